What follows belongs to an exercise in optimizing a design on an open flow for small area, a short achievable clock period and few clock cycles per item; a production flow would make more cautious choices. RTL that was checked went through simulation tests only; none was proved equivalent to the original. Order is by start time. A run may have started before the one above it ended, and the first run may already hold edits. The series may have gaps, and a smaller design here may also do less where the tests do not look. The RTL of runs 2 to 5 and 7 was laid out without a check of its function. Power figures rest on the tool's default switching activity, not on a simulated workload.

[config.mk]
export PLATFORM = sky130hd
export DESIGN_NAME = multi_waveform_oscillator_mixer_core
export DESIGN_NICKNAME = multi_waveform_oscillator_mixer_core
export VERILOG_FILES = /design/flow/design.v
export SDC_FILE = /design/flow/constraint.sdc
export NUM_CORES = 4
export LEC_CHECK = 0
export CAP_MARGIN = 20
export CORE_MARGIN = 2
export CORE_UTILIZATION = 40
export SLEW_MARGIN = 20
export SYNTH_MEMORY_MAX_BITS = 32768
[mwo_sine_table.hex]
0000
0019
0032
004b
0065
007e
0097
00b0
00c9
00e2
00fb
0114
012e
0147
0160
0179
0192
01ab
01c4
01dd
01f7
0210
0229
0242
025b
0274
028d
02a6
02c0
02d9
02f2
030b
0324
033d
0356
036f
0388
03a1
03bb
03d4
03ed
0406
041f
0438
0451
046a
0483
049c
04b5
04ce
04e7
0500
051a
0533
054c
0565
057e
0597
05b0
05c9
05e2
05fb
0614
062d
0646
065f
0678
0691
06aa
06c3
06dc
06f5
070e
0727
0740
0759
0772
078b
07a4
07bd
07d6
07ef
0807
0820
0839
0852
086b
0884
089d
08b6
08cf
08e8
0901
0919
0932
094b
0964
097d
0996
09af
09c7
09e0
09f9
0a12
0a2b
0a44
0a5c
0a75
0a8e
0aa7
0ac0
0ad8
0af1
0b0a
0b23
0b3b
0b54
0b6d
0b85
0b9e
0bb7
0bd0
0be8
0c01
0c1a
0c32
0c4b
0c64
0c7c
0c95
0cae
0cc6
0cdf
0cf8
0d10
0d29
0d41
0d5a
0d72
0d8b
0da4
0dbc
0dd5
0ded
0e06
0e1e
0e37
0e4f
0e68
0e80
0e99
0eb1
0eca
0ee2
0efb
0f13
0f2b
0f44
0f5c
0f75
0f8d
0fa5
0fbe
0fd6
0fee
1007
101f
1037
1050
1068
1080
1099
10b1
10c9
10e1
10fa
1112
112a
1142
115a
1173
118b
11a3
11bb
11d3
11eb
1204
121c
1234
124c
1264
127c
1294
12ac
12c4
12dc
12f4
130c
1324
133c
1354
136c
1384
139c
13b4
13cc
13e4
13fb
1413
142b
1443
145b
1473
148b
14a2
14ba
14d2
14ea
1501
1519
1531
1549
1560
1578
1590
15a7
15bf
15d7
15ee
1606
161d
1635
164c
1664
167c
1693
16ab
16c2
16da
16f1
1709
1720
1737
174f
1766
177e
1795
17ac
17c4
17db
17f2
180a
1821
1838
184f
1867
187e
1895
18ac
18c3
18db
18f2
1909
1920
1937
194e
1965
197c
1993
19aa
19c1
19d8
19ef
1a06
1a1d
1a34
1a4b
1a62
1a79
1a90
1aa7
1abe
1ad4
1aeb
1b02
1b19
1b30
1b46
1b5d
1b74
1b8a
1ba1
1bb8
1bce
1be5
1bfc
1c12
1c29
1c3f
1c56
1c6c
1c83
1c99
1cb0
1cc6
1cdd
1cf3
1d0a
1d20
1d36
1d4d
1d63
1d79
1d90
1da6
1dbc
1dd3
1de9
1dff
1e15
1e2b
1e42
1e58
1e6e
1e84
1e9a
1eb0
1ec6
1edc
1ef2
1f08
1f1e
1f34
1f4a
1f60
1f76
1f8c
1fa2
1fb7
1fcd
1fe3
1ff9
200f
2024
203a
2050
2065
207b
2091
20a6
20bc
20d1
20e7
20fd
2112
2128
213d
2153
2168
217d
2193
21a8
21be
21d3
21e8
21fe
2213
2228
223d
2253
2268
227d
2292
22a7
22bc
22d2
22e7
22fc
2311
2326
233b
2350
2365
237a
238e
23a3
23b8
23cd
23e2
23f7
240b
2420
2435
244a
245e
2473
2488
249c
24b1
24c5
24da
24ef
2503
2518
252c
2541
2555
2569
257e
2592
25a6
25bb
25cf
25e3
25f8
260c
2620
2634
2648
265c
2671
2685
2699
26ad
26c1
26d5
26e9
26fd
2711
2724
2738
274c
2760
2774
2788
279b
27af
27c3
27d6
27ea
27fe
2811
2825
2838
284c
2860
2873
2886
289a
28ad
28c1
28d4
28e7
28fb
290e
2921
2935
2948
295b
296e
2981
2994
29a7
29bb
29ce
29e1
29f4
2a07
2a1a
2a2c
2a3f
2a52
2a65
2a78
2a8b
2a9d
2ab0
2ac3
2ad6
2ae8
2afb
2b0d
2b20
2b33
2b45
2b58
2b6a
2b7d
2b8f
2ba1
2bb4
2bc6
2bd8
2beb
2bfd
2c0f
2c21
2c34
2c46
2c58
2c6a
2c7c
2c8e
2ca0
2cb2
2cc4
2cd6
2ce8
2cfa
2d0c
2d1e
2d2f
2d41
2d53
2d65
2d76
2d88
2d9a
2dab
2dbd
2dcf
2de0
2df2
2e03
2e15
2e26
2e37
2e49
2e5a
2e6b
2e7d
2e8e
2e9f
2eb0
2ec2
2ed3
2ee4
2ef5
2f06
2f17
2f28
2f39
2f4a
2f5b
2f6c
2f7d
2f8d
2f9e
2faf
2fc0
2fd0
2fe1
2ff2
3002
3013
3024
3034
3045
3055
3066
3076
3087
3097
30a7
30b8
30c8
30d8
30e8
30f9
3109
3119
3129
3139
3149
3159
3169
3179
3189
3199
31a9
31b9
31c8
31d8
31e8
31f8
3207
3217
3227
3236
3246
3255
3265
3274
3284
3293
32a3
32b2
32c1
32d0
32e0
32ef
32fe
330d
331d
332c
333b
334a
3359
3368
3377
3386
3395
33a3
33b2
33c1
33d0
33df
33ed
33fc
340b
3419
3428
3436
3445
3453
3462
3470
347f
348d
349b
34aa
34b8
34c6
34d4
34e2
34f1
34ff
350d
351b
3529
3537
3545
3553
3561
356e
357c
358a
3598
35a5
35b3
35c1
35ce
35dc
35ea
35f7
3605
3612
3620
362d
363a
3648
3655
3662
366f
367d
368a
3697
36a4
36b1
36be
36cb
36d8
36e5
36f2
36ff
370c
3718
3725
3732
373f
374b
3758
3765
3771
377e
378a
3797
37a3
37b0
37bc
37c8
37d5
37e1
37ed
37f9
3805
3812
381e
382a
3836
3842
384e
385a
3866
3871
387d
3889
3895
38a1
38ac
38b8
38c3
38cf
38db
38e6
38f2
38fd
3909
3914
391f
392b
3936
3941
394c
3958
3963
396e
3979
3984
398f
399a
39a5
39b0
39bb
39c5
39d0
39db
39e6
39f0
39fb
3a06
3a10
3a1b
3a25
3a30
3a3a
3a45
3a4f
3a59
3a64
3a6e
3a78
3a82
3a8d
3a97
3aa1
3aab
3ab5
3abf
3ac9
3ad3
3add
3ae6
3af0
3afa
3b04
3b0e
3b17
3b21
3b2a
3b34
3b3e
3b47
3b50
3b5a
3b63
3b6d
3b76
3b7f
3b88
3b92
3b9b
3ba4
3bad
3bb6
3bbf
3bc8
3bd1
3bda
3be3
3bec
3bf5
3bfd
3c06
3c0f
3c17
3c20
3c29
3c31
3c3a
3c42
3c4b
3c53
3c5b
3c64
3c6c
3c74
3c7d
3c85
3c8d
3c95
3c9d
3ca5
3cad
3cb5
3cbd
3cc5
3ccd
3cd5
3cdd
3ce4
3cec
3cf4
3cfb
3d03
3d0b
3d12
3d1a
3d21
3d28
3d30
3d37
3d3f
3d46
3d4d
3d54
3d5b
3d63
3d6a
3d71
3d78
3d7f
3d86
3d8d
3d93
3d9a
3da1
3da8
3daf
3db5
3dbc
3dc2
3dc9
3dd0
3dd6
3ddd
3de3
3de9
3df0
3df6
3dfc
3e03
3e09
3e0f
3e15
3e1b
3e21
3e27
3e2d
3e33
3e39
3e3f
3e45
3e4a
3e50
3e56
3e5c
3e61
3e67
3e6c
3e72
3e77
3e7d
3e82
3e88
3e8d
3e92
3e98
3e9d
3ea2
3ea7
3eac
3eb1
3eb6
3ebb
3ec0
3ec5
3eca
3ecf
3ed4
3ed8
3edd
3ee2
3ee7
3eeb
3ef0
3ef4
3ef9
3efd
3f02
3f06
3f0a
3f0f
3f13
3f17
3f1c
3f20
3f24
3f28
3f2c
3f30
3f34
3f38
3f3c
3f40
3f43
3f47
3f4b
3f4f
3f52
3f56
3f5a
3f5d
3f61
3f64
3f68
3f6b
3f6e
3f72
3f75
3f78
3f7b
3f7f
3f82
3f85
3f88
3f8b
3f8e
3f91
3f94
3f97
3f99
3f9c
3f9f
3fa2
3fa4
3fa7
3faa
3fac
3faf
3fb1
3fb4
3fb6
3fb8
3fbb
3fbd
3fbf
3fc1
3fc4
3fc6
3fc8
3fca
3fcc
3fce
3fd0
3fd2
3fd4
3fd5
3fd7
3fd9
3fdb
3fdc
3fde
3fe0
3fe1
3fe3
3fe4
3fe6
3fe7
3fe8
3fea
3feb
3fec
3fed
3fef
3ff0
3ff1
3ff2
3ff3
3ff4
3ff5
3ff6
3ff7
3ff7
3ff8
3ff9
3ffa
3ffa
3ffb
3ffc
3ffc
3ffd
3ffd
3ffe
3ffe
3ffe
3fff
3fff
3fff
4000
4000
4000
4000
4000
4000
[run.sh]
#!/bin/bash
# synth_recipe.tcl (not shown) runs the flow's synth.tcl, then flattens the netlist and writes it again
# the make line also repeats each setting of config.mk as NAME=value (left out here)
make -C /OpenROAD-flow-scripts/flow DESIGN_CONFIG=/design/flow/config.mk WORK_HOME=/design/flow/orfs CLKGATE_MAP_FILE= SYNTH_SCRIPT=/design/flow/synth_recipe.tcl finish
[design.v]
package mwo_pkg;
   localparam int CSR_INDEX_BITS = 3;
   localparam int CSR_DATA_BITS  = 32;
   localparam logic [CSR_INDEX_BITS-1:0] CSR_PHASE_STEP    = 3'd0;
   localparam logic [CSR_INDEX_BITS-1:0] CSR_WAVE_SELECT   = 3'd1;
   localparam logic [CSR_INDEX_BITS-1:0] CSR_FOLD_ABSOLUTE = 3'd2;
   localparam logic [CSR_INDEX_BITS-1:0] CSR_VOLUME        = 3'd3;
   localparam logic [CSR_INDEX_BITS-1:0] CSR_MIX_PERCENT   = 3'd4;
   typedef enum logic [2:0] {
      WAVE_PARABOLA = 3'd0,
      WAVE_SINE     = 3'd1,
      WAVE_SQUARE   = 3'd2,
      WAVE_PULSE    = 3'd3,
      WAVE_TRIANGLE = 3'd4,
      WAVE_SAW      = 3'd5
   } wave_sel_type;
   typedef struct packed {
      logic [31:0] phase_step;
      logic [2:0]  wave_select;
      logic        fold_absolute;
      logic [15:0] volume;
      logic [6:0]  mix_percent;
   } cfg_type;
   localparam cfg_type CFG_RESET = {32'd0, 3'd1, 1'b0, 16'd0, 7'd0};
   localparam int WAVE_MAG_BITS = 15;
   typedef struct packed {
      logic                     neg;
      logic [WAVE_MAG_BITS-1:0] mag;
   } wave_type;
   localparam logic [14:0] Q14_ONE = 15'd16384;
   localparam logic [14:0] PARA_PEAK  = 15'd17967;
   localparam logic [43:0] PARA_ROUND = 44'd134217728;
   localparam logic [37:0] OSC_ROUND   = 38'd1638400;
   localparam logic [23:0] RECIP_100   = 24'd10737419;
   localparam logic [63:0] HALF_PI_Q30 = 64'd1686629713;
   localparam logic [55:0] TAYLOR_DIV = {8'd210, 8'd156, 8'd110, 8'd72,
                                         8'd42, 8'd20, 8'd6};
endpackage
module mwo_sine_rom #(
   parameter int ADDR_BITS = 10
) (
   input  logic               clock,
   input  logic               rd_en,
   input  logic [ADDR_BITS:0] rd_addr,
   output logic [14:0]        rd_data
);
   localparam int DEPTH = (1 << ADDR_BITS) + 1;
   logic [14:0] rom [DEPTH];
   logic [14:0] rd_data_ff;
   initial begin
      $readmemh("mwo_sine_table.hex", rom);
   end
   always_ff @(posedge clock) begin
      if (rd_en) begin
         rd_data_ff <= rom[rd_addr];
      end
   end
   assign rd_data = rd_data_ff;
endmodule
module mwo_fifo #(
   parameter int WIDTH = 48,
   parameter int DEPTH = 2
) (
   input  logic             clock,
   input  logic             reset,
   input  logic             push,
   input  logic [WIDTH-1:0] push_data,
   output logic             full,
   input  logic             pop,
   output logic [WIDTH-1:0] pop_data,
   output logic             empty
);
   localparam int PTR_BITS   = (DEPTH > 1) ? $clog2(DEPTH) : 1;
   localparam int COUNT_BITS = $clog2(DEPTH + 1);
   localparam logic [PTR_BITS-1:0]   LAST_PTR  = PTR_BITS'(DEPTH - 1);
   localparam logic [COUNT_BITS-1:0] FULL_CNT  = COUNT_BITS'(DEPTH);
   logic [WIDTH-1:0]      mem_ff [DEPTH];
   logic [PTR_BITS-1:0]   wr_ptr_ff;
   logic [PTR_BITS-1:0]   wr_ptr_in;
   logic [PTR_BITS-1:0]   rd_ptr_ff;
   logic [PTR_BITS-1:0]   rd_ptr_in;
   logic [COUNT_BITS-1:0] count_ff;
   logic [COUNT_BITS-1:0] count_in;
   always_comb begin
      wr_ptr_in = wr_ptr_ff;
      rd_ptr_in = rd_ptr_ff;
      count_in  = count_ff;
      if (push) begin
         wr_ptr_in = (wr_ptr_ff == LAST_PTR) ? '0 : wr_ptr_ff + 1'b1;
      end
      if (pop) begin
         rd_ptr_in = (rd_ptr_ff == LAST_PTR) ? '0 : rd_ptr_ff + 1'b1;
      end
      if (push && !pop) begin
         count_in = count_ff + 1'b1;
      end else if (pop && !push) begin
         count_in = count_ff - 1'b1;
      end
   end
   always_ff @(posedge clock) begin
      if (reset) begin
         wr_ptr_ff <= '0;
         rd_ptr_ff <= '0;
         count_ff  <= '0;
      end else begin
         wr_ptr_ff <= wr_ptr_in;
         rd_ptr_ff <= rd_ptr_in;
         count_ff  <= count_in;
      end
   end
   always_ff @(posedge clock) begin
      if (push) begin
         mem_ff[wr_ptr_ff] <= push_data;
      end
   end
   assign full     = (count_ff == FULL_CNT);
   assign empty    = (count_ff == '0);
   assign pop_data = mem_ff[rd_ptr_ff];
endmodule
module mwo_front #(
   parameter int PHASE_BITS           = 32,
   parameter int SINE_TABLE_ADDR_BITS = 10,
   parameter int SAMPLE_BITS          = 16,
   localparam int TDATA_BITS          = ((2 * SAMPLE_BITS + 7) / 8) * 8,
   localparam int ITEM_BITS           = 2 * SAMPLE_BITS + 1 + (mwo_pkg::WAVE_MAG_BITS + 1)
) (
   input  logic                  clock,
   input  logic                  reset,
   input  mwo_pkg::cfg_type               cfg,
   input  logic                  req_tvalid,
   output logic                  req_tready,
   input  logic [TDATA_BITS-1:0] req_tdata,    
   input  logic                  req_tlast,    
   output logic                  push,
   output logic [ITEM_BITS-1:0]  push_data,
   input  logic                  full
);
   localparam int AB = SINE_TABLE_ADDR_BITS;
   localparam logic [AB:0]           TBL_N   = {1'b1, {AB{1'b0}}};
   localparam logic [PHASE_BITS-1:0] QUARTER = {2'b01, {(PHASE_BITS - 2){1'b0}}};
   typedef enum logic {
      FR_IDLE,
      FR_SHAPE
   } state_type;
   state_type               state_ff;
   state_type               state_in;
   logic [PHASE_BITS-1:0]   phase_ff;
   logic [PHASE_BITS-1:0]   phase_in;
   logic [PHASE_BITS-1:0]   step;
   logic                    accept;
   logic [15:0]             p16;
   logic [14:0]             mir;
   logic [29:0]             mir_sq;
   logic [AB-1:0]           tbl_a;
   logic [AB:0]             tbl_idx;
   logic [SAMPLE_BITS-1:0]  left_ff;
   logic [SAMPLE_BITS-1:0]  right_ff;
   logic                    last_ff;
   logic [1:0]              quad_ff;
   logic [14:0]             mir_ff;
   logic [28:0]             dsq_ff;
   logic                    pulse_ff;
   logic [14:0]             top15_ff;
   logic [14:0]             sine_mag;
   logic [43:0]             para_full;
   logic [14:0]             para_mag;
   logic [14:0]             shape_mag;
   logic                    shape_neg;
   mwo_pkg::wave_type                wave;
   if (PHASE_BITS >= 32) begin : g_step_wide
      assign step = PHASE_BITS'(cfg.phase_step) << (PHASE_BITS - 32);
   end else begin : g_step_narrow
      assign step = PHASE_BITS'(cfg.phase_step >> (32 - PHASE_BITS));
   end
   assign req_tready = (state_ff == FR_IDLE);
   assign accept     = req_tvalid && req_tready;
   assign p16     = phase_ff[PHASE_BITS-1 -: 16];
   assign mir     = p16[14] ? mwo_pkg::Q14_ONE - {1'b0, p16[13:0]} : {1'b0, p16[13:0]};
   assign mir_sq  = 30'(mir) * 30'(mir);
   assign tbl_a   = phase_ff[PHASE_BITS-3 -: AB];
   assign tbl_idx = p16[14] ? TBL_N - {1'b0, tbl_a} : {1'b0, tbl_a};
   mwo_sine_rom #(
      .ADDR_BITS (AB)
   ) u_sine_rom (
      .clock   (clock),
      .rd_en   (accept),
      .rd_addr (tbl_idx),
      .rd_data (sine_mag)
   );
   assign para_full = 44'(mwo_pkg::PARA_PEAK) * 44'(dsq_ff) + mwo_pkg::PARA_ROUND;
   assign para_mag  = para_full[42:28];
   always_comb begin
      shape_mag = '0;
      shape_neg = 1'b0;
      case (cfg.wave_select)
         mwo_pkg::WAVE_PARABOLA: begin
            shape_mag = para_mag;
            shape_neg = quad_ff[1];
         end
         mwo_pkg::WAVE_SINE: begin
            shape_mag = sine_mag;
            shape_neg = quad_ff[1];
         end
         mwo_pkg::WAVE_SQUARE: begin
            shape_mag = (sine_mag != '0) ? mwo_pkg::Q14_ONE : '0;
            shape_neg = quad_ff[1];
         end
         mwo_pkg::WAVE_PULSE: begin
            shape_mag = pulse_ff ? mwo_pkg::Q14_ONE : '0;
         end
         mwo_pkg::WAVE_TRIANGLE: begin
            shape_mag = mir_ff;
            shape_neg = quad_ff[1];
         end
         mwo_pkg::WAVE_SAW: begin
            if (top15_ff > mwo_pkg::Q14_ONE) begin
               shape_mag = top15_ff - mwo_pkg::Q14_ONE;
               shape_neg = 1'b1;
            end else begin
               shape_mag = mwo_pkg::Q14_ONE - top15_ff;
            end
         end
         default: begin
            shape_mag = '0;
         end
      endcase
      wave.mag = shape_mag;
      wave.neg = shape_neg && !cfg.fold_absolute && (shape_mag != '0);
   end
   assign push      = (state_ff == FR_SHAPE) && !full;
   assign push_data = {last_ff, wave, right_ff, left_ff};
   always_comb begin
      state_in = state_ff;
      phase_in = phase_ff;
      case (state_ff)
         FR_IDLE: begin
            if (accept) begin
               phase_in = phase_ff + step;
               state_in = FR_SHAPE;
            end
         end
         FR_SHAPE: begin
            if (!full) begin
               state_in = FR_IDLE;
            end
         end
         default: begin
            state_in = FR_IDLE;
         end
      endcase
   end
   always_ff @(posedge clock) begin
      if (reset) begin
         state_ff <= FR_IDLE;
         phase_ff <= '0;
      end else begin
         state_ff <= state_in;
         phase_ff <= phase_in;
         if (accept) begin
            left_ff  <= req_tdata[SAMPLE_BITS-1:0];
            right_ff <= req_tdata[2*SAMPLE_BITS-1:SAMPLE_BITS];
            last_ff  <= req_tlast;
            quad_ff  <= p16[15:14];
            mir_ff   <= mir;
            dsq_ff   <= mir_sq[28:0];
            pulse_ff <= (phase_ff <= QUARTER);
            top15_ff <= phase_ff[PHASE_BITS-1 -: 15];
         end
      end
   end
endmodule
module mwo_back #(
   parameter int SAMPLE_BITS = 16,
   localparam int TDATA_BITS = ((2 * SAMPLE_BITS + 7) / 8) * 8,
   localparam int ITEM_BITS  = 2 * SAMPLE_BITS + 1 + (mwo_pkg::WAVE_MAG_BITS + 1)
) (
   input  logic                  clock,
   input  logic                  reset,
   input  mwo_pkg::cfg_type               cfg,
   input  logic [ITEM_BITS-1:0]  pop_data,
   input  logic                  empty,
   output logic                  pop,
   output logic                  rsp_tvalid,
   input  logic                  rsp_tready,
   output logic [TDATA_BITS-1:0] rsp_tdata,    
   output logic                  rsp_tlast     
);
   localparam int SB   = SAMPLE_BITS;
   localparam int SUMW = ((SB > 17) ? SB : 17) + 1;
   localparam logic signed [SUMW-1:0] SAT_HI = SUMW'((1 << (SB - 1)) - 1);
   localparam logic signed [SUMW-1:0] SAT_LO = SUMW'(-(1 << (SB - 1)));
   typedef enum logic [1:0] {
      BK_IDLE,
      BK_MIX,
      BK_RECIP,
      BK_DONE
   } state_type;
   state_type              state_ff;
   state_type              state_in;
   mwo_pkg::wave_type               head_wave;
   logic signed [SB-1:0]   left_ff;
   logic signed [SB-1:0]   right_ff;
   logic                   last_ff;
   logic                   neg_ff;
   logic [30:0]            wv_ff;
   logic [37:0]            p_ff;
   logic [46:0]            qm_ff;
   logic signed [16:0]     osc_pos;
   logic signed [16:0]     osc;
   logic signed [SUMW-1:0] sum_left;
   logic signed [SUMW-1:0] sum_right;
   logic                   load_out;
   logic                   rsp_valid_ff;
   logic                   rsp_valid_in;
   logic [SB-1:0]          rsp_left_ff;
   logic [SB-1:0]          rsp_right_ff;
   logic                   rsp_last_ff;
   function automatic logic [SB-1:0] saturate(input logic signed [SUMW-1:0] v);
      logic signed [SUMW-1:0] c;
      c = v;
      if (v > SAT_HI) begin
         c = SAT_HI;
      end else if (v < SAT_LO) begin
         c = SAT_LO;
      end
      saturate = c[SB-1:0];
   endfunction
   assign head_wave = pop_data[2*SB +: (mwo_pkg::WAVE_MAG_BITS + 1)];
   assign pop       = (state_ff == BK_IDLE) && !empty;
   assign osc_pos   = $signed({1'b0, qm_ff[45:30]});
   assign osc       = neg_ff ? -osc_pos : osc_pos;
   assign sum_left  = SUMW'(left_ff) + SUMW'(osc);
   assign sum_right = SUMW'(right_ff) + SUMW'(osc);
   assign load_out  = (state_ff == BK_DONE) && (!rsp_valid_ff || rsp_tready);
   always_comb begin
      rsp_valid_in = rsp_valid_ff;
      if (load_out) begin
         rsp_valid_in = 1'b1;
      end else if (rsp_tready) begin
         rsp_valid_in = 1'b0;
      end
   end
   always_comb begin
      state_in = state_ff;
      case (state_ff)
         BK_IDLE: begin
            if (!empty) begin
               state_in = BK_MIX;
            end
         end
         BK_MIX: begin
            state_in = BK_RECIP;
         end
         BK_RECIP: begin
            state_in = BK_DONE;
         end
         BK_DONE: begin
            if (load_out) begin
               state_in = BK_IDLE;
            end
         end
         default: begin
            state_in = BK_IDLE;
         end
      endcase
   end
   always_ff @(posedge clock) begin
      if (reset) begin
         state_ff     <= BK_IDLE;
         rsp_valid_ff <= 1'b0;
      end else begin
         state_ff     <= state_in;
         rsp_valid_ff <= rsp_valid_in;
         if (pop) begin
            left_ff  <= pop_data[SB-1:0];
            right_ff <= pop_data[2*SB-1:SB];
            last_ff  <= pop_data[ITEM_BITS-1];
            neg_ff   <= head_wave.neg;
            wv_ff    <= 31'(head_wave.mag) * 31'(cfg.volume);
         end
         if (state_ff == BK_MIX) begin
            p_ff <= 38'(wv_ff) * 38'(cfg.mix_percent) + mwo_pkg::OSC_ROUND;
         end
         if (state_ff == BK_RECIP) begin
            qm_ff <= 47'(p_ff[37:15]) * 47'(mwo_pkg::RECIP_100);
         end
         if (load_out) begin
            rsp_left_ff  <= saturate(sum_left);
            rsp_right_ff <= saturate(sum_right);
            rsp_last_ff  <= last_ff;
         end
      end
   end
   assign rsp_tvalid = rsp_valid_ff;
   assign rsp_tdata  = TDATA_BITS'({rsp_right_ff, rsp_left_ff});
   assign rsp_tlast  = rsp_last_ff;
endmodule
module multi_waveform_oscillator_mixer_core #(
   parameter int PHASE_BITS           = 32,
   parameter int SINE_TABLE_ADDR_BITS = 10,
   parameter int SAMPLE_BITS          = 16,
   localparam int TDATA_BITS          = ((2 * SAMPLE_BITS + 7) / 8) * 8
) (
   input  logic                      clock,
   input  logic                      reset,
   input  logic                      req_tvalid,
   output logic                      req_tready,
   input  logic [TDATA_BITS-1:0]     req_tdata,    
   input  logic                      req_tlast,    
   output logic                      rsp_tvalid,
   input  logic                      rsp_tready,
   output logic [TDATA_BITS-1:0]     rsp_tdata,    
   output logic                      rsp_tlast,    
   input  logic                      csr_we,
   input  logic [mwo_pkg::CSR_INDEX_BITS-1:0] csr_index,
   input  logic [mwo_pkg::CSR_DATA_BITS-1:0]  csr_wdata
);
   localparam int ITEM_BITS   = 2 * SAMPLE_BITS + 1 + (mwo_pkg::WAVE_MAG_BITS + 1);
   localparam int QUEUE_DEPTH = 2;
   mwo_pkg::cfg_type              cfg_ff;
   logic                 push;
   logic [ITEM_BITS-1:0] push_data;
   logic                 full;
   logic                 pop;
   logic [ITEM_BITS-1:0] pop_data;
   logic                 empty;
   always_ff @(posedge clock) begin
      if (reset) begin
         cfg_ff <= mwo_pkg::CFG_RESET;
      end else if (csr_we) begin
         case (csr_index)
            mwo_pkg::CSR_PHASE_STEP:    cfg_ff.phase_step    <= csr_wdata;
            mwo_pkg::CSR_WAVE_SELECT:   cfg_ff.wave_select   <= csr_wdata[2:0];
            mwo_pkg::CSR_FOLD_ABSOLUTE: cfg_ff.fold_absolute <= csr_wdata[0];
            mwo_pkg::CSR_VOLUME:        cfg_ff.volume        <= csr_wdata[15:0];
            mwo_pkg::CSR_MIX_PERCENT:   cfg_ff.mix_percent   <= csr_wdata[6:0];
            default: begin
            end
         endcase
      end
   end
   mwo_front #(
      .PHASE_BITS           (PHASE_BITS),
      .SINE_TABLE_ADDR_BITS (SINE_TABLE_ADDR_BITS),
      .SAMPLE_BITS          (SAMPLE_BITS)
   ) u_front (
      .clock      (clock),
      .reset      (reset),
      .cfg        (cfg_ff),
      .req_tvalid (req_tvalid),
      .req_tready (req_tready),
      .req_tdata  (req_tdata),
      .req_tlast  (req_tlast),
      .push       (push),
      .push_data  (push_data),
      .full       (full)
   );
   mwo_fifo #(
      .WIDTH (ITEM_BITS),
      .DEPTH (QUEUE_DEPTH)
   ) u_queue (
      .clock     (clock),
      .reset     (reset),
      .push      (push),
      .push_data (push_data),
      .full      (full),
      .pop       (pop),
      .pop_data  (pop_data),
      .empty     (empty)
   );
   mwo_back #(
      .SAMPLE_BITS (SAMPLE_BITS)
   ) u_back (
      .clock      (clock),
      .reset      (reset),
      .cfg        (cfg_ff),
      .pop_data   (pop_data),
      .empty      (empty),
      .pop        (pop),
      .rsp_tvalid (rsp_tvalid),
      .rsp_tready (rsp_tready),
      .rsp_tdata  (rsp_tdata),
      .rsp_tlast  (rsp_tlast)
   );
endmodule
[constraint.sdc]
create_clock -name core_clock -period 10.0 [get_ports {clock}]
set_input_delay 2.0000 -clock core_clock [delete_from_list [all_inputs] [get_ports {clock}]]
set_output_delay 2.0000 -clock core_clock [all_outputs]
set_load 0.01 [all_outputs]
==> results of run 1 <==
## cells in the final DEF (no fill, tap or decap), types with 26 or more instances in the layout
| cell type | netlist | final |
|---|---|---|
| and3_1 | 26 | 26 |
| o22ai_1 | 49 | 48 |
| xnor2_1 | 145 | 141 |
| fa_1 | 805 | 805 |
| ha_1 | 801 | 800 |
| dfxtp_1 | 100 | 97 |
| a211oi_1 | 65 | 65 |
| or3_1 | 26 | 26 |
| nand2_1 | 719 | 716 |
| a221oi_1 | 33 | 33 |
| o2111ai_1 | 26 | 26 |
| and2_1 | 151 | 149 |
| o21ai_0 | 330 | 330 |
| clkbuf_16 | 0 | 53 |
| nor3_1 | 97 | 97 |
| a21o_1 | 64 | 64 |
| mux2_2 | 47 | 47 |
| nor2_1 | 369 | 365 |
| nor2b_1 | 114 | 112 |
| xor2_1 | 62 | 59 |
| edfxtp_1 | 341 | 341 |
| clkdlybuf4s50_1 | 0 | 106 |
| nand2b_1 | 49 | 49 |
| buf_4 | 6 | 100 |
| nand3_1 | 103 | 103 |
| a31oi_1 | 49 | 49 |
| a21oi_1 | 500 | 499 |
| inv_1 | 1106 | 1105 |
| nand4_1 | 26 | 26 |
| o211ai_1 | 52 | 52 |
| o21a_1 | 28 | 28 |
## cell type report
class | instances | share of cell area, %
timing repair buffer | 211 | 2.76
tap | 2072 | 3.74
clock inverter | 34 | 0.745
clock buffer | 64 | 2.04
sequential | 441 | 17.7
antenna | 5 | 0.0180
multi-input combinational | 5134 | 67.0
inverter | 1118 | 6.05
## per-layer routing
layer  vias up  global-route usage [%]  routed length, microns
met5         -                       0                      58
met4        10                    10.6                   10500
met3       658                    5.39                   18000
met2      2339                    41.6                   96200
met1     25900                    33.9                   86900
li1      23500                       -                       -
## state kept, by name (all words and copies together) (netlist names), 13 cells and up, named ones only
register	count
u_back.qm_ff	16
u_front.phase_ff	32
u_front.left_ff	16
u_back.rsp_right_ff	16
u_front.mir_ff	14
u_queue.mem_ff	98
u_back.left_ff	16
u_front.u_sine_rom.rd_data_ff	15
u_front.top15_ff	13
u_back.rsp_left_ff	16
u_back.p_ff	23
u_back.wv_ff	31
cfg_ff	59
u_front.dsq_ff	28
u_front.right_ff	16
u_back.right_ff	16
## power breakdown
part	internal (mW)	switching (mW)	leakage (nW)	total [mW]
sequential	2.57	0.207	3.98	2.78
clock	1.28	0.840	0.937	2.12
combinational	6.06	8.18	26.4	14.2
total	9.91	9.23	31.3	19.1
## cells by family after synthesis
logic type | share of synthesized area [%]
XOR/XNOR | 2.91
buffers and inverters | 8.67
AND/OR/NAND/NOR | 12.7
multiplexers | 1.37
other | 0.0117
adder cells (fa/ha/maj) | 40.8
flip-flops | 19.1
AO/OA/AOI/OAI | 14.5
## how the worst max path moves through the flow
stage,slack [ps],to
global placement,1150,u_front.dsq_ff[28]
CTS,1020,u_front.dsq_ff[28]
floorplan,1410,u_front.dsq_ff[25]
finish,950,u_front.dsq_ff[28]
global route,370,u_front.dsq_ff[28]
detailed placement,1050,u_front.dsq_ff[28]
## stage by stage
stage                     cell area, sq um  setup slack, ps  power (mW)
after floorplan                      64100             1410        13.4
after global placement               67400             1150        16.7
after detailed placement             67400             1050        17.0
after CTS                            69300             1020        19.3
after global routing                 69400              369        21.4
final                                69400              950        19.1
==> results.txt, run 1 <==
Post-Layout Cell Count=between 9,000 and 10,000; area grow syn2layout=8.33%; DRT Wirelength=212,000 microns; Synth warnings=5; dominant synthesized flop cell=edfxtp_1; Synth area leaders=fa_1, edfxtp_1, ha_1; Reg clk slew, reported paths=70 ps; post_cts resized=0; largest net degree at the start of global routing=roughly 120; initial antenna violation count=16; status=finished clean; Hold Vio Cnt, Final=0; CP required=~10,000 ps; Crit Path Class=register to register; share of cells above drive strength 1=about 4.5%; Buf/Inv on CP=7; vias post-DR=between 50,000 and 60,000; setup TNS=0 ps; first-iteration detailed-routing DRC count=between 5,000 and 6,000; TritonCTS clock tree=built; hold path startpoint=u_front.right_ff[14]; max-slew violation count=0; detailed-route vias per instance=5.77; most instantiated cells after synthesis=inv_1, fa_1, ha_1, nand2_1, a21oi_1; Starting Density=40.3%; RR Startpoint=u_front.phase_ff[21]; Antenna Nets Post-Route=0; most used cell, CP=fa_1; Rows=146; Tmin final=between 9000 and 10,000 ps; VDD IR max=1.18 mV; Hold Crit Class=register to register; Pwr Density=276 nW/um^2; Max Fclk=between 0.1 and 0.15 GHz; chip width=roughly 400 microns; arrival time worst endpoint=9470 ps; CP top delay family=adder cells; average wire per standard cell=23.3 microns; number of nets in the layout=8,637; RD Place Congestion=between 1 and 1.5; root buf cell=clkbuf_16; vias in the first global route=roughly 54,000; Post-CTS Hold Fix Bufs=0; Mapped Cells=roughly 7,000; Congestion Overflow GR=0; Fillers=15,500; post-synth top area share=between 20% and 30%; worst setup path startpoint=u_front.phase_ff[21]; max_cap viols=0; final setup vio count=0; slew of the pin with the lowest slew margin=between 1000 and 1500 ps; RSZ-0062 raised after global routing=false; Inst Count DP=around 9,000; Ports=108; Yosys cell types=97; Avg Cell Area, Syn=9.13 sq um; mapped cell area=approximately 64,000 sq um; hold_ws=about 400 ps; core area=roughly 160,000 sq um; CTS Buffer Depth=3; Worst Path Max Fanout=16; crit start category=register; die area=between 150,000 and 200,000 sq um; clock latency on the worst-skew pair=roughly 700 ps; Port-buffer cells=~110; worst reg2reg endpoint=u_front.dsq_ff[28]; Multi-input gate area=about 46,000 sq um; CP Capture Type=register; storage element area=around 12,000 sq um; most frequent cell after synthesis=inv_1; clock sink count=approximately 440; worst reg-to-reg path cell count=32; CTS Buf Count=52; Hold Path Cell Cnt=0; H-Tree Depth=2; max incr delay on CP=approximately 700 ps; HPWL Detailed=about 160,000 microns; clk_skew=roughly 77 ps; slowest library cell on the worst path=a2111oi_0; global-route wire length before repair=326,000 microns; Synth area leader=fa_1; WHS Endpoint=u_queue.mem_ff[0][30]; Final Util=43.7%; max-slew headroom at the worst pin=about 16%; sequential share of the synthesized area=19.1%; Tcrit/Tclk final=a little over 90%; GRT Total Usage=approximately 26%; Synth Register Bits=approximately 440; number of flops mapped to enable cells by yosys=approximately 340; drt first pass iters=10; DIE HEIGHT=between 400 and 500 microns; # DRC=0; setup bufs post-CTS=0; ys async rst share=0%; flop2flop setup slack=between 900 and 1000 ps; CP Depth=32; P_leak=31.3 nW
Testbench counts, summed over its fixed seeds: cycles 8,448, items 2,048.
## Run 2: large edit since run 1, in outline
design.v: 485 -> 1621 lines; modules unchanged: 0
  mwo_sine_rom: edited, 21 -> 15 lines
  mwo_sine_sum: new, 9 lines
  mwo_sqm: new, 167 lines
  mwo_para: new, 232 lines, not shown
  mwo_mul: new, 662 lines, shown in part
  mwo_divadd: new, 298 lines, not shown
  multi_waveform_oscillator_mixer_core: edited, 88 -> 234 lines
  removed: mwo_fifo, mwo_front, mwo_back
  code outside the modules changed too, not shown
==> module mwo_sine_rom as of run 2 <==
module mwo_sine_rom (
   input  logic [10:0] rd_addr,
   output logic [14:0] base,
   output logic [4:0]  slope,
   output logic [1:0]  resid
);
   localparam logic [1934:0] BASE_TBL = 1935'h40007ffeffedff9bfec7fc2ff49fe23fb17f34fe11fb5bf4c7e5efc3df75bec47d3af9c9f213e157bc6f6b1ebbbd3f7a06f30de42bc4277f6eed9db6bb2175a2ea09d1839d87306e4adc67b86f7024dec1ba436e46cfad849ad1b536698cd14d9ee336765dec9d18fab17861f2c1d97f7af6a5dc8b9696e7ad3f5962b0855c7aaf854c6a73549aa89a4ffc9d7936026204afc9369219238d45ce88f50c9a0e7406e7e28f6e1e2b3af27318e079b5b354a67bcc9b987e2f885c24b24958d29a050489a9929423a644488280f8d1d94381869f0c7a176a2bbc514896311381f5438706460afc12d41f6832404b606480648000;
   localparam logic [644:0] SLOPE_TBL = 645'h210884218c6421085294c631ce73a1084a5295294b5ad6c631ad6b5ce739ef7be10842318c63294a539ce739d294a52b5ad6b5b5ad6b5af7bdef7bdf18c6318c6318c6339ce739ce739ce739ce739;
   localparam logic [2049:0] RESID_TBL = 2050'h5540fe94156a5550fa9401560000aa54056a1555a55005ab01555540fe9400550000ea5016ab0000a950056b00555400fa9415aa0000ea54056a00005500fa90155a5554a95016af05555500fe9416aa0000554016bf00550000aa54056a00555540fa9405ab00555540ea9405ab01550000aa5405ab055a0000a550ea50056a15555554a95005ab156a01554000a950fe50056a01555500a540fe9416af055500009554a950fe9416af155a00005554aa54fa9405af015a155a0000000055009540a94016bf05ab055a055515550000555055009540a950e950fa5016af056a015a056a155a0055015500050000000000005500000050005500550055005500;
   logic [7:0]  j;
   assign j     = rd_addr[10:3];
   assign base  = BASE_TBL[15 * j +: 15];
   assign slope = SLOPE_TBL[5 * j +: 5];
   assign resid = RESID_TBL[2 * rd_addr +: 2];
endmodule
==> module mwo_sine_sum as of run 2 <==
module mwo_sine_sum (
   input  logic [2:0]  x,
   input  logic [14:0] base,
   input  logic [4:0]  slope,
   input  logic [1:0]  resid,
   output logic [14:0] sine
);
   assign sine = base + 15'(x) * 15'(slope) + 15'(resid);
endmodule
==> module mwo_sqm as of run 2 <==
module mwo_sqm (
   input  logic [13:0] f,
   input  logic        q0,
   output logic [28:0] s
);
   wire [28:0] r0;
   wire [28:0] r1;
   wire sm_1 = (f[0] & f[11]) ^ (f[1] & f[10]);
   wire sm_2 = (f[0] & f[11]) & (f[1] & f[10]);
   wire sm_3 = (f[0] & f[12]) ^ (f[1] & f[11]);
   wire sm_4 = (f[0] & f[12]) & (f[1] & f[11]);
   wire sm_5 = (f[0] & f[13]) ^ (f[1] & f[12]) ^ (f[2] & f[11]);
   wire sm_6 = ((f[0] & f[13]) & (f[1] & f[12])) | ((f[0] & f[13]) & (f[2] & f[11])) | ((f[1] & f[12]) & (f[2] & f[11]));
   wire sm_7 = (f[3] & f[10]) ^ (f[4] & f[9]);
   wire sm_8 = (f[3] & f[10]) & (f[4] & f[9]);
   wire sm_9 = ~((q0 & f[0])) ^ (f[1] & f[13]) ^ (f[2] & f[12]);
   wire sm_10 = (~((q0 & f[0])) & (f[1] & f[13])) | (~((q0 & f[0])) & (f[2] & f[12])) | ((f[1] & f[13]) & (f[2] & f[12]));
   wire sm_11 = (f[3] & f[11]) ^ (f[4] & f[10]) ^ (f[5] & f[9]);
   wire sm_12 = ((f[3] & f[11]) & (f[4] & f[10])) | ((f[3] & f[11]) & (f[5] & f[9])) | ((f[4] & f[10]) & (f[5] & f[9]));
   wire sm_13 = ~((q0 & f[1])) ^ (f[2] & f[13]) ^ (f[3] & f[12]);
   wire sm_14 = (~((q0 & f[1])) & (f[2] & f[13])) | (~((q0 & f[1])) & (f[3] & f[12])) | ((f[2] & f[13]) & (f[3] & f[12]));
   wire sm_15 = (f[4] & f[11]) ^ (f[5] & f[10]) ^ (f[6] & f[9]);
   wire sm_16 = ((f[4] & f[11]) & (f[5] & f[10])) | ((f[4] & f[11]) & (f[6] & f[9])) | ((f[5] & f[10]) & (f[6] & f[9]));
   wire sm_17 = ~((q0 & f[2])) ^ (f[3] & f[13]) ^ (f[4] & f[12]);
   wire sm_18 = (~((q0 & f[2])) & (f[3] & f[13])) | (~((q0 & f[2])) & (f[4] & f[12])) | ((f[3] & f[13]) & (f[4] & f[12]));
   wire sm_19 = ~((q0 & f[3])) ^ (f[4] & f[13]) ^ (f[5] & f[12]);
   wire sm_20 = (~((q0 & f[3])) & (f[4] & f[13])) | (~((q0 & f[3])) & (f[5] & f[12])) | ((f[4] & f[13]) & (f[5] & f[12]));
   wire sm_21 = (f[0] & f[7]) ^ (f[1] & f[6]);
   wire sm_22 = (f[0] & f[7]) & (f[1] & f[6]);
   wire sm_23 = (f[0] & f[8]) ^ (f[1] & f[7]);
   wire sm_24 = (f[0] & f[8]) & (f[1] & f[7]);
   wire sm_25 = (f[0] & f[9]) ^ (f[1] & f[8]) ^ (f[2] & f[7]);
   wire sm_26 = ((f[0] & f[9]) & (f[1] & f[8])) | ((f[0] & f[9]) & (f[2] & f[7])) | ((f[1] & f[8]) & (f[2] & f[7]));
   wire sm_27 = (f[3] & f[6]) ^ (f[4] & f[5]);
   wire sm_28 = (f[3] & f[6]) & (f[4] & f[5]);
   wire sm_29 = (f[0] & f[10]) ^ (f[1] & f[9]) ^ (f[2] & f[8]);
   wire sm_30 = ((f[0] & f[10]) & (f[1] & f[9])) | ((f[0] & f[10]) & (f[2] & f[8])) | ((f[1] & f[9]) & (f[2] & f[8]));
   wire sm_31 = (f[3] & f[7]) ^ (f[4] & f[6]);
   wire sm_32 = (f[3] & f[7]) & (f[4] & f[6]);
   wire sm_33 = sm_1 ^ (f[2] & f[9]) ^ (f[3] & f[8]);
   wire sm_34 = (sm_1 & (f[2] & f[9])) | (sm_1 & (f[3] & f[8])) | ((f[2] & f[9]) & (f[3] & f[8]));
   wire sm_35 = (f[4] & f[7]) ^ (f[5] & f[6]) ^ f[6];
   wire sm_36 = ((f[4] & f[7]) & (f[5] & f[6])) | ((f[4] & f[7]) & f[6]) | ((f[5] & f[6]) & f[6]);
   wire sm_37 = sm_2 ^ sm_3 ^ (f[2] & f[10]);
   wire sm_38 = (sm_2 & sm_3) | (sm_2 & (f[2] & f[10])) | (sm_3 & (f[2] & f[10]));
   wire sm_39 = (f[3] & f[9]) ^ (f[4] & f[8]) ^ (f[5] & f[7]);
   wire sm_40 = ((f[3] & f[9]) & (f[4] & f[8])) | ((f[3] & f[9]) & (f[5] & f[7])) | ((f[4] & f[8]) & (f[5] & f[7]));
   wire sm_41 = sm_4 ^ sm_5 ^ sm_7;
   wire sm_42 = (sm_4 & sm_5) | (sm_4 & sm_7) | (sm_5 & sm_7);
   wire sm_43 = (f[5] & f[8]) ^ (f[6] & f[7]) ^ f[7];
   wire sm_44 = ((f[5] & f[8]) & (f[6] & f[7])) | ((f[5] & f[8]) & f[7]) | ((f[6] & f[7]) & f[7]);
   wire sm_45 = sm_6 ^ sm_8 ^ sm_9;
   wire sm_46 = (sm_6 & sm_8) | (sm_6 & sm_9) | (sm_8 & sm_9);
   wire sm_47 = sm_11 ^ (f[6] & f[8]) ^ 1'b1;
   wire sm_48 = (sm_11 & (f[6] & f[8])) | (sm_11 & 1'b1) | ((f[6] & f[8]) & 1'b1);
   wire sm_49 = sm_10 ^ sm_12 ^ sm_13;
   wire sm_50 = (sm_10 & sm_12) | (sm_10 & sm_13) | (sm_12 & sm_13);
   wire sm_51 = sm_15 ^ (f[7] & f[8]) ^ f[8];
   wire sm_52 = (sm_15 & (f[7] & f[8])) | (sm_15 & f[8]) | ((f[7] & f[8]) & f[8]);
   wire sm_53 = sm_14 ^ sm_16 ^ sm_17;
   wire sm_54 = (sm_14 & sm_16) | (sm_14 & sm_17) | (sm_16 & sm_17);
   wire sm_55 = (f[5] & f[11]) ^ (f[6] & f[10]) ^ (f[7] & f[9]);
   wire sm_56 = ((f[5] & f[11]) & (f[6] & f[10])) | ((f[5] & f[11]) & (f[7] & f[9])) | ((f[6] & f[10]) & (f[7] & f[9]));
   wire sm_57 = sm_18 ^ sm_19 ^ (f[6] & f[11]);
   wire sm_58 = (sm_18 & sm_19) | (sm_18 & (f[6] & f[11])) | (sm_19 & (f[6] & f[11]));
   wire sm_59 = (f[7] & f[10]) ^ (f[8] & f[9]) ^ f[9];
   wire sm_60 = ((f[7] & f[10]) & (f[8] & f[9])) | ((f[7] & f[10]) & f[9]) | ((f[8] & f[9]) & f[9]);
   wire sm_61 = sm_20 ^ ~((q0 & f[4])) ^ (f[5] & f[13]);
   wire sm_62 = (sm_20 & ~((q0 & f[4]))) | (sm_20 & (f[5] & f[13])) | (~((q0 & f[4])) & (f[5] & f[13]));
   wire sm_63 = (f[6] & f[12]) ^ (f[7] & f[11]) ^ (f[8] & f[10]);
   wire sm_64 = ((f[6] & f[12]) & (f[7] & f[11])) | ((f[6] & f[12]) & (f[8] & f[10])) | ((f[7] & f[11]) & (f[8] & f[10]));
   wire sm_65 = ~((q0 & f[5])) ^ (f[6] & f[13]) ^ (f[7] & f[12]);
   wire sm_66 = (~((q0 & f[5])) & (f[6] & f[13])) | (~((q0 & f[5])) & (f[7] & f[12])) | ((f[6] & f[13]) & (f[7] & f[12]));
   wire sm_67 = (f[8] & f[11]) ^ (f[9] & f[10]) ^ f[10];
   wire sm_68 = ((f[8] & f[11]) & (f[9] & f[10])) | ((f[8] & f[11]) & f[10]) | ((f[9] & f[10]) & f[10]);
   wire sm_69 = ~((q0 & f[6])) ^ (f[7] & f[13]) ^ (f[8] & f[12]);
   wire sm_70 = (~((q0 & f[6])) & (f[7] & f[13])) | (~((q0 & f[6])) & (f[8] & f[12])) | ((f[7] & f[13]) & (f[8] & f[12]));
   wire sm_71 = ~((q0 & f[7])) ^ (f[8] & f[13]) ^ (f[9] & f[12]);
   wire sm_72 = (~((q0 & f[7])) & (f[8] & f[13])) | (~((q0 & f[7])) & (f[9] & f[12])) | ((f[8] & f[13]) & (f[9] & f[12]));
   wire sm_73 = (f[0] & f[5]) ^ (f[1] & f[4]);
   wire sm_74 = (f[0] & f[5]) & (f[1] & f[4]);
   wire sm_75 = (f[0] & f[6]) ^ (f[1] & f[5]);
   wire sm_76 = (f[0] & f[6]) & (f[1] & f[5]);
   wire sm_77 = sm_21 ^ (f[2] & f[5]) ^ (f[3] & f[4]);
   wire sm_78 = (sm_21 & (f[2] & f[5])) | (sm_21 & (f[3] & f[4])) | ((f[2] & f[5]) & (f[3] & f[4]));
   wire sm_79 = sm_22 ^ sm_23 ^ (f[2] & f[6]);
   wire sm_80 = (sm_22 & sm_23) | (sm_22 & (f[2] & f[6])) | (sm_23 & (f[2] & f[6]));
   wire sm_81 = sm_24 ^ sm_25 ^ sm_27;
   wire sm_82 = (sm_24 & sm_25) | (sm_24 & sm_27) | (sm_25 & sm_27);
   wire sm_83 = sm_26 ^ sm_28 ^ sm_29;
   wire sm_84 = (sm_26 & sm_28) | (sm_26 & sm_29) | (sm_28 & sm_29);
   wire sm_85 = sm_30 ^ sm_32 ^ sm_33;
   wire sm_86 = (sm_30 & sm_32) | (sm_30 & sm_33) | (sm_32 & sm_33);
   wire sm_87 = sm_34 ^ sm_36 ^ sm_37;
   wire sm_88 = (sm_34 & sm_36) | (sm_34 & sm_37) | (sm_36 & sm_37);
   wire sm_89 = sm_38 ^ sm_40 ^ sm_41;
   wire sm_90 = (sm_38 & sm_40) | (sm_38 & sm_41) | (sm_40 & sm_41);
   wire sm_91 = sm_42 ^ sm_44 ^ sm_45;
   wire sm_92 = (sm_42 & sm_44) | (sm_42 & sm_45) | (sm_44 & sm_45);
   wire sm_93 = sm_46 ^ sm_48 ^ sm_49;
   wire sm_94 = (sm_46 & sm_48) | (sm_46 & sm_49) | (sm_48 & sm_49);
   wire sm_95 = sm_50 ^ sm_52 ^ sm_53;
   wire sm_96 = (sm_50 & sm_52) | (sm_50 & sm_53) | (sm_52 & sm_53);
   wire sm_97 = sm_54 ^ sm_56 ^ sm_57;
   wire sm_98 = (sm_54 & sm_56) | (sm_54 & sm_57) | (sm_56 & sm_57);
   wire sm_99 = sm_58 ^ sm_60 ^ sm_61;
   wire sm_100 = (sm_58 & sm_60) | (sm_58 & sm_61) | (sm_60 & sm_61);
   wire sm_101 = sm_62 ^ sm_64 ^ sm_65;
   wire sm_102 = (sm_62 & sm_64) | (sm_62 & sm_65) | (sm_64 & sm_65);
   wire sm_103 = sm_66 ^ sm_68 ^ sm_69;
   wire sm_104 = (sm_66 & sm_68) | (sm_66 & sm_69) | (sm_68 & sm_69);
   wire sm_105 = sm_70 ^ sm_71 ^ (f[10] & f[11]);
   wire sm_106 = (sm_70 & sm_71) | (sm_70 & (f[10] & f[11])) | (sm_71 & (f[10] & f[11]));
   wire sm_107 = sm_72 ^ ~((q0 & f[8])) ^ (f[9] & f[13]);
   wire sm_108 = (sm_72 & ~((q0 & f[8]))) | (sm_72 & (f[9] & f[13])) | (~((q0 & f[8])) & (f[9] & f[13]));
   wire sm_109 = ~((q0 & f[9])) ^ (f[10] & f[13]) ^ (f[11] & f[12]);
   wire sm_110 = (~((q0 & f[9])) & (f[10] & f[13])) | (~((q0 & f[9])) & (f[11] & f[12])) | ((f[10] & f[13]) & (f[11] & f[12]));
   wire sm_111 = (f[0] & f[3]) ^ (f[1] & f[2]);
   wire sm_112 = (f[0] & f[3]) & (f[1] & f[2]);
   wire sm_113 = (f[0] & f[4]) ^ (f[1] & f[3]);
   wire sm_114 = (f[0] & f[4]) & (f[1] & f[3]);
   wire sm_115 = sm_73 ^ (f[2] & f[3]) ^ f[3];
   wire sm_116 = (sm_73 & (f[2] & f[3])) | (sm_73 & f[3]) | ((f[2] & f[3]) & f[3]);
   wire sm_117 = sm_74 ^ sm_75 ^ (f[2] & f[4]);
   wire sm_118 = (sm_74 & sm_75) | (sm_74 & (f[2] & f[4])) | (sm_75 & (f[2] & f[4]));
   wire sm_119 = sm_76 ^ sm_77 ^ f[4];
   wire sm_120 = (sm_76 & sm_77) | (sm_76 & f[4]) | (sm_77 & f[4]);
   wire sm_121 = sm_78 ^ sm_79 ^ (f[3] & f[5]);
   wire sm_122 = (sm_78 & sm_79) | (sm_78 & (f[3] & f[5])) | (sm_79 & (f[3] & f[5]));
   wire sm_123 = sm_80 ^ sm_81 ^ f[5];
   wire sm_124 = (sm_80 & sm_81) | (sm_80 & f[5]) | (sm_81 & f[5]);
   wire sm_125 = sm_82 ^ sm_83 ^ sm_31;
   wire sm_126 = (sm_82 & sm_83) | (sm_82 & sm_31) | (sm_83 & sm_31);
   wire sm_127 = sm_84 ^ sm_85 ^ sm_35;
   wire sm_128 = (sm_84 & sm_85) | (sm_84 & sm_35) | (sm_85 & sm_35);
   wire sm_129 = sm_86 ^ sm_87 ^ sm_39;
   wire sm_130 = (sm_86 & sm_87) | (sm_86 & sm_39) | (sm_87 & sm_39);
   wire sm_131 = sm_88 ^ sm_89 ^ sm_43;
   wire sm_132 = (sm_88 & sm_89) | (sm_88 & sm_43) | (sm_89 & sm_43);
   wire sm_133 = sm_90 ^ sm_91 ^ sm_47;
   wire sm_134 = (sm_90 & sm_91) | (sm_90 & sm_47) | (sm_91 & sm_47);
   wire sm_135 = sm_92 ^ sm_93 ^ sm_51;
   wire sm_136 = (sm_92 & sm_93) | (sm_92 & sm_51) | (sm_93 & sm_51);
   wire sm_137 = sm_94 ^ sm_95 ^ sm_55;
   wire sm_138 = (sm_94 & sm_95) | (sm_94 & sm_55) | (sm_95 & sm_55);
   wire sm_139 = sm_96 ^ sm_97 ^ sm_59;
   wire sm_140 = (sm_96 & sm_97) | (sm_96 & sm_59) | (sm_97 & sm_59);
   wire sm_141 = sm_98 ^ sm_99 ^ sm_63;
   wire sm_142 = (sm_98 & sm_99) | (sm_98 & sm_63) | (sm_99 & sm_63);
   wire sm_143 = sm_100 ^ sm_101 ^ sm_67;
   wire sm_144 = (sm_100 & sm_101) | (sm_100 & sm_67) | (sm_101 & sm_67);
   wire sm_145 = sm_102 ^ sm_103 ^ (f[9] & f[11]);
   wire sm_146 = (sm_102 & sm_103) | (sm_102 & (f[9] & f[11])) | (sm_103 & (f[9] & f[11]));
   wire sm_147 = sm_104 ^ sm_105 ^ f[11];
   wire sm_148 = (sm_104 & sm_105) | (sm_104 & f[11]) | (sm_105 & f[11]);
   wire sm_149 = sm_106 ^ sm_107 ^ (f[10] & f[12]);
   wire sm_150 = (sm_106 & sm_107) | (sm_106 & (f[10] & f[12])) | (sm_107 & (f[10] & f[12]));
   wire sm_151 = sm_108 ^ sm_109 ^ f[12];
   wire sm_152 = (sm_108 & sm_109) | (sm_108 & f[12]) | (sm_109 & f[12]);
   wire sm_153 = sm_110 ^ ~((q0 & f[10])) ^ (f[11] & f[13]);
   wire sm_154 = (sm_110 & ~((q0 & f[10]))) | (sm_110 & (f[11] & f[13])) | (~((q0 & f[10])) & (f[11] & f[13]));
   wire sm_155 = ~((q0 & f[11])) ^ (f[12] & f[13]) ^ f[13];
   wire sm_156 = (~((q0 & f[11])) & (f[12] & f[13])) | (~((q0 & f[11])) & f[13]) | ((f[12] & f[13]) & f[13]);
   assign r0 = {~((q0 & f[13])), sm_156, sm_154, sm_152, sm_150, sm_148, sm_146, sm_144, sm_142, sm_140, sm_138, sm_136, sm_134, sm_132, sm_130, sm_128, sm_126, sm_124, sm_122, sm_120, sm_118, sm_116, sm_114, sm_112, sm_111, (f[0] & f[2]), (f[0] & f[1]), 1'b0, f[0]};
   assign r1 = {q0, ~((q0 & f[12])), sm_155, sm_153, sm_151, sm_149, sm_147, sm_145, sm_143, sm_141, sm_139, sm_137, sm_135, sm_133, sm_131, sm_129, sm_127, sm_125, sm_123, sm_121, sm_119, sm_117, sm_115, sm_113, f[2], 1'b0, f[1], 1'b0, 1'b0};
   assign s = r0 + r1;
endmodule
==> module mwo_mul as of run 2, first 38 of 662 lines <==
module mwo_mul (
   input  logic [14:0] wx,
   input  logic        neg,
   input  logic        kc,
   input  logic [22:0] vm,
   output logic [38:0] p
);
   wire [15:0] x = {neg, wx};
   wire [38:0] r0;
   wire [38:0] r1;
   wire one0 = x[0] ^ 1'b0;
   wire two0 = (x[1] & ~x[0] & ~1'b0) | (~x[1] & x[0] & 1'b0);
   wire ng0 = x[1] & ~(x[0] & 1'b0);
   wire pp0_0 = ((one0 & vm[0]) | 1'b0) ^ ng0;
   wire pp0_1 = ((one0 & vm[1]) | (two0 & vm[0])) ^ ng0;
   wire pp0_2 = ((one0 & vm[2]) | (two0 & vm[1])) ^ ng0;
   wire pp0_3 = ((one0 & vm[3]) | (two0 & vm[2])) ^ ng0;
   wire pp0_4 = ((one0 & vm[4]) | (two0 & vm[3])) ^ ng0;
   wire pp0_5 = ((one0 & vm[5]) | (two0 & vm[4])) ^ ng0;
   wire pp0_6 = ((one0 & vm[6]) | (two0 & vm[5])) ^ ng0;
   wire pp0_7 = ((one0 & vm[7]) | (two0 & vm[6])) ^ ng0;
   wire pp0_8 = ((one0 & vm[8]) | (two0 & vm[7])) ^ ng0;
   wire pp0_9 = ((one0 & vm[9]) | (two0 & vm[8])) ^ ng0;
   wire pp0_10 = ((one0 & vm[10]) | (two0 & vm[9])) ^ ng0;
   wire pp0_11 = ((one0 & vm[11]) | (two0 & vm[10])) ^ ng0;
   wire pp0_12 = ((one0 & vm[12]) | (two0 & vm[11])) ^ ng0;
   wire pp0_13 = ((one0 & vm[13]) | (two0 & vm[12])) ^ ng0;
   wire pp0_14 = ((one0 & vm[14]) | (two0 & vm[13])) ^ ng0;
   wire pp0_15 = ((one0 & vm[15]) | (two0 & vm[14])) ^ ng0;
   wire pp0_16 = ((one0 & vm[16]) | (two0 & vm[15])) ^ ng0;
   wire pp0_17 = ((one0 & vm[17]) | (two0 & vm[16])) ^ ng0;
   wire pp0_18 = ((one0 & vm[18]) | (two0 & vm[17])) ^ ng0;
   wire pp0_19 = ((one0 & vm[19]) | (two0 & vm[18])) ^ ng0;
   wire pp0_20 = ((one0 & vm[20]) | (two0 & vm[19])) ^ ng0;
   wire pp0_21 = ((one0 & vm[21]) | (two0 & vm[20])) ^ ng0;
   wire pp0_22 = ((one0 & vm[22]) | (two0 & vm[21])) ^ ng0;
   wire pp0_23 = (1'b0 | (two0 & vm[22])) ^ ng0;
   wire one1 = x[2] ^ x[1];
==> module multi_waveform_oscillator_mixer_core as of run 2 <==
module multi_waveform_oscillator_mixer_core (
   input  logic        clock,
   input  logic        reset,
   input  logic        req_tvalid,
   output logic        req_tready,
   input  logic [31:0] req_tdata,
   input  logic        req_tlast,
   output logic        rsp_tvalid,
   input  logic        rsp_tready,
   output logic [31:0] rsp_tdata,
   output logic        rsp_tlast,
   input  logic        csr_we,
   input  logic [2:0]  csr_index,
   input  logic [31:0] csr_wdata
);
   logic [31:0] step_ff;
   logic [2:0]  wave_ff;
   logic        fold_ff;
   logic [15:0] vol_ff;
   logic [6:0]  mix_ff;
   logic [22:0] vm_ff;
   always_ff @(posedge clock) begin
      if (reset) begin
         step_ff <= '0;
         wave_ff <= 3'd1;
         fold_ff <= 1'b0;
         vol_ff  <= '0;
         mix_ff  <= '0;
      end else if (csr_we) begin
         case (csr_index)
            3'd0: step_ff <= csr_wdata;
            3'd1: wave_ff <= csr_wdata[2:0];
            3'd2: fold_ff <= csr_wdata[0];
            3'd3: vol_ff  <= csr_wdata[15:0];
            3'd4: mix_ff  <= csr_wdata[6:0];
            default: begin
            end
         endcase
      end
   end
   logic vmc1_ff;
   logic vmc2_ff;
   logic [38:0] prod;
   always_ff @(posedge clock) begin
      if (reset) begin
         vmc1_ff <= 1'b0;
         vmc2_ff <= 1'b0;
         vm_ff   <= '0;
      end else begin
         vmc1_ff <= csr_we && ((csr_index == 3'd3) || (csr_index == 3'd4));
         vmc2_ff <= vmc1_ff;
         if (vmc1_ff) begin
            vm_ff <= 23'(vol_ff);
         end else if (vmc2_ff) begin
            vm_ff <= prod[22:0];
         end
      end
   end
   logic        adv;
   logic        in_v;
   logic        enter;
   logic [32:0] in_d;
   logic        skid_v;
   logic [32:0] skid_d;
   logic        v0_v, v1_v, v2_v, out_v;
   assign adv        = !out_v || rsp_tready;
   assign req_tready = !skid_v;
   assign in_v       = skid_v || req_tvalid;
   assign in_d       = skid_v ? skid_d : {req_tlast, req_tdata};
   assign enter      = adv && in_v;
   always_ff @(posedge clock) begin
      if (reset) begin
         skid_v <= 1'b0;
         v0_v   <= 1'b0;
         v1_v   <= 1'b0;
         v2_v   <= 1'b0;
         out_v  <= 1'b0;
      end else begin
         skid_v <= !adv && in_v;
         if (adv) begin
            v0_v  <= in_v;
            v1_v  <= v0_v;
            v2_v  <= v1_v;
            out_v <= v2_v;
         end
      end
   end
   always_ff @(posedge clock) begin
      if (!skid_v) begin
         skid_d <= {req_tlast, req_tdata};
      end
   end
   logic [31:0] phase_ff;
   always_ff @(posedge clock) begin
      if (reset) begin
         phase_ff <= '0;
      end else if (enter) begin
         phase_ff <= phase_ff + step_ff;
      end
   end
   logic [14:0] mir;
   logic [10:0] idx;
   assign mir = phase_ff[30] ? 15'd16384 - {1'b0, phase_ff[29:16]}
                             : {1'b0, phase_ff[29:16]};
   assign idx = phase_ff[30] ? 11'd1024 - {1'b0, phase_ff[29:20]}
                             : {1'b0, phase_ff[29:20]};
   logic [14:0] sine;
   logic [28:0] sq;
   logic [14:0] saw_mag;
   logic [28:0] sel0;
   logic        neg0;
   logic [14:0] sine_base;
   logic [4:0]  sine_slope;
   logic [1:0]  sine_resid;
   mwo_sine_rom u_sine_rom (
      .rd_addr (idx),
      .base    (sine_base),
      .slope   (sine_slope),
      .resid   (sine_resid)
   );
   mwo_sqm u_sq (
      .f  (phase_ff[29:16]),
      .q0 (phase_ff[30]),
      .s  (sq)
   );
   assign saw_mag = phase_ff[31] ? {1'b0, phase_ff[30:17]}
                                 : 15'd16384 - {1'b0, phase_ff[30:17]};
   always_comb begin
      case (wave_ff)
         3'd0:    sel0 = sq;
         3'd1:    sel0 = 29'({idx[2:0], sine_resid, sine_slope, sine_base});
         3'd2:    sel0 = (phase_ff[30] || (phase_ff[29:20] != '0)) ? 29'd16384 : 29'd0;
         3'd3:    sel0 = (phase_ff <= 32'h4000_0000) ? 29'd16384 : 29'd0;
         3'd4:    sel0 = 29'(mir);
         3'd5:    sel0 = 29'(saw_mag);
         default: sel0 = '0;
      endcase
   end
   assign neg0 = phase_ff[31] && !fold_ff && (wave_ff != 3'd3);
   logic [32:0] v0_d;
   logic        v0_neg;
   logic [28:0] v0_sel;
   always_ff @(posedge clock) begin
      if (adv) begin
         v0_d   <= in_d;
         v0_neg <= neg0;
         v0_sel <= sel0;
      end
   end
   logic [14:0] para;
   logic [14:0] w1;
   mwo_para u_para (
      .s (v0_sel),
      .w (para)
   );
   mwo_sine_sum u_sine_sum (
      .x     (v0_sel[24:22]),
      .base  (v0_sel[14:0]),
      .slope (v0_sel[19:15]),
      .resid (v0_sel[21:20]),
      .sine  (sine)
   );
   always_comb begin
      case (wave_ff)
         3'd0:    w1 = para;
         3'd1:    w1 = sine;
         default: w1 = v0_sel[14:0];
      endcase
   end
   logic [32:0] v1_d;
   logic        v1_neg;
   logic        v1_kc;
   logic [14:0] v1_wx;
   always_ff @(posedge clock) begin
      if (vmc1_ff) begin
         v1_neg <= 1'b0;
         v1_kc  <= 1'b0;
         v1_wx  <= 15'(mix_ff);
      end else if (adv) begin
         v1_neg <= v0_neg;
         v1_kc  <= 1'b1;
         v1_wx  <= w1 ^ {15{v0_neg}};
      end
      if (adv) begin
         v1_d   <= v0_d;
      end
   end
   mwo_mul u_mul (
      .wx  (v1_wx),
      .neg (v1_neg),
      .kc  (v1_kc),
      .vm  (vm_ff),
      .p   (prod)
   );
   logic [32:0] v2_d;
   logic [21:0] v2_t;
   always_ff @(posedge clock) begin
      if (adv) begin
         v2_d   <= v1_d;
         v2_t   <= prod[38:17];
      end
   end
   logic signed [17:0] sum_l;
   logic signed [17:0] sum_r;
   logic [15:0] sat_l;
   logic [15:0] sat_r;
   mwo_divadd u_divadd (
      .t  (v2_t),
      .l  (v2_d[15:0]),
      .r  (v2_d[31:16]),
      .sl (sum_l),
      .sr (sum_r)
   );
   function automatic logic [15:0] sat16(input logic signed [17:0] v);
      if (v > 18'sd32767) begin
         sat16 = 16'h7FFF;
      end else if (v < -18'sd32768) begin
         sat16 = 16'h8000;
      end else begin
         sat16 = v[15:0];
      end
   endfunction
   assign sat_l = sat16(sum_l);
   assign sat_r = sat16(sum_r);
   logic [32:0] out_d;
   always_ff @(posedge clock) begin
      if (adv) begin
         out_d <= {v2_d[32], sat_r, sat_l};
      end
   end
   assign rsp_tvalid = out_v;
   assign rsp_tdata  = out_d[31:0];
   assign rsp_tlast  = out_d[32];
endmodule
removed: mwo_sine_table.hex
--- a/config.mk
+++ b/config.mk
@@ -8,5 +8,6 @@
 export CAP_MARGIN = 20
 export CORE_MARGIN = 2
 export CORE_UTILIZATION = 40
+export SETUP_SLACK_MARGIN = 5
 export SLEW_MARGIN = 20
 export SYNTH_MEMORY_MAX_BITS = 32768
==> run 2 against run 1 <==
  * Still clean
  * Global-route usage is 2.0 points lower
  * Sequential cell count is 86 lower
  * Synthesized cell count decreased by 33%
  * Hold slack gained 7.7 ps
  * Count of clock-buffer cells in the layout is 7 lower
  * Design area fell by 29%
  * Utilization rose by 3.7 points
==> results.txt, run 2 <==
post-synth top area share=18.5% (-6.6 points); met1 layer usage reported by global route=32.6% (-1.3 points); Congestion Overflow GR=0 (unchanged); Fillers=9,771 (-37%); Crit Path Class=register to register; DIE HEIGHT=328 microns (-19%); Worst Path Max Fanout=6 (-10); worst slack, placed=2330 ps (+1270 ps); Post-Layout Cell Count=6,238 (-31%); Synth area leaders=fa_1, edfxtp_1, ha_1; CTS Buf Count=40 (-23%); average wire per standard cell=21.2 microns (-9.1%); arrival time worst endpoint=6750 ps (-2720 ps); crit start category=register; hold path startpoint=v2_d[32]; Avg Cell Area, Syn=8.87 sq um (-2.9%); chip width=328 microns (-19%); Synth area leader=fa_1; HPWL Detailed=92,400 microns (-43%); Port-buffer cells=107 (unchanged); clock latency on the worst-skew pair=610 ps (-80 ps); Starting Density=40.4% (+0.068 points); Mapped Cells=4,721 (-33%); commonest non-fill, non-tap cell in the layout=inv_1; commonest cells after routing, fill and taps aside=inv_1, nand2_1, fa_1; Synth Register Bits=355 (-20%); RD Place Congestion=0.934 (-10%); Tmin final=6410 ps (-2640 ps); Tcrit/Tclk final=64.1% (-26 points); CP Capture Type=register; largest net degree at the start of global routing=91 (-25%); die area=107,000 sq um (-34%); GRT busiest layer=met2; grt met3 use=3.58% (-1.8 points); number of flops mapped to enable cells by yosys=191 (-44%); Hold Crit Class=register to register; most frequent cell after synthesis=inv_1; Ports=108 (unchanged); final setup vio count=0 (unchanged); Antenna Nets Post-Route=0 (unchanged); status=finished clean; Hold Vio Cnt, Final=0 (unchanged); share of cells above drive strength 1=14.9% (+10 points); setup TNS=0 ps (unchanged); Rows=118 (-19%); number of diodes=0 (-5); mapped cell area=41,900 sq um (-35%); first-iteration detailed-routing DRC count=3,760 (-25%); number of nets in the layout=5,660 (-34%); Max Fclk=0.156 GHz (+41%); most instantiated cells after synthesis=inv_1, nand2_1, fa_1, ha_1, a21oi_1; Yosys cell types=107 (+10%); ys async rst share=0% (unchanged); max-slew violation count=0 (unchanged); Inst Count DP=5,981 (-33%); worst setup path startpoint=v1_wx[3]; M2 GR Usage=38.9% (-2.7 points); root buf cell=clkbuf_16; clk_skew=39.6 ps (-37.8 ps); CTS Buffer Depth=3 (unchanged); # DRC=0 (unchanged); GRT Total Usage=23.9% (-2.0 points); area grow syn2layout=17.4%; detailed-route vias per instance=5.68 (-1.5%); hold_ws=409 ps (+7.70 ps); RR Startpoint=v1_wx[3]; PnR worst setup slack=3590 ps (+2640 ps); max-slew headroom at the worst pin=25.5% (+9.3 points); Reg clk slew, reported paths=80 ps (about the same); Post-CTS Hold Fix Bufs=0 (unchanged); RSZ-0062 raised after global routing=true; TritonCTS clock tree=built; drt first pass iters=6 (-4); CP required=10,340 ps (-80 ps); initial antenna violation count=0 (-16); max_cap viols=0 (unchanged); Synth warnings=1 (-4); sequential share of the synthesized area=21.5% (+2.4 points); global-route wire length before repair=202,000 microns (-38%); DRT Wirelength=132,000 microns (-38%); core area=104,000 sq um (-35%); dominant synthesized flop cell=edfxtp_1; clock sink count=355 (-20%); vias in the first global route=34,600 (-35%); H-Tree Depth=2 (unchanged); slew of the pin with the lowest slew margin=1120 ps (-136 ps); vias post-DR=35,400 (-32%)
-- run 2: cell types whose count changed in the layout (fill, tap and decap cells not counted), sizes merged, moves of 87 or more --
cell and change:
fa -417, a21oi -162, ha -428, nor2 -118
inv -498, edfxtp -150, o21ai -131, buf +140
xnor2 +96, a22oi +142, nor2b -87, nand2 -282
-- run 2: cell families (layout without fill, tap and decap cells) --
kind of cell	after synthesis	count (layout)	share of synthesized area, %
compound gates	1192	1193	18.9
mux	81	81	2.14
flops	355	355	21.5
fa+ha+maj	763	763	29.7
buf+inv	904	1040	8.31
xor+xnor	373	373	7.87
simple gates	1053	1053	11.5
-- run 2: repair_timing --
item,4_1_cts,5_1_grt
setup endpoints to repair,104,105
setup buffers,111,61
cloned,8,3
gates resized for setup,244,153
pin swaps,100,109
-- run 2: path summary, 6_finish.rpt --
check / slack, ps / cells past startpoint / endpoint
setup / recovery: 3590 / 23 / v2_t[20]
hold / removal: 410 / 0 / out_d[32]
setup reg to reg: 3590 / 23 / v2_t[20]
hold reg to reg: 410 / 0 / out_d[32]
-- run 2: area by class of cell --
type                            count  area (sq um)  share of cell area (%)
Multi-Input combinational cell   3463         31200                    63.6
Sequential cell                   355          9050                    18.4
Timing Repair Buffer              357          3400                    6.91
Inverter                          609          2330                    4.75
Tap cell                         1380          1730                    3.51
Clock buffer                       57          1180                    2.40
Clock inverter                     17           215                   0.438
-- run 2: worst max-delay path, cell delays in order (launching register included) --
cell,delay [ps]
edfxtp_1,480
buf_6,170
ha_4,330
buf_6,160
a22oi_2,90
xnor2_1,170
fa_1,540
inv_2,60
fa_2,350
fa_1,530
fa_1,440
fa_1,530
inv_2,40
ha_4,270
inv_4,40
or4_4,550
a211oi_4,280
a211oi_4,110
o31ai_4,230
a41o_1,230
o21ai_2,90
a21oi_2,180
a41oi_2,120
xnor2_1,150
-- run 2: routing by layer --
layer / vias up / wire length [microns]
met5: - / 0
met4: 0 / 4480
met3: 312 / 10100
met2: 1456 / 61300
met1: 17300 / 56200
li1: 16400 / -
-- run 2: per-stage QoR --
step | utilization (%) | instance area [sq um]
floorplan | - | 42400
global placement | 42.9 | 44400
detailed placement | 42.9 | 44400
CTS | 46.3 | 48000
global route | 47.4 | 49200
finish | 47.4 | 49200
Power of run 2 is left out: the tool's default activity adds up to more than one toggle a clock period on the data nets, which glitch-free logic cannot reach.
==> run 3: changes to the inputs <==
--- a/design.v
+++ b/design.v
@@ -435,9 +435,9 @@
    wire [15:0] x = {neg, wx};
    wire [38:0] r0;
    wire [38:0] r1;
-   wire one0 = x[0] ^ 1'b0;
-   wire two0 = (x[1] & ~x[0] & ~1'b0) | (~x[1] & x[0] & 1'b0);
-   wire ng0 = x[1] & ~(x[0] & 1'b0);
+   wire one0 = x[0] ^ neg;
+   wire two0 = (x[1] & ~x[0] & ~neg) | (~x[1] & x[0] & neg);
+   wire ng0 = x[1] & ~(x[0] & neg);
    wire pp0_0 = ((one0 & vm[0]) | 1'b0) ^ ng0;
    wire pp0_1 = ((one0 & vm[1]) | (two0 & vm[0])) ^ ng0;
    wire pp0_2 = ((one0 & vm[2]) | (two0 & vm[1])) ^ ng0;
@@ -651,440 +651,394 @@
    wire pp7_21 = ((one7 & vm[21]) | (two7 & vm[20])) ^ ng7;
    wire pp7_22 = ((one7 & vm[22]) | (two7 & vm[21])) ^ ng7;
    wire pp7_23 = (1'b0 | (two7 & vm[22])) ^ ng7;
-   wire mu_1 = pp0_12 ^ pp1_10;
-   wire mu_2 = pp0_12 & pp1_10;
-   wire mu_3 = pp0_13 ^ pp1_11;
-   wire mu_4 = pp0_13 & pp1_11;
-   wire mu_5 = pp0_14 ^ pp1_12 ^ pp2_10;
-   wire mu_6 = (pp0_14 & pp1_12) | (pp0_14 & pp2_10) | (pp1_12 & pp2_10);
-   wire mu_7 = pp3_8 ^ pp4_6;
-   wire mu_8 = pp3_8 & pp4_6;
-   wire mu_9 = pp0_15 ^ pp1_13 ^ pp2_11;
-   wire mu_10 = (pp0_15 & pp1_13) | (pp0_15 & pp2_11) | (pp1_13 & pp2_11);
-   wire mu_11 = pp3_9 ^ pp4_7;
-   wire mu_12 = pp3_9 & pp4_7;
-   wire mu_13 = pp0_16 ^ pp1_14 ^ pp2_12;
-   wire mu_14 = (pp0_16 & pp1_14) | (pp0_16 & pp2_12) | (pp1_14 & pp2_12);
-   wire mu_15 = pp3_10 ^ pp4_8 ^ pp5_6;
-   wire mu_16 = (pp3_10 & pp4_8) | (pp3_10 & pp5_6) | (pp4_8 & pp5_6);
-   wire mu_17 = pp0_17 ^ pp1_15 ^ pp2_13;
-   wire mu_18 = (pp0_17 & pp1_15) | (pp0_17 & pp2_13) | (pp1_15 & pp2_13);
-   wire mu_19 = pp3_11 ^ pp4_9;
-   wire mu_20 = pp3_11 & pp4_9;
-   wire mu_21 = pp0_18 ^ pp1_16 ^ pp2_14;
-   wire mu_22 = (pp0_18 & pp1_16) | (pp0_18 & pp2_14) | (pp1_16 & pp2_14);
-   wire mu_23 = pp3_12 ^ pp4_10;
-   wire mu_24 = pp3_12 & pp4_10;
-   wire mu_25 = pp0_19 ^ pp1_17 ^ pp2_15;
-   wire mu_26 = (pp0_19 & pp1_17) | (pp0_19 & pp2_15) | (pp1_17 & pp2_15);
-   wire mu_27 = pp3_13 ^ pp4_11 ^ pp5_9;
-   wire mu_28 = (pp3_13 & pp4_11) | (pp3_13 & pp5_9) | (pp4_11 & pp5_9);
-   wire mu_29 = pp0_20 ^ pp1_18 ^ pp2_16;
-   wire mu_30 = (pp0_20 & pp1_18) | (pp0_20 & pp2_16) | (pp1_18 & pp2_16);
-   wire mu_31 = pp3_14 ^ pp4_12 ^ pp5_10;
-   wire mu_32 = (pp3_14 & pp4_12) | (pp3_14 & pp5_10) | (pp4_12 & pp5_10);
-   wire mu_33 = pp0_21 ^ pp1_19 ^ pp2_17;
-   wire mu_34 = (pp0_21 & pp1_19) | (pp0_21 & pp2_17) | (pp1_19 & pp2_17);
-   wire mu_35 = pp3_15 ^ pp4_13;
-   wire mu_36 = pp3_15 & pp4_13;
-   wire mu_37 = pp0_22 ^ pp1_20 ^ pp2_18;
-   wire mu_38 = (pp0_22 & pp1_20) | (pp0_22 & pp2_18) | (pp1_20 & pp2_18);
-   wire mu_39 = pp3_16 ^ pp4_14;
-   wire mu_40 = pp3_16 & pp4_14;
-   wire mu_41 = pp0_23 ^ pp1_21 ^ pp2_19;
-   wire mu_42 = (pp0_23 & pp1_21) | (pp0_23 & pp2_19) | (pp1_21 & pp2_19);
-   wire mu_43 = pp0_6 ^ pp1_4;
-   wire mu_44 = pp0_6 & pp1_4;
-   wire mu_45 = pp0_7 ^ pp1_5;
-   wire mu_46 = pp0_7 & pp1_5;
-   wire mu_47 = pp0_8 ^ pp1_6 ^ pp2_4;
-   wire mu_48 = (pp0_8 & pp1_6) | (pp0_8 & pp2_4) | (pp1_6 & pp2_4);
-   wire mu_49 = pp3_2 ^ pp4_0;
-   wire mu_50 = pp3_2 & pp4_0;
-   wire mu_51 = pp0_9 ^ pp1_7 ^ pp2_5;
-   wire mu_52 = (pp0_9 & pp1_7) | (pp0_9 & pp2_5) | (pp1_7 & pp2_5);
-   wire mu_53 = pp3_3 ^ pp4_1;
-   wire mu_54 = pp3_3 & pp4_1;
-   wire mu_55 = pp0_10 ^ pp1_8 ^ pp2_6;
-   wire mu_56 = (pp0_10 & pp1_8) | (pp0_10 & pp2_6) | (pp1_8 & pp2_6);
-   wire mu_57 = pp3_4 ^ pp4_2 ^ pp5_0;
-   wire mu_58 = (pp3_4 & pp4_2) | (pp3_4 & pp5_0) | (pp4_2 & pp5_0);
-   wire mu_59 = ng5 ^ (neg & vm[10]);
-   wire mu_60 = ng5 & (neg & vm[10]);
-   wire mu_61 = pp0_11 ^ pp1_9 ^ pp2_7;
-   wire mu_62 = (pp0_11 & pp1_9) | (pp0_11 & pp2_7) | (pp1_9 & pp2_7);
-   wire mu_63 = pp3_5 ^ pp4_3 ^ pp5_1;
-   wire mu_64 = (pp3_5 & pp4_3) | (pp3_5 & pp5_1) | (pp4_3 & pp5_1);
-   wire mu_65 = (neg & vm[11]) ^ 1'b1;
-   wire mu_66 = (neg & vm[11]) & 1'b1;
-   wire mu_67 = mu_1 ^ pp2_8 ^ pp3_6;
-   wire mu_68 = (mu_1 & pp2_8) | (mu_1 & pp3_6) | (pp2_8 & pp3_6);
-   wire mu_69 = pp4_4 ^ pp5_2 ^ pp6_0;
-   wire mu_70 = (pp4_4 & pp5_2) | (pp4_4 & pp6_0) | (pp5_2 & pp6_0);
-   wire mu_71 = ng6 ^ (neg & vm[12]) ^ 1'b1;
-   wire mu_72 = (ng6 & (neg & vm[12])) | (ng6 & 1'b1) | ((neg & vm[12]) & 1'b1);
-   wire mu_73 = mu_2 ^ mu_3 ^ pp2_9;
-   wire mu_74 = (mu_2 & mu_3) | (mu_2 & pp2_9) | (mu_3 & pp2_9);
-   wire mu_75 = pp3_7 ^ pp4_5 ^ pp5_3;
-   wire mu_76 = (pp3_7 & pp4_5) | (pp3_7 & pp5_3) | (pp4_5 & pp5_3);
-   wire mu_77 = pp6_1 ^ (neg & vm[13]) ^ 1'b1;
-   wire mu_78 = (pp6_1 & (neg & vm[13])) | (pp6_1 & 1'b1) | ((neg & vm[13]) & 1'b1);
-   wire mu_79 = mu_4 ^ mu_5 ^ mu_7;
-   wire mu_80 = (mu_4 & mu_5) | (mu_4 & mu_7) | (mu_5 & mu_7);
-   wire mu_81 = pp5_4 ^ pp6_2 ^ pp7_0;
-   wire mu_82 = (pp5_4 & pp6_2) | (pp5_4 & pp7_0) | (pp6_2 & pp7_0);
-   wire mu_83 = ng7 ^ (neg & vm[14]) ^ 1'b1;
-   wire mu_84 = (ng7 & (neg & vm[14])) | (ng7 & 1'b1) | ((neg & vm[14]) & 1'b1);
-   wire mu_85 = mu_6 ^ mu_8 ^ mu_9;
-   wire mu_86 = (mu_6 & mu_8) | (mu_6 & mu_9) | (mu_8 & mu_9);
-   wire mu_87 = mu_11 ^ pp5_5 ^ pp6_3;
-   wire mu_88 = (mu_11 & pp5_5) | (mu_11 & pp6_3) | (pp5_5 & pp6_3);
-   wire mu_89 = pp7_1 ^ (neg & vm[15]) ^ 1'b1;
-   wire mu_90 = (pp7_1 & (neg & vm[15])) | (pp7_1 & 1'b1) | ((neg & vm[15]) & 1'b1);
-   wire mu_91 = mu_10 ^ mu_12 ^ mu_13;
-   wire mu_92 = (mu_10 & mu_12) | (mu_10 & mu_13) | (mu_12 & mu_13);
-   wire mu_93 = mu_15 ^ pp6_4 ^ pp7_2;
-   wire mu_94 = (mu_15 & pp6_4) | (mu_15 & pp7_2) | (pp6_4 & pp7_2);
-   wire mu_95 = (neg & vm[16]) ^ kc ^ 1'b1;
-   wire mu_96 = ((neg & vm[16]) & kc) | ((neg & vm[16]) & 1'b1) | (kc & 1'b1);
-   wire mu_97 = mu_14 ^ mu_16 ^ mu_17;
-   wire mu_98 = (mu_14 & mu_16) | (mu_14 & mu_17) | (mu_16 & mu_17);
-   wire mu_99 = mu_19 ^ pp5_7 ^ pp6_5;
-   wire mu_100 = (mu_19 & pp5_7) | (mu_19 & pp6_5) | (pp5_7 & pp6_5);
-   wire mu_101 = pp7_3 ^ (neg & vm[17]) ^ 1'b1;
-   wire mu_102 = (pp7_3 & (neg & vm[17])) | (pp7_3 & 1'b1) | ((neg & vm[17]) & 1'b1);
-   wire mu_103 = mu_18 ^ mu_20 ^ mu_21;
-   wire mu_104 = (mu_18 & mu_20) | (mu_18 & mu_21) | (mu_20 & mu_21);
-   wire mu_105 = mu_23 ^ pp5_8 ^ pp6_6;
-   wire mu_106 = (mu_23 & pp5_8) | (mu_23 & pp6_6) | (pp5_8 & pp6_6);
-   wire mu_107 = pp7_4 ^ (neg & vm[18]) ^ 1'b1;
-   wire mu_108 = (pp7_4 & (neg & vm[18])) | (pp7_4 & 1'b1) | ((neg & vm[18]) & 1'b1);
-   wire mu_109 = mu_22 ^ mu_24 ^ mu_25;
-   wire mu_110 = (mu_22 & mu_24) | (mu_22 & mu_25) | (mu_24 & mu_25);
-   wire mu_111 = mu_27 ^ pp6_7 ^ pp7_5;
-   wire mu_112 = (mu_27 & pp6_7) | (mu_27 & pp7_5) | (pp6_7 & pp7_5);
-   wire mu_113 = (neg & vm[19]) ^ kc ^ 1'b1;
-   wire mu_114 = ((neg & vm[19]) & kc) | ((neg & vm[19]) & 1'b1) | (kc & 1'b1);
-   wire mu_115 = mu_26 ^ mu_28 ^ mu_29;
-   wire mu_116 = (mu_26 & mu_28) | (mu_26 & mu_29) | (mu_28 & mu_29);
-   wire mu_117 = mu_31 ^ pp6_8 ^ pp7_6;
-   wire mu_118 = (mu_31 & pp6_8) | (mu_31 & pp7_6) | (pp6_8 & pp7_6);
-   wire mu_119 = (neg & vm[20]) ^ kc ^ 1'b1;
-   wire mu_120 = ((neg & vm[20]) & kc) | ((neg & vm[20]) & 1'b1) | (kc & 1'b1);
-   wire mu_121 = mu_30 ^ mu_32 ^ mu_33;
-   wire mu_122 = (mu_30 & mu_32) | (mu_30 & mu_33) | (mu_32 & mu_33);
-   wire mu_123 = mu_35 ^ pp5_11 ^ pp6_9;
-   wire mu_124 = (mu_35 & pp5_11) | (mu_35 & pp6_9) | (pp5_11 & pp6_9);
-   wire mu_125 = pp7_7 ^ (neg & vm[21]) ^ 1'b1;
-   wire mu_126 = (pp7_7 & (neg & vm[21])) | (pp7_7 & 1'b1) | ((neg & vm[21]) & 1'b1);
-   wire mu_127 = mu_34 ^ mu_36 ^ mu_37;
-   wire mu_128 = (mu_34 & mu_36) | (mu_34 & mu_37) | (mu_36 & mu_37);
-   wire mu_129 = mu_39 ^ pp5_12 ^ pp6_10;
-   wire mu_130 = (mu_39 & pp5_12) | (mu_39 & pp6_10) | (pp5_12 & pp6_10);
-   wire mu_131 = pp7_8 ^ (neg & vm[22]) ^ 1'b1;
-   wire mu_132 = (pp7_8 & (neg & vm[22])) | (pp7_8 & 1'b1) | ((neg & vm[22]) & 1'b1);
-   wire mu_133 = mu_38 ^ mu_40 ^ mu_41;
-   wire mu_134 = (mu_38 & mu_40) | (mu_38 & mu_41) | (mu_40 & mu_41);
-   wire mu_135 = pp3_17 ^ pp4_15 ^ pp5_13;
-   wire mu_136 = (pp3_17 & pp4_15) | (pp3_17 & pp5_13) | (pp4_15 & pp5_13);
-   wire mu_137 = pp6_11 ^ pp7_9 ^ 1'b1;
-   wire mu_138 = (pp6_11 & pp7_9) | (pp6_11 & 1'b1) | (pp7_9 & 1'b1);
-   wire mu_139 = mu_42 ^ ~ng0 ^ pp1_22;
-   wire mu_140 = (mu_42 & ~ng0) | (mu_42 & pp1_22) | (~ng0 & pp1_22);
-   wire mu_141 = pp2_20 ^ pp3_18 ^ pp4_16;
-   wire mu_142 = (pp2_20 & pp3_18) | (pp2_20 & pp4_16) | (pp3_18 & pp4_16);
-   wire mu_143 = pp5_14 ^ pp6_12 ^ pp7_10;
-   wire mu_144 = (pp5_14 & pp6_12) | (pp5_14 & pp7_10) | (pp6_12 & pp7_10);
-   wire mu_145 = pp1_23 ^ pp2_21 ^ pp3_19;
-   wire mu_146 = (pp1_23 & pp2_21) | (pp1_23 & pp3_19) | (pp2_21 & pp3_19);
-   wire mu_147 = pp4_17 ^ pp5_15 ^ pp6_13;
-   wire mu_148 = (pp4_17 & pp5_15) | (pp4_17 & pp6_13) | (pp5_15 & pp6_13);
-   wire mu_149 = pp7_11 ^ 1'b1;
-   wire mu_150 = pp7_11 & 1'b1;
-   wire mu_151 = ~ng1 ^ pp2_22 ^ pp3_20;
-   wire mu_152 = (~ng1 & pp2_22) | (~ng1 & pp3_20) | (pp2_22 & pp3_20);
-   wire mu_153 = pp4_18 ^ pp5_16 ^ pp6_14;
-   wire mu_154 = (pp4_18 & pp5_16) | (pp4_18 & pp6_14) | (pp5_16 & pp6_14);
-   wire mu_155 = pp2_23 ^ pp3_21 ^ pp4_19;
-   wire mu_156 = (pp2_23 & pp3_21) | (pp2_23 & pp4_19) | (pp3_21 & pp4_19);
-   wire mu_157 = pp5_17 ^ pp6_15;
-   wire mu_158 = pp5_17 & pp6_15;
-   wire mu_159 = ~ng2 ^ pp3_22 ^ pp4_20;
-   wire mu_160 = (~ng2 & pp3_22) | (~ng2 & pp4_20) | (pp3_22 & pp4_20);
-   wire mu_161 = pp3_23 ^ pp4_21;
-   wire mu_162 = pp3_23 & pp4_21;
-   wire mu_163 = pp0_0 ^ ng0;
-   wire mu_164 = pp0_0 & ng0;
-   wire mu_165 = pp0_2 ^ pp1_0;
-   wire mu_166 = pp0_2 & pp1_0;
-   wire mu_167 = pp0_3 ^ pp1_1;
-   wire mu_168 = pp0_3 & pp1_1;
-   wire mu_169 = pp0_4 ^ pp1_2 ^ pp2_0;
-   wire mu_170 = (pp0_4 & pp1_2) | (pp0_4 & pp2_0) | (pp1_2 & pp2_0);
-   wire mu_171 = ng2 ^ (neg & vm[4]);
-   wire mu_172 = ng2 & (neg & vm[4]);
-   wire mu_173 = pp0_5 ^ pp1_3 ^ pp2_1;
-   wire mu_174 = (pp0_5 & pp1_3) | (pp0_5 & pp2_1) | (pp1_3 & pp2_1);
-   wire mu_175 = (neg & vm[5]) ^ 1'b1;
-   wire mu_176 = (neg & vm[5]) & 1'b1;
-   wire mu_177 = mu_43 ^ pp2_2 ^ pp3_0;
-   wire mu_178 = (mu_43 & pp2_2) | (mu_43 & pp3_0) | (pp2_2 & pp3_0);
-   wire mu_179 = ng3 ^ (neg & vm[6]) ^ 1'b1;
-   wire mu_180 = (ng3 & (neg & vm[6])) | (ng3 & 1'b1) | ((neg & vm[6]) & 1'b1);
-   wire mu_181 = mu_44 ^ mu_45 ^ pp2_3;
-   wire mu_182 = (mu_44 & mu_45) | (mu_44 & pp2_3) | (mu_45 & pp2_3);
-   wire mu_183 = pp3_1 ^ (neg & vm[7]) ^ 1'b1;
-   wire mu_184 = (pp3_1 & (neg & vm[7])) | (pp3_1 & 1'b1) | ((neg & vm[7]) & 1'b1);
-   wire mu_185 = mu_46 ^ mu_47 ^ mu_49;
-   wire mu_186 = (mu_46 & mu_47) | (mu_46 & mu_49) | (mu_47 & mu_49);
-   wire mu_187 = ng4 ^ (neg & vm[8]) ^ 1'b1;
-   wire mu_188 = (ng4 & (neg & vm[8])) | (ng4 & 1'b1) | ((neg & vm[8]) & 1'b1);
-   wire mu_189 = mu_48 ^ mu_50 ^ mu_51;
-   wire mu_190 = (mu_48 & mu_50) | (mu_48 & mu_51) | (mu_50 & mu_51);
-   wire mu_191 = mu_53 ^ (neg & vm[9]) ^ 1'b1;
-   wire mu_192 = (mu_53 & (neg & vm[9])) | (mu_53 & 1'b1) | ((neg & vm[9]) & 1'b1);
-   wire mu_193 = mu_52 ^ mu_54 ^ mu_55;
-   wire mu_194 = (mu_52 & mu_54) | (mu_52 & mu_55) | (mu_54 & mu_55);
-   wire mu_195 = mu_57 ^ mu_59 ^ 1'b1;
-   wire mu_196 = (mu_57 & mu_59) | (mu_57 & 1'b1) | (mu_59 & 1'b1);
-   wire mu_197 = mu_56 ^ mu_58 ^ mu_60;
-   wire mu_198 = (mu_56 & mu_58) | (mu_56 & mu_60) | (mu_58 & mu_60);
-   wire mu_199 = mu_61 ^ mu_63 ^ mu_65;
-   wire mu_200 = (mu_61 & mu_63) | (mu_61 & mu_65) | (mu_63 & mu_65);
-   wire mu_201 = mu_62 ^ mu_64 ^ mu_66;
-   wire mu_202 = (mu_62 & mu_64) | (mu_62 & mu_66) | (mu_64 & mu_66);
-   wire mu_203 = mu_67 ^ mu_69 ^ mu_71;
-   wire mu_204 = (mu_67 & mu_69) | (mu_67 & mu_71) | (mu_69 & mu_71);
-   wire mu_205 = mu_68 ^ mu_70 ^ mu_72;
-   wire mu_206 = (mu_68 & mu_70) | (mu_68 & mu_72) | (mu_70 & mu_72);
-   wire mu_207 = mu_73 ^ mu_75 ^ mu_77;
-   wire mu_208 = (mu_73 & mu_75) | (mu_73 & mu_77) | (mu_75 & mu_77);
-   wire mu_209 = mu_74 ^ mu_76 ^ mu_78;
-   wire mu_210 = (mu_74 & mu_76) | (mu_74 & mu_78) | (mu_76 & mu_78);
-   wire mu_211 = mu_79 ^ mu_81 ^ mu_83;
-   wire mu_212 = (mu_79 & mu_81) | (mu_79 & mu_83) | (mu_81 & mu_83);
-   wire mu_213 = mu_80 ^ mu_82 ^ mu_84;
-   wire mu_214 = (mu_80 & mu_82) | (mu_80 & mu_84) | (mu_82 & mu_84);
-   wire mu_215 = mu_85 ^ mu_87 ^ mu_89;
-   wire mu_216 = (mu_85 & mu_87) | (mu_85 & mu_89) | (mu_87 & mu_89);
-   wire mu_217 = mu_86 ^ mu_88 ^ mu_90;
-   wire mu_218 = (mu_86 & mu_88) | (mu_86 & mu_90) | (mu_88 & mu_90);
-   wire mu_219 = mu_91 ^ mu_93 ^ mu_95;
-   wire mu_220 = (mu_91 & mu_93) | (mu_91 & mu_95) | (mu_93 & mu_95);
-   wire mu_221 = mu_92 ^ mu_94 ^ mu_96;
-   wire mu_222 = (mu_92 & mu_94) | (mu_92 & mu_96) | (mu_94 & mu_96);
-   wire mu_223 = mu_97 ^ mu_99 ^ mu_101;
-   wire mu_224 = (mu_97 & mu_99) | (mu_97 & mu_101) | (mu_99 & mu_101);
-   wire mu_225 = mu_98 ^ mu_100 ^ mu_102;
-   wire mu_226 = (mu_98 & mu_100) | (mu_98 & mu_102) | (mu_100 & mu_102);
-   wire mu_227 = mu_103 ^ mu_105 ^ mu_107;
-   wire mu_228 = (mu_103 & mu_105) | (mu_103 & mu_107) | (mu_105 & mu_107);
-   wire mu_229 = mu_104 ^ mu_106 ^ mu_108;
-   wire mu_230 = (mu_104 & mu_106) | (mu_104 & mu_108) | (mu_106 & mu_108);
-   wire mu_231 = mu_109 ^ mu_111 ^ mu_113;
-   wire mu_232 = (mu_109 & mu_111) | (mu_109 & mu_113) | (mu_111 & mu_113);
-   wire mu_233 = mu_110 ^ mu_112 ^ mu_114;
-   wire mu_234 = (mu_110 & mu_112) | (mu_110 & mu_114) | (mu_112 & mu_114);
-   wire mu_235 = mu_115 ^ mu_117 ^ mu_119;
-   wire mu_236 = (mu_115 & mu_117) | (mu_115 & mu_119) | (mu_117 & mu_119);
-   wire mu_237 = mu_116 ^ mu_118 ^ mu_120;
-   wire mu_238 = (mu_116 & mu_118) | (mu_116 & mu_120) | (mu_118 & mu_120);
-   wire mu_239 = mu_121 ^ mu_123 ^ mu_125;
-   wire mu_240 = (mu_121 & mu_123) | (mu_121 & mu_125) | (mu_123 & mu_125);
-   wire mu_241 = mu_122 ^ mu_124 ^ mu_126;
-   wire mu_242 = (mu_122 & mu_124) | (mu_122 & mu_126) | (mu_124 & mu_126);
-   wire mu_243 = mu_127 ^ mu_129 ^ mu_131;
-   wire mu_244 = (mu_127 & mu_129) | (mu_127 & mu_131) | (mu_129 & mu_131);
-   wire mu_245 = mu_128 ^ mu_130 ^ mu_132;
-   wire mu_246 = (mu_128 & mu_130) | (mu_128 & mu_132) | (mu_130 & mu_132);
-   wire mu_247 = mu_133 ^ mu_135 ^ mu_137;
-   wire mu_248 = (mu_133 & mu_135) | (mu_133 & mu_137) | (mu_135 & mu_137);
-   wire mu_249 = mu_134 ^ mu_136 ^ mu_138;
-   wire mu_250 = (mu_134 & mu_136) | (mu_134 & mu_138) | (mu_136 & mu_138);
-   wire mu_251 = mu_139 ^ mu_141 ^ mu_143;
-   wire mu_252 = (mu_139 & mu_141) | (mu_139 & mu_143) | (mu_141 & mu_143);
-   wire mu_253 = mu_140 ^ mu_142 ^ mu_144;
-   wire mu_254 = (mu_140 & mu_142) | (mu_140 & mu_144) | (mu_142 & mu_144);
-   wire mu_255 = mu_145 ^ mu_147 ^ mu_149;
-   wire mu_256 = (mu_145 & mu_147) | (mu_145 & mu_149) | (mu_147 & mu_149);
-   wire mu_257 = mu_146 ^ mu_148 ^ mu_150;
-   wire mu_258 = (mu_146 & mu_148) | (mu_146 & mu_150) | (mu_148 & mu_150);
-   wire mu_259 = mu_151 ^ mu_153 ^ pp7_12;
-   wire mu_260 = (mu_151 & mu_153) | (mu_151 & pp7_12) | (mu_153 & pp7_12);
-   wire mu_261 = mu_152 ^ mu_154 ^ mu_155;
-   wire mu_262 = (mu_152 & mu_154) | (mu_152 & mu_155) | (mu_154 & mu_155);
-   wire mu_263 = mu_157 ^ pp7_13 ^ 1'b1;
-   wire mu_264 = (mu_157 & pp7_13) | (mu_157 & 1'b1) | (pp7_13 & 1'b1);
-   wire mu_265 = mu_156 ^ mu_158 ^ mu_159;
-   wire mu_266 = (mu_156 & mu_158) | (mu_156 & mu_159) | (mu_158 & mu_159);
-   wire mu_267 = pp5_18 ^ pp6_16 ^ pp7_14;
-   wire mu_268 = (pp5_18 & pp6_16) | (pp5_18 & pp7_14) | (pp6_16 & pp7_14);
-   wire mu_269 = mu_160 ^ mu_161 ^ pp5_19;
-   wire mu_270 = (mu_160 & mu_161) | (mu_160 & pp5_19) | (mu_161 & pp5_19);
-   wire mu_271 = pp6_17 ^ pp7_15 ^ 1'b1;
-   wire mu_272 = (pp6_17 & pp7_15) | (pp6_17 & 1'b1) | (pp7_15 & 1'b1);
-   wire mu_273 = mu_162 ^ ~ng3 ^ pp4_22;
-   wire mu_274 = (mu_162 & ~ng3) | (mu_162 & pp4_22) | (~ng3 & pp4_22);
-   wire mu_275 = pp5_20 ^ pp6_18 ^ pp7_16;
-   wire mu_276 = (pp5_20 & pp6_18) | (pp5_20 & pp7_16) | (pp6_18 & pp7_16);
-   wire mu_277 = pp4_23 ^ pp5_21 ^ pp6_19;
-   wire mu_278 = (pp4_23 & pp5_21) | (pp4_23 & pp6_19) | (pp5_21 & pp6_19);
-   wire mu_279 = pp7_17 ^ 1'b1;
-   wire mu_280 = pp7_17 & 1'b1;
-   wire mu_281 = ~ng4 ^ pp5_22 ^ pp6_20;
-   wire mu_282 = (~ng4 & pp5_22) | (~ng4 & pp6_20) | (pp5_22 & pp6_20);
-   wire mu_283 = pp5_23 ^ pp6_21;
-   wire mu_284 = pp5_23 & pp6_21;
-   wire mu_285 = mu_163 ^ (neg & vm[0]);
-   wire mu_286 = mu_163 & (neg & vm[0]);
-   wire mu_287 = mu_164 ^ pp0_1 ^ (neg & vm[1]);
-   wire mu_288 = (mu_164 & pp0_1) | (mu_164 & (neg & vm[1])) | (pp0_1 & (neg & vm[1]));
-   wire mu_289 = mu_165 ^ ng1 ^ (neg & vm[2]);
-   wire mu_290 = (mu_165 & ng1) | (mu_165 & (neg & vm[2])) | (ng1 & (neg & vm[2]));
-   wire mu_291 = mu_166 ^ mu_167 ^ (neg & vm[3]);
-   wire mu_292 = (mu_166 & mu_167) | (mu_166 & (neg & vm[3])) | (mu_167 & (neg & vm[3]));
-   wire mu_293 = mu_168 ^ mu_169 ^ mu_171;
-   wire mu_294 = (mu_168 & mu_169) | (mu_168 & mu_171) | (mu_169 & mu_171);
-   wire mu_295 = mu_170 ^ mu_172 ^ mu_173;
-   wire mu_296 = (mu_170 & mu_172) | (mu_170 & mu_173) | (mu_172 & mu_173);
-   wire mu_297 = mu_174 ^ mu_176 ^ mu_177;
-   wire mu_298 = (mu_174 & mu_176) | (mu_174 & mu_177) | (mu_176 & mu_177);
-   wire mu_299 = mu_178 ^ mu_180 ^ mu_181;
-   wire mu_300 = (mu_178 & mu_180) | (mu_178 & mu_181) | (mu_180 & mu_181);
-   wire mu_301 = mu_182 ^ mu_184 ^ mu_185;
-   wire mu_302 = (mu_182 & mu_184) | (mu_182 & mu_185) | (mu_184 & mu_185);
-   wire mu_303 = mu_186 ^ mu_188 ^ mu_189;
-   wire mu_304 = (mu_186 & mu_188) | (mu_186 & mu_189) | (mu_188 & mu_189);
-   wire mu_305 = mu_190 ^ mu_192 ^ mu_193;
-   wire mu_306 = (mu_190 & mu_192) | (mu_190 & mu_193) | (mu_192 & mu_193);
-   wire mu_307 = mu_194 ^ mu_196 ^ mu_197;
-   wire mu_308 = (mu_194 & mu_196) | (mu_194 & mu_197) | (mu_196 & mu_197);
-   wire mu_309 = mu_198 ^ mu_200 ^ mu_201;
-   wire mu_310 = (mu_198 & mu_200) | (mu_198 & mu_201) | (mu_200 & mu_201);
-   wire mu_311 = mu_202 ^ mu_204 ^ mu_205;
-   wire mu_312 = (mu_202 & mu_204) | (mu_202 & mu_205) | (mu_204 & mu_205);
-   wire mu_313 = mu_206 ^ mu_208 ^ mu_209;
-   wire mu_314 = (mu_206 & mu_208) | (mu_206 & mu_209) | (mu_208 & mu_209);
-   wire mu_315 = mu_210 ^ mu_212 ^ mu_213;
-   wire mu_316 = (mu_210 & mu_212) | (mu_210 & mu_213) | (mu_212 & mu_213);
-   wire mu_317 = mu_214 ^ mu_216 ^ mu_217;
-   wire mu_318 = (mu_214 & mu_216) | (mu_214 & mu_217) | (mu_216 & mu_217);
-   wire mu_319 = mu_218 ^ mu_220 ^ mu_221;
-   wire mu_320 = (mu_218 & mu_220) | (mu_218 & mu_221) | (mu_220 & mu_221);
-   wire mu_321 = mu_222 ^ mu_224 ^ mu_225;
-   wire mu_322 = (mu_222 & mu_224) | (mu_222 & mu_225) | (mu_224 & mu_225);
-   wire mu_323 = mu_226 ^ mu_228 ^ mu_229;
-   wire mu_324 = (mu_226 & mu_228) | (mu_226 & mu_229) | (mu_228 & mu_229);
-   wire mu_325 = mu_230 ^ mu_232 ^ mu_233;
-   wire mu_326 = (mu_230 & mu_232) | (mu_230 & mu_233) | (mu_232 & mu_233);
-   wire mu_327 = mu_234 ^ mu_236 ^ mu_237;
-   wire mu_328 = (mu_234 & mu_236) | (mu_234 & mu_237) | (mu_236 & mu_237);
-   wire mu_329 = mu_238 ^ mu_240 ^ mu_241;
-   wire mu_330 = (mu_238 & mu_240) | (mu_238 & mu_241) | (mu_240 & mu_241);
-   wire mu_331 = mu_242 ^ mu_244 ^ mu_245;
-   wire mu_332 = (mu_242 & mu_244) | (mu_242 & mu_245) | (mu_244 & mu_245);
-   wire mu_333 = mu_246 ^ mu_248 ^ mu_249;
-   wire mu_334 = (mu_246 & mu_248) | (mu_246 & mu_249) | (mu_248 & mu_249);
-   wire mu_335 = mu_250 ^ mu_252 ^ mu_253;
-   wire mu_336 = (mu_250 & mu_252) | (mu_250 & mu_253) | (mu_252 & mu_253);
-   wire mu_337 = mu_254 ^ mu_256 ^ mu_257;
-   wire mu_338 = (mu_254 & mu_256) | (mu_254 & mu_257) | (mu_256 & mu_257);
-   wire mu_339 = mu_258 ^ mu_260 ^ mu_261;
-   wire mu_340 = (mu_258 & mu_260) | (mu_258 & mu_261) | (mu_260 & mu_261);
-   wire mu_341 = mu_262 ^ mu_264 ^ mu_265;
-   wire mu_342 = (mu_262 & mu_264) | (mu_262 & mu_265) | (mu_264 & mu_265);
-   wire mu_343 = mu_266 ^ mu_268 ^ mu_269;
-   wire mu_344 = (mu_266 & mu_268) | (mu_266 & mu_269) | (mu_268 & mu_269);
-   wire mu_345 = mu_270 ^ mu_272 ^ mu_273;
-   wire mu_346 = (mu_270 & mu_272) | (mu_270 & mu_273) | (mu_272 & mu_273);
-   wire mu_347 = mu_274 ^ mu_276 ^ mu_277;
-   wire mu_348 = (mu_274 & mu_276) | (mu_274 & mu_277) | (mu_276 & mu_277);
-   wire mu_349 = mu_278 ^ mu_280 ^ mu_281;
-   wire mu_350 = (mu_278 & mu_280) | (mu_278 & mu_281) | (mu_280 & mu_281);
-   wire mu_351 = mu_282 ^ mu_283 ^ pp7_19;
-   wire mu_352 = (mu_282 & mu_283) | (mu_282 & pp7_19) | (mu_283 & pp7_19);
-   wire mu_353 = mu_284 ^ ~ng5 ^ pp6_22;
-   wire mu_354 = (mu_284 & ~ng5) | (mu_284 & pp6_22) | (~ng5 & pp6_22);
-   wire mu_355 = pp6_23 ^ pp7_21;
-   wire mu_356 = pp6_23 & pp7_21;
-   wire mu_357 = mu_285 ^ ~neg;
-   wire mu_358 = mu_285 & ~neg;
-   wire mu_359 = mu_286 ^ mu_287 ^ 1'b1;
-   wire mu_360 = (mu_286 & mu_287) | (mu_286 & 1'b1) | (mu_287 & 1'b1);
-   wire mu_361 = mu_288 ^ mu_289 ^ 1'b1;
-   wire mu_362 = (mu_288 & mu_289) | (mu_288 & 1'b1) | (mu_289 & 1'b1);
-   wire mu_363 = mu_290 ^ mu_291 ^ 1'b1;
-   wire mu_364 = (mu_290 & mu_291) | (mu_290 & 1'b1) | (mu_291 & 1'b1);
-   wire mu_365 = mu_292 ^ mu_293 ^ 1'b1;
-   wire mu_366 = (mu_292 & mu_293) | (mu_292 & 1'b1) | (mu_293 & 1'b1);
-   wire mu_367 = mu_294 ^ mu_295 ^ mu_175;
-   wire mu_368 = (mu_294 & mu_295) | (mu_294 & mu_175) | (mu_295 & mu_175);
-   wire mu_369 = mu_296 ^ mu_297 ^ mu_179;
-   wire mu_370 = (mu_296 & mu_297) | (mu_296 & mu_179) | (mu_297 & mu_179);
-   wire mu_371 = mu_298 ^ mu_299 ^ mu_183;
-   wire mu_372 = (mu_298 & mu_299) | (mu_298 & mu_183) | (mu_299 & mu_183);
-   wire mu_373 = mu_300 ^ mu_301 ^ mu_187;
-   wire mu_374 = (mu_300 & mu_301) | (mu_300 & mu_187) | (mu_301 & mu_187);
-   wire mu_375 = mu_302 ^ mu_303 ^ mu_191;
-   wire mu_376 = (mu_302 & mu_303) | (mu_302 & mu_191) | (mu_303 & mu_191);
-   wire mu_377 = mu_304 ^ mu_305 ^ mu_195;
-   wire mu_378 = (mu_304 & mu_305) | (mu_304 & mu_195) | (mu_305 & mu_195);
-   wire mu_379 = mu_306 ^ mu_307 ^ mu_199;
-   wire mu_380 = (mu_306 & mu_307) | (mu_306 & mu_199) | (mu_307 & mu_199);
-   wire mu_381 = mu_308 ^ mu_309 ^ mu_203;
-   wire mu_382 = (mu_308 & mu_309) | (mu_308 & mu_203) | (mu_309 & mu_203);
-   wire mu_383 = mu_310 ^ mu_311 ^ mu_207;
-   wire mu_384 = (mu_310 & mu_311) | (mu_310 & mu_207) | (mu_311 & mu_207);
-   wire mu_385 = mu_312 ^ mu_313 ^ mu_211;
-   wire mu_386 = (mu_312 & mu_313) | (mu_312 & mu_211) | (mu_313 & mu_211);
-   wire mu_387 = mu_314 ^ mu_315 ^ mu_215;
-   wire mu_388 = (mu_314 & mu_315) | (mu_314 & mu_215) | (mu_315 & mu_215);
-   wire mu_389 = mu_316 ^ mu_317 ^ mu_219;
-   wire mu_390 = (mu_316 & mu_317) | (mu_316 & mu_219) | (mu_317 & mu_219);
-   wire mu_391 = mu_318 ^ mu_319 ^ mu_223;
-   wire mu_392 = (mu_318 & mu_319) | (mu_318 & mu_223) | (mu_319 & mu_223);
-   wire mu_393 = mu_320 ^ mu_321 ^ mu_227;
-   wire mu_394 = (mu_320 & mu_321) | (mu_320 & mu_227) | (mu_321 & mu_227);
-   wire mu_395 = mu_322 ^ mu_323 ^ mu_231;
-   wire mu_396 = (mu_322 & mu_323) | (mu_322 & mu_231) | (mu_323 & mu_231);
-   wire mu_397 = mu_324 ^ mu_325 ^ mu_235;
-   wire mu_398 = (mu_324 & mu_325) | (mu_324 & mu_235) | (mu_325 & mu_235);
-   wire mu_399 = mu_326 ^ mu_327 ^ mu_239;
-   wire mu_400 = (mu_326 & mu_327) | (mu_326 & mu_239) | (mu_327 & mu_239);
-   wire mu_401 = mu_328 ^ mu_329 ^ mu_243;
-   wire mu_402 = (mu_328 & mu_329) | (mu_328 & mu_243) | (mu_329 & mu_243);
-   wire mu_403 = mu_330 ^ mu_331 ^ mu_247;
-   wire mu_404 = (mu_330 & mu_331) | (mu_330 & mu_247) | (mu_331 & mu_247);
-   wire mu_405 = mu_332 ^ mu_333 ^ mu_251;
-   wire mu_406 = (mu_332 & mu_333) | (mu_332 & mu_251) | (mu_333 & mu_251);
-   wire mu_407 = mu_334 ^ mu_335 ^ mu_255;
-   wire mu_408 = (mu_334 & mu_335) | (mu_334 & mu_255) | (mu_335 & mu_255);
-   wire mu_409 = mu_336 ^ mu_337 ^ mu_259;
-   wire mu_410 = (mu_336 & mu_337) | (mu_336 & mu_259) | (mu_337 & mu_259);
-   wire mu_411 = mu_338 ^ mu_339 ^ mu_263;
-   wire mu_412 = (mu_338 & mu_339) | (mu_338 & mu_263) | (mu_339 & mu_263);
-   wire mu_413 = mu_340 ^ mu_341 ^ mu_267;
-   wire mu_414 = (mu_340 & mu_341) | (mu_340 & mu_267) | (mu_341 & mu_267);
-   wire mu_415 = mu_342 ^ mu_343 ^ mu_271;
-   wire mu_416 = (mu_342 & mu_343) | (mu_342 & mu_271) | (mu_343 & mu_271);
-   wire mu_417 = mu_344 ^ mu_345 ^ mu_275;
-   wire mu_418 = (mu_344 & mu_345) | (mu_344 & mu_275) | (mu_345 & mu_275);
-   wire mu_419 = mu_346 ^ mu_347 ^ mu_279;
-   wire mu_420 = (mu_346 & mu_347) | (mu_346 & mu_279) | (mu_347 & mu_279);
-   wire mu_421 = mu_348 ^ mu_349 ^ pp7_18;
-   wire mu_422 = (mu_348 & mu_349) | (mu_348 & pp7_18) | (mu_349 & pp7_18);
-   wire mu_423 = mu_350 ^ mu_351 ^ 1'b1;
-   wire mu_424 = (mu_350 & mu_351) | (mu_350 & 1'b1) | (mu_351 & 1'b1);
-   wire mu_425 = mu_352 ^ mu_353 ^ pp7_20;
-   wire mu_426 = (mu_352 & mu_353) | (mu_352 & pp7_20) | (mu_353 & pp7_20);
-   wire mu_427 = mu_354 ^ mu_355 ^ 1'b1;
-   wire mu_428 = (mu_354 & mu_355) | (mu_354 & 1'b1) | (mu_355 & 1'b1);
-   wire mu_429 = mu_356 ^ ~ng6 ^ pp7_22;
-   wire mu_430 = (mu_356 & ~ng6) | (mu_356 & pp7_22) | (~ng6 & pp7_22);
-   wire mu_431 = pp7_23 ^ 1'b1;
-   wire mu_432 = pp7_23 & 1'b1;
-   assign r0 = {mu_432, mu_430, mu_428, mu_426, mu_424, mu_422, mu_420, mu_418, mu_416, mu_414, mu_412, mu_410, mu_408, mu_406, mu_404, mu_402, mu_400, mu_398, mu_396, mu_394, mu_392, mu_390, mu_388, mu_386, mu_384, mu_382, mu_380, mu_378, mu_376, mu_374, mu_372, mu_370, mu_368, mu_366, mu_364, mu_362, mu_360, mu_358, mu_357};
-   assign r1 = {~ng7, mu_431, mu_429, mu_427, mu_425, mu_423, mu_421, mu_419, mu_417, mu_415, mu_413, mu_411, mu_409, mu_407, mu_405, mu_403, mu_401, mu_399, mu_397, mu_395, mu_393, mu_391, mu_389, mu_387, mu_385, mu_383, mu_381, mu_379, mu_377, mu_375, mu_373, mu_371, mu_369, mu_367, mu_365, mu_363, mu_361, mu_359, 1'b1};
+   wire mu_1 = pp0_14 ^ pp1_12;
+   wire mu_2 = pp0_14 & pp1_12;
+   wire mu_3 = pp0_15 ^ pp1_13;
+   wire mu_4 = pp0_15 & pp1_13;
+   wire mu_5 = pp0_16 ^ pp1_14 ^ pp2_12;
+   wire mu_6 = (pp0_16 & pp1_14) | (pp0_16 & pp2_12) | (pp1_14 & pp2_12);
+   wire mu_7 = pp0_17 ^ pp1_15;
+   wire mu_8 = pp0_17 & pp1_15;
+   wire mu_9 = pp0_18 ^ pp1_16;
+   wire mu_10 = pp0_18 & pp1_16;
+   wire mu_11 = pp0_19 ^ pp1_17 ^ pp2_15;
+   wire mu_12 = (pp0_19 & pp1_17) | (pp0_19 & pp2_15) | (pp1_17 & pp2_15);
+   wire mu_13 = pp0_20 ^ pp1_18 ^ pp2_16;
+   wire mu_14 = (pp0_20 & pp1_18) | (pp0_20 & pp2_16) | (pp1_18 & pp2_16);
+   wire mu_15 = pp0_21 ^ pp1_19;
+   wire mu_16 = pp0_21 & pp1_19;
+   wire mu_17 = pp0_22 ^ pp1_20;
+   wire mu_18 = pp0_22 & pp1_20;
+   wire mu_19 = pp0_23 ^ pp1_21;
+   wire mu_20 = pp0_23 & pp1_21;
+   wire mu_21 = pp0_8 ^ pp1_6;
+   wire mu_22 = pp0_8 & pp1_6;
+   wire mu_23 = pp0_9 ^ pp1_7;
+   wire mu_24 = pp0_9 & pp1_7;
+   wire mu_25 = pp0_10 ^ pp1_8 ^ pp2_6;
+   wire mu_26 = (pp0_10 & pp1_8) | (pp0_10 & pp2_6) | (pp1_8 & pp2_6);
+   wire mu_27 = pp3_4 ^ pp4_2;
+   wire mu_28 = pp3_4 & pp4_2;
+   wire mu_29 = pp0_11 ^ pp1_9 ^ pp2_7;
+   wire mu_30 = (pp0_11 & pp1_9) | (pp0_11 & pp2_7) | (pp1_9 & pp2_7);
+   wire mu_31 = pp3_5 ^ pp4_3;
+   wire mu_32 = pp3_5 & pp4_3;
+   wire mu_33 = pp0_12 ^ pp1_10 ^ pp2_8;
+   wire mu_34 = (pp0_12 & pp1_10) | (pp0_12 & pp2_8) | (pp1_10 & pp2_8);
+   wire mu_35 = pp3_6 ^ pp4_4 ^ pp5_2;
+   wire mu_36 = (pp3_6 & pp4_4) | (pp3_6 & pp5_2) | (pp4_4 & pp5_2);
+   wire mu_37 = pp6_0 ^ ng6;
+   wire mu_38 = pp6_0 & ng6;
+   wire mu_39 = pp0_13 ^ pp1_11 ^ pp2_9;
+   wire mu_40 = (pp0_13 & pp1_11) | (pp0_13 & pp2_9) | (pp1_11 & pp2_9);
+   wire mu_41 = pp3_7 ^ pp4_5 ^ pp5_3;
+   wire mu_42 = (pp3_7 & pp4_5) | (pp3_7 & pp5_3) | (pp4_5 & pp5_3);
+   wire mu_43 = pp6_1 ^ 1'b1;
+   wire mu_44 = pp6_1 & 1'b1;
+   wire mu_45 = mu_1 ^ pp2_10 ^ pp3_8;
+   wire mu_46 = (mu_1 & pp2_10) | (mu_1 & pp3_8) | (pp2_10 & pp3_8);
+   wire mu_47 = pp4_6 ^ pp5_4 ^ pp6_2;
+   wire mu_48 = (pp4_6 & pp5_4) | (pp4_6 & pp6_2) | (pp5_4 & pp6_2);
+   wire mu_49 = pp7_0 ^ ng7 ^ 1'b1;
+   wire mu_50 = (pp7_0 & ng7) | (pp7_0 & 1'b1) | (ng7 & 1'b1);
+   wire mu_51 = mu_2 ^ mu_3 ^ pp2_11;
+   wire mu_52 = (mu_2 & mu_3) | (mu_2 & pp2_11) | (mu_3 & pp2_11);
+   wire mu_53 = pp3_9 ^ pp4_7 ^ pp5_5;
+   wire mu_54 = (pp3_9 & pp4_7) | (pp3_9 & pp5_5) | (pp4_7 & pp5_5);
+   wire mu_55 = pp6_3 ^ pp7_1 ^ 1'b1;
+   wire mu_56 = (pp6_3 & pp7_1) | (pp6_3 & 1'b1) | (pp7_1 & 1'b1);
+   wire mu_57 = mu_4 ^ mu_5 ^ pp3_10;
+   wire mu_58 = (mu_4 & mu_5) | (mu_4 & pp3_10) | (mu_5 & pp3_10);
+   wire mu_59 = pp4_8 ^ pp5_6 ^ pp6_4;
+   wire mu_60 = (pp4_8 & pp5_6) | (pp4_8 & pp6_4) | (pp5_6 & pp6_4);
+   wire mu_61 = pp7_2 ^ kc ^ 1'b1;
+   wire mu_62 = (pp7_2 & kc) | (pp7_2 & 1'b1) | (kc & 1'b1);
+   wire mu_63 = mu_6 ^ mu_7 ^ pp2_13;
+   wire mu_64 = (mu_6 & mu_7) | (mu_6 & pp2_13) | (mu_7 & pp2_13);
+   wire mu_65 = pp3_11 ^ pp4_9 ^ pp5_7;
+   wire mu_66 = (pp3_11 & pp4_9) | (pp3_11 & pp5_7) | (pp4_9 & pp5_7);
+   wire mu_67 = pp6_5 ^ pp7_3 ^ 1'b1;
+   wire mu_68 = (pp6_5 & pp7_3) | (pp6_5 & 1'b1) | (pp7_3 & 1'b1);
+   wire mu_69 = mu_8 ^ mu_9 ^ pp2_14;
+   wire mu_70 = (mu_8 & mu_9) | (mu_8 & pp2_14) | (mu_9 & pp2_14);
+   wire mu_71 = pp3_12 ^ pp4_10 ^ pp5_8;
+   wire mu_72 = (pp3_12 & pp4_10) | (pp3_12 & pp5_8) | (pp4_10 & pp5_8);
+   wire mu_73 = pp6_6 ^ pp7_4 ^ 1'b1;
+   wire mu_74 = (pp6_6 & pp7_4) | (pp6_6 & 1'b1) | (pp7_4 & 1'b1);
+   wire mu_75 = mu_10 ^ mu_11 ^ pp3_13;
+   wire mu_76 = (mu_10 & mu_11) | (mu_10 & pp3_13) | (mu_11 & pp3_13);
+   wire mu_77 = pp4_11 ^ pp5_9 ^ pp6_7;
+   wire mu_78 = (pp4_11 & pp5_9) | (pp4_11 & pp6_7) | (pp5_9 & pp6_7);
+   wire mu_79 = pp7_5 ^ kc ^ 1'b1;
+   wire mu_80 = (pp7_5 & kc) | (pp7_5 & 1'b1) | (kc & 1'b1);
+   wire mu_81 = mu_12 ^ mu_13 ^ pp3_14;
+   wire mu_82 = (mu_12 & mu_13) | (mu_12 & pp3_14) | (mu_13 & pp3_14);
+   wire mu_83 = pp4_12 ^ pp5_10 ^ pp6_8;
+   wire mu_84 = (pp4_12 & pp5_10) | (pp4_12 & pp6_8) | (pp5_10 & pp6_8);
+   wire mu_85 = pp7_6 ^ kc ^ 1'b1;
+   wire mu_86 = (pp7_6 & kc) | (pp7_6 & 1'b1) | (kc & 1'b1);
+   wire mu_87 = mu_14 ^ mu_15 ^ pp2_17;
+   wire mu_88 = (mu_14 & mu_15) | (mu_14 & pp2_17) | (mu_15 & pp2_17);
+   wire mu_89 = pp3_15 ^ pp4_13 ^ pp5_11;
+   wire mu_90 = (pp3_15 & pp4_13) | (pp3_15 & pp5_11) | (pp4_13 & pp5_11);
+   wire mu_91 = pp6_9 ^ pp7_7 ^ 1'b1;
+   wire mu_92 = (pp6_9 & pp7_7) | (pp6_9 & 1'b1) | (pp7_7 & 1'b1);
+   wire mu_93 = mu_16 ^ mu_17 ^ pp2_18;
+   wire mu_94 = (mu_16 & mu_17) | (mu_16 & pp2_18) | (mu_17 & pp2_18);
+   wire mu_95 = pp3_16 ^ pp4_14 ^ pp5_12;
+   wire mu_96 = (pp3_16 & pp4_14) | (pp3_16 & pp5_12) | (pp4_14 & pp5_12);
+   wire mu_97 = pp6_10 ^ pp7_8 ^ 1'b1;
+   wire mu_98 = (pp6_10 & pp7_8) | (pp6_10 & 1'b1) | (pp7_8 & 1'b1);
+   wire mu_99 = mu_18 ^ mu_19 ^ pp2_19;
+   wire mu_100 = (mu_18 & mu_19) | (mu_18 & pp2_19) | (mu_19 & pp2_19);
+   wire mu_101 = pp3_17 ^ pp4_15 ^ pp5_13;
+   wire mu_102 = (pp3_17 & pp4_15) | (pp3_17 & pp5_13) | (pp4_15 & pp5_13);
+   wire mu_103 = pp6_11 ^ pp7_9 ^ 1'b1;
+   wire mu_104 = (pp6_11 & pp7_9) | (pp6_11 & 1'b1) | (pp7_9 & 1'b1);
+   wire mu_105 = mu_20 ^ ~ng0 ^ pp1_22;
+   wire mu_106 = (mu_20 & ~ng0) | (mu_20 & pp1_22) | (~ng0 & pp1_22);
+   wire mu_107 = pp2_20 ^ pp3_18 ^ pp4_16;
+   wire mu_108 = (pp2_20 & pp3_18) | (pp2_20 & pp4_16) | (pp3_18 & pp4_16);
+   wire mu_109 = pp5_14 ^ pp6_12 ^ pp7_10;
+   wire mu_110 = (pp5_14 & pp6_12) | (pp5_14 & pp7_10) | (pp6_12 & pp7_10);
+   wire mu_111 = pp1_23 ^ pp2_21 ^ pp3_19;
+   wire mu_112 = (pp1_23 & pp2_21) | (pp1_23 & pp3_19) | (pp2_21 & pp3_19);
+   wire mu_113 = pp4_17 ^ pp5_15 ^ pp6_13;
+   wire mu_114 = (pp4_17 & pp5_15) | (pp4_17 & pp6_13) | (pp5_15 & pp6_13);
+   wire mu_115 = pp7_11 ^ 1'b1;
+   wire mu_116 = pp7_11 & 1'b1;
+   wire mu_117 = ~ng1 ^ pp2_22 ^ pp3_20;
+   wire mu_118 = (~ng1 & pp2_22) | (~ng1 & pp3_20) | (pp2_22 & pp3_20);
+   wire mu_119 = pp4_18 ^ pp5_16 ^ pp6_14;
+   wire mu_120 = (pp4_18 & pp5_16) | (pp4_18 & pp6_14) | (pp5_16 & pp6_14);
+   wire mu_121 = pp2_23 ^ pp3_21 ^ pp4_19;
+   wire mu_122 = (pp2_23 & pp3_21) | (pp2_23 & pp4_19) | (pp3_21 & pp4_19);
+   wire mu_123 = pp5_17 ^ pp6_15;
+   wire mu_124 = pp5_17 & pp6_15;
+   wire mu_125 = ~ng2 ^ pp3_22 ^ pp4_20;
+   wire mu_126 = (~ng2 & pp3_22) | (~ng2 & pp4_20) | (pp3_22 & pp4_20);
+   wire mu_127 = pp3_23 ^ pp4_21;
+   wire mu_128 = pp3_23 & pp4_21;
+   wire mu_129 = pp0_4 ^ pp1_2;
+   wire mu_130 = pp0_4 & pp1_2;
+   wire mu_131 = pp0_5 ^ pp1_3;
+   wire mu_132 = pp0_5 & pp1_3;
+   wire mu_133 = pp0_6 ^ pp1_4 ^ pp2_2;
+   wire mu_134 = (pp0_6 & pp1_4) | (pp0_6 & pp2_2) | (pp1_4 & pp2_2);
+   wire mu_135 = pp3_0 ^ ng3;
+   wire mu_136 = pp3_0 & ng3;
+   wire mu_137 = pp0_7 ^ pp1_5 ^ pp2_3;
+   wire mu_138 = (pp0_7 & pp1_5) | (pp0_7 & pp2_3) | (pp1_5 & pp2_3);
+   wire mu_139 = pp3_1 ^ 1'b1;
+   wire mu_140 = pp3_1 & 1'b1;
+   wire mu_141 = mu_21 ^ pp2_4 ^ pp3_2;
+   wire mu_142 = (mu_21 & pp2_4) | (mu_21 & pp3_2) | (pp2_4 & pp3_2);
+   wire mu_143 = pp4_0 ^ ng4 ^ 1'b1;
+   wire mu_144 = (pp4_0 & ng4) | (pp4_0 & 1'b1) | (ng4 & 1'b1);
+   wire mu_145 = mu_22 ^ mu_23 ^ pp2_5;
+   wire mu_146 = (mu_22 & mu_23) | (mu_22 & pp2_5) | (mu_23 & pp2_5);
+   wire mu_147 = pp3_3 ^ pp4_1 ^ 1'b1;
+   wire mu_148 = (pp3_3 & pp4_1) | (pp3_3 & 1'b1) | (pp4_1 & 1'b1);
+   wire mu_149 = mu_24 ^ mu_25 ^ mu_27;
+   wire mu_150 = (mu_24 & mu_25) | (mu_24 & mu_27) | (mu_25 & mu_27);
+   wire mu_151 = pp5_0 ^ ng5 ^ 1'b1;
+   wire mu_152 = (pp5_0 & ng5) | (pp5_0 & 1'b1) | (ng5 & 1'b1);
+   wire mu_153 = mu_26 ^ mu_28 ^ mu_29;
+   wire mu_154 = (mu_26 & mu_28) | (mu_26 & mu_29) | (mu_28 & mu_29);
+   wire mu_155 = mu_31 ^ pp5_1 ^ 1'b1;
+   wire mu_156 = (mu_31 & pp5_1) | (mu_31 & 1'b1) | (pp5_1 & 1'b1);
+   wire mu_157 = mu_30 ^ mu_32 ^ mu_33;
+   wire mu_158 = (mu_30 & mu_32) | (mu_30 & mu_33) | (mu_32 & mu_33);
+   wire mu_159 = mu_35 ^ mu_37 ^ 1'b1;
+   wire mu_160 = (mu_35 & mu_37) | (mu_35 & 1'b1) | (mu_37 & 1'b1);
+   wire mu_161 = mu_34 ^ mu_36 ^ mu_38;
+   wire mu_162 = (mu_34 & mu_36) | (mu_34 & mu_38) | (mu_36 & mu_38);
+   wire mu_163 = mu_39 ^ mu_41 ^ mu_43;
+   wire mu_164 = (mu_39 & mu_41) | (mu_39 & mu_43) | (mu_41 & mu_43);
+   wire mu_165 = mu_40 ^ mu_42 ^ mu_44;
+   wire mu_166 = (mu_40 & mu_42) | (mu_40 & mu_44) | (mu_42 & mu_44);
+   wire mu_167 = mu_45 ^ mu_47 ^ mu_49;
+   wire mu_168 = (mu_45 & mu_47) | (mu_45 & mu_49) | (mu_47 & mu_49);
+   wire mu_169 = mu_46 ^ mu_48 ^ mu_50;
+   wire mu_170 = (mu_46 & mu_48) | (mu_46 & mu_50) | (mu_48 & mu_50);
+   wire mu_171 = mu_51 ^ mu_53 ^ mu_55;
+   wire mu_172 = (mu_51 & mu_53) | (mu_51 & mu_55) | (mu_53 & mu_55);
+   wire mu_173 = mu_52 ^ mu_54 ^ mu_56;
+   wire mu_174 = (mu_52 & mu_54) | (mu_52 & mu_56) | (mu_54 & mu_56);
+   wire mu_175 = mu_57 ^ mu_59 ^ mu_61;
+   wire mu_176 = (mu_57 & mu_59) | (mu_57 & mu_61) | (mu_59 & mu_61);
+   wire mu_177 = mu_58 ^ mu_60 ^ mu_62;
+   wire mu_178 = (mu_58 & mu_60) | (mu_58 & mu_62) | (mu_60 & mu_62);
+   wire mu_179 = mu_63 ^ mu_65 ^ mu_67;
+   wire mu_180 = (mu_63 & mu_65) | (mu_63 & mu_67) | (mu_65 & mu_67);
+   wire mu_181 = mu_64 ^ mu_66 ^ mu_68;
+   wire mu_182 = (mu_64 & mu_66) | (mu_64 & mu_68) | (mu_66 & mu_68);
+   wire mu_183 = mu_69 ^ mu_71 ^ mu_73;
+   wire mu_184 = (mu_69 & mu_71) | (mu_69 & mu_73) | (mu_71 & mu_73);
+   wire mu_185 = mu_70 ^ mu_72 ^ mu_74;
+   wire mu_186 = (mu_70 & mu_72) | (mu_70 & mu_74) | (mu_72 & mu_74);
+   wire mu_187 = mu_75 ^ mu_77 ^ mu_79;
+   wire mu_188 = (mu_75 & mu_77) | (mu_75 & mu_79) | (mu_77 & mu_79);
+   wire mu_189 = mu_76 ^ mu_78 ^ mu_80;
+   wire mu_190 = (mu_76 & mu_78) | (mu_76 & mu_80) | (mu_78 & mu_80);
+   wire mu_191 = mu_81 ^ mu_83 ^ mu_85;
+   wire mu_192 = (mu_81 & mu_83) | (mu_81 & mu_85) | (mu_83 & mu_85);
+   wire mu_193 = mu_82 ^ mu_84 ^ mu_86;
+   wire mu_194 = (mu_82 & mu_84) | (mu_82 & mu_86) | (mu_84 & mu_86);
+   wire mu_195 = mu_87 ^ mu_89 ^ mu_91;
+   wire mu_196 = (mu_87 & mu_89) | (mu_87 & mu_91) | (mu_89 & mu_91);
+   wire mu_197 = mu_88 ^ mu_90 ^ mu_92;
+   wire mu_198 = (mu_88 & mu_90) | (mu_88 & mu_92) | (mu_90 & mu_92);
+   wire mu_199 = mu_93 ^ mu_95 ^ mu_97;
+   wire mu_200 = (mu_93 & mu_95) | (mu_93 & mu_97) | (mu_95 & mu_97);
+   wire mu_201 = mu_94 ^ mu_96 ^ mu_98;
+   wire mu_202 = (mu_94 & mu_96) | (mu_94 & mu_98) | (mu_96 & mu_98);
+   wire mu_203 = mu_99 ^ mu_101 ^ mu_103;
+   wire mu_204 = (mu_99 & mu_101) | (mu_99 & mu_103) | (mu_101 & mu_103);
+   wire mu_205 = mu_100 ^ mu_102 ^ mu_104;
+   wire mu_206 = (mu_100 & mu_102) | (mu_100 & mu_104) | (mu_102 & mu_104);
+   wire mu_207 = mu_105 ^ mu_107 ^ mu_109;
+   wire mu_208 = (mu_105 & mu_107) | (mu_105 & mu_109) | (mu_107 & mu_109);
+   wire mu_209 = mu_106 ^ mu_108 ^ mu_110;
+   wire mu_210 = (mu_106 & mu_108) | (mu_106 & mu_110) | (mu_108 & mu_110);
+   wire mu_211 = mu_111 ^ mu_113 ^ mu_115;
+   wire mu_212 = (mu_111 & mu_113) | (mu_111 & mu_115) | (mu_113 & mu_115);
+   wire mu_213 = mu_112 ^ mu_114 ^ mu_116;
+   wire mu_214 = (mu_112 & mu_114) | (mu_112 & mu_116) | (mu_114 & mu_116);
+   wire mu_215 = mu_117 ^ mu_119 ^ pp7_12;
+   wire mu_216 = (mu_117 & mu_119) | (mu_117 & pp7_12) | (mu_119 & pp7_12);
+   wire mu_217 = mu_118 ^ mu_120 ^ mu_121;
+   wire mu_218 = (mu_118 & mu_120) | (mu_118 & mu_121) | (mu_120 & mu_121);
+   wire mu_219 = mu_123 ^ pp7_13 ^ 1'b1;
+   wire mu_220 = (mu_123 & pp7_13) | (mu_123 & 1'b1) | (pp7_13 & 1'b1);
+   wire mu_221 = mu_122 ^ mu_124 ^ mu_125;
+   wire mu_222 = (mu_122 & mu_124) | (mu_122 & mu_125) | (mu_124 & mu_125);
+   wire mu_223 = pp5_18 ^ pp6_16 ^ pp7_14;
+   wire mu_224 = (pp5_18 & pp6_16) | (pp5_18 & pp7_14) | (pp6_16 & pp7_14);
+   wire mu_225 = mu_126 ^ mu_127 ^ pp5_19;
+   wire mu_226 = (mu_126 & mu_127) | (mu_126 & pp5_19) | (mu_127 & pp5_19);
+   wire mu_227 = pp6_17 ^ pp7_15 ^ 1'b1;
+   wire mu_228 = (pp6_17 & pp7_15) | (pp6_17 & 1'b1) | (pp7_15 & 1'b1);
+   wire mu_229 = mu_128 ^ ~ng3 ^ pp4_22;
+   wire mu_230 = (mu_128 & ~ng3) | (mu_128 & pp4_22) | (~ng3 & pp4_22);
+   wire mu_231 = pp5_20 ^ pp6_18 ^ pp7_16;
+   wire mu_232 = (pp5_20 & pp6_18) | (pp5_20 & pp7_16) | (pp6_18 & pp7_16);
+   wire mu_233 = pp4_23 ^ pp5_21 ^ pp6_19;
+   wire mu_234 = (pp4_23 & pp5_21) | (pp4_23 & pp6_19) | (pp5_21 & pp6_19);
+   wire mu_235 = pp7_17 ^ 1'b1;
+   wire mu_236 = pp7_17 & 1'b1;
+   wire mu_237 = ~ng4 ^ pp5_22 ^ pp6_20;
+   wire mu_238 = (~ng4 & pp5_22) | (~ng4 & pp6_20) | (pp5_22 & pp6_20);
+   wire mu_239 = pp5_23 ^ pp6_21;
+   wire mu_240 = pp5_23 & pp6_21;
+   wire mu_241 = pp0_0 ^ ng0;
+   wire mu_242 = pp0_0 & ng0;
+   wire mu_243 = pp0_2 ^ pp1_0;
+   wire mu_244 = pp0_2 & pp1_0;
+   wire mu_245 = pp0_3 ^ pp1_1;
+   wire mu_246 = pp0_3 & pp1_1;
+   wire mu_247 = mu_129 ^ pp2_0 ^ ng2;
+   wire mu_248 = (mu_129 & pp2_0) | (mu_129 & ng2) | (pp2_0 & ng2);
+   wire mu_249 = mu_130 ^ mu_131 ^ pp2_1;
+   wire mu_250 = (mu_130 & mu_131) | (mu_130 & pp2_1) | (mu_131 & pp2_1);
+   wire mu_251 = mu_132 ^ mu_133 ^ mu_135;
+   wire mu_252 = (mu_132 & mu_133) | (mu_132 & mu_135) | (mu_133 & mu_135);
+   wire mu_253 = mu_134 ^ mu_136 ^ mu_137;
+   wire mu_254 = (mu_134 & mu_136) | (mu_134 & mu_137) | (mu_136 & mu_137);
+   wire mu_255 = mu_138 ^ mu_140 ^ mu_141;
+   wire mu_256 = (mu_138 & mu_140) | (mu_138 & mu_141) | (mu_140 & mu_141);
+   wire mu_257 = mu_142 ^ mu_144 ^ mu_145;
+   wire mu_258 = (mu_142 & mu_144) | (mu_142 & mu_145) | (mu_144 & mu_145);
+   wire mu_259 = mu_146 ^ mu_148 ^ mu_149;
+   wire mu_260 = (mu_146 & mu_148) | (mu_146 & mu_149) | (mu_148 & mu_149);
+   wire mu_261 = mu_150 ^ mu_152 ^ mu_153;
+   wire mu_262 = (mu_150 & mu_152) | (mu_150 & mu_153) | (mu_152 & mu_153);
+   wire mu_263 = mu_154 ^ mu_156 ^ mu_157;
+   wire mu_264 = (mu_154 & mu_156) | (mu_154 & mu_157) | (mu_156 & mu_157);
+   wire mu_265 = mu_158 ^ mu_160 ^ mu_161;
+   wire mu_266 = (mu_158 & mu_160) | (mu_158 & mu_161) | (mu_160 & mu_161);
+   wire mu_267 = mu_162 ^ mu_164 ^ mu_165;
+   wire mu_268 = (mu_162 & mu_164) | (mu_162 & mu_165) | (mu_164 & mu_165);
+   wire mu_269 = mu_166 ^ mu_168 ^ mu_169;
+   wire mu_270 = (mu_166 & mu_168) | (mu_166 & mu_169) | (mu_168 & mu_169);
+   wire mu_271 = mu_170 ^ mu_172 ^ mu_173;
+   wire mu_272 = (mu_170 & mu_172) | (mu_170 & mu_173) | (mu_172 & mu_173);
+   wire mu_273 = mu_174 ^ mu_176 ^ mu_177;
+   wire mu_274 = (mu_174 & mu_176) | (mu_174 & mu_177) | (mu_176 & mu_177);
+   wire mu_275 = mu_178 ^ mu_180 ^ mu_181;
+   wire mu_276 = (mu_178 & mu_180) | (mu_178 & mu_181) | (mu_180 & mu_181);
+   wire mu_277 = mu_182 ^ mu_184 ^ mu_185;
+   wire mu_278 = (mu_182 & mu_184) | (mu_182 & mu_185) | (mu_184 & mu_185);
+   wire mu_279 = mu_186 ^ mu_188 ^ mu_189;
+   wire mu_280 = (mu_186 & mu_188) | (mu_186 & mu_189) | (mu_188 & mu_189);
+   wire mu_281 = mu_190 ^ mu_192 ^ mu_193;
+   wire mu_282 = (mu_190 & mu_192) | (mu_190 & mu_193) | (mu_192 & mu_193);
+   wire mu_283 = mu_194 ^ mu_196 ^ mu_197;
+   wire mu_284 = (mu_194 & mu_196) | (mu_194 & mu_197) | (mu_196 & mu_197);
+   wire mu_285 = mu_198 ^ mu_200 ^ mu_201;
+   wire mu_286 = (mu_198 & mu_200) | (mu_198 & mu_201) | (mu_200 & mu_201);
+   wire mu_287 = mu_202 ^ mu_204 ^ mu_205;
+   wire mu_288 = (mu_202 & mu_204) | (mu_202 & mu_205) | (mu_204 & mu_205);
+   wire mu_289 = mu_206 ^ mu_208 ^ mu_209;
+   wire mu_290 = (mu_206 & mu_208) | (mu_206 & mu_209) | (mu_208 & mu_209);
+   wire mu_291 = mu_210 ^ mu_212 ^ mu_213;
+   wire mu_292 = (mu_210 & mu_212) | (mu_210 & mu_213) | (mu_212 & mu_213);
+   wire mu_293 = mu_214 ^ mu_216 ^ mu_217;
+   wire mu_294 = (mu_214 & mu_216) | (mu_214 & mu_217) | (mu_216 & mu_217);
+   wire mu_295 = mu_218 ^ mu_220 ^ mu_221;
+   wire mu_296 = (mu_218 & mu_220) | (mu_218 & mu_221) | (mu_220 & mu_221);
+   wire mu_297 = mu_222 ^ mu_224 ^ mu_225;
+   wire mu_298 = (mu_222 & mu_224) | (mu_222 & mu_225) | (mu_224 & mu_225);
+   wire mu_299 = mu_226 ^ mu_228 ^ mu_229;
+   wire mu_300 = (mu_226 & mu_228) | (mu_226 & mu_229) | (mu_228 & mu_229);
+   wire mu_301 = mu_230 ^ mu_232 ^ mu_233;
+   wire mu_302 = (mu_230 & mu_232) | (mu_230 & mu_233) | (mu_232 & mu_233);
+   wire mu_303 = mu_234 ^ mu_236 ^ mu_237;
+   wire mu_304 = (mu_234 & mu_236) | (mu_234 & mu_237) | (mu_236 & mu_237);
+   wire mu_305 = mu_238 ^ mu_239 ^ pp7_19;
+   wire mu_306 = (mu_238 & mu_239) | (mu_238 & pp7_19) | (mu_239 & pp7_19);
+   wire mu_307 = mu_240 ^ ~ng5 ^ pp6_22;
+   wire mu_308 = (mu_240 & ~ng5) | (mu_240 & pp6_22) | (~ng5 & pp6_22);
+   wire mu_309 = pp6_23 ^ pp7_21;
+   wire mu_310 = pp6_23 & pp7_21;
+   wire mu_311 = mu_241 ^ ~neg;
+   wire mu_312 = mu_241 & ~neg;
+   wire mu_313 = mu_242 ^ pp0_1 ^ 1'b1;
+   wire mu_314 = (mu_242 & pp0_1) | (mu_242 & 1'b1) | (pp0_1 & 1'b1);
+   wire mu_315 = mu_243 ^ ng1 ^ 1'b1;
+   wire mu_316 = (mu_243 & ng1) | (mu_243 & 1'b1) | (ng1 & 1'b1);
+   wire mu_317 = mu_244 ^ mu_245 ^ 1'b1;
+   wire mu_318 = (mu_244 & mu_245) | (mu_244 & 1'b1) | (mu_245 & 1'b1);
+   wire mu_319 = mu_246 ^ mu_247 ^ 1'b1;
+   wire mu_320 = (mu_246 & mu_247) | (mu_246 & 1'b1) | (mu_247 & 1'b1);
+   wire mu_321 = mu_248 ^ mu_249 ^ 1'b1;
+   wire mu_322 = (mu_248 & mu_249) | (mu_248 & 1'b1) | (mu_249 & 1'b1);
+   wire mu_323 = mu_250 ^ mu_251 ^ 1'b1;
+   wire mu_324 = (mu_250 & mu_251) | (mu_250 & 1'b1) | (mu_251 & 1'b1);
+   wire mu_325 = mu_252 ^ mu_253 ^ mu_139;
+   wire mu_326 = (mu_252 & mu_253) | (mu_252 & mu_139) | (mu_253 & mu_139);
+   wire mu_327 = mu_254 ^ mu_255 ^ mu_143;
+   wire mu_328 = (mu_254 & mu_255) | (mu_254 & mu_143) | (mu_255 & mu_143);
+   wire mu_329 = mu_256 ^ mu_257 ^ mu_147;
+   wire mu_330 = (mu_256 & mu_257) | (mu_256 & mu_147) | (mu_257 & mu_147);
+   wire mu_331 = mu_258 ^ mu_259 ^ mu_151;
+   wire mu_332 = (mu_258 & mu_259) | (mu_258 & mu_151) | (mu_259 & mu_151);
+   wire mu_333 = mu_260 ^ mu_261 ^ mu_155;
+   wire mu_334 = (mu_260 & mu_261) | (mu_260 & mu_155) | (mu_261 & mu_155);
+   wire mu_335 = mu_262 ^ mu_263 ^ mu_159;
+   wire mu_336 = (mu_262 & mu_263) | (mu_262 & mu_159) | (mu_263 & mu_159);
+   wire mu_337 = mu_264 ^ mu_265 ^ mu_163;
+   wire mu_338 = (mu_264 & mu_265) | (mu_264 & mu_163) | (mu_265 & mu_163);
+   wire mu_339 = mu_266 ^ mu_267 ^ mu_167;
+   wire mu_340 = (mu_266 & mu_267) | (mu_266 & mu_167) | (mu_267 & mu_167);
+   wire mu_341 = mu_268 ^ mu_269 ^ mu_171;
+   wire mu_342 = (mu_268 & mu_269) | (mu_268 & mu_171) | (mu_269 & mu_171);
+   wire mu_343 = mu_270 ^ mu_271 ^ mu_175;
+   wire mu_344 = (mu_270 & mu_271) | (mu_270 & mu_175) | (mu_271 & mu_175);
+   wire mu_345 = mu_272 ^ mu_273 ^ mu_179;
+   wire mu_346 = (mu_272 & mu_273) | (mu_272 & mu_179) | (mu_273 & mu_179);
+   wire mu_347 = mu_274 ^ mu_275 ^ mu_183;
+   wire mu_348 = (mu_274 & mu_275) | (mu_274 & mu_183) | (mu_275 & mu_183);
+   wire mu_349 = mu_276 ^ mu_277 ^ mu_187;
+   wire mu_350 = (mu_276 & mu_277) | (mu_276 & mu_187) | (mu_277 & mu_187);
+   wire mu_351 = mu_278 ^ mu_279 ^ mu_191;
+   wire mu_352 = (mu_278 & mu_279) | (mu_278 & mu_191) | (mu_279 & mu_191);
+   wire mu_353 = mu_280 ^ mu_281 ^ mu_195;
+   wire mu_354 = (mu_280 & mu_281) | (mu_280 & mu_195) | (mu_281 & mu_195);
+   wire mu_355 = mu_282 ^ mu_283 ^ mu_199;
+   wire mu_356 = (mu_282 & mu_283) | (mu_282 & mu_199) | (mu_283 & mu_199);
+   wire mu_357 = mu_284 ^ mu_285 ^ mu_203;
+   wire mu_358 = (mu_284 & mu_285) | (mu_284 & mu_203) | (mu_285 & mu_203);
+   wire mu_359 = mu_286 ^ mu_287 ^ mu_207;
+   wire mu_360 = (mu_286 & mu_287) | (mu_286 & mu_207) | (mu_287 & mu_207);
+   wire mu_361 = mu_288 ^ mu_289 ^ mu_211;
+   wire mu_362 = (mu_288 & mu_289) | (mu_288 & mu_211) | (mu_289 & mu_211);
+   wire mu_363 = mu_290 ^ mu_291 ^ mu_215;
+   wire mu_364 = (mu_290 & mu_291) | (mu_290 & mu_215) | (mu_291 & mu_215);
+   wire mu_365 = mu_292 ^ mu_293 ^ mu_219;
+   wire mu_366 = (mu_292 & mu_293) | (mu_292 & mu_219) | (mu_293 & mu_219);
+   wire mu_367 = mu_294 ^ mu_295 ^ mu_223;
+   wire mu_368 = (mu_294 & mu_295) | (mu_294 & mu_223) | (mu_295 & mu_223);
+   wire mu_369 = mu_296 ^ mu_297 ^ mu_227;
+   wire mu_370 = (mu_296 & mu_297) | (mu_296 & mu_227) | (mu_297 & mu_227);
+   wire mu_371 = mu_298 ^ mu_299 ^ mu_231;
+   wire mu_372 = (mu_298 & mu_299) | (mu_298 & mu_231) | (mu_299 & mu_231);
+   wire mu_373 = mu_300 ^ mu_301 ^ mu_235;
+   wire mu_374 = (mu_300 & mu_301) | (mu_300 & mu_235) | (mu_301 & mu_235);
+   wire mu_375 = mu_302 ^ mu_303 ^ pp7_18;
+   wire mu_376 = (mu_302 & mu_303) | (mu_302 & pp7_18) | (mu_303 & pp7_18);
+   wire mu_377 = mu_304 ^ mu_305 ^ 1'b1;
+   wire mu_378 = (mu_304 & mu_305) | (mu_304 & 1'b1) | (mu_305 & 1'b1);
+   wire mu_379 = mu_306 ^ mu_307 ^ pp7_20;
+   wire mu_380 = (mu_306 & mu_307) | (mu_306 & pp7_20) | (mu_307 & pp7_20);
+   wire mu_381 = mu_308 ^ mu_309 ^ 1'b1;
+   wire mu_382 = (mu_308 & mu_309) | (mu_308 & 1'b1) | (mu_309 & 1'b1);
+   wire mu_383 = mu_310 ^ ~ng6 ^ pp7_22;
+   wire mu_384 = (mu_310 & ~ng6) | (mu_310 & pp7_22) | (~ng6 & pp7_22);
+   wire mu_385 = pp7_23 ^ 1'b1;
+   wire mu_386 = pp7_23 & 1'b1;
+   assign r0 = {mu_386, mu_384, mu_382, mu_380, mu_378, mu_376, mu_374, mu_372, mu_370, mu_368, mu_366, mu_364, mu_362, mu_360, mu_358, mu_356, mu_354, mu_352, mu_350, mu_348, mu_346, mu_344, mu_342, mu_340, mu_338, mu_336, mu_334, mu_332, mu_330, mu_328, mu_326, mu_324, mu_322, mu_320, mu_318, mu_316, mu_314, mu_312, mu_311};
+   assign r1 = {~ng7, mu_385, mu_383, mu_381, mu_379, mu_377, mu_375, mu_373, mu_371, mu_369, mu_367, mu_365, mu_363, mu_361, mu_359, mu_357, mu_355, mu_353, mu_351, mu_349, mu_347, mu_345, mu_343, mu_341, mu_339, mu_337, mu_335, mu_333, mu_331, mu_329, mu_327, mu_325, mu_323, mu_321, mu_319, mu_317, mu_315, mu_313, 1'b1};
    assign p = r0 + r1;
 endmodule
 module mwo_divadd (
@@ -1444,39 +1398,28 @@
       end
    end
    logic        adv;
-   logic        in_v;
    logic        enter;
    logic [32:0] in_d;
-   logic        skid_v;
-   logic [32:0] skid_d;
    logic        v0_v, v1_v, v2_v, out_v;
    assign adv        = !out_v || rsp_tready;
-   assign req_tready = !skid_v;
-   assign in_v       = skid_v || req_tvalid;
-   assign in_d       = skid_v ? skid_d : {req_tlast, req_tdata};
-   assign enter      = adv && in_v;
+   assign req_tready = adv;
+   assign enter      = req_tvalid && adv;
+   assign in_d       = {req_tlast, req_tdata};
    always_ff @(posedge clock) begin
       if (reset) begin
-         skid_v <= 1'b0;
          v0_v   <= 1'b0;
          v1_v   <= 1'b0;
          v2_v   <= 1'b0;
          out_v  <= 1'b0;
       end else begin
-         skid_v <= !adv && in_v;
          if (adv) begin
-            v0_v  <= in_v;
+            v0_v  <= req_tvalid;
             v1_v  <= v0_v;
             v2_v  <= v1_v;
             out_v <= v2_v;
          end
       end
    end
-   always_ff @(posedge clock) begin
-      if (!skid_v) begin
-         skid_d <= {req_tlast, req_tdata};
-      end
-   end
    logic [31:0] phase_ff;
    always_ff @(posedge clock) begin
       if (reset) begin
==> run 3 against run 2 <==
  * Area after synthesis down 4.5%
  * Still clean on timing, DRC and antenna
  * Non-clock buffer count up 6
  * Wire length shrank 3.3%
  * Clock skew is 5.9 ps lower
  * Sequential share of layout area decreased by 0.59 points
  * Critical path depth up 1
  * Global-route usage grew 0.38 points
  * Utilization is 0.13 points higher
  * Synthesized cell count is 3.8% lower
  * Register-to-register slack improved by 150 ps
  * Sequential cell count shrank 34
  * Via count decreased by 3.3%
  * Highest routed layer unchanged
==> results.txt, run 3 <==
status=finished clean; CTS Buf Count=38 (-5.0%); H-Tree Depth=2 (unchanged); vias in the first global route=33,800 (-2.3%); slew of the pin with the lowest slew margin=1130 ps (+14.9 ps); Mapped Cells=4,541 (-3.8%); Routed met3 length=9420 microns (-7.0%); Starting Density=40.5% (+0.11 points); Synth Register Bits=321 (-9.6%); most instantiated cells after synthesis=inv_1, nand2_1, ha_1, fa_1, a21oi_1; ys async rst share=0% (unchanged); Tcrit/Tclk final=62.6% (-1.5 points); Hold Vio Cnt, Final=0 (unchanged); area grow syn2layout=17.4% (about the same); worst reg-to-reg path cell count=24 (+4.3%); core area=98,700 sq um (-4.8%); RR Startpoint=v1_wx[3]; number of nets in the layout=5,441 (-3.9%); average wire per standard cell=21.5 microns (+1.4%); Final Util=47.6% (+0.13 points); Ports=108 (unchanged); Met1 Wirelength=54,300 microns (-3.4%); sequential share of the synthesized area=20.9% (-0.68 points); CP Capture Type=register; Max Used Layer=met4; vias post-DR=34,300 (-3.3%); chip width=320 microns (-2.3%); GRT Total Usage=24.3% (+0.38 points); clock sink count=321 (-9.6%); clock latency on the worst-skew pair=580 ps (-30 ps); setup TNS=0 ps (unchanged); CTS Buffer Depth=3 (unchanged); post-synth top area share=18.2% (-0.37 points); clk_skew=33.8 ps (-5.88 ps); met2 wire length=59,300 microns (-3.3%); root buf cell=clkbuf_16; Synth area leaders=fa_1, edfxtp_1, ha_1; Worst Path Max Fanout=6 (unchanged); hold_ws=411 ps (+1.98 ps); Tmin final=6260 ps (-149 ps); commonest cells after routing, fill and taps aside=inv_1, nand2_1, fa_1; RSZ-0062 raised after global routing=true; Port-buffer cells=107 (unchanged); DRT Wirelength=128,000 microns (-3.3%); detailed-route vias per instance=5.76 (+1.4%); die area=103,000 sq um (-4.5%); largest net degree at the start of global routing=83 (-8.8%); TritonCTS clock tree=built; # DRC=0 (unchanged); Hold Path Cell Cnt=0 (unchanged); drt first pass iters=8 (+2); Rows=115 (-2.5%); first-iteration detailed-routing DRC count=3,265 (-13%); HPWL Detailed=88,200 microns (-4.5%); mapped cell area=40,000 sq um (-4.5%); Synth warnings=1 (unchanged); initial antenna violation count=1 (+1); Yosys cell types=101 (-5.6%); RD Place Congestion=0.931 (-0.34%); Max Fclk=0.160 GHz (+2.4%); max-slew violation count=0 (unchanged); share of cells above drive strength 1=14.5% (-0.35 points); max-slew headroom at the worst pin=24.3% (-1.1 points); global-route wire length before repair=197,000 microns (-2.7%); Avg Cell Area, Syn=8.81 sq um (-0.73%); Antenna Nets Post-Route=0 (unchanged); max_cap viols=0 (unchanged); CP required=10,320 ps (-20 ps); arrival time worst endpoint=6590 ps (-160 ps); crit start category=register; Hold Crit Class=register to register; most frequent cell after synthesis=inv_1; Congestion Overflow GR=0 (unchanged); final setup vio count=0 (unchanged); commonest non-fill, non-tap cell in the layout=inv_1; WHS Endpoint=v2_d[12]; Crit Path Class=register to register; Reg clk slew, reported paths=60 ps (-20 ps); flop2flop setup slack=3740 ps (+150 ps); Post-CTS Hold Fix Bufs=0 (unchanged); dominant synthesized flop cell=edfxtp_1; number of flops mapped to enable cells by yosys=191 (unchanged); worst setup path startpoint=v1_wx[3]; number of diodes=0 (unchanged); Synth area leader=fa_1; DIE HEIGHT=320 microns (-2.3%); worst reg2reg endpoint=v2_t[20]; hold path startpoint=v1_d[12]
run 3: worst max-delay path by stage:
stage                     to  slack, ps  cells after the start
finish              v2_t[20]       3740                     24
CTS                 v2_t[20]       3690                     24
floorplan           v2_t[20]       3840                     24
global route        v2_t[20]       3560                     24
global placement    v2_t[20]       2360                     23
detailed placement  v2_t[20]       2280                     23
run 3: area by class of cell:
type	count	area [sq um]
tap	1287	1610
sequential	321	8370
clock buffer	48	1020
clock inverter	20	114
inverter	571	2190
timing repair buffer	363	3470
multi-input combinational	3341	30200
fill	9422	51800
timing repair inverter	1	8.76
run 3: kinds of logic after synthesis:
family / after synthesis / synth area share [%]
compound gates: 1180 / 19.5
simple gates: 1009 / 11.9
buf+inv: 880 / 8.52
fa+ha+maj: 734 / 29.8
xor+xnor: 373 / 8.25
flops: 321 / 20.9
mux: 44 / 1.24
run 3: metrics by stage:
step / cells / area, sq um / worst slack [ps]
final: 5952 / 46900 / 3740
after global routing: 5952 / 46900 / 3560
after CTS: 5875 / 45600 / 3690
after detailed placement: 5696 / 42300 / 2280
after global placement: 5696 / 42300 / 2360
after floorplan: 4541 / 40400 / 3840
run 3: repair_timing:
item / 4_1_cts / 5_1_grt
pin swaps: 112 / 148
resized for setup: 259 / 180
setup buffers: 103 / 75
setup endpoints to repair: 104 / 99
cloned: 8 / 2
run 3: worst max-delay path, cell delays in order, from the launching register on:
cell and delay, ps:
edfxtp_1 490, nand3b_1 220, o21ai_2 110, buf_8 140, a22oi_2 60, xnor2_2 190, fa_1 510, inv_1 50
fa_1 500, inv_2 50, fa_2 370, fa_1 490, inv_1 50, fa_1 520, ha_4 210, and3_4 160
a221o_1 320, a21oi_2 140, o21a_1 200, a21boi_4 90, a221oi_4 340, o31a_1 220, o21ai_2 80, nor4b_1 140
or3_1 340
run 3: routing by layer:
metal,GRT usage [%],up-vias
li1,-,15800
met1,32.5,16800
met2,39.7,1360
met3,3.82,283
met4,8.53,0
met5,0,-
Power of run 3 is left out for the same reason.
==> run 4: changes to the inputs <==
--- a/design.v
+++ b/design.v
@@ -425,232 +425,241 @@
    assign z = r0 + r1;
    assign w = z[27:13];
 endmodule
+module mwo_booth (
+   input  logic [15:0] x,
+   input  logic        xm1,
+   output logic [7:0]  one,
+   output logic [7:0]  two,
+   output logic [7:0]  ng
+);
+   assign one[0] = x[0] ^ xm1;
+   assign two[0] = (x[1] & ~x[0] & ~xm1) | (~x[1] & x[0] & xm1);
+   assign ng[0] = x[1] & ~(x[0] & xm1);
+   assign one[1] = x[2] ^ x[1];
+   assign two[1] = (x[3] & ~x[2] & ~x[1]) | (~x[3] & x[2] & x[1]);
+   assign ng[1] = x[3] & ~(x[2] & x[1]);
+   assign one[2] = x[4] ^ x[3];
+   assign two[2] = (x[5] & ~x[4] & ~x[3]) | (~x[5] & x[4] & x[3]);
+   assign ng[2] = x[5] & ~(x[4] & x[3]);
+   assign one[3] = x[6] ^ x[5];
+   assign two[3] = (x[7] & ~x[6] & ~x[5]) | (~x[7] & x[6] & x[5]);
+   assign ng[3] = x[7] & ~(x[6] & x[5]);
+   assign one[4] = x[8] ^ x[7];
+   assign two[4] = (x[9] & ~x[8] & ~x[7]) | (~x[9] & x[8] & x[7]);
+   assign ng[4] = x[9] & ~(x[8] & x[7]);
+   assign one[5] = x[10] ^ x[9];
+   assign two[5] = (x[11] & ~x[10] & ~x[9]) | (~x[11] & x[10] & x[9]);
+   assign ng[5] = x[11] & ~(x[10] & x[9]);
+   assign one[6] = x[12] ^ x[11];
+   assign two[6] = (x[13] & ~x[12] & ~x[11]) | (~x[13] & x[12] & x[11]);
+   assign ng[6] = x[13] & ~(x[12] & x[11]);
+   assign one[7] = x[14] ^ x[13];
+   assign two[7] = (x[15] & ~x[14] & ~x[13]) | (~x[15] & x[14] & x[13]);
+   assign ng[7] = x[15] & ~(x[14] & x[13]);
+endmodule
 module mwo_mul (
-   input  logic [14:0] wx,
+   input  logic [7:0]  one,
+   input  logic [7:0]  two,
+   input  logic [7:0]  ng,
    input  logic        neg,
    input  logic        kc,
    input  logic [22:0] vm,
    output logic [38:0] p
 );
-   wire [15:0] x = {neg, wx};
    wire [38:0] r0;
    wire [38:0] r1;
-   wire one0 = x[0] ^ neg;
-   wire two0 = (x[1] & ~x[0] & ~neg) | (~x[1] & x[0] & neg);
-   wire ng0 = x[1] & ~(x[0] & neg);
-   wire pp0_0 = ((one0 & vm[0]) | 1'b0) ^ ng0;
-   wire pp0_1 = ((one0 & vm[1]) | (two0 & vm[0])) ^ ng0;
-   wire pp0_2 = ((one0 & vm[2]) | (two0 & vm[1])) ^ ng0;
-   wire pp0_3 = ((one0 & vm[3]) | (two0 & vm[2])) ^ ng0;
-   wire pp0_4 = ((one0 & vm[4]) | (two0 & vm[3])) ^ ng0;
-   wire pp0_5 = ((one0 & vm[5]) | (two0 & vm[4])) ^ ng0;
-   wire pp0_6 = ((one0 & vm[6]) | (two0 & vm[5])) ^ ng0;
-   wire pp0_7 = ((one0 & vm[7]) | (two0 & vm[6])) ^ ng0;
-   wire pp0_8 = ((one0 & vm[8]) | (two0 & vm[7])) ^ ng0;
-   wire pp0_9 = ((one0 & vm[9]) | (two0 & vm[8])) ^ ng0;
-   wire pp0_10 = ((one0 & vm[10]) | (two0 & vm[9])) ^ ng0;
-   wire pp0_11 = ((one0 & vm[11]) | (two0 & vm[10])) ^ ng0;
-   wire pp0_12 = ((one0 & vm[12]) | (two0 & vm[11])) ^ ng0;
-   wire pp0_13 = ((one0 & vm[13]) | (two0 & vm[12])) ^ ng0;
-   wire pp0_14 = ((one0 & vm[14]) | (two0 & vm[13])) ^ ng0;
-   wire pp0_15 = ((one0 & vm[15]) | (two0 & vm[14])) ^ ng0;
-   wire pp0_16 = ((one0 & vm[16]) | (two0 & vm[15])) ^ ng0;
-   wire pp0_17 = ((one0 & vm[17]) | (two0 & vm[16])) ^ ng0;
-   wire pp0_18 = ((one0 & vm[18]) | (two0 & vm[17])) ^ ng0;
-   wire pp0_19 = ((one0 & vm[19]) | (two0 & vm[18])) ^ ng0;
-   wire pp0_20 = ((one0 & vm[20]) | (two0 & vm[19])) ^ ng0;
-   wire pp0_21 = ((one0 & vm[21]) | (two0 & vm[20])) ^ ng0;
-   wire pp0_22 = ((one0 & vm[22]) | (two0 & vm[21])) ^ ng0;
-   wire pp0_23 = (1'b0 | (two0 & vm[22])) ^ ng0;
-   wire one1 = x[2] ^ x[1];
-   wire two1 = (x[3] & ~x[2] & ~x[1]) | (~x[3] & x[2] & x[1]);
-   wire ng1 = x[3] & ~(x[2] & x[1]);
-   wire pp1_0 = ((one1 & vm[0]) | 1'b0) ^ ng1;
-   wire pp1_1 = ((one1 & vm[1]) | (two1 & vm[0])) ^ ng1;
-   wire pp1_2 = ((one1 & vm[2]) | (two1 & vm[1])) ^ ng1;
-   wire pp1_3 = ((one1 & vm[3]) | (two1 & vm[2])) ^ ng1;
-   wire pp1_4 = ((one1 & vm[4]) | (two1 & vm[3])) ^ ng1;
-   wire pp1_5 = ((one1 & vm[5]) | (two1 & vm[4])) ^ ng1;
-   wire pp1_6 = ((one1 & vm[6]) | (two1 & vm[5])) ^ ng1;
-   wire pp1_7 = ((one1 & vm[7]) | (two1 & vm[6])) ^ ng1;
-   wire pp1_8 = ((one1 & vm[8]) | (two1 & vm[7])) ^ ng1;
-   wire pp1_9 = ((one1 & vm[9]) | (two1 & vm[8])) ^ ng1;
-   wire pp1_10 = ((one1 & vm[10]) | (two1 & vm[9])) ^ ng1;
-   wire pp1_11 = ((one1 & vm[11]) | (two1 & vm[10])) ^ ng1;
-   wire pp1_12 = ((one1 & vm[12]) | (two1 & vm[11])) ^ ng1;
-   wire pp1_13 = ((one1 & vm[13]) | (two1 & vm[12])) ^ ng1;
-   wire pp1_14 = ((one1 & vm[14]) | (two1 & vm[13])) ^ ng1;
-   wire pp1_15 = ((one1 & vm[15]) | (two1 & vm[14])) ^ ng1;
-   wire pp1_16 = ((one1 & vm[16]) | (two1 & vm[15])) ^ ng1;
-   wire pp1_17 = ((one1 & vm[17]) | (two1 & vm[16])) ^ ng1;
-   wire pp1_18 = ((one1 & vm[18]) | (two1 & vm[17])) ^ ng1;
-   wire pp1_19 = ((one1 & vm[19]) | (two1 & vm[18])) ^ ng1;
-   wire pp1_20 = ((one1 & vm[20]) | (two1 & vm[19])) ^ ng1;
-   wire pp1_21 = ((one1 & vm[21]) | (two1 & vm[20])) ^ ng1;
-   wire pp1_22 = ((one1 & vm[22]) | (two1 & vm[21])) ^ ng1;
-   wire pp1_23 = (1'b0 | (two1 & vm[22])) ^ ng1;
-   wire one2 = x[4] ^ x[3];
-   wire two2 = (x[5] & ~x[4] & ~x[3]) | (~x[5] & x[4] & x[3]);
-   wire ng2 = x[5] & ~(x[4] & x[3]);
-   wire pp2_0 = ((one2 & vm[0]) | 1'b0) ^ ng2;
-   wire pp2_1 = ((one2 & vm[1]) | (two2 & vm[0])) ^ ng2;
-   wire pp2_2 = ((one2 & vm[2]) | (two2 & vm[1])) ^ ng2;
-   wire pp2_3 = ((one2 & vm[3]) | (two2 & vm[2])) ^ ng2;
-   wire pp2_4 = ((one2 & vm[4]) | (two2 & vm[3])) ^ ng2;
-   wire pp2_5 = ((one2 & vm[5]) | (two2 & vm[4])) ^ ng2;
-   wire pp2_6 = ((one2 & vm[6]) | (two2 & vm[5])) ^ ng2;
-   wire pp2_7 = ((one2 & vm[7]) | (two2 & vm[6])) ^ ng2;
-   wire pp2_8 = ((one2 & vm[8]) | (two2 & vm[7])) ^ ng2;
-   wire pp2_9 = ((one2 & vm[9]) | (two2 & vm[8])) ^ ng2;
-   wire pp2_10 = ((one2 & vm[10]) | (two2 & vm[9])) ^ ng2;
-   wire pp2_11 = ((one2 & vm[11]) | (two2 & vm[10])) ^ ng2;
-   wire pp2_12 = ((one2 & vm[12]) | (two2 & vm[11])) ^ ng2;
-   wire pp2_13 = ((one2 & vm[13]) | (two2 & vm[12])) ^ ng2;
-   wire pp2_14 = ((one2 & vm[14]) | (two2 & vm[13])) ^ ng2;
-   wire pp2_15 = ((one2 & vm[15]) | (two2 & vm[14])) ^ ng2;
-   wire pp2_16 = ((one2 & vm[16]) | (two2 & vm[15])) ^ ng2;
-   wire pp2_17 = ((one2 & vm[17]) | (two2 & vm[16])) ^ ng2;
-   wire pp2_18 = ((one2 & vm[18]) | (two2 & vm[17])) ^ ng2;
-   wire pp2_19 = ((one2 & vm[19]) | (two2 & vm[18])) ^ ng2;
-   wire pp2_20 = ((one2 & vm[20]) | (two2 & vm[19])) ^ ng2;
-   wire pp2_21 = ((one2 & vm[21]) | (two2 & vm[20])) ^ ng2;
-   wire pp2_22 = ((one2 & vm[22]) | (two2 & vm[21])) ^ ng2;
-   wire pp2_23 = (1'b0 | (two2 & vm[22])) ^ ng2;
-   wire one3 = x[6] ^ x[5];
-   wire two3 = (x[7] & ~x[6] & ~x[5]) | (~x[7] & x[6] & x[5]);
-   wire ng3 = x[7] & ~(x[6] & x[5]);
-   wire pp3_0 = ((one3 & vm[0]) | 1'b0) ^ ng3;
-   wire pp3_1 = ((one3 & vm[1]) | (two3 & vm[0])) ^ ng3;
-   wire pp3_2 = ((one3 & vm[2]) | (two3 & vm[1])) ^ ng3;
-   wire pp3_3 = ((one3 & vm[3]) | (two3 & vm[2])) ^ ng3;
-   wire pp3_4 = ((one3 & vm[4]) | (two3 & vm[3])) ^ ng3;
-   wire pp3_5 = ((one3 & vm[5]) | (two3 & vm[4])) ^ ng3;
-   wire pp3_6 = ((one3 & vm[6]) | (two3 & vm[5])) ^ ng3;
-   wire pp3_7 = ((one3 & vm[7]) | (two3 & vm[6])) ^ ng3;
-   wire pp3_8 = ((one3 & vm[8]) | (two3 & vm[7])) ^ ng3;
-   wire pp3_9 = ((one3 & vm[9]) | (two3 & vm[8])) ^ ng3;
-   wire pp3_10 = ((one3 & vm[10]) | (two3 & vm[9])) ^ ng3;
-   wire pp3_11 = ((one3 & vm[11]) | (two3 & vm[10])) ^ ng3;
-   wire pp3_12 = ((one3 & vm[12]) | (two3 & vm[11])) ^ ng3;
-   wire pp3_13 = ((one3 & vm[13]) | (two3 & vm[12])) ^ ng3;
-   wire pp3_14 = ((one3 & vm[14]) | (two3 & vm[13])) ^ ng3;
-   wire pp3_15 = ((one3 & vm[15]) | (two3 & vm[14])) ^ ng3;
-   wire pp3_16 = ((one3 & vm[16]) | (two3 & vm[15])) ^ ng3;
-   wire pp3_17 = ((one3 & vm[17]) | (two3 & vm[16])) ^ ng3;
-   wire pp3_18 = ((one3 & vm[18]) | (two3 & vm[17])) ^ ng3;
-   wire pp3_19 = ((one3 & vm[19]) | (two3 & vm[18])) ^ ng3;
-   wire pp3_20 = ((one3 & vm[20]) | (two3 & vm[19])) ^ ng3;
-   wire pp3_21 = ((one3 & vm[21]) | (two3 & vm[20])) ^ ng3;
-   wire pp3_22 = ((one3 & vm[22]) | (two3 & vm[21])) ^ ng3;
-   wire pp3_23 = (1'b0 | (two3 & vm[22])) ^ ng3;
-   wire one4 = x[8] ^ x[7];
-   wire two4 = (x[9] & ~x[8] & ~x[7]) | (~x[9] & x[8] & x[7]);
-   wire ng4 = x[9] & ~(x[8] & x[7]);
-   wire pp4_0 = ((one4 & vm[0]) | 1'b0) ^ ng4;
-   wire pp4_1 = ((one4 & vm[1]) | (two4 & vm[0])) ^ ng4;
-   wire pp4_2 = ((one4 & vm[2]) | (two4 & vm[1])) ^ ng4;
-   wire pp4_3 = ((one4 & vm[3]) | (two4 & vm[2])) ^ ng4;
-   wire pp4_4 = ((one4 & vm[4]) | (two4 & vm[3])) ^ ng4;
-   wire pp4_5 = ((one4 & vm[5]) | (two4 & vm[4])) ^ ng4;
-   wire pp4_6 = ((one4 & vm[6]) | (two4 & vm[5])) ^ ng4;
-   wire pp4_7 = ((one4 & vm[7]) | (two4 & vm[6])) ^ ng4;
-   wire pp4_8 = ((one4 & vm[8]) | (two4 & vm[7])) ^ ng4;
-   wire pp4_9 = ((one4 & vm[9]) | (two4 & vm[8])) ^ ng4;
-   wire pp4_10 = ((one4 & vm[10]) | (two4 & vm[9])) ^ ng4;
-   wire pp4_11 = ((one4 & vm[11]) | (two4 & vm[10])) ^ ng4;
-   wire pp4_12 = ((one4 & vm[12]) | (two4 & vm[11])) ^ ng4;
-   wire pp4_13 = ((one4 & vm[13]) | (two4 & vm[12])) ^ ng4;
-   wire pp4_14 = ((one4 & vm[14]) | (two4 & vm[13])) ^ ng4;
-   wire pp4_15 = ((one4 & vm[15]) | (two4 & vm[14])) ^ ng4;
-   wire pp4_16 = ((one4 & vm[16]) | (two4 & vm[15])) ^ ng4;
-   wire pp4_17 = ((one4 & vm[17]) | (two4 & vm[16])) ^ ng4;
-   wire pp4_18 = ((one4 & vm[18]) | (two4 & vm[17])) ^ ng4;
-   wire pp4_19 = ((one4 & vm[19]) | (two4 & vm[18])) ^ ng4;
-   wire pp4_20 = ((one4 & vm[20]) | (two4 & vm[19])) ^ ng4;
-   wire pp4_21 = ((one4 & vm[21]) | (two4 & vm[20])) ^ ng4;
-   wire pp4_22 = ((one4 & vm[22]) | (two4 & vm[21])) ^ ng4;
-   wire pp4_23 = (1'b0 | (two4 & vm[22])) ^ ng4;
-   wire one5 = x[10] ^ x[9];
-   wire two5 = (x[11] & ~x[10] & ~x[9]) | (~x[11] & x[10] & x[9]);
-   wire ng5 = x[11] & ~(x[10] & x[9]);
-   wire pp5_0 = ((one5 & vm[0]) | 1'b0) ^ ng5;
-   wire pp5_1 = ((one5 & vm[1]) | (two5 & vm[0])) ^ ng5;
-   wire pp5_2 = ((one5 & vm[2]) | (two5 & vm[1])) ^ ng5;
-   wire pp5_3 = ((one5 & vm[3]) | (two5 & vm[2])) ^ ng5;
-   wire pp5_4 = ((one5 & vm[4]) | (two5 & vm[3])) ^ ng5;
-   wire pp5_5 = ((one5 & vm[5]) | (two5 & vm[4])) ^ ng5;
-   wire pp5_6 = ((one5 & vm[6]) | (two5 & vm[5])) ^ ng5;
-   wire pp5_7 = ((one5 & vm[7]) | (two5 & vm[6])) ^ ng5;
-   wire pp5_8 = ((one5 & vm[8]) | (two5 & vm[7])) ^ ng5;
-   wire pp5_9 = ((one5 & vm[9]) | (two5 & vm[8])) ^ ng5;
-   wire pp5_10 = ((one5 & vm[10]) | (two5 & vm[9])) ^ ng5;
-   wire pp5_11 = ((one5 & vm[11]) | (two5 & vm[10])) ^ ng5;
-   wire pp5_12 = ((one5 & vm[12]) | (two5 & vm[11])) ^ ng5;
-   wire pp5_13 = ((one5 & vm[13]) | (two5 & vm[12])) ^ ng5;
-   wire pp5_14 = ((one5 & vm[14]) | (two5 & vm[13])) ^ ng5;
-   wire pp5_15 = ((one5 & vm[15]) | (two5 & vm[14])) ^ ng5;
-   wire pp5_16 = ((one5 & vm[16]) | (two5 & vm[15])) ^ ng5;
-   wire pp5_17 = ((one5 & vm[17]) | (two5 & vm[16])) ^ ng5;
-   wire pp5_18 = ((one5 & vm[18]) | (two5 & vm[17])) ^ ng5;
-   wire pp5_19 = ((one5 & vm[19]) | (two5 & vm[18])) ^ ng5;
-   wire pp5_20 = ((one5 & vm[20]) | (two5 & vm[19])) ^ ng5;
-   wire pp5_21 = ((one5 & vm[21]) | (two5 & vm[20])) ^ ng5;
-   wire pp5_22 = ((one5 & vm[22]) | (two5 & vm[21])) ^ ng5;
-   wire pp5_23 = (1'b0 | (two5 & vm[22])) ^ ng5;
-   wire one6 = x[12] ^ x[11];
-   wire two6 = (x[13] & ~x[12] & ~x[11]) | (~x[13] & x[12] & x[11]);
-   wire ng6 = x[13] & ~(x[12] & x[11]);
-   wire pp6_0 = ((one6 & vm[0]) | 1'b0) ^ ng6;
-   wire pp6_1 = ((one6 & vm[1]) | (two6 & vm[0])) ^ ng6;
-   wire pp6_2 = ((one6 & vm[2]) | (two6 & vm[1])) ^ ng6;
-   wire pp6_3 = ((one6 & vm[3]) | (two6 & vm[2])) ^ ng6;
-   wire pp6_4 = ((one6 & vm[4]) | (two6 & vm[3])) ^ ng6;
-   wire pp6_5 = ((one6 & vm[5]) | (two6 & vm[4])) ^ ng6;
-   wire pp6_6 = ((one6 & vm[6]) | (two6 & vm[5])) ^ ng6;
-   wire pp6_7 = ((one6 & vm[7]) | (two6 & vm[6])) ^ ng6;
-   wire pp6_8 = ((one6 & vm[8]) | (two6 & vm[7])) ^ ng6;
-   wire pp6_9 = ((one6 & vm[9]) | (two6 & vm[8])) ^ ng6;
-   wire pp6_10 = ((one6 & vm[10]) | (two6 & vm[9])) ^ ng6;
-   wire pp6_11 = ((one6 & vm[11]) | (two6 & vm[10])) ^ ng6;
-   wire pp6_12 = ((one6 & vm[12]) | (two6 & vm[11])) ^ ng6;
-   wire pp6_13 = ((one6 & vm[13]) | (two6 & vm[12])) ^ ng6;
-   wire pp6_14 = ((one6 & vm[14]) | (two6 & vm[13])) ^ ng6;
-   wire pp6_15 = ((one6 & vm[15]) | (two6 & vm[14])) ^ ng6;
-   wire pp6_16 = ((one6 & vm[16]) | (two6 & vm[15])) ^ ng6;
-   wire pp6_17 = ((one6 & vm[17]) | (two6 & vm[16])) ^ ng6;
-   wire pp6_18 = ((one6 & vm[18]) | (two6 & vm[17])) ^ ng6;
-   wire pp6_19 = ((one6 & vm[19]) | (two6 & vm[18])) ^ ng6;
-   wire pp6_20 = ((one6 & vm[20]) | (two6 & vm[19])) ^ ng6;
-   wire pp6_21 = ((one6 & vm[21]) | (two6 & vm[20])) ^ ng6;
-   wire pp6_22 = ((one6 & vm[22]) | (two6 & vm[21])) ^ ng6;
-   wire pp6_23 = (1'b0 | (two6 & vm[22])) ^ ng6;
-   wire one7 = x[14] ^ x[13];
-   wire two7 = (x[15] & ~x[14] & ~x[13]) | (~x[15] & x[14] & x[13]);
-   wire ng7 = x[15] & ~(x[14] & x[13]);
-   wire pp7_0 = ((one7 & vm[0]) | 1'b0) ^ ng7;
-   wire pp7_1 = ((one7 & vm[1]) | (two7 & vm[0])) ^ ng7;
-   wire pp7_2 = ((one7 & vm[2]) | (two7 & vm[1])) ^ ng7;
-   wire pp7_3 = ((one7 & vm[3]) | (two7 & vm[2])) ^ ng7;
-   wire pp7_4 = ((one7 & vm[4]) | (two7 & vm[3])) ^ ng7;
-   wire pp7_5 = ((one7 & vm[5]) | (two7 & vm[4])) ^ ng7;
-   wire pp7_6 = ((one7 & vm[6]) | (two7 & vm[5])) ^ ng7;
-   wire pp7_7 = ((one7 & vm[7]) | (two7 & vm[6])) ^ ng7;
-   wire pp7_8 = ((one7 & vm[8]) | (two7 & vm[7])) ^ ng7;
-   wire pp7_9 = ((one7 & vm[9]) | (two7 & vm[8])) ^ ng7;
-   wire pp7_10 = ((one7 & vm[10]) | (two7 & vm[9])) ^ ng7;
-   wire pp7_11 = ((one7 & vm[11]) | (two7 & vm[10])) ^ ng7;
-   wire pp7_12 = ((one7 & vm[12]) | (two7 & vm[11])) ^ ng7;
-   wire pp7_13 = ((one7 & vm[13]) | (two7 & vm[12])) ^ ng7;
-   wire pp7_14 = ((one7 & vm[14]) | (two7 & vm[13])) ^ ng7;
-   wire pp7_15 = ((one7 & vm[15]) | (two7 & vm[14])) ^ ng7;
-   wire pp7_16 = ((one7 & vm[16]) | (two7 & vm[15])) ^ ng7;
-   wire pp7_17 = ((one7 & vm[17]) | (two7 & vm[16])) ^ ng7;
-   wire pp7_18 = ((one7 & vm[18]) | (two7 & vm[17])) ^ ng7;
-   wire pp7_19 = ((one7 & vm[19]) | (two7 & vm[18])) ^ ng7;
-   wire pp7_20 = ((one7 & vm[20]) | (two7 & vm[19])) ^ ng7;
-   wire pp7_21 = ((one7 & vm[21]) | (two7 & vm[20])) ^ ng7;
-   wire pp7_22 = ((one7 & vm[22]) | (two7 & vm[21])) ^ ng7;
-   wire pp7_23 = (1'b0 | (two7 & vm[22])) ^ ng7;
+   wire pp0_0 = ((one[0] & vm[0]) | 1'b0) ^ ng[0];
+   wire pp0_1 = ((one[0] & vm[1]) | (two[0] & vm[0])) ^ ng[0];
+   wire pp0_2 = ((one[0] & vm[2]) | (two[0] & vm[1])) ^ ng[0];
+   wire pp0_3 = ((one[0] & vm[3]) | (two[0] & vm[2])) ^ ng[0];
+   wire pp0_4 = ((one[0] & vm[4]) | (two[0] & vm[3])) ^ ng[0];
+   wire pp0_5 = ((one[0] & vm[5]) | (two[0] & vm[4])) ^ ng[0];
+   wire pp0_6 = ((one[0] & vm[6]) | (two[0] & vm[5])) ^ ng[0];
+   wire pp0_7 = ((one[0] & vm[7]) | (two[0] & vm[6])) ^ ng[0];
+   wire pp0_8 = ((one[0] & vm[8]) | (two[0] & vm[7])) ^ ng[0];
+   wire pp0_9 = ((one[0] & vm[9]) | (two[0] & vm[8])) ^ ng[0];
+   wire pp0_10 = ((one[0] & vm[10]) | (two[0] & vm[9])) ^ ng[0];
+   wire pp0_11 = ((one[0] & vm[11]) | (two[0] & vm[10])) ^ ng[0];
+   wire pp0_12 = ((one[0] & vm[12]) | (two[0] & vm[11])) ^ ng[0];
+   wire pp0_13 = ((one[0] & vm[13]) | (two[0] & vm[12])) ^ ng[0];
+   wire pp0_14 = ((one[0] & vm[14]) | (two[0] & vm[13])) ^ ng[0];
+   wire pp0_15 = ((one[0] & vm[15]) | (two[0] & vm[14])) ^ ng[0];
+   wire pp0_16 = ((one[0] & vm[16]) | (two[0] & vm[15])) ^ ng[0];
+   wire pp0_17 = ((one[0] & vm[17]) | (two[0] & vm[16])) ^ ng[0];
+   wire pp0_18 = ((one[0] & vm[18]) | (two[0] & vm[17])) ^ ng[0];
+   wire pp0_19 = ((one[0] & vm[19]) | (two[0] & vm[18])) ^ ng[0];
+   wire pp0_20 = ((one[0] & vm[20]) | (two[0] & vm[19])) ^ ng[0];
+   wire pp0_21 = ((one[0] & vm[21]) | (two[0] & vm[20])) ^ ng[0];
+   wire pp0_22 = ((one[0] & vm[22]) | (two[0] & vm[21])) ^ ng[0];
+   wire pp0_23 = (1'b0 | (two[0] & vm[22])) ^ ng[0];
+   wire pp1_0 = ((one[1] & vm[0]) | 1'b0) ^ ng[1];
+   wire pp1_1 = ((one[1] & vm[1]) | (two[1] & vm[0])) ^ ng[1];
+   wire pp1_2 = ((one[1] & vm[2]) | (two[1] & vm[1])) ^ ng[1];
+   wire pp1_3 = ((one[1] & vm[3]) | (two[1] & vm[2])) ^ ng[1];
+   wire pp1_4 = ((one[1] & vm[4]) | (two[1] & vm[3])) ^ ng[1];
+   wire pp1_5 = ((one[1] & vm[5]) | (two[1] & vm[4])) ^ ng[1];
+   wire pp1_6 = ((one[1] & vm[6]) | (two[1] & vm[5])) ^ ng[1];
+   wire pp1_7 = ((one[1] & vm[7]) | (two[1] & vm[6])) ^ ng[1];
+   wire pp1_8 = ((one[1] & vm[8]) | (two[1] & vm[7])) ^ ng[1];
+   wire pp1_9 = ((one[1] & vm[9]) | (two[1] & vm[8])) ^ ng[1];
+   wire pp1_10 = ((one[1] & vm[10]) | (two[1] & vm[9])) ^ ng[1];
+   wire pp1_11 = ((one[1] & vm[11]) | (two[1] & vm[10])) ^ ng[1];
+   wire pp1_12 = ((one[1] & vm[12]) | (two[1] & vm[11])) ^ ng[1];
+   wire pp1_13 = ((one[1] & vm[13]) | (two[1] & vm[12])) ^ ng[1];
+   wire pp1_14 = ((one[1] & vm[14]) | (two[1] & vm[13])) ^ ng[1];
+   wire pp1_15 = ((one[1] & vm[15]) | (two[1] & vm[14])) ^ ng[1];
+   wire pp1_16 = ((one[1] & vm[16]) | (two[1] & vm[15])) ^ ng[1];
+   wire pp1_17 = ((one[1] & vm[17]) | (two[1] & vm[16])) ^ ng[1];
+   wire pp1_18 = ((one[1] & vm[18]) | (two[1] & vm[17])) ^ ng[1];
+   wire pp1_19 = ((one[1] & vm[19]) | (two[1] & vm[18])) ^ ng[1];
+   wire pp1_20 = ((one[1] & vm[20]) | (two[1] & vm[19])) ^ ng[1];
+   wire pp1_21 = ((one[1] & vm[21]) | (two[1] & vm[20])) ^ ng[1];
+   wire pp1_22 = ((one[1] & vm[22]) | (two[1] & vm[21])) ^ ng[1];
+   wire pp1_23 = (1'b0 | (two[1] & vm[22])) ^ ng[1];
+   wire pp2_0 = ((one[2] & vm[0]) | 1'b0) ^ ng[2];
+   wire pp2_1 = ((one[2] & vm[1]) | (two[2] & vm[0])) ^ ng[2];
+   wire pp2_2 = ((one[2] & vm[2]) | (two[2] & vm[1])) ^ ng[2];
+   wire pp2_3 = ((one[2] & vm[3]) | (two[2] & vm[2])) ^ ng[2];
+   wire pp2_4 = ((one[2] & vm[4]) | (two[2] & vm[3])) ^ ng[2];
+   wire pp2_5 = ((one[2] & vm[5]) | (two[2] & vm[4])) ^ ng[2];
+   wire pp2_6 = ((one[2] & vm[6]) | (two[2] & vm[5])) ^ ng[2];
+   wire pp2_7 = ((one[2] & vm[7]) | (two[2] & vm[6])) ^ ng[2];
+   wire pp2_8 = ((one[2] & vm[8]) | (two[2] & vm[7])) ^ ng[2];
+   wire pp2_9 = ((one[2] & vm[9]) | (two[2] & vm[8])) ^ ng[2];
+   wire pp2_10 = ((one[2] & vm[10]) | (two[2] & vm[9])) ^ ng[2];
+   wire pp2_11 = ((one[2] & vm[11]) | (two[2] & vm[10])) ^ ng[2];
+   wire pp2_12 = ((one[2] & vm[12]) | (two[2] & vm[11])) ^ ng[2];
+   wire pp2_13 = ((one[2] & vm[13]) | (two[2] & vm[12])) ^ ng[2];
+   wire pp2_14 = ((one[2] & vm[14]) | (two[2] & vm[13])) ^ ng[2];
+   wire pp2_15 = ((one[2] & vm[15]) | (two[2] & vm[14])) ^ ng[2];
+   wire pp2_16 = ((one[2] & vm[16]) | (two[2] & vm[15])) ^ ng[2];
+   wire pp2_17 = ((one[2] & vm[17]) | (two[2] & vm[16])) ^ ng[2];
+   wire pp2_18 = ((one[2] & vm[18]) | (two[2] & vm[17])) ^ ng[2];
+   wire pp2_19 = ((one[2] & vm[19]) | (two[2] & vm[18])) ^ ng[2];
+   wire pp2_20 = ((one[2] & vm[20]) | (two[2] & vm[19])) ^ ng[2];
+   wire pp2_21 = ((one[2] & vm[21]) | (two[2] & vm[20])) ^ ng[2];
+   wire pp2_22 = ((one[2] & vm[22]) | (two[2] & vm[21])) ^ ng[2];
+   wire pp2_23 = (1'b0 | (two[2] & vm[22])) ^ ng[2];
+   wire pp3_0 = ((one[3] & vm[0]) | 1'b0) ^ ng[3];
+   wire pp3_1 = ((one[3] & vm[1]) | (two[3] & vm[0])) ^ ng[3];
+   wire pp3_2 = ((one[3] & vm[2]) | (two[3] & vm[1])) ^ ng[3];
+   wire pp3_3 = ((one[3] & vm[3]) | (two[3] & vm[2])) ^ ng[3];
+   wire pp3_4 = ((one[3] & vm[4]) | (two[3] & vm[3])) ^ ng[3];
+   wire pp3_5 = ((one[3] & vm[5]) | (two[3] & vm[4])) ^ ng[3];
+   wire pp3_6 = ((one[3] & vm[6]) | (two[3] & vm[5])) ^ ng[3];
+   wire pp3_7 = ((one[3] & vm[7]) | (two[3] & vm[6])) ^ ng[3];
+   wire pp3_8 = ((one[3] & vm[8]) | (two[3] & vm[7])) ^ ng[3];
+   wire pp3_9 = ((one[3] & vm[9]) | (two[3] & vm[8])) ^ ng[3];
+   wire pp3_10 = ((one[3] & vm[10]) | (two[3] & vm[9])) ^ ng[3];
+   wire pp3_11 = ((one[3] & vm[11]) | (two[3] & vm[10])) ^ ng[3];
+   wire pp3_12 = ((one[3] & vm[12]) | (two[3] & vm[11])) ^ ng[3];
+   wire pp3_13 = ((one[3] & vm[13]) | (two[3] & vm[12])) ^ ng[3];
+   wire pp3_14 = ((one[3] & vm[14]) | (two[3] & vm[13])) ^ ng[3];
+   wire pp3_15 = ((one[3] & vm[15]) | (two[3] & vm[14])) ^ ng[3];
+   wire pp3_16 = ((one[3] & vm[16]) | (two[3] & vm[15])) ^ ng[3];
+   wire pp3_17 = ((one[3] & vm[17]) | (two[3] & vm[16])) ^ ng[3];
+   wire pp3_18 = ((one[3] & vm[18]) | (two[3] & vm[17])) ^ ng[3];
+   wire pp3_19 = ((one[3] & vm[19]) | (two[3] & vm[18])) ^ ng[3];
+   wire pp3_20 = ((one[3] & vm[20]) | (two[3] & vm[19])) ^ ng[3];
+   wire pp3_21 = ((one[3] & vm[21]) | (two[3] & vm[20])) ^ ng[3];
+   wire pp3_22 = ((one[3] & vm[22]) | (two[3] & vm[21])) ^ ng[3];
+   wire pp3_23 = (1'b0 | (two[3] & vm[22])) ^ ng[3];
+   wire pp4_0 = ((one[4] & vm[0]) | 1'b0) ^ ng[4];
+   wire pp4_1 = ((one[4] & vm[1]) | (two[4] & vm[0])) ^ ng[4];
+   wire pp4_2 = ((one[4] & vm[2]) | (two[4] & vm[1])) ^ ng[4];
+   wire pp4_3 = ((one[4] & vm[3]) | (two[4] & vm[2])) ^ ng[4];
+   wire pp4_4 = ((one[4] & vm[4]) | (two[4] & vm[3])) ^ ng[4];
+   wire pp4_5 = ((one[4] & vm[5]) | (two[4] & vm[4])) ^ ng[4];
+   wire pp4_6 = ((one[4] & vm[6]) | (two[4] & vm[5])) ^ ng[4];
+   wire pp4_7 = ((one[4] & vm[7]) | (two[4] & vm[6])) ^ ng[4];
+   wire pp4_8 = ((one[4] & vm[8]) | (two[4] & vm[7])) ^ ng[4];
+   wire pp4_9 = ((one[4] & vm[9]) | (two[4] & vm[8])) ^ ng[4];
+   wire pp4_10 = ((one[4] & vm[10]) | (two[4] & vm[9])) ^ ng[4];
+   wire pp4_11 = ((one[4] & vm[11]) | (two[4] & vm[10])) ^ ng[4];
+   wire pp4_12 = ((one[4] & vm[12]) | (two[4] & vm[11])) ^ ng[4];
+   wire pp4_13 = ((one[4] & vm[13]) | (two[4] & vm[12])) ^ ng[4];
+   wire pp4_14 = ((one[4] & vm[14]) | (two[4] & vm[13])) ^ ng[4];
+   wire pp4_15 = ((one[4] & vm[15]) | (two[4] & vm[14])) ^ ng[4];
+   wire pp4_16 = ((one[4] & vm[16]) | (two[4] & vm[15])) ^ ng[4];
+   wire pp4_17 = ((one[4] & vm[17]) | (two[4] & vm[16])) ^ ng[4];
+   wire pp4_18 = ((one[4] & vm[18]) | (two[4] & vm[17])) ^ ng[4];
+   wire pp4_19 = ((one[4] & vm[19]) | (two[4] & vm[18])) ^ ng[4];
+   wire pp4_20 = ((one[4] & vm[20]) | (two[4] & vm[19])) ^ ng[4];
+   wire pp4_21 = ((one[4] & vm[21]) | (two[4] & vm[20])) ^ ng[4];
+   wire pp4_22 = ((one[4] & vm[22]) | (two[4] & vm[21])) ^ ng[4];
+   wire pp4_23 = (1'b0 | (two[4] & vm[22])) ^ ng[4];
+   wire pp5_0 = ((one[5] & vm[0]) | 1'b0) ^ ng[5];
+   wire pp5_1 = ((one[5] & vm[1]) | (two[5] & vm[0])) ^ ng[5];
+   wire pp5_2 = ((one[5] & vm[2]) | (two[5] & vm[1])) ^ ng[5];
+   wire pp5_3 = ((one[5] & vm[3]) | (two[5] & vm[2])) ^ ng[5];
+   wire pp5_4 = ((one[5] & vm[4]) | (two[5] & vm[3])) ^ ng[5];
+   wire pp5_5 = ((one[5] & vm[5]) | (two[5] & vm[4])) ^ ng[5];
+   wire pp5_6 = ((one[5] & vm[6]) | (two[5] & vm[5])) ^ ng[5];
+   wire pp5_7 = ((one[5] & vm[7]) | (two[5] & vm[6])) ^ ng[5];
+   wire pp5_8 = ((one[5] & vm[8]) | (two[5] & vm[7])) ^ ng[5];
+   wire pp5_9 = ((one[5] & vm[9]) | (two[5] & vm[8])) ^ ng[5];
+   wire pp5_10 = ((one[5] & vm[10]) | (two[5] & vm[9])) ^ ng[5];
+   wire pp5_11 = ((one[5] & vm[11]) | (two[5] & vm[10])) ^ ng[5];
+   wire pp5_12 = ((one[5] & vm[12]) | (two[5] & vm[11])) ^ ng[5];
+   wire pp5_13 = ((one[5] & vm[13]) | (two[5] & vm[12])) ^ ng[5];
+   wire pp5_14 = ((one[5] & vm[14]) | (two[5] & vm[13])) ^ ng[5];
+   wire pp5_15 = ((one[5] & vm[15]) | (two[5] & vm[14])) ^ ng[5];
+   wire pp5_16 = ((one[5] & vm[16]) | (two[5] & vm[15])) ^ ng[5];
+   wire pp5_17 = ((one[5] & vm[17]) | (two[5] & vm[16])) ^ ng[5];
+   wire pp5_18 = ((one[5] & vm[18]) | (two[5] & vm[17])) ^ ng[5];
+   wire pp5_19 = ((one[5] & vm[19]) | (two[5] & vm[18])) ^ ng[5];
+   wire pp5_20 = ((one[5] & vm[20]) | (two[5] & vm[19])) ^ ng[5];
+   wire pp5_21 = ((one[5] & vm[21]) | (two[5] & vm[20])) ^ ng[5];
+   wire pp5_22 = ((one[5] & vm[22]) | (two[5] & vm[21])) ^ ng[5];
+   wire pp5_23 = (1'b0 | (two[5] & vm[22])) ^ ng[5];
+   wire pp6_0 = ((one[6] & vm[0]) | 1'b0) ^ ng[6];
+   wire pp6_1 = ((one[6] & vm[1]) | (two[6] & vm[0])) ^ ng[6];
+   wire pp6_2 = ((one[6] & vm[2]) | (two[6] & vm[1])) ^ ng[6];
+   wire pp6_3 = ((one[6] & vm[3]) | (two[6] & vm[2])) ^ ng[6];
+   wire pp6_4 = ((one[6] & vm[4]) | (two[6] & vm[3])) ^ ng[6];
+   wire pp6_5 = ((one[6] & vm[5]) | (two[6] & vm[4])) ^ ng[6];
+   wire pp6_6 = ((one[6] & vm[6]) | (two[6] & vm[5])) ^ ng[6];
+   wire pp6_7 = ((one[6] & vm[7]) | (two[6] & vm[6])) ^ ng[6];
+   wire pp6_8 = ((one[6] & vm[8]) | (two[6] & vm[7])) ^ ng[6];
+   wire pp6_9 = ((one[6] & vm[9]) | (two[6] & vm[8])) ^ ng[6];
+   wire pp6_10 = ((one[6] & vm[10]) | (two[6] & vm[9])) ^ ng[6];
+   wire pp6_11 = ((one[6] & vm[11]) | (two[6] & vm[10])) ^ ng[6];
+   wire pp6_12 = ((one[6] & vm[12]) | (two[6] & vm[11])) ^ ng[6];
+   wire pp6_13 = ((one[6] & vm[13]) | (two[6] & vm[12])) ^ ng[6];
+   wire pp6_14 = ((one[6] & vm[14]) | (two[6] & vm[13])) ^ ng[6];
+   wire pp6_15 = ((one[6] & vm[15]) | (two[6] & vm[14])) ^ ng[6];
+   wire pp6_16 = ((one[6] & vm[16]) | (two[6] & vm[15])) ^ ng[6];
+   wire pp6_17 = ((one[6] & vm[17]) | (two[6] & vm[16])) ^ ng[6];
+   wire pp6_18 = ((one[6] & vm[18]) | (two[6] & vm[17])) ^ ng[6];
+   wire pp6_19 = ((one[6] & vm[19]) | (two[6] & vm[18])) ^ ng[6];
+   wire pp6_20 = ((one[6] & vm[20]) | (two[6] & vm[19])) ^ ng[6];
+   wire pp6_21 = ((one[6] & vm[21]) | (two[6] & vm[20])) ^ ng[6];
+   wire pp6_22 = ((one[6] & vm[22]) | (two[6] & vm[21])) ^ ng[6];
+   wire pp6_23 = (1'b0 | (two[6] & vm[22])) ^ ng[6];
+   wire pp7_0 = ((one[7] & vm[0]) | 1'b0) ^ ng[7];
+   wire pp7_1 = ((one[7] & vm[1]) | (two[7] & vm[0])) ^ ng[7];
+   wire pp7_2 = ((one[7] & vm[2]) | (two[7] & vm[1])) ^ ng[7];
+   wire pp7_3 = ((one[7] & vm[3]) | (two[7] & vm[2])) ^ ng[7];
+   wire pp7_4 = ((one[7] & vm[4]) | (two[7] & vm[3])) ^ ng[7];
+   wire pp7_5 = ((one[7] & vm[5]) | (two[7] & vm[4])) ^ ng[7];
+   wire pp7_6 = ((one[7] & vm[6]) | (two[7] & vm[5])) ^ ng[7];
+   wire pp7_7 = ((one[7] & vm[7]) | (two[7] & vm[6])) ^ ng[7];
+   wire pp7_8 = ((one[7] & vm[8]) | (two[7] & vm[7])) ^ ng[7];
+   wire pp7_9 = ((one[7] & vm[9]) | (two[7] & vm[8])) ^ ng[7];
+   wire pp7_10 = ((one[7] & vm[10]) | (two[7] & vm[9])) ^ ng[7];
+   wire pp7_11 = ((one[7] & vm[11]) | (two[7] & vm[10])) ^ ng[7];
+   wire pp7_12 = ((one[7] & vm[12]) | (two[7] & vm[11])) ^ ng[7];
+   wire pp7_13 = ((one[7] & vm[13]) | (two[7] & vm[12])) ^ ng[7];
+   wire pp7_14 = ((one[7] & vm[14]) | (two[7] & vm[13])) ^ ng[7];
+   wire pp7_15 = ((one[7] & vm[15]) | (two[7] & vm[14])) ^ ng[7];
+   wire pp7_16 = ((one[7] & vm[16]) | (two[7] & vm[15])) ^ ng[7];
+   wire pp7_17 = ((one[7] & vm[17]) | (two[7] & vm[16])) ^ ng[7];
+   wire pp7_18 = ((one[7] & vm[18]) | (two[7] & vm[17])) ^ ng[7];
+   wire pp7_19 = ((one[7] & vm[19]) | (two[7] & vm[18])) ^ ng[7];
+   wire pp7_20 = ((one[7] & vm[20]) | (two[7] & vm[19])) ^ ng[7];
+   wire pp7_21 = ((one[7] & vm[21]) | (two[7] & vm[20])) ^ ng[7];
+   wire pp7_22 = ((one[7] & vm[22]) | (two[7] & vm[21])) ^ ng[7];
+   wire pp7_23 = (1'b0 | (two[7] & vm[22])) ^ ng[7];
    wire mu_1 = pp0_14 ^ pp1_12;
    wire mu_2 = pp0_14 & pp1_12;
    wire mu_3 = pp0_15 ^ pp1_13;
@@ -687,8 +696,8 @@
    wire mu_34 = (pp0_12 & pp1_10) | (pp0_12 & pp2_8) | (pp1_10 & pp2_8);
    wire mu_35 = pp3_6 ^ pp4_4 ^ pp5_2;
    wire mu_36 = (pp3_6 & pp4_4) | (pp3_6 & pp5_2) | (pp4_4 & pp5_2);
-   wire mu_37 = pp6_0 ^ ng6;
-   wire mu_38 = pp6_0 & ng6;
+   wire mu_37 = pp6_0 ^ ng[6];
+   wire mu_38 = pp6_0 & ng[6];
    wire mu_39 = pp0_13 ^ pp1_11 ^ pp2_9;
    wire mu_40 = (pp0_13 & pp1_11) | (pp0_13 & pp2_9) | (pp1_11 & pp2_9);
    wire mu_41 = pp3_7 ^ pp4_5 ^ pp5_3;
@@ -699,8 +708,8 @@
    wire mu_46 = (mu_1 & pp2_10) | (mu_1 & pp3_8) | (pp2_10 & pp3_8);
    wire mu_47 = pp4_6 ^ pp5_4 ^ pp6_2;
    wire mu_48 = (pp4_6 & pp5_4) | (pp4_6 & pp6_2) | (pp5_4 & pp6_2);
-   wire mu_49 = pp7_0 ^ ng7 ^ 1'b1;
-   wire mu_50 = (pp7_0 & ng7) | (pp7_0 & 1'b1) | (ng7 & 1'b1);
+   wire mu_49 = pp7_0 ^ ng[7] ^ 1'b1;
+   wire mu_50 = (pp7_0 & ng[7]) | (pp7_0 & 1'b1) | (ng[7] & 1'b1);
    wire mu_51 = mu_2 ^ mu_3 ^ pp2_11;
    wire mu_52 = (mu_2 & mu_3) | (mu_2 & pp2_11) | (mu_3 & pp2_11);
    wire mu_53 = pp3_9 ^ pp4_7 ^ pp5_5;
@@ -755,8 +764,8 @@
    wire mu_102 = (pp3_17 & pp4_15) | (pp3_17 & pp5_13) | (pp4_15 & pp5_13);
    wire mu_103 = pp6_11 ^ pp7_9 ^ 1'b1;
    wire mu_104 = (pp6_11 & pp7_9) | (pp6_11 & 1'b1) | (pp7_9 & 1'b1);
-   wire mu_105 = mu_20 ^ ~ng0 ^ pp1_22;
-   wire mu_106 = (mu_20 & ~ng0) | (mu_20 & pp1_22) | (~ng0 & pp1_22);
+   wire mu_105 = mu_20 ^ ~ng[0] ^ pp1_22;
+   wire mu_106 = (mu_20 & ~ng[0]) | (mu_20 & pp1_22) | (~ng[0] & pp1_22);
    wire mu_107 = pp2_20 ^ pp3_18 ^ pp4_16;
    wire mu_108 = (pp2_20 & pp3_18) | (pp2_20 & pp4_16) | (pp3_18 & pp4_16);
    wire mu_109 = pp5_14 ^ pp6_12 ^ pp7_10;
@@ -767,16 +776,16 @@
    wire mu_114 = (pp4_17 & pp5_15) | (pp4_17 & pp6_13) | (pp5_15 & pp6_13);
    wire mu_115 = pp7_11 ^ 1'b1;
    wire mu_116 = pp7_11 & 1'b1;
-   wire mu_117 = ~ng1 ^ pp2_22 ^ pp3_20;
-   wire mu_118 = (~ng1 & pp2_22) | (~ng1 & pp3_20) | (pp2_22 & pp3_20);
+   wire mu_117 = ~ng[1] ^ pp2_22 ^ pp3_20;
+   wire mu_118 = (~ng[1] & pp2_22) | (~ng[1] & pp3_20) | (pp2_22 & pp3_20);
    wire mu_119 = pp4_18 ^ pp5_16 ^ pp6_14;
    wire mu_120 = (pp4_18 & pp5_16) | (pp4_18 & pp6_14) | (pp5_16 & pp6_14);
    wire mu_121 = pp2_23 ^ pp3_21 ^ pp4_19;
    wire mu_122 = (pp2_23 & pp3_21) | (pp2_23 & pp4_19) | (pp3_21 & pp4_19);
    wire mu_123 = pp5_17 ^ pp6_15;
    wire mu_124 = pp5_17 & pp6_15;
-   wire mu_125 = ~ng2 ^ pp3_22 ^ pp4_20;
-   wire mu_126 = (~ng2 & pp3_22) | (~ng2 & pp4_20) | (pp3_22 & pp4_20);
+   wire mu_125 = ~ng[2] ^ pp3_22 ^ pp4_20;
+   wire mu_126 = (~ng[2] & pp3_22) | (~ng[2] & pp4_20) | (pp3_22 & pp4_20);
    wire mu_127 = pp3_23 ^ pp4_21;
    wire mu_128 = pp3_23 & pp4_21;
    wire mu_129 = pp0_4 ^ pp1_2;
@@ -785,24 +794,24 @@
    wire mu_132 = pp0_5 & pp1_3;
    wire mu_133 = pp0_6 ^ pp1_4 ^ pp2_2;
    wire mu_134 = (pp0_6 & pp1_4) | (pp0_6 & pp2_2) | (pp1_4 & pp2_2);
-   wire mu_135 = pp3_0 ^ ng3;
-   wire mu_136 = pp3_0 & ng3;
+   wire mu_135 = pp3_0 ^ ng[3];
+   wire mu_136 = pp3_0 & ng[3];
    wire mu_137 = pp0_7 ^ pp1_5 ^ pp2_3;
    wire mu_138 = (pp0_7 & pp1_5) | (pp0_7 & pp2_3) | (pp1_5 & pp2_3);
    wire mu_139 = pp3_1 ^ 1'b1;
    wire mu_140 = pp3_1 & 1'b1;
    wire mu_141 = mu_21 ^ pp2_4 ^ pp3_2;
    wire mu_142 = (mu_21 & pp2_4) | (mu_21 & pp3_2) | (pp2_4 & pp3_2);
-   wire mu_143 = pp4_0 ^ ng4 ^ 1'b1;
-   wire mu_144 = (pp4_0 & ng4) | (pp4_0 & 1'b1) | (ng4 & 1'b1);
+   wire mu_143 = pp4_0 ^ ng[4] ^ 1'b1;
+   wire mu_144 = (pp4_0 & ng[4]) | (pp4_0 & 1'b1) | (ng[4] & 1'b1);
    wire mu_145 = mu_22 ^ mu_23 ^ pp2_5;
    wire mu_146 = (mu_22 & mu_23) | (mu_22 & pp2_5) | (mu_23 & pp2_5);
    wire mu_147 = pp3_3 ^ pp4_1 ^ 1'b1;
    wire mu_148 = (pp3_3 & pp4_1) | (pp3_3 & 1'b1) | (pp4_1 & 1'b1);
    wire mu_149 = mu_24 ^ mu_25 ^ mu_27;
    wire mu_150 = (mu_24 & mu_25) | (mu_24 & mu_27) | (mu_25 & mu_27);
-   wire mu_151 = pp5_0 ^ ng5 ^ 1'b1;
-   wire mu_152 = (pp5_0 & ng5) | (pp5_0 & 1'b1) | (ng5 & 1'b1);
+   wire mu_151 = pp5_0 ^ ng[5] ^ 1'b1;
+   wire mu_152 = (pp5_0 & ng[5]) | (pp5_0 & 1'b1) | (ng[5] & 1'b1);
    wire mu_153 = mu_26 ^ mu_28 ^ mu_29;
    wire mu_154 = (mu_26 & mu_28) | (mu_26 & mu_29) | (mu_28 & mu_29);
    wire mu_155 = mu_31 ^ pp5_1 ^ 1'b1;
@@ -879,26 +888,26 @@
    wire mu_226 = (mu_126 & mu_127) | (mu_126 & pp5_19) | (mu_127 & pp5_19);
    wire mu_227 = pp6_17 ^ pp7_15 ^ 1'b1;
    wire mu_228 = (pp6_17 & pp7_15) | (pp6_17 & 1'b1) | (pp7_15 & 1'b1);
-   wire mu_229 = mu_128 ^ ~ng3 ^ pp4_22;
-   wire mu_230 = (mu_128 & ~ng3) | (mu_128 & pp4_22) | (~ng3 & pp4_22);
+   wire mu_229 = mu_128 ^ ~ng[3] ^ pp4_22;
+   wire mu_230 = (mu_128 & ~ng[3]) | (mu_128 & pp4_22) | (~ng[3] & pp4_22);
    wire mu_231 = pp5_20 ^ pp6_18 ^ pp7_16;
    wire mu_232 = (pp5_20 & pp6_18) | (pp5_20 & pp7_16) | (pp6_18 & pp7_16);
    wire mu_233 = pp4_23 ^ pp5_21 ^ pp6_19;
    wire mu_234 = (pp4_23 & pp5_21) | (pp4_23 & pp6_19) | (pp5_21 & pp6_19);
    wire mu_235 = pp7_17 ^ 1'b1;
    wire mu_236 = pp7_17 & 1'b1;
-   wire mu_237 = ~ng4 ^ pp5_22 ^ pp6_20;
-   wire mu_238 = (~ng4 & pp5_22) | (~ng4 & pp6_20) | (pp5_22 & pp6_20);
+   wire mu_237 = ~ng[4] ^ pp5_22 ^ pp6_20;
+   wire mu_238 = (~ng[4] & pp5_22) | (~ng[4] & pp6_20) | (pp5_22 & pp6_20);
    wire mu_239 = pp5_23 ^ pp6_21;
    wire mu_240 = pp5_23 & pp6_21;
-   wire mu_241 = pp0_0 ^ ng0;
-   wire mu_242 = pp0_0 & ng0;
+   wire mu_241 = pp0_0 ^ ng[0];
+   wire mu_242 = pp0_0 & ng[0];
    wire mu_243 = pp0_2 ^ pp1_0;
    wire mu_244 = pp0_2 & pp1_0;
    wire mu_245 = pp0_3 ^ pp1_1;
    wire mu_246 = pp0_3 & pp1_1;
-   wire mu_247 = mu_129 ^ pp2_0 ^ ng2;
-   wire mu_248 = (mu_129 & pp2_0) | (mu_129 & ng2) | (pp2_0 & ng2);
+   wire mu_247 = mu_129 ^ pp2_0 ^ ng[2];
+   wire mu_248 = (mu_129 & pp2_0) | (mu_129 & ng[2]) | (pp2_0 & ng[2]);
    wire mu_249 = mu_130 ^ mu_131 ^ pp2_1;
    wire mu_250 = (mu_130 & mu_131) | (mu_130 & pp2_1) | (mu_131 & pp2_1);
    wire mu_251 = mu_132 ^ mu_133 ^ mu_135;
@@ -957,16 +966,16 @@
    wire mu_304 = (mu_234 & mu_236) | (mu_234 & mu_237) | (mu_236 & mu_237);
    wire mu_305 = mu_238 ^ mu_239 ^ pp7_19;
    wire mu_306 = (mu_238 & mu_239) | (mu_238 & pp7_19) | (mu_239 & pp7_19);
-   wire mu_307 = mu_240 ^ ~ng5 ^ pp6_22;
-   wire mu_308 = (mu_240 & ~ng5) | (mu_240 & pp6_22) | (~ng5 & pp6_22);
+   wire mu_307 = mu_240 ^ ~ng[5] ^ pp6_22;
+   wire mu_308 = (mu_240 & ~ng[5]) | (mu_240 & pp6_22) | (~ng[5] & pp6_22);
    wire mu_309 = pp6_23 ^ pp7_21;
    wire mu_310 = pp6_23 & pp7_21;
    wire mu_311 = mu_241 ^ ~neg;
    wire mu_312 = mu_241 & ~neg;
    wire mu_313 = mu_242 ^ pp0_1 ^ 1'b1;
    wire mu_314 = (mu_242 & pp0_1) | (mu_242 & 1'b1) | (pp0_1 & 1'b1);
-   wire mu_315 = mu_243 ^ ng1 ^ 1'b1;
-   wire mu_316 = (mu_243 & ng1) | (mu_243 & 1'b1) | (ng1 & 1'b1);
+   wire mu_315 = mu_243 ^ ng[1] ^ 1'b1;
+   wire mu_316 = (mu_243 & ng[1]) | (mu_243 & 1'b1) | (ng[1] & 1'b1);
    wire mu_317 = mu_244 ^ mu_245 ^ 1'b1;
    wire mu_318 = (mu_244 & mu_245) | (mu_244 & 1'b1) | (mu_245 & 1'b1);
    wire mu_319 = mu_246 ^ mu_247 ^ 1'b1;
@@ -1033,12 +1042,12 @@
    wire mu_380 = (mu_306 & mu_307) | (mu_306 & pp7_20) | (mu_307 & pp7_20);
    wire mu_381 = mu_308 ^ mu_309 ^ 1'b1;
    wire mu_382 = (mu_308 & mu_309) | (mu_308 & 1'b1) | (mu_309 & 1'b1);
-   wire mu_383 = mu_310 ^ ~ng6 ^ pp7_22;
-   wire mu_384 = (mu_310 & ~ng6) | (mu_310 & pp7_22) | (~ng6 & pp7_22);
+   wire mu_383 = mu_310 ^ ~ng[6] ^ pp7_22;
+   wire mu_384 = (mu_310 & ~ng[6]) | (mu_310 & pp7_22) | (~ng[6] & pp7_22);
    wire mu_385 = pp7_23 ^ 1'b1;
    wire mu_386 = pp7_23 & 1'b1;
    assign r0 = {mu_386, mu_384, mu_382, mu_380, mu_378, mu_376, mu_374, mu_372, mu_370, mu_368, mu_366, mu_364, mu_362, mu_360, mu_358, mu_356, mu_354, mu_352, mu_350, mu_348, mu_346, mu_344, mu_342, mu_340, mu_338, mu_336, mu_334, mu_332, mu_330, mu_328, mu_326, mu_324, mu_322, mu_320, mu_318, mu_316, mu_314, mu_312, mu_311};
-   assign r1 = {~ng7, mu_385, mu_383, mu_381, mu_379, mu_377, mu_375, mu_373, mu_371, mu_369, mu_367, mu_365, mu_363, mu_361, mu_359, mu_357, mu_355, mu_353, mu_351, mu_349, mu_347, mu_345, mu_343, mu_341, mu_339, mu_337, mu_335, mu_333, mu_331, mu_329, mu_327, mu_325, mu_323, mu_321, mu_319, mu_317, mu_315, mu_313, 1'b1};
+   assign r1 = {~ng[7], mu_385, mu_383, mu_381, mu_379, mu_377, mu_375, mu_373, mu_371, mu_369, mu_367, mu_365, mu_363, mu_361, mu_359, mu_357, mu_355, mu_353, mu_351, mu_349, mu_347, mu_345, mu_343, mu_341, mu_339, mu_337, mu_335, mu_333, mu_331, mu_329, mu_327, mu_325, mu_323, mu_321, mu_319, mu_317, mu_315, mu_313, 1'b1};
    assign p = r0 + r1;
 endmodule
 module mwo_divadd (
@@ -1497,26 +1506,42 @@
          default: w1 = v0_sel[14:0];
       endcase
    end
+   logic [15:0] bx;
+   logic        bxm1;
+   logic [7:0]  b_one;
+   logic [7:0]  b_two;
+   logic [7:0]  b_ng;
+   assign bx   = vmc1_ff ? 16'(mix_ff) : {v0_neg, w1 ^ {15{v0_neg}}};
+   assign bxm1 = !vmc1_ff && v0_neg;
+   mwo_booth u_booth (
+      .x   (bx),
+      .xm1 (bxm1),
+      .one (b_one),
+      .two (b_two),
+      .ng  (b_ng)
+   );
    logic [32:0] v1_d;
    logic        v1_neg;
    logic        v1_kc;
-   logic [14:0] v1_wx;
+   logic [7:0]  v1_one;
+   logic [7:0]  v1_two;
+   logic [7:0]  v1_ng;
    always_ff @(posedge clock) begin
-      if (vmc1_ff) begin
-         v1_neg <= 1'b0;
-         v1_kc  <= 1'b0;
-         v1_wx  <= 15'(mix_ff);
-      end else if (adv) begin
-         v1_neg <= v0_neg;
-         v1_kc  <= 1'b1;
-         v1_wx  <= w1 ^ {15{v0_neg}};
+      if (vmc1_ff || adv) begin
+         v1_neg <= bxm1;
+         v1_kc  <= !vmc1_ff;
+         v1_one <= b_one;
+         v1_two <= b_two;
+         v1_ng  <= b_ng;
       end
       if (adv) begin
          v1_d   <= v0_d;
       end
    end
    mwo_mul u_mul (
-      .wx  (v1_wx),
+      .one (v1_one),
+      .two (v1_two),
+      .ng  (v1_ng),
       .neg (v1_neg),
       .kc  (v1_kc),
       .vm  (vm_ff),
==> run 4 against run 3 <==
  * Critical path depth shrank 4
  * Die area grew 2.7%
  * Critical path type unchanged
  * Setup slack gained 560 ps
  * Utilization grew 0.52 points
==> results.txt, run 4 <==
status=finished clean; CTS Buffer Depth=3 (unchanged); die area=105,000 sq um (+2.7%); Synth warnings=1 (unchanged); clock sink count=330 (+2.8%); Crit Path Class=register to register; Antenna Nets Post-Route=0 (unchanged); post-synth top area share=17.7% (-0.48 points); setup TNS=0 ps (unchanged); fin area=48,900 sq um (+4.2%); TritonCTS clock tree=built; vias post-DR=36,000 (+4.9%); max-slew violation count=0 (unchanged); Avg Cell Area, Syn=8.71 sq um (-1.0%); Port-buffer cells=107 (unchanged); crit start category=register; H-Tree Depth=2 (unchanged); CP required=10,350 ps (+30 ps); max_cap viols=0 (unchanged); most instantiated cells after synthesis=inv_1, nand2_1, ha_1, fa_1, a21oi_1; CP Capture Type=register; vias in the first global route=35,600 (+5.1%); commonest cells after routing, fill and taps aside=inv_1, nand2_1, fa_1, ha_1, a21oi_1; most frequent cell after synthesis=inv_1; detailed-route vias per instance=5.74 (-0.35%); GRT Total Usage=24.1% (-0.16 points); Tmin final=5700 ps (-562 ps); Synth Register Bits=330 (+2.8%); largest net degree at the start of global routing=80 (-3.6%); worst slack, placed=3370 ps (+1080 ps); clk_skew=43.3 ps (+9.58 ps); commonest non-fill, non-tap cell in the layout=inv_1; PnR worst setup slack=4300 ps (+562 ps); RD Place Congestion=0.918 (-1.3%); sequential share of the synthesized area=21.2% (+0.35 points); chip width=324 microns (+1.3%); dominant synthesized flop cell=edfxtp_1; clock latency on the worst-skew pair=600 ps (+20 ps); Worst Path Max Fanout=5 (-1); final setup vio count=0 (unchanged); slowest library cell on the worst path=fa_1; Buf/Inv on CP=3 (-1); number of nets in the layout=5,666 (+4.1%); most used cell, CP=fa_1; number of flops mapped to enable cells by yosys=210 (+9.9%); first-iteration detailed-routing DRC count=3,281 (+0.49%); Synth area leaders=fa_1, edfxtp_1, ha_1; slew of the pin with the lowest slew margin=1040 ps (-94.3 ps); drt first pass iters=7 (-1); Tcrit/Tclk final=57.0% (-5.6 points); initial antenna violation count=3 (+2); HPWL Detailed=90,800 microns (+3.0%); worst path cell trace=buf_6 -> buf_12 -> a22oi_2 -> xor2_2 -> fa_1 -> fa_2 -> fa_1 -> inv_2 -> fa_1 -> fa_1 -> ha_4 -> a21oi_2 -> o21bai_2 -> a31o_2 -> o21a_1 -> a31o_4 -> a221oi_4 -> o31ai_1 -> a21oi_1 -> xnor2_1; DRT Wirelength=131,000 microns (+2.6%); share of cells above drive strength 1=16.1% (+1.5 points); Ports=108 (unchanged); Yosys cell types=99 (-2.0%); # DRC=0 (unchanged); RSZ-0062 raised after global routing=true; mapped cell area=41,100 sq um (+2.7%); Hold Crit Class=register to register; global-route wire length before repair=204,000 microns (+3.6%); max incr delay on CP=550 ps (+30 ps); CP top delay family=adder cells; Post-CTS Hold Fix Bufs=0 (unchanged); root buf cell=clkbuf_16; Congestion Overflow GR=0 (unchanged); Synth area leader=fa_1; Hold Vio Cnt, Final=0 (unchanged); max-slew headroom at the worst pin=30.3% (+5.9 points); CTS Buf Count=41 (+7.9%); Mapped Cells=4,712 (+3.8%); average wire per standard cell=20.9 microns (-2.5%); ys async rst share=0% (unchanged); arrival time worst endpoint=6050 ps (-540 ps); DIE HEIGHT=324 microns (+1.3%); Rows=117 (+1.7%); Placed Area=43,800 sq um (+3.5%); core area=102,000 sq um (+3.1%); Final Util=48.1% (+0.52 points); Reg clk slew, reported paths=60 ps (about the same); area grow syn2layout=19.1%; Starting Density=40.4% (-0.15 points); Max Fclk=0.175 GHz (+9.9%)
-- run 4: metrics by stage --
stage | cells | hold WS, ps
2_1_floorplan | 4712 | 400
3_3_place_gp | 5953 | 400
3_5_place_dp | 5953 | 405
4_1_cts | 6200 | 376
5_1_grt | 6264 | 391
6_report | 6265 | 380
-- run 4: worst reg2reg max path, cell delays in order, from the launching register on --
cell      delay (ps)
edfxtp_1         460
buf_6            170
buf_12           120
a22oi_2          220
xor2_2           230
fa_1             470
fa_2             350
fa_1             500
inv_2             40
fa_1             550
fa_1             450
ha_4             280
a21oi_2          140
o21bai_2         100
a31o_2           250
o21a_1           180
a31o_4           230
a221oi_4         330
o31ai_1          110
a21oi_1          190
xnor2_1           90
-- run 4: logic make-up after synthesis --
kind of cell             synth area share [%]
adder cells (fa/ha/maj)                  29.0
XOR/XNOR                                 7.74
AO/OA/AOI/OAI                            19.5
buffers and inverters                    8.43
multiplexers                             1.36
flip-flops                               21.2
AND/OR/NAND/NOR                          12.7
-- run 4: what timing repair did --
action,in CTS,in global routing
setup endpoints to repair,112,108
setup buffers,165,57
pin swaps,140,125
cloned,6,6
hold endpoints to repair,0,0
resized for setup,249,191
-- run 4: path summary, 6_finish.rpt --
path,depth (start not counted),slack (ps),from,endpoint
max,20,4300,v1_two[0],v2_t[19]
min,0,380,v1_d[31],v2_d[31]
max reg2reg,20,4300,v1_two[0],v2_t[19]
min reg2reg,0,380,v1_d[31],v2_d[31]
-- run 4: layer usage --
metal,part of all wire (%),vias to the layer above,track usage [%]
met5,0.011,-,0
met4,3.6,2,8.34
met3,6.8,307,3.01
met2,47,1436,39.5
met1,43,17700,32.7
li1,-,16500,-
-- run 4: layout make-up --
type                       instances  area [sq um]
sequential                       330          8760
inverter                         596          2270
clock buffer                      50          1120
timing repair buffer             410          3910
antenna                            2          5.00
clock inverter                    26           233
timing repair inverter             1          8.76
tap                             1368          1710
fill                            9563         52800
multi-input combinational       3482         30900
Power of run 4 is left out for the same reason.
## Run 5: large edit since run 4, in outline
design.v: 1589 -> 1519 lines; modules unchanged: 4
  mwo_sq: new, 142 lines
  mwo_mul_lo: new, 305 lines, not shown
  mwo_mul_hi: new, 302 lines, shown in part
  mwo_div: new, 200 lines
  multi_waveform_oscillator_mixer_core: edited, 239 -> 278 lines
  removed: mwo_sqm, mwo_mul, mwo_divadd
==> module mwo_sq as of run 5 <==
module mwo_sq (
   input  logic [13:0] m,
   output logic [27:0] s
);
   wire [27:0] r0;
   wire [27:0] r1;
   wire sq_1 = (m[0] & m[11]) ^ (m[1] & m[10]);
   wire sq_2 = (m[0] & m[11]) & (m[1] & m[10]);
   wire sq_3 = (m[0] & m[12]) ^ (m[1] & m[11]);
   wire sq_4 = (m[0] & m[12]) & (m[1] & m[11]);
   wire sq_5 = (m[0] & m[13]) ^ (m[1] & m[12]) ^ (m[2] & m[11]);
   wire sq_6 = ((m[0] & m[13]) & (m[1] & m[12])) | ((m[0] & m[13]) & (m[2] & m[11])) | ((m[1] & m[12]) & (m[2] & m[11]));
   wire sq_7 = (m[3] & m[10]) ^ (m[4] & m[9]);
   wire sq_8 = (m[3] & m[10]) & (m[4] & m[9]);
   wire sq_9 = (m[1] & m[13]) ^ (m[2] & m[12]) ^ (m[3] & m[11]);
   wire sq_10 = ((m[1] & m[13]) & (m[2] & m[12])) | ((m[1] & m[13]) & (m[3] & m[11])) | ((m[2] & m[12]) & (m[3] & m[11]));
   wire sq_11 = (m[2] & m[13]) ^ (m[3] & m[12]) ^ (m[4] & m[11]);
   wire sq_12 = ((m[2] & m[13]) & (m[3] & m[12])) | ((m[2] & m[13]) & (m[4] & m[11])) | ((m[3] & m[12]) & (m[4] & m[11]));
   wire sq_13 = (m[0] & m[7]) ^ (m[1] & m[6]);
   wire sq_14 = (m[0] & m[7]) & (m[1] & m[6]);
   wire sq_15 = (m[0] & m[8]) ^ (m[1] & m[7]);
   wire sq_16 = (m[0] & m[8]) & (m[1] & m[7]);
   wire sq_17 = (m[0] & m[9]) ^ (m[1] & m[8]) ^ (m[2] & m[7]);
   wire sq_18 = ((m[0] & m[9]) & (m[1] & m[8])) | ((m[0] & m[9]) & (m[2] & m[7])) | ((m[1] & m[8]) & (m[2] & m[7]));
   wire sq_19 = (m[3] & m[6]) ^ (m[4] & m[5]);
   wire sq_20 = (m[3] & m[6]) & (m[4] & m[5]);
   wire sq_21 = (m[0] & m[10]) ^ (m[1] & m[9]) ^ (m[2] & m[8]);
   wire sq_22 = ((m[0] & m[10]) & (m[1] & m[9])) | ((m[0] & m[10]) & (m[2] & m[8])) | ((m[1] & m[9]) & (m[2] & m[8]));
   wire sq_23 = (m[3] & m[7]) ^ (m[4] & m[6]);
   wire sq_24 = (m[3] & m[7]) & (m[4] & m[6]);
   wire sq_25 = sq_1 ^ (m[2] & m[9]) ^ (m[3] & m[8]);
   wire sq_26 = (sq_1 & (m[2] & m[9])) | (sq_1 & (m[3] & m[8])) | ((m[2] & m[9]) & (m[3] & m[8]));
   wire sq_27 = (m[4] & m[7]) ^ (m[5] & m[6]) ^ m[6];
   wire sq_28 = ((m[4] & m[7]) & (m[5] & m[6])) | ((m[4] & m[7]) & m[6]) | ((m[5] & m[6]) & m[6]);
   wire sq_29 = sq_2 ^ sq_3 ^ (m[2] & m[10]);
   wire sq_30 = (sq_2 & sq_3) | (sq_2 & (m[2] & m[10])) | (sq_3 & (m[2] & m[10]));
   wire sq_31 = (m[3] & m[9]) ^ (m[4] & m[8]) ^ (m[5] & m[7]);
   wire sq_32 = ((m[3] & m[9]) & (m[4] & m[8])) | ((m[3] & m[9]) & (m[5] & m[7])) | ((m[4] & m[8]) & (m[5] & m[7]));
   wire sq_33 = sq_4 ^ sq_5 ^ sq_7;
   wire sq_34 = (sq_4 & sq_5) | (sq_4 & sq_7) | (sq_5 & sq_7);
   wire sq_35 = (m[5] & m[8]) ^ (m[6] & m[7]) ^ m[7];
   wire sq_36 = ((m[5] & m[8]) & (m[6] & m[7])) | ((m[5] & m[8]) & m[7]) | ((m[6] & m[7]) & m[7]);
   wire sq_37 = sq_6 ^ sq_8 ^ sq_9;
   wire sq_38 = (sq_6 & sq_8) | (sq_6 & sq_9) | (sq_8 & sq_9);
   wire sq_39 = (m[4] & m[10]) ^ (m[5] & m[9]) ^ (m[6] & m[8]);
   wire sq_40 = ((m[4] & m[10]) & (m[5] & m[9])) | ((m[4] & m[10]) & (m[6] & m[8])) | ((m[5] & m[9]) & (m[6] & m[8]));
   wire sq_41 = sq_10 ^ sq_11 ^ (m[5] & m[10]);
   wire sq_42 = (sq_10 & sq_11) | (sq_10 & (m[5] & m[10])) | (sq_11 & (m[5] & m[10]));
   wire sq_43 = (m[6] & m[9]) ^ (m[7] & m[8]) ^ m[8];
   wire sq_44 = ((m[6] & m[9]) & (m[7] & m[8])) | ((m[6] & m[9]) & m[8]) | ((m[7] & m[8]) & m[8]);
   wire sq_45 = sq_12 ^ (m[3] & m[13]) ^ (m[4] & m[12]);
   wire sq_46 = (sq_12 & (m[3] & m[13])) | (sq_12 & (m[4] & m[12])) | ((m[3] & m[13]) & (m[4] & m[12]));
   wire sq_47 = (m[5] & m[11]) ^ (m[6] & m[10]) ^ (m[7] & m[9]);
   wire sq_48 = ((m[5] & m[11]) & (m[6] & m[10])) | ((m[5] & m[11]) & (m[7] & m[9])) | ((m[6] & m[10]) & (m[7] & m[9]));
   wire sq_49 = (m[4] & m[13]) ^ (m[5] & m[12]) ^ (m[6] & m[11]);
   wire sq_50 = ((m[4] & m[13]) & (m[5] & m[12])) | ((m[4] & m[13]) & (m[6] & m[11])) | ((m[5] & m[12]) & (m[6] & m[11]));
   wire sq_51 = (m[7] & m[10]) ^ (m[8] & m[9]) ^ m[9];
   wire sq_52 = ((m[7] & m[10]) & (m[8] & m[9])) | ((m[7] & m[10]) & m[9]) | ((m[8] & m[9]) & m[9]);
   wire sq_53 = (m[5] & m[13]) ^ (m[6] & m[12]) ^ (m[7] & m[11]);
   wire sq_54 = ((m[5] & m[13]) & (m[6] & m[12])) | ((m[5] & m[13]) & (m[7] & m[11])) | ((m[6] & m[12]) & (m[7] & m[11]));
   wire sq_55 = (m[6] & m[13]) ^ (m[7] & m[12]) ^ (m[8] & m[11]);
   wire sq_56 = ((m[6] & m[13]) & (m[7] & m[12])) | ((m[6] & m[13]) & (m[8] & m[11])) | ((m[7] & m[12]) & (m[8] & m[11]));
   wire sq_57 = (m[0] & m[5]) ^ (m[1] & m[4]);
   wire sq_58 = (m[0] & m[5]) & (m[1] & m[4]);
   wire sq_59 = (m[0] & m[6]) ^ (m[1] & m[5]);
   wire sq_60 = (m[0] & m[6]) & (m[1] & m[5]);
   wire sq_61 = sq_13 ^ (m[2] & m[5]) ^ (m[3] & m[4]);
   wire sq_62 = (sq_13 & (m[2] & m[5])) | (sq_13 & (m[3] & m[4])) | ((m[2] & m[5]) & (m[3] & m[4]));
   wire sq_63 = sq_14 ^ sq_15 ^ (m[2] & m[6]);
   wire sq_64 = (sq_14 & sq_15) | (sq_14 & (m[2] & m[6])) | (sq_15 & (m[2] & m[6]));
   wire sq_65 = sq_16 ^ sq_17 ^ sq_19;
   wire sq_66 = (sq_16 & sq_17) | (sq_16 & sq_19) | (sq_17 & sq_19);
   wire sq_67 = sq_18 ^ sq_20 ^ sq_21;
   wire sq_68 = (sq_18 & sq_20) | (sq_18 & sq_21) | (sq_20 & sq_21);
   wire sq_69 = sq_22 ^ sq_24 ^ sq_25;
   wire sq_70 = (sq_22 & sq_24) | (sq_22 & sq_25) | (sq_24 & sq_25);
   wire sq_71 = sq_26 ^ sq_28 ^ sq_29;
   wire sq_72 = (sq_26 & sq_28) | (sq_26 & sq_29) | (sq_28 & sq_29);
   wire sq_73 = sq_30 ^ sq_32 ^ sq_33;
   wire sq_74 = (sq_30 & sq_32) | (sq_30 & sq_33) | (sq_32 & sq_33);
   wire sq_75 = sq_34 ^ sq_36 ^ sq_37;
   wire sq_76 = (sq_34 & sq_36) | (sq_34 & sq_37) | (sq_36 & sq_37);
   wire sq_77 = sq_38 ^ sq_40 ^ sq_41;
   wire sq_78 = (sq_38 & sq_40) | (sq_38 & sq_41) | (sq_40 & sq_41);
   wire sq_79 = sq_42 ^ sq_44 ^ sq_45;
   wire sq_80 = (sq_42 & sq_44) | (sq_42 & sq_45) | (sq_44 & sq_45);
   wire sq_81 = sq_46 ^ sq_48 ^ sq_49;
   wire sq_82 = (sq_46 & sq_48) | (sq_46 & sq_49) | (sq_48 & sq_49);
   wire sq_83 = sq_50 ^ sq_52 ^ sq_53;
   wire sq_84 = (sq_50 & sq_52) | (sq_50 & sq_53) | (sq_52 & sq_53);
   wire sq_85 = sq_54 ^ sq_55 ^ (m[9] & m[10]);
   wire sq_86 = (sq_54 & sq_55) | (sq_54 & (m[9] & m[10])) | (sq_55 & (m[9] & m[10]));
   wire sq_87 = sq_56 ^ (m[7] & m[13]) ^ (m[8] & m[12]);
   wire sq_88 = (sq_56 & (m[7] & m[13])) | (sq_56 & (m[8] & m[12])) | ((m[7] & m[13]) & (m[8] & m[12]));
   wire sq_89 = (m[8] & m[13]) ^ (m[9] & m[12]) ^ (m[10] & m[11]);
   wire sq_90 = ((m[8] & m[13]) & (m[9] & m[12])) | ((m[8] & m[13]) & (m[10] & m[11])) | ((m[9] & m[12]) & (m[10] & m[11]));
   wire sq_91 = (m[0] & m[3]) ^ (m[1] & m[2]);
   wire sq_92 = (m[0] & m[3]) & (m[1] & m[2]);
   wire sq_93 = (m[0] & m[4]) ^ (m[1] & m[3]);
   wire sq_94 = (m[0] & m[4]) & (m[1] & m[3]);
   wire sq_95 = sq_57 ^ (m[2] & m[3]) ^ m[3];
   wire sq_96 = (sq_57 & (m[2] & m[3])) | (sq_57 & m[3]) | ((m[2] & m[3]) & m[3]);
   wire sq_97 = sq_58 ^ sq_59 ^ (m[2] & m[4]);
   wire sq_98 = (sq_58 & sq_59) | (sq_58 & (m[2] & m[4])) | (sq_59 & (m[2] & m[4]));
   wire sq_99 = sq_60 ^ sq_61 ^ m[4];
   wire sq_100 = (sq_60 & sq_61) | (sq_60 & m[4]) | (sq_61 & m[4]);
   wire sq_101 = sq_62 ^ sq_63 ^ (m[3] & m[5]);
   wire sq_102 = (sq_62 & sq_63) | (sq_62 & (m[3] & m[5])) | (sq_63 & (m[3] & m[5]));
   wire sq_103 = sq_64 ^ sq_65 ^ m[5];
   wire sq_104 = (sq_64 & sq_65) | (sq_64 & m[5]) | (sq_65 & m[5]);
   wire sq_105 = sq_66 ^ sq_67 ^ sq_23;
   wire sq_106 = (sq_66 & sq_67) | (sq_66 & sq_23) | (sq_67 & sq_23);
   wire sq_107 = sq_68 ^ sq_69 ^ sq_27;
   wire sq_108 = (sq_68 & sq_69) | (sq_68 & sq_27) | (sq_69 & sq_27);
   wire sq_109 = sq_70 ^ sq_71 ^ sq_31;
   wire sq_110 = (sq_70 & sq_71) | (sq_70 & sq_31) | (sq_71 & sq_31);
   wire sq_111 = sq_72 ^ sq_73 ^ sq_35;
   wire sq_112 = (sq_72 & sq_73) | (sq_72 & sq_35) | (sq_73 & sq_35);
   wire sq_113 = sq_74 ^ sq_75 ^ sq_39;
   wire sq_114 = (sq_74 & sq_75) | (sq_74 & sq_39) | (sq_75 & sq_39);
   wire sq_115 = sq_76 ^ sq_77 ^ sq_43;
   wire sq_116 = (sq_76 & sq_77) | (sq_76 & sq_43) | (sq_77 & sq_43);
   wire sq_117 = sq_78 ^ sq_79 ^ sq_47;
   wire sq_118 = (sq_78 & sq_79) | (sq_78 & sq_47) | (sq_79 & sq_47);
   wire sq_119 = sq_80 ^ sq_81 ^ sq_51;
   wire sq_120 = (sq_80 & sq_81) | (sq_80 & sq_51) | (sq_81 & sq_51);
   wire sq_121 = sq_82 ^ sq_83 ^ (m[8] & m[10]);
   wire sq_122 = (sq_82 & sq_83) | (sq_82 & (m[8] & m[10])) | (sq_83 & (m[8] & m[10]));
   wire sq_123 = sq_84 ^ sq_85 ^ m[10];
   wire sq_124 = (sq_84 & sq_85) | (sq_84 & m[10]) | (sq_85 & m[10]);
   wire sq_125 = sq_86 ^ sq_87 ^ (m[9] & m[11]);
   wire sq_126 = (sq_86 & sq_87) | (sq_86 & (m[9] & m[11])) | (sq_87 & (m[9] & m[11]));
   wire sq_127 = sq_88 ^ sq_89 ^ m[11];
   wire sq_128 = (sq_88 & sq_89) | (sq_88 & m[11]) | (sq_89 & m[11]);
   wire sq_129 = sq_90 ^ (m[9] & m[13]) ^ (m[10] & m[12]);
   wire sq_130 = (sq_90 & (m[9] & m[13])) | (sq_90 & (m[10] & m[12])) | ((m[9] & m[13]) & (m[10] & m[12]));
   wire sq_131 = (m[10] & m[13]) ^ (m[11] & m[12]) ^ m[12];
   wire sq_132 = ((m[10] & m[13]) & (m[11] & m[12])) | ((m[10] & m[13]) & m[12]) | ((m[11] & m[12]) & m[12]);
   assign r0 = {1'b0, (m[12] & m[13]), sq_132, sq_130, sq_128, sq_126, sq_124, sq_122, sq_120, sq_118, sq_116, sq_114, sq_112, sq_110, sq_108, sq_106, sq_104, sq_102, sq_100, sq_98, sq_96, sq_94, sq_92, sq_91, (m[0] & m[2]), (m[0] & m[1]), 1'b0, m[0]};
   assign r1 = {1'b0, m[13], (m[11] & m[13]), sq_131, sq_129, sq_127, sq_125, sq_123, sq_121, sq_119, sq_117, sq_115, sq_113, sq_111, sq_109, sq_107, sq_105, sq_103, sq_101, sq_99, sq_97, sq_95, sq_93, m[2], 1'b0, m[1], 1'b0, 1'b0};
   assign s = r0 + r1;
endmodule
==> module mwo_mul_hi as of run 5, first 34 of 302 lines <==
module mwo_mul_hi (
   input  logic [3:0]  onh,
   input  logic [3:0]  twh,
   input  logic [3:0]  ngh,
   input  logic [22:0] vm,
   input  logic [31:0] pl,
   output logic [38:0] p
);
   wire [38:0] r0;
   wire [38:0] r1;
   wire pp4_0 = ((onh[0] & vm[0]) | 1'b0) ^ ngh[0];
   wire pp4_1 = ((onh[0] & vm[1]) | (twh[0] & vm[0])) ^ ngh[0];
   wire pp4_2 = ((onh[0] & vm[2]) | (twh[0] & vm[1])) ^ ngh[0];
   wire pp4_3 = ((onh[0] & vm[3]) | (twh[0] & vm[2])) ^ ngh[0];
   wire pp4_4 = ((onh[0] & vm[4]) | (twh[0] & vm[3])) ^ ngh[0];
   wire pp4_5 = ((onh[0] & vm[5]) | (twh[0] & vm[4])) ^ ngh[0];
   wire pp4_6 = ((onh[0] & vm[6]) | (twh[0] & vm[5])) ^ ngh[0];
   wire pp4_7 = ((onh[0] & vm[7]) | (twh[0] & vm[6])) ^ ngh[0];
   wire pp4_8 = ((onh[0] & vm[8]) | (twh[0] & vm[7])) ^ ngh[0];
   wire pp4_9 = ((onh[0] & vm[9]) | (twh[0] & vm[8])) ^ ngh[0];
   wire pp4_10 = ((onh[0] & vm[10]) | (twh[0] & vm[9])) ^ ngh[0];
   wire pp4_11 = ((onh[0] & vm[11]) | (twh[0] & vm[10])) ^ ngh[0];
   wire pp4_12 = ((onh[0] & vm[12]) | (twh[0] & vm[11])) ^ ngh[0];
   wire pp4_13 = ((onh[0] & vm[13]) | (twh[0] & vm[12])) ^ ngh[0];
   wire pp4_14 = ((onh[0] & vm[14]) | (twh[0] & vm[13])) ^ ngh[0];
   wire pp4_15 = ((onh[0] & vm[15]) | (twh[0] & vm[14])) ^ ngh[0];
   wire pp4_16 = ((onh[0] & vm[16]) | (twh[0] & vm[15])) ^ ngh[0];
   wire pp4_17 = ((onh[0] & vm[17]) | (twh[0] & vm[16])) ^ ngh[0];
   wire pp4_18 = ((onh[0] & vm[18]) | (twh[0] & vm[17])) ^ ngh[0];
   wire pp4_19 = ((onh[0] & vm[19]) | (twh[0] & vm[18])) ^ ngh[0];
   wire pp4_20 = ((onh[0] & vm[20]) | (twh[0] & vm[19])) ^ ngh[0];
   wire pp4_21 = ((onh[0] & vm[21]) | (twh[0] & vm[20])) ^ ngh[0];
   wire pp4_22 = ((onh[0] & vm[22]) | (twh[0] & vm[21])) ^ ngh[0];
   wire pp4_23 = (1'b0 | (twh[0] & vm[22])) ^ ngh[0];
==> module mwo_div as of run 5 <==
module mwo_div (
   input  logic [21:0] t,
   output logic [17:0] osc
);
   wire [25:0] r0;
   wire [25:0] r1;
   wire [25:0] z;
   wire dv_1 = t[0] ^ t[3];
   wire dv_2 = t[0] & t[3];
   wire dv_3 = t[1] ^ t[4] ^ ~t[9];
   wire dv_4 = (t[1] & t[4]) | (t[1] & ~t[9]) | (t[4] & ~t[9]);
   wire dv_5 = t[0] ^ t[2] ^ t[5];
   wire dv_6 = (t[0] & t[2]) | (t[0] & t[5]) | (t[2] & t[5]);
   wire dv_7 = t[1] ^ t[3] ^ t[6];
   wire dv_8 = (t[1] & t[3]) | (t[1] & t[6]) | (t[3] & t[6]);
   wire dv_9 = ~t[11] ^ ~t[13];
   wire dv_10 = ~t[11] & ~t[13];
   wire dv_11 = t[2] ^ t[4] ^ t[7];
   wire dv_12 = (t[2] & t[4]) | (t[2] & t[7]) | (t[4] & t[7]);
   wire dv_13 = ~t[12] ^ ~t[14];
   wire dv_14 = ~t[12] & ~t[14];
   wire dv_15 = t[3] ^ t[5] ^ t[8];
   wire dv_16 = (t[3] & t[5]) | (t[3] & t[8]) | (t[5] & t[8]);
   wire dv_17 = ~t[13] ^ ~t[15];
   wire dv_18 = ~t[13] & ~t[15];
   wire dv_19 = t[4] ^ t[6] ^ t[9];
   wire dv_20 = (t[4] & t[6]) | (t[4] & t[9]) | (t[6] & t[9]);
   wire dv_21 = ~t[14] ^ ~t[16];
   wire dv_22 = ~t[14] & ~t[16];
   wire dv_23 = t[5] ^ t[7] ^ t[10];
   wire dv_24 = (t[5] & t[7]) | (t[5] & t[10]) | (t[7] & t[10]);
   wire dv_25 = ~t[15] ^ ~t[17];
   wire dv_26 = ~t[15] & ~t[17];
   wire dv_27 = t[6] ^ t[8] ^ t[11];
   wire dv_28 = (t[6] & t[8]) | (t[6] & t[11]) | (t[8] & t[11]);
   wire dv_29 = t[7] ^ t[9];
   wire dv_30 = t[7] & t[9];
   wire dv_31 = t[8] ^ t[10];
   wire dv_32 = t[8] & t[10];
   wire dv_33 = t[2] ^ ~t[7] ^ ~t[9];
   wire dv_34 = (t[2] & ~t[7]) | (t[2] & ~t[9]) | (~t[7] & ~t[9]);
   wire dv_35 = dv_1 ^ ~t[8] ^ ~t[10];
   wire dv_36 = (dv_1 & ~t[8]) | (dv_1 & ~t[10]) | (~t[8] & ~t[10]);
   wire dv_37 = ~t[13] ^ t[18];
   wire dv_38 = ~t[13] & t[18];
   wire dv_39 = dv_2 ^ dv_3 ^ ~t[11];
   wire dv_40 = (dv_2 & dv_3) | (dv_2 & ~t[11]) | (dv_3 & ~t[11]);
   wire dv_41 = ~t[14] ^ t[19] ^ 1'b1;
   wire dv_42 = (~t[14] & t[19]) | (~t[14] & 1'b1) | (t[19] & 1'b1);
   wire dv_43 = dv_4 ^ dv_5 ^ ~t[10];
   wire dv_44 = (dv_4 & dv_5) | (dv_4 & ~t[10]) | (dv_5 & ~t[10]);
   wire dv_45 = ~t[12] ^ ~t[15] ^ t[20];
   wire dv_46 = (~t[12] & ~t[15]) | (~t[12] & t[20]) | (~t[15] & t[20]);
   wire dv_47 = dv_6 ^ dv_7 ^ dv_9;
   wire dv_48 = (dv_6 & dv_7) | (dv_6 & dv_9) | (dv_7 & dv_9);
   wire dv_49 = ~t[16] ^ ~t[21] ^ 1'b1;
   wire dv_50 = (~t[16] & ~t[21]) | (~t[16] & 1'b1) | (~t[21] & 1'b1);
   wire dv_51 = dv_8 ^ dv_10 ^ dv_11;
   wire dv_52 = (dv_8 & dv_10) | (dv_8 & dv_11) | (dv_10 & dv_11);
   wire dv_53 = dv_13 ^ ~t[17] ^ 1'b1;
   wire dv_54 = (dv_13 & ~t[17]) | (dv_13 & 1'b1) | (~t[17] & 1'b1);
   wire dv_55 = dv_12 ^ dv_14 ^ dv_15;
   wire dv_56 = (dv_12 & dv_14) | (dv_12 & dv_15) | (dv_14 & dv_15);
   wire dv_57 = dv_17 ^ ~t[18] ^ 1'b1;
   wire dv_58 = (dv_17 & ~t[18]) | (dv_17 & 1'b1) | (~t[18] & 1'b1);
   wire dv_59 = dv_16 ^ dv_18 ^ dv_19;
   wire dv_60 = (dv_16 & dv_18) | (dv_16 & dv_19) | (dv_18 & dv_19);
   wire dv_61 = dv_21 ^ ~t[19] ^ 1'b1;
   wire dv_62 = (dv_21 & ~t[19]) | (dv_21 & 1'b1) | (~t[19] & 1'b1);
   wire dv_63 = dv_20 ^ dv_22 ^ dv_23;
   wire dv_64 = (dv_20 & dv_22) | (dv_20 & dv_23) | (dv_22 & dv_23);
   wire dv_65 = dv_25 ^ ~t[20] ^ 1'b1;
   wire dv_66 = (dv_25 & ~t[20]) | (dv_25 & 1'b1) | (~t[20] & 1'b1);
   wire dv_67 = dv_24 ^ dv_26 ^ dv_27;
   wire dv_68 = (dv_24 & dv_26) | (dv_24 & dv_27) | (dv_26 & dv_27);
   wire dv_69 = ~t[16] ^ ~t[18] ^ t[21];
   wire dv_70 = (~t[16] & ~t[18]) | (~t[16] & t[21]) | (~t[18] & t[21]);
   wire dv_71 = dv_28 ^ dv_29 ^ t[12];
   wire dv_72 = (dv_28 & dv_29) | (dv_28 & t[12]) | (dv_29 & t[12]);
   wire dv_73 = ~t[17] ^ ~t[19] ^ 1'b1;
   wire dv_74 = (~t[17] & ~t[19]) | (~t[17] & 1'b1) | (~t[19] & 1'b1);
   wire dv_75 = dv_30 ^ dv_31 ^ t[13];
   wire dv_76 = (dv_30 & dv_31) | (dv_30 & t[13]) | (dv_31 & t[13]);
   wire dv_77 = ~t[18] ^ ~t[20] ^ 1'b1;
   wire dv_78 = (~t[18] & ~t[20]) | (~t[18] & 1'b1) | (~t[20] & 1'b1);
   wire dv_79 = dv_32 ^ t[9] ^ t[11];
   wire dv_80 = (dv_32 & t[9]) | (dv_32 & t[11]) | (t[9] & t[11]);
   wire dv_81 = t[14] ^ ~t[19] ^ t[21];
   wire dv_82 = (t[14] & ~t[19]) | (t[14] & t[21]) | (~t[19] & t[21]);
   wire dv_83 = t[10] ^ t[12] ^ t[15];
   wire dv_84 = (t[10] & t[12]) | (t[10] & t[15]) | (t[12] & t[15]);
   wire dv_85 = ~t[20] ^ 1'b1;
   wire dv_86 = ~t[20] & 1'b1;
   wire dv_87 = t[11] ^ t[13] ^ t[16];
   wire dv_88 = (t[11] & t[13]) | (t[11] & t[16]) | (t[13] & t[16]);
   wire dv_89 = t[12] ^ t[14];
   wire dv_90 = t[12] & t[14];
   wire dv_91 = t[13] ^ t[15];
   wire dv_92 = t[13] & t[15];
   wire dv_93 = t[14] ^ t[16];
   wire dv_94 = t[14] & t[16];
   wire dv_95 = t[15] ^ t[17];
   wire dv_96 = t[15] & t[17];
   wire dv_97 = dv_33 ^ ~t[12];
   wire dv_98 = dv_33 & ~t[12];
   wire dv_99 = dv_34 ^ dv_35 ^ dv_37;
   wire dv_100 = (dv_34 & dv_35) | (dv_34 & dv_37) | (dv_35 & dv_37);
   wire dv_101 = dv_36 ^ dv_38 ^ dv_39;
   wire dv_102 = (dv_36 & dv_38) | (dv_36 & dv_39) | (dv_38 & dv_39);
   wire dv_103 = dv_40 ^ dv_42 ^ dv_43;
   wire dv_104 = (dv_40 & dv_42) | (dv_40 & dv_43) | (dv_42 & dv_43);
   wire dv_105 = dv_44 ^ dv_46 ^ dv_47;
   wire dv_106 = (dv_44 & dv_46) | (dv_44 & dv_47) | (dv_46 & dv_47);
   wire dv_107 = dv_48 ^ dv_50 ^ dv_51;
   wire dv_108 = (dv_48 & dv_50) | (dv_48 & dv_51) | (dv_50 & dv_51);
   wire dv_109 = dv_52 ^ dv_54 ^ dv_55;
   wire dv_110 = (dv_52 & dv_54) | (dv_52 & dv_55) | (dv_54 & dv_55);
   wire dv_111 = dv_56 ^ dv_58 ^ dv_59;
   wire dv_112 = (dv_56 & dv_58) | (dv_56 & dv_59) | (dv_58 & dv_59);
   wire dv_113 = dv_60 ^ dv_62 ^ dv_63;
   wire dv_114 = (dv_60 & dv_62) | (dv_60 & dv_63) | (dv_62 & dv_63);
   wire dv_115 = dv_64 ^ dv_66 ^ dv_67;
   wire dv_116 = (dv_64 & dv_66) | (dv_64 & dv_67) | (dv_66 & dv_67);
   wire dv_117 = dv_68 ^ dv_70 ^ dv_71;
   wire dv_118 = (dv_68 & dv_70) | (dv_68 & dv_71) | (dv_70 & dv_71);
   wire dv_119 = dv_72 ^ dv_74 ^ dv_75;
   wire dv_120 = (dv_72 & dv_74) | (dv_72 & dv_75) | (dv_74 & dv_75);
   wire dv_121 = dv_76 ^ dv_78 ^ dv_79;
   wire dv_122 = (dv_76 & dv_78) | (dv_76 & dv_79) | (dv_78 & dv_79);
   wire dv_123 = dv_80 ^ dv_82 ^ dv_83;
   wire dv_124 = (dv_80 & dv_82) | (dv_80 & dv_83) | (dv_82 & dv_83);
   wire dv_125 = dv_84 ^ dv_86 ^ dv_87;
   wire dv_126 = (dv_84 & dv_86) | (dv_84 & dv_87) | (dv_86 & dv_87);
   wire dv_127 = dv_88 ^ dv_89 ^ t[17];
   wire dv_128 = (dv_88 & dv_89) | (dv_88 & t[17]) | (dv_89 & t[17]);
   wire dv_129 = dv_90 ^ dv_91 ^ t[18];
   wire dv_130 = (dv_90 & dv_91) | (dv_90 & t[18]) | (dv_91 & t[18]);
   wire dv_131 = dv_92 ^ dv_93 ^ t[19];
   wire dv_132 = (dv_92 & dv_93) | (dv_92 & t[19]) | (dv_93 & t[19]);
   wire dv_133 = dv_94 ^ dv_95 ^ t[20];
   wire dv_134 = (dv_94 & dv_95) | (dv_94 & t[20]) | (dv_95 & t[20]);
   wire dv_135 = dv_96 ^ t[16] ^ t[18];
   wire dv_136 = (dv_96 & t[16]) | (dv_96 & t[18]) | (t[16] & t[18]);
   wire dv_137 = t[17] ^ t[19];
   wire dv_138 = t[17] & t[19];
   wire dv_139 = t[18] ^ t[20];
   wire dv_140 = t[18] & t[20];
   wire dv_141 = dv_97 ^ t[17];
   wire dv_142 = dv_97 & t[17];
   wire dv_143 = dv_98 ^ dv_99 ^ 1'b1;
   wire dv_144 = (dv_98 & dv_99) | (dv_98 & 1'b1) | (dv_99 & 1'b1);
   wire dv_145 = dv_100 ^ dv_101 ^ dv_41;
   wire dv_146 = (dv_100 & dv_101) | (dv_100 & dv_41) | (dv_101 & dv_41);
   wire dv_147 = dv_102 ^ dv_103 ^ dv_45;
   wire dv_148 = (dv_102 & dv_103) | (dv_102 & dv_45) | (dv_103 & dv_45);
   wire dv_149 = dv_104 ^ dv_105 ^ dv_49;
   wire dv_150 = (dv_104 & dv_105) | (dv_104 & dv_49) | (dv_105 & dv_49);
   wire dv_151 = dv_106 ^ dv_107 ^ dv_53;
   wire dv_152 = (dv_106 & dv_107) | (dv_106 & dv_53) | (dv_107 & dv_53);
   wire dv_153 = dv_108 ^ dv_109 ^ dv_57;
   wire dv_154 = (dv_108 & dv_109) | (dv_108 & dv_57) | (dv_109 & dv_57);
   wire dv_155 = dv_110 ^ dv_111 ^ dv_61;
   wire dv_156 = (dv_110 & dv_111) | (dv_110 & dv_61) | (dv_111 & dv_61);
   wire dv_157 = dv_112 ^ dv_113 ^ dv_65;
   wire dv_158 = (dv_112 & dv_113) | (dv_112 & dv_65) | (dv_113 & dv_65);
   wire dv_159 = dv_114 ^ dv_115 ^ dv_69;
   wire dv_160 = (dv_114 & dv_115) | (dv_114 & dv_69) | (dv_115 & dv_69);
   wire dv_161 = dv_116 ^ dv_117 ^ dv_73;
   wire dv_162 = (dv_116 & dv_117) | (dv_116 & dv_73) | (dv_117 & dv_73);
   wire dv_163 = dv_118 ^ dv_119 ^ dv_77;
   wire dv_164 = (dv_118 & dv_119) | (dv_118 & dv_77) | (dv_119 & dv_77);
   wire dv_165 = dv_120 ^ dv_121 ^ dv_81;
   wire dv_166 = (dv_120 & dv_121) | (dv_120 & dv_81) | (dv_121 & dv_81);
   wire dv_167 = dv_122 ^ dv_123 ^ dv_85;
   wire dv_168 = (dv_122 & dv_123) | (dv_122 & dv_85) | (dv_123 & dv_85);
   wire dv_169 = dv_124 ^ dv_125 ^ t[21];
   wire dv_170 = (dv_124 & dv_125) | (dv_124 & t[21]) | (dv_125 & t[21]);
   wire dv_171 = dv_126 ^ dv_127 ^ 1'b1;
   wire dv_172 = (dv_126 & dv_127) | (dv_126 & 1'b1) | (dv_127 & 1'b1);
   wire dv_173 = dv_128 ^ dv_129 ^ 1'b1;
   wire dv_174 = (dv_128 & dv_129) | (dv_128 & 1'b1) | (dv_129 & 1'b1);
   wire dv_175 = dv_130 ^ dv_131 ^ 1'b1;
   wire dv_176 = (dv_130 & dv_131) | (dv_130 & 1'b1) | (dv_131 & 1'b1);
   wire dv_177 = dv_132 ^ dv_133 ^ 1'b1;
   wire dv_178 = (dv_132 & dv_133) | (dv_132 & 1'b1) | (dv_133 & 1'b1);
   wire dv_179 = dv_134 ^ dv_135 ^ ~t[21];
   wire dv_180 = (dv_134 & dv_135) | (dv_134 & ~t[21]) | (dv_135 & ~t[21]);
   wire dv_181 = dv_136 ^ dv_137 ^ 1'b1;
   wire dv_182 = (dv_136 & dv_137) | (dv_136 & 1'b1) | (dv_137 & 1'b1);
   wire dv_183 = dv_138 ^ dv_139 ^ 1'b1;
   wire dv_184 = (dv_138 & dv_139) | (dv_138 & 1'b1) | (dv_139 & 1'b1);
   wire dv_185 = dv_140 ^ t[19] ^ ~t[21];
   wire dv_186 = (dv_140 & t[19]) | (dv_140 & ~t[21]) | (t[19] & ~t[21]);
   wire dv_187 = t[20] ^ 1'b1;
   wire dv_188 = t[20] & 1'b1;
   assign r0 = {1'b1, dv_188, dv_186, dv_184, dv_182, dv_180, dv_178, dv_176, dv_174, dv_172, dv_170, dv_168, dv_166, dv_164, dv_162, dv_160, dv_158, dv_156, dv_154, dv_152, dv_150, dv_148, dv_146, dv_144, dv_142, dv_141};
   assign r1 = {1'b0, ~t[21], dv_187, dv_185, dv_183, dv_181, dv_179, dv_177, dv_175, dv_173, dv_171, dv_169, dv_167, dv_165, dv_163, dv_161, dv_159, dv_157, dv_155, dv_153, dv_151, dv_149, dv_147, dv_145, dv_143, 1'b1};
   assign z = r0 + r1;
   assign osc = z[25:8];
endmodule
==> module multi_waveform_oscillator_mixer_core as of run 5 <==
module multi_waveform_oscillator_mixer_core (
   input  logic        clock,
   input  logic        reset,
   input  logic        req_tvalid,
   output logic        req_tready,
   input  logic [31:0] req_tdata,
   input  logic        req_tlast,
   output logic        rsp_tvalid,
   input  logic        rsp_tready,
   output logic [31:0] rsp_tdata,
   output logic        rsp_tlast,
   input  logic        csr_we,
   input  logic [2:0]  csr_index,
   input  logic [31:0] csr_wdata
);
   logic [31:0] step_ff;
   logic [2:0]  wave_ff;
   logic        fold_ff;
   logic [15:0] vol_ff;
   logic [6:0]  mix_ff;
   logic [22:0] vm_ff;
   always_ff @(posedge clock) begin
      if (reset) begin
         step_ff <= '0;
         wave_ff <= 3'd1;
         fold_ff <= 1'b0;
         vol_ff  <= '0;
         mix_ff  <= '0;
      end else if (csr_we) begin
         case (csr_index)
            3'd0: step_ff <= csr_wdata;
            3'd1: wave_ff <= csr_wdata[2:0];
            3'd2: fold_ff <= csr_wdata[0];
            3'd3: vol_ff  <= csr_wdata[15:0];
            3'd4: mix_ff  <= csr_wdata[6:0];
            default: begin
            end
         endcase
      end
   end
   logic vmc1_ff;
   logic vmc2_ff;
   logic [31:0] prod_lo;
   logic [38:0] prod;
   always_ff @(posedge clock) begin
      if (reset) begin
         vmc1_ff <= 1'b0;
         vmc2_ff <= 1'b0;
         vm_ff   <= '0;
      end else begin
         vmc1_ff <= csr_we && ((csr_index == 3'd3) || (csr_index == 3'd4));
         vmc2_ff <= vmc1_ff;
         if (vmc1_ff) begin
            vm_ff <= 23'(vol_ff);
         end else if (vmc2_ff) begin
            vm_ff <= prod_lo[22:0];
         end
      end
   end
   logic        oadv;
   logic        take;
   logic        o0_v, o1_v, o2_v, o3_v, o4_v, out_v;
   assign req_tready = o4_v && (!out_v || rsp_tready);
   assign take       = req_tvalid && req_tready;
   assign oadv       = !o4_v || take;
   always_ff @(posedge clock) begin
      if (reset || csr_we) begin
         o0_v <= 1'b0;
         o1_v <= 1'b0;
         o2_v <= 1'b0;
         o3_v <= 1'b0;
         o4_v <= 1'b0;
      end else if (oadv) begin
         o0_v <= 1'b1;
         o1_v <= o0_v;
         o2_v <= o1_v;
         o3_v <= o2_v;
         o4_v <= o3_v;
      end
   end
   always_ff @(posedge clock) begin
      if (reset) begin
         out_v <= 1'b0;
      end else if (take) begin
         out_v <= 1'b1;
      end else if (rsp_tready) begin
         out_v <= 1'b0;
      end
   end
   logic [31:0] fphase_ff;
   logic [31:0] phase_ff;
   always_ff @(posedge clock) begin
      if (reset) begin
         fphase_ff <= '0;
      end else if (take) begin
         fphase_ff <= fphase_ff + step_ff;
      end
   end
   logic [31:0] phase_nx;
   logic [14:0] mir_ff;
   logic [10:0] idx_ff;
   assign phase_nx = csr_we ? fphase_ff : phase_ff + step_ff;
   always_ff @(posedge clock) begin
      if (reset) begin
         phase_ff <= '0;
         mir_ff   <= '0;
         idx_ff   <= '0;
      end else if (csr_we || oadv) begin
         phase_ff <= phase_nx;
         mir_ff   <= phase_nx[30] ? 15'd16384 - {1'b0, phase_nx[29:16]}
                                  : {1'b0, phase_nx[29:16]};
         idx_ff   <= phase_nx[30] ? 11'd1024 - {1'b0, phase_nx[29:20]}
                                  : {1'b0, phase_nx[29:20]};
      end
   end
   logic [14:0] sine;
   logic [28:0] sq;
   logic [14:0] saw_mag;
   logic [28:0] sel0;
   logic        neg0;
   logic [14:0] sine_base;
   logic [4:0]  sine_slope;
   logic [1:0]  sine_resid;
   mwo_sine_rom u_sine_rom (
      .rd_addr (idx_ff),
      .base    (sine_base),
      .slope   (sine_slope),
      .resid   (sine_resid)
   );
   logic [27:0] sq14;
   mwo_sq u_sq (
      .m (mir_ff[13:0]),
      .s (sq14)
   );
   assign sq = {mir_ff[14], sq14};
   assign saw_mag = phase_ff[31] ? {1'b0, phase_ff[30:17]}
                                 : 15'd16384 - {1'b0, phase_ff[30:17]};
   always_comb begin
      case (wave_ff)
         3'd0:    sel0 = sq;
         3'd1:    sel0 = 29'({idx_ff[2:0], sine_resid, sine_slope, sine_base});
         3'd2:    sel0 = (phase_ff[30] || (phase_ff[29:20] != '0)) ? 29'd16384 : 29'd0;
         3'd3:    sel0 = (phase_ff <= 32'h4000_0000) ? 29'd16384 : 29'd0;
         3'd4:    sel0 = 29'(mir_ff);
         3'd5:    sel0 = 29'(saw_mag);
         default: sel0 = '0;
      endcase
   end
   assign neg0 = phase_ff[31] && !fold_ff && (wave_ff != 3'd3);
   logic        v0_neg;
   logic [28:0] v0_sel;
   always_ff @(posedge clock) begin
      if (oadv) begin
         v0_neg <= neg0;
         v0_sel <= sel0;
      end
   end
   logic [14:0] para;
   logic [14:0] w1;
   mwo_para u_para (
      .s (v0_sel),
      .w (para)
   );
   mwo_sine_sum u_sine_sum (
      .x     (v0_sel[24:22]),
      .base  (v0_sel[14:0]),
      .slope (v0_sel[19:15]),
      .resid (v0_sel[21:20]),
      .sine  (sine)
   );
   always_comb begin
      case (wave_ff)
         3'd0:    w1 = para;
         3'd1:    w1 = sine;
         default: w1 = v0_sel[14:0];
      endcase
   end
   logic [15:0] bx;
   logic        bxm1;
   logic [7:0]  b_one;
   logic [7:0]  b_two;
   logic [7:0]  b_ng;
   assign bx   = vmc1_ff ? 16'(mix_ff) : {v0_neg, w1 ^ {15{v0_neg}}};
   assign bxm1 = !vmc1_ff && v0_neg;
   mwo_booth u_booth (
      .x   (bx),
      .xm1 (bxm1),
      .one (b_one),
      .two (b_two),
      .ng  (b_ng)
   );
   logic        v1_neg;
   logic        v1_kc;
   logic [7:0]  v1_one;
   logic [7:0]  v1_two;
   logic [7:0]  v1_ng;
   always_ff @(posedge clock) begin
      if (vmc1_ff || oadv) begin
         v1_neg <= bxm1;
         v1_kc  <= !vmc1_ff;
         v1_one <= b_one;
         v1_two <= b_two;
         v1_ng  <= b_ng;
      end
   end
   mwo_mul_lo u_mul_lo (
      .one (v1_one[3:0]),
      .two (v1_two[3:0]),
      .ng  (v1_ng[3:0]),
      .neg (v1_neg),
      .kc  (v1_kc),
      .vm  (vm_ff),
      .pl  (prod_lo)
   );
   logic [31:0] v2_pl;
   logic [3:0]  v2_one;
   logic [3:0]  v2_two;
   logic [3:0]  v2_ng;
   always_ff @(posedge clock) begin
      if (oadv) begin
         v2_pl  <= prod_lo;
         v2_one <= v1_one[7:4];
         v2_two <= v1_two[7:4];
         v2_ng  <= v1_ng[7:4];
      end
   end
   mwo_mul_hi u_mul_hi (
      .onh (v2_one),
      .twh (v2_two),
      .ngh (v2_ng),
      .vm  (vm_ff),
      .pl  (v2_pl),
      .p   (prod)
   );
   logic [21:0] v2_t;
   always_ff @(posedge clock) begin
      if (oadv) begin
         v2_t <= prod[38:17];
      end
   end
   logic [17:0] osc;
   mwo_div u_div (
      .t   (v2_t),
      .osc (osc)
   );
   logic [17:0] v3_osc;
   always_ff @(posedge clock) begin
      if (oadv) begin
         v3_osc <= osc;
      end
   end
   logic signed [17:0] sum_l;
   logic signed [17:0] sum_r;
   logic [15:0] sat_l;
   logic [15:0] sat_r;
   assign sum_l = $signed({{2{req_tdata[15]}}, req_tdata[15:0]}) + $signed(v3_osc);
   assign sum_r = $signed({{2{req_tdata[31]}}, req_tdata[31:16]}) + $signed(v3_osc);
   function automatic logic [15:0] sat16(input logic signed [17:0] v);
      if (v > 18'sd32767) begin
         sat16 = 16'h7FFF;
      end else if (v < -18'sd32768) begin
         sat16 = 16'h8000;
      end else begin
         sat16 = v[15:0];
      end
   endfunction
   assign sat_l = sat16(sum_l);
   assign sat_r = sat16(sum_r);
   logic [32:0] out_d;
   always_ff @(posedge clock) begin
      if (take) begin
         out_d <= {req_tlast, sat_r, sat_l};
      end
   end
   assign rsp_tvalid = out_v;
   assign rsp_tdata  = out_d[31:0];
   assign rsp_tlast  = out_d[32];
endmodule
==> run 5 against run 4 <==
  * Via count is 4.5% higher
  * Wire length is 2.1% higher
  * First-iteration DRC count is 0.18% higher
  * Highest routed layer is now met4
==> results.txt, run 5 <==
area grow syn2layout=15.8%; Hold Crit Class=register to register; slew of the pin with the lowest slew margin=1000 ps (-38.2 ps); DRT Wirelength=134,000 microns (+2.1%); number of flops mapped to enable cells by yosys=165 (-21%); CP Depth=20 (unchanged); commonest non-fill, non-tap cell in the layout=inv_1; CP Capture Type=register; Max Fclk=0.177 GHz (+0.82%); detailed-route vias per instance=5.69 (-0.79%); largest net degree at the start of global routing=86 (+7.5%); Synth Register Bits=343 (+3.9%); RD Place Congestion=0.945 (+3.0%); global-route wire length before repair=209,000 microns (+2.3%); final setup vio count=0 (unchanged); # DRC=0 (unchanged); slowest library cell on the worst path=fa_1; commonest cells after routing, fill and taps aside=inv_1, nand2_1, ha_1; clk_skew=55.5 ps (+12.1 ps); CTS Buf Count=42 (+2.4%); average wire per standard cell=20.3 microns (-3.1%); Yosys cell types=97 (-2.0%); Port-buffer cells=107 (unchanged); CP required=10,360 ps (about the same); Post-CTS Hold Fix Bufs=0 (unchanged); post-synth top area share=14.8% (-2.9 points); root buf cell=clkbuf_16; Top reg by flops=out_d; max_cap viols=0 (unchanged); vias in the first global route=36,400 (+2.4%); mapped cell area=42,700 sq um (+4.0%); most instantiated cells after synthesis=inv_1, nand2_1, ha_1, a21oi_1, nor2_1; sequential share of the synthesized area=19.9% (-1.3 points); crit start category=register; TritonCTS clock tree=built; number of flip-flops in the largest register=33; hold path startpoint=v1_two[6]; worst setup path startpoint=v0_sel[17]; H-Tree Depth=2 (unchanged); initial antenna violation count=4 (+1); dominant synthesized flop cell=dfxtp_1; ys async rst share=0% (unchanged); CTS Buffer Depth=3 (unchanged); status=finished clean; Mapped Cells=5,096 (+8.1%); Synth warnings=1 (unchanged); storage element area=8610 sq um (-1.7%); Antenna Nets Post-Route=0 (unchanged); most frequent cell after synthesis=inv_1; clock latency on the worst-skew pair=600 ps (about the same); max-slew headroom at the worst pin=33.0% (+2.8 points); Worst Path Max Fanout=2 (-3); Synth area leaders=fa_1, ha_1, edfxtp_1; Starting Density=40.4% (+0.088 points); Ports=108 (unchanged); CP top delay family=adder cells; GRT Total Usage=23.9% (-0.18 points); core area=106,000 sq um (+3.8%); chip width=331 microns (+1.9%); first-iteration detailed-routing DRC count=3,287 (+0.18%); die area=109,000 sq um (+3.9%); RSZ-0062 raised after global routing=true; Fillers=10,100 (+6.0%); setup TNS=0 ps (unchanged); Buf/Inv on CP=4 (+1); Rows=119 (+1.7%); max incr delay on CP=570 ps (+20 ps); RR Startpoint=v0_sel[17]; HPWL Detailed=95,800 microns (+5.5%); Reg clk slew, reported paths=60 ps (about the same); max-slew violation count=0 (unchanged); vias post-DR=37,600 (+4.5%); number of nets in the layout=5,990 (+5.7%); worst path cell trace=inv_2 -> fa_1 -> inv_2 -> fa_1 -> inv_2 -> fa_1 -> fa_1 -> inv_2 -> ha_4 -> and3_4 -> a211oi_2 -> o221ai_2 -> a211o_2 -> a221o_2 -> a311oi_2 -> o21bai_1 -> xor2_1 -> a21oi_2 -> mux2_4 -> ha_4; share of cells above drive strength 1=12.3% (-3.8 points); worst reg-to-reg path cell count=20 (unchanged); clock sink count=343 (+3.9%); DIE HEIGHT=331 microns (+1.9%); Congestion Overflow GR=0 (unchanged); Hold Vio Cnt, Final=0 (unchanged); arrival time worst endpoint=6010 ps (-40 ps); drt first pass iters=6 (-1); Synth area leader=fa_1; Crit Path Class=register to register; Avg Cell Area, Syn=8.38 sq um (-3.9%); Multi-input gate area=32,400 sq um (+4.7%); Tcrit/Tclk final=56.5% (-0.47 points); Tmin final=5650 ps (-46.6 ps); Hold Path Cell Cnt=0 (unchanged)
## run 5: logic make-up after synthesis
kind of cell | synth area share, %
fa+ha+maj | 27.3
mux | 1.62
compound gates | 21.3
simple gates | 13.4
buf+inv | 7.92
flops | 19.9
xor+xnor | 8.43
## run 5: repair_timing
| item | 4_1_cts | 5_1_grt |
|---|---|---|
| setup buffers | 103 | 74 |
| pin swaps | 54 | 157 |
| setup endpoints to repair | 206 | 123 |
| resized for setup | 172 | 212 |
| gates cloned | 2 | 3 |
## run 5: metal layers
metal | part of all wire, % | wire length, microns | GRT usage (%)
met1 | 44 | 59000 | 33.1
met2 | 47 | 62700 | 39.5
met3 | 6.0 | 8040 | 2.34
met4 | 3.0 | 4050 | 7.09
met5 | 0 | 0 | 0
## run 5: final timing paths
check	slack, ps	end
hold / removal	420	v2_two[2]
setup reg to reg	4350	v1_one[7]
setup / recovery	4350	v1_one[7]
hold reg to reg	420	v2_two[2]
## run 5: through the flow
| stage | utilization [%] | std cells | hold slack (ps) | instance area [sq um] | worst slack (ps) |
|---|---|---|---|---|---|
| after floorplan | - | 5096 | 400 | 42800 | 4260 |
| after global placement | 42.4 | 6339 | 406 | 44800 | 3870 |
| after detailed placement | 42.5 | 6340 | 408 | 44800 | 3850 |
| after CTS | 45.3 | 6522 | 422 | 47800 | 4400 |
| after global routing | 46.8 | 6599 | 426 | 49400 | 4140 |
| final | 46.8 | 6601 | 421 | 49400 | 4350 |
## run 5: area by class of cell
type                    count  area share [%]
clock inverters            26           0.552
inverters                 587            4.53
well taps                1391            3.52
clock buffers              51            2.33
flip-flops and latches    343            17.4
repair buffers            339            6.20
diodes                      2          0.0101
multi-input cells        3862            65.5
Power of run 5 is left out for the same reason.
==> run 6: changes to the inputs <==
--- a/design.v
+++ b/design.v
@@ -26,146 +26,171 @@
 );
    assign sine = base + 15'(x) * 15'(slope) + 15'(resid);
 endmodule
-module mwo_sq (
-   input  logic [13:0] m,
-   output logic [27:0] s
+module mwo_sqm (
+   input  logic [13:0] f,
+   input  logic        q0,
+   output logic [28:0] s
 );
-   wire [27:0] r0;
-   wire [27:0] r1;
-   wire sq_1 = (m[0] & m[11]) ^ (m[1] & m[10]);
-   wire sq_2 = (m[0] & m[11]) & (m[1] & m[10]);
-   wire sq_3 = (m[0] & m[12]) ^ (m[1] & m[11]);
-   wire sq_4 = (m[0] & m[12]) & (m[1] & m[11]);
-   wire sq_5 = (m[0] & m[13]) ^ (m[1] & m[12]) ^ (m[2] & m[11]);
-   wire sq_6 = ((m[0] & m[13]) & (m[1] & m[12])) | ((m[0] & m[13]) & (m[2] & m[11])) | ((m[1] & m[12]) & (m[2] & m[11]));
-   wire sq_7 = (m[3] & m[10]) ^ (m[4] & m[9]);
-   wire sq_8 = (m[3] & m[10]) & (m[4] & m[9]);
-   wire sq_9 = (m[1] & m[13]) ^ (m[2] & m[12]) ^ (m[3] & m[11]);
-   wire sq_10 = ((m[1] & m[13]) & (m[2] & m[12])) | ((m[1] & m[13]) & (m[3] & m[11])) | ((m[2] & m[12]) & (m[3] & m[11]));
-   wire sq_11 = (m[2] & m[13]) ^ (m[3] & m[12]) ^ (m[4] & m[11]);
-   wire sq_12 = ((m[2] & m[13]) & (m[3] & m[12])) | ((m[2] & m[13]) & (m[4] & m[11])) | ((m[3] & m[12]) & (m[4] & m[11]));
-   wire sq_13 = (m[0] & m[7]) ^ (m[1] & m[6]);
-   wire sq_14 = (m[0] & m[7]) & (m[1] & m[6]);
-   wire sq_15 = (m[0] & m[8]) ^ (m[1] & m[7]);
-   wire sq_16 = (m[0] & m[8]) & (m[1] & m[7]);
-   wire sq_17 = (m[0] & m[9]) ^ (m[1] & m[8]) ^ (m[2] & m[7]);
-   wire sq_18 = ((m[0] & m[9]) & (m[1] & m[8])) | ((m[0] & m[9]) & (m[2] & m[7])) | ((m[1] & m[8]) & (m[2] & m[7]));
-   wire sq_19 = (m[3] & m[6]) ^ (m[4] & m[5]);
-   wire sq_20 = (m[3] & m[6]) & (m[4] & m[5]);
-   wire sq_21 = (m[0] & m[10]) ^ (m[1] & m[9]) ^ (m[2] & m[8]);
-   wire sq_22 = ((m[0] & m[10]) & (m[1] & m[9])) | ((m[0] & m[10]) & (m[2] & m[8])) | ((m[1] & m[9]) & (m[2] & m[8]));
-   wire sq_23 = (m[3] & m[7]) ^ (m[4] & m[6]);
-   wire sq_24 = (m[3] & m[7]) & (m[4] & m[6]);
-   wire sq_25 = sq_1 ^ (m[2] & m[9]) ^ (m[3] & m[8]);
-   wire sq_26 = (sq_1 & (m[2] & m[9])) | (sq_1 & (m[3] & m[8])) | ((m[2] & m[9]) & (m[3] & m[8]));
-   wire sq_27 = (m[4] & m[7]) ^ (m[5] & m[6]) ^ m[6];
-   wire sq_28 = ((m[4] & m[7]) & (m[5] & m[6])) | ((m[4] & m[7]) & m[6]) | ((m[5] & m[6]) & m[6]);
-   wire sq_29 = sq_2 ^ sq_3 ^ (m[2] & m[10]);
-   wire sq_30 = (sq_2 & sq_3) | (sq_2 & (m[2] & m[10])) | (sq_3 & (m[2] & m[10]));
-   wire sq_31 = (m[3] & m[9]) ^ (m[4] & m[8]) ^ (m[5] & m[7]);
-   wire sq_32 = ((m[3] & m[9]) & (m[4] & m[8])) | ((m[3] & m[9]) & (m[5] & m[7])) | ((m[4] & m[8]) & (m[5] & m[7]));
-   wire sq_33 = sq_4 ^ sq_5 ^ sq_7;
-   wire sq_34 = (sq_4 & sq_5) | (sq_4 & sq_7) | (sq_5 & sq_7);
-   wire sq_35 = (m[5] & m[8]) ^ (m[6] & m[7]) ^ m[7];
-   wire sq_36 = ((m[5] & m[8]) & (m[6] & m[7])) | ((m[5] & m[8]) & m[7]) | ((m[6] & m[7]) & m[7]);
-   wire sq_37 = sq_6 ^ sq_8 ^ sq_9;
-   wire sq_38 = (sq_6 & sq_8) | (sq_6 & sq_9) | (sq_8 & sq_9);
-   wire sq_39 = (m[4] & m[10]) ^ (m[5] & m[9]) ^ (m[6] & m[8]);
-   wire sq_40 = ((m[4] & m[10]) & (m[5] & m[9])) | ((m[4] & m[10]) & (m[6] & m[8])) | ((m[5] & m[9]) & (m[6] & m[8]));
-   wire sq_41 = sq_10 ^ sq_11 ^ (m[5] & m[10]);
-   wire sq_42 = (sq_10 & sq_11) | (sq_10 & (m[5] & m[10])) | (sq_11 & (m[5] & m[10]));
-   wire sq_43 = (m[6] & m[9]) ^ (m[7] & m[8]) ^ m[8];
-   wire sq_44 = ((m[6] & m[9]) & (m[7] & m[8])) | ((m[6] & m[9]) & m[8]) | ((m[7] & m[8]) & m[8]);
-   wire sq_45 = sq_12 ^ (m[3] & m[13]) ^ (m[4] & m[12]);
-   wire sq_46 = (sq_12 & (m[3] & m[13])) | (sq_12 & (m[4] & m[12])) | ((m[3] & m[13]) & (m[4] & m[12]));
-   wire sq_47 = (m[5] & m[11]) ^ (m[6] & m[10]) ^ (m[7] & m[9]);
-   wire sq_48 = ((m[5] & m[11]) & (m[6] & m[10])) | ((m[5] & m[11]) & (m[7] & m[9])) | ((m[6] & m[10]) & (m[7] & m[9]));
-   wire sq_49 = (m[4] & m[13]) ^ (m[5] & m[12]) ^ (m[6] & m[11]);
-   wire sq_50 = ((m[4] & m[13]) & (m[5] & m[12])) | ((m[4] & m[13]) & (m[6] & m[11])) | ((m[5] & m[12]) & (m[6] & m[11]));
-   wire sq_51 = (m[7] & m[10]) ^ (m[8] & m[9]) ^ m[9];
-   wire sq_52 = ((m[7] & m[10]) & (m[8] & m[9])) | ((m[7] & m[10]) & m[9]) | ((m[8] & m[9]) & m[9]);
-   wire sq_53 = (m[5] & m[13]) ^ (m[6] & m[12]) ^ (m[7] & m[11]);
-   wire sq_54 = ((m[5] & m[13]) & (m[6] & m[12])) | ((m[5] & m[13]) & (m[7] & m[11])) | ((m[6] & m[12]) & (m[7] & m[11]));
-   wire sq_55 = (m[6] & m[13]) ^ (m[7] & m[12]) ^ (m[8] & m[11]);
-   wire sq_56 = ((m[6] & m[13]) & (m[7] & m[12])) | ((m[6] & m[13]) & (m[8] & m[11])) | ((m[7] & m[12]) & (m[8] & m[11]));
-   wire sq_57 = (m[0] & m[5]) ^ (m[1] & m[4]);
-   wire sq_58 = (m[0] & m[5]) & (m[1] & m[4]);
-   wire sq_59 = (m[0] & m[6]) ^ (m[1] & m[5]);
-   wire sq_60 = (m[0] & m[6]) & (m[1] & m[5]);
-   wire sq_61 = sq_13 ^ (m[2] & m[5]) ^ (m[3] & m[4]);
-   wire sq_62 = (sq_13 & (m[2] & m[5])) | (sq_13 & (m[3] & m[4])) | ((m[2] & m[5]) & (m[3] & m[4]));
-   wire sq_63 = sq_14 ^ sq_15 ^ (m[2] & m[6]);
-   wire sq_64 = (sq_14 & sq_15) | (sq_14 & (m[2] & m[6])) | (sq_15 & (m[2] & m[6]));
-   wire sq_65 = sq_16 ^ sq_17 ^ sq_19;
-   wire sq_66 = (sq_16 & sq_17) | (sq_16 & sq_19) | (sq_17 & sq_19);
-   wire sq_67 = sq_18 ^ sq_20 ^ sq_21;
-   wire sq_68 = (sq_18 & sq_20) | (sq_18 & sq_21) | (sq_20 & sq_21);
-   wire sq_69 = sq_22 ^ sq_24 ^ sq_25;
-   wire sq_70 = (sq_22 & sq_24) | (sq_22 & sq_25) | (sq_24 & sq_25);
-   wire sq_71 = sq_26 ^ sq_28 ^ sq_29;
-   wire sq_72 = (sq_26 & sq_28) | (sq_26 & sq_29) | (sq_28 & sq_29);
-   wire sq_73 = sq_30 ^ sq_32 ^ sq_33;
-   wire sq_74 = (sq_30 & sq_32) | (sq_30 & sq_33) | (sq_32 & sq_33);
-   wire sq_75 = sq_34 ^ sq_36 ^ sq_37;
-   wire sq_76 = (sq_34 & sq_36) | (sq_34 & sq_37) | (sq_36 & sq_37);
-   wire sq_77 = sq_38 ^ sq_40 ^ sq_41;
-   wire sq_78 = (sq_38 & sq_40) | (sq_38 & sq_41) | (sq_40 & sq_41);
-   wire sq_79 = sq_42 ^ sq_44 ^ sq_45;
-   wire sq_80 = (sq_42 & sq_44) | (sq_42 & sq_45) | (sq_44 & sq_45);
-   wire sq_81 = sq_46 ^ sq_48 ^ sq_49;
-   wire sq_82 = (sq_46 & sq_48) | (sq_46 & sq_49) | (sq_48 & sq_49);
-   wire sq_83 = sq_50 ^ sq_52 ^ sq_53;
-   wire sq_84 = (sq_50 & sq_52) | (sq_50 & sq_53) | (sq_52 & sq_53);
-   wire sq_85 = sq_54 ^ sq_55 ^ (m[9] & m[10]);
-   wire sq_86 = (sq_54 & sq_55) | (sq_54 & (m[9] & m[10])) | (sq_55 & (m[9] & m[10]));
-   wire sq_87 = sq_56 ^ (m[7] & m[13]) ^ (m[8] & m[12]);
-   wire sq_88 = (sq_56 & (m[7] & m[13])) | (sq_56 & (m[8] & m[12])) | ((m[7] & m[13]) & (m[8] & m[12]));
-   wire sq_89 = (m[8] & m[13]) ^ (m[9] & m[12]) ^ (m[10] & m[11]);
-   wire sq_90 = ((m[8] & m[13]) & (m[9] & m[12])) | ((m[8] & m[13]) & (m[10] & m[11])) | ((m[9] & m[12]) & (m[10] & m[11]));
-   wire sq_91 = (m[0] & m[3]) ^ (m[1] & m[2]);
-   wire sq_92 = (m[0] & m[3]) & (m[1] & m[2]);
-   wire sq_93 = (m[0] & m[4]) ^ (m[1] & m[3]);
-   wire sq_94 = (m[0] & m[4]) & (m[1] & m[3]);
-   wire sq_95 = sq_57 ^ (m[2] & m[3]) ^ m[3];
-   wire sq_96 = (sq_57 & (m[2] & m[3])) | (sq_57 & m[3]) | ((m[2] & m[3]) & m[3]);
-   wire sq_97 = sq_58 ^ sq_59 ^ (m[2] & m[4]);
-   wire sq_98 = (sq_58 & sq_59) | (sq_58 & (m[2] & m[4])) | (sq_59 & (m[2] & m[4]));
-   wire sq_99 = sq_60 ^ sq_61 ^ m[4];
-   wire sq_100 = (sq_60 & sq_61) | (sq_60 & m[4]) | (sq_61 & m[4]);
-   wire sq_101 = sq_62 ^ sq_63 ^ (m[3] & m[5]);
-   wire sq_102 = (sq_62 & sq_63) | (sq_62 & (m[3] & m[5])) | (sq_63 & (m[3] & m[5]));
-   wire sq_103 = sq_64 ^ sq_65 ^ m[5];
-   wire sq_104 = (sq_64 & sq_65) | (sq_64 & m[5]) | (sq_65 & m[5]);
-   wire sq_105 = sq_66 ^ sq_67 ^ sq_23;
-   wire sq_106 = (sq_66 & sq_67) | (sq_66 & sq_23) | (sq_67 & sq_23);
-   wire sq_107 = sq_68 ^ sq_69 ^ sq_27;
-   wire sq_108 = (sq_68 & sq_69) | (sq_68 & sq_27) | (sq_69 & sq_27);
-   wire sq_109 = sq_70 ^ sq_71 ^ sq_31;
-   wire sq_110 = (sq_70 & sq_71) | (sq_70 & sq_31) | (sq_71 & sq_31);
-   wire sq_111 = sq_72 ^ sq_73 ^ sq_35;
-   wire sq_112 = (sq_72 & sq_73) | (sq_72 & sq_35) | (sq_73 & sq_35);
-   wire sq_113 = sq_74 ^ sq_75 ^ sq_39;
-   wire sq_114 = (sq_74 & sq_75) | (sq_74 & sq_39) | (sq_75 & sq_39);
-   wire sq_115 = sq_76 ^ sq_77 ^ sq_43;
-   wire sq_116 = (sq_76 & sq_77) | (sq_76 & sq_43) | (sq_77 & sq_43);
-   wire sq_117 = sq_78 ^ sq_79 ^ sq_47;
-   wire sq_118 = (sq_78 & sq_79) | (sq_78 & sq_47) | (sq_79 & sq_47);
-   wire sq_119 = sq_80 ^ sq_81 ^ sq_51;
-   wire sq_120 = (sq_80 & sq_81) | (sq_80 & sq_51) | (sq_81 & sq_51);
-   wire sq_121 = sq_82 ^ sq_83 ^ (m[8] & m[10]);
-   wire sq_122 = (sq_82 & sq_83) | (sq_82 & (m[8] & m[10])) | (sq_83 & (m[8] & m[10]));
-   wire sq_123 = sq_84 ^ sq_85 ^ m[10];
-   wire sq_124 = (sq_84 & sq_85) | (sq_84 & m[10]) | (sq_85 & m[10]);
-   wire sq_125 = sq_86 ^ sq_87 ^ (m[9] & m[11]);
-   wire sq_126 = (sq_86 & sq_87) | (sq_86 & (m[9] & m[11])) | (sq_87 & (m[9] & m[11]));
-   wire sq_127 = sq_88 ^ sq_89 ^ m[11];
-   wire sq_128 = (sq_88 & sq_89) | (sq_88 & m[11]) | (sq_89 & m[11]);
-   wire sq_129 = sq_90 ^ (m[9] & m[13]) ^ (m[10] & m[12]);
-   wire sq_130 = (sq_90 & (m[9] & m[13])) | (sq_90 & (m[10] & m[12])) | ((m[9] & m[13]) & (m[10] & m[12]));
-   wire sq_131 = (m[10] & m[13]) ^ (m[11] & m[12]) ^ m[12];
-   wire sq_132 = ((m[10] & m[13]) & (m[11] & m[12])) | ((m[10] & m[13]) & m[12]) | ((m[11] & m[12]) & m[12]);
-   assign r0 = {1'b0, (m[12] & m[13]), sq_132, sq_130, sq_128, sq_126, sq_124, sq_122, sq_120, sq_118, sq_116, sq_114, sq_112, sq_110, sq_108, sq_106, sq_104, sq_102, sq_100, sq_98, sq_96, sq_94, sq_92, sq_91, (m[0] & m[2]), (m[0] & m[1]), 1'b0, m[0]};
-   assign r1 = {1'b0, m[13], (m[11] & m[13]), sq_131, sq_129, sq_127, sq_125, sq_123, sq_121, sq_119, sq_117, sq_115, sq_113, sq_111, sq_109, sq_107, sq_105, sq_103, sq_101, sq_99, sq_97, sq_95, sq_93, m[2], 1'b0, m[1], 1'b0, 1'b0};
+   wire [28:0] r0;
+   wire [28:0] r1;
+   wire sm_1 = (f[0] & f[11]) ^ (f[1] & f[10]);
+   wire sm_2 = (f[0] & f[11]) & (f[1] & f[10]);
+   wire sm_3 = (f[0] & f[12]) ^ (f[1] & f[11]);
+   wire sm_4 = (f[0] & f[12]) & (f[1] & f[11]);
+   wire sm_5 = (f[0] & f[13]) ^ (f[1] & f[12]) ^ (f[2] & f[11]);
+   wire sm_6 = ((f[0] & f[13]) & (f[1] & f[12])) | ((f[0] & f[13]) & (f[2] & f[11])) | ((f[1] & f[12]) & (f[2] & f[11]));
+   wire sm_7 = (f[3] & f[10]) ^ (f[4] & f[9]);
+   wire sm_8 = (f[3] & f[10]) & (f[4] & f[9]);
+   wire sm_9 = ~((q0 & f[0])) ^ (f[1] & f[13]) ^ (f[2] & f[12]);
+   wire sm_10 = (~((q0 & f[0])) & (f[1] & f[13])) | (~((q0 & f[0])) & (f[2] & f[12])) | ((f[1] & f[13]) & (f[2] & f[12]));
+   wire sm_11 = (f[3] & f[11]) ^ (f[4] & f[10]) ^ (f[5] & f[9]);
+   wire sm_12 = ((f[3] & f[11]) & (f[4] & f[10])) | ((f[3] & f[11]) & (f[5] & f[9])) | ((f[4] & f[10]) & (f[5] & f[9]));
+   wire sm_13 = ~((q0 & f[1])) ^ (f[2] & f[13]) ^ (f[3] & f[12]);
+   wire sm_14 = (~((q0 & f[1])) & (f[2] & f[13])) | (~((q0 & f[1])) & (f[3] & f[12])) | ((f[2] & f[13]) & (f[3] & f[12]));
+   wire sm_15 = (f[4] & f[11]) ^ (f[5] & f[10]) ^ (f[6] & f[9]);
+   wire sm_16 = ((f[4] & f[11]) & (f[5] & f[10])) | ((f[4] & f[11]) & (f[6] & f[9])) | ((f[5] & f[10]) & (f[6] & f[9]));
+   wire sm_17 = ~((q0 & f[2])) ^ (f[3] & f[13]) ^ (f[4] & f[12]);
+   wire sm_18 = (~((q0 & f[2])) & (f[3] & f[13])) | (~((q0 & f[2])) & (f[4] & f[12])) | ((f[3] & f[13]) & (f[4] & f[12]));
+   wire sm_19 = ~((q0 & f[3])) ^ (f[4] & f[13]) ^ (f[5] & f[12]);
+   wire sm_20 = (~((q0 & f[3])) & (f[4] & f[13])) | (~((q0 & f[3])) & (f[5] & f[12])) | ((f[4] & f[13]) & (f[5] & f[12]));
+   wire sm_21 = (f[0] & f[7]) ^ (f[1] & f[6]);
+   wire sm_22 = (f[0] & f[7]) & (f[1] & f[6]);
+   wire sm_23 = (f[0] & f[8]) ^ (f[1] & f[7]);
+   wire sm_24 = (f[0] & f[8]) & (f[1] & f[7]);
+   wire sm_25 = (f[0] & f[9]) ^ (f[1] & f[8]) ^ (f[2] & f[7]);
+   wire sm_26 = ((f[0] & f[9]) & (f[1] & f[8])) | ((f[0] & f[9]) & (f[2] & f[7])) | ((f[1] & f[8]) & (f[2] & f[7]));
+   wire sm_27 = (f[3] & f[6]) ^ (f[4] & f[5]);
+   wire sm_28 = (f[3] & f[6]) & (f[4] & f[5]);
+   wire sm_29 = (f[0] & f[10]) ^ (f[1] & f[9]) ^ (f[2] & f[8]);
+   wire sm_30 = ((f[0] & f[10]) & (f[1] & f[9])) | ((f[0] & f[10]) & (f[2] & f[8])) | ((f[1] & f[9]) & (f[2] & f[8]));
+   wire sm_31 = (f[3] & f[7]) ^ (f[4] & f[6]);
+   wire sm_32 = (f[3] & f[7]) & (f[4] & f[6]);
+   wire sm_33 = sm_1 ^ (f[2] & f[9]) ^ (f[3] & f[8]);
+   wire sm_34 = (sm_1 & (f[2] & f[9])) | (sm_1 & (f[3] & f[8])) | ((f[2] & f[9]) & (f[3] & f[8]));
+   wire sm_35 = (f[4] & f[7]) ^ (f[5] & f[6]) ^ f[6];
+   wire sm_36 = ((f[4] & f[7]) & (f[5] & f[6])) | ((f[4] & f[7]) & f[6]) | ((f[5] & f[6]) & f[6]);
+   wire sm_37 = sm_2 ^ sm_3 ^ (f[2] & f[10]);
+   wire sm_38 = (sm_2 & sm_3) | (sm_2 & (f[2] & f[10])) | (sm_3 & (f[2] & f[10]));
+   wire sm_39 = (f[3] & f[9]) ^ (f[4] & f[8]) ^ (f[5] & f[7]);
+   wire sm_40 = ((f[3] & f[9]) & (f[4] & f[8])) | ((f[3] & f[9]) & (f[5] & f[7])) | ((f[4] & f[8]) & (f[5] & f[7]));
+   wire sm_41 = sm_4 ^ sm_5 ^ sm_7;
+   wire sm_42 = (sm_4 & sm_5) | (sm_4 & sm_7) | (sm_5 & sm_7);
+   wire sm_43 = (f[5] & f[8]) ^ (f[6] & f[7]) ^ f[7];
+   wire sm_44 = ((f[5] & f[8]) & (f[6] & f[7])) | ((f[5] & f[8]) & f[7]) | ((f[6] & f[7]) & f[7]);
+   wire sm_45 = sm_6 ^ sm_8 ^ sm_9;
+   wire sm_46 = (sm_6 & sm_8) | (sm_6 & sm_9) | (sm_8 & sm_9);
+   wire sm_47 = sm_11 ^ (f[6] & f[8]) ^ 1'b1;
+   wire sm_48 = (sm_11 & (f[6] & f[8])) | (sm_11 & 1'b1) | ((f[6] & f[8]) & 1'b1);
+   wire sm_49 = sm_10 ^ sm_12 ^ sm_13;
+   wire sm_50 = (sm_10 & sm_12) | (sm_10 & sm_13) | (sm_12 & sm_13);
+   wire sm_51 = sm_15 ^ (f[7] & f[8]) ^ f[8];
+   wire sm_52 = (sm_15 & (f[7] & f[8])) | (sm_15 & f[8]) | ((f[7] & f[8]) & f[8]);
+   wire sm_53 = sm_14 ^ sm_16 ^ sm_17;
+   wire sm_54 = (sm_14 & sm_16) | (sm_14 & sm_17) | (sm_16 & sm_17);
+   wire sm_55 = (f[5] & f[11]) ^ (f[6] & f[10]) ^ (f[7] & f[9]);
+   wire sm_56 = ((f[5] & f[11]) & (f[6] & f[10])) | ((f[5] & f[11]) & (f[7] & f[9])) | ((f[6] & f[10]) & (f[7] & f[9]));
+   wire sm_57 = sm_18 ^ sm_19 ^ (f[6] & f[11]);
+   wire sm_58 = (sm_18 & sm_19) | (sm_18 & (f[6] & f[11])) | (sm_19 & (f[6] & f[11]));
+   wire sm_59 = (f[7] & f[10]) ^ (f[8] & f[9]) ^ f[9];
+   wire sm_60 = ((f[7] & f[10]) & (f[8] & f[9])) | ((f[7] & f[10]) & f[9]) | ((f[8] & f[9]) & f[9]);
+   wire sm_61 = sm_20 ^ ~((q0 & f[4])) ^ (f[5] & f[13]);
+   wire sm_62 = (sm_20 & ~((q0 & f[4]))) | (sm_20 & (f[5] & f[13])) | (~((q0 & f[4])) & (f[5] & f[13]));
+   wire sm_63 = (f[6] & f[12]) ^ (f[7] & f[11]) ^ (f[8] & f[10]);
+   wire sm_64 = ((f[6] & f[12]) & (f[7] & f[11])) | ((f[6] & f[12]) & (f[8] & f[10])) | ((f[7] & f[11]) & (f[8] & f[10]));
+   wire sm_65 = ~((q0 & f[5])) ^ (f[6] & f[13]) ^ (f[7] & f[12]);
+   wire sm_66 = (~((q0 & f[5])) & (f[6] & f[13])) | (~((q0 & f[5])) & (f[7] & f[12])) | ((f[6] & f[13]) & (f[7] & f[12]));
+   wire sm_67 = (f[8] & f[11]) ^ (f[9] & f[10]) ^ f[10];
+   wire sm_68 = ((f[8] & f[11]) & (f[9] & f[10])) | ((f[8] & f[11]) & f[10]) | ((f[9] & f[10]) & f[10]);
+   wire sm_69 = ~((q0 & f[6])) ^ (f[7] & f[13]) ^ (f[8] & f[12]);
+   wire sm_70 = (~((q0 & f[6])) & (f[7] & f[13])) | (~((q0 & f[6])) & (f[8] & f[12])) | ((f[7] & f[13]) & (f[8] & f[12]));
+   wire sm_71 = ~((q0 & f[7])) ^ (f[8] & f[13]) ^ (f[9] & f[12]);
+   wire sm_72 = (~((q0 & f[7])) & (f[8] & f[13])) | (~((q0 & f[7])) & (f[9] & f[12])) | ((f[8] & f[13]) & (f[9] & f[12]));
+   wire sm_73 = (f[0] & f[5]) ^ (f[1] & f[4]);
+   wire sm_74 = (f[0] & f[5]) & (f[1] & f[4]);
+   wire sm_75 = (f[0] & f[6]) ^ (f[1] & f[5]);
+   wire sm_76 = (f[0] & f[6]) & (f[1] & f[5]);
+   wire sm_77 = sm_21 ^ (f[2] & f[5]) ^ (f[3] & f[4]);
+   wire sm_78 = (sm_21 & (f[2] & f[5])) | (sm_21 & (f[3] & f[4])) | ((f[2] & f[5]) & (f[3] & f[4]));
+   wire sm_79 = sm_22 ^ sm_23 ^ (f[2] & f[6]);
+   wire sm_80 = (sm_22 & sm_23) | (sm_22 & (f[2] & f[6])) | (sm_23 & (f[2] & f[6]));
+   wire sm_81 = sm_24 ^ sm_25 ^ sm_27;
+   wire sm_82 = (sm_24 & sm_25) | (sm_24 & sm_27) | (sm_25 & sm_27);
+   wire sm_83 = sm_26 ^ sm_28 ^ sm_29;
+   wire sm_84 = (sm_26 & sm_28) | (sm_26 & sm_29) | (sm_28 & sm_29);
+   wire sm_85 = sm_30 ^ sm_32 ^ sm_33;
+   wire sm_86 = (sm_30 & sm_32) | (sm_30 & sm_33) | (sm_32 & sm_33);
+   wire sm_87 = sm_34 ^ sm_36 ^ sm_37;
+   wire sm_88 = (sm_34 & sm_36) | (sm_34 & sm_37) | (sm_36 & sm_37);
+   wire sm_89 = sm_38 ^ sm_40 ^ sm_41;
+   wire sm_90 = (sm_38 & sm_40) | (sm_38 & sm_41) | (sm_40 & sm_41);
+   wire sm_91 = sm_42 ^ sm_44 ^ sm_45;
+   wire sm_92 = (sm_42 & sm_44) | (sm_42 & sm_45) | (sm_44 & sm_45);
+   wire sm_93 = sm_46 ^ sm_48 ^ sm_49;
+   wire sm_94 = (sm_46 & sm_48) | (sm_46 & sm_49) | (sm_48 & sm_49);
+   wire sm_95 = sm_50 ^ sm_52 ^ sm_53;
+   wire sm_96 = (sm_50 & sm_52) | (sm_50 & sm_53) | (sm_52 & sm_53);
+   wire sm_97 = sm_54 ^ sm_56 ^ sm_57;
+   wire sm_98 = (sm_54 & sm_56) | (sm_54 & sm_57) | (sm_56 & sm_57);
+   wire sm_99 = sm_58 ^ sm_60 ^ sm_61;
+   wire sm_100 = (sm_58 & sm_60) | (sm_58 & sm_61) | (sm_60 & sm_61);
+   wire sm_101 = sm_62 ^ sm_64 ^ sm_65;
+   wire sm_102 = (sm_62 & sm_64) | (sm_62 & sm_65) | (sm_64 & sm_65);
+   wire sm_103 = sm_66 ^ sm_68 ^ sm_69;
+   wire sm_104 = (sm_66 & sm_68) | (sm_66 & sm_69) | (sm_68 & sm_69);
+   wire sm_105 = sm_70 ^ sm_71 ^ (f[10] & f[11]);
+   wire sm_106 = (sm_70 & sm_71) | (sm_70 & (f[10] & f[11])) | (sm_71 & (f[10] & f[11]));
+   wire sm_107 = sm_72 ^ ~((q0 & f[8])) ^ (f[9] & f[13]);
+   wire sm_108 = (sm_72 & ~((q0 & f[8]))) | (sm_72 & (f[9] & f[13])) | (~((q0 & f[8])) & (f[9] & f[13]));
+   wire sm_109 = ~((q0 & f[9])) ^ (f[10] & f[13]) ^ (f[11] & f[12]);
+   wire sm_110 = (~((q0 & f[9])) & (f[10] & f[13])) | (~((q0 & f[9])) & (f[11] & f[12])) | ((f[10] & f[13]) & (f[11] & f[12]));
+   wire sm_111 = (f[0] & f[3]) ^ (f[1] & f[2]);
+   wire sm_112 = (f[0] & f[3]) & (f[1] & f[2]);
+   wire sm_113 = (f[0] & f[4]) ^ (f[1] & f[3]);
+   wire sm_114 = (f[0] & f[4]) & (f[1] & f[3]);
+   wire sm_115 = sm_73 ^ (f[2] & f[3]) ^ f[3];
+   wire sm_116 = (sm_73 & (f[2] & f[3])) | (sm_73 & f[3]) | ((f[2] & f[3]) & f[3]);
+   wire sm_117 = sm_74 ^ sm_75 ^ (f[2] & f[4]);
+   wire sm_118 = (sm_74 & sm_75) | (sm_74 & (f[2] & f[4])) | (sm_75 & (f[2] & f[4]));
+   wire sm_119 = sm_76 ^ sm_77 ^ f[4];
+   wire sm_120 = (sm_76 & sm_77) | (sm_76 & f[4]) | (sm_77 & f[4]);
+   wire sm_121 = sm_78 ^ sm_79 ^ (f[3] & f[5]);
+   wire sm_122 = (sm_78 & sm_79) | (sm_78 & (f[3] & f[5])) | (sm_79 & (f[3] & f[5]));
+   wire sm_123 = sm_80 ^ sm_81 ^ f[5];
+   wire sm_124 = (sm_80 & sm_81) | (sm_80 & f[5]) | (sm_81 & f[5]);
+   wire sm_125 = sm_82 ^ sm_83 ^ sm_31;
+   wire sm_126 = (sm_82 & sm_83) | (sm_82 & sm_31) | (sm_83 & sm_31);
+   wire sm_127 = sm_84 ^ sm_85 ^ sm_35;
+   wire sm_128 = (sm_84 & sm_85) | (sm_84 & sm_35) | (sm_85 & sm_35);
+   wire sm_129 = sm_86 ^ sm_87 ^ sm_39;
+   wire sm_130 = (sm_86 & sm_87) | (sm_86 & sm_39) | (sm_87 & sm_39);
+   wire sm_131 = sm_88 ^ sm_89 ^ sm_43;
+   wire sm_132 = (sm_88 & sm_89) | (sm_88 & sm_43) | (sm_89 & sm_43);
+   wire sm_133 = sm_90 ^ sm_91 ^ sm_47;
+   wire sm_134 = (sm_90 & sm_91) | (sm_90 & sm_47) | (sm_91 & sm_47);
+   wire sm_135 = sm_92 ^ sm_93 ^ sm_51;
+   wire sm_136 = (sm_92 & sm_93) | (sm_92 & sm_51) | (sm_93 & sm_51);
+   wire sm_137 = sm_94 ^ sm_95 ^ sm_55;
+   wire sm_138 = (sm_94 & sm_95) | (sm_94 & sm_55) | (sm_95 & sm_55);
+   wire sm_139 = sm_96 ^ sm_97 ^ sm_59;
+   wire sm_140 = (sm_96 & sm_97) | (sm_96 & sm_59) | (sm_97 & sm_59);
+   wire sm_141 = sm_98 ^ sm_99 ^ sm_63;
+   wire sm_142 = (sm_98 & sm_99) | (sm_98 & sm_63) | (sm_99 & sm_63);
+   wire sm_143 = sm_100 ^ sm_101 ^ sm_67;
+   wire sm_144 = (sm_100 & sm_101) | (sm_100 & sm_67) | (sm_101 & sm_67);
+   wire sm_145 = sm_102 ^ sm_103 ^ (f[9] & f[11]);
+   wire sm_146 = (sm_102 & sm_103) | (sm_102 & (f[9] & f[11])) | (sm_103 & (f[9] & f[11]));
+   wire sm_147 = sm_104 ^ sm_105 ^ f[11];
+   wire sm_148 = (sm_104 & sm_105) | (sm_104 & f[11]) | (sm_105 & f[11]);
+   wire sm_149 = sm_106 ^ sm_107 ^ (f[10] & f[12]);
+   wire sm_150 = (sm_106 & sm_107) | (sm_106 & (f[10] & f[12])) | (sm_107 & (f[10] & f[12]));
+   wire sm_151 = sm_108 ^ sm_109 ^ f[12];
+   wire sm_152 = (sm_108 & sm_109) | (sm_108 & f[12]) | (sm_109 & f[12]);
+   wire sm_153 = sm_110 ^ ~((q0 & f[10])) ^ (f[11] & f[13]);
+   wire sm_154 = (sm_110 & ~((q0 & f[10]))) | (sm_110 & (f[11] & f[13])) | (~((q0 & f[10])) & (f[11] & f[13]));
+   wire sm_155 = ~((q0 & f[11])) ^ (f[12] & f[13]) ^ f[13];
+   wire sm_156 = (~((q0 & f[11])) & (f[12] & f[13])) | (~((q0 & f[11])) & f[13]) | ((f[12] & f[13]) & f[13]);
+   assign r0 = {~((q0 & f[13])), sm_156, sm_154, sm_152, sm_150, sm_148, sm_146, sm_144, sm_142, sm_140, sm_138, sm_136, sm_134, sm_132, sm_130, sm_128, sm_126, sm_124, sm_122, sm_120, sm_118, sm_116, sm_114, sm_112, sm_111, (f[0] & f[2]), (f[0] & f[1]), 1'b0, f[0]};
+   assign r1 = {q0, ~((q0 & f[12])), sm_155, sm_153, sm_151, sm_149, sm_147, sm_145, sm_143, sm_141, sm_139, sm_137, sm_135, sm_133, sm_131, sm_129, sm_127, sm_125, sm_123, sm_121, sm_119, sm_117, sm_115, sm_113, f[2], 1'b0, f[1], 1'b0, 1'b0};
    assign s = r0 + r1;
 endmodule
 module mwo_para (
@@ -1337,23 +1362,21 @@
          fphase_ff <= fphase_ff + step_ff;
       end
    end
-   logic [31:0] phase_nx;
-   logic [14:0] mir_ff;
-   logic [10:0] idx_ff;
-   assign phase_nx = csr_we ? fphase_ff : phase_ff + step_ff;
    always_ff @(posedge clock) begin
       if (reset) begin
          phase_ff <= '0;
-         mir_ff   <= '0;
-         idx_ff   <= '0;
-      end else if (csr_we || oadv) begin
-         phase_ff <= phase_nx;
-         mir_ff   <= phase_nx[30] ? 15'd16384 - {1'b0, phase_nx[29:16]}
-                                  : {1'b0, phase_nx[29:16]};
-         idx_ff   <= phase_nx[30] ? 11'd1024 - {1'b0, phase_nx[29:20]}
-                                  : {1'b0, phase_nx[29:20]};
+      end else if (csr_we) begin
+         phase_ff <= fphase_ff;
+      end else if (oadv) begin
+         phase_ff <= phase_ff + step_ff;
       end
    end
+   logic [14:0] mir;
+   logic [10:0] idx;
+   assign mir = phase_ff[30] ? 15'd16384 - {1'b0, phase_ff[29:16]}
+                             : {1'b0, phase_ff[29:16]};
+   assign idx = phase_ff[30] ? 11'd1024 - {1'b0, phase_ff[29:20]}
+                             : {1'b0, phase_ff[29:20]};
    logic [14:0] sine;
    logic [28:0] sq;
    logic [14:0] saw_mag;
@@ -1363,26 +1386,25 @@
    logic [4:0]  sine_slope;
    logic [1:0]  sine_resid;
    mwo_sine_rom u_sine_rom (
-      .rd_addr (idx_ff),
+      .rd_addr (idx),
       .base    (sine_base),
       .slope   (sine_slope),
       .resid   (sine_resid)
    );
-   logic [27:0] sq14;
-   mwo_sq u_sq (
-      .m (mir_ff[13:0]),
-      .s (sq14)
+   mwo_sqm u_sq (
+      .f  (phase_ff[29:16]),
+      .q0 (phase_ff[30]),
+      .s  (sq)
    );
-   assign sq = {mir_ff[14], sq14};
    assign saw_mag = phase_ff[31] ? {1'b0, phase_ff[30:17]}
                                  : 15'd16384 - {1'b0, phase_ff[30:17]};
    always_comb begin
       case (wave_ff)
          3'd0:    sel0 = sq;
-         3'd1:    sel0 = 29'({idx_ff[2:0], sine_resid, sine_slope, sine_base});
+         3'd1:    sel0 = 29'({idx[2:0], sine_resid, sine_slope, sine_base});
          3'd2:    sel0 = (phase_ff[30] || (phase_ff[29:20] != '0)) ? 29'd16384 : 29'd0;
          3'd3:    sel0 = (phase_ff <= 32'h4000_0000) ? 29'd16384 : 29'd0;
-         3'd4:    sel0 = 29'(mir_ff);
+         3'd4:    sel0 = 29'(mir);
          3'd5:    sel0 = 29'(saw_mag);
          default: sel0 = '0;
       endcase
@@ -1416,38 +1438,34 @@
          default: w1 = v0_sel[14:0];
       endcase
    end
-   logic [15:0] bx;
-   logic        bxm1;
+   logic [15:0] v1_x;
+   logic        v1_neg;
+   logic        v1_kc;
+   always_ff @(posedge clock) begin
+      if (vmc1_ff) begin
+         v1_x   <= 16'(mix_ff);
+         v1_neg <= 1'b0;
+         v1_kc  <= 1'b0;
+      end else if (oadv) begin
+         v1_x   <= {v0_neg, w1 ^ {15{v0_neg}}};
+         v1_neg <= v0_neg;
+         v1_kc  <= 1'b1;
+      end
+   end
    logic [7:0]  b_one;
    logic [7:0]  b_two;
    logic [7:0]  b_ng;
-   assign bx   = vmc1_ff ? 16'(mix_ff) : {v0_neg, w1 ^ {15{v0_neg}}};
-   assign bxm1 = !vmc1_ff && v0_neg;
    mwo_booth u_booth (
-      .x   (bx),
-      .xm1 (bxm1),
+      .x   (v1_x),
+      .xm1 (v1_neg),
       .one (b_one),
       .two (b_two),
       .ng  (b_ng)
    );
-   logic        v1_neg;
-   logic        v1_kc;
-   logic [7:0]  v1_one;
-   logic [7:0]  v1_two;
-   logic [7:0]  v1_ng;
-   always_ff @(posedge clock) begin
-      if (vmc1_ff || oadv) begin
-         v1_neg <= bxm1;
-         v1_kc  <= !vmc1_ff;
-         v1_one <= b_one;
-         v1_two <= b_two;
-         v1_ng  <= b_ng;
-      end
-   end
    mwo_mul_lo u_mul_lo (
-      .one (v1_one[3:0]),
-      .two (v1_two[3:0]),
-      .ng  (v1_ng[3:0]),
+      .one (b_one[3:0]),
+      .two (b_two[3:0]),
+      .ng  (b_ng[3:0]),
       .neg (v1_neg),
       .kc  (v1_kc),
       .vm  (vm_ff),
@@ -1460,9 +1478,9 @@
    always_ff @(posedge clock) begin
       if (oadv) begin
          v2_pl  <= prod_lo;
-         v2_one <= v1_one[7:4];
-         v2_two <= v1_two[7:4];
-         v2_ng  <= v1_ng[7:4];
+         v2_one <= b_one[7:4];
+         v2_two <= b_two[7:4];
+         v2_ng  <= b_ng[7:4];
       end
    end
    mwo_mul_hi u_mul_hi (
==> run 6 against run 5 <==
  * Count of clock-buffer cells in the layout shrank 7
  * Hold slack better by 32 ps
  * Utilization grew 0.11 points
  * Setup slack better by 500 ps
  * Sequential cell count fell by 33
  * Area after synthesis is 2.0% lower
  * Critical path depth up 2
  * Critical path type unchanged
  * Sequential share of layout area decreased by 1.5 points
  * Final cell count fell by 1.3%
  * Register-to-register slack better by 500 ps
  * Wire length down 2.6%
==> results.txt, run 6 <==
CTS Buf Count=39 (-7.1%); Tcrit/Tclk final=51.5% (-5.0 points); Post-CTS Hold Fix Bufs=0 (unchanged); commonest non-fill, non-tap cell in the layout=inv_1; commonest cells after routing, fill and taps aside=inv_1, nand2_1, ha_1; Synth Register Bits=310 (-9.6%); Yosys cell types=87 (-10%); Ports=108 (unchanged); vias post-DR=37,200 (-1.0%); Mapped Cells=5,025 (-1.4%); die area=107,000 sq um (-2.0%); clock sink count=310 (-9.6%); chip width=327 microns (-0.99%); adder-cell share of the synthesized area=28.6% (+1.3 points); share of cells above drive strength 1=12.1% (-0.21 points); largest net degree at the start of global routing=101 (+17%); DRT Wirelength=130,000 microns (-2.6%); setup TNS=0 ps (unchanged); most frequent cell after synthesis=inv_1; H-Tree Depth=2 (unchanged); Post-Layout Cell Count=6,515 (-1.3%); root buf cell=clkbuf_16; Hold Vio Cnt, Final=0 (unchanged); post-synth top area share=15.5% (+0.78 points); max_cap viols=0 (unchanged); GRT Total Usage=23.5% (-0.43 points); Port-buffer cells=107 (unchanged); Max Fclk=0.194 GHz (+9.7%); Crit Path Class=register to register; most instantiated cells after synthesis=inv_1, nand2_1, ha_1, a21oi_1, xnor2_1; Starting Density=40.4% (-0.074 points); max-slew violation count=0 (unchanged); Final Util=46.9% (+0.11 points); slowest library cell on the worst path=fa_1; xor and xnor area share after synthesis=8.87% (+0.44 points); mapped cell area=41,800 sq um (-2.0%); Reg clk slew, reported paths=60 ps (about the same); Routed met3 length=9720 microns (+21%); number of flops mapped to enable cells by yosys=146 (-12%); most used cell, CP=fa_1; Worst Path Max Fanout=4 (+2); compound-gate portion of the synthesized area=21.3% (+0.025 points); max-slew headroom at the worst pin=32.4% (-0.64 points); crit start category=register; area grow syn2layout=16.3%; Synth area leader=fa_1; Antenna Nets Post-Route=0 (unchanged); Synth area leaders=fa_1, ha_1, edfxtp_1; global-route wire length before repair=203,000 microns (-2.7%); CTS Buffer Depth=3 (unchanged); worst path cell trace=nor2_1 -> nand2_1 -> o21ai_4 -> buf_6 -> buf_6 -> a22oi_2 -> xnor2_2 -> fa_1 -> inv_1 -> fa_1 -> fa_1 -> ha_4 -> o21ai_0 -> o21bai_1 -> nand4b_1 -> a21oi_2 -> o21ai_2 -> a211o_1 -> o22ai_2 -> o21bai_1 -> a21oi_1 -> xor2_1; status=finished clean; Congestion Overflow GR=0 (unchanged); drt first pass iters=8 (+2); DIE HEIGHT=327 microns (-0.99%); ys async rst share=0% (unchanged); met2 wire length=59,500 microns (-5.1%); core area=104,000 sq um (-1.8%); flop2flop setup slack=4850 ps (+500 ps); Tmin final=5150 ps (-501 ps); HPWL Detailed=91,300 microns (-4.7%); Synth warnings=1 (unchanged); number of nets in the layout=5,934 (-0.93%); clk_skew=33.4 ps (-22.1 ps); average wire per standard cell=20.0 microns (-1.3%); final setup vio count=0 (unchanged); post-synthesis mux area share=1.51% (-0.11 points); first-iteration detailed-routing DRC count=3,473 (+5.7%); Rows=118 (-0.84%); clock latency on the worst-skew pair=610 ps (about the same); dominant synthesized flop cell=dfxtp_1; arrival time worst endpoint=5490 ps (-520 ps); Met1 Wirelength=56,900 microns (-3.6%); max incr delay on CP=490 ps (-80 ps); CP required=10,330 ps (-30 ps); Avg Cell Area, Syn=8.33 sq um (-0.61%); # DRC=0 (unchanged); Hold Crit Class=register to register; detailed-route vias per instance=5.71 (+0.31%); initial antenna violation count=12 (+8); largest family of logic cells by synthesized area=adder cells; sequential share of the synthesized area=18.3% (-1.6 points); RD Place Congestion=0.931 (-1.6%); CP Capture Type=register; Top reg by flops=out_d; Simple-Gate Fraction of Synth Area=13.0% (-0.45 points); slew of the pin with the lowest slew margin=1010 ps (+13.9 ps); TritonCTS clock tree=built; number of flip-flops in the largest register=33 (unchanged); Inst Count DP=6,277 (-0.99%); Max Used Layer=met5; vias in the first global route=36,200 (-0.51%); RSZ-0062 raised after global routing=true
[run 6: cell types whose count changed after synthesis, moves of 19 or more]
cell / before / now
a211oi_1: 77 / 50
a21oi_1: 403 / 373
buf_1: 53 / 33
buf_2: 3 / 34
edfxtp_1: 165 / 146
inv_1: 576 / 595
nor2_1: 379 / 328
o21a_1: 49 / 25
xnor2_1: 304 / 333
xor2_1: 107 / 87
[run 6: area by class of cell]
type	instances	area [sq um]
Clock buffer	44	1010
Fill cell	10200	55000
Multi-Input combinational cell	3802	32200
Sequential cell	310	7730
Timing Repair Buffer	338	3340
Tap cell	1380	1730
Antenna cell	3	7.51
Inverter	610	2350
Clock inverter	28	335
[run 6: path summary, 6_finish.rpt]
kind                            startpoint   endpoint  depth (start not counted)
worst max-delay path               v1_x[3]  v2_pl[30]                         22
worst min-delay path                  o1_v       o1_v                          2
worst max register to register     v1_x[3]  v2_pl[30]                         22
worst min register to register        o1_v       o1_v                          2
[run 6: worst max-delay path, delay by kind of cell, from the launching register on]
family,cells,cell delay [ps]
AOI/OAI and AO/OA,10,1670
DFF,1,480
and+or+nand+nor,3,450
adders and majority gates,4,1720
xor gates and xnor gates,2,250
buffers and inverters,3,320
[run 6: logic make-up after synthesis]
logic type	Yosys count
simple gates	1204
flops	310
mux	55
buf+inv	914
fa+ha+maj	763
compound gates	1357
xor+xnor	422
[run 6: per-stage QoR]
| step | hold slack (ps) | setup WS, ps | area [sq um] |
|---|---|---|---|
| after floorplan | 432 | 5000 | 42100 |
| after global placement | 440 | 3750 | 44200 |
| after detailed placement | 446 | 3450 | 44200 |
| after CTS | 455 | 4910 | 47400 |
| after global routing | 466 | 4650 | 48600 |
| final | 453 | 4850 | 48700 |
[run 6: timing repair]
action | in CTS | in global routing
gates cloned | 10 | 5
setup buffers | 91 | 57
resized for setup | 230 | 166
pin swaps | 103 | 123
endpoints found under the setup margin | 140 | 102
[run 6: metal layers]
metal,vias to the layer above,GRT usage (%)
met5,-,0
met4,16,7.81
met3,271,4.18
met2,1430,37.6
met1,18000,31.9
li1,17500,-
Testbench counts for the RTL of run 6, summed over its fixed seeds: cycles 2,400, items 2,048.
Power of run 6 is left out for the same reason.
==> run 7: changes to the inputs <==
--- a/design.v
+++ b/design.v
@@ -26,171 +26,146 @@
 );
    assign sine = base + 15'(x) * 15'(slope) + 15'(resid);
 endmodule
-module mwo_sqm (
-   input  logic [13:0] f,
-   input  logic        q0,
-   output logic [28:0] s
+module mwo_sq (
+   input  logic [13:0] m,
+   output logic [27:0] s
 );
-   wire [28:0] r0;
-   wire [28:0] r1;
-   wire sm_1 = (f[0] & f[11]) ^ (f[1] & f[10]);
-   wire sm_2 = (f[0] & f[11]) & (f[1] & f[10]);
-   wire sm_3 = (f[0] & f[12]) ^ (f[1] & f[11]);
-   wire sm_4 = (f[0] & f[12]) & (f[1] & f[11]);
-   wire sm_5 = (f[0] & f[13]) ^ (f[1] & f[12]) ^ (f[2] & f[11]);
-   wire sm_6 = ((f[0] & f[13]) & (f[1] & f[12])) | ((f[0] & f[13]) & (f[2] & f[11])) | ((f[1] & f[12]) & (f[2] & f[11]));
-   wire sm_7 = (f[3] & f[10]) ^ (f[4] & f[9]);
-   wire sm_8 = (f[3] & f[10]) & (f[4] & f[9]);
-   wire sm_9 = ~((q0 & f[0])) ^ (f[1] & f[13]) ^ (f[2] & f[12]);
-   wire sm_10 = (~((q0 & f[0])) & (f[1] & f[13])) | (~((q0 & f[0])) & (f[2] & f[12])) | ((f[1] & f[13]) & (f[2] & f[12]));
-   wire sm_11 = (f[3] & f[11]) ^ (f[4] & f[10]) ^ (f[5] & f[9]);
-   wire sm_12 = ((f[3] & f[11]) & (f[4] & f[10])) | ((f[3] & f[11]) & (f[5] & f[9])) | ((f[4] & f[10]) & (f[5] & f[9]));
-   wire sm_13 = ~((q0 & f[1])) ^ (f[2] & f[13]) ^ (f[3] & f[12]);
-   wire sm_14 = (~((q0 & f[1])) & (f[2] & f[13])) | (~((q0 & f[1])) & (f[3] & f[12])) | ((f[2] & f[13]) & (f[3] & f[12]));
-   wire sm_15 = (f[4] & f[11]) ^ (f[5] & f[10]) ^ (f[6] & f[9]);
-   wire sm_16 = ((f[4] & f[11]) & (f[5] & f[10])) | ((f[4] & f[11]) & (f[6] & f[9])) | ((f[5] & f[10]) & (f[6] & f[9]));
-   wire sm_17 = ~((q0 & f[2])) ^ (f[3] & f[13]) ^ (f[4] & f[12]);
-   wire sm_18 = (~((q0 & f[2])) & (f[3] & f[13])) | (~((q0 & f[2])) & (f[4] & f[12])) | ((f[3] & f[13]) & (f[4] & f[12]));
-   wire sm_19 = ~((q0 & f[3])) ^ (f[4] & f[13]) ^ (f[5] & f[12]);
-   wire sm_20 = (~((q0 & f[3])) & (f[4] & f[13])) | (~((q0 & f[3])) & (f[5] & f[12])) | ((f[4] & f[13]) & (f[5] & f[12]));
-   wire sm_21 = (f[0] & f[7]) ^ (f[1] & f[6]);
-   wire sm_22 = (f[0] & f[7]) & (f[1] & f[6]);
-   wire sm_23 = (f[0] & f[8]) ^ (f[1] & f[7]);
-   wire sm_24 = (f[0] & f[8]) & (f[1] & f[7]);
-   wire sm_25 = (f[0] & f[9]) ^ (f[1] & f[8]) ^ (f[2] & f[7]);
-   wire sm_26 = ((f[0] & f[9]) & (f[1] & f[8])) | ((f[0] & f[9]) & (f[2] & f[7])) | ((f[1] & f[8]) & (f[2] & f[7]));
-   wire sm_27 = (f[3] & f[6]) ^ (f[4] & f[5]);
-   wire sm_28 = (f[3] & f[6]) & (f[4] & f[5]);
-   wire sm_29 = (f[0] & f[10]) ^ (f[1] & f[9]) ^ (f[2] & f[8]);
-   wire sm_30 = ((f[0] & f[10]) & (f[1] & f[9])) | ((f[0] & f[10]) & (f[2] & f[8])) | ((f[1] & f[9]) & (f[2] & f[8]));
-   wire sm_31 = (f[3] & f[7]) ^ (f[4] & f[6]);
-   wire sm_32 = (f[3] & f[7]) & (f[4] & f[6]);
-   wire sm_33 = sm_1 ^ (f[2] & f[9]) ^ (f[3] & f[8]);
-   wire sm_34 = (sm_1 & (f[2] & f[9])) | (sm_1 & (f[3] & f[8])) | ((f[2] & f[9]) & (f[3] & f[8]));
-   wire sm_35 = (f[4] & f[7]) ^ (f[5] & f[6]) ^ f[6];
-   wire sm_36 = ((f[4] & f[7]) & (f[5] & f[6])) | ((f[4] & f[7]) & f[6]) | ((f[5] & f[6]) & f[6]);
-   wire sm_37 = sm_2 ^ sm_3 ^ (f[2] & f[10]);
-   wire sm_38 = (sm_2 & sm_3) | (sm_2 & (f[2] & f[10])) | (sm_3 & (f[2] & f[10]));
-   wire sm_39 = (f[3] & f[9]) ^ (f[4] & f[8]) ^ (f[5] & f[7]);
-   wire sm_40 = ((f[3] & f[9]) & (f[4] & f[8])) | ((f[3] & f[9]) & (f[5] & f[7])) | ((f[4] & f[8]) & (f[5] & f[7]));
-   wire sm_41 = sm_4 ^ sm_5 ^ sm_7;
-   wire sm_42 = (sm_4 & sm_5) | (sm_4 & sm_7) | (sm_5 & sm_7);
-   wire sm_43 = (f[5] & f[8]) ^ (f[6] & f[7]) ^ f[7];
-   wire sm_44 = ((f[5] & f[8]) & (f[6] & f[7])) | ((f[5] & f[8]) & f[7]) | ((f[6] & f[7]) & f[7]);
-   wire sm_45 = sm_6 ^ sm_8 ^ sm_9;
-   wire sm_46 = (sm_6 & sm_8) | (sm_6 & sm_9) | (sm_8 & sm_9);
-   wire sm_47 = sm_11 ^ (f[6] & f[8]) ^ 1'b1;
-   wire sm_48 = (sm_11 & (f[6] & f[8])) | (sm_11 & 1'b1) | ((f[6] & f[8]) & 1'b1);
-   wire sm_49 = sm_10 ^ sm_12 ^ sm_13;
-   wire sm_50 = (sm_10 & sm_12) | (sm_10 & sm_13) | (sm_12 & sm_13);
-   wire sm_51 = sm_15 ^ (f[7] & f[8]) ^ f[8];
-   wire sm_52 = (sm_15 & (f[7] & f[8])) | (sm_15 & f[8]) | ((f[7] & f[8]) & f[8]);
-   wire sm_53 = sm_14 ^ sm_16 ^ sm_17;
-   wire sm_54 = (sm_14 & sm_16) | (sm_14 & sm_17) | (sm_16 & sm_17);
-   wire sm_55 = (f[5] & f[11]) ^ (f[6] & f[10]) ^ (f[7] & f[9]);
-   wire sm_56 = ((f[5] & f[11]) & (f[6] & f[10])) | ((f[5] & f[11]) & (f[7] & f[9])) | ((f[6] & f[10]) & (f[7] & f[9]));
-   wire sm_57 = sm_18 ^ sm_19 ^ (f[6] & f[11]);
-   wire sm_58 = (sm_18 & sm_19) | (sm_18 & (f[6] & f[11])) | (sm_19 & (f[6] & f[11]));
-   wire sm_59 = (f[7] & f[10]) ^ (f[8] & f[9]) ^ f[9];
-   wire sm_60 = ((f[7] & f[10]) & (f[8] & f[9])) | ((f[7] & f[10]) & f[9]) | ((f[8] & f[9]) & f[9]);
-   wire sm_61 = sm_20 ^ ~((q0 & f[4])) ^ (f[5] & f[13]);
-   wire sm_62 = (sm_20 & ~((q0 & f[4]))) | (sm_20 & (f[5] & f[13])) | (~((q0 & f[4])) & (f[5] & f[13]));
-   wire sm_63 = (f[6] & f[12]) ^ (f[7] & f[11]) ^ (f[8] & f[10]);
-   wire sm_64 = ((f[6] & f[12]) & (f[7] & f[11])) | ((f[6] & f[12]) & (f[8] & f[10])) | ((f[7] & f[11]) & (f[8] & f[10]));
-   wire sm_65 = ~((q0 & f[5])) ^ (f[6] & f[13]) ^ (f[7] & f[12]);
-   wire sm_66 = (~((q0 & f[5])) & (f[6] & f[13])) | (~((q0 & f[5])) & (f[7] & f[12])) | ((f[6] & f[13]) & (f[7] & f[12]));
-   wire sm_67 = (f[8] & f[11]) ^ (f[9] & f[10]) ^ f[10];
-   wire sm_68 = ((f[8] & f[11]) & (f[9] & f[10])) | ((f[8] & f[11]) & f[10]) | ((f[9] & f[10]) & f[10]);
-   wire sm_69 = ~((q0 & f[6])) ^ (f[7] & f[13]) ^ (f[8] & f[12]);
-   wire sm_70 = (~((q0 & f[6])) & (f[7] & f[13])) | (~((q0 & f[6])) & (f[8] & f[12])) | ((f[7] & f[13]) & (f[8] & f[12]));
-   wire sm_71 = ~((q0 & f[7])) ^ (f[8] & f[13]) ^ (f[9] & f[12]);
-   wire sm_72 = (~((q0 & f[7])) & (f[8] & f[13])) | (~((q0 & f[7])) & (f[9] & f[12])) | ((f[8] & f[13]) & (f[9] & f[12]));
-   wire sm_73 = (f[0] & f[5]) ^ (f[1] & f[4]);
-   wire sm_74 = (f[0] & f[5]) & (f[1] & f[4]);
-   wire sm_75 = (f[0] & f[6]) ^ (f[1] & f[5]);
-   wire sm_76 = (f[0] & f[6]) & (f[1] & f[5]);
-   wire sm_77 = sm_21 ^ (f[2] & f[5]) ^ (f[3] & f[4]);
-   wire sm_78 = (sm_21 & (f[2] & f[5])) | (sm_21 & (f[3] & f[4])) | ((f[2] & f[5]) & (f[3] & f[4]));
-   wire sm_79 = sm_22 ^ sm_23 ^ (f[2] & f[6]);
-   wire sm_80 = (sm_22 & sm_23) | (sm_22 & (f[2] & f[6])) | (sm_23 & (f[2] & f[6]));
-   wire sm_81 = sm_24 ^ sm_25 ^ sm_27;
-   wire sm_82 = (sm_24 & sm_25) | (sm_24 & sm_27) | (sm_25 & sm_27);
-   wire sm_83 = sm_26 ^ sm_28 ^ sm_29;
-   wire sm_84 = (sm_26 & sm_28) | (sm_26 & sm_29) | (sm_28 & sm_29);
-   wire sm_85 = sm_30 ^ sm_32 ^ sm_33;
-   wire sm_86 = (sm_30 & sm_32) | (sm_30 & sm_33) | (sm_32 & sm_33);
-   wire sm_87 = sm_34 ^ sm_36 ^ sm_37;
-   wire sm_88 = (sm_34 & sm_36) | (sm_34 & sm_37) | (sm_36 & sm_37);
-   wire sm_89 = sm_38 ^ sm_40 ^ sm_41;
-   wire sm_90 = (sm_38 & sm_40) | (sm_38 & sm_41) | (sm_40 & sm_41);
-   wire sm_91 = sm_42 ^ sm_44 ^ sm_45;
-   wire sm_92 = (sm_42 & sm_44) | (sm_42 & sm_45) | (sm_44 & sm_45);
-   wire sm_93 = sm_46 ^ sm_48 ^ sm_49;
-   wire sm_94 = (sm_46 & sm_48) | (sm_46 & sm_49) | (sm_48 & sm_49);
-   wire sm_95 = sm_50 ^ sm_52 ^ sm_53;
-   wire sm_96 = (sm_50 & sm_52) | (sm_50 & sm_53) | (sm_52 & sm_53);
-   wire sm_97 = sm_54 ^ sm_56 ^ sm_57;
-   wire sm_98 = (sm_54 & sm_56) | (sm_54 & sm_57) | (sm_56 & sm_57);
-   wire sm_99 = sm_58 ^ sm_60 ^ sm_61;
-   wire sm_100 = (sm_58 & sm_60) | (sm_58 & sm_61) | (sm_60 & sm_61);
-   wire sm_101 = sm_62 ^ sm_64 ^ sm_65;
-   wire sm_102 = (sm_62 & sm_64) | (sm_62 & sm_65) | (sm_64 & sm_65);
-   wire sm_103 = sm_66 ^ sm_68 ^ sm_69;
-   wire sm_104 = (sm_66 & sm_68) | (sm_66 & sm_69) | (sm_68 & sm_69);
-   wire sm_105 = sm_70 ^ sm_71 ^ (f[10] & f[11]);
-   wire sm_106 = (sm_70 & sm_71) | (sm_70 & (f[10] & f[11])) | (sm_71 & (f[10] & f[11]));
-   wire sm_107 = sm_72 ^ ~((q0 & f[8])) ^ (f[9] & f[13]);
-   wire sm_108 = (sm_72 & ~((q0 & f[8]))) | (sm_72 & (f[9] & f[13])) | (~((q0 & f[8])) & (f[9] & f[13]));
-   wire sm_109 = ~((q0 & f[9])) ^ (f[10] & f[13]) ^ (f[11] & f[12]);
-   wire sm_110 = (~((q0 & f[9])) & (f[10] & f[13])) | (~((q0 & f[9])) & (f[11] & f[12])) | ((f[10] & f[13]) & (f[11] & f[12]));
-   wire sm_111 = (f[0] & f[3]) ^ (f[1] & f[2]);
-   wire sm_112 = (f[0] & f[3]) & (f[1] & f[2]);
-   wire sm_113 = (f[0] & f[4]) ^ (f[1] & f[3]);
-   wire sm_114 = (f[0] & f[4]) & (f[1] & f[3]);
-   wire sm_115 = sm_73 ^ (f[2] & f[3]) ^ f[3];
-   wire sm_116 = (sm_73 & (f[2] & f[3])) | (sm_73 & f[3]) | ((f[2] & f[3]) & f[3]);
-   wire sm_117 = sm_74 ^ sm_75 ^ (f[2] & f[4]);
-   wire sm_118 = (sm_74 & sm_75) | (sm_74 & (f[2] & f[4])) | (sm_75 & (f[2] & f[4]));
-   wire sm_119 = sm_76 ^ sm_77 ^ f[4];
-   wire sm_120 = (sm_76 & sm_77) | (sm_76 & f[4]) | (sm_77 & f[4]);
-   wire sm_121 = sm_78 ^ sm_79 ^ (f[3] & f[5]);
-   wire sm_122 = (sm_78 & sm_79) | (sm_78 & (f[3] & f[5])) | (sm_79 & (f[3] & f[5]));
-   wire sm_123 = sm_80 ^ sm_81 ^ f[5];
-   wire sm_124 = (sm_80 & sm_81) | (sm_80 & f[5]) | (sm_81 & f[5]);
-   wire sm_125 = sm_82 ^ sm_83 ^ sm_31;
-   wire sm_126 = (sm_82 & sm_83) | (sm_82 & sm_31) | (sm_83 & sm_31);
-   wire sm_127 = sm_84 ^ sm_85 ^ sm_35;
-   wire sm_128 = (sm_84 & sm_85) | (sm_84 & sm_35) | (sm_85 & sm_35);
-   wire sm_129 = sm_86 ^ sm_87 ^ sm_39;
-   wire sm_130 = (sm_86 & sm_87) | (sm_86 & sm_39) | (sm_87 & sm_39);
-   wire sm_131 = sm_88 ^ sm_89 ^ sm_43;
-   wire sm_132 = (sm_88 & sm_89) | (sm_88 & sm_43) | (sm_89 & sm_43);
-   wire sm_133 = sm_90 ^ sm_91 ^ sm_47;
-   wire sm_134 = (sm_90 & sm_91) | (sm_90 & sm_47) | (sm_91 & sm_47);
-   wire sm_135 = sm_92 ^ sm_93 ^ sm_51;
-   wire sm_136 = (sm_92 & sm_93) | (sm_92 & sm_51) | (sm_93 & sm_51);
-   wire sm_137 = sm_94 ^ sm_95 ^ sm_55;
-   wire sm_138 = (sm_94 & sm_95) | (sm_94 & sm_55) | (sm_95 & sm_55);
-   wire sm_139 = sm_96 ^ sm_97 ^ sm_59;
-   wire sm_140 = (sm_96 & sm_97) | (sm_96 & sm_59) | (sm_97 & sm_59);
-   wire sm_141 = sm_98 ^ sm_99 ^ sm_63;
-   wire sm_142 = (sm_98 & sm_99) | (sm_98 & sm_63) | (sm_99 & sm_63);
-   wire sm_143 = sm_100 ^ sm_101 ^ sm_67;
-   wire sm_144 = (sm_100 & sm_101) | (sm_100 & sm_67) | (sm_101 & sm_67);
-   wire sm_145 = sm_102 ^ sm_103 ^ (f[9] & f[11]);
-   wire sm_146 = (sm_102 & sm_103) | (sm_102 & (f[9] & f[11])) | (sm_103 & (f[9] & f[11]));
-   wire sm_147 = sm_104 ^ sm_105 ^ f[11];
-   wire sm_148 = (sm_104 & sm_105) | (sm_104 & f[11]) | (sm_105 & f[11]);
-   wire sm_149 = sm_106 ^ sm_107 ^ (f[10] & f[12]);
-   wire sm_150 = (sm_106 & sm_107) | (sm_106 & (f[10] & f[12])) | (sm_107 & (f[10] & f[12]));
-   wire sm_151 = sm_108 ^ sm_109 ^ f[12];
-   wire sm_152 = (sm_108 & sm_109) | (sm_108 & f[12]) | (sm_109 & f[12]);
-   wire sm_153 = sm_110 ^ ~((q0 & f[10])) ^ (f[11] & f[13]);
-   wire sm_154 = (sm_110 & ~((q0 & f[10]))) | (sm_110 & (f[11] & f[13])) | (~((q0 & f[10])) & (f[11] & f[13]));
-   wire sm_155 = ~((q0 & f[11])) ^ (f[12] & f[13]) ^ f[13];
-   wire sm_156 = (~((q0 & f[11])) & (f[12] & f[13])) | (~((q0 & f[11])) & f[13]) | ((f[12] & f[13]) & f[13]);
-   assign r0 = {~((q0 & f[13])), sm_156, sm_154, sm_152, sm_150, sm_148, sm_146, sm_144, sm_142, sm_140, sm_138, sm_136, sm_134, sm_132, sm_130, sm_128, sm_126, sm_124, sm_122, sm_120, sm_118, sm_116, sm_114, sm_112, sm_111, (f[0] & f[2]), (f[0] & f[1]), 1'b0, f[0]};
-   assign r1 = {q0, ~((q0 & f[12])), sm_155, sm_153, sm_151, sm_149, sm_147, sm_145, sm_143, sm_141, sm_139, sm_137, sm_135, sm_133, sm_131, sm_129, sm_127, sm_125, sm_123, sm_121, sm_119, sm_117, sm_115, sm_113, f[2], 1'b0, f[1], 1'b0, 1'b0};
+   wire [27:0] r0;
+   wire [27:0] r1;
+   wire sq_1 = (m[0] & m[11]) ^ (m[1] & m[10]);
+   wire sq_2 = (m[0] & m[11]) & (m[1] & m[10]);
+   wire sq_3 = (m[0] & m[12]) ^ (m[1] & m[11]);
+   wire sq_4 = (m[0] & m[12]) & (m[1] & m[11]);
+   wire sq_5 = (m[0] & m[13]) ^ (m[1] & m[12]) ^ (m[2] & m[11]);
+   wire sq_6 = ((m[0] & m[13]) & (m[1] & m[12])) | ((m[0] & m[13]) & (m[2] & m[11])) | ((m[1] & m[12]) & (m[2] & m[11]));
+   wire sq_7 = (m[3] & m[10]) ^ (m[4] & m[9]);
+   wire sq_8 = (m[3] & m[10]) & (m[4] & m[9]);
+   wire sq_9 = (m[1] & m[13]) ^ (m[2] & m[12]) ^ (m[3] & m[11]);
+   wire sq_10 = ((m[1] & m[13]) & (m[2] & m[12])) | ((m[1] & m[13]) & (m[3] & m[11])) | ((m[2] & m[12]) & (m[3] & m[11]));
+   wire sq_11 = (m[2] & m[13]) ^ (m[3] & m[12]) ^ (m[4] & m[11]);
+   wire sq_12 = ((m[2] & m[13]) & (m[3] & m[12])) | ((m[2] & m[13]) & (m[4] & m[11])) | ((m[3] & m[12]) & (m[4] & m[11]));
+   wire sq_13 = (m[0] & m[7]) ^ (m[1] & m[6]);
+   wire sq_14 = (m[0] & m[7]) & (m[1] & m[6]);
+   wire sq_15 = (m[0] & m[8]) ^ (m[1] & m[7]);
+   wire sq_16 = (m[0] & m[8]) & (m[1] & m[7]);
+   wire sq_17 = (m[0] & m[9]) ^ (m[1] & m[8]) ^ (m[2] & m[7]);
+   wire sq_18 = ((m[0] & m[9]) & (m[1] & m[8])) | ((m[0] & m[9]) & (m[2] & m[7])) | ((m[1] & m[8]) & (m[2] & m[7]));
+   wire sq_19 = (m[3] & m[6]) ^ (m[4] & m[5]);
+   wire sq_20 = (m[3] & m[6]) & (m[4] & m[5]);
+   wire sq_21 = (m[0] & m[10]) ^ (m[1] & m[9]) ^ (m[2] & m[8]);
+   wire sq_22 = ((m[0] & m[10]) & (m[1] & m[9])) | ((m[0] & m[10]) & (m[2] & m[8])) | ((m[1] & m[9]) & (m[2] & m[8]));
+   wire sq_23 = (m[3] & m[7]) ^ (m[4] & m[6]);
+   wire sq_24 = (m[3] & m[7]) & (m[4] & m[6]);
+   wire sq_25 = sq_1 ^ (m[2] & m[9]) ^ (m[3] & m[8]);
+   wire sq_26 = (sq_1 & (m[2] & m[9])) | (sq_1 & (m[3] & m[8])) | ((m[2] & m[9]) & (m[3] & m[8]));
+   wire sq_27 = (m[4] & m[7]) ^ (m[5] & m[6]) ^ m[6];
+   wire sq_28 = ((m[4] & m[7]) & (m[5] & m[6])) | ((m[4] & m[7]) & m[6]) | ((m[5] & m[6]) & m[6]);
+   wire sq_29 = sq_2 ^ sq_3 ^ (m[2] & m[10]);
+   wire sq_30 = (sq_2 & sq_3) | (sq_2 & (m[2] & m[10])) | (sq_3 & (m[2] & m[10]));
+   wire sq_31 = (m[3] & m[9]) ^ (m[4] & m[8]) ^ (m[5] & m[7]);
+   wire sq_32 = ((m[3] & m[9]) & (m[4] & m[8])) | ((m[3] & m[9]) & (m[5] & m[7])) | ((m[4] & m[8]) & (m[5] & m[7]));
+   wire sq_33 = sq_4 ^ sq_5 ^ sq_7;
+   wire sq_34 = (sq_4 & sq_5) | (sq_4 & sq_7) | (sq_5 & sq_7);
+   wire sq_35 = (m[5] & m[8]) ^ (m[6] & m[7]) ^ m[7];
+   wire sq_36 = ((m[5] & m[8]) & (m[6] & m[7])) | ((m[5] & m[8]) & m[7]) | ((m[6] & m[7]) & m[7]);
+   wire sq_37 = sq_6 ^ sq_8 ^ sq_9;
+   wire sq_38 = (sq_6 & sq_8) | (sq_6 & sq_9) | (sq_8 & sq_9);
+   wire sq_39 = (m[4] & m[10]) ^ (m[5] & m[9]) ^ (m[6] & m[8]);
+   wire sq_40 = ((m[4] & m[10]) & (m[5] & m[9])) | ((m[4] & m[10]) & (m[6] & m[8])) | ((m[5] & m[9]) & (m[6] & m[8]));
+   wire sq_41 = sq_10 ^ sq_11 ^ (m[5] & m[10]);
+   wire sq_42 = (sq_10 & sq_11) | (sq_10 & (m[5] & m[10])) | (sq_11 & (m[5] & m[10]));
+   wire sq_43 = (m[6] & m[9]) ^ (m[7] & m[8]) ^ m[8];
+   wire sq_44 = ((m[6] & m[9]) & (m[7] & m[8])) | ((m[6] & m[9]) & m[8]) | ((m[7] & m[8]) & m[8]);
+   wire sq_45 = sq_12 ^ (m[3] & m[13]) ^ (m[4] & m[12]);
+   wire sq_46 = (sq_12 & (m[3] & m[13])) | (sq_12 & (m[4] & m[12])) | ((m[3] & m[13]) & (m[4] & m[12]));
+   wire sq_47 = (m[5] & m[11]) ^ (m[6] & m[10]) ^ (m[7] & m[9]);
+   wire sq_48 = ((m[5] & m[11]) & (m[6] & m[10])) | ((m[5] & m[11]) & (m[7] & m[9])) | ((m[6] & m[10]) & (m[7] & m[9]));
+   wire sq_49 = (m[4] & m[13]) ^ (m[5] & m[12]) ^ (m[6] & m[11]);
+   wire sq_50 = ((m[4] & m[13]) & (m[5] & m[12])) | ((m[4] & m[13]) & (m[6] & m[11])) | ((m[5] & m[12]) & (m[6] & m[11]));
+   wire sq_51 = (m[7] & m[10]) ^ (m[8] & m[9]) ^ m[9];
+   wire sq_52 = ((m[7] & m[10]) & (m[8] & m[9])) | ((m[7] & m[10]) & m[9]) | ((m[8] & m[9]) & m[9]);
+   wire sq_53 = (m[5] & m[13]) ^ (m[6] & m[12]) ^ (m[7] & m[11]);
+   wire sq_54 = ((m[5] & m[13]) & (m[6] & m[12])) | ((m[5] & m[13]) & (m[7] & m[11])) | ((m[6] & m[12]) & (m[7] & m[11]));
+   wire sq_55 = (m[6] & m[13]) ^ (m[7] & m[12]) ^ (m[8] & m[11]);
+   wire sq_56 = ((m[6] & m[13]) & (m[7] & m[12])) | ((m[6] & m[13]) & (m[8] & m[11])) | ((m[7] & m[12]) & (m[8] & m[11]));
+   wire sq_57 = (m[0] & m[5]) ^ (m[1] & m[4]);
+   wire sq_58 = (m[0] & m[5]) & (m[1] & m[4]);
+   wire sq_59 = (m[0] & m[6]) ^ (m[1] & m[5]);
+   wire sq_60 = (m[0] & m[6]) & (m[1] & m[5]);
+   wire sq_61 = sq_13 ^ (m[2] & m[5]) ^ (m[3] & m[4]);
+   wire sq_62 = (sq_13 & (m[2] & m[5])) | (sq_13 & (m[3] & m[4])) | ((m[2] & m[5]) & (m[3] & m[4]));
+   wire sq_63 = sq_14 ^ sq_15 ^ (m[2] & m[6]);
+   wire sq_64 = (sq_14 & sq_15) | (sq_14 & (m[2] & m[6])) | (sq_15 & (m[2] & m[6]));
+   wire sq_65 = sq_16 ^ sq_17 ^ sq_19;
+   wire sq_66 = (sq_16 & sq_17) | (sq_16 & sq_19) | (sq_17 & sq_19);
+   wire sq_67 = sq_18 ^ sq_20 ^ sq_21;
+   wire sq_68 = (sq_18 & sq_20) | (sq_18 & sq_21) | (sq_20 & sq_21);
+   wire sq_69 = sq_22 ^ sq_24 ^ sq_25;
+   wire sq_70 = (sq_22 & sq_24) | (sq_22 & sq_25) | (sq_24 & sq_25);
+   wire sq_71 = sq_26 ^ sq_28 ^ sq_29;
+   wire sq_72 = (sq_26 & sq_28) | (sq_26 & sq_29) | (sq_28 & sq_29);
+   wire sq_73 = sq_30 ^ sq_32 ^ sq_33;
+   wire sq_74 = (sq_30 & sq_32) | (sq_30 & sq_33) | (sq_32 & sq_33);
+   wire sq_75 = sq_34 ^ sq_36 ^ sq_37;
+   wire sq_76 = (sq_34 & sq_36) | (sq_34 & sq_37) | (sq_36 & sq_37);
+   wire sq_77 = sq_38 ^ sq_40 ^ sq_41;
+   wire sq_78 = (sq_38 & sq_40) | (sq_38 & sq_41) | (sq_40 & sq_41);
+   wire sq_79 = sq_42 ^ sq_44 ^ sq_45;
+   wire sq_80 = (sq_42 & sq_44) | (sq_42 & sq_45) | (sq_44 & sq_45);
+   wire sq_81 = sq_46 ^ sq_48 ^ sq_49;
+   wire sq_82 = (sq_46 & sq_48) | (sq_46 & sq_49) | (sq_48 & sq_49);
+   wire sq_83 = sq_50 ^ sq_52 ^ sq_53;
+   wire sq_84 = (sq_50 & sq_52) | (sq_50 & sq_53) | (sq_52 & sq_53);
+   wire sq_85 = sq_54 ^ sq_55 ^ (m[9] & m[10]);
+   wire sq_86 = (sq_54 & sq_55) | (sq_54 & (m[9] & m[10])) | (sq_55 & (m[9] & m[10]));
+   wire sq_87 = sq_56 ^ (m[7] & m[13]) ^ (m[8] & m[12]);
+   wire sq_88 = (sq_56 & (m[7] & m[13])) | (sq_56 & (m[8] & m[12])) | ((m[7] & m[13]) & (m[8] & m[12]));
+   wire sq_89 = (m[8] & m[13]) ^ (m[9] & m[12]) ^ (m[10] & m[11]);
+   wire sq_90 = ((m[8] & m[13]) & (m[9] & m[12])) | ((m[8] & m[13]) & (m[10] & m[11])) | ((m[9] & m[12]) & (m[10] & m[11]));
+   wire sq_91 = (m[0] & m[3]) ^ (m[1] & m[2]);
+   wire sq_92 = (m[0] & m[3]) & (m[1] & m[2]);
+   wire sq_93 = (m[0] & m[4]) ^ (m[1] & m[3]);
+   wire sq_94 = (m[0] & m[4]) & (m[1] & m[3]);
+   wire sq_95 = sq_57 ^ (m[2] & m[3]) ^ m[3];
+   wire sq_96 = (sq_57 & (m[2] & m[3])) | (sq_57 & m[3]) | ((m[2] & m[3]) & m[3]);
+   wire sq_97 = sq_58 ^ sq_59 ^ (m[2] & m[4]);
+   wire sq_98 = (sq_58 & sq_59) | (sq_58 & (m[2] & m[4])) | (sq_59 & (m[2] & m[4]));
+   wire sq_99 = sq_60 ^ sq_61 ^ m[4];
+   wire sq_100 = (sq_60 & sq_61) | (sq_60 & m[4]) | (sq_61 & m[4]);
+   wire sq_101 = sq_62 ^ sq_63 ^ (m[3] & m[5]);
+   wire sq_102 = (sq_62 & sq_63) | (sq_62 & (m[3] & m[5])) | (sq_63 & (m[3] & m[5]));
+   wire sq_103 = sq_64 ^ sq_65 ^ m[5];
+   wire sq_104 = (sq_64 & sq_65) | (sq_64 & m[5]) | (sq_65 & m[5]);
+   wire sq_105 = sq_66 ^ sq_67 ^ sq_23;
+   wire sq_106 = (sq_66 & sq_67) | (sq_66 & sq_23) | (sq_67 & sq_23);
+   wire sq_107 = sq_68 ^ sq_69 ^ sq_27;
+   wire sq_108 = (sq_68 & sq_69) | (sq_68 & sq_27) | (sq_69 & sq_27);
+   wire sq_109 = sq_70 ^ sq_71 ^ sq_31;
+   wire sq_110 = (sq_70 & sq_71) | (sq_70 & sq_31) | (sq_71 & sq_31);
+   wire sq_111 = sq_72 ^ sq_73 ^ sq_35;
+   wire sq_112 = (sq_72 & sq_73) | (sq_72 & sq_35) | (sq_73 & sq_35);
+   wire sq_113 = sq_74 ^ sq_75 ^ sq_39;
+   wire sq_114 = (sq_74 & sq_75) | (sq_74 & sq_39) | (sq_75 & sq_39);
+   wire sq_115 = sq_76 ^ sq_77 ^ sq_43;
+   wire sq_116 = (sq_76 & sq_77) | (sq_76 & sq_43) | (sq_77 & sq_43);
+   wire sq_117 = sq_78 ^ sq_79 ^ sq_47;
+   wire sq_118 = (sq_78 & sq_79) | (sq_78 & sq_47) | (sq_79 & sq_47);
+   wire sq_119 = sq_80 ^ sq_81 ^ sq_51;
+   wire sq_120 = (sq_80 & sq_81) | (sq_80 & sq_51) | (sq_81 & sq_51);
+   wire sq_121 = sq_82 ^ sq_83 ^ (m[8] & m[10]);
+   wire sq_122 = (sq_82 & sq_83) | (sq_82 & (m[8] & m[10])) | (sq_83 & (m[8] & m[10]));
+   wire sq_123 = sq_84 ^ sq_85 ^ m[10];
+   wire sq_124 = (sq_84 & sq_85) | (sq_84 & m[10]) | (sq_85 & m[10]);
+   wire sq_125 = sq_86 ^ sq_87 ^ (m[9] & m[11]);
+   wire sq_126 = (sq_86 & sq_87) | (sq_86 & (m[9] & m[11])) | (sq_87 & (m[9] & m[11]));
+   wire sq_127 = sq_88 ^ sq_89 ^ m[11];
+   wire sq_128 = (sq_88 & sq_89) | (sq_88 & m[11]) | (sq_89 & m[11]);
+   wire sq_129 = sq_90 ^ (m[9] & m[13]) ^ (m[10] & m[12]);
+   wire sq_130 = (sq_90 & (m[9] & m[13])) | (sq_90 & (m[10] & m[12])) | ((m[9] & m[13]) & (m[10] & m[12]));
+   wire sq_131 = (m[10] & m[13]) ^ (m[11] & m[12]) ^ m[12];
+   wire sq_132 = ((m[10] & m[13]) & (m[11] & m[12])) | ((m[10] & m[13]) & m[12]) | ((m[11] & m[12]) & m[12]);
+   assign r0 = {1'b0, (m[12] & m[13]), sq_132, sq_130, sq_128, sq_126, sq_124, sq_122, sq_120, sq_118, sq_116, sq_114, sq_112, sq_110, sq_108, sq_106, sq_104, sq_102, sq_100, sq_98, sq_96, sq_94, sq_92, sq_91, (m[0] & m[2]), (m[0] & m[1]), 1'b0, m[0]};
+   assign r1 = {1'b0, m[13], (m[11] & m[13]), sq_131, sq_129, sq_127, sq_125, sq_123, sq_121, sq_119, sq_117, sq_115, sq_113, sq_111, sq_109, sq_107, sq_105, sq_103, sq_101, sq_99, sq_97, sq_95, sq_93, m[2], 1'b0, m[1], 1'b0, 1'b0};
    assign s = r0 + r1;
 endmodule
 module mwo_para (
@@ -1325,8 +1300,8 @@
    end
    logic        oadv;
    logic        take;
-   logic        o0_v, o1_v, o2_v, o3_v, o4_v, out_v;
-   assign req_tready = o4_v && (!out_v || rsp_tready);
+   logic        o0_v, o1_v, o2_v, o3_v, o4_v, out_v, sk_v;
+   assign req_tready = o4_v && !sk_v;
    assign take       = req_tvalid && req_tready;
    assign oadv       = !o4_v || take;
    always_ff @(posedge clock) begin
@@ -1344,15 +1319,6 @@
          o4_v <= o3_v;
       end
    end
-   always_ff @(posedge clock) begin
-      if (reset) begin
-         out_v <= 1'b0;
-      end else if (take) begin
-         out_v <= 1'b1;
-      end else if (rsp_tready) begin
-         out_v <= 1'b0;
-      end
-   end
    logic [31:0] fphase_ff;
    logic [31:0] phase_ff;
    always_ff @(posedge clock) begin
@@ -1362,21 +1328,23 @@
          fphase_ff <= fphase_ff + step_ff;
       end
    end
+   logic [31:0] phase_nx;
+   logic [14:0] mir_ff;
+   logic [10:0] idx_ff;
+   assign phase_nx = csr_we ? fphase_ff : phase_ff + step_ff;
    always_ff @(posedge clock) begin
       if (reset) begin
          phase_ff <= '0;
-      end else if (csr_we) begin
-         phase_ff <= fphase_ff;
-      end else if (oadv) begin
-         phase_ff <= phase_ff + step_ff;
+         mir_ff   <= '0;
+         idx_ff   <= '0;
+      end else if (csr_we || oadv) begin
+         phase_ff <= phase_nx;
+         mir_ff   <= phase_nx[30] ? 15'd16384 - {1'b0, phase_nx[29:16]}
+                                  : {1'b0, phase_nx[29:16]};
+         idx_ff   <= phase_nx[30] ? 11'd1024 - {1'b0, phase_nx[29:20]}
+                                  : {1'b0, phase_nx[29:20]};
       end
    end
-   logic [14:0] mir;
-   logic [10:0] idx;
-   assign mir = phase_ff[30] ? 15'd16384 - {1'b0, phase_ff[29:16]}
-                             : {1'b0, phase_ff[29:16]};
-   assign idx = phase_ff[30] ? 11'd1024 - {1'b0, phase_ff[29:20]}
-                             : {1'b0, phase_ff[29:20]};
    logic [14:0] sine;
    logic [28:0] sq;
    logic [14:0] saw_mag;
@@ -1386,25 +1354,26 @@
    logic [4:0]  sine_slope;
    logic [1:0]  sine_resid;
    mwo_sine_rom u_sine_rom (
-      .rd_addr (idx),
+      .rd_addr (idx_ff),
       .base    (sine_base),
       .slope   (sine_slope),
       .resid   (sine_resid)
    );
-   mwo_sqm u_sq (
-      .f  (phase_ff[29:16]),
-      .q0 (phase_ff[30]),
-      .s  (sq)
+   logic [27:0] sq14;
+   mwo_sq u_sq (
+      .m (mir_ff[13:0]),
+      .s (sq14)
    );
+   assign sq = {mir_ff[14], sq14};
    assign saw_mag = phase_ff[31] ? {1'b0, phase_ff[30:17]}
                                  : 15'd16384 - {1'b0, phase_ff[30:17]};
    always_comb begin
       case (wave_ff)
          3'd0:    sel0 = sq;
-         3'd1:    sel0 = 29'({idx[2:0], sine_resid, sine_slope, sine_base});
+         3'd1:    sel0 = 29'({idx_ff[2:0], sine_resid, sine_slope, sine_base});
          3'd2:    sel0 = (phase_ff[30] || (phase_ff[29:20] != '0)) ? 29'd16384 : 29'd0;
          3'd3:    sel0 = (phase_ff <= 32'h4000_0000) ? 29'd16384 : 29'd0;
-         3'd4:    sel0 = 29'(mir);
+         3'd4:    sel0 = 29'(mir_ff);
          3'd5:    sel0 = 29'(saw_mag);
          default: sel0 = '0;
       endcase
@@ -1438,34 +1407,38 @@
          default: w1 = v0_sel[14:0];
       endcase
    end
-   logic [15:0] v1_x;
-   logic        v1_neg;
-   logic        v1_kc;
-   always_ff @(posedge clock) begin
-      if (vmc1_ff) begin
-         v1_x   <= 16'(mix_ff);
-         v1_neg <= 1'b0;
-         v1_kc  <= 1'b0;
-      end else if (oadv) begin
-         v1_x   <= {v0_neg, w1 ^ {15{v0_neg}}};
-         v1_neg <= v0_neg;
-         v1_kc  <= 1'b1;
-      end
-   end
+   logic [15:0] bx;
+   logic        bxm1;
    logic [7:0]  b_one;
    logic [7:0]  b_two;
    logic [7:0]  b_ng;
+   assign bx   = vmc1_ff ? 16'(mix_ff) : {v0_neg, w1 ^ {15{v0_neg}}};
+   assign bxm1 = !vmc1_ff && v0_neg;
    mwo_booth u_booth (
-      .x   (v1_x),
-      .xm1 (v1_neg),
+      .x   (bx),
+      .xm1 (bxm1),
       .one (b_one),
       .two (b_two),
       .ng  (b_ng)
    );
+   logic        v1_neg;
+   logic        v1_kc;
+   logic [7:0]  v1_one;
+   logic [7:0]  v1_two;
+   logic [7:0]  v1_ng;
+   always_ff @(posedge clock) begin
+      if (vmc1_ff || oadv) begin
+         v1_neg <= bxm1;
+         v1_kc  <= !vmc1_ff;
+         v1_one <= b_one;
+         v1_two <= b_two;
+         v1_ng  <= b_ng;
+      end
+   end
    mwo_mul_lo u_mul_lo (
-      .one (b_one[3:0]),
-      .two (b_two[3:0]),
-      .ng  (b_ng[3:0]),
+      .one (v1_one[3:0]),
+      .two (v1_two[3:0]),
+      .ng  (v1_ng[3:0]),
       .neg (v1_neg),
       .kc  (v1_kc),
       .vm  (vm_ff),
@@ -1478,9 +1451,9 @@
    always_ff @(posedge clock) begin
       if (oadv) begin
          v2_pl  <= prod_lo;
-         v2_one <= b_one[7:4];
-         v2_two <= b_two[7:4];
-         v2_ng  <= b_ng[7:4];
+         v2_one <= v1_one[7:4];
+         v2_two <= v1_two[7:4];
+         v2_ng  <= v1_ng[7:4];
       end
    end
    mwo_mul_hi u_mul_hi (
@@ -1525,10 +1498,33 @@
    endfunction
    assign sat_l = sat16(sum_l);
    assign sat_r = sat16(sum_r);
+   logic [32:0] new_d;
+   logic [32:0] sk_d;
    logic [32:0] out_d;
+   logic        out_free;
+   assign new_d    = {req_tlast, sat_r, sat_l};
+   assign out_free = !out_v || rsp_tready;
    always_ff @(posedge clock) begin
-      if (take) begin
-         out_d <= {req_tlast, sat_r, sat_l};
+      if (reset) begin
+         out_v <= 1'b0;
+         sk_v  <= 1'b0;
+      end else if (out_free) begin
+         out_v <= sk_v || take;
+         sk_v  <= sk_v && take;
+      end else begin
+         sk_v  <= sk_v || take;
+      end
+   end
+   always_ff @(posedge clock) begin
+      if (out_free) begin
+         if (sk_v) begin
+            out_d <= sk_d;
+         end else if (take) begin
+            out_d <= new_d;
+         end
+      end
+      if (take && (sk_v || !out_free)) begin
+         sk_d <= new_d;
       end
    end
    assign rsp_tvalid = out_v;
==> run 7 against run 6 <==
  * First-iteration DRC count is 5.5% lower
  * Die area up 5.6%
  * Non-clock buffer count is 21 higher
  * Final cell count increased by 4.8%
  * Count of clock-buffer cells in the layout up 21
  * Hold slack worse by 36 ps
  * Wire length up 4.0%
  * Global-route usage down 0.15 points
  * Setup slack got worse by 200 ps
  * Sequential share of layout area up 2.8 points
  * Critical endpoint is now v1_one[7]
==> results.txt, run 7 <==
Antenna Nets Post-Route=0 (unchanged); slew of the pin with the lowest slew margin=1020 ps (+9.83 ps); Hold Vio Cnt, Final=0 (unchanged); RSZ-0062 raised after global routing=true; crit start category=register; setup TNS=0 ps (unchanged); DRT Wirelength=136,000 microns (+4.0%); post-synthesis mux area share=1.76% (+0.26 points); status=finished clean; worst setup path startpoint=v0_sel[20]; CP required=10,360 ps (+30 ps); GRT Total Usage=23.3% (-0.15 points); Reg clk slew, reported paths=70 ps (about the same); Worst Path Max Fanout=5 (+1); commonest non-fill, non-tap cell in the layout=inv_1; max-slew violation count=0 (unchanged); initial antenna violation count=6 (-6); arrival time worst endpoint=5710 ps (+220 ps); post-synth top area share=14.3% (-1.3 points); met1 layer usage reported by global route=31.3% (-0.58 points); hold path startpoint=v1_two[6]; vias in the first global route=37,800 (+4.3%); root buf cell=clkbuf_16; Synth area leader=fa_1; sequential share of the synthesized area=21.5% (+3.2 points); Buf/Inv on CP=4 (+1); number of nets in the layout=6,130 (+3.3%); dominant synthesized flop cell=edfxtp_1; detailed-route vias per instance=5.66 (-0.82%); TritonCTS clock tree=built; xor and xnor area share after synthesis=8.10% (-0.77 points); Max Fclk=0.187 GHz (-3.8%); Ports=108 (unchanged); CTS Buf Count=46 (+18%); vias post-DR=38,700 (+4.0%); max-slew headroom at the worst pin=31.7% (-0.66 points); worst reg-to-reg path cell count=21 (-4.5%); commonest cells after routing, fill and taps aside=inv_1, nand2_1, ha_1; adder-cell share of the synthesized area=26.4% (-2.2 points); Tmin final=5360 ps (+205 ps); Placed Area=46,400 sq um (+5.0%); Mapped Cells=5,220 (+3.9%); Post-CTS Hold Fix Bufs=0 (unchanged); WHS Endpoint=v2_two[2]; Port-buffer cells=107 (unchanged); largest net degree at the start of global routing=91 (-9.9%); max incr delay on CP=510 ps (+20 ps); core area=109,000 sq um (+5.5%); GRT busiest layer=met2; most frequent cell after synthesis=inv_1; global-route wire length before repair=212,000 microns (+4.5%); share of cells above drive strength 1=13.1% (+1.0 points); compound-gate portion of the synthesized area=20.4% (-0.97 points); grt met3 use=2.63% (-1.6 points); number of flops mapped to enable cells by yosys=198 (+36%); chip width=337 microns (+2.8%); clock sink count=377 (+22%); Crit Path Class=register to register; first-iteration detailed-routing DRC count=3,282 (-5.5%); ys async rst share=0% (unchanged); CP Capture Type=register; clock latency on the worst-skew pair=630 ps (+20 ps); # DRC=0 (unchanged); Synth warnings=1 (unchanged); area grow syn2layout=16.7%; Tcrit/Tclk final=53.6% (+2.0 points); average wire per standard cell=19.8 microns (-0.84%); Simple-Gate Fraction of Synth Area=14.0% (+1.1 points); Hold Path Cell Cnt=0 (-2); most instantiated cells after synthesis=inv_1, nand2_1, ha_1, a21oi_1, nor2_1; largest family of logic cells by synthesized area=adder cells; CTS Buffer Depth=3 (unchanged); RD Place Congestion=0.903 (-3.0%); Rows=121 (+2.5%); RR Startpoint=v0_sel[20]; Yosys cell types=103 (+18%); HPWL Detailed=95,600 microns (+4.7%); max_cap viols=0 (unchanged); clk_skew=33.8 ps (+0.480 ps); final setup vio count=0 (unchanged); worst path cell trace=inv_2 -> ha_4 -> inv_1 -> fa_1 -> inv_1 -> fa_1 -> fa_1 -> inv_1 -> ha_4 -> a21o_1 -> a21o_1 -> a21oi_2 -> o21a_1 -> o21ai_4 -> a31o_4 -> a41o_1 -> or4_4 -> and3_4 -> xor2_2 -> nor2_1 -> ha_1; slowest library cell on the worst path=fa_1; Avg Cell Area, Syn=8.47 sq um (+1.8%); mapped cell area=44,200 sq um (+5.7%); fin area=51,600 sq um (+6.1%); flop2flop setup slack=4640 ps (-200 ps); DIE HEIGHT=337 microns (+2.8%); Starting Density=40.5% (+0.090 points); CP top delay family=adder cells; die area=113,000 sq um (+5.6%); H-Tree Depth=2 (unchanged); M2 GR Usage=39.5% (+1.8 points); Synth Register Bits=377 (+22%); biggest registers after layout=out_d: 33 flops, sk_d: 33 flops; drt first pass iters=6 (-2); Hold Crit Class=register to register; Synth area leaders=fa_1, edfxtp_1, ha_1; worst reg2reg endpoint=v1_one[7]; Congestion Overflow GR=0 (unchanged)
==> run 7: what timing repair did <==
action	CTS	global route
cloned	3	1
resized for setup	207	200
endpoints found under the setup margin	144	119
setup buffers	140	65
pin swaps	76	173
==> run 7: layout make-up <==
type | count | area [sq um]
multi-input cells | 3925 | 32900
repair buffers | 359 | 3280
flip-flops and latches | 377 | 9630
fillers | 10500 | 57700
diodes | 1 | 2.50
inverters | 605 | 2330
clock buffers | 65 | 1370
clock inverters | 21 | 260
repair inverters | 1 | 7.51
well taps | 1476 | 1850
==> run 7: how the worst max path moves through the flow <==
stage / end / cells after the start
2_1_floorplan: v1_one[7] / 20
3_3_place_gp: out_d[14] / 13
3_5_place_dp: out_d[14] / 13
4_1_cts: v1_one[4] / 21
5_1_grt: v1_one[4] / 22
6_report: v1_one[7] / 21
==> run 7: per-layer routing <==
metal | vias up | part of all wire, %
li1 | 18200 | -
met2 | 1272 | 48
met1 | 18900 | 43
met5 | - | 0.058
met3 | 244 | 6.1
met4 | 12 | 2.8
==> run 7: through the flow <==
| step | util [%] | hold WS, ps | instances | setup WS [ps] |
|---|---|---|---|---|
| 2_1_floorplan | - | 400 | 5220 | 4780 |
| 3_3_place_gp | 42.5 | 401 | 6534 | 3840 |
| 3_5_place_dp | 42.5 | 405 | 6534 | 3720 |
| 4_1_cts | 45.8 | 417 | 6763 | 4650 |
| 5_1_grt | 47.2 | 432 | 6829 | 4450 |
| 6_report | 47.2 | 417 | 6830 | 4640 |
==> run 7: worst register-to-register path: stages, from the launching register on <==
cell and delay (ps):
edfxtp_1 500, inv_2 90, ha_4 270, inv_1 50, fa_1 490, inv_1 50, fa_1 470, fa_1 510
inv_1 60, ha_4 230, a21o_1 180, a21o_1 180, a21oi_2 120, o21a_1 170, o21ai_4 90, a31o_4 240
a41o_1 230, or4_4 420, and3_4 190, xor2_2 150, nor2_1 70, ha_1 340
==> run 7: kinds of logic after synthesis <==
logic type      count (synthesis)
xor+xnor                      409
mux                            71
fa+ha+maj                     745
compound gates               1375
simple gates                 1325
buf+inv                       918
flops                         377
Power of run 7 is left out for the same reason.
==> run 8: changes to the inputs <==
==> design.v: back to that of run 6 <==
--- a/config.mk
+++ b/config.mk
@@ -5,6 +5,7 @@
 export SDC_FILE = /design/flow/constraint.sdc
 export NUM_CORES = 4
 export LEC_CHECK = 0
+export ABC_AREA = 1
 export CAP_MARGIN = 20
 export CORE_MARGIN = 2
 export CORE_UTILIZATION = 40
==> run 8 against run 7 <==
  * Still clean
  * Critical path depth up 1
  * Non-clock buffer count down 63
  * Register-to-register slack better by 350 ps
  * Wire length up 11%
  * Maximum frequency up 7.1%
  * Global-route usage up 2.7 points
  * Via count up 9.6%
  * Die area down 0.26%
  * First-iteration DRC count up 14%
==> results.txt, run 8 <==
DIE HEIGHT=336 microns (-0.13%); PnR worst setup slack=5000 ps (+354 ps); area grow syn2layout=13.6%; RSZ-0062 raised after global routing=true; first-iteration detailed-routing DRC count=3,730 (+14%); Max Used Layer=met4; Fillers=11,000 (+5.0%); Antenna Nets Post-Route=0 (unchanged); clock latency on the worst-skew pair=640 ps (about the same); post-synth top area share=14.7% (+0.49 points); CP required=10,350 ps (about the same); crit start category=register; core area=109,000 sq um (-0.14%); Worst Path Max Fanout=6 (+1); worst reg2reg endpoint=v2_pl[24]; worst setup path startpoint=v1_x[4]; number of diodes=0 (-1); Crit Path Class=register to register; Top reg by flops=out_d; drt first pass iters=8 (+2); root buf cell=clkbuf_16; HPWL Detailed=114,000 microns (+20%); Mapped Cells=6,184 (+18%); global-route wire length before repair=232,000 microns (+9.6%); # DRC=0 (unchanged); initial antenna violation count=1 (-5); Synth warnings=1 (unchanged); CTS Buf Count=42 (-8.7%); Hold Crit Class=register to register; Reg clk slew, reported paths=60 ps (about the same); Congestion Overflow GR=0 (unchanged); hold path startpoint=mix_ff[0]; Met1 Wirelength=66,100 microns (+12%); Starting Density=40.4% (-0.052 points); RR Startpoint=v1_x[4]; number of nets in the layout=7,165 (+17%); Final Util=45.9% (-1.3 points); commonest cells after routing, fill and taps aside=nand2_1, inv_1, ha_1; H-Tree Depth=2 (unchanged); RD Place Congestion=0.989 (+9.5%); chip width=336 microns (-0.13%); Yosys cell types=67 (-35%); die area=113,000 sq um (-0.26%); vias in the first global route=40,800 (+7.9%); Synth area leader=fa_1; vias post-DR=42,400 (+9.6%); setup TNS=0 ps (unchanged); Hold Vio Cnt, Final=0 (unchanged); largest net degree at the start of global routing=66 (-27%); Ports=108 (unchanged); slew of the pin with the lowest slew margin=1120 ps (+95.6 ps); clock sink count=310 (-18%); met2 wire length=69,000 microns (+6.8%); flop2flop setup slack=5000 ps (+350 ps); Synth Register Bits=310 (-18%); share of cells above drive strength 1=8.16% (-4.9 points); worst slack, placed=4230 ps (+514 ps); Max Fclk=0.200 GHz (+7.1%); detailed-route vias per instance=5.41 (-4.5%); sequential share of the synthesized area=17.4% (-4.2 points); mapped cell area=44,100 sq um (-0.27%); final setup vio count=0 (unchanged); number of flops mapped to enable cells by yosys=146 (-26%); average wire per standard cell=19.3 microns (-2.9%); TritonCTS clock tree=built; dominant synthesized flop cell=dfxtp_1; max-slew violation count=0 (unchanged); commonest non-fill, non-tap cell in the layout=nand2_1; CTS Buffer Depth=3 (unchanged); max-slew headroom at the worst pin=25.1% (-6.6 points); most frequent cell after synthesis=nand2_1; GRT Total Usage=26.1% (+2.7 points); Hold Path Cell Cnt=2 (+2); Routed met3 length=10,700 microns (+29%); worst reg-to-reg path cell count=22 (+4.8%); Tcrit/Tclk final=50.0% (-3.5 points); clk_skew=67.0 ps (+33.2 ps); Rows=121 (unchanged); CP Capture Type=register; status=finished clean; Post-CTS Hold Fix Bufs=0 (unchanged); max_cap viols=0 (unchanged); Critical Path Sink=v2_pl[24]; number of flip-flops in the largest register=33; arrival time worst endpoint=5350 ps (-360 ps); Tmin final=5000 ps (-354 ps); ys async rst share=0% (unchanged); most instantiated cells after synthesis=nand2_1, inv_1, ha_1, a21oi_1, nor2_1; DRT Wirelength=151,000 microns (+11%); Port-buffer cells=107 (unchanged); Synth area leaders=fa_1, ha_1, nand2_1; Avg Cell Area, Syn=7.13 sq um (-16%)
## run 8: area by class of cell
type | count | area (sq um) | share of cell area (%)
sequential | 310 | 7680 | 15.3
tap | 1476 | 1850 | 3.68
clock inverter | 21 | 248 | 0.494
inverter | 1125 | 4360 | 8.69
timing repair inverter | 13 | 92.6 | 0.185
clock buffer | 54 | 1120 | 2.23
timing repair buffer | 296 | 2790 | 5.57
multi-input combinational | 4544 | 32000 | 63.8
## run 8: what timing repair did
item / 4_1_cts / 5_1_grt
hold endpoints to repair: 0 / 0
gates resized for setup: 66 / 176
endpoints found under the setup margin: 118 / 153
gates cloned: 11 / 7
setup buffers: 25 / 122
pin swaps: 6 / 46
## run 8: kinds of logic (layout without fill, tap and decap cells)
kind of cell	after synthesis	in the layout	share of synthesized area, %
simple gates	2159	2161	20.4
buf+inv	1332	1509	11.8
compound gates	1287	1287	16.6
fa+ha+maj	763	763	27.2
xor+xnor	333	333	6.61
flops	310	310	17.4
## run 8: metrics by stage
stage               cell area, sq um  cells  hold WS [ps]
floorplan                      44100   6184           424
global placement               46400   7599           434
detailed placement             46400   7599           439
CTS                            48300   7710           448
global route                   50100   7839           463
finish                         50100   7839           444
## run 8: layer usage
layer  up-vias  GRT usage (%)
met5         -              0
met1     20000           35.4
met2      1660           43.0
met4         0           8.41
met3       328           3.23
li1      20400              -
## run 8: worst max-delay path, stage by stage (launching register included)
cell        delay, ps
edfxtp_1          490
ha_4              350
clkinvlp_4        220
o22ai_2           230
xor2_1            260
fa_1              450
fa_1              510
inv_1              70
fa_2              580
ha_4              220
nand2_1            60
nand2_1            90
a31oi_4           170
nand3_2           100
nand2_1           100
nand2_2            70
nand2_1            70
o211ai_1          190
nand2_1           170
nand2_2            90
nand2_1            80
nand2_2            60
xor2_1            140
## run 8: worst min path at each step
| stage | to |
|---|---|
| after floorplan | mix_ff[0] |
| after global placement | vol_ff[2] |
| after detailed placement | mix_ff[0] |
| after CTS | mix_ff[0] |
| after global routing | mix_ff[1] |
| final | mix_ff[0] |
Testbench counts for the RTL of run 8, summed over its fixed seeds: cycles 2,400, items 2,048.
Power of run 8 is left out for the same reason.
==> run 9: changes to the inputs <==
--- a/config.mk
+++ b/config.mk
@@ -5,10 +5,10 @@
 export SDC_FILE = /design/flow/constraint.sdc
 export NUM_CORES = 4
 export LEC_CHECK = 0
-export ABC_AREA = 1
 export CAP_MARGIN = 20
 export CORE_MARGIN = 2
-export CORE_UTILIZATION = 40
+export CORE_UTILIZATION = 60
+export PLACE_DENSITY = 0.72
 export SETUP_SLACK_MARGIN = 5
 export SLEW_MARGIN = 20
 export SYNTH_MEMORY_MAX_BITS = 32768
==> run 9 against run 8 <==
  * Still clean on timing, DRC and antenna
  * Hold slack better by 9.9 ps
  * Count of clock-buffer cells in the layout down 6
  * Wire length down 15%
  * Synthesized cell count down 19%
  * Maximum frequency down 6.1%
  * Register-to-register slack worse by 330 ps
  * Non-clock buffer count up 43
  * Die area down 36%
  * Sequential cell count unchanged
  * Highest routed layer unchanged
==> results.txt, run 9 <==
Hold Crit Class=register to register; HPWL Detailed=89,000 microns (-22%); fin area=48,100 sq um (-4.0%); setup TNS=0 ps (unchanged); sequential share of the synthesized area=18.3% (+0.94 points); clk_skew=45.2 ps (-21.8 ps); most frequent cell after synthesis=inv_1; GRT Total Usage=34.3% (+8.3 points); detailed-route vias per instance=6.26 (+16%); RD Place Congestion=1.00 (+1.1%); CP Capture Type=register; commonest cells after routing, fill and taps aside=inv_1, nand2_1, ha_1; final setup vio count=0 (unchanged); number of nets in the layout=5,936 (-17%); worst path cell trace=buf_6 -> o21ai_4 -> buf_12 -> buf_16 -> a22oi_1 -> xnor2_1 -> fa_1 -> fa_1 -> inv_1 -> fa_1 -> inv_1 -> ha_2 -> o21ai_0 -> nor2_1 -> o21ai_4 -> a211o_1 -> o22ai_2 -> o21bai_1 -> a21oi_1 -> xor2_1; Met1 Wirelength=51,800 microns (-22%); global-route wire length before repair=197,000 microns (-15%); Starting Density=60.8% (+20 points); max-slew headroom at the worst pin=28.4% (+3.3 points); flop2flop setup slack=4670 ps (-330 ps); Tcrit/Tclk final=53.3% (+3.3 points); Synth Register Bits=310 (unchanged); Hold Vio Cnt, Final=0 (unchanged); initial antenna violation count=2 (+1); vias in the first global route=35,900 (-12%); largest net degree at the start of global routing=95 (+44%); max-slew violation count=0 (unchanged); ys async rst share=0% (unchanged); Crit Path Class=register to register; first-iteration detailed-routing DRC count=4,228 (+13%); Synth area leaders=fa_1, ha_1, edfxtp_1; status=finished clean; root buf cell=clkbuf_16; most instantiated cells after synthesis=inv_1, nand2_1, ha_1, a21oi_1, xnor2_1; clock sink count=310 (unchanged); Worst Path Max Fanout=12 (+6); dominant synthesized flop cell=dfxtp_1; CP required=10,290 ps (-60 ps); share of cells above drive strength 1=12.3% (+4.1 points); mapped cell area=41,800 sq um (-5.1%); Mapped Cells=5,025 (-19%); max_cap viols=0 (unchanged); Port-buffer cells=107 (unchanged); DRT Wirelength=128,000 microns (-15%); number of flops mapped to enable cells by yosys=146 (unchanged); Routed met3 length=10,200 microns (-4.1%); Avg Cell Area, Syn=8.33 sq um (+17%); commonest non-fill, non-tap cell in the layout=inv_1; number of flip-flops in the largest register=33 (unchanged); CTS Buffer Depth=3 (unchanged); max incr delay on CP=540 ps (-40 ps); Antenna Nets Post-Route=0 (unchanged); Synth warnings=1 (unchanged); Synth area leader=fa_1; crit start category=register; average wire per standard cell=21.2 microns (+9.9%); clock latency on the worst-skew pair=580 ps (-60 ps); Max Used Layer=met4; die area=71,900 sq um (-36%); Post-CTS Hold Fix Bufs=0 (unchanged); chip width=268 microns (-20%); core area=68,800 sq um (-37%); most used cell, CP=fa_1; RSZ-0062 raised after global routing=true; Max Fclk=0.188 GHz (-6.1%); TritonCTS clock tree=built; Rows=96 (-21%); Top reg by flops=out_d; CTS Buf Count=40 (-4.8%); arrival time worst endpoint=5620 ps (+270 ps); H-Tree Depth=2 (unchanged); Reg clk slew, reported paths=70 ps (about the same); Tmin final=5330 ps (+326 ps); area grow syn2layout=15.0%; post-synth top area share=15.5% (+0.80 points); met2 wire length=59,500 microns (-14%); slowest library cell on the worst path=fa_1; CP top delay family=adder cells; Yosys cell types=87 (+30%); # DRC=0 (unchanged); DIE HEIGHT=268 microns (-20%); Buf/Inv on CP=5 (+3); Placed Area=43,600 sq um (-5.9%); Ports=108 (unchanged); Congestion Overflow GR=0 (unchanged); slew of the pin with the lowest slew margin=1070 ps (-50.0 ps); drt first pass iters=7 (-1); vias post-DR=37,900 (-11%); number of diodes=0 (unchanged)
[run 9: changes by cell type in the layout (fill, tap and decap cells not counted), sizes merged, moves of 167 or more]
cell / delta
nand2: -847
inv: -489
xnor2: +283
o21ai: -180
xor2: -194
a22oi: +167
nand3: -208
[run 9: cell type report]
| class | instances | area [sq um] |
|---|---|---|
| clock buffer | 48 | 1080 |
| clock inverter | 22 | 263 |
| fill | 5449 | 20700 |
| inverter | 610 | 2330 |
| multi-input combinational | 3802 | 32200 |
| sequential | 310 | 7750 |
| tap | 931 | 1160 |
| timing repair buffer | 339 | 3310 |
[run 9: metrics by stage]
stage / cells / util [%] / setup WS [ps] / hold WS [ps]
2_1_floorplan: 5025 / - / 5000 / 432
5_1_grt: 6062 / 69.9 / 4530 / 471
3_3_place_gp: 5825 / 63.4 / 3790 / 441
3_5_place_dp: 5825 / 63.4 / 3510 / 447
4_1_cts: 5985 / 67.6 / 4830 / 455
6_report: 6062 / 69.9 / 4670 / 454
[run 9: logic make-up after synthesis]
group,Yosys count,synth area share (%)
adder cells (fa/ha/maj),763,28.6
AND/OR/NAND/NOR,1204,13.0
buffers and inverters,914,8.37
multiplexers,55,1.51
XOR/XNOR,422,8.87
flip-flops,310,18.3
AO/OA/AOI/OAI,1357,21.3
[run 9: repair_timing]
action / CTS / global route
setup endpoints to repair: 134 / 106
pin swaps: 64 / 175
gates resized for setup: 183 / 223
cloned: 7 / 4
setup buffers: 83 / 73
[run 9: worst min-delay path: stages, from the launching register on]
cell	delay, ps
dfxtp_1	310
nand2_1	50
a21oi_1	50
[run 9: layer usage]
| layer | vias to the layer above | global-route usage [%] |
|---|---|---|
| met5 | - | 0 |
| met4 | 0 | 16.0 |
| met3 | 450 | 4.69 |
| met2 | 1863 | 55.7 |
| met1 | 18100 | 45.5 |
| li1 | 17500 | - |
[run 9: worst paths after layout]
check	start	endpoint	cells past startpoint
setup / recovery	v1_x[3]	v2_pl[30]	20
hold / removal	vol_ff[14]	vol_ff[14]	2
setup reg to reg	v1_x[3]	v2_pl[30]	20
hold reg to reg	vol_ff[14]	vol_ff[14]	2
Power of run 9 is left out for the same reason.
==> run 10: changes to the inputs <==
--- a/design.v
+++ b/design.v
@@ -1323,20 +1323,20 @@
          end
       end
    end
-   logic        oadv;
+   logic        restart;
    logic        take;
    logic        o0_v, o1_v, o2_v, o3_v, o4_v, out_v;
    assign req_tready = o4_v && (!out_v || rsp_tready);
    assign take       = req_tvalid && req_tready;
-   assign oadv       = !o4_v || take;
+   assign restart    = csr_we || (o4_v && !take);
    always_ff @(posedge clock) begin
-      if (reset || csr_we) begin
+      if (reset || restart) begin
          o0_v <= 1'b0;
          o1_v <= 1'b0;
          o2_v <= 1'b0;
          o3_v <= 1'b0;
          o4_v <= 1'b0;
-      end else if (oadv) begin
+      end else begin
          o0_v <= 1'b1;
          o1_v <= o0_v;
          o2_v <= o1_v;
@@ -1365,9 +1365,9 @@
    always_ff @(posedge clock) begin
       if (reset) begin
          phase_ff <= '0;
-      end else if (csr_we) begin
+      end else if (restart) begin
          phase_ff <= fphase_ff;
-      end else if (oadv) begin
+      end else begin
          phase_ff <= phase_ff + step_ff;
       end
    end
@@ -1413,10 +1413,8 @@
    logic        v0_neg;
    logic [28:0] v0_sel;
    always_ff @(posedge clock) begin
-      if (oadv) begin
-         v0_neg <= neg0;
-         v0_sel <= sel0;
-      end
+      v0_neg <= neg0;
+      v0_sel <= sel0;
    end
    logic [14:0] para;
    logic [14:0] w1;
@@ -1446,7 +1444,7 @@
          v1_x   <= 16'(mix_ff);
          v1_neg <= 1'b0;
          v1_kc  <= 1'b0;
-      end else if (oadv) begin
+      end else begin
          v1_x   <= {v0_neg, w1 ^ {15{v0_neg}}};
          v1_neg <= v0_neg;
          v1_kc  <= 1'b1;
@@ -1476,12 +1474,10 @@
    logic [3:0]  v2_two;
    logic [3:0]  v2_ng;
    always_ff @(posedge clock) begin
-      if (oadv) begin
-         v2_pl  <= prod_lo;
-         v2_one <= b_one[7:4];
-         v2_two <= b_two[7:4];
-         v2_ng  <= b_ng[7:4];
-      end
+      v2_pl  <= prod_lo;
+      v2_one <= b_one[7:4];
+      v2_two <= b_two[7:4];
+      v2_ng  <= b_ng[7:4];
    end
    mwo_mul_hi u_mul_hi (
       .onh (v2_one),
@@ -1493,9 +1489,7 @@
    );
    logic [21:0] v2_t;
    always_ff @(posedge clock) begin
-      if (oadv) begin
-         v2_t <= prod[38:17];
-      end
+      v2_t <= prod[38:17];
    end
    logic [17:0] osc;
    mwo_div u_div (
@@ -1504,9 +1498,7 @@
    );
    logic [17:0] v3_osc;
    always_ff @(posedge clock) begin
-      if (oadv) begin
-         v3_osc <= osc;
-      end
+      v3_osc <= osc;
    end
    logic signed [17:0] sum_l;
    logic signed [17:0] sum_r;
--- a/config.mk
+++ b/config.mk
@@ -7,8 +7,7 @@
 export LEC_CHECK = 0
 export CAP_MARGIN = 20
 export CORE_MARGIN = 2
-export CORE_UTILIZATION = 60
-export PLACE_DENSITY = 0.72
+export CORE_UTILIZATION = 40
 export SETUP_SLACK_MARGIN = 5
 export SLEW_MARGIN = 20
 export SYNTH_MEMORY_MAX_BITS = 32768
==> run 10 against run 9 <==
  * Still clean on timing, DRC and antenna
  * Clock skew shrank 22 ps
  * Sequential cell count unchanged
  * Sequential share of layout area shrank 1.6 points
  * Register-to-register slack better by 350 ps
  * Utilization shrank 23 points
  * Critical path type unchanged
==> results.txt, run 10 <==
status=finished clean; drt first pass iters=6 (-1); clock sink count=310 (unchanged); largest net degree at the start of global routing=82 (-14%); Inst Count DP=6,108 (+4.9%); max-slew violation count=0 (unchanged); hold_ws=459 ps (+5.21 ps); Max Fclk=0.201 GHz (+7.1%); number of nets in the layout=5,826 (-1.9%); DIE HEIGHT=321 microns (+20%); vias post-DR=35,700 (-5.9%); ys async rst share=0% (unchanged); Mapped Cells=4,946 (-1.6%); dominant synthesized flop cell=dfxtp_1; share of cells above drive strength 1=11.8% (-0.46 points); Hold Vio Cnt, Final=0 (unchanged); chip width=321 microns (+20%); clk_skew=23.6 ps (-21.6 ps); Pwr Density=318 nW/um^2; Fillers=9,633 (+77%); slew of the pin with the lowest slew margin=1020 ps (-45.9 ps); most frequent cell after synthesis=inv_1; detailed-route vias per instance=5.64 (-9.8%); GRT Total Usage=23.0% (-11 points); Antenna Nets Post-Route=0 (unchanged); number of flip-flops in the largest register=33 (unchanged); Post-CTS Hold Fix Bufs=0 (unchanged); VDD IR max=around 0.81 mV; sequential share of the synthesized area=16.3% (-2.0 points); TritonCTS clock tree=built; Top reg by flops=out_d; average wire per standard cell=19.3 microns (-8.7%); Tcrit/Tclk final=49.8% (-3.5 points); HPWL Detailed=87,800 microns (-1.4%); commonest non-fill, non-tap cell in the layout=inv_1; Congestion Overflow GR=0 (unchanged); Avg Cell Area, Syn=8.12 sq um (-2.6%); root buf cell=clkbuf_16; fin area=46,500 sq um (-3.4%); clock latency on the worst-skew pair=570 ps (about the same); Ports=108 (unchanged); Port-buffer cells=107 (unchanged); Starting Density=40.3% (-21 points); Synth area leader=fa_1; die area=103,000 sq um (+43%); Synth warnings=1 (unchanged); number of flops mapped to enable cells by yosys=33 (-77%); area grow syn2layout=15.8%; Rows=116 (+21%); Hold Crit Class=register to register; commonest cells after routing, fill and taps aside=inv_1, nand2_1, ha_1; initial antenna violation count=6 (+4); CTS Buf Count=40 (unchanged); max_cap viols=0 (unchanged); Reg clk slew, reported paths=60 ps (about the same); Worst Path Max Fanout=8 (-4); Placed Area=42,200 sq um (-3.2%); first-iteration detailed-routing DRC count=2,988 (-29%); Synth area leaders=fa_1, dfxtp_1, ha_1; # DRC=0 (unchanged); Crit Path Class=register to register; Post-Layout Cell Count=6,325 (+4.3%); arrival time worst endpoint=5420 ps (-200 ps); post-synth top area share=16.2% (+0.66 points); Tmin final=4980 ps (-354 ps); crit start category=register; core area=99,700 sq um (+45%); vias in the first global route=34,600 (-3.7%); CP required=10,450 ps (+160 ps); Multi-input gate area=31,600 sq um (-1.9%); most instantiated cells after synthesis=inv_1, nand2_1, ha_1, a21oi_1, fa_1; global-route wire length before repair=192,000 microns (-2.4%); max-slew headroom at the worst pin=31.5% (+3.0 points); CP Capture Type=register; CTS Buffer Depth=3 (unchanged); mapped cell area=40,100 sq um (-4.1%); DRT Wirelength=122,000 microns (-4.8%); H-Tree Depth=2 (unchanged); Synth Register Bits=310 (unchanged); RSZ-0062 raised after global routing=true; setup TNS=0 ps (unchanged); final setup vio count=0 (unchanged); Yosys cell types=89 (+2.3%); RD Place Congestion=0.914 (-8.6%); P_leak=roughly 20 nW; storage element area=6730 sq um (-13%)
-- run 10: cells by family (layout without fill, tap and decap cells) --
kind of cell | Yosys count | count (layout) | share of synthesized area, %
xor gates and xnor gates | 416 | 416 | 9.08
and+or+nand+nor | 1180 | 1180 | 13.4
other | 0 | 2 | 0
muxes | 57 | 57 | 1.53
AOI/OAI and AO/OA | 1307 | 1308 | 21.2
buffers and inverters | 914 | 992 | 8.66
adders and majority gates | 762 | 762 | 29.8
DFF | 310 | 310 | 16.3
-- run 10: critical path: stages (launching register included) --
cell,delay [ps]
dfxtp_4,400
nor2_1,60
nand2_1,100
o21ai_4,80
buf_8,140
a22oi_2,170
xnor2_2,90
fa_1,560
inv_2,40
fa_1,550
inv_2,50
fa_2,570
ha_4,230
nand2_4,90
nor2_4,50
and3_4,140
o31a_1,350
o211a_4,290
or3_4,350
a31oi_4,190
o21bai_1,80
a21o_1,160
xor2_1,130
-- run 10: final cells by class --
type	count	area share (%)
multi-input cells	3723	68.0
flip-flops and latches	310	14.5
repair buffers	305	6.01
inverters	613	5.06
well taps	1298	3.49
clock buffers	60	2.66
clock inverters	14	0.320
diodes	2	0.0108
-- run 10: path summary, 6_finish.rpt --
path              from        end  slack, ps  depth (start not counted)
min          vol_ff[6]  vol_ff[6]        460                          2
min reg2reg  vol_ff[6]  vol_ff[6]        460                          2
max reg2reg    v1_x[1]  v2_pl[24]       5020                         22
max            v1_x[1]  v2_pl[24]       5020                         22
-- run 10: stage by stage --
| step | power [mW] | utilization [%] | setup slack, ps |
|---|---|---|---|
| after floorplan | 9.39 | - | 4940 |
| after global placement | 11.4 | 42.4 | 3890 |
| after detailed placement | 11.6 | 42.4 | 3700 |
| after CTS | 14.1 | 45.3 | 4950 |
| after global routing | 16.3 | 46.6 | 4870 |
| final | 14.8 | 46.6 | 5020 |
-- run 10: per-layer routing --
layer / vias up / part of all wire [%] / GRT usage (%)
met3: 239 / 6.6 / 3.18
met1: 17200 / 44 / 31.6
met5: - / 0.041 / 0
met2: 1237 / 46 / 37.7
met4: 8 / 3.0 / 6.65
li1: 17000 / - / -
-- run 10: repair_timing --
item | 4_1_cts | 5_1_grt
setup buffers | 82 | 54
pin swaps | 61 | 96
cloned | 4 | 1
setup endpoints to repair | 114 | 95
gates resized for setup | 229 | 212
-- run 10: power breakdown --
group | internal (mW) | switching [mW]
combinational | 5.20 | 6.13
sequential | 1.68 | 0.282
clock | 0.914 | 0.588
total | 7.80 | 7.00
Testbench counts for the RTL of run 10, summed over its fixed seeds: cycles 2,400, items 2,048.
==> run 11: changes to the inputs <==
==> flow/run.sh (new file) <==
#!/bin/bash
set -euo pipefail
bash standard.sh SETUP_SLACK_MARGIN=5.5 finish > make_finish.log 2>&1
==> standard.sh (new file) <==
#!/bin/bash
# synth_recipe.tcl (not shown) runs the flow's synth.tcl, then flattens the netlist and writes it again
# the make line also repeats each setting of config.mk as NAME=value (left out here)
make -C /OpenROAD-flow-scripts/flow DESIGN_CONFIG=/design/flow/config.mk WORK_HOME=/design/flow/orfs CLKGATE_MAP_FILE= SYNTH_SCRIPT=/design/flow/synth_recipe.tcl "${@:-finish}"
removed: run.sh
==> run 11 against run 10 <==
  * Design area up 6.1%
  * Setup slack gained 9.0 ps
  * Sequential share of layout area fell by 0.71 points
  * Global-route usage grew 0.95 points
  * Largest cell class unchanged
  * Critical path type unchanged
  * Maximum frequency up 0.18%
  * Final cell count increased by 1.8%
  * Via count increased by 2.1%
  * Count of clock-buffer cells in the layout decreased by 3
  * Die area stayed put
==> results.txt, run 11 <==
max-slew violation count=0 (unchanged); Starting Density=40.3% (unchanged); commonest cells after routing, fill and taps aside=inv_1, nand2_1, ha_1; crit start category=register; clk_skew=20.1 ps (-3.52 ps); max_cap viols=0 (unchanged); status=finished clean; Placed Area=42,900 sq um (+1.6%); RD Place Congestion=0.934 (+2.2%); # DRC=0 (unchanged); max-slew headroom at the worst pin=26.1% (-5.4 points); post-synth top area share=16.2% (unchanged); dominant synthesized flop cell=dfxtp_1; CP Capture Type=register; share of cells above drive strength 1=18.5% (+6.7 points); chip width=321 microns (unchanged); DRT Wirelength=128,000 microns (+5.0%); Synth Register Bits=310 (unchanged); DIE HEIGHT=321 microns (unchanged); number of flops mapped to enable cells by yosys=33 (unchanged); setup TNS=0 ps (unchanged); fin area=49,300 sq um (+6.1%); Synth warnings=1 (unchanged); commonest non-fill, non-tap cell in the layout=inv_1; GRT Total Usage=24.0% (+0.95 points); clock latency on the worst-skew pair=570 ps (about the same); CTS Buf Count=38 (-5.0%); Antenna Nets Post-Route=0 (unchanged); Port-buffer cells=107 (unchanged); Crit Path Class=register to register; Tmin final=4970 ps (-8.96 ps); Reg clk slew, reported paths=50 ps (about the same); vias post-DR=36,400 (+2.1%); Mapped Cells=4,946 (unchanged); most instantiated cells after synthesis=inv_1, nand2_1, ha_1, a21oi_1, fa_1; die area=103,000 sq um (unchanged); detailed-route vias per instance=5.66 (+0.26%); area grow syn2layout=22.9%; Yosys cell types=89 (unchanged); sequential share of the synthesized area=16.3% (unchanged); vias in the first global route=35,600 (+3.0%); largest net degree at the start of global routing=82 (unchanged); Synth area leaders=fa_1, dfxtp_1, ha_1; ys async rst share=0% (unchanged); CTS Buffer Depth=3 (unchanged); Top reg by flops=out_d; H-Tree Depth=2 (unchanged); initial antenna violation count=7 (+1); CP required=10,430 ps (-20 ps); clock sink count=310 (unchanged); global-route wire length before repair=199,000 microns (+3.6%); Post-CTS Hold Fix Bufs=0 (unchanged); core area=99,700 sq um (unchanged); Synth area leader=fa_1; slew of the pin with the lowest slew margin=1110 ps (+85.4 ps); TritonCTS clock tree=built; root buf cell=clkbuf_16; Worst Path Max Fanout=4 (-4); Ports=108 (unchanged); final setup vio count=0 (unchanged); most frequent cell after synthesis=inv_1; Max Fclk=0.201 GHz (+0.18%); Rows=116 (unchanged); RSZ-0062 raised after global routing=true; number of diodes=0 (-2); Avg Cell Area, Syn=8.12 sq um (unchanged); arrival time worst endpoint=5400 ps (-20 ps); average wire per standard cell=19.9 microns (+3.1%); Tcrit/Tclk final=49.7% (-0.090 points); HPWL Detailed=88,300 microns (+0.62%); Hold Crit Class=register to register; drt first pass iters=9 (+3); number of nets in the layout=5,946 (+2.1%); number of flip-flops in the largest register=33 (unchanged); Congestion Overflow GR=0 (unchanged); Hold Vio Cnt, Final=0 (unchanged); mapped cell area=40,100 sq um (unchanged); first-iteration detailed-routing DRC count=3,310 (+11%)
## run 11: cell types whose count changed in the layout (fill, tap and decap cells not counted), sizes merged, moves of 2 or more
cell / before / now
buf: 195 / 314
bufbuf: 0 / 4
clkbuf: 65 / 62
clkdlybuf4s50: 104 / 93
clkinv: 7 / 9
clkinvlp: 8 / 6
diode: 2 / 0
dlymetal6s2s: 1 / 6
inv: 610 / 607
o21ai: 239 / 241
## run 11: stage by stage
| stage | utilization (%) | setup slack [ps] | std cells | hold slack, ps |
|---|---|---|---|---|
| floorplan | - | 5230 | 4946 | 423 |
| global placement | 43.0 | 3960 | 6102 | 440 |
| detailed placement | 43.0 | 3900 | 6102 | 444 |
| CTS | 47.6 | 4960 | 6369 | 457 |
| global route | 49.5 | 4880 | 6440 | 473 |
| finish | 49.5 | 5030 | 6440 | 455 |
## run 11: critical path, cell delays in order (launching register included)
cell	delay [ps]
dfxtp_4	400
inv_6	40
fa_1	490
inv_1	50
fa_1	540
inv_2	50
fa_1	510
fa_1	560
inv_2	50
ha_4	290
a21oi_4	80
a31o_4	240
a41oi_4	320
a21oi_4	120
o21bai_4	160
o311a_1	220
mux2_4	320
a211oi_4	160
xor2_1	170
nor2_1	50
## run 11: layout make-up
type	instances	area, sq um
multi-input combinational	3726	33100
timing repair buffer	424	4060
sequential	310	6790
inverter	613	2350
clock buffer	57	1200
clock inverter	12	146
tap	1298	1620
fill	9399	50400
## run 11: routing by layer
layer	vias up	global-route usage (%)	share of wire (%)
met5	-	0	0.061
met4	14	7.28	3.1
met3	278	3.72	6.8
met2	1306	39.3	47
met1	17600	32.5	43
li1	17200	-	-
## run 11: final timing paths
check,to,slack [ps],from,cells past startpoint
worst min-delay path,o3_v,450,o2_v,1
worst min register to register,o3_v,450,o2_v,1
worst max register to register,v1_x[12],5030,v0_sel[13],19
worst max-delay path,v1_x[12],5030,v0_sel[13],19
## run 11: cells by family after synthesis
family,Yosys count,share of synthesized area (%)
AOI/OAI and AO/OA,1307,21.2
and+or+nand+nor,1180,13.4
buffers and inverters,914,8.66
adders and majority gates,762,29.8
xor gates and xnor gates,416,9.08
DFF,310,16.3
muxes,57,1.53
## run 11: repair_timing
action / CTS / global route
setup buffers: 189 / 67
resized for setup: 388 / 281
pin swaps: 162 / 164
endpoints found under the setup margin: 148 / 120
gates cloned: 9 / 4
Power of run 11 is not shown: the default activity estimate is doubtful for this run.
==> run 12: changes to the inputs <==
==> run.sh (new file) <==
#!/bin/bash
# synth_recipe.tcl (not shown) runs the flow's synth.tcl, then flattens the netlist and writes it again
# the make line also repeats each setting of config.mk as NAME=value (left out here)
make -C /OpenROAD-flow-scripts/flow DESIGN_CONFIG=/design/flow/config.mk WORK_HOME=/design/flow/orfs CLKGATE_MAP_FILE= SYNTH_SCRIPT=/design/flow/synth_recipe.tcl finish
--- a/config.mk
+++ b/config.mk
@@ -11,3 +11,4 @@
 export SETUP_SLACK_MARGIN = 5
 export SLEW_MARGIN = 20
 export SYNTH_MEMORY_MAX_BITS = 32768
+export TNS_END_PERCENT = 10
removed: flow/run.sh
removed: standard.sh
==> run 12 against run 11 <==
  * Global-route usage shrank 1.1 points
  * Hold slack gained 3.1 ps
  * First-iteration DRC count shrank 10%
  * Area after synthesis is the same
  * Final cell count shrank 2.5%
  * Sequential share of layout area grew 0.99 points
  * Wire length shrank 6.3%
  * Clock skew shrank 4.1 ps
==> results.txt, run 12 <==
Pwr Density=about 310 nW/um^2; number of flops mapped to enable cells by yosys=33 (unchanged); RD Place Congestion=0.915 (-2.0%); Hold Vio Cnt, Final=0 (unchanged); Post-CTS Hold Fix Bufs=0 (unchanged); detailed-route vias per instance=5.62 (-0.77%); mapped cell area=40,100 sq um (unchanged); DIE HEIGHT=321 microns (unchanged); chip width=321 microns (unchanged); area grow syn2layout=13.5%; Port-buffer cells=107 (unchanged); number of flip-flops in the largest register=33 (unchanged); Tmin final=5090 ps (+120 ps); HPWL Detailed=87,500 microns (-0.85%); Crit Path Class=input port to register; CTS Buffer Depth=3 (unchanged); Top reg by flops=out_d; Synth Register Bits=310 (unchanged); Post-Layout Cell Count=6,281 (-2.5%); Fillers=9,802 (+4.3%); Synth warnings=1 (unchanged); worst setup path startpoint=req_tdata[17]; CP top delay family=compound AO/OA/AOI/OAI gates; vias post-DR=35,300 (-3.2%); Max Fclk=0.197 GHz (-2.4%); core area=99,700 sq um (unchanged); CP Depth=13 (-6); most used cell, CP=a21o_1; clock latency on the worst-skew pair=550 ps (-20 ps); RR Startpoint=v0_sel[13]; number of nets in the layout=5,783 (-2.7%); hold path startpoint=vol_ff[4]; ys async rst share=0% (unchanged); die area=103,000 sq um (unchanged); Yosys cell types=89 (unchanged); clk_skew=16.0 ps (-4.09 ps); status=finished clean; RSZ-0062 raised after global routing=true; vias in the first global route=34,600 (-2.9%); H-Tree Depth=2 (unchanged); Worst Path Max Fanout=8 (+4); first-iteration detailed-routing DRC count=2,974 (-10%); Rows=116 (unchanged); CP Capture Type=register; slowest library cell on the worst path=clkdlybuf4s50_1; commonest cells after routing, fill and taps aside=inv_1, nand2_1, ha_1; # DRC=0 (unchanged); worst path cell trace=clkdlybuf4s50_1 -> ha_1 -> a21o_1 -> a21o_1 -> a2111oi_4 -> or3_1 -> a21oi_1 -> a41o_1 -> o21a_1 -> o41a_1 -> xnor2_4 -> a21oi_4 -> o21ai_0; most frequent cell after synthesis=inv_1; clock sink count=310 (unchanged); worst reg-to-reg path cell count=20 (+1); GRT Total Usage=22.9% (-1.1 points); Hold Path Cell Cnt=2 (+1); dominant synthesized flop cell=dfxtp_1; global-route wire length before repair=191,000 microns (-3.8%); Buf/Inv on CP=1 (-3); Inst Count DP=6,111 (+0.15%); share of cells above drive strength 1=9.24% (-9.2 points); CP required=10,290 ps (-140 ps); initial antenna violation count=7 (unchanged); Avg Cell Area, Syn=8.12 sq um (unchanged); slew of the pin with the lowest slew margin=989 ps (-120 ps); Starting Density=40.3% (unchanged); VDD IR max=a little over 0.8 mV; setup TNS=0 ps (unchanged); Synth area leaders=fa_1, dfxtp_1, ha_1; root buf cell=clkbuf_16; Ports=108 (unchanged); post-synth top area share=16.2% (unchanged); DRT Wirelength=120,000 microns (-6.3%); final setup vio count=0 (unchanged); average wire per standard cell=19.1 microns (-4.0%); Synth area leader=fa_1; arrival time worst endpoint=5380 ps (-20 ps); largest net degree at the start of global routing=82 (unchanged); sequential share of the synthesized area=16.3% (unchanged); Final Util=45.7% (-3.8 points); most instantiated cells after synthesis=inv_1, nand2_1, ha_1, a21oi_1, fa_1; Hold Crit Class=register to register; Congestion Overflow GR=0 (unchanged); CTS Buf Count=39 (+2.6%); drt first pass iters=6 (-3); TritonCTS clock tree=built; max-slew headroom at the worst pin=33.8% (+7.7 points); max incr delay on CP=450 ps (-110 ps); max_cap viols=0 (unchanged); P_leak=roughly 20 nW; commonest non-fill, non-tap cell in the layout=inv_1; max-slew violation count=0 (unchanged); Reg clk slew, reported paths=60 ps (about the same); Antenna Nets Post-Route=0 (unchanged); crit start category=input port; Tcrit/Tclk final=50.9% (+1.2 points); Mapped Cells=4,946 (unchanged)
==> run 12: metrics by stage <==
| stage | hold slack [ps] | power, mW | area [sq um] | worst slack [ps] |
|---|---|---|---|---|
| after floorplan | 424 | 9.39 | 40200 | 4940 |
| final | 458 | 14.0 | 45600 | 4910 |
| after CTS | 460 | 13.5 | 44400 | 4750 |
| after detailed placement | 446 | 11.5 | 42300 | 3720 |
| after global placement | 444 | 11.4 | 42300 | 3870 |
| after global routing | 484 | 15.6 | 45600 | 4720 |
==> run 12: final timing paths <==
| kind | endpoint | slack, ps |
|---|---|---|
| worst max-delay path | out_d[18] | 4910 |
| worst min-delay path | vol_ff[4] | 460 |
| worst max register to register | v1_x[13] | 4950 |
| worst min register to register | vol_ff[4] | 460 |
==> run 12: routing by layer <==
metal  share of wire (%)  vias to the layer above  GRT usage (%)  wire length [microns]
li1                    -                    16900              -                      -
met1                  44                    16900           31.5                  52900
met2                  46                     1218           37.4                  55500
met3                 7.0                      219           3.20                   8370
met4                 2.8                       10           6.54                   3400
met5               0.048                        -              0                     58
==> run 12: cell type report <==
type / count / area, sq um / share of cell area (%)
Antenna cell: 4 / 10.0 / 0.0220
Clock buffer: 57 / 1170 / 2.56
Clock inverter: 13 / 155 / 0.340
Inverter: 613 / 2350 / 5.16
Multi-Input combinational cell: 3723 / 31100 / 68.2
Sequential cell: 310 / 6730 / 14.8
Tap cell: 1298 / 1620 / 3.56
Timing Repair Buffer: 263 / 2450 / 5.37
==> run 12: tightest hold or removal path, stage by stage, from the launching register on <==
cell and delay, ps:
dfxtp_1 310, nand2_1 50, a21oi_1 50
==> run 12: power breakdown <==
group | switching (mW) | internal [mW]
Combinational | 5.82 | 4.77
Clock | 0.566 | 0.889
Sequential | 0.281 | 1.68
Total | 6.66 | 7.34
==> run 12: timing repair <==
action                                  in CTS  in global routing
endpoints found under the setup margin     112                107
cloned                                       5                  2
gates resized for setup                    143                175
setup buffers                               44                 45
pin swaps                                   29                 37
endpoints found under the hold margin        0                  0
==> run 12: cells by family after synthesis <==
logic type                 after synthesis  synth area share, %
DFF                                    310                 16.3
adders and majority gates              762                 29.8
buffers and inverters                  914                 8.66
and+or+nand+nor                       1180                 13.4
AOI/OAI and AO/OA                     1307                 21.2
muxes                                   57                 1.53
xor gates and xnor gates               416                 9.08
==> run 13: changes to the inputs <==
--- a/config.mk
+++ b/config.mk
@@ -8,7 +8,6 @@
 export CAP_MARGIN = 20
 export CORE_MARGIN = 2
 export CORE_UTILIZATION = 40
-export SETUP_SLACK_MARGIN = 5
+export SETUP_SLACK_MARGIN = 4.7
 export SLEW_MARGIN = 20
 export SYNTH_MEMORY_MAX_BITS = 32768
-export TNS_END_PERCENT = 10
==> run 13 against run 12 <==
  * Maximum frequency fell by 1.7%
  * Non-clock buffer count shrank 31
  * Final cell count fell by 0.54%
  * Count of clock-buffer cells in the layout is 10 lower
  * Design area fell by 1.3%
  * Area after synthesis did not move
  * Combinational power barely moved
  * Largest cell class unchanged
  * Highest routed layer unchanged
==> results.txt, run 13 <==
mapped cell area=40,100 sq um (unchanged); Port-buffer cells=107 (unchanged); number of flops mapped to enable cells by yosys=33 (unchanged); max-slew violation count=0 (unchanged); CTS Buf Count=38 (-2.6%); dominant synthesized flop cell=dfxtp_1; Post-CTS Hold Fix Bufs=0 (unchanged); Synth warnings=1 (unchanged); clock sink count=310 (unchanged); GRT Total Usage=22.7% (-0.21 points); area grow syn2layout=12.1%; final setup vio count=0 (unchanged); Congestion Overflow GR=0 (unchanged); Top reg by flops=out_d; die area=103,000 sq um (unchanged); Tcrit/Tclk final=51.8% (+0.89 points); Hold Vio Cnt, Final=0 (unchanged); CP Capture Type=register; clk_skew=41.3 ps (+25.3 ps); average wire per standard cell=19.2 microns (+0.43%); Crit Path Class=register to register; arrival time worst endpoint=5630 ps (+250 ps); ys async rst share=0% (unchanged); most used cell, CP=fa_1; VDD IR max=0.898 mV (+8.1%); number of flip-flops in the largest register=33 (unchanged); Antenna Nets Post-Route=0 (unchanged); vias in the first global route=34,200 (-1.2%); Synth Register Bits=310 (unchanged); Synth area leader=fa_1; Worst Path Max Fanout=9 (+1); CTS Buffer Depth=3 (unchanged); Final Util=45.1% (-0.59 points); CP top delay family=compound AO/OA/AOI/OAI gates; setup TNS=0 ps (unchanged); sequential share of the synthesized area=16.3% (unchanged); Rows=116 (unchanged); crit start category=register; max-slew headroom at the worst pin=30.3% (-3.4 points); status=finished clean; root buf cell=clkbuf_16; max_cap viols=0 (unchanged); Yosys cell types=89 (unchanged); post-synth top area share=16.2% (unchanged); hold path startpoint=fphase_ff[5]; Max Fclk=0.193 GHz (-1.7%); TritonCTS clock tree=built; chip width=321 microns (unchanged); max incr delay on CP=540 ps (+90 ps); number of nets in the layout=5,751 (-0.55%); slowest library cell on the worst path=fa_1; most instantiated cells after synthesis=inv_1, nand2_1, ha_1, a21oi_1, fa_1; P_leak=19.7 nW (-0.96%); RR Startpoint=v2_ng[0]; clock latency on the worst-skew pair=600 ps (+50 ps); slew of the pin with the lowest slew margin=1040 ps (+48.8 ps); HPWL Detailed=88,500 microns (+1.1%); largest net degree at the start of global routing=81 (-1.2%); worst path cell trace=clkinvlp_4 -> buf_4 -> xnor2_2 -> fa_1 -> fa_1 -> inv_1 -> fa_1 -> ha_1 -> a21o_1 -> a21o_1 -> a221o_1 -> a2111oi_4 -> buf_4 -> nor3b_2 -> o21ai_2 -> a21boi_2 -> o31a_1 -> nor4_1 -> a311oi_1; RD Place Congestion=0.922 (+0.69%); detailed-route vias per instance=5.66 (+0.73%); commonest non-fill, non-tap cell in the layout=inv_1; WHS Endpoint=phase_ff[5]; most frequent cell after synthesis=inv_1; Ports=108 (unchanged); Avg Cell Area, Syn=8.12 sq um (unchanged); flop2flop setup slack=4820 ps (-130 ps); Starting Density=40.3% (unchanged); global-route wire length before repair=189,000 microns (-1.5%); share of cells above drive strength 1=7.78% (-1.5 points); commonest cells after routing, fill and taps aside=inv_1, nand2_1, ha_1; Buf/Inv on CP=4 (+3); Hold Crit Class=register to register; worst reg2reg endpoint=v2_t[21]; Hold Path Cell Cnt=2 (unchanged); Mapped Cells=4,946 (unchanged); Tmin final=5180 ps (+89.2 ps); CP required=10,450 ps (+160 ps); worst reg-to-reg path cell count=19 (-5.0%); core area=99,700 sq um (unchanged); vias post-DR=35,300 (+0.19%); first-iteration detailed-routing DRC count=2,961 (-0.44%); Pwr Density=306 nW/um^2 (-0.36%); DIE HEIGHT=321 microns (unchanged); Reg clk slew, reported paths=60 ps (about the same); DRT Wirelength=120,000 microns (-0.12%); RSZ-0062 raised after global routing=true; drt first pass iters=7 (+1); initial antenna violation count=6 (-1); H-Tree Depth=2 (unchanged); Total Power=13.8 mW (-1.6%); # DRC=0 (unchanged); Synth area leaders=fa_1, dfxtp_1, ha_1
## run 13: cell counts after synthesis
No cell type changed its count.
## run 13: stage by stage
| step | cell area, sq um | hold WS (ps) | instances | setup WS, ps |
|---|---|---|---|---|
| global placement | 42200 | 438 | 6110 | 3770 |
| floorplan | 40200 | 424 | 4946 | 4700 |
| finish | 45000 | 452 | 6247 | 4820 |
| detailed placement | 42200 | 446 | 6110 | 3620 |
| global route | 45000 | 473 | 6245 | 4600 |
| CTS | 44000 | 457 | 6193 | 4640 |
## run 13: what timing repair did
item                                    CTS  global route
gates resized for setup                  95           140
endpoints found under the setup margin   80            81
setup buffers                            12            50
gates cloned                              2             2
pin swaps                                 5            41
## run 13: worst max-delay path by stage
| stage | startpoint | endpoint | slack (ps) | cells after the start |
|---|---|---|---|---|
| floorplan | phase_ff[30] | v0_sel[25] | 4700 | 21 |
| finish | v2_ng[0] | v2_t[21] | 4820 | 19 |
| global route | v2_two[0] | v2_t[21] | 4600 | 19 |
| CTS | vm_ff[5] | v2_t[21] | 4640 | 17 |
| detailed placement | v2_ng[0] | v2_t[21] | 3620 | 17 |
| global placement | v2_ng[1] | v2_t[21] | 3770 | 17 |
## run 13: cell type report
| type | count | area [sq um] |
|---|---|---|
| Clock buffer | 47 | 1070 |
| Tap cell | 1298 | 1620 |
| Inverter | 613 | 2340 |
| Timing Repair Buffer | 232 | 2140 |
| Antenna cell | 2 | 5.00 |
| Sequential cell | 310 | 6670 |
| Clock inverter | 22 | 328 |
| Multi-Input combinational cell | 3723 | 30800 |
| Fill cell | 9816 | 54700 |
## run 13: report_power, final
group / switching, mW / internal [mW]
sequential: 0.282 / 1.67
clock: 0.593 / 0.948
combinational: 5.70 / 4.57
total: 6.58 / 7.19
## run 13: kinds of logic (layout without fill, tap and decap cells)
kind of cell	Yosys count	after routing	share of synthesized area (%)
simple gates	1180	1180	13.4
flops	310	310	16.3
compound gates	1307	1308	21.2
xor+xnor	416	416	9.08
other cells	0	2	0
fa+ha+maj	762	762	29.8
buf+inv	914	914	8.66
mux	57	57	1.53
## run 13: worst register-to-register path, stage by stage, from the launching register on
cell and delay [ps]:
dfxtp_4 420, clkinvlp_4 100, buf_4 170, xnor2_2 150, fa_1 500, fa_1 540
inv_1 50, fa_1 450, ha_1 330, a21o_1 170, a21o_1 200, a221o_1 350
a2111oi_4 450, buf_4 180, nor3b_2 50, o21ai_2 230, a21boi_2 110, o31a_1 300
nor4_1 200, a311oi_1 80
## run 13: layer usage
layer	track usage, %	vias up	wire length (microns)
li1	-	16800	-
met1	31.6	17100	53400
met2	36.6	1212	55200
met3	2.96	229	7860
met4	6.83	4	3630
met5	0	-	21

-- separate check: timing with driven ports --
The results above use ideal ports. As a check the final layouts listed here were re-extracted and re-timed, cells and wires unchanged. Step 1: set_driving_cell puts a clkbuf_16 on clock and a buf_2 on each other input, an assumption about the parent block. Step 2 also shifts input and output timing later by t, the mid clock arrival at the registers, as if the neighbouring blocks saw the same clock. a / b / c = ideal / step 1 / step 2; a / b = the first two.
run | t, ns | slack for setup (ns) | pins driven straight from the clock port
run 1 | 0.709 | 0.950 / 0.950 / 0.950 | 1
run 2 | 0.657 | 3.589 / 3.589 / 3.589 | 1
run 3 | 0.634 | 3.738 / 3.738 / 3.738 | 1
run 4 | 0.640 | 4.299 / 4.299 / 4.299 | 1
run 5 | 0.635 | 4.346 / 4.346 / 4.346 | 1
run 6 | 0.653 | 4.847 / 4.847 / 4.512 | 1
run 7 | 0.670 | 4.643 / 4.643 / 4.487 | 1
run 8 | 0.668 | 4.996 / 4.996 / 4.609 | 1
run 9 | 0.631 | 4.670 / 4.670 / 4.403 | 1
run 10 | 0.619 | 5.024 / 5.024 / 4.520 | 1
run 11 | 0.616 | 5.033 / 5.033 / 4.890 | 1
run 12 | 0.607 | 4.913 / 4.952 / 4.345 | 1
run 13 | 0.630 | 4.824 / 4.824 / 4.257 | 1
After both steps every run listed still meets setup and hold. For run 12, which loses most, drivers alone change the setup slack by +0.039 ns; drivers and shift together by -0.568 ns.
